Source: an optimization exercise on an open RTL-to-GDS flow (aim: small area, a short achievable clock period and few clock cycles per item). Production flows keep margins and buffers that such runs may drop. At most, simulation tests tie the RTL to the original design; equivalence was not proved. Order is by start time. A run may have started before the one above it ended, and the first run may already hold edits. Not every run is shown, and edits may drop behaviour that the tests do not exercise. No functional check of the RTL was part of runs 3 to 11, 19 to 23, 27, 29 to 31, 33, 36 and 40. Power and IR drop assume default switching activity.

==> design/flow/design.v <==
package tpu_pkg;
        localparam int ARRAY_DIM  = 4;
        localparam int DATA_WIDTH = 8;
        localparam int DRAIN_STEPS = 2 * ARRAY_DIM;
        localparam int CNT_WIDTH = $clog2(DRAIN_STEPS + 1);
        typedef logic [DATA_WIDTH-1:0] elem_t;
        localparam int VEC_WIDTH = ARRAY_DIM * DATA_WIDTH;
        typedef logic [VEC_WIDTH-1:0] vec_t;
        typedef logic [CNT_WIDTH-1:0] cnt_t;
        typedef enum logic [2:0] {
                IDLE,
                LOAD,
                DRAIN,
                WRITE,
                DONE
        } tpu_state_t;
endpackage
`timescale 1ns/10ps
module tpu_pe
(
        input  logic  clk,
        input  logic  rst_n,
        input  logic  step,
        input  logic  clear,
        input  tpu_pkg::elem_t a_in,
        input  tpu_pkg::elem_t b_in,
        output tpu_pkg::elem_t a_out,
        output tpu_pkg::elem_t b_out,
        output tpu_pkg::elem_t acc
);
        tpu_pkg::elem_t prod;
        assign prod = tpu_pkg::elem_t'(a_in * b_in);
        always_ff @(posedge clk or negedge rst_n) begin
                if (!rst_n) begin
                        acc   <= '0;
                        a_out <= '0;
                        b_out <= '0;
                end else if (clear) begin
                        acc   <= '0;
                        a_out <= '0;
                        b_out <= '0;
                end else if (step) begin
                        acc   <= acc + prod;
                        a_out <= a_in;
                        b_out <= b_in;
                end
        end
endmodule
`timescale 1ns/10ps
module tpu_pe_array
(
        input  logic clk,
        input  logic rst_n,
        input  logic step,
        input  logic clear,
        input  tpu_pkg::vec_t a_skew,
        input  tpu_pkg::vec_t b_skew,
        input  tpu_pkg::cnt_t row_sel,
        output tpu_pkg::vec_t row_out
);
        localparam int N = tpu_pkg::ARRAY_DIM;
        localparam int W = tpu_pkg::DATA_WIDTH;
        logic [N-1:0][N:0][W-1:0]   a_link;
        logic [N:0][N-1:0][W-1:0]   b_link;
        logic [N-1:0][N-1:0][W-1:0] acc_grid;
        for (genvar e = 0; e < N; e++) begin : g_edge
                assign a_link[e][0] = a_skew[(N-1-e)*W +: W];
                assign b_link[0][e] = b_skew[(N-1-e)*W +: W];
        end
        for (genvar r = 0; r < N; r++) begin : g_row
                for (genvar c = 0; c < N; c++) begin : g_col
                        tpu_pe u_pe (
                                .clk   (clk),
                                .rst_n (rst_n),
                                .step  (step),
                                .clear (clear),
                                .a_in  (a_link[r][c]),
                                .b_in  (b_link[r][c]),
                                .a_out (a_link[r][c+1]),
                                .b_out (b_link[r+1][c]),
                                .acc   (acc_grid[r][c])
                        );
                end
        end
        always_comb begin
                row_out = '0;
                for (int i = 0; i < N; i++) begin
                        if (row_sel == tpu_pkg::cnt_t'(i)) begin
                                for (int j = 0; j < N; j++) begin
                                        row_out[(N-1-j)*W +: W] = acc_grid[i][j];
                                end
                        end
                end
        end
endmodule
`timescale 1ns/10ps
module tpu_skew_buffer
(
        input  logic clk,
        input  logic rst_n,
        input  logic step,
        input  logic feed,
        input  logic clear,
        input  tpu_pkg::vec_t lanes_in,
        output tpu_pkg::vec_t lanes_out
);
        localparam int N = tpu_pkg::ARRAY_DIM;
        localparam int W = tpu_pkg::DATA_WIDTH;
        tpu_pkg::vec_t lanes_gated;
        assign lanes_gated = feed ? lanes_in : '0;
        assign lanes_out[(N-1)*W +: W] = lanes_gated[(N-1)*W +: W];
        for (genvar g = 1; g < N; g++) begin : g_lane
                logic [g*W-1:0] line;
                always_ff @(posedge clk or negedge rst_n) begin
                        if (!rst_n) begin
                                line <= '0;
                        end else if (clear) begin
                                line <= '0;
                        end else if (step) begin
                                line <= {line, lanes_gated[(N-1-g)*W +: W]};
                        end
                end
                assign lanes_out[(N-1-g)*W +: W] = line[(g-1)*W +: W];
        end
endmodule
`timescale 1ns/10ps
module tpu_phase_counter
(
        input  logic       clk,
        input  logic       rst_n,
        input  tpu_pkg::tpu_state_t state,
        input  logic       step,
        input  logic       out_ready,
        output tpu_pkg::cnt_t       count,
        output logic       load_last,
        output logic       drain_last,
        output logic       write_last
);
        logic in_load;
        logic inc;
        logic phase_end;
        assign in_load = (state == tpu_pkg::IDLE) || (state == tpu_pkg::LOAD);
        assign inc = (state == tpu_pkg::WRITE) ? out_ready : step;
        assign load_last  = in_load && step && (count == tpu_pkg::cnt_t'(tpu_pkg::ARRAY_DIM - 1));
        assign drain_last = (state == tpu_pkg::DRAIN) && (count == tpu_pkg::cnt_t'(tpu_pkg::DRAIN_STEPS - 1));
        assign write_last = (state == tpu_pkg::WRITE) && out_ready &&
                            (count == tpu_pkg::cnt_t'(tpu_pkg::ARRAY_DIM - 1));
        assign phase_end = load_last || drain_last || write_last || (state == tpu_pkg::DONE);
        always_ff @(posedge clk or negedge rst_n) begin
                if (!rst_n) begin
                        count <= '0;
                end else if (phase_end) begin
                        count <= '0;
                end else if (inc) begin
                        count <= count + 1'b1;
                end
        end
endmodule
`timescale 1ns/10ps
module tpu_ctrl
(
        input  logic       clk,
        input  logic       rst_n,
        input  logic       in_valid,
        input  logic       out_ready,
        input  logic       load_last,
        input  logic       drain_last,
        input  logic       write_last,
        output tpu_pkg::tpu_state_t state,
        output logic       in_ready,
        output logic       out_valid,
        output logic       done,
        output logic       step,
        output logic       feed,
        output logic       clear
);
        tpu_pkg::tpu_state_t state_next;
        logic       in_beat;
        logic       out_beat;
        assign in_ready  = (state == tpu_pkg::IDLE) || (state == tpu_pkg::LOAD);
        assign out_valid = (state == tpu_pkg::WRITE);
        assign done      = (state == tpu_pkg::DONE);
        assign in_beat  = in_valid && in_ready;
        assign out_beat = out_valid && out_ready;
        assign step = in_beat || (state == tpu_pkg::DRAIN);
        assign feed = in_beat;
        assign clear = (state == tpu_pkg::DONE) ||
                       ((state == tpu_pkg::IDLE) && !in_beat);
        always_comb begin
                state_next = state;
                unique case (state)
                        tpu_pkg::IDLE: begin
                                if (in_beat) begin
                                        state_next = load_last ? tpu_pkg::DRAIN : tpu_pkg::LOAD;
                                end
                        end
                        tpu_pkg::LOAD: begin
                                if (load_last) begin
                                        state_next = tpu_pkg::DRAIN;
                                end
                        end
                        tpu_pkg::DRAIN: begin
                                if (drain_last) begin
                                        state_next = tpu_pkg::WRITE;
                                end
                        end
                        tpu_pkg::WRITE: begin
                                if (out_beat && write_last) begin
                                        state_next = tpu_pkg::DONE;
                                end
                        end
                        tpu_pkg::DONE: begin
                                state_next = tpu_pkg::IDLE;
                        end
                        default: begin
                                state_next = tpu_pkg::IDLE;
                        end
                endcase
        end
        always_ff @(posedge clk or negedge rst_n) begin
                if (!rst_n) begin
                        state <= tpu_pkg::IDLE;
                end else begin
                        state <= state_next;
                end
        end
endmodule
`timescale 1ns/10ps
module tpu_top
(
        input  logic clk,
        input  logic rst_n,
        input  logic in_valid,
        input  logic [31:0] a,
        input  logic [31:0] b,
        input  logic out_ready,
        output logic in_ready,
        output logic [31:0] out,
        output logic out_valid,
        output logic done
);
        tpu_pkg::tpu_state_t state;
        logic       step;
        logic       feed;
        logic       clear;
        tpu_pkg::cnt_t       count;
        logic       load_last;
        logic       drain_last;
        logic       write_last;
        tpu_pkg::vec_t       a_skew;
        tpu_pkg::vec_t       b_skew;
        tpu_ctrl u_ctrl (
                .clk        (clk),
                .rst_n      (rst_n),
                .in_valid   (in_valid),
                .out_ready  (out_ready),
                .load_last  (load_last),
                .drain_last (drain_last),
                .write_last (write_last),
                .state      (state),
                .in_ready   (in_ready),
                .out_valid  (out_valid),
                .done       (done),
                .step       (step),
                .feed       (feed),
                .clear      (clear)
        );
        tpu_phase_counter u_phase_counter (
                .clk        (clk),
                .rst_n      (rst_n),
                .state      (state),
                .step       (step),
                .out_ready  (out_ready),
                .count      (count),
                .load_last  (load_last),
                .drain_last (drain_last),
                .write_last (write_last)
        );
        tpu_skew_buffer u_skew_a (
                .clk       (clk),
                .rst_n     (rst_n),
                .step      (step),
                .feed      (feed),
                .clear     (clear),
                .lanes_in  (a),
                .lanes_out (a_skew)
        );
        tpu_skew_buffer u_skew_b (
                .clk       (clk),
                .rst_n     (rst_n),
                .step      (step),
                .feed      (feed),
                .clear     (clear),
                .lanes_in  (b),
                .lanes_out (b_skew)
        );
        tpu_pe_array u_pe_array (
                .clk     (clk),
                .rst_n   (rst_n),
                .step    (step),
                .clear   (clear),
                .a_skew  (a_skew),
                .b_skew  (b_skew),
                .row_sel (count),
                .row_out (out)
        );
endmodule
==> design/flow/run.sh <==
#!/bin/bash
# synth_recipe.tcl (not shown) runs the flow's synth.tcl, then flattens the netlist and writes it again
# the make line also repeats each setting of config.mk as NAME=value (left out here)
make -C /OpenROAD-flow-scripts/flow DESIGN_CONFIG=/design/flow/config.mk WORK_HOME=/design/flow/orfs CLKGATE_MAP_FILE= SYNTH_SCRIPT=/design/flow/synth_recipe.tcl finish
==> design/flow/config.mk <==
export PLATFORM = sky130hd
export DESIGN_NAME = tpu_top
export DESIGN_NICKNAME = tpu_top
export VERILOG_FILES = /design/flow/design.v
export SDC_FILE = /design/flow/constraint.sdc
export NUM_CORES = 4
export LEC_CHECK = 0
export CAP_MARGIN = 20
export CORE_MARGIN = 2
export CORE_UTILIZATION = 40
export PLACE_DENSITY = 0.6
export SLEW_MARGIN = 20
==> design/flow/constraint.sdc <==
create_clock -name core_clock -period 5.0 [get_ports {clk}]
set_input_delay 1.0000 -clock core_clock [delete_from_list [all_inputs] [get_ports {clk}]]
set_output_delay 1.0000 -clock core_clock [all_outputs]
set_load 0.01 [all_outputs]
==> key figures, run 1 <==
Run status
  • Status: complete, no violations

Clocking
  • CTS Sinks: 423
  • Post-CTS Setup Bufs: 0
  • Clock slew seen by the registers of the worst setup and hold paths: 0.06 ns
  • CTS tree: done
  • Clk latency of the worst-skew pair: 0.64 ns
  • Hold-fix buffers, CTS: 0
  • PostCTS Resize Cnt: 0
  • Total CTS buffers: 52
  • Clk buf depth: 3
  • Root Buffer: clkbuf_16
  • CTS H-tree lvls: 2

Synth
  • Top-area cell type share of the netlist area: 0.308
  • Commonest cells post-synth: nand2_1 (1026), inv_1 (579), dfrtp_1 (423)
  • Synth cell types: 37
  • FF+latch count, synth: 423
  • Post-synth EDFFs: 0
  • Post-synth ARST share: 1.00
  • Post-Synthesis Cells: 3947
  • Register area share after synthesis: 0.308
  • Cell Area, Synth: ~34000 sq um
  • Most frequent cell after synthesis: nand2_1
  • Syn_area_per_cell: 8.72 sq um
  • Largest cells by area after synthesis: dfrtp_1 (31%), fa_1 (17%), nand2_1 (11%), ha_1 (10%), inv_1 (6.3%)
  • Syn Nets: 4579
  • Yosys warns: 5
  • Post-synth top flop: dfrtp_1
  • Leading area contributor after synthesis: dfrtp_1

Layout
  • Final Util: 0.450
  • Area Overhead vs Synth: 11.4%
  • NumNets Final: around 4600
  • Finished Cell Area: ~38000 sq um
  • Antenna Cells: 0
  • Share of cells above drive strength 1: 0.0384

Floorplan
  • Rows: around 110
  • # IOs: 103
  • Die Y: 297 um
  • Die footprint: 88400 sq um
  • Die W: roughly 300 um
  • Core area: 85300 sq um
  • Starting Density: 0.404

Drt
  • DR iter-0 viols: about 1500
  • DRT Wirelength: 88.0 mm
  • Routed len/inst: 17.2 um
  • Post-DRT Antenna Nets: 0
  • Drt drc: 0
  • DR vias/cell: 5.02
  • Drt pass-1 iters: 5
  • Via Count: 25700

Worst setup path
  • CP Cell Sequence: clkdlybuf4s50_1 > nand2b_1 > nor2_4 > buf_12 > nand3_1 > fa_1 > inv_1 > ha_1 > ha_1 > inv_1 > fa_1 > inv_1 > ha_1 > inv_1 > fa_1 > inv_1 > a21o_1 > a21oi_1 > xnor3_1 > xnor2_1 > o21ai_1
  • CP Data Arrival Time: approximately 5.2 ns
  • Critical Path End Type: flop
  • Worst setup path class: in -> reg
  • Crit path max fanout: 9
  • Family with the most delay on the worst path: adder cells
  • Crit path largest cell delay: 0.52 ns
  • CP max-delay cell: fa_1
  • Worst path bufs/invs: 7
  • Worst Path Required: 5.49 ns
  • Startpoint Class: primary input
  • Worst path most repeated cell: inv_1

Global routing
  • Total GRT Usage: 0.205
  • Pin count of the biggest net entering global routing: 184
  • Total grt overflow: 0
  • Antenna violations before repair: 0
  • Vias in the first global route: 26400
  • First-pass GRT wire length: 148 mm

STA
  • Post-layout min period: 4.67 ns
  • WHS: 0.368 ns
  • Fmax: approximately 0.21 GHz
  • Max-slew headroom: 0.330
  • Clock Skew: 0.0339 ns
  • Final hold vios: 0
  • Fin. max-slew vios: 0
  • Setup violations, final: 0
  • Final Cycle Share: 0.935
  • Worst-margin pin slew: 1.00 ns
  • RSZ-0062 raised after global routing: no
  • Setup_tns: 0 ns

Placed design
  • Dpl cell area: 36500 sq um
  • I/O Buffers: 102
  • DPL Wire Length: 64.0 mm
  • RePlAce Congestion: 0.839

Min path
  • Worst hold path type: in -> async

Flow run
  • Max_cap viols: 0

Power
  • Pwr Density: 575 nW/um^2
  • Total power: approximately 22 mW
  • VDD IR max: 0.000377 V
  • Leakage: around 19 nW
metrics by stage:
stage	instances	setup slack [ns]
after floorplan	3947	0.0225
after global placement	5030	-0.343
after detailed placement	5030	-0.343
after CTS	5126	0.337
after global routing	5126	0.0318
final	5126	0.327
state kept, by name, summed over array words and instances, names as in the netlist:
register / count
u_pe_array.g_row.g_col.u_pe.acc: 128
u_phase_counter.count: 4
u_pe_array.g_row.g_col.u_pe.b_out: 96
u_skew_b.g_lane.line: 48
u_skew_a.g_lane.line: 48
u_pe_array.g_row.g_col.u_pe.a_out: 96
u_ctrl.state: 3
cells by family after synthesis:
kind of cell / synth area share
adders and majority gates: 0.268
AOI/OAI and AO/OA: 0.100
and+or+nand+nor: 0.158
buffers and inverters: 0.0922
xor gates and xnor gates: 0.0745
DFF: 0.308
layout by cell type (no fill, tap or decap), drive strengths merged, types with 72 or more instances in the layout:
master | synthesis | layout
clkbuf | 101 | 75
ha | 276 | 276
xnor2 | 236 | 236
clkdlybuf4s50 | 0 | 101
inv | 579 | 582
a21oi | 333 | 333
nand2 | 1027 | 1027
o21ai | 72 | 72
fa | 288 | 288
and2 | 158 | 158
dfrtp | 423 | 423
routing by layer:
layer	global-route usage	wire [um]
met5	0	0
met1	0.298	42100
met3	0.0259	3570
met4	0.0405	1440
met2	0.330	41000
area by class of cell:
cell class	count	area [sq um]
Fill cell	8430	46900
Multi-Input combinational cell	2725	20700
Sequential cell	423	10600
Inverter	579	2170
Timing Repair Buffer	159	1630
Clock buffer	75	1500
Tap cell	1144	1430
Clock inverter	21	328
power by group:
group | switching [mW] | internal [mW]
combinational | 6.22 | 4.88
sequential | 2.16 | 4.75
clock | 1.64 | 2.41
total | 10.0 | 12.0
worst paths after layout:
path | start | to | slack, ns | cells past startpoint
min reg2reg | u_skew_a.g_lane[2].line[5] | u_skew_a.g_lane[2].line[5] | 0.50 | 1
max in group asynchronous | rst_n | u_pe_array.g_row[2].g_col[2].u_pe.acc[6] | 3.56 | 2
max reg2reg | u_ctrl.state[1] | u_pe_array.g_row[0].g_col[0].u_pe.acc[7] | 0.70 | 14
min | rst_n | u_skew_a.g_lane[3].line[3] | 0.37 | 1
min in group core_clock | u_skew_a.g_lane[2].line[5] | u_skew_a.g_lane[2].line[5] | 0.50 | 1
max | in_valid | u_pe_array.g_row[0].g_col[0].u_pe.acc[7] | 0.33 | 21
Testbench counts, summed over its fixed seeds: cycles 5,440, jobs 320.
==> run 2: changes to the inputs <==
==> design/flow/design.v (replaced) <==
package tpu_pkg;
        localparam int ARRAY_DIM  = 4;
        localparam int DATA_WIDTH = 8;
        typedef logic [DATA_WIDTH-1:0] elem_t;
endpackage
`timescale 1ns/10ps
module tpu_pe
(
        input  logic           clk,
        input  logic           en,
        input  logic           first,
        input  logic [7:0]     a_in,
        input  logic [7:0]     b_in,
        output logic [7:0]     acc
);
        always_ff @(posedge clk) begin
                if (en) begin
                        acc <= (first ? 8'd0 : acc) + 8'(a_in * b_in);
                end
        end
endmodule
`timescale 1ns/10ps
module tpu_top
(
        input  logic clk,
        input  logic rst_n,
        input  logic in_valid,
        input  logic [31:0] a,
        input  logic [31:0] b,
        input  logic out_ready,
        output logic in_ready,
        output logic [31:0] out,
        output logic out_valid,
        output logic done
);
        localparam int N = 4;
        localparam int W = 8;
        logic [1:0]  kin;        
        logic        full;       
        logic [1:0]  ocnt;       
        logic [N*W-1:0] acc_row [N];
        logic [N*W-1:0] obuf [N-1];
        logic in_fire, out_fire, obuf_has, take0;
        assign obuf_has  = (ocnt != 2'd0);
        assign out_valid = obuf_has || full;
        assign out_fire  = out_valid && out_ready;
        assign take0     = full && !obuf_has && out_ready;
        assign in_ready  = !full || take0;
        assign in_fire   = in_valid && in_ready;
        assign out = obuf_has ? obuf[0] : acc_row[0];
        always_ff @(posedge clk or negedge rst_n) begin
                if (!rst_n) begin
                        kin  <= 2'd0;
                        full <= 1'b0;
                        ocnt <= 2'd0;
                        done <= 1'b0;
                end else begin
                        done <= out_fire && (ocnt == 2'd1);
                        if (in_fire) begin
                                kin <= kin + 2'd1;
                        end
                        if (in_fire && (kin == 2'd3)) begin
                                full <= 1'b1;
                        end else if (take0) begin
                                full <= 1'b0;
                        end
                        if (take0) begin
                                ocnt <= 2'd3;
                        end else if (out_fire) begin
                                ocnt <= ocnt - 2'd1;
                        end
                end
        end
        always_ff @(posedge clk) begin
                if (take0) begin
                        obuf[0] <= acc_row[1];
                        obuf[1] <= acc_row[2];
                        obuf[2] <= acc_row[3];
                end else if (out_fire) begin
                        obuf[0] <= obuf[1];
                        obuf[1] <= obuf[2];
                end
        end
        for (genvar i = 0; i < N; i++) begin : g_row
                for (genvar j = 0; j < N; j++) begin : g_col
                        tpu_pe u_pe (
                                .clk   (clk),
                                .en    (in_fire),
                                .first (kin == 2'd0),
                                .a_in  (a[(N-1-i)*W +: W]),
                                .b_in  (b[(N-1-j)*W +: W]),
                                .acc   (acc_row[i][(N-1-j)*W +: W])
                        );
                end
        end
endmodule
==> run 2 against run 1 <==
Still clean. Critical path depth shrank 6. Count of clock-buffer cells in the layout shrank 43. Cell count shrank 28%. Power shrank 5.5%. Global-route usage shrank 0.37 points. Flip-flop and latch count shrank 193. Sequential share of layout area shrank 5.3 points. Hold slack gained 0.074 ns. Combinational power grew about 30%. Wire length shrank 26%. Maximum frequency grew 0.50%. Largest power group unchanged.
==> key figures, run 2 <==
Drt
  • Via Count: 17600 (-31%)
  • Drt drc: 0 (unchanged)
  • DR vias/cell: 4.80 (-4.2%)
  • DR iter-0 viols: 1009 (-33%)
  • Post-DRT Antenna Nets: 0 (unchanged)
  • DRT Wirelength: 64.8 mm (-26%)
  • Routed len/inst: 17.7 um (+2.9%)
  • Drt pass-1 iters: 5 (unchanged)

Synth
  • Yosys warns: 5 (unchanged)
  • Synth cell types: 25 (-32%)
  • Syn Nets: 3203 (-30%)
  • Register area share after synthesis: 0.264 (-0.0434)
  • Post-Synthesis Cells: 2571 (-35%)
  • Leading area contributor after synthesis: edfxtp_1
  • Most frequent cell after synthesis: inv_1
  • Top-area cell type share of the netlist area: 0.258 (-0.0492)
  • Post-synth ARST share: 0.0261 (-0.974)
  • Largest cells by area after synthesis: edfxtp_1 (26%), fa_1 (22%), ha_1 (13%), xnor2_1 (7.5%), inv_1 (7.1%)
  • Syn_area_per_cell: 10.1 sq um (+16%)
  • Post-synth top flop: edfxtp_1
  • Post-synth EDFFs: 224 (+224)
  • Commonest cells post-synth: inv_1 (493), nand2_1 (404), fa_1 (288)
  • Cell Area, Synth: 26000 sq um (-24%)
  • FF+latch count, synth: 230 (-46%)

Layout
  • Share of cells above drive strength 1: 0.128 (+0.0896)
  • Finished Cell Area: 30900 sq um (-19%)
  • Max reg flops: 128 (unchanged)
  • Commonest non-fill, non-tap cell in the layout: inv_1
  • NumNets Final: 3422 (-25%)
  • Most flops, register: g_row.g_col.u_pe.acc
  • Area Overhead vs Synth: 18.7%
  • Largest registers: g_row.g_col.u_pe.acc (128), obuf (96)
  • Highest-count cells in the layout ignoring fill and taps: inv_1 (492), nand2_1 (404), fa_1 (288)
  • Antenna Cells: 0 (unchanged)

Worst setup path
  • Critical Path End Type: flop
  • CP Data Arrival Time: 4.98 ns (-0.19 ns)
  • Crit path max fanout: 12 (+3)
  • CP Cell Sequence: clkdlybuf4s50_1 > buf_4 > nand2_1 > fa_1 > fa_1 > inv_1 > fa_1 > inv_1 > fa_1 > inv_1 > ha_1 > a21oi_1 > xnor2_1 > xnor2_1 > xnor2_1
  • CP max-delay cell: clkdlybuf4s50_1
  • Family with the most delay on the worst path: adder cells
  • Worst Path Required: 5.33 ns (-0.16 ns)
  • Startpoint Class: primary input
  • Worst setup path class: in -> reg
  • Worst path bufs/invs: 5 (-2)
  • Worst path most repeated cell: fa_1
  • Crit path largest cell delay: 0.57 ns (+0.05 ns)

Clocking
  • Root Buffer: clkbuf_16
  • Clock slew seen by the registers of the worst setup and hold paths: 0.06 ns (about the same)
  • Hold-fix buffers, CTS: 0 (unchanged)
  • PostCTS Resize Cnt: 0 (unchanged)
  • CTS H-tree lvls: 1 (-1)
  • Clk latency of the worst-skew pair: 0.57 ns (-0.07 ns)
  • CTS Sinks: 230 (-46%)
  • Total CTS buffers: 30 (-42%)
  • Post-CTS Setup Bufs: 0 (unchanged)
  • Clk buf depth: 3 (unchanged)
  • CTS tree: done

Floorplan
  • Die Y: 259 um (-13%)
  • Die W: 259 um (-13%)
  • # IOs: 103 (unchanged)
  • Starting Density: 0.405 (+0.00102)
  • Rows: 93 (-13%)
  • Die footprint: 67100 sq um (-24%)
  • Core area: 64300 sq um (-25%)

Power
  • Net Switching: 8.38 mW (-16%)
  • Internal: 12.5 mW (+3.5%)
  • VDD IR max: 0.000326 V (-13%)
  • Combinational share of power: 0.692 (+0.189)
  • Switching Share: 0.402 (-0.0523)
  • Clock power share: 0.112 (-0.071)
  • Pwr Density: 675 nW/um^2 (+17%)
  • Leakage: 14.5 nW (-22%)
  • Sequential share of power: 0.197 (-0.116)

Run status
  • Status: complete, no violations

STA
  • Fin. max-slew vios: 0 (unchanged)
  • Clock Skew: 0.0100 ns (-0.0239 ns)
  • Fmax: 0.215 GHz (+0.50%)
  • Max-slew headroom: 0.332 (+0.00263)
  • Worst Setup Slack, final: 0.350 ns (+0.0233 ns)
  • Final hold vios: 0 (unchanged)
  • Post-layout min period: 4.65 ns (-0.0233 ns)
  • Worst-margin pin slew: 1.00 ns (-0.000392 ns)
  • Setup violations, final: 0 (unchanged)
  • RSZ-0062 raised after global routing: no
  • Final Cycle Share: 0.930 (-0.00466)

Placed design
  • I/O Buffers: 102 (unchanged)
  • Place WS: -0.284 ns (+0.0589 ns)
  • RePlAce Congestion: 0.872 (+4.0%)
  • DPL Wire Length: 49.7 mm (-22%)
  • Dpl cell area: 29800 sq um (-18%)

Global routing
  • First-pass GRT wire length: 107 mm (-28%)
  • Pin count of the biggest net entering global routing: 68 (-63%)
  • Vias in the first global route: 19400 (-26%)
  • Total GRT Usage: 0.202 (-0.00370)
  • Antenna violations before repair: 0 (unchanged)
  • Total grt overflow: 0 (unchanged)

Min path
  • Worst hold path type: reg -> reg

Flow run
  • Max_cap viols: 0 (unchanged)
-- run 2: power groups by stage --
| stage | registers [mW] | clock network [mW] | logic, mW |
|---|---|---|---|
| after floorplan | 4.01 | 0 | 10.1 |
| after global placement | 4.11 | 0 | 13.9 |
| after detailed placement | 4.13 | 0 | 14.5 |
| after CTS | 4.10 | 2.38 | 14.6 |
| after global routing | 4.19 | 2.45 | 16.6 |
| final | 4.10 | 2.33 | 14.4 |
-- run 2: layout make-up --
class / count / area [sq um]
Fill cell: 5820 / 33500
Multi-Input combinational cell: 1723 / 16800
Sequential cell: 230 / 6880
Timing Repair Buffer: 312 / 3240
Inverter: 493 / 1860
Tap cell: 855 / 1070
Clock buffer: 32 / 779
Clock inverter: 23 / 270
-- run 2: worst paths after layout --
kind                                               start                            end  slack [ns]  depth (start not counted)
max                                                 b[1]  g_row[2].g_col[3].u_pe.acc[7]        0.35                         15
min                        g_row[3].g_col[3].u_pe.acc[0]                     obuf[2][0]        0.44                          0
max reg2reg                                       kin[0]  g_row[1].g_col[0].u_pe.acc[7]        0.46                         17
min reg2reg                g_row[3].g_col[3].u_pe.acc[0]                     obuf[2][0]        0.44                          0
max in group asynchronous                          rst_n                           full        4.10                          1
min in group asynchronous                          rst_n                        ocnt[0]        0.67                          1
-- run 2: stage by stage --
| step | power (mW) | TNS (ns) | instances | util | hold WS (ns) |
|---|---|---|---|---|---|
| 6_report | 20.8 | 0 | 3668 | 0.480 | 0.442 |
| 5_1_grt | 23.2 | 0 | 3668 | 0.480 | 0.448 |
| 4_1_cts | 21.1 | 0 | 3668 | 0.480 | 0.446 |
| 3_5_place_dp | 18.6 | -2.40 | 3613 | 0.464 | 0.428 |
| 3_3_place_gp | 18.0 | -1.73 | 3613 | 0.464 | 0.430 |
| 2_1_floorplan | 14.2 | 0 | 2571 | - | 0.418 |
-- run 2: routing by layer --
layer / global-route usage / vias to the layer above / wire length [um]
li1: - / 8259 / -
met1: 0.276 / 8866 / 29500
met2: 0.340 / 421 / 30600
met3: 0.0244 / 78 / 3220
met4: 0.0481 / 0 / 1430
met5: 0 / - / 0
-- run 2: kinds of logic (layout without fill, tap and decap cells) --
logic type	Yosys count	after routing	synth area share
and+or+nand+nor	716	716	0.133
buffers and inverters	618	860	0.0915
adders and majority gates	564	564	0.354
xor gates and xnor gates	280	280	0.0998
DFF	230	230	0.264
muxes	96	96	0.0415
AOI/OAI and AO/OA	67	67	0.0160
-- run 2: worst reg2reg max path: cells and delay by family (launching register included) --
| kind | cells | cell delay, ns |
|---|---|---|
| flip-flops | 1 | 0.39 |
| AND/OR/NAND/NOR | 1 | 0.22 |
| buffers and inverters | 5 | 0.46 |
| AO/OA/AOI/OAI | 2 | 0.36 |
| adder cells (fa/ha/maj) | 6 | 2.44 |
| XOR/XNOR | 3 | 0.43 |
Testbench counts for the RTL of run 2, summed over its fixed seeds: cycles 1,320, jobs 320.
==> run 3: changes to the inputs <==
==> design/flow/design.v (replaced) <==
package tpu_pkg;
        localparam int ARRAY_DIM  = 4;
        localparam int DATA_WIDTH = 8;
        typedef logic [DATA_WIDTH-1:0] elem_t;
endpackage
`timescale 1ns/10ps
module tpu_pe
(
        input  logic [7:0] a_in,
        input  logic [7:0] b_in,
        input  logic [7:0] acc_in,
        output logic [7:0] sum
);
        logic pp1, pp2, pp3, pp4, pp5, pp6, pp7, pp8, pp9, pp10, pp11, pp12, pp13, pp14, pp15, pp16, pp17, pp18, pp19, pp20, pp21, pp22, pp23, pp24, pp25, pp26, pp27, pp28, pp29, pp30, pp31, pp32, pp33, pp34, pp35, pp36, s37, c38, s39, c40, s41, c42, s43, c44, s45, c46, s47, c48, s49, c50, s51, c52, s53, c54, s55, c56, s57, c58, s59, c60, s61, c62, s63, c64, s65, c66, s67, c68, s69, c70, s71, c72, s73, c74, s75, c76, s77, c78, s79, c80, s81, c82, s83, c84, s85, c86, s87, c88, s89, c90, s91, c92, x93, x94, x95, x96, x97, x98, x99, x100, x101, x102, x103, x104, x105, x106, x107;
        assign pp1 = a_in[0] & b_in[0];
        assign pp2 = a_in[0] & b_in[1];
        assign pp3 = a_in[0] & b_in[2];
        assign pp4 = a_in[0] & b_in[3];
        assign pp5 = a_in[0] & b_in[4];
        assign pp6 = a_in[0] & b_in[5];
        assign pp7 = a_in[0] & b_in[6];
        assign pp8 = a_in[0] & b_in[7];
        assign pp9 = a_in[1] & b_in[0];
        assign pp10 = a_in[1] & b_in[1];
        assign pp11 = a_in[1] & b_in[2];
        assign pp12 = a_in[1] & b_in[3];
        assign pp13 = a_in[1] & b_in[4];
        assign pp14 = a_in[1] & b_in[5];
        assign pp15 = a_in[1] & b_in[6];
        assign pp16 = a_in[2] & b_in[0];
        assign pp17 = a_in[2] & b_in[1];
        assign pp18 = a_in[2] & b_in[2];
        assign pp19 = a_in[2] & b_in[3];
        assign pp20 = a_in[2] & b_in[4];
        assign pp21 = a_in[2] & b_in[5];
        assign pp22 = a_in[3] & b_in[0];
        assign pp23 = a_in[3] & b_in[1];
        assign pp24 = a_in[3] & b_in[2];
        assign pp25 = a_in[3] & b_in[3];
        assign pp26 = a_in[3] & b_in[4];
        assign pp27 = a_in[4] & b_in[0];
        assign pp28 = a_in[4] & b_in[1];
        assign pp29 = a_in[4] & b_in[2];
        assign pp30 = a_in[4] & b_in[3];
        assign pp31 = a_in[5] & b_in[0];
        assign pp32 = a_in[5] & b_in[1];
        assign pp33 = a_in[5] & b_in[2];
        assign pp34 = a_in[6] & b_in[0];
        assign pp35 = a_in[6] & b_in[1];
        assign pp36 = a_in[7] & b_in[0];
        assign s37 = acc_in[0] ^ pp1;
        assign c38 = acc_in[0] & pp1;
        assign s39 = acc_in[1] ^ pp2 ^ pp9;
        assign c40 = (acc_in[1] & pp2) | (acc_in[1] & pp9) | (pp2 & pp9);
        assign s41 = c38 ^ s39;
        assign c42 = c38 & s39;
        assign s43 = acc_in[2] ^ pp10 ^ pp16;
        assign c44 = (acc_in[2] & pp10) | (acc_in[2] & pp16) | (pp10 & pp16);
        assign s45 = pp3 ^ c40 ^ s43;
        assign c46 = (pp3 & c40) | (pp3 & s43) | (c40 & s43);
        assign s47 = c42 ^ s45;
        assign c48 = c42 & s45;
        assign s49 = acc_in[3] ^ pp11 ^ pp17;
        assign c50 = (acc_in[3] & pp11) | (acc_in[3] & pp17) | (pp11 & pp17);
        assign s51 = pp22 ^ pp4 ^ c44;
        assign c52 = (pp22 & pp4) | (pp22 & c44) | (pp4 & c44);
        assign s53 = s49 ^ c46 ^ s51;
        assign c54 = (s49 & c46) | (s49 & s51) | (c46 & s51);
        assign s55 = c48 ^ s53;
        assign c56 = c48 & s53;
        assign s57 = acc_in[4] ^ pp12 ^ pp18;
        assign c58 = (acc_in[4] & pp12) | (acc_in[4] & pp18) | (pp12 & pp18);
        assign s59 = pp23 ^ pp27 ^ pp5;
        assign c60 = (pp23 & pp27) | (pp23 & pp5) | (pp27 & pp5);
        assign s61 = c50 ^ s57 ^ s59;
        assign c62 = (c50 & s57) | (c50 & s59) | (s57 & s59);
        assign s63 = c52 ^ s61 ^ c54;
        assign c64 = (c52 & s61) | (c52 & c54) | (s61 & c54);
        assign s65 = c56 ^ s63;
        assign c66 = c56 & s63;
        assign s67 = acc_in[5] ^ pp13 ^ pp19;
        assign c68 = (acc_in[5] & pp13) | (acc_in[5] & pp19) | (pp13 & pp19);
        assign s69 = pp24 ^ pp28 ^ pp31;
        assign c70 = (pp24 & pp28) | (pp24 & pp31) | (pp28 & pp31);
        assign s71 = pp6 ^ c58 ^ c60;
        assign c72 = (pp6 & c58) | (pp6 & c60) | (c58 & c60);
        assign s73 = s67 ^ s69 ^ c62;
        assign c74 = (s67 & s69) | (s67 & c62) | (s69 & c62);
        assign s75 = s71 ^ s73 ^ c64;
        assign c76 = (s71 & s73) | (s71 & c64) | (s73 & c64);
        assign s77 = c66 ^ s75;
        assign c78 = c66 & s75;
        assign s79 = acc_in[6] ^ pp14 ^ pp20;
        assign c80 = (acc_in[6] & pp14) | (acc_in[6] & pp20) | (pp14 & pp20);
        assign s81 = pp25 ^ pp29 ^ pp32;
        assign c82 = (pp25 & pp29) | (pp25 & pp32) | (pp29 & pp32);
        assign s83 = pp34 ^ pp7 ^ c68;
        assign c84 = (pp34 & pp7) | (pp34 & c68) | (pp7 & c68);
        assign s85 = c70 ^ s79 ^ s81;
        assign c86 = (c70 & s79) | (c70 & s81) | (s79 & s81);
        assign s87 = c72 ^ s83 ^ s85;
        assign c88 = (c72 & s83) | (c72 & s85) | (s83 & s85);
        assign s89 = c74 ^ s87 ^ c76;
        assign c90 = (c74 & s87) | (c74 & c76) | (s87 & c76);
        assign s91 = c78 ^ s89;
        assign c92 = c78 & s89;
        assign x93 = acc_in[7] ^ pp15;
        assign x94 = pp21 ^ pp26;
        assign x95 = pp30 ^ pp33;
        assign x96 = pp35 ^ pp36;
        assign x97 = pp8 ^ x93;
        assign x98 = x94 ^ x95;
        assign x99 = x96 ^ c80;
        assign x100 = c82 ^ x97;
        assign x101 = x98 ^ x99;
        assign x102 = x100 ^ c84;
        assign x103 = x101 ^ c86;
        assign x104 = x102 ^ x103;
        assign x105 = x104 ^ c88;
        assign x106 = x105 ^ c90;
        assign x107 = x106 ^ c92;
        assign sum[0] = s37;
        assign sum[1] = s41;
        assign sum[2] = s47;
        assign sum[3] = s55;
        assign sum[4] = s65;
        assign sum[5] = s77;
        assign sum[6] = s91;
        assign sum[7] = x107;
endmodule
`timescale 1ns/10ps
module tpu_top
(
        input  logic clk,
        input  logic rst_n,
        input  logic in_valid,
        input  logic [31:0] a,
        input  logic [31:0] b,
        input  logic out_ready,
        output logic in_ready,
        output logic [31:0] out,
        output logic out_valid,
        output logic done
);
        localparam int N = 4;
        localparam int W = 8;
        logic [N*W-1:0] a_r, b_r;        
        logic           v_r;             
        logic [1:0]     k_r;             
        logic [1:0]     kin;             
        logic           acc_full;        
        logic [2:0]     ocnt;            
        logic [N*W-1:0] obuf [N];
        logic [N*W-1:0] c_row [N];       
        logic ob_free, xfer, s2_ok, adv2, in_fire, out_fire, first;
        assign ob_free  = (ocnt == 3'd0) || ((ocnt == 3'd1) && out_ready);
        assign xfer     = acc_full && ob_free;
        assign s2_ok    = (k_r != 2'd0) || !acc_full || ob_free;
        assign adv2     = v_r && s2_ok;
        assign in_ready = !v_r || s2_ok;
        assign in_fire  = in_valid && in_ready;
        assign out_valid = (ocnt != 3'd0);
        assign out_fire  = out_valid && out_ready;
        assign out       = obuf[3'd4 - ocnt];
        assign first = (k_r == 2'd0);
        always_ff @(posedge clk or negedge rst_n) begin
                if (!rst_n) begin
                        v_r      <= 1'b0;
                        kin      <= 2'd0;
                        acc_full <= 1'b0;
                        ocnt     <= 3'd0;
                        done     <= 1'b0;
                end else begin
                        done <= out_fire && (ocnt == 3'd1);
                        if (in_ready) begin
                                v_r <= in_valid;
                        end
                        if (in_fire) begin
                                kin <= kin + 2'd1;
                        end
                        if (adv2 && (k_r == 2'd3)) begin
                                acc_full <= 1'b1;
                        end else if (xfer) begin
                                acc_full <= 1'b0;
                        end
                        if (xfer) begin
                                ocnt <= 3'd4;
                        end else if (out_fire) begin
                                ocnt <= ocnt - 3'd1;
                        end
                end
        end
        always_ff @(posedge clk) begin
                if (in_ready) begin
                        a_r <= a;
                        b_r <= b;
                        k_r <= kin;
                end
        end
        always_ff @(posedge clk) begin
                if (xfer) begin
                        for (int r = 0; r < N; r++) begin
                                obuf[r] <= c_row[r];
                        end
                end
        end
        for (genvar i = 0; i < N; i++) begin : g_row
                for (genvar j = 0; j < N; j++) begin : g_col
                        logic [W-1:0] acc, sum;
                        tpu_pe u_pe (
                                .a_in   (a_r[(N-1-i)*W +: W]),
                                .b_in   (b_r[(N-1-j)*W +: W]),
                                .acc_in (first ? 8'd0 : acc),
                                .sum    (sum)
                        );
                        always_ff @(posedge clk) begin
                                if (adv2) begin
                                        acc <= sum;
                                end
                        end
                        assign c_row[i][(N-1-j)*W +: W] = acc;
                end
        end
endmodule
==> run 3 against run 2 <==
Synthesized area rose by 1.7%. Flip-flop and latch count rose by 100. Via count fell by 7.5%.
==> key figures, run 3 <==
Run status
  • Status: complete, no violations

Drt
  • DRT Wirelength: 69.5 mm (+7.3%)
  • DR vias/cell: 4.98 (+3.5%)
  • Via Count: 16300 (-7.5%)
  • Routed len/inst: 21.2 um (+20%)
  • Post-DRT Antenna Nets: 0 (unchanged)
  • DR iter-0 viols: 1182 (+17%)
  • Drt drc: 0 (unchanged)
  • Drt pass-1 iters: 6 (+1)

Synth
  • Synth cell types: 33 (+32%)
  • Syn_area_per_cell: 11.8 sq um (+17%)
  • Largest cells by area after synthesis: edfxtp_1 (37%), fa_1 (25%), and2_1 (8.2%), ha_1 (5.5%), nand2_1 (5.0%)
  • Most frequent cell after synthesis: nand2_1
  • Post-synth EDFFs: 322 (+44%)
  • Leading area contributor after synthesis: edfxtp_1
  • Yosys warns: 3 (-2)
  • FF+latch count, synth: 330 (+43%)
  • Post-Synthesis Cells: 2242 (-13%)
  • Cell Area, Synth: 26500 sq um (+1.7%)
  • Register area share after synthesis: 0.373 (+0.109)
  • Syn Nets: 2763 (-14%)
  • Commonest cells post-synth: nand2_1 (356), and2_1 (346), fa_1 (336)
  • Post-synth top flop: edfxtp_1
  • Post-synth ARST share: 0.0242 (-0.00184)
  • Top-area cell type share of the netlist area: 0.365 (+0.107)

Worst setup path
  • Worst Path Required: 5.31 ns (-0.02 ns)
  • Crit path max fanout: 7 (-5)
  • CP max-delay cell: fa_1
  • Worst path bufs/invs: 4 (-1)
  • Crit path largest cell delay: 0.51 ns (-0.06 ns)
  • Worst reg2reg startpoint: k_r[0]
  • CP Data Arrival Time: 5.19 ns (+0.21 ns)
  • CP Cell Sequence: or2_4 > bufbuf_16 > buf_4 > and2_1 > fa_1 > inv_1 > fa_1 > fa_2 > fa_2 > fa_1 > inv_1 > ha_1 > xor2_1 > xnor2_1 > xnor2_1 > xnor3_1
  • Cells on worst reg2reg path: 16 (-1)
  • CP startpoint: k_r[0]
  • Startpoint Class: flop
  • Worst setup path class: reg -> reg
  • Worst path most repeated cell: fa_1
  • FF-to-FF End: g_row[3].g_col[3].acc[7]
  • R2R Setup Slk: 0.11 ns (-0.35 ns)
  • Family with the most delay on the worst path: adder cells
  • Critical Path End Type: flop

Clocking
  • CTS Sinks: 330 (+43%)
  • CTS H-tree lvls: 2 (+1)
  • Root Buffer: clkbuf_16
  • Clock slew seen by the registers of the worst setup and hold paths: 0.07 ns (about the same)
  • CTS tree: done
  • Total CTS buffers: 40 (+33%)
  • Clk latency of the worst-skew pair: 0.57 ns (about the same)
  • Clk buf depth: 3 (unchanged)
  • Hold-fix buffers, CTS: 0 (unchanged)

Layout
  • Antenna Cells: 0 (unchanged)
  • Share of cells above drive strength 1: 0.115 (-0.0127)
  • Largest registers: g_row.g_col.acc (128), obuf (128)
  • Area Overhead vs Synth: 17.0%
  • Final Util: 0.472 (-0.00830)
  • Commonest non-fill, non-tap cell in the layout: nand2_1
  • Highest-count cells in the layout ignoring fill and taps: nand2_1 (355), and2_1 (345), edfxtp_1 (322)
  • NumNets Final: 2902 (-15%)
  • Final cell count without fillers: 3275 (-11%)

Min path
  • WHS Path Cells: 0 (unchanged)
  • Min-delay src: g_row[1].g_col[2].acc[0]
  • Sink of the worst hold path: obuf[1][8]
  • Worst hold path type: reg -> reg

STA
  • Worst Setup Slack, final: 0.115 ns (-0.236 ns)
  • Fmax: 0.205 GHz (-4.8%)
  • WHS: 0.431 ns (-0.0108 ns)
  • Fin. max-slew vios: 0 (unchanged)
  • Max-slew headroom: 0.450 (+0.118)
  • Post-layout min period: 4.89 ns (+0.236 ns)
  • Worst-margin pin slew: 0.825 ns (-0.176 ns)
  • Final hold vios: 0 (unchanged)
  • RSZ-0062 raised after global routing: yes
  • Final Cycle Share: 0.977 (+0.0471)
  • Setup violations, final: 0 (unchanged)
  • Clock Skew: 0.0190 ns (+0.00893 ns)

Global routing
  • Total grt overflow: 0 (unchanged)
  • Pin count of the biggest net entering global routing: 68 (unchanged)
  • Antenna violations before repair: 2 (+2)
  • Total GRT Usage: 0.212 (+0.0106)
  • First-pass GRT wire length: 108 mm (+0.91%)
  • Vias in the first global route: 17900 (-7.8%)

Placed design
  • I/O Buffers: 102 (unchanged)
  • RePlAce Congestion: 0.851 (-2.4%)
  • Placed cell count: 3188 (-12%)
  • Place WS: -0.151 ns (+0.133 ns)
  • DPL Wire Length: 49.0 mm (-1.3%)

Floorplan
  • Die W: 261 um (+0.82%)
  • # IOs: 103 (unchanged)
  • Rows: 94 (+1.1%)
  • Die footprint: 68300 sq um (+1.7%)
  • Die Y: 261 um (+0.82%)
  • Starting Density: 0.403 (-0.00124)
  • Core area: 65600 sq um (+2.0%)

Flow run
  • Max_cap viols: 0 (unchanged)
## run 3: changes by cell type in the layout (fill, tap and decap cells not counted), moves of 33 or more
cell	previous run	this run
inv_1	492	320
and2_1	177	345
ha_1	274	108
edfxtp_1	224	322
mux2_2	96	0
xnor2_1	223	134
nand2b_1	86	2
buf_4	159	83
fa_2	0	52
nand2_1	404	355
nor2b_1	43	0
mux2i_1	0	33
## run 3: worst max path at each step
| stage | depth (start not counted) | to | slack (ns) |
|---|---|---|---|
| final | 16 | g_row[3].g_col[3].acc[7] | 0.11 |
| after global routing | 18 | g_row[3].g_col[1].acc[7] | -0.07 |
| after CTS | 16 | g_row[2].g_col[1].acc[7] | 0.001 |
| after detailed placement | 15 | g_row[3].g_col[3].acc[7] | -0.15 |
| after global placement | 15 | g_row[0].g_col[0].acc[7] | -0.02 |
| after floorplan | 17 | g_row[1].g_col[0].acc[7] | -0.12 |
## run 3: layer usage
metal,vias up,global-route usage,part of all wire
met3,143,0.0399,0.062
met5,-,0,0
met2,497,0.347,0.48
met1,8387,0.282,0.42
li1,7267,-,-
met4,0,0.0783,0.040
## run 3: per-stage QoR
step	TNS, ns	instance area, sq um
global route	-0.113	31000
floorplan	-1.05	26500
detailed placement	-1.32	29300
finish	0	31000
global placement	-0.0625	29300
CTS	0	30800
## run 3: timing repair
item,in CTS,in global routing
gates cloned,2,0
pin swaps,32,80
hold endpoints to repair,0,0
setup endpoints to repair,16,16
setup buffers,11,2
gates resized for setup,27,51
## run 3: cells by family after synthesis
group           after synthesis  synth area share
compound gates               43            0.0147
simple gates                718             0.136
mux                          33            0.0125
fa+ha+maj                   453             0.309
flops                       330             0.373
xor+xnor                    210            0.0864
buf+inv                     455            0.0682
## run 3: final cells by class
type	instances	area [sq um]
Clock inverter	28	204
Fill cell	5950	34700
Multi-Input combinational cell	1458	15100
Clock buffer	44	1040
Inverter	323	1210
Tap cell	864	1080
Timing Repair Buffer	228	2470
Sequential cell	330	9870
Power of run 3 is not shown: the default activity estimate is doubtful for this run.
==> run 4: changes to the inputs <==
==> design/flow/design.v (replaced) <==
package tpu_pkg;
        localparam int ARRAY_DIM  = 4;
        localparam int DATA_WIDTH = 8;
        typedef logic [DATA_WIDTH-1:0] elem_t;
endpackage
`timescale 1ns/10ps
module tpu_pe
(
        input  logic [3:0] one,
        input  logic [3:0] two,
        input  logic [3:0] neg,
        input  logic [7:0] b_in,
        input  logic [7:0] acc_s,
        input  logic [7:0] acc_c,
        output logic [7:0] sum_s,
        output logic [7:0] sum_c
);
        logic pp1, pp2, pp3, pp4, pp5, pp6, pp7, pp8, pp9, pp10, pp11, pp12, pp13, pp14, pp15, pp16, pp17, pp18, pp19, pp20, s21, c22, s23, c24, s25, c26, s27, c28, s29, c30, s31, c32, s33, c34, s35, c36, s37, c38, s39, c40, s41, c42, s43, c44, s45, c46, s47, c48, s49, c50, s51, c52, x53, x54, x55, x56, x57, x58, x59, x60;
        assign pp1 = ((one[0] & b_in[0]) | (two[0] & 1'b0)) ^ neg[0];
        assign pp2 = ((one[0] & b_in[1]) | (two[0] & b_in[0])) ^ neg[0];
        assign pp3 = ((one[0] & b_in[2]) | (two[0] & b_in[1])) ^ neg[0];
        assign pp4 = ((one[0] & b_in[3]) | (two[0] & b_in[2])) ^ neg[0];
        assign pp5 = ((one[0] & b_in[4]) | (two[0] & b_in[3])) ^ neg[0];
        assign pp6 = ((one[0] & b_in[5]) | (two[0] & b_in[4])) ^ neg[0];
        assign pp7 = ((one[0] & b_in[6]) | (two[0] & b_in[5])) ^ neg[0];
        assign pp8 = ((one[0] & b_in[7]) | (two[0] & b_in[6])) ^ neg[0];
        assign pp9 = ((one[1] & b_in[0]) | (two[1] & 1'b0)) ^ neg[1];
        assign pp10 = ((one[1] & b_in[1]) | (two[1] & b_in[0])) ^ neg[1];
        assign pp11 = ((one[1] & b_in[2]) | (two[1] & b_in[1])) ^ neg[1];
        assign pp12 = ((one[1] & b_in[3]) | (two[1] & b_in[2])) ^ neg[1];
        assign pp13 = ((one[1] & b_in[4]) | (two[1] & b_in[3])) ^ neg[1];
        assign pp14 = ((one[1] & b_in[5]) | (two[1] & b_in[4])) ^ neg[1];
        assign pp15 = ((one[2] & b_in[0]) | (two[2] & 1'b0)) ^ neg[2];
        assign pp16 = ((one[2] & b_in[1]) | (two[2] & b_in[0])) ^ neg[2];
        assign pp17 = ((one[2] & b_in[2]) | (two[2] & b_in[1])) ^ neg[2];
        assign pp18 = ((one[2] & b_in[3]) | (two[2] & b_in[2])) ^ neg[2];
        assign pp19 = ((one[3] & b_in[0]) | (two[3] & 1'b0)) ^ neg[3];
        assign pp20 = ((one[3] & b_in[1]) | (two[3] & b_in[0])) ^ neg[3];
        assign s21 = acc_c[0] ^ acc_s[0] ^ neg[0];
        assign c22 = (acc_c[0] & acc_s[0]) | (acc_c[0] & neg[0]) | (acc_s[0] & neg[0]);
        assign s23 = acc_c[1] ^ acc_s[1] ^ pp2;
        assign c24 = (acc_c[1] & acc_s[1]) | (acc_c[1] & pp2) | (acc_s[1] & pp2);
        assign s25 = acc_c[2] ^ acc_s[2] ^ neg[1];
        assign c26 = (acc_c[2] & acc_s[2]) | (acc_c[2] & neg[1]) | (acc_s[2] & neg[1]);
        assign s27 = pp3 ^ pp9 ^ s25;
        assign c28 = (pp3 & pp9) | (pp3 & s25) | (pp9 & s25);
        assign s29 = acc_c[3] ^ acc_s[3] ^ pp10;
        assign c30 = (acc_c[3] & acc_s[3]) | (acc_c[3] & pp10) | (acc_s[3] & pp10);
        assign s31 = pp4 ^ c26 ^ s29;
        assign c32 = (pp4 & c26) | (pp4 & s29) | (c26 & s29);
        assign s33 = acc_c[4] ^ acc_s[4] ^ neg[2];
        assign c34 = (acc_c[4] & acc_s[4]) | (acc_c[4] & neg[2]) | (acc_s[4] & neg[2]);
        assign s35 = pp11 ^ pp15 ^ pp5;
        assign c36 = (pp11 & pp15) | (pp11 & pp5) | (pp15 & pp5);
        assign s37 = s33 ^ c30 ^ s35;
        assign c38 = (s33 & c30) | (s33 & s35) | (c30 & s35);
        assign s39 = acc_c[5] ^ acc_s[5] ^ pp12;
        assign c40 = (acc_c[5] & acc_s[5]) | (acc_c[5] & pp12) | (acc_s[5] & pp12);
        assign s41 = pp16 ^ pp6 ^ c34;
        assign c42 = (pp16 & pp6) | (pp16 & c34) | (pp6 & c34);
        assign s43 = c36 ^ s39 ^ s41;
        assign c44 = (c36 & s39) | (c36 & s41) | (s39 & s41);
        assign s45 = acc_c[6] ^ acc_s[6] ^ neg[3];
        assign c46 = (acc_c[6] & acc_s[6]) | (acc_c[6] & neg[3]) | (acc_s[6] & neg[3]);
        assign s47 = pp13 ^ pp17 ^ pp19;
        assign c48 = (pp13 & pp17) | (pp13 & pp19) | (pp17 & pp19);
        assign s49 = pp7 ^ s45 ^ c40;
        assign c50 = (pp7 & s45) | (pp7 & c40) | (s45 & c40);
        assign s51 = s47 ^ c42 ^ s49;
        assign c52 = (s47 & c42) | (s47 & s49) | (c42 & s49);
        assign x53 = acc_c[7] ^ acc_s[7];
        assign x54 = x53 ^ pp14;
        assign x55 = pp18 ^ pp20;
        assign x56 = pp8 ^ c46;
        assign x57 = x54 ^ x55;
        assign x58 = x56 ^ c48;
        assign x59 = x57 ^ x58;
        assign x60 = c50 ^ x59;
        assign sum_s[0] = pp1;
        assign sum_c[0] = s21;
        assign sum_s[1] = c22;
        assign sum_c[1] = s23;
        assign sum_s[2] = c24;
        assign sum_c[2] = s27;
        assign sum_s[3] = c28;
        assign sum_c[3] = s31;
        assign sum_s[4] = c32;
        assign sum_c[4] = s37;
        assign sum_s[5] = c38;
        assign sum_c[5] = s43;
        assign sum_s[6] = c44;
        assign sum_c[6] = s51;
        assign sum_s[7] = x60;
        assign sum_c[7] = c52;
endmodule
`timescale 1ns/10ps
module tpu_top
(
        input  logic clk,
        input  logic rst_n,
        input  logic in_valid,
        input  logic [31:0] a,
        input  logic [31:0] b,
        input  logic out_ready,
        output logic in_ready,
        output logic [31:0] out,
        output logic out_valid,
        output logic done
);
        localparam int N = 4;
        localparam int W = 8;
        logic [N*W-1:0] a_r, b_r;        
        logic           v_r;             
        logic [1:0]     k_r;             
        logic [1:0]     kin;             
        logic           acc_full;        
        logic [2:0]     ocnt;            
        logic [N*W-1:0] obuf [N];
        logic [N*W-1:0] c_row [N];       
        logic ob_free, xfer, s2_ok, adv2, in_fire, out_fire, first;
        assign ob_free  = (ocnt == 3'd0) || ((ocnt == 3'd1) && out_ready);
        assign xfer     = acc_full && ob_free;
        assign s2_ok    = (k_r != 2'd0) || !acc_full || ob_free;
        assign adv2     = v_r && s2_ok;
        assign in_ready = !v_r || s2_ok;
        assign in_fire  = in_valid && in_ready;
        assign out_valid = (ocnt != 3'd0);
        assign out_fire  = out_valid && out_ready;
        assign out       = obuf[3'd4 - ocnt];
        assign first = (k_r == 2'd0);
        always_ff @(posedge clk or negedge rst_n) begin
                if (!rst_n) begin
                        v_r      <= 1'b0;
                        kin      <= 2'd0;
                        acc_full <= 1'b0;
                        ocnt     <= 3'd0;
                        done     <= 1'b0;
                end else begin
                        done <= out_fire && (ocnt == 3'd1);
                        if (in_ready) begin
                                v_r <= in_valid;
                        end
                        if (in_fire) begin
                                kin <= kin + 2'd1;
                        end
                        if (adv2 && (k_r == 2'd3)) begin
                                acc_full <= 1'b1;
                        end else if (xfer) begin
                                acc_full <= 1'b0;
                        end
                        if (xfer) begin
                                ocnt <= 3'd4;
                        end else if (out_fire) begin
                                ocnt <= ocnt - 3'd1;
                        end
                end
        end
        always_ff @(posedge clk) begin
                if (in_ready) begin
                        a_r <= a;
                        b_r <= b;
                        k_r <= kin;
                end
        end
        always_ff @(posedge clk) begin
                if (xfer) begin
                        for (int r = 0; r < N; r++) begin
                                obuf[r] <= c_row[r];
                        end
                end
        end
        for (genvar i = 0; i < N; i++) begin : g_row
                logic [W:0] ax;
                logic [3:0] one, two, neg;
                assign ax = {a_r[(N-1-i)*W +: W], 1'b0};
                for (genvar r = 0; r < 4; r++) begin : g_dig
                        assign one[r] = ax[2*r+1] ^ ax[2*r];
                        assign two[r] = (ax[2*r+2] & ~ax[2*r+1] & ~ax[2*r]) |
                                        (~ax[2*r+2] & ax[2*r+1] & ax[2*r]);
                        assign neg[r] = ax[2*r+2];
                end
                for (genvar j = 0; j < N; j++) begin : g_col
                        logic [W-1:0] acc_s, acc_c, sum_s, sum_c;
                        tpu_pe u_pe (
                                .one   (one),
                                .two   (two),
                                .neg   (neg),
                                .b_in  (b_r[(N-1-j)*W +: W]),
                                .acc_s (first ? 8'd0 : acc_s),
                                .acc_c (first ? 8'd0 : acc_c),
                                .sum_s (sum_s),
                                .sum_c (sum_c)
                        );
                        always_ff @(posedge clk) begin
                                if (adv2) begin
                                        acc_s <= sum_s;
                                        acc_c <= sum_c;
                                end
                        end
                        assign c_row[i][(N-1-j)*W +: W] = acc_s + acc_c;
                end
        end
endmodule
==> run 4 against run 3 <==
Still clean on timing, DRC and antenna. Clock skew up 0.0084 ns. Hold slack better by 0.11 ns. Synthesized cell count rose by 45%. Core utilization down 2.1 points. Critical endpoint is now out[19]. Largest cell class unchanged.
==> key figures, run 4 <==
Drt
  • Highest routed layer: met5
  • Drt drc: 0 (unchanged)
  • Routed wl met2: 44.6 mm (+34%)
  • Metal1 wirelength: 48.4 mm (+66%)
  • Via Count: 24700 (+51%)
  • Post-DRT Antenna Nets: 0 (unchanged)
  • DRT Wirelength: 107 mm (+54%)
  • Met3 Wirelength: 11.0 mm (+150%)
  • Routed len/inst: 24.0 um (+13%)
  • Drt pass-1 iters: 9 (+3)
  • DR iter-0 viols: 2614 (+120%)
  • DR vias/cell: 5.54 (+11%)

Synth
  • Syn Nets: 3705 (+34%)
  • Main combinational cell family by area after synthesis: adder cells
  • Leading area contributor after synthesis: edfxtp_1
  • Post-synth EDFFs: 450 (+40%)
  • Top-area cell type share of the netlist area: 0.387 (+0.0212)
  • Post-synthesis compound-gate area fraction: 0.125 (+0.110)
  • Post-synth ARST share: 0.0175 (-0.00678)
  • Simple-Gate Fraction of Synth Area: 0.0979 (-0.0381)
  • Post-Synthesis Cells: 3248 (+45%)
  • Mux cell area share after synthesis: 0.0378 (+0.0253)
  • Syn_area_per_cell: 10.8 sq um (-8.8%)
  • Post-synthesis adder-cell area fraction: 0.203 (-0.106)
  • Most frequent cell after synthesis: edfxtp_1
  • FF+latch count, synth: 458 (+39%)
  • Largest cells by area after synthesis: edfxtp_1 (39%), fa_1 (16%), xnor2_1 (6.6%), ha_1 (4.2%), mux2i_1 (3.7%)
  • Yosys warns: 3 (unchanged)
  • Cell Area, Synth: 35000 sq um (+32%)
  • Synth cell types: 57 (+73%)
  • Register area share after synthesis: 0.392 (+0.0194)
  • Commonest cells post-synth: edfxtp_1 (450), nand2_1 (328), inv_1 (293)
  • Post-synth top flop: edfxtp_1
  • XOR/XNOR Fraction of Synth Area: 0.0825 (-0.00387)

Floorplan
  • Die footprint: 89800 sq um (+32%)
  • # IOs: 103 (unchanged)
  • Die W: 300 um (+15%)
  • Starting Density: 0.403 (about the same)
  • Die Y: 300 um (+15%)
  • Core area: 86800 sq um (+32%)
  • Rows: 108 (+15%)

Clocking
  • Clk buf depth: 3 (unchanged)
  • Clock slew seen by the registers of the worst setup and hold paths: 0.06 ns (about the same)
  • Clk latency of the worst-skew pair: 0.65 ns (+0.08 ns)
  • Hold-fix buffers, CTS: 0 (unchanged)
  • CTS H-tree lvls: 2 (unchanged)
  • CTS tree: done
  • Post-CTS Setup Bufs: 0 (-11)
  • CTS Sinks: 458 (+39%)
  • PostCTS Resize Cnt: 0 (-100%)
  • Root Buffer: clkbuf_16
  • Total CTS buffers: 55 (+38%)

Worst setup path
  • CP Cell Sequence: inv_1 > ha_1 > buf_4 > a222oi_1 > mux2i_1 > clkdlybuf4s50_1
  • CP Data Arrival Time: 3.27 ns (-1.92 ns)
  • Worst setup path class: reg -> out
  • Startpoint Class: flop
  • CP startpoint: ocnt[1]
  • Worst reg2reg startpoint: a_r[9]
  • Worst Path Required: 4.00 ns (-1.31 ns)
  • Critical Path End Type: output pin
  • CP endpoint: out[19]
  • R2R Setup Slk: 1.29 ns (+1.18 ns)
  • Crit path max fanout: 19 (+12)
  • CP max-delay cell: ha_1
  • Cells on worst reg2reg path: 12 (-4)
  • FF-to-FF End: g_row[2].g_col[1].acc_s[7]
  • Crit path largest cell delay: 0.69 ns (+0.18 ns)

Flow run
  • Max_cap viols: 0 (unchanged)

STA
  • RSZ-0062 raised after global routing: no
  • Clock Skew: 0.0274 ns (+0.00843 ns)
  • Setup_tns: 0 ns (unchanged)
  • Post-layout min period: 4.27 ns (-0.613 ns)
  • Final Cycle Share: 0.854 (-0.123)
  • WHS: 0.537 ns (+0.106 ns)
  • Final hold vios: 0 (unchanged)
  • Fmax: 0.234 GHz (+14%)
  • Worst Setup Slack, final: 0.728 ns (+0.613 ns)
  • Worst-margin pin slew: 1.11 ns (+0.289 ns)
  • Fin. max-slew vios: 0 (unchanged)
  • Max-slew headroom: 0.257 (-0.193)
  • Setup violations, final: 0 (unchanged)

Global routing
  • Antenna violations before repair: 5 (+3)
  • First-pass GRT wire length: 159 mm (+48%)
  • Vias in the first global route: 23800 (+32%)
  • Total grt overflow: 0 (unchanged)
  • Total GRT Usage: 0.238 (+0.0263)
  • Pin count of the biggest net entering global routing: 69 (+1.5%)

Layout
  • Commonest non-fill, non-tap cell in the layout: edfxtp_1
  • Share of cells above drive strength 1: 0.0640 (-0.0513)
  • Largest registers: g_row.g_col.acc_c (128), g_row.g_col.acc_s (128), obuf (128)
  • Area Overhead vs Synth: 11.8%
  • Final cell count without fillers: 4451 (+36%)
  • Highest-count cells in the layout ignoring fill and taps: edfxtp_1 (450), nand2_1 (327), inv_1 (293)
  • Antenna Cells: 0 (unchanged)
  • NumNets Final: 3708 (+28%)

Placed design
  • Placed cell count: 4349 (+36%)
  • DPL Wire Length: 74.2 mm (+51%)
  • Place WS: 1.04 ns (+1.19 ns)
  • I/O Buffers: 102 (unchanged)
  • RePlAce Congestion: 0.865 (+1.7%)

Min path
  • Worst hold path type: reg -> reg

Run status
  • Status: complete, no violations
==> run 4: layout make-up <==
cell class	instances	area, sq um
Inverter	297	1110
Timing Repair Buffer	201	1860
Fill cell	8116	47700
Sequential cell	458	13700
Tap cell	1155	1450
Clock buffer	65	1410
Clock inverter	37	382
Multi-Input combinational cell	2238	19200
==> run 4: per-layer routing <==
metal / vias up / GRT usage
li1: 11200 / -
met1: 12100 / 0.365
met2: 1243 / 0.340
met3: 156 / 0.0465
met4: 2 / 0.0690
met5: - / 0
==> run 4: worst min-delay path by stage <==
stage | from | endpoint | slack [ns] | cells after the start
2_1_floorplan | kin[1] | kin[1] | 0.44 | 1
3_3_place_gp | ocnt[1] | ocnt[1] | 0.53 | 2
3_5_place_dp | ocnt[1] | ocnt[1] | 0.52 | 2
4_1_cts | ocnt[1] | ocnt[1] | 0.54 | 2
5_1_grt | g_row[0].g_col[0].acc_s[0] | obuf[0][24] | 0.60 | 1
6_report | ocnt[1] | ocnt[1] | 0.54 | 2
==> run 4: worst max-delay path, delay by kind of cell (launching register included) <==
family / cells / cell delay [ns]
adder cells (fa/ha/maj): 1 / 0.69
multiplexers: 1 / 0.26
flip-flops: 1 / 0.41
buffers and inverters: 3 / 1.09
AO/OA/AOI/OAI: 1 / 0.16
==> run 4: cells by family after synthesis <==
group,count (synthesis)
flops,458
buf+inv,552
fa+ha+maj,408
mux,131
xor+xnor,326
compound gates,622
simple gates,751
==> run 4: through the flow <==
step                instance area (sq um)   util
CTS                                 39100  0.450
floorplan                           35000      -
global route                        39100  0.450
finish                              39100  0.450
detailed placement                  37300  0.430
global placement                    37300  0.430
Power of run 4 is not shown: the default activity estimate is doubtful for this run.
==> run 5: changes to the inputs <==
==> design/flow/design.v (replaced) <==
package tpu_pkg;
        localparam int ARRAY_DIM  = 4;
        localparam int DATA_WIDTH = 8;
        typedef logic [DATA_WIDTH-1:0] elem_t;
endpackage
`timescale 1ns/10ps
module tpu_pe
(
        input  logic [7:0] a_in,
        input  logic [7:0] b_in,
        input  logic [7:0] acc_in,
        output logic [7:0] sum
);
        logic pp1, pp2, pp3, pp4, pp5, pp6, pp7, pp8, pp9, pp10, pp11, pp12, pp13, pp14, pp15, pp16, pp17, pp18, pp19, pp20, pp21, pp22, pp23, pp24, pp25, pp26, pp27, pp28, pp29, pp30, pp31, pp32, pp33, pp34, pp35, pp36, s37, c38, s39, c40, s41, c42, s43, c44, s45, c46, s47, c48, s49, c50, s51, c52, s53, c54, s55, c56, s57, c58, s59, c60, s61, c62, s63, c64, s65, c66, s67, c68, s69, c70, s71, c72, s73, c74, s75, c76, s77, c78, s79, c80, s81, c82, s83, c84, s85, c86, s87, c88, s89, c90, s91, c92, x93, x94, x95, x96, x97, x98, x99, x100, x101, x102, x103, x104, x105, x106, x107;
        assign pp1 = a_in[0] & b_in[0];
        assign pp2 = a_in[0] & b_in[1];
        assign pp3 = a_in[0] & b_in[2];
        assign pp4 = a_in[0] & b_in[3];
        assign pp5 = a_in[0] & b_in[4];
        assign pp6 = a_in[0] & b_in[5];
        assign pp7 = a_in[0] & b_in[6];
        assign pp8 = a_in[0] & b_in[7];
        assign pp9 = a_in[1] & b_in[0];
        assign pp10 = a_in[1] & b_in[1];
        assign pp11 = a_in[1] & b_in[2];
        assign pp12 = a_in[1] & b_in[3];
        assign pp13 = a_in[1] & b_in[4];
        assign pp14 = a_in[1] & b_in[5];
        assign pp15 = a_in[1] & b_in[6];
        assign pp16 = a_in[2] & b_in[0];
        assign pp17 = a_in[2] & b_in[1];
        assign pp18 = a_in[2] & b_in[2];
        assign pp19 = a_in[2] & b_in[3];
        assign pp20 = a_in[2] & b_in[4];
        assign pp21 = a_in[2] & b_in[5];
        assign pp22 = a_in[3] & b_in[0];
        assign pp23 = a_in[3] & b_in[1];
        assign pp24 = a_in[3] & b_in[2];
        assign pp25 = a_in[3] & b_in[3];
        assign pp26 = a_in[3] & b_in[4];
        assign pp27 = a_in[4] & b_in[0];
        assign pp28 = a_in[4] & b_in[1];
        assign pp29 = a_in[4] & b_in[2];
        assign pp30 = a_in[4] & b_in[3];
        assign pp31 = a_in[5] & b_in[0];
        assign pp32 = a_in[5] & b_in[1];
        assign pp33 = a_in[5] & b_in[2];
        assign pp34 = a_in[6] & b_in[0];
        assign pp35 = a_in[6] & b_in[1];
        assign pp36 = a_in[7] & b_in[0];
        assign s37 = acc_in[0] ^ pp1;
        assign c38 = acc_in[0] & pp1;
        assign s39 = acc_in[1] ^ pp2 ^ pp9;
        assign c40 = (acc_in[1] & pp2) | (acc_in[1] & pp9) | (pp2 & pp9);
        assign s41 = c38 ^ s39;
        assign c42 = c38 & s39;
        assign s43 = acc_in[2] ^ pp10 ^ pp16;
        assign c44 = (acc_in[2] & pp10) | (acc_in[2] & pp16) | (pp10 & pp16);
        assign s45 = pp3 ^ c40 ^ s43;
        assign c46 = (pp3 & c40) | (pp3 & s43) | (c40 & s43);
        assign s47 = c42 ^ s45;
        assign c48 = c42 & s45;
        assign s49 = acc_in[3] ^ pp11 ^ pp17;
        assign c50 = (acc_in[3] & pp11) | (acc_in[3] & pp17) | (pp11 & pp17);
        assign s51 = pp22 ^ pp4 ^ c44;
        assign c52 = (pp22 & pp4) | (pp22 & c44) | (pp4 & c44);
        assign s53 = s49 ^ c46 ^ s51;
        assign c54 = (s49 & c46) | (s49 & s51) | (c46 & s51);
        assign s55 = c48 ^ s53;
        assign c56 = c48 & s53;
        assign s57 = acc_in[4] ^ pp12 ^ pp18;
        assign c58 = (acc_in[4] & pp12) | (acc_in[4] & pp18) | (pp12 & pp18);
        assign s59 = pp23 ^ pp27 ^ pp5;
        assign c60 = (pp23 & pp27) | (pp23 & pp5) | (pp27 & pp5);
        assign s61 = c50 ^ s57 ^ s59;
        assign c62 = (c50 & s57) | (c50 & s59) | (s57 & s59);
        assign s63 = c52 ^ s61 ^ c54;
        assign c64 = (c52 & s61) | (c52 & c54) | (s61 & c54);
        assign s65 = c56 ^ s63;
        assign c66 = c56 & s63;
        assign s67 = acc_in[5] ^ pp13 ^ pp19;
        assign c68 = (acc_in[5] & pp13) | (acc_in[5] & pp19) | (pp13 & pp19);
        assign s69 = pp24 ^ pp28 ^ pp31;
        assign c70 = (pp24 & pp28) | (pp24 & pp31) | (pp28 & pp31);
        assign s71 = pp6 ^ c58 ^ c60;
        assign c72 = (pp6 & c58) | (pp6 & c60) | (c58 & c60);
        assign s73 = s67 ^ s69 ^ c62;
        assign c74 = (s67 & s69) | (s67 & c62) | (s69 & c62);
        assign s75 = s71 ^ s73 ^ c64;
        assign c76 = (s71 & s73) | (s71 & c64) | (s73 & c64);
        assign s77 = c66 ^ s75;
        assign c78 = c66 & s75;
        assign s79 = acc_in[6] ^ pp14 ^ pp20;
        assign c80 = (acc_in[6] & pp14) | (acc_in[6] & pp20) | (pp14 & pp20);
        assign s81 = pp25 ^ pp29 ^ pp32;
        assign c82 = (pp25 & pp29) | (pp25 & pp32) | (pp29 & pp32);
        assign s83 = pp34 ^ pp7 ^ c68;
        assign c84 = (pp34 & pp7) | (pp34 & c68) | (pp7 & c68);
        assign s85 = c70 ^ s79 ^ s81;
        assign c86 = (c70 & s79) | (c70 & s81) | (s79 & s81);
        assign s87 = c72 ^ s83 ^ s85;
        assign c88 = (c72 & s83) | (c72 & s85) | (s83 & s85);
        assign s89 = c74 ^ s87 ^ c76;
        assign c90 = (c74 & s87) | (c74 & c76) | (s87 & c76);
        assign s91 = c78 ^ s89;
        assign c92 = c78 & s89;
        assign x93 = acc_in[7] ^ pp15;
        assign x94 = pp21 ^ pp26;
        assign x95 = pp30 ^ pp33;
        assign x96 = pp35 ^ pp36;
        assign x97 = pp8 ^ x93;
        assign x98 = x94 ^ x95;
        assign x99 = x96 ^ c80;
        assign x100 = c82 ^ x97;
        assign x101 = x98 ^ x99;
        assign x102 = x100 ^ c84;
        assign x103 = x101 ^ c86;
        assign x104 = x102 ^ x103;
        assign x105 = x104 ^ c88;
        assign x106 = x105 ^ c90;
        assign x107 = x106 ^ c92;
        assign sum[0] = s37;
        assign sum[1] = s41;
        assign sum[2] = s47;
        assign sum[3] = s55;
        assign sum[4] = s65;
        assign sum[5] = s77;
        assign sum[6] = s91;
        assign sum[7] = x107;
endmodule
`timescale 1ns/10ps
module tpu_top
(
        input  logic clk,
        input  logic rst_n,
        input  logic in_valid,
        input  logic [31:0] a,
        input  logic [31:0] b,
        input  logic out_ready,
        output logic in_ready,
        output logic [31:0] out,
        output logic out_valid,
        output logic done
);
        localparam int N = 4;
        localparam int W = 8;
        logic [N*W-1:0] a_r, b_r;        
        logic           v_r;             
        logic [1:0]     k_r;             
        logic [1:0]     kin;             
        logic           clr;             
        logic [2:0]     ocnt;            
        logic [N*W-1:0] obuf [N];
        logic [N*W-1:0] c_row [N];       
        logic last, ob_free, xfer, s2_ok, adv2, in_fire, out_fire, zero;
        assign last     = (k_r == 2'd3);
        assign ob_free  = (ocnt == 3'd0) || ((ocnt == 3'd1) && out_ready);
        assign s2_ok    = !last || ob_free;
        assign adv2     = v_r && s2_ok;
        assign xfer     = v_r && last && ob_free;
        assign in_ready = !v_r || s2_ok;
        assign in_fire  = in_valid && in_ready;
        assign out_valid = (ocnt != 3'd0);
        assign out_fire  = out_valid && out_ready;
        assign out       = obuf[3'd4 - ocnt];
        assign zero = last || clr;
        always_ff @(posedge clk or negedge rst_n) begin
                if (!rst_n) begin
                        v_r  <= 1'b0;
                        kin  <= 2'd0;
                        clr  <= 1'b1;
                        ocnt <= 3'd0;
                        done <= 1'b0;
                end else begin
                        clr  <= 1'b0;
                        done <= out_fire && (ocnt == 3'd1);
                        if (in_ready) begin
                                v_r <= in_valid;
                        end
                        if (in_fire) begin
                                kin <= kin + 2'd1;
                        end
                        if (xfer) begin
                                ocnt <= 3'd4;
                        end else if (out_fire) begin
                                ocnt <= ocnt - 3'd1;
                        end
                end
        end
        always_ff @(posedge clk) begin
                if (in_ready) begin
                        a_r <= a;
                        b_r <= b;
                        k_r <= kin;
                end
        end
        always_ff @(posedge clk) begin
                if (xfer) begin
                        for (int r = 0; r < N; r++) begin
                                obuf[r] <= c_row[r];
                        end
                end
        end
        for (genvar i = 0; i < N; i++) begin : g_row
                for (genvar j = 0; j < N; j++) begin : g_col
                        logic [W-1:0] acc, sum;
                        tpu_pe u_pe (
                                .a_in   (a_r[(N-1-i)*W +: W]),
                                .b_in   (b_r[(N-1-j)*W +: W]),
                                .acc_in (acc),
                                .sum    (sum)
                        );
                        always_ff @(posedge clk) begin
                                if (adv2 || clr) begin
                                        acc <= zero ? 8'd0 : sum;
                                end
                        end
                        assign c_row[i][(N-1-j)*W +: W] = sum;
                end
        end
endmodule
==> run 5 against run 4 <==
Still clean. Setup slack got worse by 0.59 ns. Clock skew fell by 0.0067 ns. Cell area fell by 19%. Global-route usage fell by 2.2 points. Register-to-register slack got worse by 1.2 ns. Synthesized cell count fell by 28%. Cell count fell by 24%. Flip-flop and latch count fell by 128. Core utilization rose by 2.1 points. Highest routed layer unchanged.
==> key figures, run 5 <==
Placed design
  • RePlAce Congestion: 0.808 (-6.6%)
  • I/O Buffers: 102 (unchanged)
  • DPL Wire Length: 49.7 mm (-33%)

Worst setup path
  • Worst setup path class: reg -> reg
  • Worst path bufs/invs: 2 (-1)
  • CP Data Arrival Time: 5.18 ns (+1.91 ns)
  • Worst path most repeated cell: fa_1
  • Crit path largest cell delay: 0.54 ns (-0.15 ns)
  • Worst Path Required: 5.32 ns (+1.32 ns)
  • Crit path max fanout: 6 (-13)
  • CP Cell Sequence: buf_12 > nand2_1 > fa_1 > fa_1 > fa_1 > fa_2 > fa_1 > fa_1 > inv_1 > ha_1 > xor2_1 > xnor2_1 > xnor2_2 > nand2b_1 > mux2i_1
  • Startpoint Class: flop
  • Family with the most delay on the worst path: adder cells
  • Critical Path End Type: flop
  • CP max-delay cell: fa_1

Synth
  • Post-Synthesis Cells: 2354 (-28%)
  • Top-area cell type share of the netlist area: 0.358 (-0.0280)
  • Register area share after synthesis: 0.366 (-0.0263)
  • Synth cell types: 34 (-40%)
  • Yosys warns: 3 (unchanged)
  • Post-synth ARST share: 0.0242 (+0.00678)
  • Post-synth top flop: edfxtp_1
  • Leading area contributor after synthesis: edfxtp_1
  • Largest cells by area after synthesis: edfxtp_1 (36%), fa_1 (25%), and2_1 (9.2%), xnor2_1 (5.9%), ha_1 (5.4%)
  • Commonest cells post-synth: and2_1 (397), inv_1 (370), fa_1 (336)
  • FF+latch count, synth: 330 (-28%)
  • Syn_area_per_cell: 11.5 sq um (+6.4%)
  • Post-synth EDFFs: 322 (-28%)
  • Cell Area, Synth: 27000 sq um (-23%)
  • Syn Nets: 2875 (-22%)
  • Most frequent cell after synthesis: and2_1

Drt
  • Routed len/inst: 22.0 um (-8.5%)
  • Drt pass-1 iters: 6 (-3)
  • DRT Wirelength: 74.8 mm (-30%)
  • Via Count: 17100 (-31%)
  • DR iter-0 viols: 1454 (-44%)
  • DR vias/cell: 5.02 (-9.3%)
  • Drt drc: 0 (unchanged)
  • Post-DRT Antenna Nets: 0 (unchanged)

Global routing
  • Antenna violations before repair: 3 (-2)
  • Vias in the first global route: 18800 (-21%)
  • First-pass GRT wire length: 113 mm (-29%)
  • Total GRT Usage: 0.216 (-0.0220)
  • Total grt overflow: 0 (unchanged)
  • Pin count of the biggest net entering global routing: 131 (+90%)

Clocking
  • Clk buf depth: 3 (unchanged)
  • Clock slew seen by the registers of the worst setup and hold paths: 0.06 ns (about the same)
  • Total CTS buffers: 41 (-25%)
  • CTS H-tree lvls: 2 (unchanged)
  • Root Buffer: clkbuf_16
  • CTS Sinks: 330 (-28%)
  • CTS tree: done
  • Clk latency of the worst-skew pair: 0.59 ns (-0.06 ns)

Floorplan
  • Die W: 264 um (-12%)
  • # IOs: 103 (unchanged)
  • Die Y: 264 um (-12%)
  • Starting Density: 0.403 (about the same)
  • Core area: 66900 sq um (-23%)
  • Rows: 95 (-12%)
  • Die footprint: 69500 sq um (-23%)

STA
  • WHS: 0.484 ns (-0.0526 ns)
  • Clock Skew: 0.0207 ns (-0.00666 ns)
  • Final Cycle Share: 0.972 (+0.118)
  • Setup violations, final: 0 (unchanged)
  • Max-slew headroom: 0.344 (+0.0866)
  • Post-layout min period: 4.86 ns (+0.590 ns)
  • Worst-margin pin slew: 0.985 ns (-0.130 ns)
  • Fin. max-slew vios: 0 (unchanged)
  • Fmax: 0.206 GHz (-12%)
  • Final hold vios: 0 (unchanged)

Run status
  • Status: complete, no violations

Layout
  • Highest-count cells in the layout ignoring fill and taps: and2_1 (397), inv_1 (370), edfxtp_1 (322)
  • NumNets Final: 3015 (-19%)
  • Area Overhead vs Synth: 17.0%
  • Commonest non-fill, non-tap cell in the layout: and2_1
  • Fill cells: 6025 (-26%)
  • Share of cells above drive strength 1: 0.100 (+0.0362)
  • Largest registers: g_row.g_col.acc (128), obuf (128)

Flow run
  • Max_cap viols: 0 (unchanged)

Min path
  • Worst hold path type: reg -> reg
## run 5: worst paths after layout
| check | cells past startpoint | slack, ns | startpoint | end |
|---|---|---|---|---|
| worst max-delay path | 15 | 0.14 | a_r[26] | g_row[0].g_col[3].acc[7] |
| worst min-delay path | 1 | 0.48 | kin[1] | kin[1] |
| worst max register to register | 15 | 0.14 | a_r[26] | g_row[0].g_col[3].acc[7] |
| worst min register to register | 1 | 0.48 | kin[1] | kin[1] |
| max in group asynchronous | 1 | 3.98 | rst_n | clr |
| min in group asynchronous | 1 | 0.71 | rst_n | ocnt[0] |
## run 5: kinds of logic after synthesis
group,share of synthesized area
xor+xnor,0.0816
compound gates,0.0144
other cells,0.000139
fa+ha+maj,0.304
simple gates,0.142
buf+inv,0.0741
mux,0.0178
flops,0.366
## run 5: timing repair
action                     in CTS  in global routing
setup endpoints to repair       0                 27
gates resized for setup         0                 35
hold buffers                    0                  0
setup buffers                   0                 20
## run 5: metal layers
layer,vias to the layer above,GRT usage,share of wire
li1,7548,-,-
met1,8832,0.297,0.43
met2,540,0.358,0.47
met3,141,0.0311,0.064
met4,4,0.0632,0.037
met5,-,0,0.00029
## run 5: layout make-up
cell class	instances	area, sq um	area share
Inverter	370	1390	0.0440
Clock inverter	26	312	0.00987
Tap cell	873	1090	0.0346
Multi-Input combinational cell	1521	15300	0.484
Clock buffer	48	1090	0.0347
Timing Repair Buffer	230	2520	0.0798
Sequential cell	330	9870	0.313
Antenna cell	1	2.50	0.0000793
## run 5: stage by stage
stage	TNS, ns	cell area (sq um)	std cells	setup WS, ns	util
global placement	0	29700	3296	0.151	0.443
detailed placement	0	29700	3296	0.0512	0.443
global route	-0.0887	31600	3398	-0.0394	0.472
finish	0	31600	3399	0.138	0.472
floorplan	0	27000	2354	0.0106	-
CTS	0	31100	3370	0.0203	0.464
Power of run 5 is not shown: the default activity estimate is doubtful for this run.
==> run 6: changes to the inputs <==
==> design/flow/design.v: back to that of run 4 <==
--- a/design/flow/config.mk
+++ b/design/flow/config.mk
@@ -10,3 +10,4 @@
 export CORE_UTILIZATION = 40
 export PLACE_DENSITY = 0.6
+export SETUP_SLACK_MARGIN = 1.5
 export SLEW_MARGIN = 20
==> run 6 against run 5 <==
Still clean. Die area is 29% higher. Clock skew grew 0.0067 ns. Synthesized area increased by 30%. Count of clock-buffer cells in the layout increased by 22. Global-route usage up 2.5 points. Sequential share of layout area up 3.5 points. Highest routed layer is now met4.
==> key figures, run 6 <==
Synth
  • Top-area cell type share of the netlist area: 0.387 (+0.0280)
  • Syn_area_per_cell: 10.8 sq um (-6.1%)
  • Post-Synthesis Cells: 3248 (+38%)
  • Cell Area, Synth: 35000 sq um (+30%)
  • Syn Nets: 3705 (+29%)
  • Synth cell types: 57 (+68%)
  • Most frequent cell after synthesis: edfxtp_1
  • Register area share after synthesis: 0.392 (+0.0263)
  • Commonest cells post-synth: edfxtp_1 (450), nand2_1 (328), inv_1 (293)
  • FF+latch count, synth: 458 (+39%)
  • Post-synth ARST share: 0.0175 (-0.00678)
  • Post-synth EDFFs: 450 (+40%)
  • Largest cells by area after synthesis: edfxtp_1 (39%), fa_1 (16%), xnor2_1 (6.6%), ha_1 (4.2%), mux2i_1 (3.7%)
  • Yosys warns: 3 (unchanged)
  • Leading area contributor after synthesis: edfxtp_1
  • Post-synth top flop: edfxtp_1

STA
  • Worst-margin pin slew: 0.986 ns (+0.00176 ns)
  • Fin. max-slew vios: 0 (unchanged)
  • Setup violations, final: 0 (unchanged)
  • Post-layout min period: 3.63 ns (-1.24 ns)
  • Max-slew headroom: 0.342 (-0.00188)
  • RSZ-0062 raised after global routing: yes
  • Fmax: 0.276 GHz (+34%)
  • Final Cycle Share: 0.725 (-0.247)
  • Clock Skew: 0.0274 ns (+0.00670 ns)
  • Final hold vios: 0 (unchanged)
  • WHS: 0.480 ns (-0.00413 ns)

Clocking
  • CTS H-tree lvls: 2 (unchanged)
  • Clk latency of the worst-skew pair: 0.65 ns (+0.06 ns)
  • Total CTS buffers: 54 (+32%)
  • Root Buffer: clkbuf_16
  • Clock slew seen by the registers of the worst setup and hold paths: 0.06 ns (about the same)
  • Clk buf depth: 3 (unchanged)
  • CTS Sinks: 458 (+39%)
  • CTS tree: done
  • Hold-fix buffers, CTS: 0 (unchanged)

Layout
  • Share of cells above drive strength 1: 0.0878 (-0.0124)
  • Antenna Cells: 0 (-1)
  • Area of the multi-input gates: 19300 sq um (+26%)
  • FF+latch area: 13700 sq um (+39%)
  • Area Overhead vs Synth: 12.9%
  • Largest registers: g_row.g_col.acc_c (128), g_row.g_col.acc_s (128), obuf (128)
  • Highest-count cells in the layout ignoring fill and taps: edfxtp_1 (450), nand2_1 (326), inv_1 (292)
  • Fill cells: 8069 (+34%)
  • Commonest non-fill, non-tap cell in the layout: edfxtp_1
  • NumNets Final: 3743 (+24%)

Worst setup path
  • Crit path max fanout: 10 (+4)
  • CP Data Arrival Time: 2.63 ns (-2.55 ns)
  • Startpoint Class: flop
  • Worst Path Required: 4.00 ns (-1.32 ns)
  • Family with the most delay on the worst path: compound AO/OA/AOI/OAI gates
  • Worst path bufs/invs: 3 (+1)
  • Crit path largest cell delay: 0.66 ns (+0.12 ns)
  • CP Cell Sequence: buf_4 > ha_4 > buf_8 > a222oi_1 > mux2i_1 > buf_2
  • CP max-delay cell: a222oi_1
  • Critical Path End Type: output pin
  • Worst setup path class: reg -> out

Global routing
  • Total GRT Usage: 0.242 (+0.0253)
  • Total grt overflow: 0 (unchanged)
  • Met1 Use GR: 0.365 (+0.0675)
  • Antenna violations before repair: 0 (-3)
  • Vias in the first global route: 23500 (+25%)
  • First-pass GRT wire length: 160 mm (+42%)
  • Met2 GRT Util: 0.344 (-0.0131)
  • Pin count of the biggest net entering global routing: 80 (-39%)
  • Met3 usage: 0.0586 (+0.0274)
  • Busiest grt layer: met1

Flow run
  • Max_cap viols: 0 (unchanged)

Floorplan
  • Die W: 300 um (+14%)
  • # IOs: 103 (unchanged)
  • Die Y: 300 um (+14%)
  • Die footprint: 89800 sq um (+29%)
  • Rows: 108 (+14%)
  • Starting Density: 0.403 (about the same)
  • Core area: 86800 sq um (+30%)

Drt
  • DR vias/cell: 5.49 (+9.4%)
  • Routed len/inst: 24.2 um (+10%)
  • DR iter-0 viols: 3175 (+120%)
  • DRT Wirelength: 108 mm (+45%)
  • Drt drc: 0 (unchanged)
  • Via Count: 24600 (+44%)
  • Drt pass-1 iters: 9 (+3)
  • Post-DRT Antenna Nets: 0 (unchanged)

Run status
  • Status: complete, no violations

Min path
  • Worst hold path type: reg -> reg

Placed design
  • I/O Buffers: 102 (unchanged)
  • RePlAce Congestion: 0.848 (+4.9%)
  • DPL Wire Length: 72.8 mm (+47%)
==> run 6: cell types whose count changed in the layout (fill, tap and decap cells not counted), moves of 65 or more <==
cell	delta
and2_1	-264
nor2_1	+161
a21oi_1	+142
edfxtp_1	+128
a22oi_1	+111
xnor2_1	+91
mux2i_1	+80
inv_1	-78
o21ai_0	+65
==> run 6: metrics by stage <==
stage	setup TNS [ns]	area, sq um	util	instances	worst slack (ns)
6_report	0	39500	0.455	4482	1.37
5_1_grt	0	39500	0.455	4482	1.31
4_1_cts	0	39300	0.453	4463	1.34
3_5_place_dp	0	37300	0.430	4343	0.964
3_3_place_gp	0	37300	0.429	4340	1.00
2_1_floorplan	-132.56	35000	-	3248	-0.518
==> run 6: area by class of cell <==
type                       instances  area share
clock inverter                    27     0.00941
tap                             1155      0.0366
clock buffer                      70      0.0363
sequential                       458       0.347
timing repair buffer             235      0.0540
inverter                         297      0.0283
multi-input combinational       2240       0.488
==> run 6: routing by layer <==
metal,vias to the layer above,routed length (um)
li1,11300,-
met4,0,3080
met1,11900,48400
met5,-,0
met2,1279,45100
met3,164,11900
==> run 6: path summary, 6_finish.rpt <==
| kind | cells after the start | slack [ns] | start | end |
|---|---|---|---|---|
| worst max-delay path | 6 | 1.37 | ocnt[0] | out[5] |
| worst min-delay path | 1 | 0.48 | kin[1] | kin[1] |
| worst max register to register | 6 | 1.61 | a_r[17] | g_row[1].g_col[1].acc_c[4] |
| worst min register to register | 1 | 0.48 | kin[1] | kin[1] |
| max in group asynchronous | 1 | 4.05 | rst_n | ocnt[0] |
| min in group asynchronous | 1 | 0.64 | rst_n | ocnt[1] |
==> run 6: what timing repair did <==
| item | 4_1_cts | 5_1_grt |
|---|---|---|
| setup buffers | 20 | 19 |
| resized for setup | 138 | 27 |
| cloned | 3 | 0 |
| hold endpoints to repair | 0 | 0 |
| pin swaps | 34 | 20 |
| endpoints found under the setup margin | 58 | 82 |
==> run 6: cells by family after synthesis <==
group	share of synthesized area
AOI/OAI and AO/OA	0.125
xor gates and xnor gates	0.0825
adders and majority gates	0.203
buffers and inverters	0.0618
DFF	0.392
muxes	0.0378
and+or+nand+nor	0.0979
Power of run 6 is not shown: the default activity estimate is doubtful for this run.
==> run 7: changes to the inputs <==
==> design/flow/design.v (replaced) <==
package tpu_pkg;
        localparam int ARRAY_DIM  = 4;
        localparam int DATA_WIDTH = 8;
        typedef logic [DATA_WIDTH-1:0] elem_t;
endpackage
`timescale 1ns/10ps
module tpu_pe
(
        input  logic [7:0] a_in,
        input  logic [7:0] b_in,
        input  logic [7:0] acc_in,
        output logic [7:0] sum
);
        logic pp1, pp2, pp3, pp4, pp5, pp6, pp7, pp8, pp9, pp10, pp11, pp12, pp13, pp14, pp15, pp16, pp17, pp18, pp19, pp20, pp21, pp22, pp23, pp24, pp25, pp26, pp27, pp28, pp29, pp30, pp31, pp32, pp33, pp34, pp35, pp36, s37, c38, s39, c40, s41, c42, s43, c44, s45, c46, s47, c48, s49, c50, s51, c52, s53, c54, s55, c56, s57, c58, s59, c60, s61, c62, s63, c64, s65, c66, s67, c68, s69, c70, s71, c72, s73, c74, s75, c76, s77, c78, x79, x80, x81, x82, x83, x84, x85, x86, x87, x88, x89, x90, x91;
        logic [7:0] row0, row1;
        assign pp1 = a_in[0] & b_in[0];
        assign pp2 = a_in[0] & b_in[1];
        assign pp3 = a_in[0] & b_in[2];
        assign pp4 = a_in[0] & b_in[3];
        assign pp5 = a_in[0] & b_in[4];
        assign pp6 = a_in[0] & b_in[5];
        assign pp7 = a_in[0] & b_in[6];
        assign pp8 = a_in[0] & b_in[7];
        assign pp9 = a_in[1] & b_in[0];
        assign pp10 = a_in[1] & b_in[1];
        assign pp11 = a_in[1] & b_in[2];
        assign pp12 = a_in[1] & b_in[3];
        assign pp13 = a_in[1] & b_in[4];
        assign pp14 = a_in[1] & b_in[5];
        assign pp15 = a_in[1] & b_in[6];
        assign pp16 = a_in[2] & b_in[0];
        assign pp17 = a_in[2] & b_in[1];
        assign pp18 = a_in[2] & b_in[2];
        assign pp19 = a_in[2] & b_in[3];
        assign pp20 = a_in[2] & b_in[4];
        assign pp21 = a_in[2] & b_in[5];
        assign pp22 = a_in[3] & b_in[0];
        assign pp23 = a_in[3] & b_in[1];
        assign pp24 = a_in[3] & b_in[2];
        assign pp25 = a_in[3] & b_in[3];
        assign pp26 = a_in[3] & b_in[4];
        assign pp27 = a_in[4] & b_in[0];
        assign pp28 = a_in[4] & b_in[1];
        assign pp29 = a_in[4] & b_in[2];
        assign pp30 = a_in[4] & b_in[3];
        assign pp31 = a_in[5] & b_in[0];
        assign pp32 = a_in[5] & b_in[1];
        assign pp33 = a_in[5] & b_in[2];
        assign pp34 = a_in[6] & b_in[0];
        assign pp35 = a_in[6] & b_in[1];
        assign pp36 = a_in[7] & b_in[0];
        assign s37 = acc_in[1] ^ pp2;
        assign c38 = acc_in[1] & pp2;
        assign s39 = acc_in[2] ^ pp10 ^ pp16;
        assign c40 = (acc_in[2] & pp10) | (acc_in[2] & pp16) | (pp10 & pp16);
        assign s41 = pp3 ^ c38;
        assign c42 = pp3 & c38;
        assign s43 = acc_in[3] ^ pp11 ^ pp17;
        assign c44 = (acc_in[3] & pp11) | (acc_in[3] & pp17) | (pp11 & pp17);
        assign s45 = pp22 ^ pp4 ^ c40;
        assign c46 = (pp22 & pp4) | (pp22 & c40) | (pp4 & c40);
        assign s47 = c42 ^ s43;
        assign c48 = c42 & s43;
        assign s49 = acc_in[4] ^ pp12 ^ pp18;
        assign c50 = (acc_in[4] & pp12) | (acc_in[4] & pp18) | (pp12 & pp18);
        assign s51 = pp23 ^ pp27 ^ pp5;
        assign c52 = (pp23 & pp27) | (pp23 & pp5) | (pp27 & pp5);
        assign s53 = c44 ^ s49 ^ s51;
        assign c54 = (c44 & s49) | (c44 & s51) | (s49 & s51);
        assign s55 = c48 ^ c46;
        assign c56 = c48 & c46;
        assign s57 = acc_in[5] ^ pp13 ^ pp19;
        assign c58 = (acc_in[5] & pp13) | (acc_in[5] & pp19) | (pp13 & pp19);
        assign s59 = pp24 ^ pp28 ^ pp31;
        assign c60 = (pp24 & pp28) | (pp24 & pp31) | (pp28 & pp31);
        assign s61 = pp6 ^ c50 ^ c52;
        assign c62 = (pp6 & c50) | (pp6 & c52) | (c50 & c52);
        assign s63 = s57 ^ s59 ^ c54;
        assign c64 = (s57 & s59) | (s57 & c54) | (s59 & c54);
        assign s65 = s61 ^ c56;
        assign c66 = s61 & c56;
        assign s67 = acc_in[6] ^ pp14 ^ pp20;
        assign c68 = (acc_in[6] & pp14) | (acc_in[6] & pp20) | (pp14 & pp20);
        assign s69 = pp25 ^ pp29 ^ pp32;
        assign c70 = (pp25 & pp29) | (pp25 & pp32) | (pp29 & pp32);
        assign s71 = pp34 ^ pp7 ^ c58;
        assign c72 = (pp34 & pp7) | (pp34 & c58) | (pp7 & c58);
        assign s73 = c60 ^ s67 ^ s69;
        assign c74 = (c60 & s67) | (c60 & s69) | (s67 & s69);
        assign s75 = c62 ^ s71 ^ s73;
        assign c76 = (c62 & s71) | (c62 & s73) | (s71 & s73);
        assign s77 = c66 ^ c64;
        assign c78 = c66 & c64;
        assign x79 = acc_in[7] ^ pp15;
        assign x80 = pp21 ^ pp26;
        assign x81 = pp30 ^ pp33;
        assign x82 = pp35 ^ pp36;
        assign x83 = pp8 ^ x79;
        assign x84 = x80 ^ x81;
        assign x85 = x82 ^ c68;
        assign x86 = c70 ^ x83;
        assign x87 = x84 ^ x85;
        assign x88 = x86 ^ c72;
        assign x89 = x87 ^ c74;
        assign x90 = x88 ^ x89;
        assign x91 = x90 ^ c76;
        assign row0[0] = acc_in[0];
        assign row1[0] = pp1;
        assign row0[1] = pp9;
        assign row1[1] = s37;
        assign row0[2] = s39;
        assign row1[2] = s41;
        assign row0[3] = s47;
        assign row1[3] = s45;
        assign row0[4] = s53;
        assign row1[4] = s55;
        assign row0[5] = s65;
        assign row1[5] = s63;
        assign row0[6] = s75;
        assign row1[6] = s77;
        assign row0[7] = c78;
        assign row1[7] = x91;
        assign sum = row0 + row1;
endmodule
`timescale 1ns/10ps
module tpu_top
(
        input  logic clk,
        input  logic rst_n,
        input  logic in_valid,
        input  logic [31:0] a,
        input  logic [31:0] b,
        input  logic out_ready,
        output logic in_ready,
        output logic [31:0] out,
        output logic out_valid,
        output logic done
);
        localparam int N = 4;
        localparam int W = 8;
        logic [N*W-1:0] a_r, b_r;        
        logic           v_r;             
        logic [1:0]     k_r;             
        logic [1:0]     kin;             
        logic           clr;             
        logic [N-1:0]   orow;            
        logic [N*W-1:0] obuf [N];
        logic [N*W-1:0] c_row [N];       
        logic last, ob_free, xfer, s2_ok, adv2, in_fire, out_fire, zero;
        assign last     = (k_r == 2'd3);
        assign ob_free  = !out_valid || (orow[N-1] && out_ready);
        assign s2_ok    = !last || ob_free;
        assign adv2     = v_r && s2_ok;
        assign xfer     = v_r && last && ob_free;
        assign in_ready = !v_r || s2_ok;
        assign in_fire  = in_valid && in_ready;
        assign out_valid = |orow;
        assign out_fire  = out_valid && out_ready;
        always_comb begin
                out = '0;
                for (int r = 0; r < N; r++) begin
                        out = out | (obuf[r] & {(N*W){orow[r]}});
                end
        end
        assign zero = last || clr;
        always_ff @(posedge clk or negedge rst_n) begin
                if (!rst_n) begin
                        v_r  <= 1'b0;
                        kin  <= 2'd0;
                        clr  <= 1'b1;
                        orow <= '0;
                        done <= 1'b0;
                end else begin
                        clr  <= 1'b0;
                        done <= out_fire && orow[N-1];
                        if (in_ready) begin
                                v_r <= in_valid;
                        end
                        if (in_fire) begin
                                kin <= kin + 2'd1;
                        end
                        if (xfer) begin
                                orow <= 4'b0001;
                        end else if (out_fire) begin
                                orow <= {orow[N-2:0], 1'b0};
                        end
                end
        end
        always_ff @(posedge clk) begin
                if (in_ready) begin
                        a_r <= a;
                        b_r <= b;
                        k_r <= kin;
                end
        end
        always_ff @(posedge clk) begin
                if (xfer) begin
                        for (int r = 0; r < N; r++) begin
                                obuf[r] <= c_row[r];
                        end
                end
        end
        for (genvar i = 0; i < N; i++) begin : g_row
                for (genvar j = 0; j < N; j++) begin : g_col
                        logic [W-1:0] acc, sum;
                        tpu_pe u_pe (
                                .a_in   (a_r[(N-1-i)*W +: W]),
                                .b_in   (b_r[(N-1-j)*W +: W]),
                                .acc_in (acc),
                                .sum    (sum)
                        );
                        always_ff @(posedge clk) begin
                                if (adv2 || clr) begin
                                        acc <= zero ? 8'd0 : sum;
                                end
                        end
                        assign c_row[i][(N-1-j)*W +: W] = sum;
                end
        end
endmodule
--- a/design/flow/config.mk
+++ b/design/flow/config.mk
@@ -10,4 +10,3 @@
 export CORE_UTILIZATION = 40
 export PLACE_DENSITY = 0.6
-export SETUP_SLACK_MARGIN = 1.5
 export SLEW_MARGIN = 20
==> run 7 against run 6 <==
Hold slack improved by 0.0044 ns. Non-clock buffer count decreased by 79. Largest cell class unchanged. Synthesized area decreased by 19%. Synthesized cell count decreased by 21%. Critical path depth increased by 5.
==> key figures, run 7 <==
Run status
  • Status: complete, no violations

Placed design
  • I/O Buffers: 102 (unchanged)
  • DPL Wire Length: 54.2 mm (-26%)
  • RePlAce Congestion: 0.869 (+2.5%)

Global routing
  • Antenna violations before repair: 4 (+4)
  • Total grt overflow: 0 (unchanged)
  • Total GRT Usage: 0.219 (-0.0223)
  • First-pass GRT wire length: 121 mm (-25%)
  • Pin count of the biggest net entering global routing: 129 (+61%)
  • Vias in the first global route: 20300 (-14%)

Drt
  • Routed len/inst: 21.6 um (-11%)
  • Drt drc: 0 (unchanged)
  • Post-DRT Antenna Nets: 0 (unchanged)
  • Via Count: 18600 (-24%)
  • DR iter-0 viols: 1303 (-59%)
  • DR vias/cell: 5.13 (-6.6%)
  • Drt pass-1 iters: 5 (-4)
  • DRT Wirelength: 78.4 mm (-28%)

STA
  • Final Cycle Share: 0.853 (+0.128)
  • Worst-margin pin slew: 1.17 ns (+0.187 ns)
  • Post-layout min period: 4.27 ns (+0.639 ns)
  • Fin. max-slew vios: 0 (unchanged)
  • Clock Skew: 0.0286 ns (+0.00114 ns)
  • RSZ-0062 raised after global routing: no
  • Setup_tns: 0 ns (unchanged)
  • Max-slew headroom: 0.218 (-0.124)
  • Fmax: 0.234 GHz (-15%)
  • Setup violations, final: 0 (unchanged)
  • Final hold vios: 0 (unchanged)

Layout
  • Area of the multi-input gates: 16600 sq um (-14%)
  • Antenna Cells: 0 (unchanged)
  • Share of cells above drive strength 1: 0.0492 (-0.0386)
  • NumNets Final: 3185 (-15%)
  • Area Overhead vs Synth: 12.3%
  • Largest registers: g_row.g_col.acc (128), obuf (128)
  • Highest-count cells in the layout ignoring fill and taps: and2_1 (492), edfxtp_1 (322), inv_1 (306)
  • FF+latch area: 9900 sq um (-28%)
  • Commonest non-fill, non-tap cell in the layout: and2_1
  • Fill cells: 6575 (-19%)

Worst setup path
  • Worst path bufs/invs: 2 (-1)
  • CP Cell Sequence: and2_1 > fa_1 > inv_1 > fa_1 > fa_1 > inv_1 > ha_1 > or4_1 > a31oi_1 > xor2_1 > and2_1
  • Family with the most delay on the worst path: adder cells
  • R2R Setup Slk: 0.73 ns (-0.88 ns)
  • Worst path most repeated cell: fa_1
  • Worst setup path class: reg -> reg
  • Critical Path End Type: flop
  • Cells on worst reg2reg path: 11 (+5)
  • FF-to-FF End: g_row[1].g_col[0].acc[7]
  • Worst reg2reg startpoint: b_r[25]
  • Crit path max fanout: 28 (+18)
  • CP max-delay cell: edfxtp_1
  • CP Data Arrival Time: 4.60 ns (+1.97 ns)
  • Crit path largest cell delay: 0.81 ns (+0.15 ns)
  • Worst Path Required: 5.33 ns (+1.33 ns)
  • Startpoint Class: flop

Min path
  • Min-delay src: kin[1]
  • Sink of the worst hold path: k_r[1]
  • Worst hold path type: reg -> reg
  • WHS Path Cells: 0 (-1)

Floorplan
  • Die W: 269 um (-10%)
  • Core area: 69900 sq um (-19%)
  • Die Y: 269 um (-10%)
  • Rows: 97 (-10%)
  • Starting Density: 0.403 (about the same)
  • # IOs: 103 (unchanged)
  • Die footprint: 72600 sq um (-19%)

Synth
  • FF+latch count, synth: 331 (-28%)
  • Register area share after synthesis: 0.351 (-0.0412)
  • Commonest cells post-synth: and2_1 (492), edfxtp_1 (322), inv_1 (306)
  • Syn Nets: 3112 (-16%)
  • Synth cell types: 38 (-33%)
  • Post-Synthesis Cells: 2580 (-21%)
  • Post-synth ARST share: 0.0272 (+0.00972)
  • Yosys warns: 3 (unchanged)
  • Leading area contributor after synthesis: edfxtp_1
  • Cell Area, Synth: 28200 sq um (-19%)
  • Largest cells by area after synthesis: edfxtp_1 (34%), fa_1 (18%), and2_1 (11%), ha_1 (9.2%), xnor2_1 (5.7%)
  • Most frequent cell after synthesis: and2_1
  • Top-area cell type share of the netlist area: 0.343 (-0.0435)
  • Post-synth EDFFs: 322 (-28%)
  • Syn_area_per_cell: 10.9 sq um (+1.5%)
  • Post-synth top flop: edfxtp_1

Flow run
  • Max_cap viols: 0 (unchanged)

Clocking
  • Clk latency of the worst-skew pair: 0.59 ns (-0.06 ns)
  • PostCTS Resize Cnt: 0 (-100%)
  • Hold-fix buffers, CTS: 0 (unchanged)
  • Clk buf depth: 3 (unchanged)
  • CTS Sinks: 331 (-28%)
  • Clock slew seen by the registers of the worst setup and hold paths: 0.06 ns (about the same)
  • Post-CTS Setup Bufs: 0 (-100%)
  • Total CTS buffers: 42 (-22%)
  • CTS tree: done
  • CTS H-tree lvls: 2 (unchanged)
  • Root Buffer: clkbuf_16
## run 7: cell count changes after synthesis, moves of 44 or more
cell / before / now
a221oi_1: 63 / 0
and2_1: 139 / 492
a22oi_1: 111 / 64
buf_1: 56 / 1
nand2_1: 328 / 256
a21oi_1: 145 / 69
clkbuf_1: 147 / 103
edfxtp_1: 450 / 322
ha_1: 117 / 208
nor2_1: 169 / 23
xnor2_1: 264 / 185
mux2i_1: 128 / 3
o21ai_0: 68 / 22
## run 7: per-stage QoR
step / instance area, sq um / util / worst slack (ns) / hold WS [ns] / instances
final: 31700 / 0.453 / 0.734 / 0.485 / 3625
after global routing: 31700 / 0.453 / 0.543 / 0.503 / 3625
after CTS: 31600 / 0.453 / 0.663 / 0.491 / 3624
after detailed placement: 30300 / 0.434 / 0.678 / 0.476 / 3548
after global placement: 30300 / 0.434 / 0.740 / 0.458 / 3547
after floorplan: 28200 / - / 0.307 / 0.441 / 2580
## run 7: routing by layer
| layer | GRT usage | up-vias | share of wire |
|---|---|---|---|
| met1 | 0.291 | 9474 | 0.43 |
| met5 | 0 | - | 0 |
| met3 | 0.0404 | 122 | 0.063 |
| met2 | 0.363 | 550 | 0.47 |
| li1 | - | 8454 | - |
| met4 | 0.0711 | 0 | 0.031 |
## run 7: kinds of logic after synthesis
family / Yosys count / share of synthesized area
AND/OR/NAND/NOR: 795 / 0.152
adder cells (fa/ha/maj): 464 / 0.274
buffers and inverters: 433 / 0.0601
flip-flops: 331 / 0.351
XOR/XNOR: 300 / 0.102
AO/OA/AOI/OAI: 253 / 0.0590
multiplexers: 3 / 0.00107
other: 1 / 0.000133
## run 7: worst max-delay path by stage
stage / startpoint / end / slack (ns) / cells past startpoint
6_report: b_r[25] / g_row[1].g_col[0].acc[7] / 0.73 / 11
5_1_grt: a_r[2] / g_row[3].g_col[0].acc[7] / 0.54 / 12
4_1_cts: a_r[26] / g_row[0].g_col[3].acc[7] / 0.66 / 10
3_5_place_dp: a_r[26] / g_row[0].g_col[3].acc[7] / 0.68 / 10
3_3_place_gp: a_r[25] / g_row[0].g_col[3].acc[7] / 0.74 / 10
2_1_floorplan: out_ready / g_row[0].g_col[0].acc[0] / 0.31 / 5
## run 7: area by class of cell
type | instances | share of cell area
Timing Repair Buffer | 156 | 0.0475
Clock inverter | 26 | 0.00628
Inverter | 306 | 0.0363
Multi-Input combinational cell | 1816 | 0.525
Clock buffer | 50 | 0.0348
Sequential cell | 331 | 0.313
Tap cell | 940 | 0.0372
Power of run 7 is not shown: the default activity estimate is doubtful for this run.
==> run 8: changes to the inputs <==
--- a/design/flow/config.mk
+++ b/design/flow/config.mk
@@ -10,3 +10,4 @@
 export CORE_UTILIZATION = 40
 export PLACE_DENSITY = 0.6
+export SETUP_SLACK_MARGIN = 1.0
 export SLEW_MARGIN = 20
==> run 8 against run 7 <==
Still clean. Flip-flop and latch count unchanged. Maximum frequency increased by 10%. Via count up 3.9%. Cell area grew 5.1%. Core utilization grew 2.3 points. Wire length is 2.8% higher. Synthesized cell count stayed put. Largest cell class unchanged.
==> key figures, run 8 <==
Worst setup path
  • Worst setup path class: reg -> reg
  • Critical Path End Type: flop
  • Startpoint Class: flop
  • Worst Path Required: 5.32 ns (about the same)
  • CP Data Arrival Time: 4.20 ns (-0.40 ns)
  • Crit path max fanout: 3 (-89%)

Clocking
  • Hold-fix buffers, CTS: 0 (unchanged)
  • Root Buffer: clkbuf_16
  • CTS Sinks: 331 (unchanged)
  • Clk latency of the worst-skew pair: 0.58 ns (about the same)
  • Clk buf depth: 3 (unchanged)
  • CTS H-tree lvls: 2 (unchanged)
  • Clock slew seen by the registers of the worst setup and hold paths: 0.06 ns (about the same)
  • CTS tree: done
  • Total CTS buffers: 41 (-2.4%)

Floorplan
  • Die footprint: 72600 sq um (unchanged)
  • Rows: 97 (unchanged)
  • Starting Density: 0.403 (unchanged)
  • # IOs: 103 (unchanged)
  • Die W: 269 um (unchanged)
  • Core area: 69900 sq um (unchanged)
  • Die Y: 269 um (unchanged)

STA
  • Max-slew headroom: 0.357 (+0.139)
  • Final Cycle Share: 0.775 (-0.0779)
  • Final hold vios: 0 (unchanged)
  • Worst-margin pin slew: 0.965 ns (-0.208 ns)
  • Setup violations, final: 0 (unchanged)
  • Fin. max-slew vios: 0 (unchanged)
  • Fmax: 0.258 GHz (+10%)
  • Post-layout min period: 3.88 ns (-0.389 ns)
  • Worst Setup Slack, final: 1.12 ns (+0.389 ns)
  • Clock Skew: 0.0205 ns (-0.00811 ns)
  • Setup_tns: 0 ns (unchanged)
  • RSZ-0062 raised after global routing: yes

Layout
  • Highest-count cells in the layout ignoring fill and taps: and2_1 (492), edfxtp_1 (322), inv_1 (306)
  • Commonest non-fill, non-tap cell in the layout: and2_1
  • Largest registers: g_row.g_col.acc (128), obuf (128)
  • NumNets Final: 3322 (+4.3%)
  • Fill cells: 6398 (-2.7%)
  • Area Overhead vs Synth: 18.0%
  • Share of cells above drive strength 1: 0.101 (+0.0518)
  • Final cell count without fillers: 3763 (+3.8%)

Global routing
  • Vias in the first global route: 20300 (+0.36%)
  • Antenna violations before repair: 2 (-2)
  • Total GRT Usage: 0.224 (+0.00420)
  • Pin count of the biggest net entering global routing: 80 (-38%)
  • Total grt overflow: 0 (unchanged)
  • First-pass GRT wire length: 122 mm (+1.2%)

Synth
  • Leading area contributor after synthesis: edfxtp_1
  • Register area share after synthesis: 0.351 (unchanged)
  • Yosys warns: 3 (unchanged)
  • Synth cell types: 38 (unchanged)
  • FF+latch count, synth: 331 (unchanged)
  • Syn_area_per_cell: 10.9 sq um (unchanged)
  • Most frequent cell after synthesis: and2_1
  • Post-synth top flop: edfxtp_1
  • Top-area cell type share of the netlist area: 0.343 (unchanged)
  • Post-Synthesis Cells: 2580 (unchanged)
  • Commonest cells post-synth: and2_1 (492), edfxtp_1 (322), inv_1 (306)
  • Post-synth EDFFs: 322 (unchanged)
  • Largest cells by area after synthesis: edfxtp_1 (34%), fa_1 (18%), and2_1 (11%), ha_1 (9.2%), xnor2_1 (5.7%)
  • Post-synth ARST share: 0.0272 (unchanged)
  • Syn Nets: 3112 (unchanged)
  • Cell Area, Synth: 28200 sq um (unchanged)

Drt
  • Metal1 wirelength: 34.7 mm (+1.8%)
  • Routed len/inst: 21.4 um (-0.98%)
  • DR vias/cell: 5.13 (about the same)
  • Drt drc: 0 (unchanged)
  • Routed wl met2: 38.0 mm (+2.7%)
  • Post-DRT Antenna Nets: 0 (unchanged)
  • Met3 Wirelength: 5.98 mm (+21%)
  • Highest routed layer: met4
  • Via Count: 19300 (+3.9%)
  • DRT Wirelength: 80.6 mm (+2.8%)
  • Drt pass-1 iters: 5 (unchanged)
  • DR iter-0 viols: 1260 (-3.3%)

Run status
  • Status: complete, no violations

Placed design
  • DPL Wire Length: 53.3 mm (-1.7%)
  • RePlAce Congestion: 0.835 (-3.9%)
  • Place WS: 0.732 ns (+0.0533 ns)
  • Placed cell count: 3556 (+0.23%)
  • I/O Buffers: 102 (unchanged)

Flow run
  • Max_cap viols: 0 (unchanged)

Min path
  • Worst hold path type: reg -> reg
-- run 8: cell counts after synthesis --
No cell type changed its count.
-- run 8: repair_timing --
item                                   in CTS  in global routing
resized for setup                           0                 15
cloned                                      0                  0
endpoints found under the hold margin       0                  0
pin swaps                                   0                 11
setup buffers                             103                 28
setup endpoints to repair                  29                 20
-- run 8: cell families (layout without fill, tap and decap cells) --
logic type	Yosys count	in the layout	share of synthesized area
multiplexers	3	3	0.00107
buffers and inverters	433	675	0.0601
XOR/XNOR	300	300	0.102
adder cells (fa/ha/maj)	464	464	0.274
AO/OA/AOI/OAI	253	253	0.0590
other	1	2	0.000133
flip-flops	331	331	0.351
AND/OR/NAND/NOR	795	795	0.152
-- run 8: final timing paths --
kind                               from                       end  slack (ns)  cells past startpoint
worst max-delay path            b_r[12]  g_row[1].g_col[2].acc[7]        1.12                     13
worst min-delay path             kin[1]                    kin[1]        0.47                      1
worst max register to register  b_r[12]  g_row[1].g_col[2].acc[7]        1.12                     13
worst min register to register   kin[1]                    kin[1]        0.47                      1
max in group asynchronous         rst_n                       clr        3.93                      1
min in group asynchronous         rst_n                    kin[0]        0.74                      1
-- run 8: metal layers --
| layer | global-route usage | up-vias |
|---|---|---|
| li1 | - | 8723 |
| met1 | 0.300 | 9866 |
| met2 | 0.369 | 612 |
| met3 | 0.0421 | 116 |
| met4 | 0.0639 | 0 |
| met5 | 0 | - |
-- run 8: final cells by class --
cell class	count	area [sq um]	share of cell area
clock buffers	49	1130	0.0340
well taps	940	1180	0.0354
inverters	306	1150	0.0345
clock inverters	26	310	0.00933
repair buffers	294	2920	0.0879
flip-flops and latches	331	9900	0.298
multi-input cells	1816	16700	0.501
diodes	1	2.50	0.0000753
-- run 8: per-stage QoR --
stage / util / hold slack (ns) / area, sq um
detailed placement: 0.435 / 0.468 / 30400
finish: 0.476 / 0.469 / 33300
global placement: 0.435 / 0.457 / 30400
CTS: 0.470 / 0.476 / 32900
global route: 0.476 / 0.489 / 33300
floorplan: - / 0.441 / 28200
-- run 8: worst max-delay path: stages, from the launching register on --
cell and delay (ns):
edfxtp_1 0.38, buf_4 0.18, buf_6 0.12, and2_1 0.16
fa_1 0.54, inv_1 0.06, fa_2 0.39, fa_1 0.54
inv_1 0.05, ha_1 0.21, or4_1 0.55, a31oi_2 0.21
xor2_1 0.11, and2_1 0.14
Power of run 8 is not shown: the default activity estimate is doubtful for this run.
==> run 9: changes to the inputs <==
--- a/design/flow/config.mk
+++ b/design/flow/config.mk
@@ -10,4 +10,4 @@
 export CORE_UTILIZATION = 40
 export PLACE_DENSITY = 0.6
-export SETUP_SLACK_MARGIN = 1.0
+export SETUP_SLACK_MARGIN = 2.0
 export SLEW_MARGIN = 20
==> run 9 against run 8 <==
Clock skew fell by 0.00074 ns. Die area is the same. Flip-flop and latch count is the same. Hold slack better by 0.013 ns. Global-route usage rose by 2.1 points. Still clean on timing, DRC and antenna. Setup slack improved by 0.20 ns. First-iteration DRC count is 4.8% higher. Critical endpoint is now g_row[1].g_col[0].acc[7]. Core utilization is 5.1 points higher. Cell area up 11%. Register-to-register slack better by 0.20 ns.
==> key figures, run 9 <==
Drt
  • DR vias/cell: 5.24 (+2.1%)
  • Drt pass-1 iters: 5 (unchanged)
  • DR iter-0 viols: 1321 (+4.8%)
  • Via Count: 20300 (+5.1%)
  • Drt drc: 0 (unchanged)
  • Routed len/inst: 23.0 um (+7.6%)
  • Post-DRT Antenna Nets: 0 (unchanged)
  • DRT Wirelength: 89.3 mm (+11%)

Synth
  • Post-Synthesis Cells: 2580 (unchanged)
  • Register area share after synthesis: 0.351 (unchanged)
  • Yosys warns: 3 (unchanged)
  • Post-synth ARST share: 0.0272 (unchanged)
  • Post-synth EDFFs: 322 (unchanged)
  • Synth cell types: 38 (unchanged)
  • Commonest cells post-synth: and2_1 (492), edfxtp_1 (322), inv_1 (306)
  • Leading area contributor after synthesis: edfxtp_1
  • Post-synth top flop: edfxtp_1
  • Syn Nets: 3112 (unchanged)
  • Cell Area, Synth: 28200 sq um (unchanged)
  • Top-area cell type share of the netlist area: 0.343 (unchanged)
  • Largest cells by area after synthesis: edfxtp_1 (34%), fa_1 (18%), and2_1 (11%), ha_1 (9.2%), xnor2_1 (5.7%)
  • Most frequent cell after synthesis: and2_1
  • Syn_area_per_cell: 10.9 sq um (unchanged)
  • FF+latch count, synth: 331 (unchanged)

Min path
  • Worst hold path type: reg -> reg
  • Min-delay src: kin[1]
  • Sink of the worst hold path: k_r[1]
  • WHS Path Cells: 0 (-1)

Global routing
  • Antenna violations before repair: 5 (+3)
  • First-pass GRT wire length: 134 mm (+9.2%)
  • Pin count of the biggest net entering global routing: 129 (+61%)
  • Vias in the first global route: 22100 (+8.4%)
  • Total grt overflow: 0 (unchanged)
  • Total GRT Usage: 0.245 (+0.0214)

Layout
  • Commonest non-fill, non-tap cell in the layout: and2_1
  • Final Util: 0.526 (+0.0507)
  • NumNets Final: 3435 (+3.4%)
  • Fill cells: 5934 (-7.3%)
  • Highest-count cells in the layout ignoring fill and taps: and2_1 (412), edfxtp_1 (322), nand2_1 (251)
  • Share of cells above drive strength 1: 0.293 (+0.192)
  • Largest registers: g_row.g_col.acc (128), obuf (128)
  • Area Overhead vs Synth: 30.5%

Worst setup path
  • CP Data Arrival Time: 4.00 ns (-0.20 ns)
  • CP max-delay cell: edfxtp_1
  • R2R Setup Slk: 1.32 ns (+0.20 ns)
  • Crit path largest cell delay: 0.49 ns (-0.06 ns)
  • Startpoint Class: flop
  • Worst reg2reg startpoint: a_r[17]
  • Critical Path End Type: flop
  • Cells on worst reg2reg path: 12 (-1)
  • CP Cell Sequence: buf_6 > buf_16 > and2_4 > fa_1 > inv_1 > fa_1 > fa_2 > xor2_1 > xnor2_1 > xnor3_1 > xor2_1 > and2_1
  • Crit path max fanout: 6 (+3)
  • Worst setup path class: reg -> reg
  • FF-to-FF End: g_row[1].g_col[0].acc[7]
  • Worst Path Required: 5.32 ns (about the same)

STA
  • Fmax: 0.272 GHz (+5.4%)
  • Setup violations, final: 0 (unchanged)
  • RSZ-0062 raised after global routing: yes
  • Worst-margin pin slew: 1.04 ns (+0.0764 ns)
  • Final hold vios: 0 (unchanged)
  • Setup_tns: 0 ns (unchanged)
  • Final Cycle Share: 0.736 (-0.0398)
  • Max-slew headroom: 0.306 (-0.0510)
  • Fin. max-slew vios: 0 (unchanged)
  • Clock Skew: 0.0197 ns (-0.000743 ns)
  • Post-layout min period: 3.68 ns (-0.199 ns)

Clocking
  • CTS H-tree lvls: 2 (unchanged)
  • CTS tree: done
  • CTS Sinks: 331 (unchanged)
  • Total CTS buffers: 41 (unchanged)
  • Hold-fix buffers, CTS: 0 (unchanged)
  • Clk buf depth: 3 (unchanged)
  • Clock slew seen by the registers of the worst setup and hold paths: 0.06 ns (about the same)
  • Root Buffer: clkbuf_16
  • Clk latency of the worst-skew pair: 0.58 ns (about the same)

Floorplan
  • # IOs: 103 (unchanged)
  • Starting Density: 0.403 (unchanged)
  • Die footprint: 72600 sq um (unchanged)
  • Die W: 269 um (unchanged)
  • Die Y: 269 um (unchanged)
  • Core area: 69900 sq um (unchanged)
  • Rows: 97 (unchanged)

Placed design
  • I/O Buffers: 102 (unchanged)
  • DPL Wire Length: 51.4 mm (-3.6%)
  • RePlAce Congestion: 0.838 (+0.44%)

Flow run
  • Max_cap viols: 0 (unchanged)

Run status
  • Status: complete, no violations
==> run 9: cell counts after synthesis <==
No cell type changed its count.
==> run 9: cells by family (layout without fill, tap and decap cells) <==
logic type | Yosys count | in the layout | synth area share
other | 1 | 2 | 0.000133
xor gates and xnor gates | 300 | 300 | 0.102
buffers and inverters | 433 | 785 | 0.0601
and+or+nand+nor | 795 | 795 | 0.152
muxes | 3 | 3 | 0.00107
adders and majority gates | 464 | 464 | 0.274
DFF | 331 | 331 | 0.351
AOI/OAI and AO/OA | 253 | 254 | 0.0590
==> run 9: worst max-delay path by stage <==
stage / startpoint / end / cells after the start / slack (ns)
3_5_place_dp: a_r[10] / g_row[2].g_col[0].acc[7] / 10 / 0.83
6_report: a_r[17] / g_row[1].g_col[0].acc[7] / 12 / 1.32
3_3_place_gp: a_r[26] / g_row[0].g_col[3].acc[7] / 10 / 0.75
2_1_floorplan: out_ready / obuf[0][0] / 4 / 1.32
5_1_grt: a_r[21] / g_row[1].g_col[2].acc[7] / 13 / 1.24
4_1_cts: a_r[19] / g_row[1].g_col[0].acc[7] / 12 / 1.37
==> run 9: layout make-up <==
cell class	count	area [sq um]	share of cell area
Antenna cell	1	2.50	0.0000680
Clock buffer	48	1080	0.0294
Clock inverter	25	313	0.00850
Inverter	306	1150	0.0312
Multi-Input combinational cell	1817	18800	0.512
Sequential cell	331	9900	0.269
Tap cell	940	1180	0.0320
Timing Repair Buffer	406	4340	0.118
==> run 9: metal layers <==
metal	global-route usage	wire length, um
met1	0.310	35800
met2	0.415	43300
met4	0.0816	2990
met5	0	13
met3	0.0547	7130
==> run 9: worst max-delay path, delay by kind of cell (launching register included) <==
family        cells  cell delay [ns]
fa+ha+maj         3             1.30
xor+xnor          4             0.96
buf+inv           3             0.39
flops             1             0.49
simple gates      2             0.28
==> run 9: through the flow <==
step | instance area [sq um] | hold slack, ns | instances | setup slack [ns]
detailed placement | 31100 | 0.473 | 3533 | 0.831
CTS | 35800 | 0.484 | 3839 | 1.37
finish | 36800 | 0.482 | 3874 | 1.32
global placement | 31000 | 0.458 | 3530 | 0.752
floorplan | 29400 | 0.441 | 2580 | 1.32
global route | 36800 | 0.496 | 3873 | 1.24
==> run 9: timing repair <==
item                                    4_1_cts  5_1_grt
resized for setup                           295      208
setup buffers                               224       32
cloned                                        9        2
pin swaps                                   116      105
endpoints found under the setup margin      272      141
Power of run 9 is not shown: the default activity estimate is doubtful for this run.
==> run 10: changes to the inputs <==
--- a/design/flow/design.v
+++ b/design/flow/design.v
@@ -139,7 +139,4 @@
         localparam int N = 4;
         localparam int W = 8;
-        logic [N*W-1:0] a_r, b_r;        
-        logic           v_r;             
-        logic [1:0]     k_r;             
         logic [1:0]     kin;             
         logic           clr;             
@@ -147,12 +144,10 @@
         logic [N*W-1:0] obuf [N];
         logic [N*W-1:0] c_row [N];       
-        logic last, ob_free, xfer, s2_ok, adv2, in_fire, out_fire, zero;
-        assign last     = (k_r == 2'd3);
+        logic last, ob_free, xfer, in_fire, out_fire, zero;
+        assign last     = (kin == 2'd3);
         assign ob_free  = !out_valid || (orow[N-1] && out_ready);
-        assign s2_ok    = !last || ob_free;
-        assign adv2     = v_r && s2_ok;
-        assign xfer     = v_r && last && ob_free;
-        assign in_ready = !v_r || s2_ok;
+        assign in_ready = !clr && (!last || ob_free);
         assign in_fire  = in_valid && in_ready;
+        assign xfer     = in_fire && last;
         assign out_valid = |orow;
         assign out_fire  = out_valid && out_ready;
@@ -166,5 +161,4 @@
         always_ff @(posedge clk or negedge rst_n) begin
                 if (!rst_n) begin
-                        v_r  <= 1'b0;
                         kin  <= 2'd0;
                         clr  <= 1'b1;
@@ -174,7 +168,4 @@
                         clr  <= 1'b0;
                         done <= out_fire && orow[N-1];
-                        if (in_ready) begin
-                                v_r <= in_valid;
-                        end
                         if (in_fire) begin
                                 kin <= kin + 2'd1;
@@ -188,11 +179,4 @@
         end
         always_ff @(posedge clk) begin
-                if (in_ready) begin
-                        a_r <= a;
-                        b_r <= b;
-                        k_r <= kin;
-                end
-        end
-        always_ff @(posedge clk) begin
                 if (xfer) begin
                         for (int r = 0; r < N; r++) begin
@@ -205,11 +189,11 @@
                         logic [W-1:0] acc, sum;
                         tpu_pe u_pe (
-                                .a_in   (a_r[(N-1-i)*W +: W]),
-                                .b_in   (b_r[(N-1-j)*W +: W]),
+                                .a_in   (a[(N-1-i)*W +: W]),
+                                .b_in   (b[(N-1-j)*W +: W]),
                                 .acc_in (acc),
                                 .sum    (sum)
                         );
                         always_ff @(posedge clk) begin
-                                if (adv2 || clr) begin
+                                if (in_fire || clr) begin
                                         acc <= zero ? 8'd0 : sum;
                                 end
--- a/design/flow/config.mk
+++ b/design/flow/config.mk
@@ -10,4 +10,4 @@
 export CORE_UTILIZATION = 40
 export PLACE_DENSITY = 0.6
-export SETUP_SLACK_MARGIN = 2.0
+export SETUP_SLACK_MARGIN = 1.0
 export SLEW_MARGIN = 20
==> run 10 against run 9 <==
Still clean. Die area down 7.0%. Non-clock buffer count down 152. Sequential share of layout area down 2.0 points.
==> key figures, run 10 <==
Drt
  • Drt pass-1 iters: 5 (unchanged)
  • Drt drc: 0 (unchanged)
  • Post-DRT Antenna Nets: 0 (unchanged)
  • Routed len/inst: 23.7 um (+2.9%)
  • DR vias/cell: 5.34 (+1.9%)
  • Via Count: 19000 (-6.4%)
  • DR iter-0 viols: 1463 (+11%)
  • DRT Wirelength: 84.4 mm (-5.5%)

Floorplan
  • Starting Density: 0.405 (+0.00222)
  • # IOs: 103 (unchanged)
  • Rows: 93 (-4.1%)
  • Core area: 64600 sq um (-7.6%)
  • Die W: 260 um (-3.6%)
  • Die footprint: 67500 sq um (-7.0%)
  • Die Y: 260 um (-3.6%)

Layout
  • Commonest non-fill, non-tap cell in the layout: and2_1
  • Share of cells above drive strength 1: 0.156 (-0.137)
  • Highest-count cells in the layout ignoring fill and taps: and2_1 (458), inv_1 (290), edfxtp_1 (256)
  • NumNets Final: 3205 (-6.7%)
  • Largest registers: g_row.g_col.acc (128), obuf (128), orow (4)
  • Area Overhead vs Synth: 21.2%

Worst setup path
  • Crit path largest cell delay: 0.78 ns (+0.29 ns)
  • Family with the most delay on the worst path: XOR/XNOR gates
  • Worst Path Required: 5.31 ns (about the same)
  • CP Cell Sequence: clkdlybuf4s50_1 > and2_1 > fa_1 > inv_1 > fa_2 > xor2_2 > xnor2_1 > xnor2_1 > xnor3_1 > xor2_2 > and2_1
  • Worst reg2reg startpoint: g_row[1].g_col[0].acc[6]
  • Cells on worst reg2reg path: 10 (-2)
  • Worst setup path class: in -> reg
  • Worst path bufs/invs: 2 (-1)
  • R2R Setup Slk: 1.62 ns (+0.30 ns)
  • FF-to-FF End: g_row[1].g_col[0].acc[7]
  • CP max-delay cell: clkdlybuf4s50_1
  • Crit path max fanout: 7 (+1)
  • Critical Path End Type: flop
  • CP Data Arrival Time: 4.30 ns (+0.30 ns)
  • Startpoint Class: primary input

Synth
  • Main combinational cell family by area after synthesis: adder cells
  • Cell Area, Synth: 26200 sq um (-7.1%)
  • Simple-Gate Fraction of Synth Area: 0.162 (+0.00969)
  • Post-synthesis compound-gate area fraction: 0.0647 (+0.00576)
  • Largest cells by area after synthesis: edfxtp_1 (29%), fa_1 (20%), and2_1 (12%), ha_1 (10%), xnor2_1 (6.2%)
  • Commonest cells post-synth: and2_1 (494), inv_1 (307), edfxtp_1 (256), fa_1 (256), nand2_1 (256)
  • Register area share after synthesis: 0.301 (-0.0498)
  • Top-area cell type share of the netlist area: 0.294 (-0.0494)
  • Yosys warns: 3 (unchanged)
  • Post-synthesis adder-cell area fraction: 0.296 (+0.0215)
  • Post-synth ARST share: 0.0303 (+0.00311)
  • Post-Synthesis Cells: 2508 (-2.8%)
  • Post-synth top flop: edfxtp_1
  • Post-synth EDFFs: 256 (-20%)
  • FF+latch count, synth: 264 (-20%)
  • XOR/XNOR Fraction of Synth Area: 0.110 (+0.00726)
  • Most frequent cell after synthesis: and2_1
  • Synth cell types: 36 (-5.3%)
  • Syn_area_per_cell: 10.4 sq um (-4.4%)
  • Syn Nets: 3041 (-2.3%)
  • Leading area contributor after synthesis: edfxtp_1
  • Mux cell area share after synthesis: 0.00158 (+0.000512)

Clocking
  • Total CTS buffers: 35 (-15%)
  • Clock slew seen by the registers of the worst setup and hold paths: 0.06 ns (about the same)
  • Hold-fix buffers, CTS: 0 (unchanged)
  • CTS Sinks: 264 (-20%)
  • CTS tree: done
  • Clk latency of the worst-skew pair: 0.55 ns (-0.03 ns)
  • Root Buffer: clkbuf_16
  • CTS H-tree lvls: 2 (unchanged)
  • Clk buf depth: 3 (unchanged)

STA
  • Max-slew headroom: 0.261 (-0.0450)
  • Setup_tns: 0 ns (unchanged)
  • Worst-margin pin slew: 1.11 ns (+0.0675 ns)
  • Fmax: 0.251 GHz (-7.8%)
  • Final Cycle Share: 0.798 (+0.0620)
  • Setup violations, final: 0 (unchanged)
  • Post-layout min period: 3.99 ns (+0.310 ns)
  • Final hold vios: 0 (unchanged)
  • RSZ-0062 raised after global routing: yes
  • Clock Skew: 0.0139 ns (-0.00585 ns)
  • Fin. max-slew vios: 0 (unchanged)

Power
  • Total power: between 15 and 20 mW
  • VDD IR max: 0.000358 V
  • Leakage: 14.1 nW
  • Pwr Density: roughly 540 nW/um^2

Min path
  • WHS Path Cells: 1 (+1)
  • Sink of the worst hold path: kin[0]
  • Worst hold path type: reg -> reg
  • Min-delay src: kin[0]

Global routing
  • Total grt overflow: 0 (unchanged)
  • Vias in the first global route: 20700 (-6.2%)
  • Antenna violations before repair: 8 (+3)
  • First-pass GRT wire length: 125 mm (-6.7%)
  • Pin count of the biggest net entering global routing: 83 (-36%)
  • Total GRT Usage: 0.250 (+0.00483)

Flow run
  • Max_cap viols: 0 (unchanged)

Run status
  • Status: complete, no violations

Placed design
  • I/O Buffers: 102 (unchanged)
  • RePlAce Congestion: 0.868 (+3.5%)
  • DPL Wire Length: 49.9 mm (-2.9%)
## run 10: cell types whose count changed after synthesis, moves of 2 or more
cell	previous run	this run
nand3_1	3	0
nor2_1	23	19
edfxtp_1	322	256
and2_2	4	2
a21oi_1	69	71
xor2_1	94	97
and2_1	492	494
nand2b_1	7	5
## run 10: what timing repair did
item,CTS,global route
setup endpoints to repair,33,21
pin swaps,29,48
setup buffers,26,16
gates cloned,24,7
resized for setup,99,131
## run 10: metrics by stage
stage          hold slack, ns  worst slack (ns)  area, sq um  utilization  std cells
3_5_place_dp            0.470            0.0352        29200        0.453       3417
5_1_grt                 0.496             0.953        31700        0.491       3551
4_1_cts                 0.479             0.959        31400        0.486       3528
6_report                0.476              1.01        31700        0.491       3557
2_1_floorplan           0.448             0.866        27100            -       2508
3_3_place_gp            0.463            0.0823        29200        0.453       3417
## run 10: power breakdown
group	total, mW	leakage, nW	switching (mW)	internal (mW)
clock network	2.44	0.524	1.04	1.40
registers	4.18	2.61	0.337	3.84
logic	10.6	10.9	5.60	5.03
total	17.3	14.1	6.98	10.3
## run 10: final cells by class
class | instances | area (sq um)
multi-input cells | 1810 | 17300
clock inverters | 16 | 97.6
inverters | 307 | 1150
fillers | 5793 | 32900
well taps | 855 | 1070
flip-flops and latches | 264 | 7890
diodes | 6 | 15.0
clock buffers | 45 | 956
repair buffers | 254 | 3230
## run 10: cells by family after synthesis
| logic type | Yosys count |
|---|---|
| simple gates | 785 |
| fa+ha+maj | 465 |
| buf+inv | 434 |
| xor+xnor | 300 |
| flops | 264 |
| compound gates | 255 |
| mux | 4 |
| other cells | 1 |
## run 10: worst max path at each step
stage,cells after the start,start,slack (ns),to
after CTS,14,a[16],0.96,g_row[1].g_col[1].acc[7]
after detailed placement,12,b[20],0.04,g_row[1].g_col[1].acc[7]
after floorplan,13,a[3],0.87,g_row[3].g_col[0].acc[7]
after global routing,14,a[21],0.95,g_row[1].g_col[0].acc[7]
final,11,a[22],1.01,g_row[1].g_col[0].acc[7]
after global placement,14,b[20],0.08,g_row[0].g_col[1].acc[7]
## run 10: routing by layer
metal,part of all wire,track usage,routed length [um]
met5,0.00021,0,18
met2,0.48,0.424,40600
met1,0.40,0.320,34000
met3,0.083,0.0463,6980
met4,0.033,0.0848,2770
==> run 11: changes to the inputs <==
--- a/design/flow/config.mk
+++ b/design/flow/config.mk
@@ -8,6 +8,6 @@
 export CAP_MARGIN = 20
 export CORE_MARGIN = 2
-export CORE_UTILIZATION = 40
-export PLACE_DENSITY = 0.6
+export CORE_UTILIZATION = 65
+export PLACE_DENSITY = 0.8
 export SETUP_SLACK_MARGIN = 1.0
 export SLEW_MARGIN = 20
==> run 11 against run 10 <==
Still clean. Critical path depth up 2. Cell count down 10%. First-iteration DRC count up 1.5%. Synthesized cell count unchanged. Global-route usage up 12 points. Non-clock buffer count down 29. Sequential share of layout area up 0.77 points. Largest cell class unchanged.
==> key figures, run 11 <==
STA
  • Clock Skew: 0.0159 ns (+0.00201 ns)
  • Post-layout min period: 4.03 ns (+0.0415 ns)
  • Worst Setup Slack, final: 0.971 ns (-0.0415 ns)
  • Setup violations, final: 0 (unchanged)
  • Setup_tns: 0 ns (unchanged)
  • Max-slew headroom: 0.451 (+0.190)
  • Worst-margin pin slew: 0.823 ns (-0.285 ns)
  • Fin. max-slew vios: 0 (unchanged)
  • RSZ-0062 raised after global routing: yes
  • Final hold vios: 0 (unchanged)
  • Final Cycle Share: 0.806 (+0.00831)
  • Fmax: 0.248 GHz (-1.0%)

Power
  • Total power: 16.7 mW (-3.1%)
  • Leakage: 13.8 nW (-1.6%)
  • VDD IR max: 0.000355 V (-0.98%)
  • Pwr Density: 543 nW/um^2 (-0.11%)

Floorplan
  • Die W: 205 um (-21%)
  • Starting Density: 0.659 (+0.254)
  • Core area: 39700 sq um (-38%)
  • Rows: 73 (-22%)
  • # IOs: 103 (unchanged)
  • Die Y: 205 um (-21%)
  • Die footprint: 41900 sq um (-38%)

Synth
  • Commonest cells post-synth: and2_1 (494), inv_1 (307), edfxtp_1 (256), fa_1 (256), nand2_1 (256)
  • Syn Nets: 3041 (unchanged)
  • Main combinational cell family by area after synthesis: adder cells
  • Syn_area_per_cell: 10.4 sq um (unchanged)
  • Post-Synthesis Cells: 2508 (unchanged)
  • Post-synth ARST share: 0.0303 (unchanged)
  • Leading area contributor after synthesis: edfxtp_1
  • Register area share after synthesis: 0.301 (unchanged)
  • Post-synth EDFFs: 256 (unchanged)
  • Post-synthesis compound-gate area fraction: 0.0647 (unchanged)
  • Cell Area, Synth: 26200 sq um (unchanged)
  • Top-area cell type share of the netlist area: 0.294 (unchanged)
  • Yosys warns: 3 (unchanged)
  • XOR/XNOR Fraction of Synth Area: 0.110 (unchanged)
  • Post-synthesis adder-cell area fraction: 0.296 (unchanged)
  • Post-synth top flop: edfxtp_1
  • Largest cells by area after synthesis: edfxtp_1 (29%), fa_1 (20%), and2_1 (12%), ha_1 (10%), xnor2_1 (6.2%)
  • Simple-Gate Fraction of Synth Area: 0.162 (unchanged)
  • Mux cell area share after synthesis: 0.00158 (unchanged)
  • FF+latch count, synth: 264 (unchanged)
  • Synth cell types: 36 (unchanged)
  • Most frequent cell after synthesis: and2_1

Worst setup path
  • Critical Path End Type: flop
  • Startpoint Class: primary input
  • CP Data Arrival Time: 4.39 ns (+0.09 ns)
  • Worst setup path class: in -> reg
  • R2R Setup Slk: 1.60 ns (-0.02 ns)
  • Crit path max fanout: 14 (+7)
  • Worst Path Required: 5.36 ns (+0.05 ns)

Layout
  • Final cell count without fillers: 3186 (-10%)
  • NumNets Final: 3172 (-1.0%)
  • Largest registers: g_row.g_col.acc (128), obuf (128), orow (4)
  • Share of cells above drive strength 1: 0.134 (-0.0223)
  • FF+latch area: 7890 sq um (about the same)
  • Fill cells: 2544 (-56%)
  • Highest-count cells in the layout ignoring fill and taps: and2_1 (460), inv_1 (293), edfxtp_1 (256)
  • Area of the multi-input gates: 17300 sq um (-0.17%)
  • Area Overhead vs Synth: 17.5%
  • Commonest non-fill, non-tap cell in the layout: and2_1

Placed design
  • Placed cell count: 3086 (-9.7%)
  • DPL Wire Length: 45.8 mm (-8.2%)
  • RePlAce Congestion: 0.907 (+4.5%)
  • Place WS: 0.0830 ns (+0.0478 ns)
  • I/O Buffers: 102 (unchanged)

Clocking
  • Clock slew seen by the registers of the worst setup and hold paths: 0.07 ns (about the same)
  • Clk buf depth: 3 (unchanged)
  • CTS tree: done
  • Root Buffer: clkbuf_16
  • Total CTS buffers: 31 (-11%)
  • Hold-fix buffers, CTS: 0 (unchanged)
  • CTS Sinks: 264 (unchanged)
  • Clk latency of the worst-skew pair: 0.60 ns (+0.05 ns)
  • CTS H-tree lvls: 1 (-1)

Global routing
  • Total GRT Usage: 0.368 (+0.118)
  • Vias in the first global route: 21100 (+1.9%)
  • Antenna violations before repair: 3 (-5)
  • First-pass GRT wire length: 116 mm (-7.3%)
  • Total grt overflow: 0 (unchanged)
  • Pin count of the biggest net entering global routing: 133 (+60%)

Drt
  • DR vias/cell: 6.10 (+14%)
  • DRT Wirelength: 77.5 mm (-8.2%)
  • Via Count: 19400 (+2.3%)
  • Drt drc: 0 (unchanged)
  • Drt pass-1 iters: 8 (+3)
  • Routed len/inst: 24.3 um (+2.5%)
  • DR iter-0 viols: 1485 (+1.5%)
  • Post-DRT Antenna Nets: 0 (unchanged)

Flow run
  • Max_cap viols: 0 (unchanged)

Run status
  • Status: complete, no violations

Min path
  • Worst hold path type: reg -> reg
==> run 11: cell counts after synthesis <==
No cell type changed its count.
==> run 11: cell type report <==
type / count / area share
clock inverters: 17 / 0.00358
multi-input cells: 1810 / 0.562
diodes: 2 / 0.000163
inverters: 307 / 0.0375
repair buffers: 225 / 0.0931
well taps: 525 / 0.0214
flip-flops and latches: 264 / 0.256
clock buffers: 36 / 0.0258
==> run 11: worst max-delay path: stages <==
cell             delay [ns]
clkdlybuf4s15_1        0.30
buf_12                 0.24
and2_1                 0.17
fa_1                   0.49
inv_1                  0.09
fa_1                   0.54
fa_2                   0.46
xor2_2                 0.18
xnor2_2                0.15
xnor2_1                0.20
xnor3_1                0.25
xor2_1                 0.16
and2_1                 0.14
==> run 11: logic make-up after synthesis <==
kind of cell | count (synthesis)
AOI/OAI and AO/OA | 255
adders and majority gates | 465
muxes | 4
xor gates and xnor gates | 300
buffers and inverters | 434
and+or+nand+nor | 785
other | 1
DFF | 264
==> run 11: metrics by stage <==
| step | area (sq um) | hold WS, ns | utilization |
|---|---|---|---|
| CTS | 30400 | 0.483 | 0.764 |
| global route | 30800 | 0.511 | 0.774 |
| finish | 30800 | 0.489 | 0.774 |
| global placement | 28700 | 0.463 | 0.723 |
| floorplan | 27100 | 0.448 | - |
| detailed placement | 28700 | 0.475 | 0.723 |
==> run 11: per-layer routing <==
| metal | part of all wire | up-vias | global-route usage |
|---|---|---|---|
| met5 | 0 | - | 0 |
| met4 | 0.060 | 0 | 0.183 |
| met3 | 0.12 | 365 | 0.0813 |
| met2 | 0.47 | 1179 | 0.614 |
| met1 | 0.35 | 9612 | 0.453 |
| li1 | - | 8278 | - |
==> run 11: where the power goes <==
part / internal, mW / total, mW / switching [mW]
logic: 4.86 / 10.4 / 5.57
registers: 3.85 / 4.14 / 0.294
clock network: 1.17 / 2.14 / 0.964
total: 9.88 / 16.7 / 6.83
==> run 11: worst paths after layout <==
path	startpoint	end	depth (start not counted)
max	a[9]	g_row[2].g_col[0].acc[7]	13
min	kin[0]	kin[0]	1
max reg2reg	g_row[1].g_col[3].acc[6]	g_row[1].g_col[3].acc[7]	10
min reg2reg	kin[0]	kin[0]	1
max in group asynchronous	rst_n	clr	1
min in group asynchronous	rst_n	done	1
==> run 11: repair_timing <==
item	in CTS	in global routing
setup buffers	12	6
gates resized for setup	60	95
pin swaps	19	28
gates cloned	18	9
setup endpoints to repair	34	26
==> run 12: changes to the inputs <==
--- a/design/flow/design.v
+++ b/design/flow/design.v
@@ -123,4 +123,122 @@
         assign sum = row0 + row1;
 endmodule
+module tpu_pe_first
+(
+        input  logic [7:0] a_in,
+        input  logic [7:0] b_in,
+        input  logic [7:0] acc_in,
+        output logic [7:0] sum
+);
+        logic pp1, pp2, pp3, pp4, pp5, pp6, pp7, pp8, pp9, pp10, pp11, pp12, pp13, pp14, pp15, pp16, pp17, pp18, pp19, pp20, pp21, pp22, pp23, pp24, pp25, pp26, pp27, pp28, pp29, pp30, pp31, pp32, pp33, pp34, pp35, pp36, s37, c38, s39, c40, s41, c42, s43, c44, s45, c46, s47, c48, s49, c50, s51, c52, s53, c54, s55, c56, s57, c58, s59, c60, s61, c62, s63, c64, s65, c66, s67, c68, s69, c70, s71, c72, s73, c74, s75, c76, s77, c78, x79, x80, x81, x82, x83, x84, x85, x86, x87, x88, x89, x90, x91;
+        logic [7:0] row0, row1;
+        assign pp1 = a_in[0] & b_in[0];
+        assign pp2 = a_in[0] & b_in[1];
+        assign pp3 = a_in[0] & b_in[2];
+        assign pp4 = a_in[0] & b_in[3];
+        assign pp5 = a_in[0] & b_in[4];
+        assign pp6 = a_in[0] & b_in[5];
+        assign pp7 = a_in[0] & b_in[6];
+        assign pp8 = a_in[0] & b_in[7];
+        assign pp9 = a_in[1] & b_in[0];
+        assign pp10 = a_in[1] & b_in[1];
+        assign pp11 = a_in[1] & b_in[2];
+        assign pp12 = a_in[1] & b_in[3];
+        assign pp13 = a_in[1] & b_in[4];
+        assign pp14 = a_in[1] & b_in[5];
+        assign pp15 = a_in[1] & b_in[6];
+        assign pp16 = a_in[2] & b_in[0];
+        assign pp17 = a_in[2] & b_in[1];
+        assign pp18 = a_in[2] & b_in[2];
+        assign pp19 = a_in[2] & b_in[3];
+        assign pp20 = a_in[2] & b_in[4];
+        assign pp21 = a_in[2] & b_in[5];
+        assign pp22 = a_in[3] & b_in[0];
+        assign pp23 = a_in[3] & b_in[1];
+        assign pp24 = a_in[3] & b_in[2];
+        assign pp25 = a_in[3] & b_in[3];
+        assign pp26 = a_in[3] & b_in[4];
+        assign pp27 = a_in[4] & b_in[0];
+        assign pp28 = a_in[4] & b_in[1];
+        assign pp29 = a_in[4] & b_in[2];
+        assign pp30 = a_in[4] & b_in[3];
+        assign pp31 = a_in[5] & b_in[0];
+        assign pp32 = a_in[5] & b_in[1];
+        assign pp33 = a_in[5] & b_in[2];
+        assign pp34 = a_in[6] & b_in[0];
+        assign pp35 = a_in[6] & b_in[1];
+        assign pp36 = a_in[7] & b_in[0];
+        assign s37 = pp2 ^ pp9;
+        assign c38 = pp2 & pp9;
+        assign s39 = pp10 ^ pp16 ^ pp3;
+        assign c40 = (pp10 & pp16) | (pp10 & pp3) | (pp16 & pp3);
+        assign s41 = c38 ^ acc_in[2];
+        assign c42 = c38 & acc_in[2];
+        assign s43 = pp11 ^ pp17 ^ pp22;
+        assign c44 = (pp11 & pp17) | (pp11 & pp22) | (pp17 & pp22);
+        assign s45 = pp4 ^ acc_in[3] ^ c40;
+        assign c46 = (pp4 & acc_in[3]) | (pp4 & c40) | (acc_in[3] & c40);
+        assign s47 = s43 ^ c42;
+        assign c48 = s43 & c42;
+        assign s49 = pp12 ^ pp18 ^ pp23;
+        assign c50 = (pp12 & pp18) | (pp12 & pp23) | (pp18 & pp23);
+        assign s51 = pp27 ^ pp5 ^ acc_in[4];
+        assign c52 = (pp27 & pp5) | (pp27 & acc_in[4]) | (pp5 & acc_in[4]);
+        assign s53 = c44 ^ s49 ^ c46;
+        assign c54 = (c44 & s49) | (c44 & c46) | (s49 & c46);
+        assign s55 = c48 ^ s51;
+        assign c56 = c48 & s51;
+        assign s57 = pp13 ^ pp19 ^ pp24;
+        assign c58 = (pp13 & pp19) | (pp13 & pp24) | (pp19 & pp24);
+        assign s59 = pp28 ^ pp31 ^ pp6;
+        assign c60 = (pp28 & pp31) | (pp28 & pp6) | (pp31 & pp6);
+        assign s61 = acc_in[5] ^ c50 ^ s57;
+        assign c62 = (acc_in[5] & c50) | (acc_in[5] & s57) | (c50 & s57);
+        assign s63 = s59 ^ c52 ^ s61;
+        assign c64 = (s59 & c52) | (s59 & s61) | (c52 & s61);
+        assign s65 = c56 ^ c54;
+        assign c66 = c56 & c54;
+        assign s67 = pp14 ^ pp20 ^ pp25;
+        assign c68 = (pp14 & pp20) | (pp14 & pp25) | (pp20 & pp25);
+        assign s69 = pp29 ^ pp32 ^ pp34;
+        assign c70 = (pp29 & pp32) | (pp29 & pp34) | (pp32 & pp34);
+        assign s71 = pp7 ^ acc_in[6] ^ c58;
+        assign c72 = (pp7 & acc_in[6]) | (pp7 & c58) | (acc_in[6] & c58);
+        assign s73 = c60 ^ s67 ^ s69;
+        assign c74 = (c60 & s67) | (c60 & s69) | (s67 & s69);
+        assign s75 = c62 ^ s71 ^ s73;
+        assign c76 = (c62 & s71) | (c62 & s73) | (s71 & s73);
+        assign s77 = c64 ^ s75;
+        assign c78 = c64 & s75;
+        assign x79 = pp15 ^ pp21;
+        assign x80 = pp26 ^ pp30;
+        assign x81 = pp33 ^ pp35;
+        assign x82 = pp36 ^ pp8;
+        assign x83 = x79 ^ x80;
+        assign x84 = x81 ^ x82;
+        assign x85 = acc_in[7] ^ c68;
+        assign x86 = c70 ^ x83;
+        assign x87 = x84 ^ x85;
+        assign x88 = x86 ^ c72;
+        assign x89 = x87 ^ c74;
+        assign x90 = x88 ^ x89;
+        assign x91 = x90 ^ c76;
+        assign row0[0] = pp1;
+        assign row1[0] = acc_in[0];
+        assign row0[1] = s37;
+        assign row1[1] = acc_in[1];
+        assign row0[2] = s39;
+        assign row1[2] = s41;
+        assign row0[3] = s45;
+        assign row1[3] = s47;
+        assign row0[4] = s55;
+        assign row1[4] = s53;
+        assign row0[5] = s63;
+        assign row1[5] = s65;
+        assign row0[6] = c66;
+        assign row1[6] = s77;
+        assign row0[7] = x91;
+        assign row1[7] = c78;
+        assign sum = row0 + row1;
+endmodule
 `timescale 1ns/10ps
 module tpu_top
@@ -142,10 +260,13 @@
         logic           clr;             
         logic [N-1:0]   orow;            
-        logic [N*W-1:0] obuf [N];
-        logic [N*W-1:0] c_row [N];       
-        logic last, ob_free, xfer, in_fire, out_fire, zero;
+        logic [N*W-1:0] obuf [1:N-1];    
+        logic [N*W-1:0] acc0;            
+        logic [N*W-1:0] c_row [1:N-1];   
+        logic first, last, ob_free, xfer, in_fire, out_fire, zero;
+        assign first    = (kin == 2'd0);
         assign last     = (kin == 2'd3);
         assign ob_free  = !out_valid || (orow[N-1] && out_ready);
-        assign in_ready = !clr && (!last || ob_free);
+        assign in_ready = !clr && (first ? (!orow[0] || out_ready) :
+                                   last  ? ob_free : 1'b1);
         assign in_fire  = in_valid && in_ready;
         assign xfer     = in_fire && last;
@@ -153,6 +274,6 @@
         assign out_fire  = out_valid && out_ready;
         always_comb begin
-                out = '0;
-                for (int r = 0; r < N; r++) begin
+                out = acc0 & {(N*W){orow[0]}};
+                for (int r = 1; r < N; r++) begin
                         out = out | (obuf[r] & {(N*W){orow[r]}});
                 end
@@ -180,10 +301,25 @@
         always_ff @(posedge clk) begin
                 if (xfer) begin
-                        for (int r = 0; r < N; r++) begin
+                        for (int r = 1; r < N; r++) begin
                                 obuf[r] <= c_row[r];
                         end
                 end
         end
-        for (genvar i = 0; i < N; i++) begin : g_row
+        for (genvar j = 0; j < N; j++) begin : g_col0
+                logic [W-1:0] acc, sum;
+                tpu_pe_first u_pe (
+                        .a_in   (a[(N-1)*W +: W]),
+                        .b_in   (b[(N-1-j)*W +: W]),
+                        .acc_in (first ? 8'd0 : acc),
+                        .sum    (sum)
+                );
+                always_ff @(posedge clk) begin
+                        if (in_fire) begin
+                                acc <= sum;
+                        end
+                end
+                assign acc0[(N-1-j)*W +: W] = acc;
+        end
+        for (genvar i = 1; i < N; i++) begin : g_row
                 for (genvar j = 0; j < N; j++) begin : g_col
                         logic [W-1:0] acc, sum;
--- a/design/flow/config.mk
+++ b/design/flow/config.mk
@@ -8,6 +8,6 @@
 export CAP_MARGIN = 20
 export CORE_MARGIN = 2
-export CORE_UTILIZATION = 65
-export PLACE_DENSITY = 0.8
+export CORE_UTILIZATION = 40
+export PLACE_DENSITY = 0.6
 export SETUP_SLACK_MARGIN = 1.0
 export SLEW_MARGIN = 20
==> run 12 against run 11 <==
Combinational power is 5% higher. Global-route usage is 13 points lower. Still clean. Highest routed layer is now met5. Sequential share of layout area is 2.7 points lower. Sequential power is 6.8% lower.
==> key figures, run 12 <==
STA
  • Final hold vios: 0 (unchanged)
  • Fmax: 0.248 GHz (+0.10%)
  • Worst-margin pin slew: 0.993 ns (+0.169 ns)
  • RSZ-0062 raised after global routing: yes
  • Setup violations, final: 0 (unchanged)
  • Fin. max-slew vios: 0 (unchanged)
  • Max-slew headroom: 0.337 (-0.114)
  • Final Cycle Share: 0.805 (-0.000816)
  • Post-layout min period: 4.02 ns (-0.00408 ns)
  • Clock Skew: 0.0163 ns (+0.000439 ns)
  • Setup_tns: 0 ns (unchanged)

Layout
  • Commonest non-fill, non-tap cell in the layout: and2_1
  • NumNets Final: 3104 (-2.1%)
  • Area Overhead vs Synth: 21.2%
  • Final Util: 0.489 (-0.285)
  • Fill cells: 5573 (+120%)
  • Finished Cell Area: 30200 sq um (-1.8%)
  • Share of cells above drive strength 1: 0.137 (+0.00340)
  • Largest registers: g_row.g_col.acc (96), obuf (96), g_col0.acc (32)
  • Highest-count cells in the layout ignoring fill and taps: and2_1 (409), nand2_1 (261), inv_1 (261)

Worst setup path
  • Worst reg2reg startpoint: kin[0]
  • CP Data Arrival Time: 4.36 ns (-0.03 ns)
  • Family with the most delay on the worst path: adder cells
  • CP Cell Sequence: clkdlybuf4s15_2 > buf_4 > nand2_1 > fa_1 > fa_1 > fa_1 > inv_2 > ha_4 > xor2_2 > xnor2_1 > xnor2_1 > xnor2_1 > xnor2_1
  • R2R Setup Slk: 1.26 ns (-0.34 ns)
  • Worst setup path class: in -> reg
  • Worst Path Required: 5.33 ns (-0.03 ns)
  • Crit path largest cell delay: 0.58 ns (+0.04 ns)
  • Cells on worst reg2reg path: 12 (+2)
  • Worst path bufs/invs: 3 (unchanged)
  • Critical Path End Type: flop
  • CP max-delay cell: fa_1
  • Crit path max fanout: 13 (-1)
  • FF-to-FF End: g_col0[3].acc[7]
  • Worst path most repeated cell: xnor2_1
  • Startpoint Class: primary input

Power
  • Internal: 10.1 mW (+2.5%)
  • Combinational share of power: 0.637 (+0.013)
  • Leakage: 13.4 nW (-3.5%)
  • Net Switching: 7.02 mW (+2.8%)
  • Clock power share: 0.138 (+0.010)
  • Switching Share: 0.409 (+0.000730)
  • Sequential share of power: 0.225 (-0.023)
  • VDD IR max: 0.000330 V (-7.0%)
  • Total power: 17.1 mW (+2.6%)
  • Pwr Density: 568 nW/um^2 (+4.5%)

Placed design
  • DPL Wire Length: 50.7 mm (+11%)
  • RePlAce Congestion: 0.841 (-7.3%)
  • I/O Buffers: 102 (unchanged)
  • Dpl cell area: 28000 sq um (-2.4%)

Synth
  • Yosys warns: 3 (unchanged)
  • Post-synth EDFFs: 224 (-13%)
  • Commonest cells post-synth: and2_1 (443), inv_1 (280), nand2_1 (262)
  • Cell Area, Synth: 24900 sq um (-4.8%)
  • FF+latch count, synth: 232 (-12%)
  • Post-Synthesis Cells: 2442 (-2.6%)
  • Largest cells by area after synthesis: edfxtp_1 (27%), fa_1 (21%), and2_1 (11%), ha_1 (11%), xnor2_1 (7.3%)
  • Leading area contributor after synthesis: edfxtp_1
  • Most frequent cell after synthesis: and2_1
  • Synth cell types: 42 (+17%)
  • Post-synth top flop: edfxtp_1
  • Syn_area_per_cell: 10.2 sq um (-2.2%)
  • Post-synth ARST share: 0.0345 (+0.00418)
  • Syn Nets: 2976 (-2.1%)
  • Top-area cell type share of the netlist area: 0.270 (-0.0238)
  • Register area share after synthesis: 0.278 (-0.0234)

Run status
  • Status: complete, no violations

Global routing
  • Vias in the first global route: 19300 (-8.2%)
  • Total GRT Usage: 0.239 (-0.129)
  • Pin count of the biggest net entering global routing: 40 (-70%)
  • Total grt overflow: 0 (unchanged)
  • First-pass GRT wire length: 115 mm (-0.60%)
  • Antenna violations before repair: 4 (+1)

Clocking
  • Clock slew seen by the registers of the worst setup and hold paths: 0.06 ns (about the same)
  • Clk buf depth: 3 (unchanged)
  • Root Buffer: clkbuf_16
  • CTS tree: done
  • CTS Sinks: 232 (-12%)
  • CTS H-tree lvls: 1 (unchanged)
  • Total CTS buffers: 30 (-3.2%)
  • Clk latency of the worst-skew pair: 0.60 ns (about the same)

Floorplan
  • Starting Density: 0.404 (-0.255)
  • Die Y: 254 um (+24%)
  • # IOs: 103 (unchanged)
  • Die footprint: 64300 sq um (+54%)
  • Rows: 91 (+25%)
  • Die W: 254 um (+24%)
  • Core area: 61700 sq um (+55%)

Drt
  • DR iter-0 viols: 1269 (-15%)
  • DR vias/cell: 5.29 (-13%)
  • Routed len/inst: 23.7 um (-2.4%)
  • Post-DRT Antenna Nets: 0 (unchanged)
  • DRT Wirelength: 81.5 mm (+5.1%)
  • Via Count: 18100 (-6.6%)
  • Drt pass-1 iters: 5 (-3)
  • Drt drc: 0 (unchanged)

Min path
  • Min-delay src: kin[0]
  • Sink of the worst hold path: kin[0]
  • Worst hold path type: reg -> reg
  • WHS Path Cells: 1 (unchanged)

Flow run
  • Max_cap viols: 0 (unchanged)
run 12: worst max path at each step:
stage	startpoint	end	slack, ns	cells after the start
after floorplan	b[9]	g_row[3].g_col[2].acc[7]	0.87	15
after global placement	b[4]	g_col0[3].acc[7]	0.04	13
after detailed placement	b[4]	g_col0[3].acc[7]	0.01	13
after CTS	a[24]	g_col0[3].acc[7]	0.95	13
after global routing	b[2]	g_col0[3].acc[7]	0.91	14
final	b[4]	g_col0[3].acc[7]	0.98	13
run 12: cell type report:
| class | count | area, sq um | share of cell area |
|---|---|---|---|
| tap | 837 | 1050 | 0.0347 |
| sequential | 232 | 6930 | 0.229 |
| clock inverter | 17 | 236 | 0.00783 |
| clock buffer | 38 | 802 | 0.0266 |
| antenna | 2 | 5.00 | 0.000166 |
| timing repair buffer | 223 | 3010 | 0.0995 |
| inverter | 280 | 1050 | 0.0348 |
| multi-input combinational | 1803 | 17100 | 0.567 |
run 12: power by group through the flow:
stage,combinational (mW),sequential [mW],clock (mW)
final,10.9,3.86,2.36
after global routing,12.1,3.92,2.46
after CTS,10.6,3.85,2.39
after detailed placement,10.5,3.89,0
after global placement,10.1,3.87,0
after floorplan,7.88,3.72,0
run 12: stage by stage:
stage,worst slack (ns),std cells,hold slack [ns]
3_5_place_dp,0.0146,3330,0.501
6_report,0.975,3432,0.501
2_1_floorplan,0.873,2442,0.473
4_1_cts,0.947,3401,0.510
5_1_grt,0.913,3430,0.529
3_3_place_gp,0.0437,3330,0.487
run 12: cells by family after synthesis:
| logic type | after synthesis | share of synthesized area |
|---|---|---|
| AO/OA/AOI/OAI | 218 | 0.0586 |
| XOR/XNOR | 309 | 0.116 |
| adder cells (fa/ha/maj) | 466 | 0.311 |
| buffers and inverters | 407 | 0.0630 |
| flip-flops | 232 | 0.278 |
| multiplexers | 4 | 0.00166 |
| other | 1 | 0.000150 |
| AND/OR/NAND/NOR | 805 | 0.172 |
run 12: worst register-to-register path: cells and delay by family, from the launching register on:
kind / cells / cell delay [ns]
xor gates and xnor gates: 5 / 0.85
adders and majority gates: 4 / 1.88
buffers and inverters: 2 / 0.12
DFF: 1 / 0.40
and+or+nand+nor: 1 / 0.24
run 12: what timing repair did:
action                     in CTS  in global routing
resized for setup              41                 96
pin swaps                      11                 35
hold buffers                    0                  0
setup buffers                   4                  9
setup endpoints to repair      32                 25
gates cloned                   12                 20
run 12: per-layer routing:
layer / global-route usage / vias up / wire [um]
li1: - / 8035 / -
met1: 0.317 / 9231 / 33800
met2: 0.400 / 720 / 38000
met3: 0.0434 / 155 / 7060
met4: 0.0681 / 2 / 2570
met5: 0 / - / 19
Testbench counts for the RTL of run 12, summed over its fixed seeds: cycles 1,328, jobs 320.
==> run 13: changes to the inputs <==
==> design/flow/flow/run.sh (new file) <==
#!/bin/bash
# The standard layout, with the port buffers that buffer_ports inserts made of
# sky130_fd_sc_hd__buf_4 instead of the library's default pick, so the input
# ports can drive their fanout; every port still gets its own buffer.
set -euo pipefail
export BUFFER_PORTS_ARGS="-buffer_cell sky130_fd_sc_hd__buf_4"
bash standard.sh > standard.log 2>&1
==> design/flow/standard.sh (new file) <==
#!/bin/bash
# synth_recipe.tcl (not shown) runs the flow's synth.tcl, then flattens the netlist and writes it again
# the make line also repeats each setting of config.mk as NAME=value (left out here)
make -C /OpenROAD-flow-scripts/flow DESIGN_CONFIG=/design/flow/config.mk WORK_HOME=/design/flow/orfs CLKGATE_MAP_FILE= SYNTH_SCRIPT=/design/flow/synth_recipe.tcl "${@:-finish}"
removed: design/flow/run.sh
==> run 13 against run 12 <==
Still clean. Via count down 5.2%. Die area unchanged. Flip-flop and latch count unchanged. Sequential share of layout area up 1.9 points. Synthesized cell count is the same. Sequential power fell by 1%. Wire length decreased by 12%. Critical path type unchanged. Largest cell class unchanged. Largest power group unchanged.
==> key figures, run 13 <==
Run status
  • Status: complete, no violations

Worst setup path
  • Startpoint Class: primary input
  • Crit path max fanout: 28 (+15)
  • Worst setup path class: in -> reg
  • CP Data Arrival Time: 4.10 ns (-0.26 ns)
  • R2R Setup Slk: 1.33 ns (+0.07 ns)
  • Critical Path End Type: flop
  • Worst Path Required: 5.34 ns (about the same)

Drt
  • Routed len/inst: 21.5 um (-9.2%)
  • DRT Wirelength: 71.7 mm (-12%)
  • DR vias/cell: 5.17 (-2.2%)
  • Post-DRT Antenna Nets: 0 (unchanged)
  • DR iter-0 viols: 995 (-22%)
  • Drt drc: 0 (unchanged)
  • Drt pass-1 iters: 5 (unchanged)
  • Via Count: 17200 (-5.2%)

Floorplan
  • Starting Density: 0.404 (unchanged)
  • # IOs: 103 (unchanged)
  • Die footprint: 64300 sq um (unchanged)
  • Rows: 91 (unchanged)
  • Die W: 254 um (unchanged)
  • Core area: 61700 sq um (unchanged)
  • Die Y: 254 um (unchanged)

Synth
  • Top-area cell type share of the netlist area: 0.270 (unchanged)
  • Largest cells by area after synthesis: edfxtp_1 (27%), fa_1 (21%), and2_1 (11%), ha_1 (11%), xnor2_1 (7.3%)
  • Commonest cells post-synth: and2_1 (443), inv_1 (280), nand2_1 (262)
  • Most frequent cell after synthesis: and2_1
  • Yosys warns: 3 (unchanged)
  • Post-synth top flop: edfxtp_1
  • Post-synth EDFFs: 224 (unchanged)
  • Syn Nets: 2976 (unchanged)
  • Syn_area_per_cell: 10.2 sq um (unchanged)
  • Cell Area, Synth: 24900 sq um (unchanged)
  • Register area share after synthesis: 0.278 (unchanged)
  • FF+latch count, synth: 232 (unchanged)
  • Post-synth ARST share: 0.0345 (unchanged)
  • Synth cell types: 42 (unchanged)
  • Leading area contributor after synthesis: edfxtp_1
  • Post-Synthesis Cells: 2442 (unchanged)

Global routing
  • Antenna violations before repair: 2 (-2)
  • Total GRT Usage: 0.230 (-0.00925)
  • Pin count of the biggest net entering global routing: 69 (+73%)
  • Vias in the first global route: 18700 (-3.6%)
  • First-pass GRT wire length: 111 mm (-3.3%)
  • Total grt overflow: 0 (unchanged)

Layout
  • Antenna Cells: 0 (-2)
  • Area Overhead vs Synth: 11.9%
  • Highest-count cells in the layout ignoring fill and taps: and2_1 (411), inv_1 (266), nand2_1 (261)
  • Commonest non-fill, non-tap cell in the layout: and2_1
  • NumNets Final: 3000 (-3.4%)
  • Largest registers: g_row.g_col.acc (96), obuf (96), g_col0.acc (32)
  • Share of cells above drive strength 1: 0.124 (-0.0128)
  • Final cell count without fillers: 3327 (-3.1%)

Min path
  • Worst hold path type: in -> async

Power
  • Pwr Density: 583 nW/um^2 (+2.8%)
  • VDD IR max: 0.000307 V (-7.0%)
  • Leakage: 12.2 nW (-8.5%)

Placed design
  • RePlAce Congestion: 0.852 (+1.3%)
  • Placed cell count: 3270 (-1.8%)
  • I/O Buffers: 102 (unchanged)
  • DPL Wire Length: 49.9 mm (-1.5%)

Clocking
  • CTS H-tree lvls: 1 (unchanged)
  • Clk latency of the worst-skew pair: 0.58 ns (-0.02 ns)
  • CTS tree: done
  • Hold-fix buffers, CTS: 0 (unchanged)
  • Total CTS buffers: 31 (+3.3%)
  • CTS Sinks: 232 (unchanged)
  • PostCTS Resize Cnt: 0 (-100%)
  • Clk buf depth: 3 (unchanged)
  • Post-CTS Setup Bufs: 0 (-4)
  • Clock slew seen by the registers of the worst setup and hold paths: 0.06 ns (about the same)
  • Root Buffer: clkbuf_16

Flow run
  • Max_cap viols: 0 (unchanged)

STA
  • RSZ-0062 raised after global routing: no
  • Clock Skew: 0.0129 ns (-0.00340 ns)
  • Fin. max-slew vios: 0 (unchanged)
  • Fmax: 0.266 GHz (+6.9%)
  • Setup violations, final: 0 (unchanged)
  • Worst-margin pin slew: 0.969 ns (-0.0236 ns)
  • Max-slew headroom: 0.352 (+0.0158)
  • Setup_tns: 0 ns (unchanged)
  • Post-layout min period: 3.77 ns (-0.260 ns)
  • Final hold vios: 0 (unchanged)
  • Final Cycle Share: 0.753 (-0.0519)
[run 13: critical path: stages]
cell	delay (ns)
buf_4	0.37
nand2_1	0.15
fa_1	0.49
fa_2	0.38
fa_2	0.34
inv_2	0.07
ha_4	0.12
xor2_1	0.15
xnor2_1	0.16
xnor2_1	0.16
xnor3_1	0.34
xor2_1	0.18
and2_1	0.16
[run 13: cell type report]
cell class	instances	area, sq um
Clock buffer	39	826
Clock inverter	18	129
Fill cell	5886	33800
Inverter	280	1050
Multi-Input combinational cell	1803	17000
Sequential cell	232	6930
Tap cell	837	1050
Timing Repair Buffer	118	923
[run 13: worst paths after layout]
path / cells after the start / from / end
setup / recovery: 13 / a[17] / g_row[1].g_col[0].acc[7]
hold / removal: 1 / rst_n / kin[0]
setup reg to reg: 13 / kin[0] / g_col0[3].acc[7]
hold reg to reg: 1 / kin[0] / kin[0]
max in group asynchronous: 1 / rst_n / clr
min in group core_clock: 1 / kin[0] / kin[0]
[run 13: cells by family after synthesis]
group                    Yosys count  synth area share
buffers and inverters            407            0.0630
other                              1          0.000150
adder cells (fa/ha/maj)          466             0.311
multiplexers                       4           0.00166
AND/OR/NAND/NOR                  805             0.172
flip-flops                       232             0.278
XOR/XNOR                         309             0.116
AO/OA/AOI/OAI                    218            0.0586
[run 13: where the power goes]
part	switching [mW]	internal, mW
Clock	0.931	1.21
Sequential	0.326	3.50
Combinational	5.49	4.81
Total	6.75	9.52
[run 13: stage by stage]
step / util / worst slack, ns / area [sq um] / total power, mW / hold slack [ns]
2_1_floorplan: - / 0.873 / 25900 / 11.6 / 0.473
3_3_place_gp: 0.436 / 0.691 / 26900 / 13.9 / 0.486
3_5_place_dp: 0.436 / 0.640 / 26900 / 14.1 / 0.505
4_1_cts: 0.452 / 1.01 / 27900 / 16.4 / 0.199
5_1_grt: 0.452 / 1.07 / 27900 / 17.7 / 0.209
6_report: 0.452 / 1.23 / 27900 / 16.3 / 0.225
[run 13: metal layers]
metal  global-route usage  vias to the layer above  part of all wire
met1                0.316                     8825              0.45
li1                     -                     7807                 -
met2                0.387                      461              0.47
met4               0.0595                        2             0.025
met5                    0                        -           0.00015
met3               0.0244                      108             0.052
==> run 14: changes to the inputs <==
--- a/design/flow/config.mk
+++ b/design/flow/config.mk
@@ -10,4 +10,4 @@
 export CORE_UTILIZATION = 40
 export PLACE_DENSITY = 0.6
-export SETUP_SLACK_MARGIN = 1.0
+export SETUP_SLACK_MARGIN = 1.5
 export SLEW_MARGIN = 20
==> run 14 against run 13 <==
Synthesized area unchanged. Critical endpoint is now g_row[3].g_col[3].acc[7]. Still clean on timing, DRC and antenna. Cell count is 0.78% higher. Global-route usage increased by 0.72 points. Clock power up 11%.
==> key figures, run 14 <==
Run status
  • Status: complete, no violations

Global routing
  • Antenna violations before repair: 3 (+1)
  • Total grt overflow: 0 (unchanged)
  • Vias in the first global route: 19200 (+3.0%)
  • Pin count of the biggest net entering global routing: 101 (+46%)
  • Total GRT Usage: 0.237 (+0.00718)
  • First-pass GRT wire length: 114 mm (+2.6%)

Drt
  • Via Count: 17800 (+3.5%)
  • Post-DRT Antenna Nets: 0 (unchanged)
  • Highest routed layer: met5
  • Routed len/inst: 23.8 um (+11%)
  • Drt pass-1 iters: 5 (unchanged)
  • DRT Wirelength: 79.8 mm (+11%)
  • DR iter-0 viols: 1251 (+26%)
  • Drt drc: 0 (unchanged)
  • Met3 Wirelength: 5.39 mm (+43%)
  • DR vias/cell: 5.31 (+2.7%)
  • Metal1 wirelength: 32.3 mm (+0.26%)
  • Routed wl met2: 39.7 mm (+17%)

Worst setup path
  • Worst path bufs/invs: 3 (+1)
  • Startpoint Class: primary input
  • Crit path max fanout: 16 (-43%)
  • Critical Path End Type: flop
  • Worst setup path class: in -> reg
  • CP max-delay cell: fa_1
  • Worst Path Required: 5.35 ns (about the same)
  • CP Data Arrival Time: 3.89 ns (-0.21 ns)
  • CP Cell Sequence: buf_16 > and2_4 > fa_1 > inv_2 > fa_2 > fa_2 > inv_2 > ha_4 > xor2_4 > xnor2_2 > xnor2_1 > xnor3_1 > xnor2_2 > and2_1
  • Crit path largest cell delay: 0.55 ns (+0.06 ns)
  • Family with the most delay on the worst path: adder cells

Clocking
  • Total CTS buffers: 30 (-3.2%)
  • Root Buffer: clkbuf_16
  • Clk buf depth: 3 (unchanged)
  • CTS tree: done
  • Clock slew seen by the registers of the worst setup and hold paths: 0.06 ns (about the same)
  • CTS Sinks: 232 (unchanged)
  • CTS H-tree lvls: 1 (unchanged)
  • Clk latency of the worst-skew pair: 0.60 ns (+0.02 ns)

Placed design
  • Place WS: 0.633 ns (-0.00655 ns)
  • RePlAce Congestion: 0.846 (-0.70%)
  • Dpl cell area: 27500 sq um (+2.0%)
  • DPL Wire Length: 50.3 mm (+0.74%)
  • I/O Buffers: 102 (unchanged)
  • Placed cell count: 3270 (unchanged)

Floorplan
  • Die footprint: 64300 sq um (unchanged)
  • Starting Density: 0.404 (unchanged)
  • Core area: 61700 sq um (unchanged)
  • Die Y: 254 um (unchanged)
  • # IOs: 103 (unchanged)
  • Rows: 91 (unchanged)
  • Die W: 254 um (unchanged)

STA
  • Worst-margin pin slew: 0.895 ns (-0.0743 ns)
  • Max-slew headroom: 0.402 (+0.0496)
  • Final hold vios: 0 (unchanged)
  • Clock Skew: 0.0251 ns (+0.0122 ns)
  • Setup violations, final: 0 (unchanged)
  • Worst Setup Slack, final: 1.47 ns (+0.232 ns)
  • Fmax: 0.283 GHz (+6.6%)
  • RSZ-0062 raised after global routing: yes
  • Final Cycle Share: 0.707 (-0.0463)
  • Setup_tns: 0 ns (unchanged)
  • Fin. max-slew vios: 0 (unchanged)
  • Post-layout min period: 3.53 ns (-0.231 ns)

Power
  • Pwr Density: 596 nW/um^2 (+2.2%)
  • Internal: 10.7 mW (+12%)
  • Leakage: 13.0 nW (+6.0%)
  • Switching Share: 0.406 (-0.00863)
  • Clock power share: 0.133 (about the same)
  • Total power: 18.0 mW (+10%)
  • VDD IR max: 0.000341 V (+11%)
  • Combinational share of power: 0.655 (+0.022)
  • Sequential share of power: 0.213 (-0.022)
  • Net Switching: 7.30 mW (+8.1%)

Synth
  • Register area share after synthesis: 0.278 (unchanged)
  • Commonest cells post-synth: and2_1 (443), inv_1 (280), nand2_1 (262)
  • Post-Synthesis Cells: 2442 (unchanged)
  • Post-synth top flop: edfxtp_1
  • Post-synth ARST share: 0.0345 (unchanged)
  • Cell Area, Synth: 24900 sq um (unchanged)
  • Syn_area_per_cell: 10.2 sq um (unchanged)
  • Largest cells by area after synthesis: edfxtp_1 (27%), fa_1 (21%), and2_1 (11%), ha_1 (11%), xnor2_1 (7.3%)
  • FF+latch count, synth: 232 (unchanged)
  • Leading area contributor after synthesis: edfxtp_1
  • Top-area cell type share of the netlist area: 0.270 (unchanged)
  • Post-synth EDFFs: 224 (unchanged)
  • Syn Nets: 2976 (unchanged)
  • Synth cell types: 42 (unchanged)
  • Yosys warns: 3 (unchanged)
  • Most frequent cell after synthesis: and2_1

Flow run
  • Max_cap viols: 0 (unchanged)

Min path
  • Worst hold path type: in -> async

Layout
  • Final cell count without fillers: 3353 (+0.78%)
  • Commonest non-fill, non-tap cell in the layout: and2_1
  • Finished Cell Area: 30100 sq um (+8.1%)
  • Highest-count cells in the layout ignoring fill and taps: and2_1 (362), nand2_1 (258), inv_1 (227)
  • Area Overhead vs Synth: 20.9%
  • Largest registers: g_row.g_col.acc (96), obuf (96), g_col0.acc (32)
  • NumNets Final: 3027 (+0.90%)
  • Share of cells above drive strength 1: 0.205 (+0.0804)
run 14: cell count changes in the layout (fill, tap and decap cells not counted), moves of 14 or more:
cell	previous run	this run
and2_1	411	362
and2_4	32	81
buf_12	3	21
buf_16	0	18
buf_4	115	77
clkbuf_16	31	45
ha_1	181	152
ha_4	19	55
inv_1	266	227
inv_2	14	53
xnor2_1	200	186
xnor2_2	9	23
run 14: cells by family (layout without fill, tap and decap cells):
| logic type | Yosys count | after routing | share of synthesized area |
|---|---|---|---|
| simple gates | 805 | 805 | 0.172 |
| fa+ha+maj | 466 | 466 | 0.311 |
| buf+inv | 407 | 478 | 0.0630 |
| xor+xnor | 309 | 309 | 0.116 |
| flops | 232 | 232 | 0.278 |
| compound gates | 218 | 218 | 0.0586 |
| mux | 4 | 4 | 0.00166 |
| other cells | 1 | 4 | 0.000150 |
run 14: through the flow:
| step | hold WS [ns] | util |
|---|---|---|
| after global placement | 0.488 | 0.445 |
| after CTS | 0.192 | 0.472 |
| after global routing | 0.205 | 0.488 |
| final | 0.226 | 0.488 |
| after floorplan | 0.473 | - |
| after detailed placement | 0.508 | 0.445 |
run 14: cell type report:
| type | count | area [sq um] |
|---|---|---|
| Clock buffer | 33 | 783 |
| Tap cell | 837 | 1050 |
| Multi-Input combinational cell | 1803 | 17900 |
| Antenna cell | 3 | 7.51 |
| Clock inverter | 19 | 268 |
| Sequential cell | 232 | 6930 |
| Timing Repair Buffer | 146 | 2140 |
| Fill cell | 5663 | 31600 |
| Inverter | 280 | 1050 |
run 14: timing repair:
action                                  in CTS  in global routing
hold buffers                                 0                  0
pin swaps                                   44                 83
endpoints found under the setup margin      29                 22
setup buffers                                0                 10
gates cloned                                 4                 14
gates resized for setup                    113                133
run 14: worst register-to-register path: cells and delay by family (launching register included):
kind            cells  cell delay [ns]
fa+ha+maj           4             1.41
compound gates      2             0.58
buf+inv             3             0.42
flops               1             0.39
simple gates        1             0.17
xor+xnor            1             0.15
run 14: power by group through the flow:
stage                     clock network (mW)  registers (mW)  logic [mW]
after global placement                     0            3.84        10.8
after CTS                               2.44            3.82        11.2
after global routing                    2.51            3.89        13.0
final                                   2.39            3.82        11.8
after detailed placement                   0            3.85        11.1
after floorplan                            0            3.72        8.56
run 14: routing by layer:
| layer | up-vias | global-route usage |
|---|---|---|
| met3 | 132 | 0.0295 |
| met1 | 9223 | 0.299 |
| met5 | - | 0 |
| li1 | 7868 | - |
| met4 | 2 | 0.0671 |
| met2 | 573 | 0.425 |
run 14: final timing paths:
| kind | endpoint | slack [ns] | from | cells past startpoint |
|---|---|---|---|---|
| max | g_row[3].g_col[3].acc[7] | 1.47 | b[0] | 14 |
| min | orow[3] | 0.23 | rst_n | 1 |
| max reg2reg | g_col0[2].acc[7] | 1.64 | kin[0] | 11 |
| min reg2reg | kin[0] | 0.51 | kin[0] | 1 |
| max in group asynchronous | clr | 4.57 | rst_n | 1 |
| min in group core_clock | kin[0] | 0.51 | kin[0] | 1 |
==> run 15: changes to the inputs <==
--- a/design/flow/config.mk
+++ b/design/flow/config.mk
@@ -9,5 +9,6 @@
 export CORE_MARGIN = 2
 export CORE_UTILIZATION = 40
+export CTS_BUF_LIST = sky130_fd_sc_hd__clkbuf_8
 export PLACE_DENSITY = 0.6
-export SETUP_SLACK_MARGIN = 1.5
+export SETUP_SLACK_MARGIN = 1.0
 export SLEW_MARGIN = 20
==> run 15 against run 14 <==
First-iteration DRC count down 20%. Via count fell by 2.5%. Combinational power is 13% lower. Clock power shrank 13%. Die area is the same. Count of clock-buffer cells in the layout up 22. Flip-flop and latch count is the same. Critical path depth decreased by 1. Synthesized cell count did not move. Highest routed layer unchanged.
==> key figures, run 15 <==
Synth
  • XOR/XNOR Fraction of Synth Area: 0.116 (unchanged)
  • Main combinational cell family by area after synthesis: adder cells
  • Cell Area, Synth: 24900 sq um (unchanged)
  • Post-Synthesis Cells: 2442 (unchanged)
  • Top-area cell type share of the netlist area: 0.270 (unchanged)
  • Synth cell types: 42 (unchanged)
  • Post-synthesis adder-cell area fraction: 0.311 (unchanged)
  • Syn_area_per_cell: 10.2 sq um (unchanged)
  • Syn Nets: 2976 (unchanged)
  • Commonest cells post-synth: and2_1 (443), inv_1 (280), nand2_1 (262)
  • Largest cells by area after synthesis: edfxtp_1 (27%), fa_1 (21%), and2_1 (11%), ha_1 (11%), xnor2_1 (7.3%)
  • Post-synthesis compound-gate area fraction: 0.0586 (unchanged)
  • Simple-Gate Fraction of Synth Area: 0.172 (unchanged)
  • Post-synth ARST share: 0.0345 (unchanged)
  • Register area share after synthesis: 0.278 (unchanged)
  • Yosys warns: 3 (unchanged)
  • Most frequent cell after synthesis: and2_1
  • Mux cell area share after synthesis: 0.00166 (unchanged)
  • Post-synth top flop: edfxtp_1
  • Leading area contributor after synthesis: edfxtp_1
  • Post-synth EDFFs: 224 (unchanged)
  • FF+latch count, synth: 232 (unchanged)

STA
  • Clock Skew: 0.0200 ns (-0.00513 ns)
  • Post-layout min period: 3.72 ns (+0.184 ns)
  • Fmax: 0.269 GHz (-5.0%)
  • Fin. max-slew vios: 0 (unchanged)
  • Final hold vios: 0 (unchanged)
  • Setup violations, final: 0 (unchanged)
  • Setup_tns: 0 ns (unchanged)
  • Worst-margin pin slew: 0.980 ns (+0.0848 ns)
  • Max-slew headroom: 0.345 (-0.0566)
  • RSZ-0062 raised after global routing: no
  • Final Cycle Share: 0.744 (+0.0368)
  • WHS: 0.193 ns (-0.0324 ns)
  • Worst Setup Slack, final: 1.28 ns (-0.184 ns)

Clocking
  • Clock slew seen by the registers of the worst setup and hold paths: 0.06 ns (about the same)
  • Clk latency of the worst-skew pair: 0.63 ns (+0.03 ns)
  • CTS Sinks: 232 (unchanged)
  • CTS tree: done
  • Post-CTS Setup Bufs: 0 (unchanged)
  • Clk buf depth: 3 (unchanged)
  • CTS H-tree lvls: 2 (+1)
  • Total CTS buffers: 47 (+57%)
  • Root Buffer: clkbuf_8
  • Hold-fix buffers, CTS: 0 (unchanged)

Global routing
  • Total GRT Usage: 0.231 (-0.00534)
  • Total grt overflow: 0 (unchanged)
  • Antenna violations before repair: 3 (unchanged)
  • Vias in the first global route: 18800 (-2.1%)
  • First-pass GRT wire length: 112 mm (-2.2%)
  • Pin count of the biggest net entering global routing: 69 (-32%)

Drt
  • Drt drc: 0 (unchanged)
  • Routed len/inst: 21.5 um (-9.8%)
  • DR iter-0 viols: 999 (-20%)
  • Post-DRT Antenna Nets: 0 (unchanged)
  • Drt pass-1 iters: 5 (unchanged)
  • DR vias/cell: 5.17 (-2.5%)
  • DRT Wirelength: 72.0 mm (-9.8%)
  • Via Count: 17300 (-2.5%)

Run status
  • Status: complete, no violations

Worst setup path
  • Crit path max fanout: 28 (+12)
  • Worst setup path class: in -> reg
  • Worst reg2reg startpoint: kin[0]
  • CP startpoint: a[17]
  • Family with the most delay on the worst path: adder cells
  • Worst path bufs/invs: 2 (-1)
  • Cells on worst reg2reg path: 13 (+2)
  • Crit path largest cell delay: 0.49 ns (-0.06 ns)
  • Startpoint Class: primary input
  • FF-to-FF End: g_col0[3].acc[7]
  • CP max-delay cell: fa_1
  • R2R Setup Slk: 1.34 ns (-0.30 ns)
  • CP Data Arrival Time: 4.09 ns (+0.20 ns)
  • Worst Path Required: 5.38 ns (+0.03 ns)
  • Critical path depth: 13 (-1)
  • CP Cell Sequence: buf_4 > nand2_1 > fa_1 > fa_2 > fa_2 > inv_2 > ha_4 > xor2_1 > xnor2_1 > xnor2_1 > xnor3_1 > xor2_1 > and2_1
  • Critical Path End Type: flop

Layout
  • Largest registers: g_row.g_col.acc (96), obuf (96), g_col0.acc (32)
  • Highest-count cells in the layout ignoring fill and taps: and2_1 (411), inv_1 (280), nand2_1 (261)
  • Commonest non-fill, non-tap cell in the layout: and2_1
  • Share of cells above drive strength 1: 0.129 (-0.0757)
  • Fill cells: 5909 (+4.3%)
  • NumNets Final: 3016 (-0.36%)
  • Final Util: 0.452 (-0.0365)
  • Area Overhead vs Synth: 11.8%

Placed design
  • Place WS: 0.640 ns (+0.00655 ns)
  • DPL Wire Length: 49.9 mm (-0.73%)
  • I/O Buffers: 102 (unchanged)
  • RePlAce Congestion: 0.852 (+0.71%)

Floorplan
  • Core area: 61700 sq um (unchanged)
  • Die Y: 254 um (unchanged)
  • Rows: 91 (unchanged)
  • Die footprint: 64300 sq um (unchanged)
  • Starting Density: 0.404 (unchanged)
  • # IOs: 103 (unchanged)
  • Die W: 254 um (unchanged)

Min path
  • Worst hold path type: in -> async

Flow run
  • Max_cap viols: 0 (unchanged)

Power
  • VDD IR max: 0.000229 V (-33%)
  • Pwr Density: 582 nW/um^2 (-2.5%)
  • Total power: 16.2 mW (-9.8%)
  • Leakage: 12.3 nW (-5.1%)
[run 15: cell types whose count changed in the layout (fill, tap and decap cells not counted), moves of 18 or more]
cell / previous run / this run
clkbuf_8: 0 / 55
buf_12: 21 / 3
inv_1: 227 / 280
ha_1: 152 / 181
buf_16: 18 / 0
and2_1: 362 / 411
and2_4: 81 / 32
ha_4: 55 / 19
inv_2: 53 / 14
buf_4: 77 / 115
clkbuf_16: 45 / 0
[run 15: logic make-up (layout without fill, tap and decap cells)]
kind of cell    Yosys count  in the layout
other cells               1              2
flops                   232            232
buf+inv                 407            480
mux                       4              4
xor+xnor                309            309
fa+ha+maj               466            466
simple gates            805            805
compound gates          218            218
[run 15: per-stage QoR]
step / cell area [sq um] / std cells
global route: 27900 / 3353
finish: 27900 / 3353
detailed placement: 26900 / 3270
CTS: 27900 / 3352
global placement: 26900 / 3270
floorplan: 25900 / 2442
[run 15: layout make-up]
cell class	instances	area [sq um]	share of cell area
Clock buffer	55	757	0.0271
Clock inverter	27	186	0.00669
Inverter	280	1050	0.0377
Timing Repair Buffer	118	923	0.0331
Antenna cell	1	2.50	0.0000897
Tap cell	837	1050	0.0376
Sequential cell	232	6930	0.248
Multi-Input combinational cell	1803	17000	0.609
[run 15: what timing repair did]
item                                    in CTS  in global routing
endpoints found under the hold margin        0                  0
gates resized for setup                      0                  1
endpoints found under the setup margin       0                  2
[run 15: layer usage]
| metal | GRT usage | wire, um | part of all wire |
|---|---|---|---|
| met2 | 0.386 | 34200 | 0.47 |
| met1 | 0.317 | 32100 | 0.45 |
| met3 | 0.0292 | 4040 | 0.056 |
| met5 | 0 | 11 | 0.00015 |
| met4 | 0.0632 | 1760 | 0.024 |
[run 15: worst max-delay path by stage]
stage                                          end  slack [ns]
after floorplan           g_row[3].g_col[2].acc[7]        0.87
after global placement    g_row[1].g_col[2].acc[7]        0.69
after detailed placement  g_row[3].g_col[2].acc[7]        0.64
after CTS                         g_col0[3].acc[7]        1.03
after global routing              g_col0[1].acc[7]        1.12
final                     g_row[1].g_col[0].acc[7]        1.28
[run 15: where the power goes]
part | total [mW] | internal, mW | switching [mW]
Clock | 2.07 | 1.15 | 0.928
Combinational | 10.3 | 4.81 | 5.50
Sequential | 3.82 | 3.50 | 0.326
Total | 16.2 | 9.46 | 6.76
==> run 16: changes to the inputs <==
==> design/flow/flow/run.sh (replaced) <==
#!/bin/bash
# The standard layout, with the port buffers that buffer_ports inserts made of
# sky130_fd_sc_hd__buf_2 instead of the library's default pick, so the input
# ports can drive their fanout; every port still gets its own buffer.
set -euo pipefail
export BUFFER_PORTS_ARGS="-buffer_cell sky130_fd_sc_hd__buf_2"
bash standard.sh > standard.log 2>&1
==> run 16 against run 15 <==
Die area did not move. Setup slack lost 0.21 ns. Wire length rose by 1.3%. Hold slack improved by 0.025 ns. Combinational power about the same. Synthesized cell count is the same.
==> key figures, run 16 <==
Synth
  • Post-synthesis compound-gate area fraction: 0.0586 (unchanged)
  • Syn_area_per_cell: 10.2 sq um (unchanged)
  • Leading area contributor after synthesis: edfxtp_1
  • Post-synthesis adder-cell area fraction: 0.311 (unchanged)
  • Most frequent cell after synthesis: and2_1
  • Simple-Gate Fraction of Synth Area: 0.172 (unchanged)
  • Synth cell types: 42 (unchanged)
  • Register area share after synthesis: 0.278 (unchanged)
  • Post-synth top flop: edfxtp_1
  • Top-area cell type share of the netlist area: 0.270 (unchanged)
  • FF+latch count, synth: 232 (unchanged)
  • Mux cell area share after synthesis: 0.00166 (unchanged)
  • Post-Synthesis Cells: 2442 (unchanged)
  • Syn Nets: 2976 (unchanged)
  • Commonest cells post-synth: and2_1 (443), inv_1 (280), nand2_1 (262)
  • Largest cells by area after synthesis: edfxtp_1 (27%), fa_1 (21%), and2_1 (11%), ha_1 (11%), xnor2_1 (7.3%)
  • Main combinational cell family by area after synthesis: adder cells
  • Post-synth EDFFs: 224 (unchanged)
  • Yosys warns: 3 (unchanged)
  • Post-synth ARST share: 0.0345 (unchanged)
  • XOR/XNOR Fraction of Synth Area: 0.116 (unchanged)
  • Cell Area, Synth: 24900 sq um (unchanged)

Layout
  • Final Util: 0.451 (-0.00111)
  • Largest registers: g_row.g_col.acc (96), obuf (96), g_col0.acc (32)
  • Commonest non-fill, non-tap cell in the layout: and2_1
  • Share of cells above drive strength 1: 0.135 (+0.00640)
  • Final cell count without fillers: 3369 (+0.48%)
  • Highest-count cells in the layout ignoring fill and taps: and2_1 (411), inv_1 (276), nand2_1 (261)
  • Area Overhead vs Synth: 11.6%
  • NumNets Final: 3028 (+0.40%)

Clocking
  • Clk latency of the worst-skew pair: 0.64 ns (about the same)
  • Post-CTS Setup Bufs: 0 (unchanged)
  • Clock slew seen by the registers of the worst setup and hold paths: 0.06 ns (about the same)
  • CTS H-tree lvls: 2 (unchanged)
  • Clk buf depth: 3 (unchanged)
  • Root Buffer: clkbuf_8
  • CTS tree: done
  • CTS Sinks: 232 (unchanged)
  • Total CTS buffers: 46 (-2.1%)

Floorplan
  • Starting Density: 0.404 (unchanged)
  • Die W: 254 um (unchanged)
  • # IOs: 103 (unchanged)
  • Rows: 91 (unchanged)
  • Core area: 61700 sq um (unchanged)
  • Die footprint: 64300 sq um (unchanged)
  • Die Y: 254 um (unchanged)

Placed design
  • DPL Wire Length: 51.1 mm (+2.3%)
  • I/O Buffers: 102 (unchanged)
  • Placed cell count: 3283 (+0.40%)
  • RePlAce Congestion: 0.880 (+3.3%)

Worst setup path
  • Startpoint Class: primary input
  • CP Cell Sequence: buf_2 > and2_1 > fa_1 > inv_1 > fa_1 > fa_1 > inv_2 > ha_4 > xor2_1 > xnor2_1 > xnor2_1 > xnor2_1 > xnor2_1
  • Family with the most delay on the worst path: adder cells
  • Worst setup path class: in -> reg
  • Worst path most repeated cell: xnor2_1
  • CP max-delay cell: buf_2
  • Worst Path Required: 5.37 ns (about the same)
  • Crit path max fanout: 29 (+3.6%)
  • CP Data Arrival Time: 4.30 ns (+0.21 ns)
  • Critical Path End Type: flop
  • Crit path largest cell delay: 0.55 ns (+0.06 ns)
  • Worst path bufs/invs: 3 (+1)

Power
  • Pwr Density: 585 nW/um^2 (+0.59%)
  • VDD IR max: 0.000210 V (-8.0%)
  • Total power: 16.3 mW (+0.34%)
  • Leakage: 12.3 nW (+0.19%)

Global routing
  • Total GRT Usage: 0.234 (+0.00305)
  • Antenna violations before repair: 4 (+1)
  • First-pass GRT wire length: 113 mm (+1.0%)
  • Pin count of the biggest net entering global routing: 97 (+41%)
  • Vias in the first global route: 19200 (+1.7%)
  • Total grt overflow: 0 (unchanged)

STA
  • Fmax: 0.255 GHz (-5.3%)
  • Setup_tns: 0 ns (unchanged)
  • Worst-margin pin slew: 1.12 ns (+0.143 ns)
  • Setup violations, final: 0 (unchanged)
  • Fin. max-slew vios: 0 (unchanged)
  • WHS: 0.218 ns (+0.0248 ns)
  • Final hold vios: 0 (unchanged)
  • RSZ-0062 raised after global routing: yes
  • Clock Skew: 0.0293 ns (+0.00933 ns)
  • Post-layout min period: 3.93 ns (+0.209 ns)
  • Final Cycle Share: 0.785 (+0.0419)
  • Max-slew headroom: 0.252 (-0.0938)

Drt
  • Post-DRT Antenna Nets: 0 (unchanged)
  • Drt drc: 0 (unchanged)
  • DRT Wirelength: 73.0 mm (+1.3%)
  • Routed len/inst: 21.7 um (+0.86%)
  • DR iter-0 viols: 978 (-2.1%)
  • DR vias/cell: 5.19 (+0.37%)
  • Drt pass-1 iters: 4 (-1)
  • Via Count: 17500 (+0.85%)

Run status
  • Status: complete, no violations

Flow run
  • Max_cap viols: 0 (unchanged)

Min path
  • Worst hold path type: in -> async
[run 16: path summary, 6_finish.rpt]
check                      depth (start not counted)          endpoint    from  slack [ns]
setup / recovery                                  13  g_col0[3].acc[7]    b[1]        1.07
hold / removal                                     1            kin[0]   rst_n        0.22
setup reg to reg                                  13  g_col0[0].acc[7]  kin[0]        1.23
hold reg to reg                                    1            kin[0]  kin[0]        0.51
max in group asynchronous                          1               clr   rst_n        4.54
min in group core_clock                            1            kin[0]  kin[0]        0.51
[run 16: kinds of logic after synthesis]
logic type,Yosys count
AO/OA/AOI/OAI,218
XOR/XNOR,309
adder cells (fa/ha/maj),466
buffers and inverters,407
flip-flops,232
multiplexers,4
other,1
AND/OR/NAND/NOR,805
[run 16: routing by layer]
layer / vias to the layer above / wire [um] / GRT usage
met5: - / 13 / 0
met2: 451 / 35700 / 0.402
met1: 9045 / 31000 / 0.303
met3: 119 / 4490 / 0.0409
met4: 2 / 1870 / 0.0697
li1: 7876 / - / -
[run 16: final cells by class]
cell class              count  area, sq um
clock buffers              50          688
well taps                 837         1050
clock inverters            33          329
inverters                 280         1050
diodes                      3         7.51
flip-flops and latches    232         6930
multi-input cells        1803        17000
repair buffers            131          778
fillers                  5821        33900
[run 16: where the power goes]
part | switching [mW] | total, mW | internal [mW]
registers | 0.335 | 3.83 | 3.50
clock network | 0.951 | 2.24 | 1.29
logic | 5.48 | 10.2 | 4.72
[run 16: through the flow]
step	cell area, sq um	setup slack, ns
after global placement	26800	0.472
after CTS	27800	1.02
after global routing	27800	0.998
after detailed placement	26800	0.340
final	27800	1.07
after floorplan	25900	0.873
[run 16: what timing repair did]
action	in CTS	in global routing
hold buffers	0	0
setup endpoints to repair	0	6
resized for setup	0	10
==> run 17: changes to the inputs <==
==> design/flow/flow/run.sh (replaced) <==
#!/bin/bash
# The standard layout with two changes:
# - the port buffers that buffer_ports inserts are sky130_fd_sc_hd__buf_4 instead of the
#   library's default pick, so the input ports can drive their fanout; every port still
#   gets its own buffer;
# - synthesis is the standard flow's own script (synth_recipe.tcl) except that Yosys's synth skips its
#   generic ABC pass (-noabc), so the full and half adders written in the RTL reach
#   extract_fa as written instead of re-expressed with inverters. Everything else (the
#   -nofsm -noshare synth, flattening, renaming, flip-flop mapping and the final ABC
#   mapping) is unchanged, so the registers are the standard synthesis's.
set -euo pipefail
sed '1s/.*/proc synth {args} { yosys synth -nofsm -noshare -noabc {*}$args }/' \
        synth_recipe.tcl > noabc_synth.tcl
sed "s#SYNTH_SCRIPT=[^ ]*#SYNTH_SCRIPT=$PWD/noabc_synth.tcl#" standard.sh > standard_noabc.sh
export BUFFER_PORTS_ARGS="-buffer_cell sky130_fd_sc_hd__buf_4"
bash standard_noabc.sh > standard.log 2>&1
==> run 17 against run 16 <==
Still clean. Clock skew up 0.0012 ns. Sequential power is essentially flat. Die area is 2.6% lower. Hold slack lost 0.054 ns. Synthesized cell count down 11%. Global-route usage fell by 1.1 points. Cell count decreased by 9.9%. Core utilization down 0.31 points. Maximum frequency up 6.1%. Flip-flop and latch count stayed put. Combinational power down 4%. Register-to-register slack better by 0.36 ns.
==> key figures, run 17 <==
Layout
  • Share of cells above drive strength 1: 0.134 (-0.00113)
  • Highest-count cells in the layout ignoring fill and taps: and2_1 (527), edfxtp_1 (224), fa_1 (196)
  • Commonest non-fill, non-tap cell in the layout: and2_1
  • NumNets Final: 2751 (-9.1%)
  • Largest registers: g_row.g_col.acc (96), obuf (96), g_col0.acc (32)
  • Area Overhead vs Synth: 11.0%

Synth
  • Syn Nets: 2710 (-8.9%)
  • Leading area contributor after synthesis: edfxtp_1
  • Cell Area, Synth: 24300 sq um (-2.7%)
  • Syn_area_per_cell: 11.1 sq um (+9.2%)
  • Most frequent cell after synthesis: and2_1
  • Largest cells by area after synthesis: edfxtp_1 (28%), fa_1 (21%), and2_1 (14%), ha_1 (11%), xnor2_1 (7.2%)
  • Register area share after synthesis: 0.286 (+0.00767)
  • Commonest cells post-synth: and2_1 (539), fa_1 (256), edfxtp_1 (224)
  • Post-synth ARST share: 0.0345 (unchanged)
  • Post-Synthesis Cells: 2176 (-11%)
  • Yosys warns: 3 (unchanged)
  • Post-synth top flop: edfxtp_1
  • FF+latch count, synth: 232 (unchanged)
  • Synth cell types: 43 (+2.4%)
  • Top-area cell type share of the netlist area: 0.277 (+0.00744)
  • Post-synth EDFFs: 224 (unchanged)

Floorplan
  • Rows: 90 (-1.1%)
  • # IOs: 103 (unchanged)
  • Core area: 60100 sq um (-2.6%)
  • Die Y: 250 um (-1.3%)
  • Die W: 250 um (-1.3%)
  • Die footprint: 62600 sq um (-2.6%)
  • Starting Density: 0.403 (-0.000524)

STA
  • Fmax: 0.270 GHz (+6.1%)
  • Worst-margin pin slew: 0.792 ns (-0.330 ns)
  • Setup_tns: 0 ns (unchanged)
  • Clock Skew: 0.0306 ns (+0.00122 ns)
  • Final hold vios: 0 (unchanged)
  • RSZ-0062 raised after global routing: no
  • Post-layout min period: 3.70 ns (-0.227 ns)
  • Fin. max-slew vios: 0 (unchanged)
  • Final Cycle Share: 0.740 (-0.0455)
  • Setup violations, final: 0 (unchanged)
  • Max-slew headroom: 0.472 (+0.220)

Worst setup path
  • Startpoint Class: primary input
  • Critical Path End Type: flop
  • Worst reg2reg startpoint: kin[0]
  • Worst Path Required: 5.39 ns (+0.02 ns)
  • Crit path max fanout: 28 (-3.4%)
  • CP startpoint: a[1]
  • Worst setup path class: in -> reg
  • CP Data Arrival Time: 4.09 ns (-0.21 ns)

Clocking
  • Clock slew seen by the registers of the worst setup and hold paths: 0.06 ns (about the same)
  • CTS H-tree lvls: 2 (unchanged)
  • CTS tree: done
  • Hold-fix buffers, CTS: 0 (unchanged)
  • Post-CTS Setup Bufs: 0 (unchanged)
  • Clk buf depth: 3 (unchanged)
  • PostCTS Resize Cnt: 0 (unchanged)
  • Total CTS buffers: 48 (+4.3%)
  • Clk latency of the worst-skew pair: 0.67 ns (+0.03 ns)
  • CTS Sinks: 232 (unchanged)
  • Root Buffer: clkbuf_8

Power
  • Leakage: 11.5 nW (-6.9%)
  • Pwr Density: 577 nW/um^2 (-1.3%)
  • Total power: 15.5 mW (-4.5%)
  • VDD IR max: 0.000441 V (+110%)

Drt
  • DR iter-0 viols: 1154 (+18%)
  • Drt pass-1 iters: 6 (+2)
  • Via Count: 16400 (-6.5%)
  • DRT Wirelength: 68.1 mm (-6.7%)
  • Routed len/inst: 22.5 um (+3.6%)
  • Drt drc: 0 (unchanged)
  • DR vias/cell: 5.39 (+3.8%)
  • Post-DRT Antenna Nets: 0 (unchanged)

Min path
  • Worst hold path type: in -> async

Flow run
  • Max_cap viols: 0 (unchanged)

Global routing
  • Total GRT Usage: 0.223 (-0.0112)
  • Vias in the first global route: 17900 (-6.5%)
  • First-pass GRT wire length: 106 mm (-5.9%)
  • Met3 usage: 0.0443 (+0.00340)
  • Met2 GRT Util: 0.365 (-0.0367)
  • Pin count of the biggest net entering global routing: 76 (-22%)
  • Met1 Use GR: 0.297 (-0.00580)
  • Busiest grt layer: met2
  • Total grt overflow: 0 (unchanged)
  • Antenna violations before repair: 3 (-1)

Run status
  • Status: complete, no violations

Placed design
  • RePlAce Congestion: 0.843 (-4.2%)
  • I/O Buffers: 102 (unchanged)
  • DPL Wire Length: 47.5 mm (-7.0%)
[run 17: cell types whose count changed in the layout (fill, tap and decap cells not counted), moves of 14 or more]
cell,before,now
inv_1,276,34
and2_1,411,527
nand2_1,261,162
buf_2,92,0
buf_4,27,117
and2_4,32,12
nor2_1,38,22
fa_1,211,196
fa_2,45,60
inv_2,14,0
[run 17: report_power, final]
part	leakage [nW]	internal, mW	switching (mW)	total [mW]
Clock	0.476	0.956	0.962	1.92
Combinational	8.71	4.66	5.13	9.78
Sequential	2.29	3.50	0.340	3.84
Total	11.5	9.12	6.43	15.5
[run 17: cells by family (layout without fill, tap and decap cells)]
kind of cell	count (synthesis)	in the layout	share of synthesized area
adder cells (fa/ha/maj)	466	466	0.320
XOR/XNOR	309	309	0.120
flip-flops	232	232	0.286
AO/OA/AOI/OAI	226	226	0.0625
buffers and inverters	149	225	0.0252
other	1	2	0.000155
multiplexers	4	4	0.00186
AND/OR/NAND/NOR	789	789	0.185
[run 17: final timing paths]
kind | to | slack, ns | cells after the start
worst max register to register | g_col0[3].acc[7] | 1.59 | 12
min in group core_clock | kin[0] | 0.53 | 1
max in group asynchronous | clr | 4.62 | 1
worst min-delay path | done | 0.16 | 1
worst max-delay path | g_row[3].g_col[1].acc[7] | 1.30 | 12
worst min register to register | kin[0] | 0.53 | 1
[run 17: per-layer routing]
metal / up-vias / routed length (um)
met5: - / 24
met4: 4 / 2120
met3: 123 / 4700
met2: 516 / 31700
met1: 8383 / 29600
li1: 7330 / -
[run 17: critical path: stages]
cell,delay (ns)
buf_4,0.30
and2_4,0.22
fa_1,0.45
fa_2,0.40
fa_2,0.39
ha_4,0.17
xnor2_2,0.13
xnor2_1,0.19
xnor2_1,0.17
xnor3_1,0.35
xor2_1,0.17
and2_1,0.16
[run 17: area by class of cell]
class                           instances  area, sq um
Timing Repair Buffer                  118          898
Inverter                               22         82.6
Antenna cell                            1         2.50
Multi-Input combinational cell       1795        17200
Clock buffer                           49          674
Clock inverter                         36          180
Tap cell                              782          978
Fill cell                            5667        33200
Sequential cell                       232         6930
[run 17: through the flow]
stage	setup WS, ns	utilization	cell area, sq um	instances	hold slack (ns)
final	1.30	0.448	26900	3035	0.164
after global routing	1.19	0.448	26900	3035	0.146
after CTS	1.34	0.448	26900	3034	0.127
after detailed placement	0.627	0.433	26100	2949	0.525
after global placement	0.717	0.433	26100	2949	0.496
after floorplan	0.859	-	25100	2176	0.473
==> run 18: changes to the inputs <==
--- a/design/flow/config.mk
+++ b/design/flow/config.mk
@@ -9,5 +9,4 @@
 export CORE_MARGIN = 2
 export CORE_UTILIZATION = 40
-export CTS_BUF_LIST = sky130_fd_sc_hd__clkbuf_8
 export PLACE_DENSITY = 0.6
 export SETUP_SLACK_MARGIN = 1.0
==> run 18 against run 17 <==
Synthesized area unchanged. Critical path depth stayed put. Hold slack better by 0.021 ns. Die area unchanged. Maximum frequency fell by 0.58%. Sequential share of layout area decreased by 0.16 points. Non-clock buffer count is the same. Cell area grew 0.64%. Critical path type unchanged. Largest power group unchanged.
==> key figures, run 18 <==
STA
  • Setup violations, final: 0 (unchanged)
  • Final hold vios: 0 (unchanged)
  • WHS: 0.185 ns (+0.0214 ns)
  • Post-layout min period: 3.72 ns (+0.0214 ns)
  • RSZ-0062 raised after global routing: no
  • Clock Skew: 0.0372 ns (+0.00663 ns)
  • Setup_tns: 0 ns (unchanged)
  • Worst-margin pin slew: 0.790 ns (-0.00272 ns)
  • Fin. max-slew vios: 0 (unchanged)
  • Worst Setup Slack, final: 1.28 ns (-0.0214 ns)
  • Fmax: 0.269 GHz (-0.58%)
  • Max-slew headroom: 0.474 (+0.00182)
  • Final Cycle Share: 0.744 (+0.00428)

Synth
  • Syn_area_per_cell: 11.1 sq um (unchanged)
  • Cell Area, Synth: 24300 sq um (unchanged)
  • Synth cell types: 43 (unchanged)
  • Syn Nets: 2710 (unchanged)
  • Top-area cell type share of the netlist area: 0.277 (unchanged)
  • Post-Synthesis Cells: 2176 (unchanged)
  • Post-synth EDFFs: 224 (unchanged)
  • Leading area contributor after synthesis: edfxtp_1
  • Post-synth ARST share: 0.0345 (unchanged)
  • Post-synth top flop: edfxtp_1
  • Most frequent cell after synthesis: and2_1
  • Register area share after synthesis: 0.286 (unchanged)
  • FF+latch count, synth: 232 (unchanged)
  • Commonest cells post-synth: and2_1 (539), fa_1 (256), edfxtp_1 (224)
  • Yosys warns: 3 (unchanged)
  • Largest cells by area after synthesis: edfxtp_1 (28%), fa_1 (21%), and2_1 (14%), ha_1 (11%), xnor2_1 (7.2%)

Drt
  • DRT Wirelength: 68.0 mm (-0.17%)
  • Routed len/inst: 22.6 um (+0.79%)
  • Drt drc: 0 (unchanged)
  • Via Count: 16300 (-0.27%)
  • DR iter-0 viols: 989 (-14%)
  • Post-DRT Antenna Nets: 0 (unchanged)
  • Drt pass-1 iters: 5 (-1)
  • DR vias/cell: 5.43 (+0.69%)

Global routing
  • First-pass GRT wire length: 106 mm (-0.46%)
  • Total GRT Usage: 0.221 (-0.00242)
  • Vias in the first global route: 17800 (-0.63%)
  • Total grt overflow: 0 (unchanged)
  • Antenna violations before repair: 2 (-1)
  • Pin count of the biggest net entering global routing: 76 (unchanged)

Power
  • Total power: 16.0 mW (+2.7%)
  • VDD IR max: 0.000420 V (-4.8%)
  • Leakage: 11.5 nW (+0.32%)
  • Pwr Density: 589 nW/um^2 (+2.0%)

Floorplan
  • Die Y: 250 um (unchanged)
  • Die footprint: 62600 sq um (unchanged)
  • Die W: 250 um (unchanged)
  • Rows: 90 (unchanged)
  • Core area: 60100 sq um (unchanged)
  • # IOs: 103 (unchanged)
  • Starting Density: 0.403 (unchanged)

Clocking
  • Total CTS buffers: 31 (-35%)
  • CTS tree: done
  • Clk latency of the worst-skew pair: 0.62 ns (-0.05 ns)
  • CTS Sinks: 232 (unchanged)
  • PostCTS Resize Cnt: 0 (unchanged)
  • Post-CTS Setup Bufs: 0 (unchanged)
  • CTS H-tree lvls: 1 (-1)
  • Root Buffer: clkbuf_16
  • Clk buf depth: 3 (unchanged)
  • Hold-fix buffers, CTS: 0 (unchanged)
  • Clock slew seen by the registers of the worst setup and hold paths: 0.06 ns (about the same)

Worst setup path
  • CP Data Arrival Time: 4.09 ns (about the same)
  • Family with the most delay on the worst path: adder cells
  • Worst path bufs/invs: 1 (unchanged)
  • Cells on worst reg2reg path: 12 (unchanged)
  • Worst reg2reg startpoint: kin[0]
  • Worst setup path class: in -> reg
  • CP Cell Sequence: buf_4 > and2_4 > fa_1 > fa_2 > fa_2 > ha_4 > xnor2_2 > xnor2_1 > xnor2_1 > xnor3_1 > xor2_1 > and2_1
  • FF-to-FF End: g_col0[3].acc[7]
  • R2R Setup Slk: 1.56 ns (-0.03 ns)
  • Startpoint Class: primary input
  • CP max-delay cell: fa_1
  • Crit path max fanout: 28 (unchanged)
  • Critical Path End Type: flop
  • Worst Path Required: 5.37 ns (-0.02 ns)
  • Crit path largest cell delay: 0.45 ns (about the same)

Run status
  • Status: complete, no violations

Layout
  • Finished Cell Area: 27100 sq um (+0.64%)
  • Highest-count cells in the layout ignoring fill and taps: and2_1 (527), edfxtp_1 (224), fa_1 (196)
  • Commonest non-fill, non-tap cell in the layout: and2_1
  • Largest registers: g_row.g_col.acc (96), obuf (96), g_col0.acc (32)
  • Share of cells above drive strength 1: 0.132 (-0.00191)
  • Area of the multi-input gates: 17200 sq um (unchanged)
  • Fill cells: 5630 (-0.65%)
  • Antenna Cells: 0 (-1)
  • NumNets Final: 2734 (-0.62%)
  • Area Overhead vs Synth: 11.7%
  • FF+latch area: 6930 sq um (unchanged)

Placed design
  • I/O Buffers: 102 (unchanged)
  • RePlAce Congestion: 0.843 (unchanged)
  • Dpl cell area: 26100 sq um (unchanged)
  • DPL Wire Length: 47.5 mm (unchanged)
  • Place WS: 0.627 ns (unchanged)

Flow run
  • Max_cap viols: 0 (unchanged)

Min path
  • Worst hold path type: in -> async
-- run 18: changes by cell type in the layout (fill, tap and decap cells not counted) --
cell and delta:
bufinv_16 +3, clkbuf_1 +4, clkbuf_16 +31, clkbuf_8 -47, clkinv_1 -12, clkinv_2 +4, clkinv_4 +1, clkinvlp_4 -2
diode_2 -1, inv_1 -12, inv_6 +2
-- run 18: layout make-up --
type                    instances  share of cell area
flip-flops and latches        232               0.256
repair buffers                118              0.0332
well taps                     782              0.0361
multi-input cells            1795               0.634
clock buffers                  37              0.0302
clock inverters                20             0.00780
inverters                      22             0.00305
-- run 18: cells by family after synthesis --
group / count (synthesis) / synth area share
buffers and inverters: 149 / 0.0252
other: 1 / 0.000155
adders and majority gates: 466 / 0.320
DFF: 232 / 0.286
and+or+nand+nor: 789 / 0.185
xor gates and xnor gates: 309 / 0.120
muxes: 4 / 0.00186
AOI/OAI and AO/OA: 226 / 0.0625
-- run 18: metrics by stage --
stage           util  cells
4_1_cts        0.451   3006
6_report       0.451   3006
5_1_grt        0.451   3006
3_3_place_gp   0.433   2949
2_1_floorplan      -   2176
3_5_place_dp   0.433   2949
-- run 18: per-layer routing --
layer	global-route usage	wire length, um	vias to the layer above
li1	-	-	7284
met1	0.296	29700	8411
met2	0.365	31700	494
met3	0.0433	4800	119
met4	0.0624	1860	4
met5	0	24	-
-- run 18: how the worst max path moves through the flow --
stage                     slack, ns  depth (start not counted)                       end  start
after floorplan                0.86                         13  g_row[3].g_col[1].acc[7]  b[19]
after global placement         0.72                         12  g_row[2].g_col[0].acc[7]   a[8]
after detailed placement       0.63                         12  g_row[3].g_col[1].acc[7]   a[1]
after CTS                      1.30                         12  g_row[3].g_col[1].acc[7]   a[1]
after global routing           1.15                         12  g_row[3].g_col[1].acc[7]   a[1]
final                          1.28                         12  g_row[3].g_col[1].acc[7]   a[1]
-- run 18: power breakdown --
| part | internal [mW] | switching [mW] | leakage, nW |
|---|---|---|---|
| combinational | 4.66 | 5.12 | 8.71 |
| clock | 1.37 | 0.968 | 0.513 |
| sequential | 3.50 | 0.344 | 2.29 |
==> run 19: changes to the inputs <==
--- a/design/flow/design.v
+++ b/design/flow/design.v
@@ -14,40 +14,40 @@
         logic pp1, pp2, pp3, pp4, pp5, pp6, pp7, pp8, pp9, pp10, pp11, pp12, pp13, pp14, pp15, pp16, pp17, pp18, pp19, pp20, pp21, pp22, pp23, pp24, pp25, pp26, pp27, pp28, pp29, pp30, pp31, pp32, pp33, pp34, pp35, pp36, s37, c38, s39, c40, s41, c42, s43, c44, s45, c46, s47, c48, s49, c50, s51, c52, s53, c54, s55, c56, s57, c58, s59, c60, s61, c62, s63, c64, s65, c66, s67, c68, s69, c70, s71, c72, s73, c74, s75, c76, s77, c78, x79, x80, x81, x82, x83, x84, x85, x86, x87, x88, x89, x90, x91;
         logic [7:0] row0, row1;
-        assign pp1 = a_in[0] & b_in[0];
-        assign pp2 = a_in[0] & b_in[1];
-        assign pp3 = a_in[0] & b_in[2];
-        assign pp4 = a_in[0] & b_in[3];
-        assign pp5 = a_in[0] & b_in[4];
-        assign pp6 = a_in[0] & b_in[5];
-        assign pp7 = a_in[0] & b_in[6];
-        assign pp8 = a_in[0] & b_in[7];
-        assign pp9 = a_in[1] & b_in[0];
-        assign pp10 = a_in[1] & b_in[1];
-        assign pp11 = a_in[1] & b_in[2];
-        assign pp12 = a_in[1] & b_in[3];
-        assign pp13 = a_in[1] & b_in[4];
-        assign pp14 = a_in[1] & b_in[5];
-        assign pp15 = a_in[1] & b_in[6];
-        assign pp16 = a_in[2] & b_in[0];
-        assign pp17 = a_in[2] & b_in[1];
-        assign pp18 = a_in[2] & b_in[2];
-        assign pp19 = a_in[2] & b_in[3];
-        assign pp20 = a_in[2] & b_in[4];
-        assign pp21 = a_in[2] & b_in[5];
-        assign pp22 = a_in[3] & b_in[0];
-        assign pp23 = a_in[3] & b_in[1];
-        assign pp24 = a_in[3] & b_in[2];
-        assign pp25 = a_in[3] & b_in[3];
-        assign pp26 = a_in[3] & b_in[4];
-        assign pp27 = a_in[4] & b_in[0];
-        assign pp28 = a_in[4] & b_in[1];
-        assign pp29 = a_in[4] & b_in[2];
-        assign pp30 = a_in[4] & b_in[3];
-        assign pp31 = a_in[5] & b_in[0];
-        assign pp32 = a_in[5] & b_in[1];
-        assign pp33 = a_in[5] & b_in[2];
-        assign pp34 = a_in[6] & b_in[0];
-        assign pp35 = a_in[6] & b_in[1];
-        assign pp36 = a_in[7] & b_in[0];
+        assign pp1 = ~a_in[0] | ~b_in[0];
+        assign pp2 = ~a_in[0] | ~b_in[1];
+        assign pp3 = ~a_in[0] | ~b_in[2];
+        assign pp4 = ~a_in[0] | ~b_in[3];
+        assign pp5 = ~a_in[0] | ~b_in[4];
+        assign pp6 = ~a_in[0] | ~b_in[5];
+        assign pp7 = ~a_in[0] | ~b_in[6];
+        assign pp8 = ~a_in[0] | ~b_in[7];
+        assign pp9 = ~a_in[1] | ~b_in[0];
+        assign pp10 = ~a_in[1] | ~b_in[1];
+        assign pp11 = ~a_in[1] | ~b_in[2];
+        assign pp12 = ~a_in[1] | ~b_in[3];
+        assign pp13 = ~a_in[1] | ~b_in[4];
+        assign pp14 = ~a_in[1] | ~b_in[5];
+        assign pp15 = ~a_in[1] | ~b_in[6];
+        assign pp16 = ~a_in[2] | ~b_in[0];
+        assign pp17 = ~a_in[2] | ~b_in[1];
+        assign pp18 = ~a_in[2] | ~b_in[2];
+        assign pp19 = ~a_in[2] | ~b_in[3];
+        assign pp20 = ~a_in[2] | ~b_in[4];
+        assign pp21 = ~a_in[2] | ~b_in[5];
+        assign pp22 = ~a_in[3] | ~b_in[0];
+        assign pp23 = ~a_in[3] | ~b_in[1];
+        assign pp24 = ~a_in[3] | ~b_in[2];
+        assign pp25 = ~a_in[3] | ~b_in[3];
+        assign pp26 = ~a_in[3] | ~b_in[4];
+        assign pp27 = ~a_in[4] | ~b_in[0];
+        assign pp28 = ~a_in[4] | ~b_in[1];
+        assign pp29 = ~a_in[4] | ~b_in[2];
+        assign pp30 = ~a_in[4] | ~b_in[3];
+        assign pp31 = ~a_in[5] | ~b_in[0];
+        assign pp32 = ~a_in[5] | ~b_in[1];
+        assign pp33 = ~a_in[5] | ~b_in[2];
+        assign pp34 = ~a_in[6] | ~b_in[0];
+        assign pp35 = ~a_in[6] | ~b_in[1];
+        assign pp36 = ~a_in[7] | ~b_in[0];
         assign s37 = acc_in[1] ^ pp2;
         assign c38 = acc_in[1] & pp2;
@@ -132,40 +132,40 @@
         logic pp1, pp2, pp3, pp4, pp5, pp6, pp7, pp8, pp9, pp10, pp11, pp12, pp13, pp14, pp15, pp16, pp17, pp18, pp19, pp20, pp21, pp22, pp23, pp24, pp25, pp26, pp27, pp28, pp29, pp30, pp31, pp32, pp33, pp34, pp35, pp36, s37, c38, s39, c40, s41, c42, s43, c44, s45, c46, s47, c48, s49, c50, s51, c52, s53, c54, s55, c56, s57, c58, s59, c60, s61, c62, s63, c64, s65, c66, s67, c68, s69, c70, s71, c72, s73, c74, s75, c76, s77, c78, x79, x80, x81, x82, x83, x84, x85, x86, x87, x88, x89, x90, x91;
         logic [7:0] row0, row1;
-        assign pp1 = a_in[0] & b_in[0];
-        assign pp2 = a_in[0] & b_in[1];
-        assign pp3 = a_in[0] & b_in[2];
-        assign pp4 = a_in[0] & b_in[3];
-        assign pp5 = a_in[0] & b_in[4];
-        assign pp6 = a_in[0] & b_in[5];
-        assign pp7 = a_in[0] & b_in[6];
-        assign pp8 = a_in[0] & b_in[7];
-        assign pp9 = a_in[1] & b_in[0];
-        assign pp10 = a_in[1] & b_in[1];
-        assign pp11 = a_in[1] & b_in[2];
-        assign pp12 = a_in[1] & b_in[3];
-        assign pp13 = a_in[1] & b_in[4];
-        assign pp14 = a_in[1] & b_in[5];
-        assign pp15 = a_in[1] & b_in[6];
-        assign pp16 = a_in[2] & b_in[0];
-        assign pp17 = a_in[2] & b_in[1];
-        assign pp18 = a_in[2] & b_in[2];
-        assign pp19 = a_in[2] & b_in[3];
-        assign pp20 = a_in[2] & b_in[4];
-        assign pp21 = a_in[2] & b_in[5];
-        assign pp22 = a_in[3] & b_in[0];
-        assign pp23 = a_in[3] & b_in[1];
-        assign pp24 = a_in[3] & b_in[2];
-        assign pp25 = a_in[3] & b_in[3];
-        assign pp26 = a_in[3] & b_in[4];
-        assign pp27 = a_in[4] & b_in[0];
-        assign pp28 = a_in[4] & b_in[1];
-        assign pp29 = a_in[4] & b_in[2];
-        assign pp30 = a_in[4] & b_in[3];
-        assign pp31 = a_in[5] & b_in[0];
-        assign pp32 = a_in[5] & b_in[1];
-        assign pp33 = a_in[5] & b_in[2];
-        assign pp34 = a_in[6] & b_in[0];
-        assign pp35 = a_in[6] & b_in[1];
-        assign pp36 = a_in[7] & b_in[0];
+        assign pp1 = ~a_in[0] | ~b_in[0];
+        assign pp2 = ~a_in[0] | ~b_in[1];
+        assign pp3 = ~a_in[0] | ~b_in[2];
+        assign pp4 = ~a_in[0] | ~b_in[3];
+        assign pp5 = ~a_in[0] | ~b_in[4];
+        assign pp6 = ~a_in[0] | ~b_in[5];
+        assign pp7 = ~a_in[0] | ~b_in[6];
+        assign pp8 = ~a_in[0] | ~b_in[7];
+        assign pp9 = ~a_in[1] | ~b_in[0];
+        assign pp10 = ~a_in[1] | ~b_in[1];
+        assign pp11 = ~a_in[1] | ~b_in[2];
+        assign pp12 = ~a_in[1] | ~b_in[3];
+        assign pp13 = ~a_in[1] | ~b_in[4];
+        assign pp14 = ~a_in[1] | ~b_in[5];
+        assign pp15 = ~a_in[1] | ~b_in[6];
+        assign pp16 = ~a_in[2] | ~b_in[0];
+        assign pp17 = ~a_in[2] | ~b_in[1];
+        assign pp18 = ~a_in[2] | ~b_in[2];
+        assign pp19 = ~a_in[2] | ~b_in[3];
+        assign pp20 = ~a_in[2] | ~b_in[4];
+        assign pp21 = ~a_in[2] | ~b_in[5];
+        assign pp22 = ~a_in[3] | ~b_in[0];
+        assign pp23 = ~a_in[3] | ~b_in[1];
+        assign pp24 = ~a_in[3] | ~b_in[2];
+        assign pp25 = ~a_in[3] | ~b_in[3];
+        assign pp26 = ~a_in[3] | ~b_in[4];
+        assign pp27 = ~a_in[4] | ~b_in[0];
+        assign pp28 = ~a_in[4] | ~b_in[1];
+        assign pp29 = ~a_in[4] | ~b_in[2];
+        assign pp30 = ~a_in[4] | ~b_in[3];
+        assign pp31 = ~a_in[5] | ~b_in[0];
+        assign pp32 = ~a_in[5] | ~b_in[1];
+        assign pp33 = ~a_in[5] | ~b_in[2];
+        assign pp34 = ~a_in[6] | ~b_in[0];
+        assign pp35 = ~a_in[6] | ~b_in[1];
+        assign pp36 = ~a_in[7] | ~b_in[0];
         assign s37 = pp2 ^ pp9;
         assign c38 = pp2 & pp9;
@@ -274,7 +274,7 @@
         assign out_fire  = out_valid && out_ready;
         always_comb begin
-                out = acc0 & {(N*W){orow[0]}};
+                out = ~acc0 & {(N*W){orow[0]}};
                 for (int r = 1; r < N; r++) begin
-                        out = out | (obuf[r] & {(N*W){orow[r]}});
+                        out = out | (~obuf[r] & {(N*W){orow[r]}});
                 end
         end
@@ -311,5 +311,5 @@
                         .a_in   (a[(N-1)*W +: W]),
                         .b_in   (b[(N-1-j)*W +: W]),
-                        .acc_in (first ? 8'd0 : acc),
+                        .acc_in (first ? 8'd251 : acc),
                         .sum    (sum)
                 );
@@ -332,5 +332,5 @@
                         always_ff @(posedge clk) begin
                                 if (in_fire || clr) begin
-                                        acc <= zero ? 8'd0 : sum;
+                                        acc <= zero ? 8'd251 : sum;
                                 end
                         end
==> run 19 against run 18 <==
Still clean. Synthesized cell count grew 2.3%. Cell area shrank 4.5%. Flip-flop and latch count is the same. Critical path type unchanged. Critical endpoint is now g_row[2].g_col[1].acc[7].
==> key figures, run 19 <==
Run status
  • Status: complete, no violations

Global routing
  • Total grt overflow: 0 (unchanged)
  • Pin count of the biggest net entering global routing: 73 (-3.9%)
  • Total GRT Usage: 0.236 (+0.0154)
  • First-pass GRT wire length: 108 mm (+1.8%)
  • Vias in the first global route: 18000 (+1.2%)
  • Antenna violations before repair: 1 (-1)

Layout
  • Area Overhead vs Synth: 10.8%
  • Largest registers: g_row.g_col.acc (96), obuf (96), g_col0.acc (32)
  • Commonest non-fill, non-tap cell in the layout: nand2_1
  • NumNets Final: 2775 (+1.5%)
  • Antenna Cells: 0 (unchanged)
  • Highest-count cells in the layout ignoring fill and taps: nand2_1 (572), fa_1 (226), edfxtp_1 (224)
  • Final Util: 0.448 (-0.00207)
  • Share of cells above drive strength 1: 0.112 (-0.0205)

STA
  • WHS: 0.227 ns (+0.0414 ns)
  • Fin. max-slew vios: 0 (unchanged)
  • Setup violations, final: 0 (unchanged)
  • Clock Skew: 0.00874 ns (-0.0285 ns)
  • Worst-margin pin slew: 1.07 ns (+0.283 ns)
  • Max-slew headroom: 0.285 (-0.189)
  • Post-layout min period: 3.90 ns (+0.183 ns)
  • Final Cycle Share: 0.781 (+0.0366)
  • Worst Setup Slack, final: 1.10 ns (-0.183 ns)
  • Setup_tns: 0 ns (unchanged)
  • RSZ-0062 raised after global routing: no
  • Fmax: 0.256 GHz (-4.7%)
  • Final hold vios: 0 (unchanged)

Power
  • Total power: 18.5 mW (+16%)
  • VDD IR max: 0.000413 V (-1.7%)
  • Pwr Density: 713 nW/um^2 (+21%)
  • Leakage: 9.90 nW (-14%)

Synth
  • Commonest cells post-synth: nand2_1 (576), fa_1 (256), edfxtp_1 (224)
  • Yosys warns: 3 (unchanged)
  • FF+latch count, synth: 232 (unchanged)
  • Post-Synthesis Cells: 2227 (+2.3%)
  • Leading area contributor after synthesis: edfxtp_1
  • Post-synth ARST share: 0.0345 (unchanged)
  • Post-synth EDFFs: 224 (unchanged)
  • Most frequent cell after synthesis: nand2_1
  • Syn_area_per_cell: 10.5 sq um (-6.0%)
  • Syn Nets: 2761 (+1.9%)
  • Top-area cell type share of the netlist area: 0.288 (+0.0108)
  • Cell Area, Synth: 23300 sq um (-3.8%)
  • Post-synth top flop: edfxtp_1
  • Register area share after synthesis: 0.297 (+0.0111)
  • Largest cells by area after synthesis: edfxtp_1 (29%), fa_1 (22%), ha_1 (11%), nand2_1 (9.3%), xnor2_1 (7.5%)
  • Synth cell types: 47 (+9.3%)

Worst setup path
  • Worst Path Required: 5.31 ns (-0.06 ns)
  • Critical Path End Type: flop
  • Startpoint Class: primary input
  • Crit path max fanout: 24 (-14%)
  • CP Data Arrival Time: 4.21 ns (+0.12 ns)
  • Worst setup path class: in -> reg

Floorplan
  • # IOs: 103 (unchanged)
  • Die W: 246 um (-1.9%)
  • Rows: 88 (-2.2%)
  • Die Y: 246 um (-1.9%)
  • Die footprint: 60300 sq um (-3.7%)
  • Starting Density: 0.405 (+0.00126)
  • Core area: 57700 sq um (-4.1%)

Drt
  • Drt drc: 0 (unchanged)
  • Routed len/inst: 23.1 um (+2.1%)
  • DR iter-0 viols: 1320 (+33%)
  • Post-DRT Antenna Nets: 0 (unchanged)
  • DRT Wirelength: 70.0 mm (+2.9%)
  • DR vias/cell: 5.55 (+2.3%)
  • Via Count: 16800 (+3.1%)
  • Drt pass-1 iters: 5 (unchanged)

Clocking
  • CTS tree: done
  • Root Buffer: clkbuf_16
  • Total CTS buffers: 30 (-3.2%)
  • Clk latency of the worst-skew pair: 0.59 ns (-0.03 ns)
  • Hold-fix buffers, CTS: 0 (unchanged)
  • CTS Sinks: 232 (unchanged)
  • Clock slew seen by the registers of the worst setup and hold paths: 0.06 ns (about the same)
  • CTS H-tree lvls: 1 (unchanged)
  • Clk buf depth: 3 (unchanged)

Min path
  • Worst hold path type: in -> async

Placed design
  • Place WS: 0.521 ns (-0.105 ns)
  • DPL Wire Length: 48.4 mm (+2.0%)
  • RePlAce Congestion: 0.855 (+1.4%)
  • I/O Buffers: 102 (unchanged)

Flow run
  • Max_cap viols: 0 (unchanged)
==> run 19: power by group <==
part	switching [mW]	total (mW)	internal, mW
sequential	0.326	4.06	3.74
combinational	6.37	12.0	5.66
clock	0.929	2.36	1.43
==> run 19: through the flow <==
stage	instances	instance area, sq um
global placement	2974	24800
finish	3030	25900
global route	3030	25900
detailed placement	2974	24800
floorplan	2227	24100
CTS	3030	25800
==> run 19: critical path, cell delays in order <==
cell and delay [ns]:
buf_4 0.31, nand2_1 0.13, fa_1 0.50, fa_2 0.39, fa_1 0.38, ha_1 0.21
xnor2_1 0.23, xnor2_1 0.13, xnor2_1 0.26, xnor3_1 0.33, xnor2_1 0.17, nand2b_1 0.15
==> run 19: worst paths after layout <==
kind,slack (ns),endpoint,start,cells past startpoint
max reg2reg,1.30,g_col0[0].acc[7],kin[0],12
min,0.23,orow[3],rst_n,1
min in group core_clock,0.52,kin[0],kin[0],1
max,1.10,g_row[2].g_col[1].acc[7],b[18],12
max in group asynchronous,4.56,clr,rst_n,1
min reg2reg,0.52,kin[0],kin[0],1
==> run 19: layout make-up <==
cell class              count  area, sq um
clock buffers              35          791
repair buffers            124          982
fillers                  5445        31800
clock inverters            21          262
flip-flops and latches    232         6930
well taps                 765          957
inverters                  87          327
multi-input cells        1766        15600
==> run 19: cell families (layout without fill, tap and decap cells) <==
group / Yosys count / after routing / synth area share
muxes: 4 / 4 / 0.00193
other: 1 / 1 / 0.000161
xor gates and xnor gates: 309 / 309 / 0.124
AOI/OAI and AO/OA: 223 / 223 / 0.0657
adders and majority gates: 466 / 466 / 0.332
buffers and inverters: 229 / 267 / 0.0405
and+or+nand+nor: 763 / 763 / 0.139
DFF: 232 / 232 / 0.297
==> run 19: timing repair <==
| item | in CTS | in global routing |
|---|---|---|
| gates resized for setup | 0 | 7 |
| setup buffers | 0 | 0 |
| endpoints found under the setup margin | 0 | 2 |
==> run 19: metal layers <==
layer	part of all wire	global-route usage
met4	0.026	0.0654
met1	0.42	0.320
met5	0.00019	0
met3	0.088	0.0505
met2	0.46	0.383
## Run 20: large edit since run 19, in outline
design/flow/design.v: 340 -> 348 lines; modules unchanged: 1
  tpu_pe: edited, 118 -> 122 lines, not shown
  tpu_pe_first: edited, 118 -> 122 lines, shown in part
==> module tpu_pe_first as of run 20, first 12 of 122 lines <==
module tpu_pe_first
(
        input  logic [7:0] a_in,
        input  logic [7:0] b_in,
        input  logic [7:0] acc_in,
        output logic [7:0] sum
);
        logic pp1, pp2, pp3, pp4, pp5, pp6, pp7, pp8, pp9, pp10, pp11, pp12, pp13, pp14, pp15, pp16, pp17, pp18, pp19, pp20, pp21, pp22, pp23, pp24, pp25, pp26, pp27, pp28, pp29, pp30, pp31, pp32, pp33, pp34, pp35, pp36, s37, c38, s39, c40, s41, c42, s43, c44, s45, c46, s47, c48, s49, c50, s51, c52, s53, c54, s55, c56, s57, c58, s59, c60, s61, c62, s63, c64, s65, c66, s67, c68, s69, c70, s71, c72, s73, c74, s75, c76, s77, c78, s79, c80, s81, c82, s83, c84, s85, c86, x87, x88, x89, x90, x91, x92, x93, x94, x95, x96, x97, x98, x99;
        logic [7:4] row0, row1;
        assign pp1 = ~a_in[0] | ~b_in[0];
        assign pp2 = ~a_in[0] | ~b_in[1];
        assign pp3 = ~a_in[0] | ~b_in[2];
==> run 20 against run 19 <==
Flip-flop and latch count unchanged. Critical path type unchanged. Clock power is 9.3% lower. Power up 3.8%. Wire length shrank 5.4%. Combinational power grew 7%. Largest cell class unchanged. Core utilization increased by 2.1 points. Sequential power about the same. Die area fell by 5.3%.
==> key figures, run 20 <==
Run status
  • Status: complete, no violations

Worst setup path
  • Startpoint Class: primary input
  • Crit path largest cell delay: 0.55 ns (+0.05 ns)
  • Worst Path Required: 5.30 ns (about the same)
  • Crit path max fanout: 28 (+17%)
  • Cells on worst reg2reg path: 12 (unchanged)
  • CP Cell Sequence: buf_6 > nand2_1 > fa_1 > fa_2 > fa_1 > ha_4 > ha_1 > a21o_1 > a21oi_2 > xnor3_1 > xnor3_1 > nand2_1
  • Worst setup path class: in -> reg
  • Critical Path End Type: flop
  • CP Data Arrival Time: 4.18 ns (-0.03 ns)
  • CP max-delay cell: fa_1

STA
  • Max-slew headroom: 0.399 (+0.114)
  • Final hold vios: 0 (unchanged)
  • Final Cycle Share: 0.776 (-0.00486)
  • Fmax: 0.258 GHz (+0.63%)
  • Clock Skew: 0.0165 ns (+0.00774 ns)
  • Worst-margin pin slew: 0.902 ns (-0.171 ns)
  • Post-layout min period: 3.88 ns (-0.0243 ns)
  • Setup violations, final: 0 (unchanged)
  • Setup_tns: 0 ns (unchanged)
  • Fin. max-slew vios: 0 (unchanged)
  • RSZ-0062 raised after global routing: no
  • Worst Setup Slack, final: 1.12 ns (+0.0243 ns)
  • WHS: 0.245 ns (+0.0177 ns)

Drt
  • Routed len/inst: 24.7 um (+6.7%)
  • Post-DRT Antenna Nets: 0 (unchanged)
  • Drt drc: 0 (unchanged)
  • DR iter-0 viols: 1152 (-13%)
  • Via Count: 14900 (-12%)
  • Drt pass-1 iters: 5 (unchanged)
  • DR vias/cell: 5.54 (-0.14%)
  • DRT Wirelength: 66.2 mm (-5.4%)

Global routing
  • First-pass GRT wire length: 103 mm (-4.8%)
  • Total GRT Usage: 0.241 (+0.00440)
  • Antenna violations before repair: 0 (-1)
  • Vias in the first global route: 16500 (-8.2%)
  • Pin count of the biggest net entering global routing: 71 (-2.7%)
  • Total grt overflow: 0 (unchanged)

Clocking
  • Hold-fix buffers, CTS: 0 (unchanged)
  • Total CTS buffers: 28 (-6.7%)
  • Clk latency of the worst-skew pair: 0.57 ns (-0.02 ns)
  • Clk buf depth: 3 (unchanged)
  • CTS H-tree lvls: 1 (unchanged)
  • Root Buffer: clkbuf_16
  • Clock slew seen by the registers of the worst setup and hold paths: 0.06 ns (about the same)
  • CTS Sinks: 232 (unchanged)
  • CTS tree: done

Placed design
  • I/O Buffers: 102 (unchanged)
  • Dpl cell area: 24700 sq um (-0.42%)
  • Place WS: 0.354 ns (-0.168 ns)
  • DPL Wire Length: 45.7 mm (-5.6%)
  • RePlAce Congestion: 0.836 (-2.1%)
  • Placed cell count: 2633 (-11%)

Synth
  • Mux cell area share after synthesis: 0.00204 (+0.000110)
  • Top-area cell type share of the netlist area: 0.305 (+0.0165)
  • Post-synthesis compound-gate area fraction: 0.0280 (-0.0377)
  • Largest cells by area after synthesis: edfxtp_1 (30%), fa_1 (29%), nand2_1 (10%), ha_1 (8.3%), xnor2_1 (5.8%)
  • Leading area contributor after synthesis: edfxtp_1
  • XOR/XNOR Fraction of Synth Area: 0.107 (-0.0166)
  • Syn Nets: 2484 (-10%)
  • FF+latch count, synth: 232 (unchanged)
  • Simple-Gate Fraction of Synth Area: 0.146 (+0.00659)
  • Synth cell types: 35 (-26%)
  • Post-synth EDFFs: 224 (unchanged)
  • Syn_area_per_cell: 11.3 sq um (+8.0%)
  • Cell Area, Synth: 22100 sq um (-5.4%)
  • Commonest cells post-synth: nand2_1 (588), fa_1 (320), edfxtp_1 (224)
  • Post-synthesis adder-cell area fraction: 0.373 (+0.0407)
  • Post-synth top flop: edfxtp_1
  • Yosys warns: 3 (unchanged)
  • Main combinational cell family by area after synthesis: adder cells
  • Post-synth ARST share: 0.0345 (unchanged)
  • Register area share after synthesis: 0.314 (+0.0170)
  • Most frequent cell after synthesis: nand2_1
  • Post-Synthesis Cells: 1950 (-12%)

Layout
  • Antenna Cells: 0 (unchanged)
  • Area Overhead vs Synth: 16.6%
  • Final cell count without fillers: 2685 (-11%)
  • NumNets Final: 2494 (-10%)
  • Commonest non-fill, non-tap cell in the layout: nand2_1
  • Highest-count cells in the layout ignoring fill and taps: nand2_1 (544), fa_1 (239), edfxtp_1 (224)
  • Largest registers: g_row.g_col.acc (96), obuf (96), g_col0.acc (32)
  • Finished Cell Area: 25800 sq um (-0.43%)
  • Share of cells above drive strength 1: 0.226 (+0.114)
  • Final Util: 0.469 (+0.0210)

Floorplan
  • Core area: 54900 sq um (-4.9%)
  • Die W: 239 um (-2.7%)
  • Die footprint: 57100 sq um (-5.3%)
  • Rows: 86 (-2.3%)
  • Starting Density: 0.402 (-0.00223)
  • Die Y: 239 um (-2.7%)
  • # IOs: 103 (unchanged)

Power
  • Leakage: 9.30 nW (-6.0%)
  • Total power: 19.2 mW (+3.8%)
  • Pwr Density: 744 nW/um^2 (+4.2%)
  • VDD IR max: 0.000393 V (-4.8%)

Flow run
  • Max_cap viols: 0 (unchanged)

Min path
  • Worst hold path type: in -> async
-- run 20: cell type report --
cell class | instances | area, sq um
sequential | 232 | 6930
clock inverter | 16 | 176
tap | 704 | 881
timing repair buffer | 127 | 1110
clock buffer | 35 | 748
inverter | 20 | 75.1
fill | 4935 | 29100
multi-input combinational | 1551 | 15800
-- run 20: what timing repair did --
action	in CTS	in global routing
setup buffers	0	1
endpoints found under the setup margin	15	34
resized for setup	2	33
pin swaps	0	1
endpoints found under the hold margin	0	0
-- run 20: report_power, final --
part / leakage (nW) / internal (mW) / switching (mW)
Sequential: 2.13 / 3.72 / 0.361
Combinational: 6.72 / 6.77 / 6.17
Clock: 0.454 / 1.26 / 0.877
-- run 20: worst paths after layout --
kind,startpoint,end,slack [ns]
worst max-delay path,b[25],g_row[1].g_col[0].acc[7],1.12
worst min-delay path,rst_n,kin[0],0.24
worst max register to register,kin[0],g_col0[3].acc[7],1.14
worst min register to register,kin[0],kin[0],0.51
max in group asynchronous,rst_n,clr,4.55
min in group core_clock,kin[0],kin[0],0.51
-- run 20: per-layer routing --
layer	vias up	GRT usage	routed length, um
met4	0	0.0708	2290
met2	538	0.413	32500
met5	-	0	0
met3	113	0.0293	3730
met1	7844	0.320	27700
li1	6384	-	-
-- run 20: kinds of logic after synthesis --
logic type,Yosys count
adder cells (fa/ha/maj),466
flip-flops,232
AND/OR/NAND/NOR,748
buffers and inverters,167
XOR/XNOR,233
multiplexers,4
other,1
AO/OA/AOI/OAI,99
-- run 20: critical path, delay by kind of cell --
family	cells	cell delay [ns]
xor gates and xnor gates	2	0.49
AOI/OAI and AO/OA	2	0.30
adders and majority gates	5	1.92
buffers and inverters	1	0.25
and+or+nand+nor	2	0.18
==> run 21: changes to the inputs <==
==> design/flow/design.v (replaced) <==
package tpu_pkg;
        localparam int ARRAY_DIM  = 4;
        localparam int DATA_WIDTH = 8;
        typedef logic [DATA_WIDTH-1:0] elem_t;
endpackage
`timescale 1ns/10ps
module tpu_pe
(
        input  logic [7:0] a_in,
        input  logic [7:0] b_in,
        input  logic [7:0] acc_in,
        output logic [7:0] sum
);
        logic pp1, pp2, pp3, pp4, pp5, pp6, pp7, pp8, pp9, pp10, pp11, pp12, pp13, pp14, pp15, pp16, pp17, pp18, pp19, pp20, pp21, pp22, pp23, pp24, pp25, pp26, pp27, pp28, pp29, pp30, pp31, pp32, pp33, pp34, pp35, pp36, s37, c38, s39, c40, s41, c42, s43, c44, s45, c46, s47, c48, s49, c50, s51, c52, s53, c54, s55, c56, s57, c58, s59, c60, s61, c62, s63, c64, s65, c66, s67, c68, s69, c70, s71, c72, s73, c74, s75, c76, s77, c78, x79, x80, x81, x82, x83, x84, x85, x86, x87, x88, x89, x90, x91;
        logic [7:0] row0, row1;
        assign pp1 = ~a_in[0] | ~b_in[0];
        assign pp2 = ~a_in[0] | ~b_in[1];
        assign pp3 = ~a_in[0] | ~b_in[2];
        assign pp4 = ~a_in[0] | ~b_in[3];
        assign pp5 = ~a_in[0] | ~b_in[4];
        assign pp6 = ~a_in[0] | ~b_in[5];
        assign pp7 = ~a_in[0] | ~b_in[6];
        assign pp8 = ~a_in[0] | ~b_in[7];
        assign pp9 = ~a_in[1] | ~b_in[0];
        assign pp10 = ~a_in[1] | ~b_in[1];
        assign pp11 = ~a_in[1] | ~b_in[2];
        assign pp12 = ~a_in[1] | ~b_in[3];
        assign pp13 = ~a_in[1] | ~b_in[4];
        assign pp14 = ~a_in[1] | ~b_in[5];
        assign pp15 = ~a_in[1] | ~b_in[6];
        assign pp16 = ~a_in[2] | ~b_in[0];
        assign pp17 = ~a_in[2] | ~b_in[1];
        assign pp18 = ~a_in[2] | ~b_in[2];
        assign pp19 = ~a_in[2] | ~b_in[3];
        assign pp20 = ~a_in[2] | ~b_in[4];
        assign pp21 = ~a_in[2] | ~b_in[5];
        assign pp22 = ~a_in[3] | ~b_in[0];
        assign pp23 = ~a_in[3] | ~b_in[1];
        assign pp24 = ~a_in[3] | ~b_in[2];
        assign pp25 = ~a_in[3] | ~b_in[3];
        assign pp26 = ~a_in[3] | ~b_in[4];
        assign pp27 = ~a_in[4] | ~b_in[0];
        assign pp28 = ~a_in[4] | ~b_in[1];
        assign pp29 = ~a_in[4] | ~b_in[2];
        assign pp30 = ~a_in[4] | ~b_in[3];
        assign pp31 = ~a_in[5] | ~b_in[0];
        assign pp32 = ~a_in[5] | ~b_in[1];
        assign pp33 = ~a_in[5] | ~b_in[2];
        assign pp34 = ~a_in[6] | ~b_in[0];
        assign pp35 = ~a_in[6] | ~b_in[1];
        assign pp36 = ~a_in[7] | ~b_in[0];
        assign s37 = pp2 ^ pp9;
        assign c38 = pp2 & pp9;
        assign s39 = pp10 ^ pp16 ^ pp3;
        assign c40 = (pp10 & pp16) | (pp10 & pp3) | (pp16 & pp3);
        assign s41 = c38 ^ acc_in[2];
        assign c42 = c38 & acc_in[2];
        assign s43 = pp11 ^ pp17 ^ pp22;
        assign c44 = (pp11 & pp17) | (pp11 & pp22) | (pp17 & pp22);
        assign s45 = pp4 ^ acc_in[3] ^ c40;
        assign c46 = (pp4 & acc_in[3]) | (pp4 & c40) | (acc_in[3] & c40);
        assign s47 = s43 ^ c42;
        assign c48 = s43 & c42;
        assign s49 = pp12 ^ pp18 ^ pp23;
        assign c50 = (pp12 & pp18) | (pp12 & pp23) | (pp18 & pp23);
        assign s51 = pp27 ^ pp5 ^ acc_in[4];
        assign c52 = (pp27 & pp5) | (pp27 & acc_in[4]) | (pp5 & acc_in[4]);
        assign s53 = c44 ^ s49 ^ c46;
        assign c54 = (c44 & s49) | (c44 & c46) | (s49 & c46);
        assign s55 = c48 ^ s51;
        assign c56 = c48 & s51;
        assign s57 = pp13 ^ pp19 ^ pp24;
        assign c58 = (pp13 & pp19) | (pp13 & pp24) | (pp19 & pp24);
        assign s59 = pp28 ^ pp31 ^ pp6;
        assign c60 = (pp28 & pp31) | (pp28 & pp6) | (pp31 & pp6);
        assign s61 = acc_in[5] ^ c50 ^ s57;
        assign c62 = (acc_in[5] & c50) | (acc_in[5] & s57) | (c50 & s57);
        assign s63 = s59 ^ c52 ^ s61;
        assign c64 = (s59 & c52) | (s59 & s61) | (c52 & s61);
        assign s65 = c56 ^ c54;
        assign c66 = c56 & c54;
        assign s67 = pp14 ^ pp20 ^ pp25;
        assign c68 = (pp14 & pp20) | (pp14 & pp25) | (pp20 & pp25);
        assign s69 = pp29 ^ pp32 ^ pp34;
        assign c70 = (pp29 & pp32) | (pp29 & pp34) | (pp32 & pp34);
        assign s71 = pp7 ^ acc_in[6] ^ c58;
        assign c72 = (pp7 & acc_in[6]) | (pp7 & c58) | (acc_in[6] & c58);
        assign s73 = c60 ^ s67 ^ s69;
        assign c74 = (c60 & s67) | (c60 & s69) | (s67 & s69);
        assign s75 = c62 ^ s71 ^ s73;
        assign c76 = (c62 & s71) | (c62 & s73) | (s71 & s73);
        assign s77 = c64 ^ s75;
        assign c78 = c64 & s75;
        assign x79 = pp15 ^ pp21;
        assign x80 = pp26 ^ pp30;
        assign x81 = pp33 ^ pp35;
        assign x82 = pp36 ^ pp8;
        assign x83 = x79 ^ x80;
        assign x84 = x81 ^ x82;
        assign x85 = acc_in[7] ^ c68;
        assign x86 = c70 ^ x83;
        assign x87 = x84 ^ x85;
        assign x88 = x86 ^ c72;
        assign x89 = x87 ^ c74;
        assign x90 = x88 ^ x89;
        assign x91 = x90 ^ c76;
        assign row0[0] = pp1;
        assign row1[0] = acc_in[0];
        assign row0[1] = s37;
        assign row1[1] = acc_in[1];
        assign row0[2] = s39;
        assign row1[2] = s41;
        assign row0[3] = s45;
        assign row1[3] = s47;
        assign row0[4] = s55;
        assign row1[4] = s53;
        assign row0[5] = s63;
        assign row1[5] = s65;
        assign row0[6] = c66;
        assign row1[6] = s77;
        assign row0[7] = x91;
        assign row1[7] = c78;
        assign sum = row0 + row1;
endmodule
`timescale 1ns/10ps
module tpu_top
(
        input  logic clk,
        input  logic rst_n,
        input  logic in_valid,
        input  logic [31:0] a,
        input  logic [31:0] b,
        input  logic out_ready,
        output logic in_ready,
        output logic [31:0] out,
        output logic out_valid,
        output logic done
);
        localparam int N = 4;
        localparam int W = 8;
        logic [1:0]     kin;             
        logic [N-1:0]   orow;            
        logic [N*W-1:0] obuf [1:N-1];    
        logic [N*W-1:0] acc0;            
        logic [N*W-1:0] c_row [1:N-1];   
        logic first, last, ob_free, xfer, in_fire, out_fire;
        assign first    = (kin == 2'd0);
        assign last     = (kin == 2'd3);
        assign ob_free  = !out_valid || (orow[N-1] && out_ready);
        assign in_ready = first ? (!orow[0] || out_ready) :
                          last  ? ob_free : 1'b1;
        assign in_fire  = in_valid && in_ready;
        assign xfer     = in_fire && last;
        assign out_valid = |orow;
        assign out_fire  = out_valid && out_ready;
        always_comb begin
                out = ~acc0 & {(N*W){orow[0]}};
                for (int r = 1; r < N; r++) begin
                        out = out | (~obuf[r] & {(N*W){orow[r]}});
                end
        end
        always_ff @(posedge clk or negedge rst_n) begin
                if (!rst_n) begin
                        kin  <= 2'd0;
                        orow <= '0;
                        done <= 1'b0;
                end else begin
                        done <= out_fire && orow[N-1];
                        if (in_fire) begin
                                kin <= kin + 2'd1;
                        end
                        if (xfer) begin
                                orow <= 4'b0001;
                        end else if (out_fire) begin
                                orow <= {orow[N-2:0], 1'b0};
                        end
                end
        end
        always_ff @(posedge clk) begin
                if (xfer) begin
                        for (int r = 1; r < N; r++) begin
                                obuf[r] <= c_row[r];
                        end
                end
        end
        for (genvar i = 0; i < N; i++) begin : g_row
                for (genvar j = 0; j < N; j++) begin : g_col
                        logic [W-1:0] acc, sum;
                        tpu_pe u_pe (
                                .a_in   (a[(N-1-i)*W +: W]),
                                .b_in   (b[(N-1-j)*W +: W]),
                                .acc_in (first ? 8'd251 : acc),
                                .sum    (sum)
                        );
                        always_ff @(posedge clk) begin
                                if (in_fire) begin
                                        acc <= sum;
                                end
                        end
                        if (i == 0) begin : g_out0
                                assign acc0[(N-1-j)*W +: W] = acc;
                        end else begin : g_sum
                                assign c_row[i][(N-1-j)*W +: W] = sum;
                        end
                end
        end
endmodule
==> run 21 against run 20 <==
Still clean on timing, DRC and antenna. Sequential share of layout area shrank 0.18 points. Flip-flop and latch count decreased by 1. Core utilization shrank 2.0 points. Register-to-register slack gained 0.08 ns. Clock skew barely moved. Synthesized area rose by 4.9%. First-iteration DRC count down 9.0%. Critical path type unchanged. Critical endpoint is now g_row[2].g_col[2].acc[7]. Largest cell class unchanged. Highest routed layer unchanged.
==> key figures, run 21 <==
Layout
  • Max reg flops: approximately 130
  • Commonest non-fill, non-tap cell in the layout: nand2_1
  • Area Overhead vs Synth: 11.6%
  • Fill cells: 5378 (+9.0%)
  • Most flops, register: g_row.g_col.acc
  • Share of cells above drive strength 1: 0.171 (-0.0550)
  • Final cell count without fillers: 3010 (+12%)
  • Finished Cell Area: 25800 sq um (+0.30%)
  • Largest registers: g_row.g_col.acc (128), obuf (96), orow (4)
  • NumNets Final: 2755 (+10%)
  • Highest-count cells in the layout ignoring fill and taps: nand2_1 (585), edfxtp_1 (224), fa_1 (216)

Worst setup path
  • Worst Path Required: 5.31 ns (about the same)
  • Cells on worst reg2reg path: 12 (unchanged)
  • CP startpoint: b[9]
  • CP endpoint: g_row[2].g_col[2].acc[7]
  • FF-to-FF End: obuf[2][31]
  • Crit path max fanout: 28 (unchanged)
  • Worst setup path class: in -> reg
  • Critical Path End Type: flop
  • CP Data Arrival Time: 4.17 ns (about the same)
  • R2R Setup Slk: 1.22 ns (+0.08 ns)
  • Startpoint Class: primary input
  • Worst reg2reg startpoint: kin[0]

Placed design
  • Placed cell count: 2954 (+12%)
  • I/O Buffers: 102 (unchanged)
  • Dpl cell area: 24800 sq um (+0.54%)
  • DPL Wire Length: 44.4 mm (-2.9%)
  • RePlAce Congestion: 0.837 (about the same)

STA
  • Fmax: 0.259 GHz (+0.43%)
  • Setup_tns: 0 ns (unchanged)
  • Post-layout min period: 3.86 ns (-0.0164 ns)
  • Worst-margin pin slew: 1.10 ns (+0.196 ns)
  • Clock Skew: 0.0161 ns (-0.000400 ns)
  • Final Cycle Share: 0.773 (-0.00329)
  • Max-slew headroom: 0.266 (-0.133)
  • RSZ-0062 raised after global routing: no
  • WHS: 0.218 ns (-0.0263 ns)
  • Final hold vios: 0 (unchanged)
  • Setup violations, final: 0 (unchanged)
  • Fin. max-slew vios: 0 (unchanged)

Clocking
  • Clk latency of the worst-skew pair: 0.58 ns (about the same)
  • Root Buffer: clkbuf_16
  • CTS Sinks: 231 (-0.43%)
  • Clk buf depth: 3 (unchanged)
  • CTS tree: done
  • Hold-fix buffers, CTS: 0 (unchanged)
  • Clock slew seen by the registers of the worst setup and hold paths: 0.06 ns (about the same)
  • Total CTS buffers: 29 (+3.6%)
  • CTS H-tree lvls: 1 (unchanged)

Global routing
  • Total GRT Usage: 0.223 (-0.0180)
  • Pin count of the biggest net entering global routing: 132 (+86%)
  • Vias in the first global route: 17800 (+7.5%)
  • First-pass GRT wire length: 102 mm (-0.16%)
  • Antenna violations before repair: 1 (+1)
  • Total grt overflow: 0 (unchanged)

Floorplan
  • Die W: 245 um (+2.4%)
  • Rows: 88 (+2.3%)
  • Die footprint: 59900 sq um (+4.8%)
  • # IOs: 103 (unchanged)
  • Starting Density: 0.403 (+0.000554)
  • Core area: 57500 sq um (+4.7%)
  • Die Y: 245 um (+2.4%)

Synth
  • Top-area cell type share of the netlist area: 0.290 (-0.0142)
  • Syn_area_per_cell: 10.5 sq um (-7.0%)
  • Post-synthesis compound-gate area fraction: 0.0548 (+0.0267)
  • Post-synth top flop: edfxtp_1
  • Post-Synthesis Cells: 2200 (+13%)
  • Post-synth EDFFs: 224 (unchanged)
  • FF+latch count, synth: 231 (-0.43%)
  • Most frequent cell after synthesis: nand2_1
  • Cell Area, Synth: 23200 sq um (+4.9%)
  • Simple-Gate Fraction of Synth Area: 0.157 (+0.0113)
  • Yosys warns: 3 (unchanged)
  • Post-synthesis adder-cell area fraction: 0.335 (-0.0381)
  • XOR/XNOR Fraction of Synth Area: 0.125 (+0.0175)
  • Commonest cells post-synth: nand2_1 (594), fa_1 (256), edfxtp_1 (224)
  • Largest cells by area after synthesis: edfxtp_1 (29%), fa_1 (22%), ha_1 (11%), nand2_1 (9.6%), xnor2_1 (8.3%)
  • Mux cell area share after synthesis: 0.00130 (-0.000743)
  • Syn Nets: 2734 (+10%)
  • Register area share after synthesis: 0.298 (-0.0157)
  • Main combinational cell family by area after synthesis: adder cells
  • Synth cell types: 37 (+5.7%)
  • Post-synth ARST share: 0.0303 (-0.00418)
  • Leading area contributor after synthesis: edfxtp_1

Drt
  • DRT Wirelength: 65.6 mm (-0.91%)
  • Drt pass-1 iters: 5 (unchanged)
  • Drt drc: 0 (unchanged)
  • DR vias/cell: 5.47 (-1.3%)
  • Routed len/inst: 21.8 um (-12%)
  • Post-DRT Antenna Nets: 0 (unchanged)
  • Via Count: 16500 (+11%)
  • DR iter-0 viols: 1048 (-9.0%)

Min path
  • Worst hold path type: in -> async

Run status
  • Status: complete, no violations

Flow run
  • Max_cap viols: 0 (unchanged)
==> run 21: worst max-delay path: stages <==
cell and delay [ns]:
buf_4 0.34, nand2_1 0.14, fa_1 0.55, fa_1 0.46, fa_1 0.50, ha_2 0.20, xnor2_1 0.21, xnor2_1 0.18
xnor2_1 0.16, xnor3_1 0.25, xnor2_1 0.16
==> run 21: layout make-up <==
cell class	instances	area, sq um	share of cell area
Antenna cell	1	2.50	0.0000968
Clock buffer	38	790	0.0306
Clock inverter	16	193	0.00746
Inverter	28	105	0.00407
Multi-Input combinational cell	1802	15800	0.613
Sequential cell	231	6900	0.267
Tap cell	765	957	0.0370
Timing Repair Buffer	129	1050	0.0407
==> run 21: layer usage <==
layer	global-route usage	vias to the layer above	routed length, um
li1	-	7347	-
met1	0.302	8306	28200
met2	0.359	654	30000
met3	0.0411	149	5200
met4	0.0771	0	2290
met5	0	-	0
==> run 21: worst min path at each step <==
stage	endpoint	slack, ns	cells after the start
after global placement	orow[3]	0.56	2
after detailed placement	done	0.58	1
after global routing	orow[2]	0.21	1
after floorplan	orow[1]	0.53	2
final	done	0.22	1
after CTS	done	0.20	1
==> run 21: per-stage QoR <==
stage                     utilization  worst slack (ns)
final                           0.450              1.14
after global routing            0.450              1.02
after CTS                       0.449              1.01
after detailed placement        0.432             0.517
after global placement          0.432             0.604
after floorplan                     -             0.995
==> run 21: repair_timing <==
action	CTS	global route
resized for setup	0	3
setup buffers	0	1
setup endpoints to repair	0	19
==> run 21: logic make-up after synthesis <==
group	Yosys count
AO/OA/AOI/OAI	201
XOR/XNOR	305
adder cells (fa/ha/maj)	466
buffers and inverters	167
flip-flops	231
multiplexers	3
AND/OR/NAND/NOR	827
Power of run 21 is not shown: the default activity estimate is doubtful for this run.
==> run 22: changes to the inputs <==
--- a/design/flow/design.v
+++ b/design/flow/design.v
@@ -12,6 +12,6 @@
         output logic [7:0] sum
 );
-        logic pp1, pp2, pp3, pp4, pp5, pp6, pp7, pp8, pp9, pp10, pp11, pp12, pp13, pp14, pp15, pp16, pp17, pp18, pp19, pp20, pp21, pp22, pp23, pp24, pp25, pp26, pp27, pp28, pp29, pp30, pp31, pp32, pp33, pp34, pp35, pp36, s37, c38, s39, c40, s41, c42, s43, c44, s45, c46, s47, c48, s49, c50, s51, c52, s53, c54, s55, c56, s57, c58, s59, c60, s61, c62, s63, c64, s65, c66, s67, c68, s69, c70, s71, c72, s73, c74, s75, c76, s77, c78, x79, x80, x81, x82, x83, x84, x85, x86, x87, x88, x89, x90, x91;
-        logic [7:0] row0, row1;
+        logic pp1, pp2, pp3, pp4, pp5, pp6, pp7, pp8, pp9, pp10, pp11, pp12, pp13, pp14, pp15, pp16, pp17, pp18, pp19, pp20, pp21, pp22, pp23, pp24, pp25, pp26, pp27, pp28, pp29, pp30, pp31, pp32, pp33, pp34, pp35, pp36, s37, c38, s39, c40, s41, c42, s43, c44, s45, c46, s47, c48, s49, c50, s51, c52, s53, c54, s55, c56, s57, c58, s59, c60, s61, c62, s63, c64, s65, c66, s67, c68, s69, c70, s71, c72, s73, c74, s75, c76, s77, c78, s79, c80, s81, c82, s83, c84, s85, c86, x87, x88, x89, x90, x91, x92, x93, x94, x95, x96, x97, x98, x99;
+        logic [7:4] row0, row1;
         assign pp1 = ~a_in[0] | ~b_in[0];
         assign pp2 = ~a_in[0] | ~b_in[1];
@@ -50,76 +50,80 @@
         assign pp35 = ~a_in[6] | ~b_in[1];
         assign pp36 = ~a_in[7] | ~b_in[0];
-        assign s37 = pp2 ^ pp9;
-        assign c38 = pp2 & pp9;
-        assign s39 = pp10 ^ pp16 ^ pp3;
-        assign c40 = (pp10 & pp16) | (pp10 & pp3) | (pp16 & pp3);
-        assign s41 = c38 ^ acc_in[2];
-        assign c42 = c38 & acc_in[2];
-        assign s43 = pp11 ^ pp17 ^ pp22;
-        assign c44 = (pp11 & pp17) | (pp11 & pp22) | (pp17 & pp22);
-        assign s45 = pp4 ^ acc_in[3] ^ c40;
-        assign c46 = (pp4 & acc_in[3]) | (pp4 & c40) | (acc_in[3] & c40);
-        assign s47 = s43 ^ c42;
-        assign c48 = s43 & c42;
-        assign s49 = pp12 ^ pp18 ^ pp23;
-        assign c50 = (pp12 & pp18) | (pp12 & pp23) | (pp18 & pp23);
-        assign s51 = pp27 ^ pp5 ^ acc_in[4];
-        assign c52 = (pp27 & pp5) | (pp27 & acc_in[4]) | (pp5 & acc_in[4]);
-        assign s53 = c44 ^ s49 ^ c46;
-        assign c54 = (c44 & s49) | (c44 & c46) | (s49 & c46);
-        assign s55 = c48 ^ s51;
-        assign c56 = c48 & s51;
-        assign s57 = pp13 ^ pp19 ^ pp24;
-        assign c58 = (pp13 & pp19) | (pp13 & pp24) | (pp19 & pp24);
-        assign s59 = pp28 ^ pp31 ^ pp6;
-        assign c60 = (pp28 & pp31) | (pp28 & pp6) | (pp31 & pp6);
-        assign s61 = acc_in[5] ^ c50 ^ s57;
-        assign c62 = (acc_in[5] & c50) | (acc_in[5] & s57) | (c50 & s57);
-        assign s63 = s59 ^ c52 ^ s61;
-        assign c64 = (s59 & c52) | (s59 & s61) | (c52 & s61);
-        assign s65 = c56 ^ c54;
-        assign c66 = c56 & c54;
-        assign s67 = pp14 ^ pp20 ^ pp25;
-        assign c68 = (pp14 & pp20) | (pp14 & pp25) | (pp20 & pp25);
-        assign s69 = pp29 ^ pp32 ^ pp34;
-        assign c70 = (pp29 & pp32) | (pp29 & pp34) | (pp32 & pp34);
-        assign s71 = pp7 ^ acc_in[6] ^ c58;
-        assign c72 = (pp7 & acc_in[6]) | (pp7 & c58) | (acc_in[6] & c58);
-        assign s73 = c60 ^ s67 ^ s69;
-        assign c74 = (c60 & s67) | (c60 & s69) | (s67 & s69);
-        assign s75 = c62 ^ s71 ^ s73;
-        assign c76 = (c62 & s71) | (c62 & s73) | (s71 & s73);
-        assign s77 = c64 ^ s75;
-        assign c78 = c64 & s75;
-        assign x79 = pp15 ^ pp21;
-        assign x80 = pp26 ^ pp30;
-        assign x81 = pp33 ^ pp35;
-        assign x82 = pp36 ^ pp8;
-        assign x83 = x79 ^ x80;
-        assign x84 = x81 ^ x82;
-        assign x85 = acc_in[7] ^ c68;
-        assign x86 = c70 ^ x83;
-        assign x87 = x84 ^ x85;
-        assign x88 = x86 ^ c72;
-        assign x89 = x87 ^ c74;
-        assign x90 = x88 ^ x89;
-        assign x91 = x90 ^ c76;
-        assign row0[0] = pp1;
-        assign row1[0] = acc_in[0];
-        assign row0[1] = s37;
-        assign row1[1] = acc_in[1];
-        assign row0[2] = s39;
-        assign row1[2] = s41;
-        assign row0[3] = s45;
-        assign row1[3] = s47;
-        assign row0[4] = s55;
-        assign row1[4] = s53;
-        assign row0[5] = s63;
-        assign row1[5] = s65;
-        assign row0[6] = c66;
-        assign row1[6] = s77;
-        assign row0[7] = x91;
-        assign row1[7] = c78;
-        assign sum = row0 + row1;
+        assign s37 = pp1 ^ acc_in[0];
+        assign c38 = pp1 & acc_in[0];
+        assign s39 = pp2 ^ pp9 ^ acc_in[1];
+        assign c40 = (pp2 & pp9) | (pp2 & acc_in[1]) | (pp9 & acc_in[1]);
+        assign s41 = c38 ^ s39;
+        assign c42 = c38 & s39;
+        assign s43 = pp10 ^ pp16 ^ pp3;
+        assign c44 = (pp10 & pp16) | (pp10 & pp3) | (pp16 & pp3);
+        assign s45 = acc_in[2] ^ s43 ^ c40;
+        assign c46 = (acc_in[2] & s43) | (acc_in[2] & c40) | (s43 & c40);
+        assign s47 = c42 ^ s45;
+        assign c48 = c42 & s45;
+        assign s49 = pp11 ^ pp17 ^ pp22;
+        assign c50 = (pp11 & pp17) | (pp11 & pp22) | (pp17 & pp22);
+        assign s51 = pp4 ^ acc_in[3] ^ c44;
+        assign c52 = (pp4 & acc_in[3]) | (pp4 & c44) | (acc_in[3] & c44);
+        assign s53 = s49 ^ s51 ^ c46;
+        assign c54 = (s49 & s51) | (s49 & c46) | (s51 & c46);
+        assign s55 = c48 ^ s53;
+        assign c56 = c48 & s53;
+        assign s57 = pp12 ^ pp18 ^ pp23;
+        assign c58 = (pp12 & pp18) | (pp12 & pp23) | (pp18 & pp23);
+        assign s59 = pp27 ^ pp5 ^ acc_in[4];
+        assign c60 = (pp27 & pp5) | (pp27 & acc_in[4]) | (pp5 & acc_in[4]);
+        assign s61 = c50 ^ s57 ^ c52;
+        assign c62 = (c50 & s57) | (c50 & c52) | (s57 & c52);
+        assign s63 = s59 ^ s61 ^ c54;
+        assign c64 = (s59 & s61) | (s59 & c54) | (s61 & c54);
+        assign s65 = pp13 ^ pp19 ^ pp24;
+        assign c66 = (pp13 & pp19) | (pp13 & pp24) | (pp19 & pp24);
+        assign s67 = pp28 ^ pp31 ^ pp6;
+        assign c68 = (pp28 & pp31) | (pp28 & pp6) | (pp31 & pp6);
+        assign s69 = acc_in[5] ^ c58 ^ s65;
+        assign c70 = (acc_in[5] & c58) | (acc_in[5] & s65) | (c58 & s65);
+        assign s71 = s67 ^ c60 ^ s69;
+        assign c72 = (s67 & c60) | (s67 & s69) | (c60 & s69);
+        assign s73 = c62 ^ s71;
+        assign c74 = c62 & s71;
+        assign s75 = pp14 ^ pp20 ^ pp25;
+        assign c76 = (pp14 & pp20) | (pp14 & pp25) | (pp20 & pp25);
+        assign s77 = pp29 ^ pp32 ^ pp34;
+        assign c78 = (pp29 & pp32) | (pp29 & pp34) | (pp32 & pp34);
+        assign s79 = pp7 ^ acc_in[6] ^ c66;
+        assign c80 = (pp7 & acc_in[6]) | (pp7 & c66) | (acc_in[6] & c66);
+        assign s81 = c68 ^ s75 ^ s77;
+        assign c82 = (c68 & s75) | (c68 & s77) | (s75 & s77);
+        assign s83 = c70 ^ s79 ^ s81;
+        assign c84 = (c70 & s79) | (c70 & s81) | (s79 & s81);
+        assign s85 = c72 ^ s83;
+        assign c86 = c72 & s83;
+        assign x87 = pp15 ^ pp21;
+        assign x88 = pp26 ^ pp30;
+        assign x89 = pp33 ^ pp35;
+        assign x90 = pp36 ^ pp8;
+        assign x91 = x87 ^ x88;
+        assign x92 = x89 ^ x90;
+        assign x93 = acc_in[7] ^ c76;
+        assign x94 = c78 ^ x91;
+        assign x95 = x92 ^ x93;
+        assign x96 = x94 ^ c80;
+        assign x97 = x95 ^ c82;
+        assign x98 = x96 ^ x97;
+        assign x99 = x98 ^ c84;
+        assign sum[0] = s37;
+        assign sum[1] = s41;
+        assign sum[2] = s47;
+        assign sum[3] = s55;
+        assign row0[4] = c56;
+        assign row1[4] = s63;
+        assign row0[5] = s73;
+        assign row1[5] = c64;
+        assign row0[6] = c74;
+        assign row1[6] = s85;
+        assign row0[7] = x99;
+        assign row1[7] = c86;
+        assign sum[7:4] = row0[7:4] + row1[7:4];
 endmodule
 `timescale 1ns/10ps
==> run 22 against run 21 <==
Critical endpoint is now g_row[0].g_col[2].acc[7]. Die area decreased by 5.0%. Non-clock buffer count increased by 46. Wire length decreased by 3.2%. Synthesized area decreased by 5.1%. Count of clock-buffer cells in the layout decreased by 7. Register-to-register slack got worse by 0.17 ns.
==> key figures, run 22 <==
Run status
  • Status: complete, no violations

Placed design
  • Place WS: 0.369 ns (-0.148 ns)
  • I/O Buffers: 102 (unchanged)
  • DPL Wire Length: 43.5 mm (-1.9%)
  • RePlAce Congestion: 0.815 (-2.6%)
  • Dpl cell area: 24600 sq um (-0.92%)

Flow run
  • Max_cap viols: 0 (unchanged)

STA
  • Max-slew headroom: 0.286 (+0.0196)
  • Worst Setup Slack, final: 1.05 ns (-0.0835 ns)
  • Clock Skew: 0.0175 ns (+0.00145 ns)
  • Fin. max-slew vios: 0 (unchanged)
  • RSZ-0062 raised after global routing: yes
  • Setup violations, final: 0 (unchanged)
  • Post-layout min period: 3.95 ns (+0.0835 ns)
  • Fmax: 0.253 GHz (-2.1%)
  • Final hold vios: 0 (unchanged)
  • Worst-margin pin slew: 1.07 ns (-0.0280 ns)
  • Final Cycle Share: 0.789 (+0.0167)
  • Setup_tns: 0 ns (unchanged)

Drt
  • Routed len/inst: 23.5 um (+7.8%)
  • DR iter-0 viols: 1040 (-0.76%)
  • Via Count: 14700 (-11%)
  • DR vias/cell: 5.45 (-0.33%)
  • Post-DRT Antenna Nets: 0 (unchanged)
  • Drt drc: 0 (unchanged)
  • DRT Wirelength: 63.5 mm (-3.2%)
  • Drt pass-1 iters: 5 (unchanged)

Worst setup path
  • Worst Path Required: 5.31 ns (about the same)
  • Startpoint Class: flop
  • Worst setup path class: reg -> reg
  • FF-to-FF End: g_row[0].g_col[2].acc[7]
  • CP Data Arrival Time: 4.26 ns (+0.09 ns)
  • R2R Setup Slk: 1.05 ns (-0.17 ns)
  • Critical Path End Type: flop
  • CP endpoint: g_row[0].g_col[2].acc[7]
  • CP startpoint: kin[1]
  • Worst reg2reg startpoint: kin[1]
  • Crit path max fanout: 8 (-71%)
  • Cells on worst reg2reg path: 14 (+2)

Floorplan
  • Rows: 85 (-3.4%)
  • Starting Density: 0.406 (+0.00320)
  • Core area: 54100 sq um (-5.8%)
  • Die footprint: 56900 sq um (-5.0%)
  • # IOs: 103 (unchanged)
  • Die Y: 238 um (-2.5%)
  • Die W: 238 um (-2.5%)

Global routing
  • Antenna violations before repair: 2 (+1)
  • Vias in the first global route: 16300 (-8.2%)
  • Pin count of the biggest net entering global routing: 99 (-25%)
  • First-pass GRT wire length: 98.3 mm (-4.0%)
  • Total grt overflow: 0 (unchanged)
  • Total GRT Usage: 0.229 (+0.00640)

Synth
  • Register area share after synthesis: 0.314 (+0.0159)
  • Post-synth top flop: edfxtp_1
  • Most frequent cell after synthesis: nand2_1
  • Leading area contributor after synthesis: edfxtp_1
  • Post-synth ARST share: 0.0303 (unchanged)
  • Yosys warns: 3 (unchanged)
  • Top-area cell type share of the netlist area: 0.306 (+0.0155)
  • Syn Nets: 2451 (-10%)
  • Syn_area_per_cell: 11.5 sq um (+8.9%)
  • Commonest cells post-synth: nand2_1 (577), fa_1 (320), edfxtp_1 (224)
  • Largest cells by area after synthesis: edfxtp_1 (31%), fa_1 (29%), nand2_1 (9.8%), ha_1 (8.3%), xnor2_1 (5.5%)
  • Synth cell types: 31 (-16%)
  • Post-synth EDFFs: 224 (unchanged)
  • Cell Area, Synth: 22000 sq um (-5.1%)
  • Post-Synthesis Cells: 1917 (-13%)
  • FF+latch count, synth: 231 (unchanged)

Layout
  • NumNets Final: 2518 (-8.6%)
  • Share of cells above drive strength 1: 0.293 (+0.122)
  • Antenna Cells: 0 (-1)
  • Final Util: 0.485 (+0.0357)
  • Most flops, register: g_row.g_col.acc
  • Commonest non-fill, non-tap cell in the layout: nand2_1
  • Finished Cell Area: 26300 sq um (+1.7%)
  • Area Overhead vs Synth: 19.5%
  • Largest registers: g_row.g_col.acc (128), obuf (96), orow (4)
  • Highest-count cells in the layout ignoring fill and taps: nand2_1 (542), edfxtp_1 (224), fa_1 (215)
  • Max reg flops: 128 (unchanged)

Clocking
  • CTS tree: done
  • CTS Sinks: 231 (unchanged)
  • Total CTS buffers: 29 (unchanged)
  • Clk buf depth: 3 (unchanged)
  • CTS H-tree lvls: 1 (unchanged)
  • Clock slew seen by the registers of the worst setup and hold paths: 0.06 ns (about the same)
  • Clk latency of the worst-skew pair: 0.57 ns (about the same)
  • Root Buffer: clkbuf_16
  • Hold-fix buffers, CTS: 0 (unchanged)

Min path
  • Worst hold path type: in -> async
==> run 22: cell count changes in the layout (fill, tap and decap cells not counted), sizes merged, moves of 17 or more <==
cell	delta
ha	-64
o21ai	-17
fa	+64
xnor2	-80
inv	-18
a21oi	-32
buf	+44
o21bai	-21
nand2	-17
nand3	-21
==> run 22: worst min-delay path by stage <==
stage,startpoint,endpoint,slack (ns),depth (start not counted)
2_1_floorplan,kin[1],kin[1],0.51,1
3_3_place_gp,kin[1],kin[1],0.52,1
3_5_place_dp,kin[1],kin[1],0.54,1
4_1_cts,rst_n,kin[0],0.21,1
5_1_grt,rst_n,kin[0],0.22,1
6_report,rst_n,kin[0],0.23,1
==> run 22: area by class of cell <==
cell class | instances | area (sq um)
clock buffers | 31 | 733
clock inverters | 22 | 259
fillers | 4734 | 27900
inverters | 7 | 26.3
multi-input cells | 1540 | 15900
flip-flops and latches | 231 | 6900
well taps | 696 | 871
repair buffers | 175 | 1610
==> run 22: cell families after synthesis <==
kind of cell    Yosys count  synth area share
simple gates            746             0.145
mux                       4           0.00188
compound gates           99            0.0282
fa+ha+maj               466             0.374
xor+xnor                225             0.110
flops                   231             0.314
buf+inv                 146            0.0269
==> run 22: routing by layer <==
metal / global-route usage / part of all wire / wire length [um]
met4: 0.0583 / 0.023 / 1460
met3: 0.0360 / 0.073 / 4620
met1: 0.317 / 0.42 / 26900
met2: 0.378 / 0.48 / 30500
met5: 0 / 0 / 0
==> run 22: stage by stage <==
stage,hold slack [ns],std cells
floorplan,0.508,1917
global placement,0.518,2606
detailed placement,0.538,2606
CTS,0.209,2678
global route,0.221,2702
finish,0.230,2702
==> run 22: timing repair <==
item,4_1_cts,5_1_grt
setup buffers,18,23
gates resized for setup,16,62
endpoints found under the setup margin,32,28
pin swaps,29,84
gates cloned,1,1
==> run 22: worst max-delay path, cell delays in order (launching register included) <==
cell and delay, ns:
dfrtp_1 0.37, inv_2 0.05, ha_4 0.18, buf_12 0.15
buf_4 0.14, clkbuf_16 0.16, or2_2 0.32, fa_2 0.51
fa_2 0.41, fa_2 0.44, ha_4 0.25, a21o_1 0.16
a21oi_2 0.12, xnor3_1 0.23, xnor3_1 0.20
Power of run 22 is not shown: the default activity estimate is doubtful for this run.
## Run 23: large edit since run 22, in outline
design/flow/design.v: 211 -> 217 lines; modules unchanged: 1
  tpu_pe: edited, 122 -> 120 lines, shown in part
  tpu_x: new, 8 lines
==> module tpu_pe as of run 23, first 7 of 120 lines <==
module tpu_pe
(
        input  logic [7:0] a_in,
        input  logic [7:0] b_in,
        input  logic [7:0] acc_in,
        output logic [7:0] sum
);
==> module tpu_x as of run 23 <==
module tpu_x
(
        input  logic a,
        input  logic b,
        output logic y
);
        assign y = a ^ b;
endmodule
--- a/design/flow/config.mk
+++ b/design/flow/config.mk
@@ -12,2 +12,3 @@
 export SETUP_SLACK_MARGIN = 1.0
 export SLEW_MARGIN = 20
+export SYNTH_HIERARCHICAL = 1
==> run 23 against run 22 <==
Register-to-register slack better by 0.19 ns. Synthesized cell count is 13% higher. Sequential share of layout area is 0.56 points higher. Die area rose by 4.3%. Synthesized area grew 4.4%. Core utilization decreased by 3.1 points. Cell area shrank 2.1%. Setup slack gained 0.057 ns. Via count grew 10%. Global-route usage fell by 1.8 points. Non-clock buffer count down 60.
==> key figures, run 23 <==
STA
  • Final hold vios: 0 (unchanged)
  • Post-layout min period: 3.89 ns (-0.0565 ns)
  • Final Cycle Share: 0.778 (-0.0113)
  • Fin. max-slew vios: 0 (unchanged)
  • Worst-margin pin slew: 1.04 ns (-0.0312 ns)
  • Max-slew headroom: 0.303 (+0.0173)
  • Setup_tns: 0 ns (unchanged)
  • Clock Skew: 0.0195 ns (+0.00198 ns)
  • RSZ-0062 raised after global routing: no
  • Fmax: 0.257 GHz (+1.5%)
  • Setup violations, final: 0 (unchanged)

Layout
  • Most flops, register: g_row.g_col.acc
  • Share of cells above drive strength 1: 0.161 (-0.132)
  • Area Overhead vs Synth: 12.1%
  • Max reg flops: 128 (unchanged)
  • Fill cells: 5309 (+12%)
  • NumNets Final: 2781 (+10%)
  • Largest registers: g_row.g_col.acc (128), obuf (96), orow (4)
  • Commonest non-fill, non-tap cell in the layout: nand2_1
  • Highest-count cells in the layout ignoring fill and taps: nand2_1 (610), xor2_1 (256), fa_1 (256)

Synth
  • Syn Nets: 2693 (+9.9%)
  • Syn_area_per_cell: 10.6 sq um (-7.3%)
  • Main combinational cell family by area after synthesis: adder cells
  • Leading area contributor after synthesis: edfxtp_1
  • Post-synth top flop: edfxtp_1
  • Register area share after synthesis: 0.301 (-0.0131)
  • FF+latch count, synth: 231 (unchanged)
  • Post-synthesis adder-cell area fraction: 0.338 (-0.0366)
  • Most frequent cell after synthesis: nand2_1
  • Commonest cells post-synth: nand2_1 (610), fa_1 (256), xor2_1 (256)
  • Yosys warns: 9 (+6)
  • Top-area cell type share of the netlist area: 0.293 (-0.0128)
  • Mux cell area share after synthesis: 0.00196 (+0.0000850)
  • Post-Synthesis Cells: 2159 (+13%)
  • Post-synth ARST share: 0.0303 (unchanged)
  • Post-synthesis compound-gate area fraction: 0.0700 (+0.0418)
  • Synth cell types: 29 (-6.5%)
  • Post-synth EDFFs: 224 (unchanged)
  • Largest cells by area after synthesis: edfxtp_1 (29%), fa_1 (22%), ha_1 (11%), nand2_1 (10%), xor2_1 (9.8%)
  • Simple-Gate Fraction of Synth Area: 0.156 (+0.0107)
  • Cell Area, Synth: 23000 sq um (+4.4%)
  • XOR/XNOR Fraction of Synth Area: 0.122 (+0.0129)

Floorplan
  • # IOs: 103 (unchanged)
  • Die footprint: 59300 sq um (+4.3%)
  • Core area: 56600 sq um (+4.6%)
  • Die Y: 244 um (+2.1%)
  • Starting Density: 0.405 (-0.000781)
  • Die W: 244 um (+2.1%)
  • Rows: 87 (+2.4%)

Drt
  • Routed len/inst: 20.5 um (-13%)
  • Post-DRT Antenna Nets: 0 (unchanged)
  • Drt pass-1 iters: 5 (unchanged)
  • Drt drc: 0 (unchanged)
  • DR iter-0 viols: 1154 (+11%)
  • DR vias/cell: 5.36 (-1.6%)
  • Via Count: 16200 (+10%)
  • DRT Wirelength: 62.0 mm (-2.4%)

Clocking
  • CTS H-tree lvls: 1 (unchanged)
  • CTS Sinks: 231 (unchanged)
  • Total CTS buffers: 30 (+3.4%)
  • CTS tree: done
  • Clk latency of the worst-skew pair: 0.58 ns (about the same)
  • Root Buffer: clkbuf_16
  • Clock slew seen by the registers of the worst setup and hold paths: 0.07 ns (about the same)
  • Hold-fix buffers, CTS: 0 (unchanged)
  • Clk buf depth: 3 (unchanged)

Worst setup path
  • Family with the most delay on the worst path: adder cells
  • Critical Path End Type: flop
  • CP startpoint: a[17]
  • CP Data Arrival Time: 4.30 ns (+0.04 ns)
  • Worst reg2reg startpoint: kin[0]
  • R2R Setup Slk: 1.24 ns (+0.19 ns)
  • FF-to-FF End: g_row[0].g_col[1].acc[7]
  • CP max-delay cell: fa_1
  • Worst Path Required: 5.41 ns (+0.10 ns)
  • Worst path bufs/invs: 1 (-3)
  • Startpoint Class: primary input
  • Crit path largest cell delay: 0.56 ns (+0.05 ns)
  • Worst path most repeated cell: fa_1
  • Worst setup path class: in -> reg
  • Cells on worst reg2reg path: 12 (-2)
  • Crit path max fanout: 28 (+20)
  • CP Cell Sequence: buf_4 > nand2_1 > fa_1 > fa_1 > fa_1 > ha_1 > ha_1 > nand2_1 > o21ai_0 > xor2_1

Placed design
  • I/O Buffers: 102 (unchanged)
  • DPL Wire Length: 41.0 mm (-5.7%)
  • RePlAce Congestion: 0.847 (+3.9%)

Global routing
  • Antenna violations before repair: 2 (unchanged)
  • Pin count of the biggest net entering global routing: 129 (+30%)
  • Total GRT Usage: 0.211 (-0.0180)
  • First-pass GRT wire length: 98.6 mm (+0.31%)
  • Vias in the first global route: 17500 (+7.0%)
  • Total grt overflow: 0 (unchanged)

Flow run
  • Max_cap viols: 0 (unchanged)

Run status
  • Status: complete, no violations

Min path
  • Worst hold path type: in -> async
run 23: cell count changes in the layout (fill, tap and decap cells not counted), moves of 20 or more:
cell	previous run	this run
nand2_1	542	610
ha_4	64	1
ha_1	78	209
fa_1	215	256
o21ai_0	0	32
or2_2	109	144
buf_6	26	1
fa_2	105	0
xnor3_1	32	0
a21oi_1	0	64
xnor2_1	139	65
buf_4	130	109
nand2_2	20	0
xor2_1	54	256
run 23: logic make-up after synthesis:
family,count (synthesis)
AND/OR/NAND/NOR,826
adder cells (fa/ha/maj),466
XOR/XNOR,321
AO/OA/AOI/OAI,243
flip-flops,231
buffers and inverters,68
multiplexers,4
run 23: worst max path at each step:
stage                               end  slack, ns  cells after the start
6_report                    obuf[1][23]       1.11                     10
2_1_floorplan                obuf[1][0]       0.53                      3
3_3_place_gp                obuf[1][23]       0.63                     11
5_1_grt        g_row[3].g_col[3].acc[7]       1.00                     12
3_5_place_dp                obuf[1][23]       0.59                     10
4_1_cts                     obuf[1][23]       1.06                     12
run 23: Yosys stat by module, one instance, submodules excluded:
module   flip-flops and latches  cell area [sq um]  cells
tpu_pe                        0                766     88
tpu_top                     231               8600    511
tpu_x                         0               8.76      1
run 23: area by class of cell:
type / instances / area (sq um) / share of cell area
repair buffers: 115 / 925 / 0.0359
well taps: 756 / 946 / 0.0368
clock buffers: 37 / 828 / 0.0322
inverters: 9 / 37.5 / 0.00146
clock inverters: 19 / 243 / 0.00944
multi-input cells: 1860 / 15800 / 0.616
diodes: 1 / 2.50 / 0.0000973
flip-flops and latches: 231 / 6900 / 0.268
run 23: repair_timing:
action                                  CTS  global route
resized for setup                         0             3
setup buffers                             0             2
endpoints found under the setup margin    0            17
run 23: stage by stage:
stage                     setup WS, ns  cell area (sq um)  hold slack [ns]   util  instances
after CTS                         1.06              25700            0.213  0.453       3025
after global routing              1.00              25700            0.218  0.454       3028
final                             1.11              25700            0.233  0.454       3028
after detailed placement         0.588              24600            0.505  0.435       2969
after floorplan                  0.534              23000            0.473      -       2159
after global placement           0.632              24600            0.492  0.435       2969
run 23: routing by layer:
metal / vias to the layer above / track usage / routed length, um
li1: 7453 / - / -
met1: 8140 / 0.289 / 27200
met2: 537 / 0.349 / 28900
met3: 110 / 0.0281 / 3590
met4: 2 / 0.0655 / 2180
met5: - / 0 / 12
Power of run 23 is not shown: the default activity estimate is doubtful for this run.
==> run 24: too many edits to list; what changed since run 23 <==
design/flow/design.v: 217 -> 221 lines; modules unchanged: 2
  tpu_pe: edited, 120 -> 124 lines, shown in part
==> module tpu_pe as of run 24, first 13 of 124 lines <==
module tpu_pe
(
        input  logic [7:0] a_in,
        input  logic [7:0] b_in,
        input  logic [7:0] acc_in,
        output logic [7:0] sum
);
        logic pp1, pp2, pp3, pp4, pp5, pp6, pp7, pp8, pp9, pp10, pp11, pp12, pp13, pp14, pp15, pp16, pp17, pp18, pp19, pp20, pp21, pp22, pp23, pp24, pp25, pp26, pp27, pp28, pp29, pp30, pp31, pp32, pp33, pp34, pp35, pp36, s37, c38, s39, c40, s41, c42, s43, c44, s45, c46, s47, c48, s49, c50, s51, c52, s53, c54, s55, c56, s57, c58, s59, c60, s61, c62, s63, c64, s65, c66, s67, c68, s69, c70, s71, c72, s73, c74, s75, c76, s77, c78, s79, c80, s81, c82, s83, c84, s85, c86, x87, x88, x89, x90, x91, x92, x93, x94, x95, x96, x97, x98, x99, x100;
        logic [7:4] row0, row1;
        logic top, c7;
        assign pp1 = ~a_in[0] | ~b_in[0];
        assign pp2 = ~a_in[0] | ~b_in[1];
        assign pp3 = ~a_in[0] | ~b_in[2];
==> run 24 against run 23 <==
Hold slack gained 0.011 ns. Setup slack lost 0.050 ns. Clock skew decreased by 0.0063 ns. Critical path depth did not move. Global-route usage grew 1.0 points. Critical endpoint is now obuf[1][30]. Maximum frequency down 1.3%. Cell count decreased by 10%. Die area is 3.8% lower.
==> key figures, run 24 <==
Run status
  • Status: complete, no violations

Layout
  • Antenna Cells: 0 (-1)
  • NumNets Final: 2522 (-9.3%)
  • Max reg flops: 128 (unchanged)
  • Share of cells above drive strength 1: 0.179 (+0.0185)
  • Finished Cell Area: 24200 sq um (-5.8%)
  • Area Overhead vs Synth: 9.79%
  • Commonest non-fill, non-tap cell in the layout: nand2_1
  • Highest-count cells in the layout ignoring fill and taps: nand2_1 (594), fa_1 (280), xor2_1 (256)
  • Most flops, register: g_row.g_col.acc
  • Largest registers: g_row.g_col.acc (128), obuf (96), orow (4)

Global routing
  • Total GRT Usage: 0.221 (+0.0101)
  • Antenna violations before repair: 0 (-2)
  • First-pass GRT wire length: 95.8 mm (-2.8%)
  • Pin count of the biggest net entering global routing: 129 (unchanged)
  • Vias in the first global route: 16300 (-6.9%)
  • Total grt overflow: 0 (unchanged)

Synth
  • Yosys warns: 9 (unchanged)
  • Post-synth ARST share: 0.0303 (unchanged)
  • Top-area cell type share of the netlist area: 0.305 (+0.0117)
  • Most frequent cell after synthesis: nand2_1
  • Cell Area, Synth: 22100 sq um (-3.8%)
  • Synth cell types: 25 (-14%)
  • Syn_area_per_cell: 11.3 sq um (+6.4%)
  • Commonest cells post-synth: nand2_1 (594), fa_1 (320), xor2_1 (256)
  • Syn Nets: 2485 (-7.7%)
  • Register area share after synthesis: 0.313 (+0.0120)
  • Post-Synthesis Cells: 1951 (-9.6%)
  • Post-synth top flop: edfxtp_1
  • Leading area contributor after synthesis: edfxtp_1
  • Post-synth EDFFs: 224 (unchanged)
  • Largest cells by area after synthesis: edfxtp_1 (30%), fa_1 (29%), xor2_1 (10%), nand2_1 (10%), ha_1 (8.3%)
  • FF+latch count, synth: 231 (unchanged)

Flow run
  • Max_cap viols: 0 (unchanged)

STA
  • RSZ-0062 raised after global routing: no
  • Fmax: 0.254 GHz (-1.3%)
  • Setup violations, final: 0 (unchanged)
  • Max-slew headroom: 0.435 (+0.132)
  • Clock Skew: 0.0132 ns (-0.00630 ns)
  • Final Cycle Share: 0.788 (+0.0100)
  • Worst-margin pin slew: 0.848 ns (-0.191 ns)
  • Fin. max-slew vios: 0 (unchanged)
  • Worst Setup Slack, final: 1.06 ns (-0.0502 ns)
  • Setup_tns: 0 ns (unchanged)
  • Post-layout min period: 3.94 ns (+0.0502 ns)
  • Final hold vios: 0 (unchanged)

Min path
  • Worst hold path type: in -> async

Floorplan
  • Starting Density: 0.403 (-0.00250)
  • Die Y: 239 um (-1.9%)
  • Die footprint: 57100 sq um (-3.8%)
  • Core area: 54800 sq um (-3.2%)
  • Rows: 86 (-1.1%)
  • # IOs: 103 (unchanged)
  • Die W: 239 um (-1.9%)

Drt
  • Drt drc: 0 (unchanged)
  • DR vias/cell: 5.42 (+1.0%)
  • Post-DRT Antenna Nets: 0 (unchanged)
  • Via Count: 14700 (-9.5%)
  • DRT Wirelength: 60.4 mm (-2.6%)
  • DR iter-0 viols: 1142 (-1.0%)
  • Drt pass-1 iters: 5 (unchanged)
  • Routed len/inst: 22.2 um (+8.7%)

Worst setup path
  • CP Data Arrival Time: 4.25 ns (-0.05 ns)
  • Worst setup path class: in -> reg
  • Crit path max fanout: 16 (-43%)
  • Startpoint Class: primary input
  • Critical Path End Type: flop
  • Worst Path Required: 5.31 ns (-0.10 ns)

Clocking
  • Clock slew seen by the registers of the worst setup and hold paths: 0.06 ns (about the same)
  • CTS tree: done
  • Root Buffer: clkbuf_16
  • CTS Sinks: 231 (unchanged)
  • Hold-fix buffers, CTS: 0 (unchanged)
  • Total CTS buffers: 29 (-3.3%)
  • CTS H-tree lvls: 1 (unchanged)
  • Clk buf depth: 3 (unchanged)
  • Clk latency of the worst-skew pair: 0.57 ns (about the same)

Placed design
  • I/O Buffers: 102 (unchanged)
  • RePlAce Congestion: 0.807 (-4.7%)
  • DPL Wire Length: 38.9 mm (-5.2%)
  • Place WS: 0.529 ns (-0.0589 ns)
  • Dpl cell area: 23200 sq um (-5.5%)
-- run 24: final cells by class --
cell class	instances	area [sq um]
multi-input cells	1588	14500
inverters	9	37.5
well taps	704	881
flip-flops and latches	231	6900
fillers	5053	30500
clock buffers	39	783
clock inverters	13	61.3
repair buffers	129	1030
-- run 24: path summary, 6_finish.rpt --
kind / startpoint / to / slack (ns) / cells after the start
hold / removal: rst_n / orow[1] / 0.24 / 1
hold reg to reg: kin[1] / kin[1] / 0.55 / 1
min in group core_clock: kin[1] / kin[1] / 0.55 / 1
setup reg to reg: kin[1] / g_row[0].g_col[3].acc[6] / 1.10 / 11
setup / recovery: a[16] / obuf[1][30] / 1.06 / 10
max in group asynchronous: rst_n / orow[2] / 4.63 / 1
-- run 24: timing repair --
| action | in CTS | in global routing |
|---|---|---|
| setup endpoints to repair | 84 | 46 |
| pin swaps | 1 | 0 |
| setup buffers | 5 | 0 |
| gates cloned | 0 | 0 |
| gates resized for setup | 0 | 28 |
-- run 24: modules after synthesis, one instance, submodules excluded --
module,flops+latches,copies in the design,cells
tpu_top,231,1,511
tpu_pe,0,16,75
tpu_x,0,240,1
-- run 24: metrics by stage --
| stage | hold WS (ns) | instances | util |
|---|---|---|---|
| global route | 0.222 | 2713 | 0.442 |
| global placement | 0.491 | 2656 | 0.424 |
| detailed placement | 0.507 | 2656 | 0.424 |
| floorplan | 0.473 | 1951 | - |
| finish | 0.244 | 2713 | 0.442 |
| CTS | 0.226 | 2713 | 0.441 |
-- run 24: logic make-up (layout without fill, tap and decap cells) --
kind of cell             count (synthesis)  in the layout  synth area share
buffers and inverters                  132            190            0.0351
XOR/XNOR                               257            257             0.102
AO/OA/AOI/OAI                           83             83            0.0229
adder cells (fa/ha/maj)                466            466             0.373
flip-flops                             231            231             0.313
AND/OR/NAND/NOR                        778            778             0.152
multiplexers                             4              4           0.00204
-- run 24: critical path, stage by stage --
cell,delay [ns]
buf_4,0.24
buf_4,0.22
nand2_1,0.09
fa_1,0.52
fa_2,0.37
fa_1,0.47
fa_1,0.52
ha_1,0.24
fa_1,0.39
xor2_1,0.17
-- run 24: routing by layer --
layer / global-route usage / wire length, um / vias to the layer above
li1: - / - / 6385
met1: 0.303 / 25700 / 7630
met2: 0.365 / 28600 / 557
met3: 0.0326 / 4300 / 129
met4: 0.0657 / 1750 / 0
met5: 0 / 0 / -
Testbench counts for the RTL of run 24, summed over its fixed seeds: cycles 1,320, jobs 320.
Power of run 24 is not shown: the default activity estimate is doubtful for this run.
==> run 25: changes to the inputs <==
--- a/design/flow/flow/run.sh
+++ b/design/flow/flow/run.sh
@@ -1,5 +1,5 @@
 #!/bin/bash
 # The standard layout with two changes:
-# - the port buffers that buffer_ports inserts are sky130_fd_sc_hd__buf_4 instead of the
+# - the port buffers that buffer_ports inserts are sky130_fd_sc_hd__buf_8 instead of the
 #   library's default pick, so the input ports can drive their fanout; every port still
 #   gets its own buffer;
@@ -13,4 +13,4 @@
         synth_recipe.tcl > noabc_synth.tcl
 sed "s#SYNTH_SCRIPT=[^ ]*#SYNTH_SCRIPT=$PWD/noabc_synth.tcl#" standard.sh > standard_noabc.sh
-export BUFFER_PORTS_ARGS="-buffer_cell sky130_fd_sc_hd__buf_4"
+export BUFFER_PORTS_ARGS="-buffer_cell sky130_fd_sc_hd__buf_8"
 bash standard_noabc.sh > standard.log 2>&1
==> run 25 against run 24 <==
Count of clock-buffer cells in the layout is 7 lower. First-iteration DRC count is 7.4% lower. Non-clock buffer count is 6 lower. Synthesized area stayed put. Register-to-register slack hardly changed. Core utilization is 1.5 points higher. Critical path type is now reg -> reg.
==> key figures, run 25 <==
Run status
  • Status: complete, no violations

Clocking
  • Hold-fix buffers, CTS: 0 (unchanged)
  • CTS Sinks: 231 (unchanged)
  • Root Buffer: clkbuf_16
  • CTS H-tree lvls: 1 (unchanged)
  • Clock slew seen by the registers of the worst setup and hold paths: 0.06 ns (about the same)
  • Total CTS buffers: 29 (unchanged)
  • Clk buf depth: 3 (unchanged)
  • Clk latency of the worst-skew pair: 0.58 ns (about the same)
  • CTS tree: done

Floorplan
  • Die Y: 239 um (unchanged)
  • Starting Density: 0.403 (unchanged)
  • # IOs: 103 (unchanged)
  • Die footprint: 57100 sq um (unchanged)
  • Core area: 54800 sq um (unchanged)
  • Die W: 239 um (unchanged)
  • Rows: 86 (unchanged)

Layout
  • Max reg flops: 128 (unchanged)
  • Highest-count cells in the layout ignoring fill and taps: nand2_1 (594), fa_1 (285), xor2_1 (256)
  • NumNets Final: 2516 (-0.24%)
  • Antenna Cells: 0 (unchanged)
  • Share of cells above drive strength 1: 0.178 (-0.00164)
  • Largest registers: g_row.g_col.acc (128), obuf (96), orow (4)
  • Commonest non-fill, non-tap cell in the layout: nand2_1
  • Area Overhead vs Synth: 13.5%
  • Most flops, register: g_row.g_col.acc
  • Fill cells: 4949 (-2.1%)

Synth
  • Yosys warns: 9 (unchanged)
  • Most frequent cell after synthesis: nand2_1
  • Syn Nets: 2485 (unchanged)
  • Main combinational cell family by area after synthesis: adder cells
  • Post-Synthesis Cells: 1951 (unchanged)
  • Synth cell types: 25 (unchanged)
  • Post-synthesis adder-cell area fraction: 0.373 (unchanged)
  • Post-synth top flop: edfxtp_1
  • Post-synth EDFFs: 224 (unchanged)
  • FF+latch count, synth: 231 (unchanged)
  • Commonest cells post-synth: nand2_1 (594), fa_1 (320), xor2_1 (256)
  • Top-area cell type share of the netlist area: 0.305 (unchanged)
  • XOR/XNOR Fraction of Synth Area: 0.102 (unchanged)
  • Register area share after synthesis: 0.313 (unchanged)
  • Leading area contributor after synthesis: edfxtp_1
  • Cell Area, Synth: 22100 sq um (unchanged)
  • Syn_area_per_cell: 11.3 sq um (unchanged)
  • Mux cell area share after synthesis: 0.00204 (unchanged)
  • Simple-Gate Fraction of Synth Area: 0.152 (unchanged)
  • Post-synthesis compound-gate area fraction: 0.0229 (unchanged)
  • Largest cells by area after synthesis: edfxtp_1 (30%), fa_1 (29%), xor2_1 (10%), nand2_1 (10%), ha_1 (8.3%)
  • Post-synth ARST share: 0.0303 (unchanged)

Drt
  • DRT Wirelength: 60.5 mm (+0.18%)
  • Post-DRT Antenna Nets: 0 (unchanged)
  • Drt pass-1 iters: 5 (unchanged)
  • DR iter-0 viols: 1057 (-7.4%)
  • Via Count: 14700 (-0.061%)
  • Drt drc: 0 (unchanged)
  • Routed len/inst: 22.3 um (+0.33%)
  • DR vias/cell: 5.42 (about the same)

Worst setup path
  • Worst Path Required: 5.30 ns (about the same)
  • Crit path max fanout: 9 (-7)
  • Critical Path End Type: flop
  • Worst setup path class: reg -> reg
  • Startpoint Class: flop
  • CP Data Arrival Time: 4.20 ns (-0.05 ns)

STA
  • Final Cycle Share: 0.780 (-0.00814)
  • Setup violations, final: 0 (unchanged)
  • Setup_tns: 0 ns (unchanged)
  • Post-layout min period: 3.90 ns (-0.0407 ns)
  • Fmax: 0.256 GHz (+1.0%)
  • Worst-margin pin slew: 0.843 ns (-0.00533 ns)
  • Final hold vios: 0 (unchanged)
  • Max-slew headroom: 0.438 (+0.00355)
  • RSZ-0062 raised after global routing: no
  • Fin. max-slew vios: 0 (unchanged)
  • Clock Skew: 0.0232 ns (+0.0100 ns)

Global routing
  • Met2 GRT Util: 0.365 (about the same)
  • First-pass GRT wire length: 95.2 mm (-0.63%)
  • Pin count of the biggest net entering global routing: 129 (unchanged)
  • Total grt overflow: 0 (unchanged)
  • Busiest grt layer: met2
  • Met3 usage: 0.0398 (+0.00727)
  • Vias in the first global route: 16200 (-0.40%)
  • Met1 Use GR: 0.298 (-0.00459)
  • Total GRT Usage: 0.220 (-0.00116)
  • Antenna violations before repair: 2 (+2)

Placed design
  • I/O Buffers: 102 (unchanged)
  • DPL Wire Length: 38.1 mm (-2.2%)
  • RePlAce Congestion: 0.809 (+0.26%)

Min path
  • Worst hold path type: in -> async

Flow run
  • Max_cap viols: 0 (unchanged)
==> run 25: changes by cell type in the layout (fill, tap and decap cells not counted), sizes merged <==
| cell | change |
|---|---|
| clkbuf | -7 |
| clkinv | +4 |
| buf | -6 |
| inv | +1 |
| bufinv | +2 |
| clkinvlp | +2 |
==> run 25: layout make-up <==
cell class	instances	area [sq um]	area share
clock buffer	32	737	0.0294
clock inverter	22	181	0.00724
inverter	9	37.5	0.00150
multi-input combinational	1588	14500	0.580
sequential	231	6900	0.276
tap	704	881	0.0352
timing repair buffer	123	1790	0.0713
==> run 25: cells by family after synthesis <==
group / after synthesis
AO/OA/AOI/OAI: 83
XOR/XNOR: 257
adder cells (fa/ha/maj): 466
buffers and inverters: 132
flip-flops: 231
multiplexers: 4
AND/OR/NAND/NOR: 778
==> run 25: worst max-delay path, cell delays in order (launching register included) <==
cell and delay (ns):
dfrtp_1 0.36, inv_1 0.08, ha_4 0.18, buf_12 0.16
or2_2 0.32, fa_2 0.42, fa_2 0.38, fa_1 0.46
fa_1 0.49, ha_1 0.23, fa_1 0.39, xor2_1 0.17
==> run 25: path summary, 6_finish.rpt <==
kind                       startpoint                       end  slack [ns]  depth (start not counted)
hold reg to reg                kin[0]                    kin[0]        0.57                          2
setup reg to reg               kin[1]  g_row[2].g_col[2].acc[6]        1.10                         11
setup / recovery               kin[1]  g_row[2].g_col[2].acc[6]        1.10                         11
max in group asynchronous       rst_n                   orow[3]        4.70                          1
min in group core_clock        kin[0]                    kin[0]        0.57                          2
hold / removal                  rst_n                      done        0.20                          1
==> run 25: stage by stage <==
step | utilization | area (sq um) | std cells | setup WS (ns) | hold slack (ns)
3_5_place_dp | 0.437 | 23900 | 2646 | 0.709 | 0.499
5_1_grt | 0.457 | 25000 | 2709 | 0.995 | 0.181
3_3_place_gp | 0.437 | 23900 | 2646 | 0.763 | 0.488
6_report | 0.457 | 25000 | 2709 | 1.10 | 0.196
2_1_floorplan | - | 22200 | 1951 | 0.534 | 0.473
4_1_cts | 0.455 | 24900 | 2707 | 0.995 | 0.171
==> run 25: what timing repair did <==
| action | in CTS | in global routing |
|---|---|---|
| setup endpoints to repair | 84 | 63 |
| setup buffers | 7 | 1 |
| gates resized for setup | 0 | 23 |
| pin swaps | 1 | 0 |
==> run 25: metal layers <==
layer  part of all wire  vias to the layer above  wire length, um
li1                   -                     6380                -
met1               0.42                     7640            25600
met2               0.48                      566            29000
met3              0.072                      106             4360
met4              0.025                        0             1510
met5                  0                        -                0
==> run 25: Yosys stat by module, one instance, submodules excluded <==
module / flip-flops and latches / copies in the design / cell area (sq um) / cells
tpu_x: 0 / 240 / 8.76 / 1
tpu_pe: 0 / 16 / 711 / 75
tpu_top: 231 / 1 / 8600 / 511
Power of run 25 is not shown: the default activity estimate is doubtful for this run.
==> run 26: changes to the inputs <==
--- a/design/flow/flow/run.sh
+++ b/design/flow/flow/run.sh
@@ -1,5 +1,5 @@
 #!/bin/bash
 # The standard layout with two changes:
-# - the port buffers that buffer_ports inserts are sky130_fd_sc_hd__buf_8 instead of the
+# - the port buffers that buffer_ports inserts are sky130_fd_sc_hd__buf_4 instead of the
 #   library's default pick, so the input ports can drive their fanout; every port still
 #   gets its own buffer;
@@ -13,4 +13,4 @@
         synth_recipe.tcl > noabc_synth.tcl
 sed "s#SYNTH_SCRIPT=[^ ]*#SYNTH_SCRIPT=$PWD/noabc_synth.tcl#" standard.sh > standard_noabc.sh
-export BUFFER_PORTS_ARGS="-buffer_cell sky130_fd_sc_hd__buf_8"
+export BUFFER_PORTS_ARGS="-buffer_cell sky130_fd_sc_hd__buf_4"
 bash standard_noabc.sh > standard.log 2>&1
--- a/design/flow/config.mk
+++ b/design/flow/config.mk
@@ -8,6 +8,6 @@
 export CAP_MARGIN = 20
 export CORE_MARGIN = 2
-export CORE_UTILIZATION = 40
-export PLACE_DENSITY = 0.6
+export CORE_UTILIZATION = 55
+export PLACE_DENSITY = 0.7
 export SETUP_SLACK_MARGIN = 1.0
 export SLEW_MARGIN = 20
==> run 26 against run 25 <==
Global-route usage up 6.3 points. Die area down 27%. Count of clock-buffer cells in the layout down 2.
==> key figures, run 26 <==
Run status
  • Status: complete, no violations

Layout
  • Highest-count cells in the layout ignoring fill and taps: nand2_1 (594), fa_1 (282), xor2_1 (255)
  • Antenna Cells: 0 (unchanged)
  • Most flops, register: g_row.g_col.acc
  • Share of cells above drive strength 1: 0.176 (-0.00112)
  • Finished Cell Area: 24000 sq um (-4.3%)
  • Fill cells: 3216 (-35%)
  • NumNets Final: 2512 (-0.16%)
  • Area Overhead vs Synth: 8.58%
  • Commonest non-fill, non-tap cell in the layout: nand2_1
  • Final Util: 0.605 (+0.147)
  • Max reg flops: 128 (unchanged)
  • Largest registers: g_row.g_col.acc (128), obuf (96), orow (4)

STA
  • Final Cycle Share: 0.780 (about the same)
  • Setup_tns: 0 ns (unchanged)
  • RSZ-0062 raised after global routing: yes
  • Worst-margin pin slew: 1.07 ns (+0.229 ns)
  • Clock Skew: 0.00846 ns (-0.0148 ns)
  • Fmax: 0.256 GHz (about the same)
  • Setup violations, final: 0 (unchanged)
  • WHS: 0.256 ns (+0.0605 ns)
  • Final hold vios: 0 (unchanged)
  • Max-slew headroom: 0.282 (-0.157)
  • Fin. max-slew vios: 0 (unchanged)
  • Post-layout min period: 3.90 ns (+0.000770 ns)

Flow run
  • Max_cap viols: 0 (unchanged)

Global routing
  • Pin count of the biggest net entering global routing: 100 (-22%)
  • Vias in the first global route: 15700 (-3.1%)
  • Total GRT Usage: 0.283 (+0.0630)
  • Antenna violations before repair: 1 (-1)
  • Total grt overflow: 0 (unchanged)
  • First-pass GRT wire length: 89.7 mm (-5.7%)

Placed design
  • RePlAce Congestion: 0.844 (+4.2%)
  • DPL Wire Length: 36.9 mm (-2.9%)
  • I/O Buffers: 102 (unchanged)
  • Dpl cell area: 22900 sq um (-4.1%)

Floorplan
  • Die footprint: 41700 sq um (-27%)
  • # IOs: 103 (unchanged)
  • Starting Density: 0.557 (+0.154)
  • Core area: 39600 sq um (-28%)
  • Rows: 73 (-15%)
  • Die W: 204 um (-14%)
  • Die Y: 204 um (-14%)

Clocking
  • Clk latency of the worst-skew pair: 0.55 ns (-0.03 ns)
  • Clk buf depth: 3 (unchanged)
  • Total CTS buffers: 27 (-6.9%)
  • CTS Sinks: 231 (unchanged)
  • Root Buffer: clkbuf_16
  • Clock slew seen by the registers of the worst setup and hold paths: 0.06 ns (about the same)
  • CTS tree: done
  • CTS H-tree lvls: 1 (unchanged)

Synth
  • Syn_area_per_cell: 11.3 sq um (unchanged)
  • Post-synth top flop: edfxtp_1
  • Register area share after synthesis: 0.313 (unchanged)
  • Most frequent cell after synthesis: nand2_1
  • Top-area cell type share of the netlist area: 0.305 (unchanged)
  • Post-synth EDFFs: 224 (unchanged)
  • Syn Nets: 2485 (unchanged)
  • Post-Synthesis Cells: 1951 (unchanged)
  • FF+latch count, synth: 231 (unchanged)
  • Yosys warns: 9 (unchanged)
  • Synth cell types: 25 (unchanged)
  • Leading area contributor after synthesis: edfxtp_1
  • Post-synth ARST share: 0.0303 (unchanged)
  • Commonest cells post-synth: nand2_1 (594), fa_1 (320), xor2_1 (256)
  • Largest cells by area after synthesis: edfxtp_1 (30%), fa_1 (29%), xor2_1 (10%), nand2_1 (10%), ha_1 (8.3%)
  • Cell Area, Synth: 22100 sq um (unchanged)

Worst setup path
  • Cells on worst reg2reg path: 11 (unchanged)
  • CP Data Arrival Time: 4.20 ns (about the same)
  • CP Cell Sequence: inv_1 > ha_4 > buf_12 > or2_2 > fa_2 > fa_2 > fa_1 > fa_1 > ha_1 > fa_1 > xor2_1
  • R2R Setup Slk: 1.10 ns (about the same)
  • Startpoint Class: flop
  • Worst Path Required: 5.30 ns (about the same)
  • Worst path bufs/invs: 2 (unchanged)
  • CP max-delay cell: fa_1
  • Worst setup path class: reg -> reg
  • Crit path largest cell delay: 0.49 ns (about the same)
  • Family with the most delay on the worst path: adder cells
  • Worst reg2reg startpoint: kin[1]
  • CP startpoint: kin[1]
  • Crit path max fanout: 11 (+2)
  • Critical Path End Type: flop
  • Critical path depth: 11 (unchanged)
  • CP endpoint: g_row[0].g_col[2].acc[6]
  • Worst path most repeated cell: fa_1
  • FF-to-FF End: g_row[0].g_col[2].acc[6]

Drt
  • DR vias/cell: 5.84 (+7.7%)
  • Drt pass-1 iters: 5 (unchanged)
  • Post-DRT Antenna Nets: 0 (unchanged)
  • DR iter-0 viols: 1080 (+2.2%)
  • Routed len/inst: 22.6 um (+1.3%)
  • Drt drc: 0 (unchanged)
  • DRT Wirelength: 57.0 mm (-5.8%)
  • Via Count: 14700 (+0.17%)

Min path
  • Worst hold path type: in -> async
==> run 26: changes by cell type in the layout (fill, tap and decap cells not counted), sizes merged <==
cell / change
clkbuf: -2
bufinv: +1
inv: -1
clkinv: -5
buf: -2
clkinvlp: -1
==> run 26: area by class of cell <==
| class | count | area, sq um | share of cell area |
|---|---|---|---|
| clock buffer | 30 | 687 | 0.0287 |
| clock inverter | 16 | 159 | 0.00663 |
| inverter | 9 | 37.5 | 0.00157 |
| multi-input combinational | 1588 | 14500 | 0.607 |
| sequential | 231 | 6900 | 0.288 |
| tap | 525 | 657 | 0.0274 |
| timing repair buffer | 121 | 982 | 0.0410 |
==> run 26: worst reg2reg max path, delay by kind of cell, from the launching register on <==
kind	cells	cell delay [ns]
XOR/XNOR	1	0.15
AND/OR/NAND/NOR	1	0.33
flip-flops	1	0.37
buffers and inverters	2	0.24
adder cells (fa/ha/maj)	7	2.55
==> run 26: per-module statistics from Yosys (local to each module, per instance) <==
module / cell area, sq um / cells inside / copies in the design / flip-flops and latches
tpu_pe: 711 / 75 / 16 / 0
tpu_x: 8.76 / 1 / 240 / 0
tpu_top: 8600 / 511 / 1 / 231
==> run 26: how the worst min path moves through the flow <==
stage	depth (start not counted)	endpoint
2_1_floorplan	1	kin[0]
3_3_place_gp	1	kin[0]
3_5_place_dp	1	kin[0]
4_1_cts	1	kin[1]
5_1_grt	1	orow[0]
6_report	1	kin[1]
==> run 26: per-layer routing <==
layer | vias to the layer above | global-route usage | share of wire
met5 | - | 0 | 0
met4 | 0 | 0.0844 | 0.032
met3 | 92 | 0.0381 | 0.080
met2 | 690 | 0.453 | 0.47
met1 | 7577 | 0.406 | 0.42
li1 | 6358 | - | -
==> run 26: repair_timing <==
action | CTS | global route
setup buffers | 6 | 0
pin swaps | 1 | 1
endpoints found under the hold margin | 0 | 0
resized for setup | 0 | 29
setup endpoints to repair | 84 | 47
hold buffers | 0 | 0
==> run 26: stage by stage <==
step,cells,worst slack (ns)
after floorplan,1951,0.534
after global placement,2468,0.633
after detailed placement,2468,0.564
after CTS,2520,1.01
after global routing,2520,0.974
final,2520,1.10
==> run 26: cells by family (layout without fill, tap and decap cells) <==
kind of cell    after synthesis  after routing  share of synthesized area
simple gates                778            778                      0.152
fa+ha+maj                   466            466                      0.373
xor+xnor                    257            257                      0.102
flops                       231            231                      0.313
buf+inv                     132            176                     0.0351
compound gates               83             83                     0.0229
mux                           4              4                    0.00204
Power of run 26 is not shown: the default activity estimate is doubtful for this run.
==> run 27: changes to the inputs <==
--- a/design/flow/design.v
+++ b/design/flow/design.v
@@ -12,6 +12,6 @@
         output logic [7:0] sum
 );
-        logic pp1, pp2, pp3, pp4, pp5, pp6, pp7, pp8, pp9, pp10, pp11, pp12, pp13, pp14, pp15, pp16, pp17, pp18, pp19, pp20, pp21, pp22, pp23, pp24, pp25, pp26, pp27, pp28, pp29, pp30, pp31, pp32, pp33, pp34, pp35, pp36, s37, c38, s39, c40, s41, c42, s43, c44, s45, c46, s47, c48, s49, c50, s51, c52, s53, c54, s55, c56, s57, c58, s59, c60, s61, c62, s63, c64, s65, c66, s67, c68, s69, c70, s71, c72, s73, c74, s75, c76, s77, c78, s79, c80, s81, c82, s83, c84, s85, c86, x87, x88, x89, x90, x91, x92, x93, x94, x95, x96, x97, x98, x99, x100;
-        logic [7:4] row0, row1;
+        logic pp1, pp2, pp3, pp4, pp5, pp6, pp7, pp8, pp9, pp10, pp11, pp12, pp13, pp14, pp15, pp16, pp17, pp18, pp19, pp20, pp21, pp22, pp23, pp24, pp25, pp26, pp27, pp28, pp29, pp30, pp31, pp32, pp33, pp34, pp35, pp36, s37, c38, s39, c40, s41, c42, s43, c44, s45, c46, s47, c48, s49, c50, s51, c52, s53, c54, s55, c56, s57, c58, s59, c60, s61, c62, s63, c64, s65, c66, s67, c68, s69, c70, s71, c72, s73, c74, s75, c76, s77, c78, s79, c80, s81, c82, s83, c84, x85, x86, x87, x88, x89, x90, x91, x92, x93, x94, x95, x96, x97, x98;
+        logic [7:3] row0, row1;
         logic top, c7;
         assign pp1 = ~a_in[0] | ~b_in[0];
@@ -69,62 +69,61 @@
         assign s53 = s49 ^ s51 ^ c46;
         assign c54 = (s49 & s51) | (s49 & c46) | (s51 & c46);
-        assign s55 = c48 ^ s53;
-        assign c56 = c48 & s53;
-        assign s57 = pp12 ^ pp18 ^ pp23;
-        assign c58 = (pp12 & pp18) | (pp12 & pp23) | (pp18 & pp23);
-        assign s59 = pp27 ^ pp5 ^ acc_in[4];
-        assign c60 = (pp27 & pp5) | (pp27 & acc_in[4]) | (pp5 & acc_in[4]);
-        assign s61 = c50 ^ s57 ^ c52;
-        assign c62 = (c50 & s57) | (c50 & c52) | (s57 & c52);
-        assign s63 = s59 ^ s61 ^ c54;
-        assign c64 = (s59 & s61) | (s59 & c54) | (s61 & c54);
-        assign s65 = pp13 ^ pp19 ^ pp24;
-        assign c66 = (pp13 & pp19) | (pp13 & pp24) | (pp19 & pp24);
-        assign s67 = pp28 ^ pp31 ^ pp6;
-        assign c68 = (pp28 & pp31) | (pp28 & pp6) | (pp31 & pp6);
-        assign s69 = acc_in[5] ^ c58 ^ s65;
-        assign c70 = (acc_in[5] & c58) | (acc_in[5] & s65) | (c58 & s65);
-        assign s71 = s67 ^ c60 ^ s69;
-        assign c72 = (s67 & c60) | (s67 & s69) | (c60 & s69);
-        assign s73 = c62 ^ s71;
-        assign c74 = c62 & s71;
-        assign s75 = pp14 ^ pp20 ^ pp25;
-        assign c76 = (pp14 & pp20) | (pp14 & pp25) | (pp20 & pp25);
-        assign s77 = pp29 ^ pp32 ^ pp34;
-        assign c78 = (pp29 & pp32) | (pp29 & pp34) | (pp32 & pp34);
-        assign s79 = pp7 ^ acc_in[6] ^ c66;
-        assign c80 = (pp7 & acc_in[6]) | (pp7 & c66) | (acc_in[6] & c66);
-        assign s81 = c68 ^ s75 ^ s77;
-        assign c82 = (c68 & s75) | (c68 & s77) | (s75 & s77);
-        assign s83 = c70 ^ s79 ^ s81;
-        assign c84 = (c70 & s79) | (c70 & s81) | (s79 & s81);
-        assign s85 = c72 ^ s83;
-        assign c86 = c72 & s83;
-        tpu_x u_x87 (.a(pp15), .b(pp21), .y(x87));
-        tpu_x u_x88 (.a(pp26), .b(pp30), .y(x88));
-        tpu_x u_x89 (.a(pp33), .b(pp35), .y(x89));
-        tpu_x u_x90 (.a(pp36), .b(pp8), .y(x90));
-        tpu_x u_x91 (.a(x87), .b(x88), .y(x91));
-        tpu_x u_x92 (.a(x89), .b(x90), .y(x92));
-        tpu_x u_x93 (.a(acc_in[7]), .b(c76), .y(x93));
-        tpu_x u_x94 (.a(c78), .b(x91), .y(x94));
-        tpu_x u_x95 (.a(x92), .b(x93), .y(x95));
-        tpu_x u_x96 (.a(x94), .b(c80), .y(x96));
-        tpu_x u_x97 (.a(x95), .b(c82), .y(x97));
-        tpu_x u_x98 (.a(x96), .b(x97), .y(x98));
-        tpu_x u_x99 (.a(x98), .b(c84), .y(x99));
-        tpu_x u_x100 (.a(x99), .b(c86), .y(x100));
+        assign s55 = pp12 ^ pp18 ^ pp23;
+        assign c56 = (pp12 & pp18) | (pp12 & pp23) | (pp18 & pp23);
+        assign s57 = pp27 ^ pp5 ^ acc_in[4];
+        assign c58 = (pp27 & pp5) | (pp27 & acc_in[4]) | (pp5 & acc_in[4]);
+        assign s59 = c50 ^ s55 ^ c52;
+        assign c60 = (c50 & s55) | (c50 & c52) | (s55 & c52);
+        assign s61 = s57 ^ s59;
+        assign c62 = s57 & s59;
+        assign s63 = pp13 ^ pp19 ^ pp24;
+        assign c64 = (pp13 & pp19) | (pp13 & pp24) | (pp19 & pp24);
+        assign s65 = pp28 ^ pp31 ^ pp6;
+        assign c66 = (pp28 & pp31) | (pp28 & pp6) | (pp31 & pp6);
+        assign s67 = acc_in[5] ^ c56 ^ s63;
+        assign c68 = (acc_in[5] & c56) | (acc_in[5] & s63) | (c56 & s63);
+        assign s69 = s65 ^ c58 ^ s67;
+        assign c70 = (s65 & c58) | (s65 & s67) | (c58 & s67);
+        assign s71 = c60 ^ s69;
+        assign c72 = c60 & s69;
+        assign s73 = pp14 ^ pp20 ^ pp25;
+        assign c74 = (pp14 & pp20) | (pp14 & pp25) | (pp20 & pp25);
+        assign s75 = pp29 ^ pp32 ^ pp34;
+        assign c76 = (pp29 & pp32) | (pp29 & pp34) | (pp32 & pp34);
+        assign s77 = pp7 ^ acc_in[6] ^ c64;
+        assign c78 = (pp7 & acc_in[6]) | (pp7 & c64) | (acc_in[6] & c64);
+        assign s79 = c66 ^ s73 ^ s75;
+        assign c80 = (c66 & s73) | (c66 & s75) | (s73 & s75);
+        assign s81 = c68 ^ s77 ^ s79;
+        assign c82 = (c68 & s77) | (c68 & s79) | (s77 & s79);
+        assign s83 = c70 ^ s81;
+        assign c84 = c70 & s81;
+        tpu_x u_x85 (.a(pp15), .b(pp21), .y(x85));
+        tpu_x u_x86 (.a(pp26), .b(pp30), .y(x86));
+        tpu_x u_x87 (.a(pp33), .b(pp35), .y(x87));
+        tpu_x u_x88 (.a(pp36), .b(pp8), .y(x88));
+        tpu_x u_x89 (.a(x85), .b(x86), .y(x89));
+        tpu_x u_x90 (.a(x87), .b(x88), .y(x90));
+        tpu_x u_x91 (.a(acc_in[7]), .b(c74), .y(x91));
+        tpu_x u_x92 (.a(c76), .b(x89), .y(x92));
+        tpu_x u_x93 (.a(x90), .b(x91), .y(x93));
+        tpu_x u_x94 (.a(x92), .b(c78), .y(x94));
+        tpu_x u_x95 (.a(x93), .b(c80), .y(x95));
+        tpu_x u_x96 (.a(x94), .b(x95), .y(x96));
+        tpu_x u_x97 (.a(x96), .b(c82), .y(x97));
+        tpu_x u_x98 (.a(x97), .b(c84), .y(x98));
         assign sum[0] = s37;
         assign sum[1] = s41;
         assign sum[2] = s47;
-        assign sum[3] = s55;
-        assign row0[4] = c56;
-        assign row1[4] = s63;
-        assign row0[5] = s73;
-        assign row1[5] = c64;
-        assign row0[6] = c74;
-        assign row1[6] = s85;
-        assign top = x100;
-        assign {c7, sum[6:4]} = {1'b0, row0[6:4]} + {1'b0, row1[6:4]};
+        assign row0[3] = c48;
+        assign row1[3] = s53;
+        assign row0[4] = s61;
+        assign row1[4] = c54;
+        assign row0[5] = c62;
+        assign row1[5] = s71;
+        assign row0[6] = c72;
+        assign row1[6] = s83;
+        assign top = x98;
+        assign {c7, sum[6:3]} = {1'b0, row0[6:3]} + {1'b0, row1[6:3]};
         tpu_x u_top (.a(top), .b(c7), .y(sum[7]));
 endmodule
--- a/design/flow/config.mk
+++ b/design/flow/config.mk
@@ -8,6 +8,6 @@
 export CAP_MARGIN = 20
 export CORE_MARGIN = 2
-export CORE_UTILIZATION = 55
-export PLACE_DENSITY = 0.7
+export CORE_UTILIZATION = 40
+export PLACE_DENSITY = 0.6
 export SETUP_SLACK_MARGIN = 1.0
 export SLEW_MARGIN = 20
==> run 27 against run 26 <==
Still clean on timing, DRC and antenna. Hold slack got worse by 0.017 ns. Synthesized area is 0.63% higher. Flip-flop and latch count unchanged. Global-route usage shrank 6.7 points. Core utilization down 16 points. Non-clock buffer count grew 6. Cell count up 11%. First-iteration DRC count decreased by 18%. Count of clock-buffer cells in the layout grew 5. Clock skew up 0.0031 ns. Register-to-register slack better by 0.02 ns. Largest cell class unchanged. Highest routed layer unchanged.
==> key figures, run 27 <==
Drt
  • DR iter-0 viols: 889 (-18%)
  • Via Count: 14600 (-0.72%)
  • Metal1 wirelength: 25.8 mm (+7.8%)
  • Post-DRT Antenna Nets: 0 (unchanged)
  • DRT Wirelength: 59.9 mm (+5.1%)
  • Drt drc: 0 (unchanged)
  • Met3 Wirelength: 3.83 mm (-16%)
  • Drt pass-1 iters: 5 (unchanged)
  • DR vias/cell: 5.24 (-10%)
  • Highest routed layer: met4
  • Routed len/inst: 21.5 um (-5.0%)
  • Routed wl met2: 28.6 mm (+7.0%)

Floorplan
  • # IOs: 103 (unchanged)
  • Die Y: 240 um (+17%)
  • Die footprint: 57400 sq um (+38%)
  • Rows: 86 (+18%)
  • Die W: 240 um (+17%)
  • Core area: 55000 sq um (+39%)
  • Starting Density: 0.404 (-0.153)

Placed design
  • DPL Wire Length: 39.2 mm (+6.2%)
  • I/O Buffers: 102 (unchanged)
  • Dpl cell area: 23500 sq um (+2.5%)
  • RePlAce Congestion: 0.840 (-0.47%)

Global routing
  • Vias in the first global route: 16100 (+2.7%)
  • Total GRT Usage: 0.216 (-0.0669)
  • Antenna violations before repair: 2 (+1)
  • Total grt overflow: 0 (unchanged)
  • Pin count of the biggest net entering global routing: 100 (unchanged)
  • First-pass GRT wire length: 94.2 mm (+5.0%)

Worst setup path
  • CP Data Arrival Time: 4.19 ns (about the same)
  • Crit path max fanout: 7 (-4)
  • Worst setup path class: reg -> reg
  • Startpoint Class: flop
  • Worst Path Required: 5.31 ns (about the same)
  • Critical Path End Type: flop
  • R2R Setup Slk: 1.12 ns (+0.02 ns)

STA
  • Setup violations, final: 0 (unchanged)
  • Worst-margin pin slew: 0.997 ns (-0.0740 ns)
  • Fin. max-slew vios: 0 (unchanged)
  • Setup_tns: 0 ns (unchanged)
  • Final Cycle Share: 0.776 (-0.00463)
  • RSZ-0062 raised after global routing: no
  • Fmax: 0.258 GHz (+0.60%)
  • Max-slew headroom: 0.334 (+0.0524)
  • Clock Skew: 0.0116 ns (+0.00313 ns)
  • Final hold vios: 0 (unchanged)
  • Post-layout min period: 3.88 ns (-0.0231 ns)

Synth
  • Leading area contributor after synthesis: edfxtp_1
  • Syn_area_per_cell: 11.3 sq um (-0.18%)
  • Synth cell types: 24 (-4.0%)
  • Largest cells by area after synthesis: edfxtp_1 (30%), fa_1 (27%), xor2_1 (10%), nand2_1 (9.8%), ha_1 (9.1%)
  • Cell Area, Synth: 22200 sq um (+0.63%)
  • FF+latch count, synth: 231 (unchanged)
  • Top-area cell type share of the netlist area: 0.303 (-0.00192)
  • Syn Nets: 2501 (+0.64%)
  • Post-synth ARST share: 0.0303 (unchanged)
  • Post-synth top flop: edfxtp_1
  • Commonest cells post-synth: nand2_1 (578), fa_1 (304), xor2_1 (256)
  • Post-synth EDFFs: 224 (unchanged)
  • Yosys warns: 9 (unchanged)
  • Post-Synthesis Cells: 1967 (+0.82%)
  • Most frequent cell after synthesis: nand2_1
  • Register area share after synthesis: 0.311 (-0.00197)

Layout
  • Area Overhead vs Synth: 11.0%
  • Antenna Cells: 0 (unchanged)
  • Fill cells: 5102 (+59%)
  • FF+latch area: 6900 sq um (unchanged)
  • NumNets Final: 2552 (+1.6%)
  • Highest-count cells in the layout ignoring fill and taps: nand2_1 (578), fa_1 (273), xor2_1 (255)
  • Commonest non-fill, non-tap cell in the layout: nand2_1
  • Most flops, register: g_row.g_col.acc
  • Finished Cell Area: 24600 sq um (+2.9%)
  • Max reg flops: 128 (unchanged)
  • Largest registers: g_row.g_col.acc (128), obuf (96), orow (4)
  • Area of the multi-input gates: 14800 sq um (+1.9%)
  • Share of cells above drive strength 1: 0.182 (+0.00542)

Clocking
  • CTS Sinks: 231 (unchanged)
  • Clock slew seen by the registers of the worst setup and hold paths: 0.06 ns (about the same)
  • Total CTS buffers: 29 (+7.4%)
  • Clk buf depth: 3 (unchanged)
  • CTS tree: done
  • Clk latency of the worst-skew pair: 0.57 ns (+0.02 ns)
  • Hold-fix buffers, CTS: 0 (unchanged)
  • Root Buffer: clkbuf_16
  • CTS H-tree lvls: 1 (unchanged)

Min path
  • Worst hold path type: in -> async

Flow run
  • Max_cap viols: 0 (unchanged)

Run status
  • Status: complete, no violations
run 27: critical path, cell delays in order (launching register included):
cell     delay [ns]
dfrtp_1        0.37
inv_1          0.08
ha_4           0.20
buf_12         0.15
or2_2          0.33
fa_1           0.46
fa_2           0.39
fa_1           0.50
ha_1           0.24
fa_2           0.37
a21o_1         0.19
a21o_1         0.18
xor2_1         0.15
run 27: cell type report:
type / count / share of cell area
multi-input cells: 1620 / 0.601
flip-flops and latches: 231 / 0.280
repair buffers: 127 / 0.0422
well taps: 748 / 0.0380
clock buffers: 35 / 0.0308
clock inverters: 18 / 0.00655
inverters: 9 / 0.00152
run 27: final timing paths:
path | from | endpoint | depth (start not counted)
setup / recovery | kin[1] | obuf[2][23] | 12
hold / removal | rst_n | done | 1
setup reg to reg | kin[1] | obuf[2][23] | 12
hold reg to reg | kin[1] | kin[1] | 1
max in group asynchronous | rst_n | kin[0] | 1
min in group core_clock | kin[1] | kin[1] | 1
run 27: per-module statistics from Yosys (local to each module, per instance):
module	flops+latches	cells inside	times used	cell area, sq um
tpu_top	231	511	1	8600
tpu_pe	0	76	16	719
tpu_x	0	1	240	8.76
run 27: stage by stage:
step	util	setup slack (ns)	hold WS, ns	instances
6_report	0.448	1.12	0.240	2788
4_1_cts	0.447	1.01	0.209	2787
5_1_grt	0.448	1.01	0.224	2788
3_5_place_dp	0.428	0.540	0.496	2729
2_1_floorplan	-	0.534	0.473	1967
3_3_place_gp	0.428	0.611	0.489	2729
run 27: cell families after synthesis:
family,Yosys count,synth area share
adders and majority gates,466,0.365
xor gates and xnor gates,273,0.108
muxes,4,0.00203
DFF,231,0.311
and+or+nand+nor,746,0.145
buffers and inverters,116,0.0277
AOI/OAI and AO/OA,131,0.0417
run 27: layer usage:
layer	track usage	vias up
li1	-	6527
met1	0.292	7517
met2	0.360	478
met3	0.0320	89
met4	0.0646	0
met5	0	-
run 27: what timing repair did:
action / CTS / global route
setup buffers: 5 / 1
setup endpoints to repair: 28 / 28
pin swaps: 1 / 0
resized for setup: 4 / 30
Power of run 27 is not shown: the default activity estimate is doubtful for this run.
==> run 28: changes to the inputs <==
==> design/flow/design.v: back to that of run 24 <==
--- a/design/flow/config.mk
+++ b/design/flow/config.mk
@@ -8,6 +8,6 @@
 export CAP_MARGIN = 20
 export CORE_MARGIN = 2
-export CORE_UTILIZATION = 40
-export PLACE_DENSITY = 0.6
+export CORE_UTILIZATION = 65
+export PLACE_DENSITY = 0.8
 export SETUP_SLACK_MARGIN = 1.0
 export SLEW_MARGIN = 20
==> run 28 against run 27 <==
Largest cell class unchanged. Critical path type unchanged. Cell area decreased by 3.4%. Die area shrank 38%. Sequential share of layout area rose by 0.98 points. Synthesized area decreased by 0.63%. Hold slack gained 0.037 ns. Via count rose by 1.7%. Wire length decreased by 6.3%. Synthesized cell count is 0.81% lower.
==> key figures, run 28 <==
Synth
  • Post-synth top flop: edfxtp_1
  • Register area share after synthesis: 0.313 (+0.00197)
  • Post-synth EDFFs: 224 (unchanged)
  • Syn Nets: 2485 (-0.64%)
  • Most frequent cell after synthesis: nand2_1
  • Post-Synthesis Cells: 1951 (-0.81%)
  • Cell Area, Synth: 22100 sq um (-0.63%)
  • Commonest cells post-synth: nand2_1 (594), fa_1 (320), xor2_1 (256)
  • FF+latch count, synth: 231 (unchanged)
  • Syn_area_per_cell: 11.3 sq um (+0.18%)
  • Yosys warns: 9 (unchanged)
  • Leading area contributor after synthesis: edfxtp_1
  • Largest cells by area after synthesis: edfxtp_1 (30%), fa_1 (29%), xor2_1 (10%), nand2_1 (10%), ha_1 (8.3%)
  • Top-area cell type share of the netlist area: 0.305 (+0.00192)
  • Post-synth ARST share: 0.0303 (unchanged)
  • Synth cell types: 25 (+4.2%)

Floorplan
  • Rows: 67 (-22%)
  • # IOs: 103 (unchanged)
  • Die W: 188 um (-21%)
  • Die footprint: 35400 sq um (-38%)
  • Core area: 33400 sq um (-39%)
  • Starting Density: 0.660 (+0.256)
  • Die Y: 188 um (-21%)

Drt
  • Drt drc: 0 (unchanged)
  • DR vias/cell: 6.09 (+16%)
  • Routed len/inst: 23.0 um (+6.9%)
  • Via Count: 14900 (+1.7%)
  • Post-DRT Antenna Nets: 0 (unchanged)
  • DR iter-0 viols: 1468 (+65%)
  • DRT Wirelength: 56.1 mm (-6.3%)
  • Drt pass-1 iters: 5 (unchanged)

Clocking
  • Root Buffer: clkbuf_16
  • Hold-fix buffers, CTS: 0 (unchanged)
  • CTS tree: done
  • CTS Sinks: 231 (unchanged)
  • Total CTS buffers: 25 (-14%)
  • Clock slew seen by the registers of the worst setup and hold paths: 0.06 ns (about the same)
  • CTS H-tree lvls: 1 (unchanged)
  • Clk latency of the worst-skew pair: 0.54 ns (-0.03 ns)
  • Clk buf depth: 3 (unchanged)

Layout
  • Finished Cell Area: 23800 sq um (-3.4%)
  • NumNets Final: 2512 (-1.6%)
  • Fill cells: 2336 (-54%)
  • Most flops, register: g_row.g_col.acc
  • Antenna Cells: 0 (unchanged)
  • Commonest non-fill, non-tap cell in the layout: nand2_1
  • Share of cells above drive strength 1: 0.172 (-0.0103)
  • Area Overhead vs Synth: 7.90%
  • Highest-count cells in the layout ignoring fill and taps: nand2_1 (594), fa_1 (289), xor2_1 (256)
  • Largest registers: g_row.g_col.acc (128), obuf (96), orow (4)
  • Max reg flops: 128 (unchanged)
  • Final Util: 0.712 (+0.264)

Worst setup path
  • Worst setup path class: reg -> reg
  • Worst path bufs/invs: 2 (unchanged)
  • Family with the most delay on the worst path: adder cells
  • FF-to-FF End: g_row[0].g_col[1].acc[6]
  • Worst reg2reg startpoint: kin[0]
  • Crit path largest cell delay: 0.49 ns (about the same)
  • CP Data Arrival Time: 4.22 ns (+0.03 ns)
  • CP max-delay cell: fa_1
  • Startpoint Class: flop
  • R2R Setup Slk: 1.07 ns (-0.05 ns)
  • CP Cell Sequence: inv_1 > ha_4 > buf_8 > or2_2 > fa_1 > fa_2 > fa_1 > fa_1 > ha_1 > fa_1 > xor2_1
  • Cells on worst reg2reg path: 11 (-1)
  • Critical Path End Type: flop
  • Worst path most repeated cell: fa_1
  • CP startpoint: kin[0]
  • Crit path max fanout: 11 (+4)
  • Worst Path Required: 5.29 ns (-0.02 ns)

STA
  • Final hold vios: 0 (unchanged)
  • Max-slew headroom: 0.312 (-0.0219)
  • Fin. max-slew vios: 0 (unchanged)
  • Setup_tns: 0 ns (unchanged)
  • RSZ-0062 raised after global routing: no
  • Post-layout min period: 3.93 ns (+0.0486 ns)
  • Setup violations, final: 0 (unchanged)
  • Worst-margin pin slew: 1.03 ns (+0.0338 ns)
  • Final Cycle Share: 0.785 (+0.00973)
  • Clock Skew: 0.0131 ns (+0.00149 ns)
  • Fmax: 0.255 GHz (-1.2%)

Placed design
  • RePlAce Congestion: 0.888 (+5.8%)
  • Dpl cell area: 22900 sq um (-2.9%)
  • I/O Buffers: 102 (unchanged)
  • DPL Wire Length: 36.7 mm (-6.6%)

Run status
  • Status: complete, no violations

Global routing
  • Pin count of the biggest net entering global routing: 100 (unchanged)
  • First-pass GRT wire length: 88.9 mm (-5.7%)
  • Vias in the first global route: 16100 (-0.26%)
  • Total grt overflow: 0 (unchanged)
  • Total GRT Usage: 0.326 (+0.110)
  • Antenna violations before repair: 0 (-2)

Min path
  • Worst hold path type: in -> async

Flow run
  • Max_cap viols: 0 (unchanged)
-- run 28: changes by cell type in the layout (fill, tap and decap cells not counted), moves of 7 or more --
cell	change
ha_1	-19
nand3_1	+16
xnor2_1	-16
a21oi_2	-16
a21oi_1	+16
buf_4	-7
nand2_1	+16
a21o_1	-48
fa_1	+16
-- run 28: logic make-up (layout without fill, tap and decap cells) --
group,count (synthesis),after routing,synth area share
AOI/OAI and AO/OA,83,83,0.0229
xor gates and xnor gates,257,257,0.102
adders and majority gates,466,466,0.373
buffers and inverters,132,175,0.0351
DFF,231,231,0.313
muxes,4,4,0.00204
and+or+nand+nor,778,778,0.152
-- run 28: layer usage --
| metal | up-vias | track usage | part of all wire |
|---|---|---|---|
| li1 | 6362 | - | - |
| met1 | 7559 | 0.444 | 0.39 |
| met2 | 792 | 0.519 | 0.47 |
| met3 | 152 | 0.0667 | 0.095 |
| met4 | 0 | 0.136 | 0.050 |
| met5 | - | 0 | 0 |
-- run 28: through the flow --
stage | std cells | setup slack (ns) | hold WS [ns]
after global routing | 2442 | 0.983 | 0.266
after floorplan | 1951 | 0.534 | 0.473
after global placement | 2390 | 0.649 | 0.495
after CTS | 2438 | 0.993 | 0.267
after detailed placement | 2390 | 0.545 | 0.524
final | 2442 | 1.07 | 0.276
-- run 28: how the worst max path moves through the flow --
stage | endpoint | slack (ns) | cells past startpoint
CTS | g_row[2].g_col[2].acc[6] | 0.99 | 11
global placement | g_row[2].g_col[2].acc[6] | 0.65 | 9
global route | obuf[2][30] | 0.98 | 11
finish | g_row[0].g_col[1].acc[6] | 1.07 | 11
detailed placement | g_row[2].g_col[2].acc[6] | 0.55 | 9
floorplan | obuf[1][0] | 0.53 | 3
-- run 28: area by class of cell --
class	instances	area, sq um	area share
Sequential cell	231	6900	0.290
Clock inverter	13	119	0.00499
Timing Repair Buffer	123	1040	0.0436
Tap cell	448	561	0.0235
Clock buffer	30	644	0.0271
Inverter	9	37.5	0.00158
Multi-Input combinational cell	1588	14500	0.609
-- run 28: repair_timing --
item | CTS | global route
cloned | 0 | 1
setup buffers | 5 | 3
pin swaps | 1 | 1
gates resized for setup | 0 | 22
setup endpoints to repair | 83 | 51
-- run 28: worst reg2reg max path, delay by kind of cell, from the launching register on --
kind / cells / cell delay, ns
XOR/XNOR: 1 / 0.15
adder cells (fa/ha/maj): 7 / 2.56
buffers and inverters: 2 / 0.26
flip-flops: 1 / 0.39
AND/OR/NAND/NOR: 1 / 0.33
-- run 28: modules after synthesis, one instance, submodules excluded --
module,area (sq um),flip-flops and latches
tpu_pe,711,0
tpu_top,8600,231
tpu_x,8.76,0
Testbench counts for the RTL of run 28, summed over its fixed seeds: cycles 1,320, jobs 320.
Power of run 28 is not shown: the default activity estimate is doubtful for this run.
==> run 29: changes to the inputs <==
--- a/design/flow/design.v
+++ b/design/flow/design.v
@@ -12,6 +12,6 @@
         output logic [7:0] sum
 );
-        logic pp1, pp2, pp3, pp4, pp5, pp6, pp7, pp8, pp9, pp10, pp11, pp12, pp13, pp14, pp15, pp16, pp17, pp18, pp19, pp20, pp21, pp22, pp23, pp24, pp25, pp26, pp27, pp28, pp29, pp30, pp31, pp32, pp33, pp34, pp35, pp36, s37, c38, s39, c40, s41, c42, s43, c44, s45, c46, s47, c48, s49, c50, s51, c52, s53, c54, s55, c56, s57, c58, s59, c60, s61, c62, s63, c64, s65, c66, s67, c68, s69, c70, s71, c72, s73, c74, s75, c76, s77, c78, s79, c80, s81, c82, s83, c84, s85, c86, x87, x88, x89, x90, x91, x92, x93, x94, x95, x96, x97, x98, x99, x100;
-        logic [7:4] row0, row1;
+        logic pp1, pp2, pp3, pp4, pp5, pp6, pp7, pp8, pp9, pp10, pp11, pp12, pp13, pp14, pp15, pp16, pp17, pp18, pp19, pp20, pp21, pp22, pp23, pp24, pp25, pp26, pp27, pp28, pp29, pp30, pp31, pp32, pp33, pp34, pp35, pp36, s37, c38, s39, c40, s41, c42, s43, c44, s45, c46, s47, c48, s49, c50, s51, c52, s53, c54, s55, c56, s57, c58, s59, c60, s61, c62, s63, c64, s65, c66, s67, c68, s69, c70, s71, c72, s73, c74, s75, c76, s77, c78, s79, c80, s81, c82, s83, c84, s85, c86, s87, c88, x89, x90, x91, x92, x93, x94, x95, x96, x97, x98, x99, x100, x101, x102;
+        logic [7:5] row0, row1;
         logic top, c7;
         assign pp1 = ~a_in[0] | ~b_in[0];
@@ -79,52 +79,53 @@
         assign s63 = s59 ^ s61 ^ c54;
         assign c64 = (s59 & s61) | (s59 & c54) | (s61 & c54);
-        assign s65 = pp13 ^ pp19 ^ pp24;
-        assign c66 = (pp13 & pp19) | (pp13 & pp24) | (pp19 & pp24);
-        assign s67 = pp28 ^ pp31 ^ pp6;
-        assign c68 = (pp28 & pp31) | (pp28 & pp6) | (pp31 & pp6);
-        assign s69 = acc_in[5] ^ c58 ^ s65;
-        assign c70 = (acc_in[5] & c58) | (acc_in[5] & s65) | (c58 & s65);
-        assign s71 = s67 ^ c60 ^ s69;
-        assign c72 = (s67 & c60) | (s67 & s69) | (c60 & s69);
-        assign s73 = c62 ^ s71;
-        assign c74 = c62 & s71;
-        assign s75 = pp14 ^ pp20 ^ pp25;
-        assign c76 = (pp14 & pp20) | (pp14 & pp25) | (pp20 & pp25);
-        assign s77 = pp29 ^ pp32 ^ pp34;
-        assign c78 = (pp29 & pp32) | (pp29 & pp34) | (pp32 & pp34);
-        assign s79 = pp7 ^ acc_in[6] ^ c66;
-        assign c80 = (pp7 & acc_in[6]) | (pp7 & c66) | (acc_in[6] & c66);
-        assign s81 = c68 ^ s75 ^ s77;
-        assign c82 = (c68 & s75) | (c68 & s77) | (s75 & s77);
-        assign s83 = c70 ^ s79 ^ s81;
-        assign c84 = (c70 & s79) | (c70 & s81) | (s79 & s81);
-        assign s85 = c72 ^ s83;
-        assign c86 = c72 & s83;
-        tpu_x u_x87 (.a(pp15), .b(pp21), .y(x87));
-        tpu_x u_x88 (.a(pp26), .b(pp30), .y(x88));
-        tpu_x u_x89 (.a(pp33), .b(pp35), .y(x89));
-        tpu_x u_x90 (.a(pp36), .b(pp8), .y(x90));
-        tpu_x u_x91 (.a(x87), .b(x88), .y(x91));
-        tpu_x u_x92 (.a(x89), .b(x90), .y(x92));
-        tpu_x u_x93 (.a(acc_in[7]), .b(c76), .y(x93));
-        tpu_x u_x94 (.a(c78), .b(x91), .y(x94));
-        tpu_x u_x95 (.a(x92), .b(x93), .y(x95));
-        tpu_x u_x96 (.a(x94), .b(c80), .y(x96));
-        tpu_x u_x97 (.a(x95), .b(c82), .y(x97));
-        tpu_x u_x98 (.a(x96), .b(x97), .y(x98));
-        tpu_x u_x99 (.a(x98), .b(c84), .y(x99));
-        tpu_x u_x100 (.a(x99), .b(c86), .y(x100));
+        assign s65 = c56 ^ s63;
+        assign c66 = c56 & s63;
+        assign s67 = pp13 ^ pp19 ^ pp24;
+        assign c68 = (pp13 & pp19) | (pp13 & pp24) | (pp19 & pp24);
+        assign s69 = pp28 ^ pp31 ^ pp6;
+        assign c70 = (pp28 & pp31) | (pp28 & pp6) | (pp31 & pp6);
+        assign s71 = acc_in[5] ^ c58 ^ s67;
+        assign c72 = (acc_in[5] & c58) | (acc_in[5] & s67) | (c58 & s67);
+        assign s73 = s69 ^ c60 ^ s71;
+        assign c74 = (s69 & c60) | (s69 & s71) | (c60 & s71);
+        assign s75 = c62 ^ s73 ^ c64;
+        assign c76 = (c62 & s73) | (c62 & c64) | (s73 & c64);
+        assign s77 = pp14 ^ pp20 ^ pp25;
+        assign c78 = (pp14 & pp20) | (pp14 & pp25) | (pp20 & pp25);
+        assign s79 = pp29 ^ pp32 ^ pp34;
+        assign c80 = (pp29 & pp32) | (pp29 & pp34) | (pp32 & pp34);
+        assign s81 = pp7 ^ acc_in[6] ^ c68;
+        assign c82 = (pp7 & acc_in[6]) | (pp7 & c68) | (acc_in[6] & c68);
+        assign s83 = c70 ^ s77 ^ s79;
+        assign c84 = (c70 & s77) | (c70 & s79) | (s77 & s79);
+        assign s85 = c72 ^ s81 ^ s83;
+        assign c86 = (c72 & s81) | (c72 & s83) | (s81 & s83);
+        assign s87 = c74 ^ s85;
+        assign c88 = c74 & s85;
+        tpu_x u_x89 (.a(pp15), .b(pp21), .y(x89));
+        tpu_x u_x90 (.a(pp26), .b(pp30), .y(x90));
+        tpu_x u_x91 (.a(pp33), .b(pp35), .y(x91));
+        tpu_x u_x92 (.a(pp36), .b(pp8), .y(x92));
+        tpu_x u_x93 (.a(x89), .b(x90), .y(x93));
+        tpu_x u_x94 (.a(x91), .b(x92), .y(x94));
+        tpu_x u_x95 (.a(acc_in[7]), .b(c78), .y(x95));
+        tpu_x u_x96 (.a(c80), .b(x93), .y(x96));
+        tpu_x u_x97 (.a(x94), .b(x95), .y(x97));
+        tpu_x u_x98 (.a(x96), .b(c82), .y(x98));
+        tpu_x u_x99 (.a(x97), .b(c84), .y(x99));
+        tpu_x u_x100 (.a(x98), .b(x99), .y(x100));
+        tpu_x u_x101 (.a(x100), .b(c86), .y(x101));
+        tpu_x u_x102 (.a(x101), .b(c88), .y(x102));
         assign sum[0] = s37;
         assign sum[1] = s41;
         assign sum[2] = s47;
         assign sum[3] = s55;
-        assign row0[4] = c56;
-        assign row1[4] = s63;
-        assign row0[5] = s73;
-        assign row1[5] = c64;
-        assign row0[6] = c74;
-        assign row1[6] = s85;
-        assign top = x100;
-        assign {c7, sum[6:4]} = {1'b0, row0[6:4]} + {1'b0, row1[6:4]};
+        assign sum[4] = s65;
+        assign row0[5] = c66;
+        assign row1[5] = s75;
+        assign row0[6] = s87;
+        assign row1[6] = c76;
+        assign top = x102;
+        assign {c7, sum[6:5]} = {1'b0, row0[6:5]} + {1'b0, row1[6:5]};
         tpu_x u_top (.a(top), .b(c7), .y(sum[7]));
 endmodule
--- a/design/flow/config.mk
+++ b/design/flow/config.mk
@@ -8,6 +8,6 @@
 export CAP_MARGIN = 20
 export CORE_MARGIN = 2
-export CORE_UTILIZATION = 65
-export PLACE_DENSITY = 0.8
+export CORE_UTILIZATION = 55
+export PLACE_DENSITY = 0.7
 export SETUP_SLACK_MARGIN = 1.0
 export SLEW_MARGIN = 20
==> run 29 against run 28 <==
Critical path depth grew 1. Clock skew increased by 0.0019 ns. Setup slack got worse by 0.082 ns. Core utilization shrank 8.0 points. Hold slack lost 0.025 ns. Highest routed layer unchanged.
==> key figures, run 29 <==
Layout
  • Antenna Cells: 0 (unchanged)
  • Area of the multi-input gates: 14500 sq um (about the same)
  • Max reg flops: 128 (unchanged)
  • Fill cells: 2949 (+26%)
  • Commonest non-fill, non-tap cell in the layout: nand2_1
  • Share of cells above drive strength 1: 0.260 (+0.0889)
  • Largest registers: g_row.g_col.acc (128), obuf (96), orow (4)
  • Most flops, register: g_row.g_col.acc
  • Area Overhead vs Synth: 12.9%
  • NumNets Final: 2446 (-2.6%)
  • FF+latch area: 6900 sq um (unchanged)
  • Highest-count cells in the layout ignoring fill and taps: nand2_1 (546), xor2_1 (240), edfxtp_1 (224)

STA
  • Final hold vios: 0 (unchanged)
  • Fin. max-slew vios: 0 (unchanged)
  • Max-slew headroom: 0.472 (+0.160)
  • Final Cycle Share: 0.802 (+0.0164)
  • Fmax: 0.249 GHz (-2.0%)
  • RSZ-0062 raised after global routing: yes
  • Post-layout min period: 4.01 ns (+0.0821 ns)
  • Worst-margin pin slew: 0.791 ns (-0.240 ns)
  • Worst Setup Slack, final: 0.992 ns (-0.0821 ns)
  • Clock Skew: 0.0150 ns (+0.00192 ns)
  • Setup violations, final: 0 (unchanged)
  • Setup_tns: 0 ns (unchanged)

Global routing
  • First-pass GRT wire length: 89.1 mm (+0.29%)
  • Vias in the first global route: 15500 (-4.0%)
  • Met1 Use GR: 0.399 (-0.0457)
  • Pin count of the biggest net entering global routing: 100 (unchanged)
  • Busiest grt layer: met2
  • Total GRT Usage: 0.285 (-0.0418)
  • Met2 GRT Util: 0.465 (-0.0539)
  • Antenna violations before repair: 0 (unchanged)
  • Total grt overflow: 0 (unchanged)
  • Met3 usage: 0.0464 (-0.0203)

Worst setup path
  • CP Data Arrival Time: 4.30 ns (+0.08 ns)
  • Family with the most delay on the worst path: adder cells
  • Crit path max fanout: 9 (-2)
  • Critical Path End Type: flop
  • Worst setup path class: reg -> reg
  • Worst Path Required: 5.29 ns (about the same)
  • CP Cell Sequence: inv_2 > ha_4 > clkbuf_16 > or2_2 > fa_2 > fa_2 > fa_2 > fa_2 > fa_1 > ha_2 > fa_2 > xor2_1
  • Worst path most repeated cell: fa_2
  • CP max-delay cell: fa_1
  • Crit path largest cell delay: 0.45 ns (-0.04 ns)
  • Startpoint Class: flop
  • Worst path bufs/invs: 2 (unchanged)

Drt
  • DRT Wirelength: 57.3 mm (+2.2%)
  • Drt drc: 0 (unchanged)
  • DR iter-0 viols: 939 (-36%)
  • DR vias/cell: 5.80 (-4.8%)
  • Drt pass-1 iters: 5 (unchanged)
  • Routed len/inst: 23.2 um (+1.2%)
  • Via Count: 14300 (-3.9%)
  • Post-DRT Antenna Nets: 0 (unchanged)

Synth
  • Cell Area, Synth: 21700 sq um (-1.5%)
  • Yosys warns: 9 (unchanged)
  • Post-Synthesis Cells: 1887 (-3.3%)
  • Post-synth ARST share: 0.0303 (unchanged)
  • FF+latch count, synth: 231 (unchanged)
  • Register area share after synthesis: 0.317 (+0.00461)
  • Most frequent cell after synthesis: nand2_1
  • Commonest cells post-synth: nand2_1 (578), fa_1 (336), xor2_1 (240)
  • Post-synth EDFFs: 224 (unchanged)
  • Largest cells by area after synthesis: edfxtp_1 (31%), fa_1 (31%), nand2_1 (10%), xor2_1 (9.7%), ha_1 (6.6%)
  • Syn_area_per_cell: 11.5 sq um (+1.9%)
  • Syn Nets: 2405 (-3.2%)
  • Synth cell types: 23 (-8.0%)
  • Leading area contributor after synthesis: edfxtp_1
  • Top-area cell type share of the netlist area: 0.309 (+0.00449)
  • Post-synth top flop: edfxtp_1

Floorplan
  • Die W: 203 um (+7.8%)
  • Die Y: 203 um (+7.8%)
  • # IOs: 103 (unchanged)
  • Die footprint: 41200 sq um (+16%)
  • Starting Density: 0.560 (-0.0997)
  • Rows: 72 (+7.5%)
  • Core area: 38800 sq um (+16%)

Run status
  • Status: complete, no violations

Clocking
  • CTS tree: done
  • CTS Sinks: 231 (unchanged)
  • Total CTS buffers: 28 (+12%)
  • Clock slew seen by the registers of the worst setup and hold paths: 0.06 ns (about the same)
  • CTS H-tree lvls: 1 (unchanged)
  • Clk buf depth: 3 (unchanged)
  • Clk latency of the worst-skew pair: 0.55 ns (about the same)
  • Root Buffer: clkbuf_16
  • Hold-fix buffers, CTS: 0 (unchanged)

Placed design
  • I/O Buffers: 102 (unchanged)
  • RePlAce Congestion: 0.854 (-3.9%)
  • Place WS: 0.454 ns (-0.0911 ns)
  • DPL Wire Length: 37.0 mm (+0.88%)

Power
  • Pwr Density: 757 nW/um^2
  • Leakage: 9.33 nW
  • VDD IR max: 0.000497 V

Flow run
  • Max_cap viols: 0 (unchanged)

Min path
  • Worst hold path type: in -> async
-- run 29: changes by cell type after synthesis --
| cell | delta |
|---|---|
| buf_4 | +16 |
| a21oi_1 | -16 |
| nand3_1 | -16 |
| ha_1 | -32 |
| xor2_1 | -16 |
| nand2_1 | -16 |
| fa_1 | +16 |
-- run 29: per-layer routing --
layer	wire length, um	part of all wire	up-vias
met5	0	0	-
met4	1500	0.026	0
met3	4640	0.081	103
met2	27800	0.48	673
met1	23400	0.41	7373
li1	-	-	6137
-- run 29: area by class of cell --
cell class,count,area share
multi-input cells,1508,0.591
flip-flops and latches,231,0.281
repair buffers,150,0.0591
clock buffers,31,0.0299
well taps,518,0.0264
clock inverters,18,0.0106
inverters,9,0.00153
-- run 29: kinds of logic after synthesis --
kind of cell	Yosys count	share of synthesized area
AOI/OAI and AO/OA	67	0.0196
xor gates and xnor gates	241	0.0970
adders and majority gates	450	0.375
buffers and inverters	148	0.0412
DFF	231	0.317
muxes	4	0.00207
and+or+nand+nor	746	0.148
-- run 29: timing repair --
item | in CTS | in global routing
resized for setup | 18 | 47
endpoints found under the setup margin | 56 | 56
cloned | 2 | 4
setup buffers | 10 | 7
pin swaps | 9 | 24
-- run 29: worst paths after layout --
path | start | endpoint | slack (ns) | cells past startpoint
min in group core_clock | orow[1] | orow[2] | 0.58 | 2
worst max register to register | kin[1] | g_row[0].g_col[0].acc[7] | 0.99 | 12
max in group asynchronous | rst_n | orow[0] | 4.61 | 1
worst max-delay path | kin[1] | g_row[0].g_col[0].acc[7] | 0.99 | 12
worst min register to register | orow[1] | orow[2] | 0.58 | 2
worst min-delay path | rst_n | done | 0.25 | 1
-- run 29: power breakdown --
| part | total (mW) | internal [mW] | leakage (nW) | switching [mW] |
|---|---|---|---|---|
| Combinational | 11.4 | 5.35 | 6.63 | 6.10 |
| Clock | 2.21 | 1.36 | 0.483 | 0.845 |
| Sequential | 4.94 | 4.63 | 2.21 | 0.316 |
-- run 29: stage by stage --
step	power [mW]	hold WS (ns)	cells	utilization	area [sq um]
floorplan	13.9	0.473	1887	-	22400
global placement	15.3	0.491	2393	0.593	23000
detailed placement	15.8	0.498	2393	0.593	23000
CTS	18.4	0.244	2454	0.625	24200
global route	20.1	0.246	2465	0.632	24600
finish	18.6	0.251	2465	0.632	24600
-- run 29: per-module statistics from Yosys (local to each module, per instance) --
module	cells	flops+latches	copies in the design
tpu_pe	71	0	16
tpu_top	511	231	1
tpu_x	1	0	240
==> run 30: changes to the inputs <==
==> design/flow/design.v: back to that of run 27 <==
==> run 30 against run 29 <==
First-iteration DRC count grew 27%. Setup slack gained 0.13 ns. Register-to-register slack improved by 0.13 ns. Synthesized area grew 2.1%. Wire length hardly changed. Hold slack improved by 0.0042 ns. Maximum frequency rose by 3.5%. Critical path type unchanged. Critical endpoint is now g_row[0].g_col[1].acc[7].
==> key figures, run 30 <==
Synth
  • Main combinational cell family by area after synthesis: adder cells
  • Synth cell types: 24 (+4.3%)
  • Syn Nets: 2501 (+4.0%)
  • Simple-Gate Fraction of Synth Area: 0.145 (-0.00307)
  • Post-synthesis adder-cell area fraction: 0.365 (-0.00957)
  • FF+latch count, synth: 231 (unchanged)
  • Leading area contributor after synthesis: edfxtp_1
  • Post-synth ARST share: 0.0303 (unchanged)
  • Register area share after synthesis: 0.311 (-0.00658)
  • Cell Area, Synth: 22200 sq um (+2.1%)
  • Yosys warns: 9 (unchanged)
  • XOR/XNOR Fraction of Synth Area: 0.108 (+0.0106)
  • Post-synth top flop: edfxtp_1
  • Syn_area_per_cell: 11.3 sq um (-2.0%)
  • Top-area cell type share of the netlist area: 0.303 (-0.00641)
  • Post-synth EDFFs: 224 (unchanged)
  • Post-synthesis compound-gate area fraction: 0.0417 (+0.0221)
  • Most frequent cell after synthesis: nand2_1
  • Post-Synthesis Cells: 1967 (+4.2%)
  • Largest cells by area after synthesis: edfxtp_1 (30%), fa_1 (27%), xor2_1 (10%), nand2_1 (9.8%), ha_1 (9.1%)
  • Mux cell area share after synthesis: 0.00203 (-0.0000429)
  • Commonest cells post-synth: nand2_1 (578), fa_1 (304), xor2_1 (256)

STA
  • Final Cycle Share: 0.775 (-0.0269)
  • Fmax: 0.258 GHz (+3.5%)
  • Setup_tns: 0 ns (unchanged)
  • Clock Skew: 0.0133 ns (-0.00174 ns)
  • Post-layout min period: 3.87 ns (-0.135 ns)
  • RSZ-0062 raised after global routing: no
  • Max-slew headroom: 0.462 (-0.00987)
  • Setup violations, final: 0 (unchanged)
  • Fin. max-slew vios: 0 (unchanged)
  • Worst-margin pin slew: 0.806 ns (+0.0148 ns)
  • Final hold vios: 0 (unchanged)

Layout
  • Commonest non-fill, non-tap cell in the layout: nand2_1
  • Fill cells: 3296 (+12%)
  • NumNets Final: 2552 (+4.3%)
  • Share of cells above drive strength 1: 0.174 (-0.0866)
  • Max reg flops: 128 (unchanged)
  • Largest registers: g_row.g_col.acc (128), obuf (96), orow (4)
  • Antenna Cells: 0 (unchanged)
  • Highest-count cells in the layout ignoring fill and taps: nand2_1 (578), fa_1 (284), xor2_1 (256)
  • Area Overhead vs Synth: 9.11%
  • Most flops, register: g_row.g_col.acc

Placed design
  • I/O Buffers: 102 (unchanged)
  • DPL Wire Length: 37.6 mm (+1.7%)
  • RePlAce Congestion: 0.855 (about the same)

Clocking
  • CTS tree: done
  • CTS Sinks: 231 (unchanged)
  • Clk latency of the worst-skew pair: 0.56 ns (about the same)
  • Clock slew seen by the registers of the worst setup and hold paths: 0.06 ns (about the same)
  • CTS H-tree lvls: 1 (unchanged)
  • Hold-fix buffers, CTS: 0 (unchanged)
  • Clk buf depth: 3 (unchanged)
  • Root Buffer: clkbuf_16
  • Total CTS buffers: 27 (-3.6%)

Drt
  • Routed len/inst: 22.4 um (-3.8%)
  • DRT Wirelength: 57.3 mm (about the same)
  • Post-DRT Antenna Nets: 0 (unchanged)
  • Via Count: 15000 (+5.1%)
  • DR iter-0 viols: 1193 (+27%)
  • Drt drc: 0 (unchanged)
  • Drt pass-1 iters: 5 (unchanged)
  • DR vias/cell: 5.86 (+1.1%)

Worst setup path
  • Worst setup path class: reg -> reg
  • Worst path bufs/invs: 2 (unchanged)
  • Family with the most delay on the worst path: adder cells
  • Critical Path End Type: flop
  • CP Data Arrival Time: 4.17 ns (-0.13 ns)
  • Crit path max fanout: 8 (-1)
  • CP max-delay cell: fa_1
  • Worst Path Required: 5.30 ns (about the same)
  • Crit path largest cell delay: 0.50 ns (+0.05 ns)
  • Startpoint Class: flop
  • Worst path most repeated cell: fa_1
  • CP Cell Sequence: inv_1 > ha_4 > buf_12 > or2_2 > fa_2 > fa_1 > fa_1 > ha_1 > fa_1 > a21o_1 > a21o_1 > xor2_1

Global routing
  • Total GRT Usage: 0.286 (+0.00147)
  • Met2 GRT Util: 0.465 (about the same)
  • Total grt overflow: 0 (unchanged)
  • Pin count of the biggest net entering global routing: 100 (unchanged)
  • Busiest grt layer: met2
  • Vias in the first global route: 16100 (+4.4%)
  • Met1 Use GR: 0.401 (+0.00218)
  • First-pass GRT wire length: 91.3 mm (+2.4%)
  • Met3 usage: 0.0406 (-0.00582)
  • Antenna violations before repair: 2 (+2)

Min path
  • Worst hold path type: in -> async

Floorplan
  • # IOs: 103 (unchanged)
  • Die W: 205 um (+1.0%)
  • Die footprint: 42000 sq um (+2.1%)
  • Core area: 39800 sq um (+2.6%)
  • Rows: 73 (+1.4%)
  • Starting Density: 0.558 (-0.00245)
  • Die Y: 205 um (+1.0%)

Flow run
  • Max_cap viols: 0 (unchanged)

Run status
  • Status: complete, no violations
run 30: cell count changes after synthesis, sizes merged, moves of 32 or more:
cell    delta
fa        -32
a21o      +48
buf       -64
clkbuf    +32
ha        +48
run 30: per-module statistics from Yosys, one instance, submodules excluded:
module   flops+latches  times used  cells inside
tpu_x                0         240             1
tpu_pe               0          16            76
tpu_top            231           1           511
run 30: worst paths after layout:
| check | startpoint | end | slack, ns | cells past startpoint |
|---|---|---|---|---|
| max | kin[1] | g_row[0].g_col[1].acc[7] | 1.13 | 12 |
| min | rst_n | orow[3] | 0.25 | 1 |
| max reg2reg | kin[1] | g_row[0].g_col[1].acc[7] | 1.13 | 12 |
| min reg2reg | kin[0] | kin[0] | 0.56 | 2 |
| max in group asynchronous | rst_n | orow[1] | 4.62 | 1 |
| min in group core_clock | kin[0] | kin[0] | 0.56 | 2 |
run 30: stage by stage:
step / cell area (sq um) / hold slack [ns] / setup slack [ns] / std cells / utilization
final: 24200 / 0.255 / 1.13 / 2562 / 0.609
after global routing: 24200 / 0.252 / 1.00 / 2562 / 0.609
after CTS: 24100 / 0.243 / 0.975 / 2556 / 0.605
after detailed placement: 23300 / 0.493 / 0.492 / 2506 / 0.584
after global placement: 23300 / 0.489 / 0.604 / 2506 / 0.584
after floorplan: 22300 / 0.473 / 0.534 / 1967 / -
run 30: area by class of cell:
class | count | area [sq um] | share of cell area
inverters | 9 | 37.5 | 0.00155
clock inverters | 16 | 109 | 0.00449
well taps | 525 | 657 | 0.0271
flip-flops and latches | 231 | 6900 | 0.285
repair buffers | 129 | 1060 | 0.0437
clock buffers | 32 | 694 | 0.0287
multi-input cells | 1620 | 14800 | 0.610
run 30: cells by family (layout without fill, tap and decap cells):
family / count (synthesis) / after routing
buffers and inverters: 116 / 186
and+or+nand+nor: 746 / 746
adders and majority gates: 466 / 466
muxes: 4 / 4
xor gates and xnor gates: 273 / 273
AOI/OAI and AO/OA: 131 / 131
DFF: 231 / 231
run 30: worst reg2reg max path, delay by kind of cell, from the launching register on:
family / cells / cell delay (ns)
DFF: 1 / 0.37
xor gates and xnor gates: 1 / 0.13
and+or+nand+nor: 1 / 0.34
AOI/OAI and AO/OA: 2 / 0.38
adders and majority gates: 6 / 2.17
buffers and inverters: 2 / 0.24
run 30: routing by layer:
layer  share of wire  wire length (um)
met2            0.48             27300
met5         0.00023                13
met1            0.41             23400
met4           0.030              1690
met3           0.084              4830
run 30: timing repair:
item / 4_1_cts / 5_1_grt
setup buffers: 2 / 6
endpoints found under the setup margin: 28 / 28
pin swaps: 1 / 0
resized for setup: 0 / 21
hold endpoints to repair: 0 / 0
Power of run 30 is not shown: the default activity estimate is doubtful for this run.
==> run 31: changes to the inputs <==
--- a/design/flow/design.v
+++ b/design/flow/design.v
@@ -12,7 +12,9 @@
         output logic [7:0] sum
 );
-        logic pp1, pp2, pp3, pp4, pp5, pp6, pp7, pp8, pp9, pp10, pp11, pp12, pp13, pp14, pp15, pp16, pp17, pp18, pp19, pp20, pp21, pp22, pp23, pp24, pp25, pp26, pp27, pp28, pp29, pp30, pp31, pp32, pp33, pp34, pp35, pp36, s37, c38, s39, c40, s41, c42, s43, c44, s45, c46, s47, c48, s49, c50, s51, c52, s53, c54, s55, c56, s57, c58, s59, c60, s61, c62, s63, c64, s65, c66, s67, c68, s69, c70, s71, c72, s73, c74, s75, c76, s77, c78, s79, c80, s81, c82, s83, c84, x85, x86, x87, x88, x89, x90, x91, x92, x93, x94, x95, x96, x97, x98;
-        logic [7:3] row0, row1;
+        logic pp1, pp2, pp3, pp4, pp5, pp6, pp7, pp8, pp9, pp10, pp11, pp12, pp13, pp14, pp15, pp16, pp17, pp18, pp19, pp20, pp21, pp22, pp23, pp24, pp25, pp26, pp27, pp28, pp29, pp30, pp31, pp32, pp33, pp34, pp35, pp36, s37, c38, s39, c40, s41, c42, s43, c44, s45, c46, s47, c48, s49, c50, s51, c52, s53, c54, s55, c56, s57, c58, s59, c60, s61, c62, s63, c64, s65, c66, s67, c68, s69, c70, s71, c72, s73, c74, s75, c76, s77, c78, s79, c80, s81, c82, s83, c84, s85, c86, x87, x88, x89, x90, x91, x92, x93, x94, x95, x96, x97, x98, x99, x100;
+        logic [7:4] row0, row1;
         logic top, c7;
+        logic [6:4] p, g;
+        logic [6:5] cy;
         assign pp1 = ~a_in[0] | ~b_in[0];
         assign pp2 = ~a_in[0] | ~b_in[1];
@@ -69,61 +71,69 @@
         assign s53 = s49 ^ s51 ^ c46;
         assign c54 = (s49 & s51) | (s49 & c46) | (s51 & c46);
-        assign s55 = pp12 ^ pp18 ^ pp23;
-        assign c56 = (pp12 & pp18) | (pp12 & pp23) | (pp18 & pp23);
-        assign s57 = pp27 ^ pp5 ^ acc_in[4];
-        assign c58 = (pp27 & pp5) | (pp27 & acc_in[4]) | (pp5 & acc_in[4]);
-        assign s59 = c50 ^ s55 ^ c52;
-        assign c60 = (c50 & s55) | (c50 & c52) | (s55 & c52);
-        assign s61 = s57 ^ s59;
-        assign c62 = s57 & s59;
-        assign s63 = pp13 ^ pp19 ^ pp24;
-        assign c64 = (pp13 & pp19) | (pp13 & pp24) | (pp19 & pp24);
-        assign s65 = pp28 ^ pp31 ^ pp6;
-        assign c66 = (pp28 & pp31) | (pp28 & pp6) | (pp31 & pp6);
-        assign s67 = acc_in[5] ^ c56 ^ s63;
-        assign c68 = (acc_in[5] & c56) | (acc_in[5] & s63) | (c56 & s63);
-        assign s69 = s65 ^ c58 ^ s67;
-        assign c70 = (s65 & c58) | (s65 & s67) | (c58 & s67);
-        assign s71 = c60 ^ s69;
-        assign c72 = c60 & s69;
-        assign s73 = pp14 ^ pp20 ^ pp25;
-        assign c74 = (pp14 & pp20) | (pp14 & pp25) | (pp20 & pp25);
-        assign s75 = pp29 ^ pp32 ^ pp34;
-        assign c76 = (pp29 & pp32) | (pp29 & pp34) | (pp32 & pp34);
-        assign s77 = pp7 ^ acc_in[6] ^ c64;
-        assign c78 = (pp7 & acc_in[6]) | (pp7 & c64) | (acc_in[6] & c64);
-        assign s79 = c66 ^ s73 ^ s75;
-        assign c80 = (c66 & s73) | (c66 & s75) | (s73 & s75);
-        assign s81 = c68 ^ s77 ^ s79;
-        assign c82 = (c68 & s77) | (c68 & s79) | (s77 & s79);
-        assign s83 = c70 ^ s81;
-        assign c84 = c70 & s81;
-        tpu_x u_x85 (.a(pp15), .b(pp21), .y(x85));
-        tpu_x u_x86 (.a(pp26), .b(pp30), .y(x86));
-        tpu_x u_x87 (.a(pp33), .b(pp35), .y(x87));
-        tpu_x u_x88 (.a(pp36), .b(pp8), .y(x88));
-        tpu_x u_x89 (.a(x85), .b(x86), .y(x89));
-        tpu_x u_x90 (.a(x87), .b(x88), .y(x90));
-        tpu_x u_x91 (.a(acc_in[7]), .b(c74), .y(x91));
-        tpu_x u_x92 (.a(c76), .b(x89), .y(x92));
-        tpu_x u_x93 (.a(x90), .b(x91), .y(x93));
-        tpu_x u_x94 (.a(x92), .b(c78), .y(x94));
-        tpu_x u_x95 (.a(x93), .b(c80), .y(x95));
-        tpu_x u_x96 (.a(x94), .b(x95), .y(x96));
-        tpu_x u_x97 (.a(x96), .b(c82), .y(x97));
-        tpu_x u_x98 (.a(x97), .b(c84), .y(x98));
+        assign s55 = c48 ^ s53;
+        assign c56 = c48 & s53;
+        assign s57 = pp12 ^ pp18 ^ pp23;
+        assign c58 = (pp12 & pp18) | (pp12 & pp23) | (pp18 & pp23);
+        assign s59 = pp27 ^ pp5 ^ acc_in[4];
+        assign c60 = (pp27 & pp5) | (pp27 & acc_in[4]) | (pp5 & acc_in[4]);
+        assign s61 = c50 ^ s57 ^ c52;
+        assign c62 = (c50 & s57) | (c50 & c52) | (s57 & c52);
+        assign s63 = s59 ^ s61 ^ c54;
+        assign c64 = (s59 & s61) | (s59 & c54) | (s61 & c54);
+        assign s65 = pp13 ^ pp19 ^ pp24;
+        assign c66 = (pp13 & pp19) | (pp13 & pp24) | (pp19 & pp24);
+        assign s67 = pp28 ^ pp31 ^ pp6;
+        assign c68 = (pp28 & pp31) | (pp28 & pp6) | (pp31 & pp6);
+        assign s69 = acc_in[5] ^ c58 ^ s65;
+        assign c70 = (acc_in[5] & c58) | (acc_in[5] & s65) | (c58 & s65);
+        assign s71 = s67 ^ c60 ^ s69;
+        assign c72 = (s67 & c60) | (s67 & s69) | (c60 & s69);
+        assign s73 = c62 ^ s71;
+        assign c74 = c62 & s71;
+        assign s75 = pp14 ^ pp20 ^ pp25;
+        assign c76 = (pp14 & pp20) | (pp14 & pp25) | (pp20 & pp25);
+        assign s77 = pp29 ^ pp32 ^ pp34;
+        assign c78 = (pp29 & pp32) | (pp29 & pp34) | (pp32 & pp34);
+        assign s79 = pp7 ^ acc_in[6] ^ c66;
+        assign c80 = (pp7 & acc_in[6]) | (pp7 & c66) | (acc_in[6] & c66);
+        assign s81 = c68 ^ s75 ^ s77;
+        assign c82 = (c68 & s75) | (c68 & s77) | (s75 & s77);
+        assign s83 = c70 ^ s79 ^ s81;
+        assign c84 = (c70 & s79) | (c70 & s81) | (s79 & s81);
+        assign s85 = c72 ^ s83;
+        assign c86 = c72 & s83;
+        tpu_x u_x87 (.a(pp15), .b(pp21), .y(x87));
+        tpu_x u_x88 (.a(pp26), .b(pp30), .y(x88));
+        tpu_x u_x89 (.a(pp33), .b(pp35), .y(x89));
+        tpu_x u_x90 (.a(pp36), .b(pp8), .y(x90));
+        tpu_x u_x91 (.a(x87), .b(x88), .y(x91));
+        tpu_x u_x92 (.a(x89), .b(x90), .y(x92));
+        tpu_x u_x93 (.a(acc_in[7]), .b(c76), .y(x93));
+        tpu_x u_x94 (.a(c78), .b(x91), .y(x94));
+        tpu_x u_x95 (.a(x92), .b(x93), .y(x95));
+        tpu_x u_x96 (.a(x94), .b(c80), .y(x96));
+        tpu_x u_x97 (.a(x95), .b(c82), .y(x97));
+        tpu_x u_x98 (.a(x96), .b(x97), .y(x98));
+        tpu_x u_x99 (.a(x98), .b(c84), .y(x99));
+        tpu_x u_x100 (.a(x99), .b(c86), .y(x100));
         assign sum[0] = s37;
         assign sum[1] = s41;
         assign sum[2] = s47;
-        assign row0[3] = c48;
-        assign row1[3] = s53;
-        assign row0[4] = s61;
-        assign row1[4] = c54;
-        assign row0[5] = c62;
-        assign row1[5] = s71;
-        assign row0[6] = c72;
-        assign row1[6] = s83;
-        assign top = x98;
-        assign {c7, sum[6:3]} = {1'b0, row0[6:3]} + {1'b0, row1[6:3]};
+        assign sum[3] = s55;
+        assign row0[4] = c56;
+        assign row1[4] = s63;
+        assign row0[5] = s73;
+        assign row1[5] = c64;
+        assign row0[6] = c74;
+        assign row1[6] = s85;
+        assign top = x100;
+        assign p = row0[6:4] ^ row1[6:4];
+        assign g = row0[6:4] & row1[6:4];
+        assign cy[5] = (g[4]);
+        assign cy[6] = (g[4] & p[5]) | (g[5]);
+        assign c7 = (g[4] & p[5] & p[6]) | (g[5] & p[6]) | (g[6]);
+        assign sum[4] = p[4];
+        assign sum[5] = p[5] ^ cy[5];
+        assign sum[6] = p[6] ^ cy[6];
         tpu_x u_top (.a(top), .b(c7), .y(sum[7]));
 endmodule
@@ -153,10 +163,10 @@
         localparam int W = 8;
         logic [1:0]     kin;             
+        logic           first;           
         logic [N-1:0]   orow;            
         logic [N*W-1:0] obuf [1:N-1];    
         logic [N*W-1:0] acc0;            
         logic [N*W-1:0] c_row [1:N-1];   
-        logic first, last, ob_free, xfer, in_fire, out_fire;
-        assign first    = (kin == 2'd0);
+        logic last, ob_free, xfer, in_fire, out_fire;
         assign last     = (kin == 2'd3);
         assign ob_free  = !out_valid || (orow[N-1] && out_ready);
@@ -176,4 +186,5 @@
                 if (!rst_n) begin
                         kin  <= 2'd0;
+                        first <= 1'b1;
                         orow <= '0;
                         done <= 1'b0;
@@ -181,5 +192,6 @@
                         done <= out_fire && orow[N-1];
                         if (in_fire) begin
-                                kin <= kin + 2'd1;
+                                kin   <= kin + 2'd1;
+                                first <= last;
                         end
                         if (xfer) begin
==> run 31 against run 30 <==
Register-to-register slack got worse by 0.02 ns. Hold slack got worse by 0.0015 ns. Setup slack got worse by 0.022 ns. Via count fell by 1.2%. Critical endpoint is now g_row[0].g_col[0].acc[7]. Die area rose by 0.71%.
==> key figures, run 31 <==
Run status
  • Status: complete, no violations

Layout
  • Commonest non-fill, non-tap cell in the layout: nand2_1
  • Max reg flops: 128 (unchanged)
  • Area Overhead vs Synth: 8.86%
  • Highest-count cells in the layout ignoring fill and taps: nand2_1 (578), fa_1 (259), xor2_1 (253)
  • Most flops, register: g_row.g_col.acc
  • Fill cells: 3174 (-3.7%)
  • Share of cells above drive strength 1: 0.190 (+0.0158)
  • Largest registers: g_row.g_col.acc (128), obuf (96), orow (4)
  • NumNets Final: 2534 (-0.71%)

STA
  • Worst-margin pin slew: 1.07 ns (+0.267 ns)
  • Final Cycle Share: 0.779 (+0.00435)
  • Setup_tns: 0 ns (unchanged)
  • Fmax: 0.257 GHz (-0.56%)
  • WHS: 0.253 ns (-0.00153 ns)
  • Max-slew headroom: 0.284 (-0.178)
  • Fin. max-slew vios: 0 (unchanged)
  • Post-layout min period: 3.90 ns (+0.0218 ns)
  • RSZ-0062 raised after global routing: no
  • Final hold vios: 0 (unchanged)
  • Clock Skew: 0.0106 ns (-0.00268 ns)
  • Setup violations, final: 0 (unchanged)

Clocking
  • CTS tree: done
  • Hold-fix buffers, CTS: 0 (unchanged)
  • CTS H-tree lvls: 1 (unchanged)
  • Total CTS buffers: 26 (-3.7%)
  • Clk buf depth: 3 (unchanged)
  • CTS Sinks: 232 (+0.43%)
  • Clock slew seen by the registers of the worst setup and hold paths: 0.06 ns (about the same)
  • Root Buffer: clkbuf_16
  • Clk latency of the worst-skew pair: 0.55 ns (about the same)

Worst setup path
  • Worst reg2reg startpoint: first
  • Startpoint Class: flop
  • Family with the most delay on the worst path: adder cells
  • Critical Path End Type: flop
  • CP Data Arrival Time: 4.19 ns (+0.02 ns)
  • CP startpoint: first
  • Critical path depth: 12 (unchanged)
  • CP max-delay cell: dfstp_4
  • Worst path most repeated cell: fa_2
  • R2R Setup Slk: 1.10 ns (-0.02 ns)
  • Worst setup path class: reg -> reg
  • FF-to-FF End: g_row[0].g_col[0].acc[7]
  • CP Cell Sequence: buf_4 > buf_6 > or2_2 > fa_2 > fa_2 > fa_2 > fa_2 > ha_1 > ha_1 > o21ai_0 > nand2b_1 > xor2_1
  • Crit path largest cell delay: 0.49 ns (about the same)
  • CP endpoint: g_row[0].g_col[0].acc[7]
  • Cells on worst reg2reg path: 12 (unchanged)
  • Worst path bufs/invs: 2 (unchanged)
  • Worst Path Required: 5.30 ns (about the same)
  • Crit path max fanout: 13 (+5)

Floorplan
  • # IOs: 103 (unchanged)
  • Core area: 39900 sq um (+0.23%)
  • Die Y: 206 um (+0.35%)
  • Die W: 206 um (+0.35%)
  • Die footprint: 42300 sq um (+0.71%)
  • Rows: 73 (unchanged)
  • Starting Density: 0.560 (+0.00274)

Synth
  • Register area share after synthesis: 0.310 (-0.00105)
  • Post-synthesis compound-gate area fraction: 0.0232 (-0.0185)
  • Yosys warns: 9 (unchanged)
  • Post-synth ARST share: 0.0345 (+0.00418)
  • Synth cell types: 27 (+13%)
  • Main combinational cell family by area after synthesis: adder cells
  • Syn_area_per_cell: 11.4 sq um (+0.77%)
  • Simple-Gate Fraction of Synth Area: 0.148 (+0.00344)
  • Post-Synthesis Cells: 1966 (-0.051%)
  • Largest cells by area after synthesis: edfxtp_1 (30%), fa_1 (29%), xor2_1 (10%), nand2_1 (9.7%), ha_1 (9.0%)
  • Mux cell area share after synthesis: 0.00201 (-0.0000145)
  • Syn Nets: 2515 (+0.56%)
  • Post-synth top flop: edfxtp_1
  • Top-area cell type share of the netlist area: 0.301 (-0.00217)
  • Post-synthesis adder-cell area fraction: 0.376 (+0.0111)
  • Commonest cells post-synth: nand2_1 (578), fa_1 (320), xor2_1 (256)
  • Most frequent cell after synthesis: nand2_1
  • Cell Area, Synth: 22400 sq um (+0.72%)
  • FF+latch count, synth: 232 (+0.43%)
  • Post-synth EDFFs: 224 (unchanged)
  • Leading area contributor after synthesis: edfxtp_1
  • XOR/XNOR Fraction of Synth Area: 0.101 (-0.00704)

Global routing
  • Pin count of the biggest net entering global routing: 101 (+1.0%)
  • Met2 GRT Util: 0.455 (-0.00974)
  • Antenna violations before repair: 0 (-2)
  • Total grt overflow: 0 (unchanged)
  • Total GRT Usage: 0.291 (+0.00452)
  • Busiest grt layer: met2
  • First-pass GRT wire length: 91.5 mm (+0.27%)
  • Met1 Use GR: 0.408 (+0.00759)
  • Met3 usage: 0.0578 (+0.0172)
  • Vias in the first global route: 15700 (-2.6%)

Drt
  • DR iter-0 viols: 1240 (+3.9%)
  • DRT Wirelength: 58.8 mm (+2.6%)
  • Drt pass-1 iters: 6 (+1)
  • Post-DRT Antenna Nets: 0 (unchanged)
  • Drt drc: 0 (unchanged)
  • Via Count: 14800 (-1.2%)
  • DR vias/cell: 5.86 (about the same)
  • Routed len/inst: 23.2 um (+3.9%)

Placed design
  • I/O Buffers: 102 (unchanged)
  • RePlAce Congestion: 0.877 (+2.6%)
  • DPL Wire Length: 39.5 mm (+4.9%)

Min path
  • Worst hold path type: in -> async

Flow run
  • Max_cap viols: 0 (unchanged)
==> run 31: cell count changes in the layout (fill, tap and decap cells not counted), moves of 5 or more <==
| cell | before | now |
|---|---|---|
| a21o_1 | 48 | 1 |
| fa_2 | 20 | 61 |
| fa_1 | 284 | 259 |
| a21oi_2 | 16 | 0 |
| nand2b_1 | 0 | 16 |
| xnor2_1 | 17 | 1 |
| buf_4 | 121 | 108 |
| o21ai_1 | 0 | 11 |
| buf_6 | 1 | 11 |
| o21ai_0 | 0 | 5 |
==> run 31: layout make-up <==
cell class                      instances  area, sq um  area share
Antenna cell                            1         2.50    0.000103
Clock buffer                           34          702      0.0288
Clock inverter                         13          134     0.00550
Inverter                                7         33.8     0.00139
Multi-Input combinational cell       1588        14700       0.605
Sequential cell                       232         6930       0.285
Tap cell                              525          657      0.0270
Timing Repair Buffer                  130         1150      0.0472
==> run 31: worst min path at each step <==
| stage | startpoint | end | slack, ns | depth (start not counted) |
|---|---|---|---|---|
| after floorplan | kin[0] | kin[0] | 0.45 | 1 |
| after global placement | kin[0] | kin[0] | 0.47 | 1 |
| after detailed placement | kin[0] | kin[0] | 0.48 | 1 |
| after CTS | rst_n | done | 0.23 | 1 |
| after global routing | rst_n | done | 0.24 | 1 |
| final | rst_n | done | 0.25 | 1 |
==> run 31: cells by family (layout without fill, tap and decap cells) <==
logic type      count (synthesis)  in the layout
compound gates                 84             84
xor+xnor                      257            257
fa+ha+maj                     481            481
buf+inv                       146            184
flops                         232            232
mux                             4              4
other cells                     0              1
simple gates                  762            762
==> run 31: per-module statistics from Yosys, one instance, submodules excluded <==
module / area [sq um] / times used
tpu_x: 8.76 / 240
tpu_top: 8620 / 1
tpu_pe: 728 / 16
==> run 31: repair_timing <==
action,CTS,global route
setup buffers,4,4
hold endpoints to repair,0,0
endpoints found under the setup margin,54,36
pin swaps,0,13
gates resized for setup,0,39
==> run 31: through the flow <==
step	instance area, sq um	setup slack, ns	util	cells
after floorplan	22500	0.514	-	1966
after global placement	23300	0.588	0.584	2474
after detailed placement	23300	0.506	0.584	2474
after CTS	24200	0.975	0.606	2525
after global routing	24300	0.992	0.610	2529
final	24400	1.10	0.610	2530
==> run 31: per-layer routing <==
metal | routed length, um | share of wire
met5 | 0 | 0
met4 | 2280 | 0.039
met3 | 5700 | 0.097
met2 | 26700 | 0.46
met1 | 24000 | 0.41
Power of run 31 is not shown: the default activity estimate is doubtful for this run.
==> run 32: changes to the inputs <==
--- a/design/flow/design.v
+++ b/design/flow/design.v
@@ -15,6 +15,4 @@
         logic [7:4] row0, row1;
         logic top, c7;
-        logic [6:4] p, g;
-        logic [6:5] cy;
         assign pp1 = ~a_in[0] | ~b_in[0];
         assign pp2 = ~a_in[0] | ~b_in[1];
@@ -128,12 +126,5 @@
         assign row1[6] = s85;
         assign top = x100;
-        assign p = row0[6:4] ^ row1[6:4];
-        assign g = row0[6:4] & row1[6:4];
-        assign cy[5] = (g[4]);
-        assign cy[6] = (g[4] & p[5]) | (g[5]);
-        assign c7 = (g[4] & p[5] & p[6]) | (g[5] & p[6]) | (g[6]);
-        assign sum[4] = p[4];
-        assign sum[5] = p[5] ^ cy[5];
-        assign sum[6] = p[6] ^ cy[6];
+        assign {c7, sum[6:4]} = {1'b0, row0[6:4]} + {1'b0, row1[6:4]};
         tpu_x u_top (.a(top), .b(c7), .y(sum[7]));
 endmodule
==> run 32 against run 31 <==
Cell area fell by 1.7%. Setup slack improved by 0.0051 ns. Clock skew fell by 0.0016 ns. Via count fell by 0.31%. Global-route usage rose by 0.21 points. Synthesized cell count fell by 0.81%. Count of clock-buffer cells in the layout fell by 2. First-iteration DRC count fell by 3.7%. Wire length fell by 0.29%. Hold slack got worse by 0.0020 ns. Critical endpoint is now g_row[0].g_col[3].acc[6]. Largest cell class unchanged.
==> key figures, run 32 <==
Layout
  • Final cell count without fillers: 2520 (-0.40%)
  • Commonest non-fill, non-tap cell in the layout: nand2_1
  • Most flops, register: g_row.g_col.acc
  • Antenna Cells: 0 (-1)
  • NumNets Final: 2509 (-0.99%)
  • Highest-count cells in the layout ignoring fill and taps: nand2_1 (594), fa_1 (304), xor2_1 (256)
  • Share of cells above drive strength 1: 0.162 (-0.0272)
  • Area Overhead vs Synth: 8.35%
  • Max reg flops: 128 (unchanged)
  • Largest registers: g_row.g_col.acc (128), obuf (96), orow (4)
  • Finished Cell Area: 23900 sq um (-1.7%)

Placed design
  • Dpl cell area: 23000 sq um (-1.4%)
  • RePlAce Congestion: 0.863 (-1.6%)
  • Placed cell count: 2467 (-0.28%)
  • DPL Wire Length: 38.3 mm (-2.8%)
  • I/O Buffers: 102 (unchanged)

Synth
  • Yosys warns: 9 (unchanged)
  • Synth cell types: 27 (unchanged)
  • Post-synth EDFFs: 224 (unchanged)
  • FF+latch count, synth: 232 (unchanged)
  • Largest cells by area after synthesis: edfxtp_1 (30%), fa_1 (29%), xor2_1 (10%), nand2_1 (10%), ha_1 (8.2%)
  • Syn Nets: 2483 (-1.3%)
  • Commonest cells post-synth: nand2_1 (594), fa_1 (320), xor2_1 (256)
  • Most frequent cell after synthesis: nand2_1
  • Top-area cell type share of the netlist area: 0.305 (+0.00382)
  • Cell Area, Synth: 22100 sq um (-1.3%)
  • Post-synth ARST share: 0.0345 (unchanged)
  • Post-Synthesis Cells: 1950 (-0.81%)
  • Register area share after synthesis: 0.314 (+0.00393)
  • Syn_area_per_cell: 11.3 sq um (-0.44%)
  • Leading area contributor after synthesis: edfxtp_1
  • Post-synth top flop: edfxtp_1

STA
  • Final hold vios: 0 (unchanged)
  • Fmax: 0.257 GHz (+0.13%)
  • Post-layout min period: 3.89 ns (-0.00509 ns)
  • Clock Skew: 0.00896 ns (-0.00161 ns)
  • RSZ-0062 raised after global routing: no
  • Max-slew headroom: 0.364 (+0.0796)
  • Setup_tns: 0 ns (unchanged)
  • Setup violations, final: 0 (unchanged)
  • WHS: 0.251 ns (-0.00196 ns)
  • Worst-margin pin slew: 0.954 ns (-0.119 ns)
  • Fin. max-slew vios: 0 (unchanged)
  • Final Cycle Share: 0.778 (-0.00102)

Flow run
  • Max_cap viols: 0 (unchanged)

Worst setup path
  • CP Cell Sequence: buf_12 > or2_2 > fa_1 > fa_2 > fa_1 > fa_1 > ha_1 > fa_1 > xor2_1
  • CP max-delay cell: fa_1
  • Critical Path End Type: flop
  • Cells on worst reg2reg path: 9 (-3)
  • Worst setup path class: reg -> reg
  • CP Data Arrival Time: 4.19 ns (about the same)
  • Family with the most delay on the worst path: adder cells
  • Worst Path Required: 5.30 ns (about the same)
  • Worst path bufs/invs: 1 (-1)
  • Crit path largest cell delay: 0.50 ns (about the same)
  • Worst path most repeated cell: fa_1
  • Crit path max fanout: 28 (+15)
  • Startpoint Class: flop
  • Critical path depth: 9 (-3)

Floorplan
  • Die footprint: 41800 sq um (-1.2%)
  • # IOs: 103 (unchanged)
  • Core area: 39700 sq um (-0.46%)
  • Starting Density: 0.556 (-0.00448)
  • Die Y: 204 um (-0.62%)
  • Rows: 73 (unchanged)
  • Die W: 204 um (-0.62%)

Drt
  • Post-DRT Antenna Nets: 0 (unchanged)
  • Routed len/inst: 23.2 um (+0.10%)
  • Drt drc: 0 (unchanged)
  • Via Count: 14800 (-0.31%)
  • DR vias/cell: 5.87 (about the same)
  • DR iter-0 viols: 1194 (-3.7%)
  • Drt pass-1 iters: 7 (+1)
  • DRT Wirelength: 58.6 mm (-0.29%)

Clocking
  • Hold-fix buffers, CTS: 0 (unchanged)
  • Total CTS buffers: 26 (unchanged)
  • Root Buffer: clkbuf_16
  • Clock slew seen by the registers of the worst setup and hold paths: 0.06 ns (about the same)
  • Clk latency of the worst-skew pair: 0.55 ns (about the same)
  • CTS H-tree lvls: 1 (unchanged)
  • CTS Sinks: 232 (unchanged)
  • CTS tree: done
  • Clk buf depth: 3 (unchanged)

Global routing
  • Vias in the first global route: 15900 (+0.83%)
  • First-pass GRT wire length: 91.6 mm (+0.11%)
  • Total GRT Usage: 0.293 (+0.00208)
  • Antenna violations before repair: 0 (unchanged)
  • Total grt overflow: 0 (unchanged)
  • Pin count of the biggest net entering global routing: 101 (unchanged)

Min path
  • Worst hold path type: in -> async

Run status
  • Status: complete, no violations
run 32: modules after synthesis (local to each module, per instance):
module,copies in the design,flip-flops and latches,cells,cell area (sq um)
tpu_pe,16,0,75,711
tpu_x,240,0,1,8.76
tpu_top,1,232,510,8620
run 32: layout make-up:
cell class              instances  area (sq um)
flip-flops and latches        232          6930
inverters                       7          30.0
clock buffers                  32           694
repair buffers                121          1020
fillers                      3192         15800
clock inverters                15           154
well taps                     525           657
multi-input cells            1588         14400
run 32: per-layer routing:
layer | vias up | global-route usage | wire length, um
met3 | 133 | 0.0607 | 6050
li1 | 6368 | - | -
met5 | - | 0 | 0
met1 | 7477 | 0.408 | 23300
met2 | 810 | 0.452 | 26700
met4 | 0 | 0.117 | 2540
run 32: logic make-up after synthesis:
kind of cell               share of synthesized area
xor gates and xnor gates                       0.102
buffers and inverters                         0.0348
DFF                                            0.314
and+or+nand+nor                                0.152
muxes                                        0.00204
adders and majority gates                      0.372
AOI/OAI and AO/OA                             0.0235
run 32: worst paths after layout:
| check | startpoint | endpoint | slack [ns] |
|---|---|---|---|
| max in group asynchronous | rst_n | first | 4.54 |
| min reg2reg | kin[0] | kin[0] | 0.49 |
| min | rst_n | done | 0.25 |
| max reg2reg | first | g_row[0].g_col[3].acc[6] | 1.11 |
| min in group core_clock | kin[0] | kin[0] | 0.49 |
| max | first | g_row[0].g_col[3].acc[6] | 1.11 |
run 32: through the flow:
stage                     worst slack [ns]   util
after global routing                  1.02  0.602
after detailed placement             0.592  0.578
after floorplan                      0.514      -
final                                 1.11  0.602
after CTS                             1.10  0.602
after global placement               0.675  0.578
run 32: repair_timing:
item,4_1_cts,5_1_grt
setup buffers,5,0
gates resized for setup,0,1
endpoints found under the setup margin,61,1
Testbench counts for the RTL of run 32, summed over its fixed seeds: cycles 1,320, jobs 320.
Power of run 32 is not shown: the default activity estimate is doubtful for this run.
==> run 33: changes to the inputs <==
==> design/flow/design.v (replaced) <==
package tpu_pkg;
        localparam int ARRAY_DIM  = 4;
        localparam int DATA_WIDTH = 8;
        typedef logic [DATA_WIDTH-1:0] elem_t;
endpackage
`timescale 1ns/10ps
module tpu_pe
(
        input  logic [3:0] one,
        input  logic [3:0] two,
        input  logic [3:0] neg,
        input  logic [7:0] b_in,
        input  logic [7:0] acc_in,
        output logic [7:0] sum
);
        logic pp1, pp2, pp3, pp4, pp5, pp6, pp7, pp8, pp9, pp10, pp11, pp12, pp13, pp14, pp15, pp16, pp17, pp18, pp19, pp20, s21, c22, s23, c24, s25, c26, s27, c28, s29, c30, s31, c32, s33, c34, s35, c36, s37, c38, s39, c40, s41, c42, s43, c44, s45, c46, s47, c48, s49, c50, s51, c52, x53, x54, x55, x56, x57, x58, x59, x60;
        logic [7:4] row0, row1;
        logic top, c7;
        assign pp1 = ((one[0] & b_in[0]) | (two[0] & 1'b0)) ^ neg[0];
        assign pp2 = ((one[0] & b_in[1]) | (two[0] & b_in[0])) ^ neg[0];
        assign pp3 = ((one[0] & b_in[2]) | (two[0] & b_in[1])) ^ neg[0];
        assign pp4 = ((one[0] & b_in[3]) | (two[0] & b_in[2])) ^ neg[0];
        assign pp5 = ((one[0] & b_in[4]) | (two[0] & b_in[3])) ^ neg[0];
        assign pp6 = ((one[0] & b_in[5]) | (two[0] & b_in[4])) ^ neg[0];
        assign pp7 = ((one[0] & b_in[6]) | (two[0] & b_in[5])) ^ neg[0];
        assign pp8 = ((one[0] & b_in[7]) | (two[0] & b_in[6])) ^ neg[0];
        assign pp9 = ((one[1] & b_in[0]) | (two[1] & 1'b0)) ^ neg[1];
        assign pp10 = ((one[1] & b_in[1]) | (two[1] & b_in[0])) ^ neg[1];
        assign pp11 = ((one[1] & b_in[2]) | (two[1] & b_in[1])) ^ neg[1];
        assign pp12 = ((one[1] & b_in[3]) | (two[1] & b_in[2])) ^ neg[1];
        assign pp13 = ((one[1] & b_in[4]) | (two[1] & b_in[3])) ^ neg[1];
        assign pp14 = ((one[1] & b_in[5]) | (two[1] & b_in[4])) ^ neg[1];
        assign pp15 = ((one[2] & b_in[0]) | (two[2] & 1'b0)) ^ neg[2];
        assign pp16 = ((one[2] & b_in[1]) | (two[2] & b_in[0])) ^ neg[2];
        assign pp17 = ((one[2] & b_in[2]) | (two[2] & b_in[1])) ^ neg[2];
        assign pp18 = ((one[2] & b_in[3]) | (two[2] & b_in[2])) ^ neg[2];
        assign pp19 = ((one[3] & b_in[0]) | (two[3] & 1'b0)) ^ neg[3];
        assign pp20 = ((one[3] & b_in[1]) | (two[3] & b_in[0])) ^ neg[3];
        assign s21 = neg[0] ^ pp1 ^ acc_in[0];
        assign c22 = (neg[0] & pp1) | (neg[0] & acc_in[0]) | (pp1 & acc_in[0]);
        assign s23 = pp2 ^ acc_in[1] ^ c22;
        assign c24 = (pp2 & acc_in[1]) | (pp2 & c22) | (acc_in[1] & c22);
        assign s25 = neg[1] ^ pp3 ^ pp9;
        assign c26 = (neg[1] & pp3) | (neg[1] & pp9) | (pp3 & pp9);
        assign s27 = acc_in[2] ^ s25 ^ c24;
        assign c28 = (acc_in[2] & s25) | (acc_in[2] & c24) | (s25 & c24);
        assign s29 = pp10 ^ pp4 ^ acc_in[3];
        assign c30 = (pp10 & pp4) | (pp10 & acc_in[3]) | (pp4 & acc_in[3]);
        assign s31 = c26 ^ s29 ^ c28;
        assign c32 = (c26 & s29) | (c26 & c28) | (s29 & c28);
        assign s33 = neg[2] ^ pp11 ^ pp15;
        assign c34 = (neg[2] & pp11) | (neg[2] & pp15) | (pp11 & pp15);
        assign s35 = pp5 ^ acc_in[4] ^ s33;
        assign c36 = (pp5 & acc_in[4]) | (pp5 & s33) | (acc_in[4] & s33);
        assign s37 = c30 ^ s35;
        assign c38 = c30 & s35;
        assign s39 = pp12 ^ pp16 ^ pp6;
        assign c40 = (pp12 & pp16) | (pp12 & pp6) | (pp16 & pp6);
        assign s41 = acc_in[5] ^ c34 ^ s39;
        assign c42 = (acc_in[5] & c34) | (acc_in[5] & s39) | (c34 & s39);
        assign s43 = c36 ^ s41;
        assign c44 = c36 & s41;
        assign s45 = neg[3] ^ pp13 ^ pp17;
        assign c46 = (neg[3] & pp13) | (neg[3] & pp17) | (pp13 & pp17);
        assign s47 = pp19 ^ pp7 ^ acc_in[6];
        assign c48 = (pp19 & pp7) | (pp19 & acc_in[6]) | (pp7 & acc_in[6]);
        assign s49 = c40 ^ s45 ^ s47;
        assign c50 = (c40 & s45) | (c40 & s47) | (s45 & s47);
        assign s51 = c42 ^ c44;
        assign c52 = c42 & c44;
        tpu_x u_x53 (.a(pp14), .b(pp18), .y(x53));
        tpu_x u_x54 (.a(pp20), .b(pp8), .y(x54));
        tpu_x u_x55 (.a(acc_in[7]), .b(x53), .y(x55));
        tpu_x u_x56 (.a(x54), .b(c46), .y(x56));
        tpu_x u_x57 (.a(x55), .b(c48), .y(x57));
        tpu_x u_x58 (.a(x56), .b(x57), .y(x58));
        tpu_x u_x59 (.a(x58), .b(c50), .y(x59));
        tpu_x u_x60 (.a(x59), .b(c52), .y(x60));
        assign sum[0] = s21;
        assign sum[1] = s23;
        assign sum[2] = s27;
        assign sum[3] = s31;
        assign row0[4] = s37;
        assign row1[4] = c32;
        assign row0[5] = c38;
        assign row1[5] = s43;
        assign row0[6] = s49;
        assign row1[6] = s51;
        assign top = x60;
        assign {c7, sum[6:4]} = {1'b0, row0[6:4]} + {1'b0, row1[6:4]};
        tpu_x u_top (.a(top), .b(c7), .y(sum[7]));
endmodule
module tpu_x
(
        input  logic a,
        input  logic b,
        output logic y
);
        assign y = a ^ b;
endmodule
`timescale 1ns/10ps
module tpu_top
(
        input  logic clk,
        input  logic rst_n,
        input  logic in_valid,
        input  logic [31:0] a,
        input  logic [31:0] b,
        input  logic out_ready,
        output logic in_ready,
        output logic [31:0] out,
        output logic out_valid,
        output logic done
);
        localparam int N = 4;
        localparam int W = 8;
        logic [1:0]     kin;             
        logic           first;           
        logic [N-1:0]   orow;            
        logic [N*W-1:0] obuf [1:N-1];    
        logic [N*W-1:0] acc0;            
        logic [N*W-1:0] c_row [1:N-1];   
        logic last, ob_free, xfer, in_fire, out_fire;
        assign last     = (kin == 2'd3);
        assign ob_free  = !out_valid || (orow[N-1] && out_ready);
        assign in_ready = first ? (!orow[0] || out_ready) :
                          last  ? ob_free : 1'b1;
        assign in_fire  = in_valid && in_ready;
        assign xfer     = in_fire && last;
        assign out_valid = |orow;
        assign out_fire  = out_valid && out_ready;
        always_comb begin
                out = acc0 & {(N*W){orow[0]}};
                for (int r = 1; r < N; r++) begin
                        out = out | (obuf[r] & {(N*W){orow[r]}});
                end
        end
        always_ff @(posedge clk or negedge rst_n) begin
                if (!rst_n) begin
                        kin  <= 2'd0;
                        first <= 1'b1;
                        orow <= '0;
                        done <= 1'b0;
                end else begin
                        done <= out_fire && orow[N-1];
                        if (in_fire) begin
                                kin   <= kin + 2'd1;
                                first <= last;
                        end
                        if (xfer) begin
                                orow <= 4'b0001;
                        end else if (out_fire) begin
                                orow <= {orow[N-2:0], 1'b0};
                        end
                end
        end
        always_ff @(posedge clk) begin
                if (xfer) begin
                        for (int r = 1; r < N; r++) begin
                                obuf[r] <= c_row[r];
                        end
                end
        end
        for (genvar i = 0; i < N; i++) begin : g_row
                logic [W:0] ax;
                logic [3:0] one, two, neg;
                assign ax = {a[(N-1-i)*W +: W], 1'b0};
                for (genvar r = 0; r < 4; r++) begin : g_dig
                        assign one[r] = ax[2*r+1] ^ ax[2*r];
                        assign two[r] = (ax[2*r+2] & ~ax[2*r+1] & ~ax[2*r]) |
                                        (~ax[2*r+2] & ax[2*r+1] & ax[2*r]);
                        assign neg[r] = ax[2*r+2];
                end
                for (genvar j = 0; j < N; j++) begin : g_col
                        logic [W-1:0] acc, sum;
                        tpu_pe u_pe (
                                .one    (one),
                                .two    (two),
                                .neg    (neg),
                                .b_in   (b[(N-1-j)*W +: W]),
                                .acc_in (first ? 8'd0 : acc),
                                .sum    (sum)
                        );
                        always_ff @(posedge clk) begin
                                if (in_fire) begin
                                        acc <= sum;
                                end
                        end
                        if (i == 0) begin : g_out0
                                assign acc0[(N-1-j)*W +: W] = acc;
                        end else begin : g_sum
                                assign c_row[i][(N-1-j)*W +: W] = sum;
                        end
                end
        end
endmodule
==> run 33 against run 32 <==
Clock skew increased by 0.0032 ns. Global-route usage about the same. Critical endpoint is now g_row[0].g_col[1].acc[7]. Maximum frequency about the same. Synthesized cell count decreased by 3.0%. Critical path depth increased by 2.
==> key figures, run 33 <==
Run status
  • Status: complete, no violations

Min path
  • Worst hold path type: in -> async

Clocking
  • Clk latency of the worst-skew pair: 0.56 ns (about the same)
  • CTS tree: done
  • CTS Sinks: 232 (unchanged)
  • Total CTS buffers: 28 (+7.7%)
  • Root Buffer: clkbuf_16
  • CTS H-tree lvls: 1 (unchanged)
  • Clock slew seen by the registers of the worst setup and hold paths: 0.06 ns (about the same)
  • Hold-fix buffers, CTS: 0 (unchanged)
  • Clk buf depth: 3 (unchanged)

Floorplan
  • Rows: 74 (+1.4%)
  • Die footprint: 43200 sq um (+3.5%)
  • Die Y: 208 um (+1.7%)
  • Core area: 40900 sq um (+3.0%)
  • Die W: 208 um (+1.7%)
  • Starting Density: 0.559 (+0.00306)
  • # IOs: 103 (unchanged)

Power
  • Clock power share: 0.099
  • Switching Share: 0.402
  • Pwr Density: just under 800 nW/um^2
  • Sequential share of power: 0.248
  • Net Switching: 8.19 mW
  • VDD IR max: 0.000535 V
  • Internal: 12.2 mW
  • Leakage: 9.86 nW
  • Combinational share of power: 0.653

STA
  • Fmax: 0.257 GHz (about the same)
  • Clock Skew: 0.0122 ns (+0.00319 ns)
  • RSZ-0062 raised after global routing: no
  • Setup violations, final: 0 (unchanged)
  • Final Cycle Share: 0.778 (about the same)
  • Max-slew headroom: 0.385 (+0.0213)
  • Fin. max-slew vios: 0 (unchanged)
  • Setup_tns: 0 ns (unchanged)
  • Final hold vios: 0 (unchanged)
  • Post-layout min period: 3.89 ns (+0.00178 ns)
  • Worst Setup Slack, final: 1.11 ns (-0.00178 ns)
  • Worst-margin pin slew: 0.918 ns (-0.0351 ns)

Synth
  • Syn_area_per_cell: 12.1 sq um (+6.8%)
  • XOR/XNOR Fraction of Synth Area: 0.170 (+0.0685)
  • Commonest cells post-synth: xnor2_1 (273), a22oi_1 (272), edfxtp_1 (224), fa_1 (224), xor2_1 (172)
  • Post-synthesis compound-gate area fraction: 0.130 (+0.107)
  • Most frequent cell after synthesis: xnor2_1
  • Top-area cell type share of the netlist area: 0.294 (-0.0105)
  • Yosys warns: 9 (unchanged)
  • Post-synth ARST share: 0.0345 (unchanged)
  • FF+latch count, synth: 232 (unchanged)
  • Syn Nets: 2328 (-6.2%)
  • Synth cell types: 30 (+11%)
  • Post-Synthesis Cells: 1891 (-3.0%)
  • Post-synth EDFFs: 224 (unchanged)
  • Simple-Gate Fraction of Synth Area: 0.0615 (-0.0906)
  • Leading area contributor after synthesis: edfxtp_1
  • Post-synthesis adder-cell area fraction: 0.275 (-0.0968)
  • Cell Area, Synth: 22900 sq um (+3.6%)
  • Mux cell area share after synthesis: 0.00197 (-0.0000703)
  • Register area share after synthesis: 0.303 (-0.0108)
  • Post-synth top flop: edfxtp_1
  • Main combinational cell family by area after synthesis: adder cells
  • Largest cells by area after synthesis: edfxtp_1 (29%), fa_1 (20%), xnor2_1 (10%), a22oi_1 (8.9%), ha_1 (7.9%)

Drt
  • Post-DRT Antenna Nets: 0 (unchanged)
  • Drt drc: 0 (unchanged)
  • DR vias/cell: 6.13 (+4.5%)
  • Metal1 wirelength: 26.1 mm (+12%)
  • Via Count: 15300 (+3.7%)
  • Highest routed layer: met4
  • Drt pass-1 iters: 5 (-2)
  • Routed len/inst: 25.1 um (+8.2%)
  • Met3 Wirelength: 4.88 mm (-19%)
  • DR iter-0 viols: 1208 (+1.2%)
  • DRT Wirelength: 62.9 mm (+7.4%)
  • Routed wl met2: 30.5 mm (+14%)

Placed design
  • RePlAce Congestion: 0.857 (-0.73%)
  • Place WS: 0.421 ns (-0.171 ns)
  • I/O Buffers: 102 (unchanged)
  • DPL Wire Length: 43.4 mm (+13%)

Layout
  • Largest registers: g_row.g_col.acc (128), obuf (96), orow (4)
  • NumNets Final: 2386 (-4.9%)
  • Antenna Cells: 0 (unchanged)
  • Commonest non-fill, non-tap cell in the layout: xnor2_1
  • Area Overhead vs Synth: 15.4%
  • Share of cells above drive strength 1: 0.237 (+0.0745)
  • Most flops, register: g_row.g_col.acc
  • Max reg flops: 128 (unchanged)
  • Highest-count cells in the layout ignoring fill and taps: xnor2_1 (273), a22oi_1 (240), edfxtp_1 (224)

Flow run
  • Max_cap viols: 0 (unchanged)

Worst setup path
  • Worst Path Required: 5.31 ns (about the same)
  • CP Data Arrival Time: 4.21 ns (+0.02 ns)
  • Startpoint Class: primary input
  • Crit path max fanout: 28 (unchanged)
  • Critical Path End Type: flop
  • Worst setup path class: in -> reg

Global routing
  • Pin count of the biggest net entering global routing: 101 (unchanged)
  • First-pass GRT wire length: 97.7 mm (+6.6%)
  • Total GRT Usage: 0.292 (-0.000347)
  • Vias in the first global route: 16600 (+4.6%)
  • Antenna violations before repair: 0 (unchanged)
  • Total grt overflow: 0 (unchanged)
==> run 33: per-layer routing <==
layer | vias up | global-route usage
li1 | 6661 | -
met4 | 0 | 0.0780
met5 | - | 0
met2 | 595 | 0.483
met1 | 7975 | 0.405
met3 | 111 | 0.0448
==> run 33: kinds of logic after synthesis <==
family	count (synthesis)
XOR/XNOR	445
adder cells (fa/ha/maj)	369
AO/OA/AOI/OAI	368
AND/OR/NAND/NOR	262
flip-flops	232
buffers and inverters	211
multiplexers	4
==> run 33: worst max-delay path: stages <==
cell and delay [ns]:
buf_4 0.19, buf_4 0.51, buf_4 0.33, xnor2_1 0.13
fa_1 0.59, fa_1 0.47, ha_4 0.31, ha_4 0.19
a21o_1 0.17, a21o_1 0.16, xor2_1 0.13
==> run 33: power by group through the flow <==
stage	clock, mW	sequential, mW	combinational, mW
floorplan	0	4.89	10.5
global route	2.13	5.14	14.8
CTS	2.05	5.06	13.4
detailed placement	0	5.07	13.3
finish	2.01	5.06	13.3
global placement	0	5.05	12.8
==> run 33: path summary, 6_finish.rpt <==
check | from | end | slack, ns | depth (start not counted)
worst max register to register | first | obuf[2][6] | 1.27 | 8
min in group core_clock | kin[0] | kin[0] | 0.50 | 1
worst min-delay path | rst_n | kin[0] | 0.25 | 1
worst min register to register | kin[0] | kin[0] | 0.50 | 1
max in group asynchronous | rst_n | first | 4.54 | 1
worst max-delay path | a[25] | g_row[0].g_col[1].acc[7] | 1.11 | 11
==> run 33: what timing repair did <==
action,CTS,global route
gates resized for setup,0,5
cloned,0,4
setup buffers,0,14
pin swaps,1,5
setup endpoints to repair,2,49
==> run 33: cell type report <==
cell class              count  area [sq um]
multi-input cells        1452         16200
fillers                  3155         14500
flip-flops and latches    232          6930
repair buffers            183          1500
clock buffers              35           748
well taps                 532           666
inverters                  52           199
clock inverters            17           146
==> run 33: modules after synthesis (local to each module, per instance) <==
module / cells inside / cell area, sq um
tpu_x: 1 / 8.76
tpu_top: 563 / 8980
tpu_pe: 74 / 790
==> run 33: metrics by stage <==
| step | util | power [mW] | hold WS [ns] | cells | instance area [sq um] |
|---|---|---|---|---|---|
| 6_report | 0.645 | 20.4 | 0.247 | 2503 | 26400 |
| 5_1_grt | 0.645 | 22.1 | 0.238 | 2503 | 26400 |
| 4_1_cts | 0.639 | 20.5 | 0.226 | 2485 | 26200 |
| 3_5_place_dp | 0.618 | 18.4 | 0.484 | 2433 | 25300 |
| 3_3_place_gp | 0.618 | 17.9 | 0.468 | 2433 | 25300 |
| 2_1_floorplan | - | 15.4 | 0.453 | 1891 | 24400 |
==> run 34: changes to the inputs <==
==> design/flow/design.v: back to that of run 32 <==
--- a/design/flow/config.mk
+++ b/design/flow/config.mk
@@ -10,5 +10,5 @@
 export CORE_UTILIZATION = 55
 export PLACE_DENSITY = 0.7
-export SETUP_SLACK_MARGIN = 1.0
+export SETUP_SLACK_MARGIN = 0.7
 export SLEW_MARGIN = 20
 export SYNTH_HIERARCHICAL = 1
==> run 34 against run 33 <==
Core utilization decreased by 4.4 points. Maximum frequency decreased by 6.8%. Synthesized area decreased by 3.4%. Critical path depth decreased by 3. Largest cell class unchanged.
==> key figures, run 34 <==
Flow run
  • Max_cap viols: 0 (unchanged)

Synth
  • Largest cells by area after synthesis: edfxtp_1 (30%), fa_1 (29%), xor2_1 (10%), nand2_1 (10%), ha_1 (8.2%)
  • Synth cell types: 27 (-10%)
  • Syn_area_per_cell: 11.3 sq um (-6.4%)
  • FF+latch count, synth: 232 (unchanged)
  • Post-synth ARST share: 0.0345 (unchanged)
  • Cell Area, Synth: 22100 sq um (-3.4%)
  • Main combinational cell family by area after synthesis: adder cells
  • XOR/XNOR Fraction of Synth Area: 0.102 (-0.0685)
  • Mux cell area share after synthesis: 0.00204 (+0.0000703)
  • Post-Synthesis Cells: 1950 (+3.1%)
  • Post-synthesis compound-gate area fraction: 0.0235 (-0.107)
  • Leading area contributor after synthesis: edfxtp_1
  • Simple-Gate Fraction of Synth Area: 0.152 (+0.0906)
  • Yosys warns: 9 (unchanged)
  • Post-synth EDFFs: 224 (unchanged)
  • Post-synthesis adder-cell area fraction: 0.372 (+0.0968)
  • Commonest cells post-synth: nand2_1 (594), fa_1 (320), xor2_1 (256)
  • Most frequent cell after synthesis: nand2_1
  • Top-area cell type share of the netlist area: 0.305 (+0.0105)
  • Register area share after synthesis: 0.314 (+0.0108)
  • Post-synth top flop: edfxtp_1
  • Syn Nets: 2483 (+6.7%)

Drt
  • Drt pass-1 iters: 7 (+2)
  • DR vias/cell: 5.83 (-4.9%)
  • DR iter-0 viols: 1174 (-2.8%)
  • Post-DRT Antenna Nets: 0 (unchanged)
  • Via Count: 14700 (-4.1%)
  • Routed len/inst: 22.9 um (-8.9%)
  • Drt drc: 0 (unchanged)
  • DRT Wirelength: 57.7 mm (-8.2%)

Clocking
  • CTS Sinks: 232 (unchanged)
  • Clock slew seen by the registers of the worst setup and hold paths: 0.06 ns (about the same)
  • Total CTS buffers: 27 (-3.6%)
  • Root Buffer: clkbuf_16
  • Clk buf depth: 3 (unchanged)
  • Post-CTS Setup Bufs: 0 (unchanged)
  • Hold-fix buffers, CTS: 0 (unchanged)
  • CTS H-tree lvls: 1 (unchanged)
  • PostCTS Resize Cnt: 0 (unchanged)
  • CTS tree: done
  • Clk latency of the worst-skew pair: 0.55 ns (about the same)

Worst setup path
  • Critical Path End Type: flop
  • Worst Path Required: 5.29 ns (-0.02 ns)
  • R2R Setup Slk: 0.82 ns (-0.45 ns)
  • CP Data Arrival Time: 4.47 ns (+0.26 ns)
  • FF-to-FF End: g_row[3].g_col[0].acc[6]
  • Startpoint Class: flop
  • Worst setup path class: reg -> reg
  • Crit path max fanout: 95 (+240%)
  • Worst reg2reg startpoint: first
  • Cells on worst reg2reg path: 8 (unchanged)

STA
  • Final Cycle Share: 0.835 (+0.0570)
  • Worst-margin pin slew: 0.957 ns (+0.0384 ns)
  • Final hold vios: 0 (unchanged)
  • Post-layout min period: 4.18 ns (+0.285 ns)
  • Max-slew headroom: 0.362 (-0.0228)
  • Fmax: 0.239 GHz (-6.8%)
  • Setup_tns: 0 ns (unchanged)
  • Worst Setup Slack, final: 0.823 ns (-0.285 ns)
  • Clock Skew: 0.0182 ns (+0.00606 ns)
  • Fin. max-slew vios: 0 (unchanged)
  • RSZ-0062 raised after global routing: no
  • Setup violations, final: 0 (unchanged)

Layout
  • Fill cells: 3232 (+2.4%)
  • Highest-count cells in the layout ignoring fill and taps: nand2_1 (594), fa_1 (320), xor2_1 (256)
  • Largest registers: g_row.g_col.acc (128), obuf (96), orow (4)
  • Share of cells above drive strength 1: 0.156 (-0.0807)
  • FF+latch area: 6930 sq um (unchanged)
  • Final cell count without fillers: 2522 (+0.76%)
  • Max reg flops: 128 (unchanged)
  • Area of the multi-input gates: 14400 sq um (-11%)
  • Antenna Cells: 0 (unchanged)
  • Finished Cell Area: 23900 sq um (-9.6%)
  • Commonest non-fill, non-tap cell in the layout: nand2_1
  • Most flops, register: g_row.g_col.acc
  • NumNets Final: 2511 (+5.2%)
  • Area Overhead vs Synth: 8.08%

Floorplan
  • Die W: 204 um (-1.7%)
  • Die footprint: 41800 sq um (-3.4%)
  • Starting Density: 0.556 (-0.00306)
  • Die Y: 204 um (-1.7%)
  • # IOs: 103 (unchanged)
  • Core area: 39700 sq um (-2.9%)
  • Rows: 73 (-1.4%)

Global routing
  • First-pass GRT wire length: 90.8 mm (-7.0%)
  • Pin count of the biggest net entering global routing: 101 (unchanged)
  • Total grt overflow: 0 (unchanged)
  • Antenna violations before repair: 0 (unchanged)
  • Total GRT Usage: 0.288 (-0.00397)
  • Vias in the first global route: 15800 (-4.9%)

Min path
  • Worst hold path type: in -> async

Placed design
  • DPL Wire Length: 39.3 mm (-9.6%)
  • Place WS: 0.523 ns (+0.103 ns)
  • Dpl cell area: 23000 sq um (-9.1%)
  • I/O Buffers: 102 (unchanged)
  • RePlAce Congestion: 0.857 (about the same)
  • Placed cell count: 2474 (+1.7%)

Run status
  • Status: complete, no violations
## run 34: cell count changes in the layout (fill, tap and decap cells not counted), sizes merged, moves of 96 or more
cell / previous run / this run
a22oi: 320 / 0
fa: 224 / 320
nand2: 98 / 594
nor2b: 135 / 17
or2: 0 / 144
xnor2: 273 / 1
## run 34: final cells by class
class	count	area share
Clock buffer	30	0.0288
Tap cell	525	0.0275
Sequential cell	232	0.290
Timing Repair Buffer	122	0.0394
Inverter	7	0.00126
Multi-Input combinational cell	1588	0.603
Clock inverter	18	0.00933
## run 34: cells by family after synthesis
group                    Yosys count
adder cells (fa/ha/maj)          465
AND/OR/NAND/NOR                  778
AO/OA/AOI/OAI                     84
buffers and inverters            130
flip-flops                       232
XOR/XNOR                         257
multiplexers                       4
## run 34: per-module statistics from Yosys, one instance, submodules excluded
| module | flops+latches | times used | cells | area, sq um |
|---|---|---|---|---|
| tpu_x | 0 | 240 | 1 | 8.76 |
| tpu_top | 232 | 1 | 510 | 8620 |
| tpu_pe | 0 | 16 | 75 | 711 |
## run 34: worst max-delay path: stages (launching register included)
cell	delay [ns]
dfstp_4	0.75
or2_2	0.46
fa_1	0.46
fa_1	0.44
fa_1	0.48
fa_1	0.50
ha_1	0.24
fa_1	0.39
xor2_1	0.17
## run 34: worst max-delay path by stage
stage	slack, ns	endpoint	start
global placement	0.62	g_row[3].g_col[0].acc[6]	a[1]
floorplan	0.51	obuf[1][0]	out_ready
CTS	0.85	g_row[3].g_col[0].acc[6]	first
finish	0.82	g_row[3].g_col[0].acc[6]	first
detailed placement	0.52	g_row[1].g_col[3].acc[6]	a[16]
global route	0.71	g_row[3].g_col[0].acc[6]	first
## run 34: layer usage
layer	vias up	GRT usage	part of all wire
met3	118	0.0534	0.089
met5	-	0	0
met2	709	0.480	0.49
met4	0	0.0846	0.032
li1	6374	-	-
met1	7506	0.389	0.39
## run 34: metrics by stage
stage / hold slack, ns / util
floorplan: 0.453 / -
global placement: 0.467 / 0.578
detailed placement: 0.476 / 0.578
CTS: 0.261 / 0.601
global route: 0.262 / 0.601
finish: 0.274 / 0.601
Testbench counts for the RTL of run 34, summed over its fixed seeds: cycles 1,320, jobs 320.
Power of run 34 is not shown: the default activity estimate is doubtful for this run.
==> run 35: changes to the inputs <==
--- a/design/flow/config.mk
+++ b/design/flow/config.mk
@@ -10,5 +10,5 @@
 export CORE_UTILIZATION = 55
 export PLACE_DENSITY = 0.7
-export SETUP_SLACK_MARGIN = 0.7
+export SETUP_SLACK_MARGIN = 1.8
 export SLEW_MARGIN = 20
 export SYNTH_HIERARCHICAL = 1
==> run 35 against run 34 <==
Synthesized area unchanged. Wire length increased by 29%. Hold slack got worse by 0.030 ns. Cell count increased by 3.7%. Count of clock-buffer cells in the layout increased by 4. Largest cell class unchanged.
==> key figures, run 35 <==
Synth
  • Most frequent cell after synthesis: nand2_1
  • Commonest cells post-synth: nand2_1 (594), fa_1 (320), xor2_1 (256)
  • Yosys warns: 9 (unchanged)
  • Syn_area_per_cell: 11.3 sq um (unchanged)
  • Post-Synthesis Cells: 1950 (unchanged)
  • Register area share after synthesis: 0.314 (unchanged)
  • Leading area contributor after synthesis: edfxtp_1
  • Post-synth ARST share: 0.0345 (unchanged)
  • Top-area cell type share of the netlist area: 0.305 (unchanged)
  • Post-synth EDFFs: 224 (unchanged)
  • Syn Nets: 2483 (unchanged)
  • Largest cells by area after synthesis: edfxtp_1 (30%), fa_1 (29%), xor2_1 (10%), nand2_1 (10%), ha_1 (8.2%)
  • Cell Area, Synth: 22100 sq um (unchanged)
  • Post-synth top flop: edfxtp_1
  • Synth cell types: 27 (unchanged)
  • FF+latch count, synth: 232 (unchanged)

Drt
  • DR iter-0 viols: 1816 (+55%)
  • DR vias/cell: 6.12 (+4.9%)
  • Post-DRT Antenna Nets: 0 (unchanged)
  • Drt drc: 0 (unchanged)
  • Routed wl met2: 32.8 mm (+17%)
  • Routed len/inst: 28.4 um (+24%)
  • Drt pass-1 iters: 5 (-2)
  • DRT Wirelength: 74.3 mm (+29%)
  • Via Count: 16000 (+8.8%)
  • Met3 Wirelength: 9.05 mm (+76%)
  • Highest routed layer: met4
  • Metal1 wirelength: 28.6 mm (+26%)

Worst setup path
  • Worst setup path class: reg -> reg
  • Crit path largest cell delay: 0.56 ns (-0.19 ns)
  • Worst path most repeated cell: fa_2
  • Worst Path Required: 5.29 ns (about the same)
  • Worst path bufs/invs: 1 (+1)
  • Critical Path End Type: flop
  • FF-to-FF End: g_row[2].g_col[0].acc[5]
  • Cells on worst reg2reg path: 8 (unchanged)
  • Worst reg2reg startpoint: first
  • Startpoint Class: flop
  • CP Data Arrival Time: 3.88 ns (-0.59 ns)
  • Crit path max fanout: 8 (-92%)
  • CP max-delay cell: dfstp_4
  • Family with the most delay on the worst path: adder cells
  • CP Cell Sequence: buf_12 > or2_2 > fa_2 > fa_2 > fa_2 > fa_2 > ha_4 > fa_2
  • R2R Setup Slk: 1.41 ns (+0.59 ns)

Clocking
  • Root Buffer: clkbuf_16
  • Clk buf depth: 3 (unchanged)
  • CTS H-tree lvls: 1 (unchanged)
  • CTS tree: done
  • Clock slew seen by the registers of the worst setup and hold paths: 0.06 ns (about the same)
  • Clk latency of the worst-skew pair: 0.56 ns (about the same)
  • Total CTS buffers: 28 (+3.7%)
  • CTS Sinks: 232 (unchanged)

STA
  • WHS: 0.244 ns (-0.0303 ns)
  • Max-slew headroom: 0.409 (+0.0474)
  • Final hold vios: 0 (unchanged)
  • Worst Setup Slack, final: 1.41 ns (+0.591 ns)
  • Post-layout min period: 3.59 ns (-0.591 ns)
  • Fmax: 0.279 GHz (+16%)
  • Clock Skew: 0.0134 ns (-0.00479 ns)
  • Worst-margin pin slew: 0.881 ns (-0.0759 ns)
  • Setup_tns: 0 ns (unchanged)
  • Setup violations, final: 0 (unchanged)
  • Fin. max-slew vios: 0 (unchanged)
  • Final Cycle Share: 0.717 (-0.118)
  • RSZ-0062 raised after global routing: yes

Global routing
  • Pin count of the biggest net entering global routing: 101 (unchanged)
  • Antenna violations before repair: 0 (unchanged)
  • Total GRT Usage: 0.357 (+0.0688)
  • Total grt overflow: 0 (unchanged)
  • Vias in the first global route: 17300 (+9.5%)
  • First-pass GRT wire length: 108 mm (+19%)

Floorplan
  • Core area: 39700 sq um (unchanged)
  • # IOs: 103 (unchanged)
  • Starting Density: 0.556 (unchanged)
  • Die Y: 204 um (unchanged)
  • Die footprint: 41800 sq um (unchanged)
  • Die W: 204 um (unchanged)
  • Rows: 73 (unchanged)

Layout
  • Most flops, register: g_row.g_col.acc
  • Largest registers: g_row.g_col.acc (128), obuf (96), orow (4)
  • NumNets Final: 2603 (+3.7%)
  • Fill cells: 2628 (-19%)
  • Area Overhead vs Synth: 28.0%
  • Max reg flops: 128 (unchanged)
  • Share of cells above drive strength 1: 0.347 (+0.191)
  • Antenna Cells: 0 (unchanged)
  • Highest-count cells in the layout ignoring fill and taps: nand2_1 (541), xor2_1 (247), edfxtp_1 (224)
  • Commonest non-fill, non-tap cell in the layout: nand2_1

Min path
  • Worst hold path type: in -> async

Placed design
  • I/O Buffers: 102 (unchanged)
  • RePlAce Congestion: 0.839 (-2.1%)
  • DPL Wire Length: 40.1 mm (+2.0%)
  • Place WS: 0.649 ns (+0.126 ns)

Flow run
  • Max_cap viols: 0 (unchanged)

Run status
  • Status: complete, no violations
run 35: cell counts after synthesis:
Identical to the previous run, type by type.
run 35: worst max path at each step:
| stage | start | endpoint | slack [ns] | cells after the start |
|---|---|---|---|---|
| 2_1_floorplan | out_ready | obuf[1][0] | 0.51 | 3 |
| 3_3_place_gp | b[24] | g_row[3].g_col[0].acc[5] | 0.73 | 8 |
| 3_5_place_dp | a[16] | obuf[1][5] | 0.65 | 8 |
| 4_1_cts | first | g_row[2].g_col[0].acc[5] | 1.43 | 8 |
| 5_1_grt | first | obuf[1][29] | 1.39 | 8 |
| 6_report | first | g_row[2].g_col[0].acc[5] | 1.41 | 8 |
run 35: logic make-up after synthesis:
family / count (synthesis) / synth area share
and+or+nand+nor: 778 / 0.152
muxes: 4 / 0.00204
buffers and inverters: 130 / 0.0348
adders and majority gates: 465 / 0.372
xor gates and xnor gates: 257 / 0.102
AOI/OAI and AO/OA: 84 / 0.0235
DFF: 232 / 0.314
run 35: per-layer routing:
metal / global-route usage / vias to the layer above
li1: - / 6573
met1: 0.485 / 8180
met2: 0.544 / 1042
met3: 0.102 / 208
met4: 0.143 / 0
met5: 0 / -
run 35: modules after synthesis, one instance, submodules excluded:
module	cells inside	area, sq um	copies in the design
tpu_top	510	8620	1
tpu_x	1	8.76	240
tpu_pe	75	711	16
run 35: timing repair:
action	CTS	global route
hold buffers	0	0
setup buffers	33	28
gates cloned	28	4
setup endpoints to repair	282	125
pin swaps	86	92
gates resized for setup	246	80
run 35: layout make-up:
type                            instances  area (sq um)  share of cell area
Timing Repair Buffer                  211          3270               0.116
Sequential cell                       232          6930               0.245
Clock buffer                           34           744              0.0263
Inverter                                7          41.3             0.00146
Multi-Input combinational cell       1588         16400               0.581
Timing Repair inverter                  2          12.5            0.000442
Tap cell                              525           657              0.0232
Clock inverter                         16           190             0.00672
run 35: through the flow:
step	area, sq um	std cells	utilization
floorplan	23800	1950	-
global placement	24400	2472	0.614
finish	28300	2615	0.712
detailed placement	24400	2472	0.614
CTS	27600	2583	0.694
global route	28300	2615	0.712
run 35: worst register-to-register path, cell delays in order (launching register included):
cell     delay [ns]
dfstp_4        0.56
buf_12         0.19
or2_2          0.32
fa_2           0.39
fa_2           0.36
fa_2           0.36
fa_2           0.56
ha_4           0.15
fa_2           0.44
Power of run 35 is not shown: the default activity estimate is doubtful for this run.
==> run 36: changes to the inputs <==
--- a/design/flow/design.v
+++ b/design/flow/design.v
@@ -59,6 +59,6 @@
         assign s43 = pp10 ^ pp16 ^ pp3;
         assign c44 = (pp10 & pp16) | (pp10 & pp3) | (pp16 & pp3);
-        assign s45 = acc_in[2] ^ s43 ^ c40;
-        assign c46 = (acc_in[2] & s43) | (acc_in[2] & c40) | (s43 & c40);
+        assign s45 = acc_in[2] ^ c40 ^ s43;
+        assign c46 = (acc_in[2] & c40) | (acc_in[2] & s43) | (c40 & s43);
         assign s47 = c42 ^ s45;
         assign c48 = c42 & s45;
@@ -67,6 +67,6 @@
         assign s51 = pp4 ^ acc_in[3] ^ c44;
         assign c52 = (pp4 & acc_in[3]) | (pp4 & c44) | (acc_in[3] & c44);
-        assign s53 = s49 ^ s51 ^ c46;
-        assign c54 = (s49 & s51) | (s49 & c46) | (s51 & c46);
+        assign s53 = s49 ^ c46 ^ s51;
+        assign c54 = (s49 & c46) | (s49 & s51) | (c46 & s51);
         assign s55 = c48 ^ s53;
         assign c56 = c48 & s53;
@@ -75,18 +75,18 @@
         assign s59 = pp27 ^ pp5 ^ acc_in[4];
         assign c60 = (pp27 & pp5) | (pp27 & acc_in[4]) | (pp5 & acc_in[4]);
-        assign s61 = c50 ^ s57 ^ c52;
-        assign c62 = (c50 & s57) | (c50 & c52) | (s57 & c52);
-        assign s63 = s59 ^ s61 ^ c54;
-        assign c64 = (s59 & s61) | (s59 & c54) | (s61 & c54);
+        assign s61 = c50 ^ s57 ^ s59;
+        assign c62 = (c50 & s57) | (c50 & s59) | (s57 & s59);
+        assign s63 = c52 ^ s61 ^ c54;
+        assign c64 = (c52 & s61) | (c52 & c54) | (s61 & c54);
         assign s65 = pp13 ^ pp19 ^ pp24;
         assign c66 = (pp13 & pp19) | (pp13 & pp24) | (pp19 & pp24);
         assign s67 = pp28 ^ pp31 ^ pp6;
         assign c68 = (pp28 & pp31) | (pp28 & pp6) | (pp31 & pp6);
-        assign s69 = acc_in[5] ^ c58 ^ s65;
-        assign c70 = (acc_in[5] & c58) | (acc_in[5] & s65) | (c58 & s65);
-        assign s71 = s67 ^ c60 ^ s69;
-        assign c72 = (s67 & c60) | (s67 & s69) | (c60 & s69);
-        assign s73 = c62 ^ s71;
-        assign c74 = c62 & s71;
+        assign s69 = acc_in[5] ^ c58 ^ c60;
+        assign c70 = (acc_in[5] & c58) | (acc_in[5] & c60) | (c58 & c60);
+        assign s71 = s65 ^ s67 ^ c62;
+        assign c72 = (s65 & s67) | (s65 & c62) | (s67 & c62);
+        assign s73 = s69 ^ s71;
+        assign c74 = s69 & s71;
         assign s75 = pp14 ^ pp20 ^ pp25;
         assign c76 = (pp14 & pp20) | (pp14 & pp25) | (pp20 & pp25);
@@ -105,7 +105,7 @@
         tpu_x u_x89 (.a(pp33), .b(pp35), .y(x89));
         tpu_x u_x90 (.a(pp36), .b(pp8), .y(x90));
-        tpu_x u_x91 (.a(x87), .b(x88), .y(x91));
-        tpu_x u_x92 (.a(x89), .b(x90), .y(x92));
-        tpu_x u_x93 (.a(acc_in[7]), .b(c76), .y(x93));
+        tpu_x u_x91 (.a(acc_in[7]), .b(x87), .y(x91));
+        tpu_x u_x92 (.a(x88), .b(x89), .y(x92));
+        tpu_x u_x93 (.a(x90), .b(c76), .y(x93));
         tpu_x u_x94 (.a(c78), .b(x91), .y(x94));
         tpu_x u_x95 (.a(x92), .b(x93), .y(x95));
--- a/design/flow/config.mk
+++ b/design/flow/config.mk
@@ -10,5 +10,5 @@
 export CORE_UTILIZATION = 55
 export PLACE_DENSITY = 0.7
-export SETUP_SLACK_MARGIN = 1.8
+export SETUP_SLACK_MARGIN = 1.4
 export SLEW_MARGIN = 20
 export SYNTH_HIERARCHICAL = 1
==> run 36 against run 35 <==
Global-route usage fell by 5.3 points. Wire length fell by 17%. Sequential share of layout area rose by 2.2 points.
==> key figures, run 36 <==
Drt
  • Via Count: 14900 (-7.0%)
  • DRT Wirelength: 61.3 mm (-17%)
  • Drt drc: 0 (unchanged)
  • Routed len/inst: 24.1 um (-15%)
  • DR vias/cell: 5.86 (-4.3%)
  • Post-DRT Antenna Nets: 0 (unchanged)
  • DR iter-0 viols: 1021 (-44%)
  • Drt pass-1 iters: 5 (unchanged)

Flow run
  • Max_cap viols: 0 (unchanged)

Layout
  • Largest registers: g_row.g_col.acc (128), obuf (96), orow (4)
  • Commonest non-fill, non-tap cell in the layout: nand2_1
  • Share of cells above drive strength 1: 0.301 (-0.0455)
  • Most flops, register: g_row.g_col.acc
  • Area Overhead vs Synth: 17.4%
  • Highest-count cells in the layout ignoring fill and taps: nand2_1 (560), xor2_1 (245), edfxtp_1 (224)
  • Max reg flops: 128 (unchanged)
  • NumNets Final: 2527 (-2.9%)

STA
  • Worst-margin pin slew: 0.877 ns (-0.00378 ns)
  • Setup violations, final: 0 (unchanged)
  • Fin. max-slew vios: 0 (unchanged)
  • RSZ-0062 raised after global routing: yes
  • Post-layout min period: 3.64 ns (+0.0570 ns)
  • Final hold vios: 0 (unchanged)
  • Fmax: 0.274 GHz (-1.6%)
  • Setup_tns: 0 ns (unchanged)
  • Max-slew headroom: 0.415 (+0.00575)
  • Clock Skew: 0.0208 ns (+0.00739 ns)
  • Final Cycle Share: 0.729 (+0.0114)

Synth
  • Register area share after synthesis: 0.314 (unchanged)
  • Main combinational cell family by area after synthesis: adder cells
  • Leading area contributor after synthesis: edfxtp_1
  • Synth cell types: 27 (unchanged)
  • XOR/XNOR Fraction of Synth Area: 0.102 (unchanged)
  • Post-synthesis compound-gate area fraction: 0.0235 (unchanged)
  • Syn Nets: 2483 (unchanged)
  • Post-synth ARST share: 0.0345 (unchanged)
  • Mux cell area share after synthesis: 0.00204 (unchanged)
  • Most frequent cell after synthesis: nand2_1
  • Cell Area, Synth: 22100 sq um (unchanged)
  • Largest cells by area after synthesis: edfxtp_1 (30%), fa_1 (29%), xor2_1 (10%), nand2_1 (10%), ha_1 (8.2%)
  • Commonest cells post-synth: nand2_1 (594), fa_1 (320), xor2_1 (256)
  • Top-area cell type share of the netlist area: 0.305 (unchanged)
  • Post-synthesis adder-cell area fraction: 0.372 (unchanged)
  • Simple-Gate Fraction of Synth Area: 0.152 (unchanged)
  • Post-synth EDFFs: 224 (unchanged)
  • Post-synth top flop: edfxtp_1
  • Yosys warns: 9 (unchanged)
  • FF+latch count, synth: 232 (unchanged)
  • Post-Synthesis Cells: 1950 (unchanged)
  • Syn_area_per_cell: 11.3 sq um (unchanged)

Worst setup path
  • Crit path max fanout: 10 (+2)
  • CP Data Arrival Time: 3.95 ns (+0.07 ns)
  • Worst Path Required: 5.31 ns (+0.02 ns)
  • Startpoint Class: flop
  • Worst setup path class: reg -> reg
  • Critical Path End Type: flop

Clocking
  • Clk buf depth: 3 (unchanged)
  • CTS H-tree lvls: 1 (unchanged)
  • Hold-fix buffers, CTS: 0 (unchanged)
  • CTS Sinks: 232 (unchanged)
  • Total CTS buffers: 27 (-3.6%)
  • Clock slew seen by the registers of the worst setup and hold paths: 0.06 ns (about the same)
  • CTS tree: done
  • Clk latency of the worst-skew pair: 0.57 ns (about the same)
  • Root Buffer: clkbuf_16

Floorplan
  • # IOs: 103 (unchanged)
  • Die footprint: 41800 sq um (unchanged)
  • Starting Density: 0.556 (unchanged)
  • Rows: 73 (unchanged)
  • Die W: 204 um (unchanged)
  • Core area: 39700 sq um (unchanged)
  • Die Y: 204 um (unchanged)

Global routing
  • Antenna violations before repair: 2 (+2)
  • Total GRT Usage: 0.304 (-0.0529)
  • Vias in the first global route: 15900 (-7.8%)
  • First-pass GRT wire length: 94.4 mm (-13%)
  • Total grt overflow: 0 (unchanged)
  • Pin count of the biggest net entering global routing: 129 (+28%)

Placed design
  • RePlAce Congestion: 0.818 (-2.5%)
  • DPL Wire Length: 39.6 mm (-1.1%)
  • I/O Buffers: 102 (unchanged)

Run status
  • Status: complete, no violations

Min path
  • Worst hold path type: in -> async
[run 36: cell counts after synthesis]
No cell type changed its count.
[run 36: worst paths after layout]
path,endpoint,startpoint,slack (ns),depth (start not counted)
setup / recovery,g_row[2].g_col[0].acc[6],first,1.36,10
hold / removal,orow[0],rst_n,0.24,1
setup reg to reg,g_row[2].g_col[0].acc[6],first,1.36,10
hold reg to reg,kin[0],kin[0],0.49,1
max in group asynchronous,first,rst_n,4.55,1
min in group core_clock,kin[0],kin[0],0.49,1
[run 36: final cells by class]
cell class	count	area, sq um
fill	2987	13800
sequential	232	6930
antenna	1	2.50
inverter	7	42.5
clock inverter	20	186
timing repair inverter	1	7.51
tap	525	657
clock buffer	29	683
multi-input combinational	1588	16000
timing repair buffer	137	1400
[run 36: logic make-up (layout without fill, tap and decap cells)]
| group | count (synthesis) | in the layout |
|---|---|---|
| and+or+nand+nor | 778 | 778 |
| adders and majority gates | 465 | 465 |
| xor gates and xnor gates | 257 | 257 |
| DFF | 232 | 232 |
| buffers and inverters | 130 | 194 |
| AOI/OAI and AO/OA | 84 | 84 |
| muxes | 4 | 4 |
| other | 0 | 1 |
[run 36: metal layers]
metal | routed length [um] | global-route usage
met5 | 0 | 0
met4 | 2250 | 0.110
met3 | 4930 | 0.0617
met2 | 29100 | 0.490
met1 | 25100 | 0.412
[run 36: what timing repair did]
| item | 4_1_cts | 5_1_grt |
|---|---|---|
| gates resized for setup | 95 | 60 |
| pin swaps | 53 | 61 |
| endpoints found under the hold margin | 0 | 0 |
| setup buffers | 12 | 5 |
| setup endpoints to repair | 105 | 84 |
| cloned | 2 | 2 |
[run 36: stage by stage]
step                      hold WS, ns  utilization  setup WS, ns  std cells  cell area [sq um]
after global placement          0.467        0.608         0.749       2469              24200
after CTS                       0.222        0.644          1.36       2532              25600
after global routing            0.223        0.653          1.30       2540              25900
after floorplan                 0.453            -         0.514       1950              23500
final                           0.244        0.653          1.36       2540              25900
after detailed placement        0.485        0.608         0.680       2469              24200
[run 36: worst max-delay path, cell delays in order, from the launching register on]
cell     delay [ns]
dfstp_4        0.50
buf_12         0.16
buf_12         0.14
or2_4          0.25
fa_2           0.36
fa_2           0.37
fa_2           0.40
fa_2           0.48
ha_4           0.19
fa_2           0.37
xor2_2         0.16
[run 36: per-module statistics from Yosys (local to each module, per instance)]
module	cells inside	area, sq um
tpu_x	1	8.76
tpu_pe	75	711
tpu_top	510	8620
Power of run 36 is not shown: the default activity estimate is doubtful for this run.
==> run 37: changes to the inputs <==
==> design/flow/design.v: back to that of run 32 <==
==> run 37 against run 36 <==
Still clean. Clock skew down 0.0097 ns. Non-clock buffer count decreased by 11. Sequential share of layout area up 0.53 points. Core utilization is 1.3 points lower. Wire length decreased by 1.4%. Flip-flop and latch count unchanged. Via count about the same. Global-route usage is 0.21 points lower. Critical path depth fell by 2. Register-to-register slack improved by 0.09 ns. Die area unchanged. Largest cell class unchanged.
==> key figures, run 37 <==
Run status
  • Status: complete, no violations

Worst setup path
  • Crit path max fanout: 32 (+22)
  • CP Data Arrival Time: 3.87 ns (-0.08 ns)
  • Worst Path Required: 5.30 ns (about the same)
  • Worst setup path class: in -> reg
  • Critical Path End Type: flop
  • Crit path largest cell delay: 0.59 ns (+0.09 ns)
  • Worst path most repeated cell: fa_2
  • Worst path bufs/invs: 1 (-1)
  • Startpoint Class: primary input
  • CP max-delay cell: fa_2
  • Family with the most delay on the worst path: adder cells
  • CP Cell Sequence: buf_8 > nand2_4 > fa_2 > fa_2 > fa_1 > fa_2 > ha_2 > fa_2

Layout
  • Most flops, register: g_row.g_col.acc
  • Commonest non-fill, non-tap cell in the layout: nand2_1
  • Antenna Cells: 0 (-1)
  • Highest-count cells in the layout ignoring fill and taps: nand2_1 (566), xor2_1 (252), edfxtp_1 (224)
  • Share of cells above drive strength 1: 0.275 (-0.0268)
  • Max reg flops: 128 (unchanged)
  • Area Overhead vs Synth: 15.2%
  • Largest registers: g_row.g_col.acc (128), obuf (96), orow (4)
  • NumNets Final: 2516 (-0.44%)
  • Final Util: 0.640 (-0.0127)

Synth
  • Leading area contributor after synthesis: edfxtp_1
  • Post-synth EDFFs: 224 (unchanged)
  • Simple-Gate Fraction of Synth Area: 0.152 (unchanged)
  • Largest cells by area after synthesis: edfxtp_1 (30%), fa_1 (29%), xor2_1 (10%), nand2_1 (10%), ha_1 (8.2%)
  • Post-synth top flop: edfxtp_1
  • Main combinational cell family by area after synthesis: adder cells
  • Post-Synthesis Cells: 1950 (unchanged)
  • Syn Nets: 2483 (unchanged)
  • Post-synthesis compound-gate area fraction: 0.0235 (unchanged)
  • Mux cell area share after synthesis: 0.00204 (unchanged)
  • Most frequent cell after synthesis: nand2_1
  • Post-synth ARST share: 0.0345 (unchanged)
  • Commonest cells post-synth: nand2_1 (594), fa_1 (320), xor2_1 (256)
  • Yosys warns: 9 (unchanged)
  • Syn_area_per_cell: 11.3 sq um (unchanged)
  • Top-area cell type share of the netlist area: 0.305 (unchanged)
  • Register area share after synthesis: 0.314 (unchanged)
  • Synth cell types: 27 (unchanged)
  • FF+latch count, synth: 232 (unchanged)
  • Post-synthesis adder-cell area fraction: 0.372 (unchanged)
  • XOR/XNOR Fraction of Synth Area: 0.102 (unchanged)
  • Cell Area, Synth: 22100 sq um (unchanged)

Drt
  • Metal1 wirelength: 24.8 mm (-0.95%)
  • Drt drc: 0 (unchanged)
  • DR vias/cell: 5.88 (+0.41%)
  • Routed len/inst: 23.9 um (-0.90%)
  • DR iter-0 viols: 1201 (+18%)
  • Routed wl met2: 29.0 mm (-0.49%)
  • DRT Wirelength: 60.5 mm (-1.4%)
  • Met3 Wirelength: 4.92 mm (-0.14%)
  • Post-DRT Antenna Nets: 0 (unchanged)
  • Via Count: 14900 (-0.060%)
  • Drt pass-1 iters: 5 (unchanged)
  • Highest routed layer: met4

STA
  • Final hold vios: 0 (unchanged)
  • Clock Skew: 0.0112 ns (-0.00965 ns)
  • Worst-margin pin slew: 0.668 ns (-0.209 ns)
  • Setup_tns: 0 ns (unchanged)
  • Fmax: 0.279 GHz (+1.8%)
  • Final Cycle Share: 0.716 (-0.0130)
  • Setup violations, final: 0 (unchanged)
  • Fin. max-slew vios: 0 (unchanged)
  • Max-slew headroom: 0.555 (+0.140)
  • WHS: 0.258 ns (+0.0146 ns)
  • Post-layout min period: 3.58 ns (-0.0652 ns)
  • RSZ-0062 raised after global routing: yes

Clocking
  • CTS tree: done
  • CTS Sinks: 232 (unchanged)
  • Clock slew seen by the registers of the worst setup and hold paths: 0.06 ns (about the same)
  • CTS H-tree lvls: 1 (unchanged)
  • Clk latency of the worst-skew pair: 0.55 ns (-0.02 ns)
  • Root Buffer: clkbuf_16
  • Total CTS buffers: 28 (+3.7%)
  • Hold-fix buffers, CTS: 0 (unchanged)
  • Clk buf depth: 3 (unchanged)

Global routing
  • Antenna violations before repair: 0 (-2)
  • First-pass GRT wire length: 94.3 mm (about the same)
  • Total GRT Usage: 0.302 (-0.00214)
  • Total grt overflow: 0 (unchanged)
  • Vias in the first global route: 15900 (+0.057%)
  • Pin count of the biggest net entering global routing: 101 (-22%)

Floorplan
  • # IOs: 103 (unchanged)
  • Die W: 204 um (unchanged)
  • Starting Density: 0.556 (unchanged)
  • Die Y: 204 um (unchanged)
  • Core area: 39700 sq um (unchanged)
  • Rows: 73 (unchanged)
  • Die footprint: 41800 sq um (unchanged)

Min path
  • Worst hold path type: in -> async

Flow run
  • Max_cap viols: 0 (unchanged)

Placed design
  • RePlAce Congestion: 0.851 (+4.0%)
  • I/O Buffers: 102 (unchanged)
  • DPL Wire Length: 39.4 mm (-0.58%)
-- run 37: cell counts after synthesis --
No cell type changed its count.
-- run 37: kinds of logic after synthesis --
family | after synthesis
simple gates | 778
mux | 4
fa+ha+maj | 465
buf+inv | 130
xor+xnor | 257
compound gates | 84
flops | 232
-- run 37: Yosys stat by module, one instance, submodules excluded --
module	cells	flops+latches	cell area (sq um)	copies in the design
tpu_pe	75	0	711	16
tpu_x	1	0	8.76	240
tpu_top	510	232	8620	1
-- run 37: area by class of cell --
class	instances	area (sq um)
clock buffer	41	801
clock inverter	9	97.6
fill	3092	14300
inverter	7	41.3
multi-input combinational	1588	15600
sequential	232	6930
tap	525	657
timing repair buffer	126	1290
-- run 37: path summary, 6_finish.rpt --
| check | depth (start not counted) | startpoint | slack, ns | to |
|---|---|---|---|---|
| min in group core_clock | 1 | kin[0] | 0.49 | kin[0] |
| worst max-delay path | 8 | b[24] | 1.42 | obuf[1][29] |
| max in group asynchronous | 1 | rst_n | 4.53 | first |
| worst min register to register | 1 | kin[0] | 0.49 | kin[0] |
| worst min-delay path | 1 | rst_n | 0.26 | orow[1] |
| worst max register to register | 8 | first | 1.45 | obuf[3][29] |
-- run 37: layer usage --
metal,global-route usage,vias to the layer above
met2,0.501,660
met5,0,-
met4,0.0880,0
met3,0.0510,105
li1,-,6379
met1,0.412,7725
-- run 37: metrics by stage --
stage               worst slack [ns]  instances  cell area [sq um]
finish                          1.42       2528              25400
global route                    1.39       2528              25400
CTS                             1.40       2524              25200
detailed placement             0.687       2466              24000
global placement               0.776       2466              24000
floorplan                      0.514       1950              23400
-- run 37: timing repair --
action / CTS / global route
pin swaps: 0 / 2
resized for setup: 38 / 54
setup buffers: 7 / 4
cloned: 1 / 0
hold endpoints to repair: 0 / 0
setup endpoints to repair: 94 / 70
Testbench counts for the RTL of run 37, summed over its fixed seeds: cycles 1,320, jobs 320.
Power of run 37 is not shown: the default activity estimate is doubtful for this run.
==> run 38: changes to the inputs <==
--- a/design/flow/config.mk
+++ b/design/flow/config.mk
@@ -9,6 +9,7 @@
 export CORE_MARGIN = 2
 export CORE_UTILIZATION = 55
+export GPL_TIMING_DRIVEN = 0
 export PLACE_DENSITY = 0.7
-export SETUP_SLACK_MARGIN = 1.4
+export SETUP_SLACK_MARGIN = 1.2
 export SLEW_MARGIN = 20
 export SYNTH_HIERARCHICAL = 1
==> run 38 against run 37 <==
Synthesized area is the same. Via count increased by 0.50%. Clock skew shrank 0.0023 ns. Cell count is 3.9% higher. Hold slack better by 0.0033 ns. Flip-flop and latch count did not move. Critical path depth grew 1.
==> key figures, run 38 <==
Drt
  • DR iter-0 viols: 1011 (-16%)
  • Via Count: 14900 (+0.50%)
  • Routed len/inst: 21.4 um (-10%)
  • DR vias/cell: 5.69 (-3.2%)
  • DRT Wirelength: 56.3 mm (-7.0%)
  • Drt pass-1 iters: 5 (unchanged)
  • Post-DRT Antenna Nets: 0 (unchanged)
  • Drt drc: 0 (unchanged)

Clocking
  • Root Buffer: clkbuf_16
  • CTS tree: done
  • CTS H-tree lvls: 1 (unchanged)
  • Post-CTS Setup Bufs: 0 (-7)
  • CTS Sinks: 232 (unchanged)
  • Clock slew seen by the registers of the worst setup and hold paths: 0.06 ns (about the same)
  • Clk latency of the worst-skew pair: 0.55 ns (about the same)
  • Hold-fix buffers, CTS: 0 (unchanged)
  • Clk buf depth: 3 (unchanged)
  • Total CTS buffers: 27 (-3.6%)

Worst setup path
  • Worst setup path class: reg -> reg
  • Startpoint Class: flop
  • FF-to-FF End: obuf[3][6]
  • Critical Path End Type: flop
  • Worst Path Required: 5.34 ns (+0.04 ns)
  • Worst reg2reg startpoint: first
  • R2R Setup Slk: 1.25 ns (-0.20 ns)
  • Crit path max fanout: 10 (-69%)
  • Cells on worst reg2reg path: 9 (+1)
  • CP Data Arrival Time: 4.09 ns (+0.22 ns)

Run status
  • Status: complete, no violations

STA
  • Worst Setup Slack, final: 1.25 ns (-0.174 ns)
  • Fmax: 0.267 GHz (-4.6%)
  • Final hold vios: 0 (unchanged)
  • WHS: 0.262 ns (+0.00329 ns)
  • Fin. max-slew vios: 0 (unchanged)
  • Final Cycle Share: 0.750 (+0.0348)
  • Max-slew headroom: 0.267 (-0.288)
  • Post-layout min period: 3.75 ns (+0.174 ns)
  • Worst-margin pin slew: 1.10 ns (+0.431 ns)
  • RSZ-0062 raised after global routing: yes
  • Clock Skew: 0.00880 ns (-0.00235 ns)
  • Setup violations, final: 0 (unchanged)

Min path
  • Worst hold path type: in -> async

Global routing
  • Antenna violations before repair: 1 (+1)
  • Total grt overflow: 0 (unchanged)
  • First-pass GRT wire length: 88.6 mm (-6.0%)
  • Vias in the first global route: 15900 (-0.14%)
  • Pin count of the biggest net entering global routing: 31 (-69%)
  • Total GRT Usage: 0.280 (-0.0221)

Synth
  • Cell Area, Synth: 22100 sq um (unchanged)
  • Top-area cell type share of the netlist area: 0.305 (unchanged)
  • Leading area contributor after synthesis: edfxtp_1
  • Commonest cells post-synth: nand2_1 (594), fa_1 (320), xor2_1 (256)
  • Post-Synthesis Cells: 1950 (unchanged)
  • Synth cell types: 27 (unchanged)
  • FF+latch count, synth: 232 (unchanged)
  • Most frequent cell after synthesis: nand2_1
  • Post-synth ARST share: 0.0345 (unchanged)
  • Yosys warns: 9 (unchanged)
  • Syn Nets: 2483 (unchanged)
  • Register area share after synthesis: 0.314 (unchanged)
  • Post-synth top flop: edfxtp_1
  • Syn_area_per_cell: 11.3 sq um (unchanged)
  • Post-synth EDFFs: 224 (unchanged)
  • Largest cells by area after synthesis: edfxtp_1 (30%), fa_1 (29%), xor2_1 (10%), nand2_1 (10%), ha_1 (8.2%)

Layout
  • Area Overhead vs Synth: 13.9%
  • Commonest non-fill, non-tap cell in the layout: nand2_1
  • Largest registers: g_row.g_col.acc (128), obuf (96), orow (4)
  • Most flops, register: g_row.g_col.acc
  • Fill cells: 3169 (+2.5%)
  • NumNets Final: 2617 (+4.0%)
  • Antenna Cells: 0 (unchanged)
  • Max reg flops: 128 (unchanged)
  • Highest-count cells in the layout ignoring fill and taps: nand2_1 (578), xor2_1 (255), fa_1 (240)
  • Share of cells above drive strength 1: 0.246 (-0.0290)

Floorplan
  • Rows: 73 (unchanged)
  • Core area: 39700 sq um (unchanged)
  • Die W: 204 um (unchanged)
  • Starting Density: 0.556 (unchanged)
  • Die Y: 204 um (unchanged)
  • Die footprint: 41800 sq um (unchanged)
  • # IOs: 103 (unchanged)

Flow run
  • Max_cap viols: 0 (unchanged)

Placed design
  • DPL Wire Length: 42.8 mm (+8.7%)
  • Place WS: 0.569 ns (-0.118 ns)
  • RePlAce Congestion: 0.855 (+0.51%)
  • I/O Buffers: 93 (-8.8%)
==> run 38: cell counts after synthesis <==
No cell type changed its count.
==> run 38: cell type report <==
class	count	area (sq um)	area share
Inverter	7	30.0	0.00119
Timing Repair Buffer	105	917	0.0365
Tap cell	525	657	0.0261
Multi-Input combinational cell	1588	14800	0.587
Buffer	123	1000	0.0398
Sequential cell	232	6930	0.275
Clock inverter	17	183	0.00726
Clock buffer	29	683	0.0272
==> run 38: worst max-delay path, stage by stage, from the launching register on <==
cell and delay, ns:
dfstp_2 0.40, clkbuf_2 0.30, or2_2 0.40, fa_1 0.45, fa_2 0.35, fa_2 0.35, fa_1 0.46, ha_2 0.23
fa_2 0.34, xor2_1 0.28
==> run 38: worst max path at each step <==
stage               startpoint           to  slack, ns
floorplan            out_ready   obuf[1][0]       0.51
global placement     out_ready  obuf[3][30]      -0.81
detailed placement       first   obuf[1][6]       0.57
CTS                      first   obuf[3][6]       1.16
global route             first   obuf[3][6]       1.19
finish                   first   obuf[3][6]       1.25
==> run 38: repair_timing <==
action / in CTS / in global routing
pin swaps: 0 / 0
setup endpoints to repair: 93 / 74
resized for setup: 20 / 28
==> run 38: kinds of logic after synthesis <==
kind of cell,after synthesis,synth area share
and+or+nand+nor,778,0.152
adders and majority gates,465,0.372
xor gates and xnor gates,257,0.102
DFF,232,0.314
buffers and inverters,130,0.0348
AOI/OAI and AO/OA,84,0.0235
muxes,4,0.00204
==> run 38: through the flow <==
step	TNS (ns)	instances	util	instance area, sq um
finish	0	2626	0.633	25200
global route	0	2626	0.633	25200
CTS	0	2626	0.631	25100
detailed placement	0	2580	0.609	24200
global placement	-116.53	2568	0.604	24000
floorplan	0	1950	-	22600
==> run 38: per-layer routing <==
layer  routed length (um)  global-route usage  part of all wire
met2                27200               0.461              0.48
met4                 2120               0.101             0.038
met3                 4370              0.0512             0.078
met1                22600               0.374              0.40
met5                    0                   0                 0
==> run 38: modules after synthesis, one instance, submodules excluded <==
module / cell area [sq um] / cells / copies in the design
tpu_top: 8620 / 510 / 1
tpu_pe: 711 / 75 / 16
tpu_x: 8.76 / 1 / 240
Power of run 38 is not shown: the default activity estimate is doubtful for this run.
==> run 39: changes to the inputs <==
--- a/design/flow/config.mk
+++ b/design/flow/config.mk
@@ -9,5 +9,4 @@
 export CORE_MARGIN = 2
 export CORE_UTILIZATION = 55
-export GPL_TIMING_DRIVEN = 0
 export PLACE_DENSITY = 0.7
 export SETUP_SLACK_MARGIN = 1.2
==> run 39 against run 38 <==
Still clean. Sequential share of layout area rose by 0.98 points. Wire length rose by 4.1%. Register-to-register slack improved by 0.08 ns. Global-route usage rose by 1.3 points. First-iteration DRC count rose by 25%. Core utilization fell by 2.1 points. Die area did not move. Maximum frequency rose by 1.1%. Setup slack improved by 0.040 ns. Critical path type is now in -> reg. Highest routed layer is now met5.
==> key figures, run 39 <==
Worst setup path
  • Startpoint Class: primary input
  • Family with the most delay on the worst path: adder cells
  • Worst path bufs/invs: 1 (unchanged)
  • Crit path largest cell delay: 0.56 ns (+0.10 ns)
  • Worst path most repeated cell: fa_2
  • Crit path max fanout: 28 (+18)
  • Worst reg2reg startpoint: first
  • CP max-delay cell: fa_1
  • CP Cell Sequence: buf_4 > nand2_1 > fa_2 > fa_2 > fa_1 > fa_1 > ha_2 > fa_2
  • Critical Path End Type: flop
  • CP Data Arrival Time: 4.00 ns (-0.09 ns)
  • CP startpoint: b[1]
  • Worst setup path class: in -> reg
  • Worst Path Required: 5.29 ns (-0.05 ns)

Drt
  • Drt pass-1 iters: 5 (unchanged)
  • Routed len/inst: 23.2 um (+8.2%)
  • DRT Wirelength: 58.6 mm (+4.1%)
  • Via Count: 14800 (-1.1%)
  • Drt drc: 0 (unchanged)
  • DR vias/cell: 5.85 (+2.8%)
  • DR iter-0 viols: 1262 (+25%)
  • Post-DRT Antenna Nets: 0 (unchanged)

Clocking
  • Root Buffer: clkbuf_16
  • CTS H-tree lvls: 1 (unchanged)
  • Hold-fix buffers, CTS: 0 (unchanged)
  • Clk latency of the worst-skew pair: 0.55 ns (about the same)
  • CTS tree: done
  • Total CTS buffers: 27 (unchanged)
  • CTS Sinks: 232 (unchanged)
  • Clock slew seen by the registers of the worst setup and hold paths: 0.06 ns (about the same)
  • Clk buf depth: 3 (unchanged)

Global routing
  • Total GRT Usage: 0.293 (+0.0130)
  • Pin count of the biggest net entering global routing: 59 (+90%)
  • Total grt overflow: 0 (unchanged)
  • Vias in the first global route: 16100 (+1.0%)
  • First-pass GRT wire length: 92.4 mm (+4.3%)
  • Antenna violations before repair: 4 (+3)

STA
  • Setup_tns: 0 ns (unchanged)
  • Fmax: 0.269 GHz (+1.1%)
  • Post-layout min period: 3.71 ns (-0.0395 ns)
  • Setup violations, final: 0 (unchanged)
  • Max-slew headroom: 0.439 (+0.172)
  • Fin. max-slew vios: 0 (unchanged)
  • Clock Skew: 0.0111 ns (+0.00233 ns)
  • Worst-margin pin slew: 0.840 ns (-0.259 ns)
  • RSZ-0062 raised after global routing: no
  • Final hold vios: 0 (unchanged)
  • Final Cycle Share: 0.742 (-0.00791)
  • Worst Setup Slack, final: 1.29 ns (+0.0395 ns)

Floorplan
  • Die W: 204 um (unchanged)
  • Core area: 39700 sq um (unchanged)
  • Die Y: 204 um (unchanged)
  • # IOs: 103 (unchanged)
  • Rows: 73 (unchanged)
  • Die footprint: 41800 sq um (unchanged)
  • Starting Density: 0.556 (unchanged)

Layout
  • Fill cells: 3136 (-1.0%)
  • NumNets Final: 2511 (-4.1%)
  • Share of cells above drive strength 1: 0.213 (-0.0324)
  • Most flops, register: g_row.g_col.acc
  • Max reg flops: 128 (unchanged)
  • Largest registers: g_row.g_col.acc (128), obuf (96), orow (4)
  • Highest-count cells in the layout ignoring fill and taps: nand2_1 (578), xor2_1 (255), fa_1 (240)
  • Commonest non-fill, non-tap cell in the layout: nand2_1
  • Area Overhead vs Synth: 10.0%

Synth
  • FF+latch count, synth: 232 (unchanged)
  • Post-synth ARST share: 0.0345 (unchanged)
  • Commonest cells post-synth: nand2_1 (594), fa_1 (320), xor2_1 (256)
  • Leading area contributor after synthesis: edfxtp_1
  • Synth cell types: 27 (unchanged)
  • Most frequent cell after synthesis: nand2_1
  • Syn Nets: 2483 (unchanged)
  • Post-synth top flop: edfxtp_1
  • Post-Synthesis Cells: 1950 (unchanged)
  • Syn_area_per_cell: 11.3 sq um (unchanged)
  • Post-synth EDFFs: 224 (unchanged)
  • Yosys warns: 9 (unchanged)
  • Largest cells by area after synthesis: edfxtp_1 (30%), fa_1 (29%), xor2_1 (10%), nand2_1 (10%), ha_1 (8.2%)
  • Cell Area, Synth: 22100 sq um (unchanged)
  • Register area share after synthesis: 0.314 (unchanged)
  • Top-area cell type share of the netlist area: 0.305 (unchanged)

Placed design
  • RePlAce Congestion: 0.840 (-1.8%)
  • I/O Buffers: 102 (+9.7%)
  • DPL Wire Length: 38.9 mm (-9.2%)
  • Place WS: 0.697 ns (+0.128 ns)

Min path
  • Worst hold path type: in -> async

Flow run
  • Max_cap viols: 0 (unchanged)

Run status
  • Status: complete, no violations
[run 39: per-module statistics from Yosys (local to each module, per instance)]
module	flip-flops and latches	times used	area [sq um]	cells inside
tpu_pe	0	16	711	75
tpu_x	0	240	8.76	1
tpu_top	232	1	8620	510
[run 39: logic make-up after synthesis]
group	after synthesis	synth area share
AO/OA/AOI/OAI	84	0.0235
XOR/XNOR	257	0.102
adder cells (fa/ha/maj)	465	0.372
buffers and inverters	130	0.0348
flip-flops	232	0.314
multiplexers	4	0.00204
AND/OR/NAND/NOR	778	0.152
[run 39: worst reg2reg max path: stages, from the launching register on]
cell and delay [ns]:
dfstp_4 0.55, buf_4 0.20, or2_2 0.31, fa_1 0.45, fa_2 0.36, fa_2 0.35
fa_1 0.44, ha_2 0.22, fa_2 0.34, xor2_1 0.17
[run 39: what timing repair did]
action | CTS | global route
gates resized for setup | 0 | 19
setup buffers | 2 | 3
gates cloned | 0 | 0
setup endpoints to repair | 41 | 49
[run 39: cell type report]
type                    instances  area, sq um  area share
clock buffers                  32          694      0.0286
flip-flops and latches        232         6930       0.285
diodes                          4         10.0    0.000412
clock inverters                17          171     0.00705
well taps                     525          657      0.0270
multi-input cells            1588        14800       0.607
inverters                       7         30.0     0.00124
repair buffers                122         1050      0.0434
[run 39: path summary, 6_finish.rpt]
check,to,cells after the start,slack [ns]
worst max-delay path,g_row[1].g_col[3].acc[5],8,1.29
worst min-delay path,kin[1],1,0.26
worst max register to register,g_row[3].g_col[2].acc[6],9,1.33
worst min register to register,kin[0],1,0.49
max in group asynchronous,first,1,4.53
min in group core_clock,kin[0],1,0.49
[run 39: metrics by stage]
step | util | cells | area, sq um | hold slack, ns
after detailed placement | 0.586 | 2469 | 23300 | 0.477
after CTS | 0.609 | 2520 | 24200 | 0.242
after floorplan | - | 1950 | 22600 | 0.453
final | 0.612 | 2527 | 24300 | 0.260
after global routing | 0.611 | 2523 | 24300 | 0.248
after global placement | 0.586 | 2469 | 23300 | 0.468
[run 39: per-layer routing]
layer | GRT usage | routed length [um] | vias up
met4 | 0.101 | 2260 | 2
li1 | - | - | 6374
met2 | 0.463 | 27100 | 650
met3 | 0.0547 | 5030 | 135
met5 | 0 | 10 | -
met1 | 0.410 | 24100 | 7617
Power of run 39 is not shown: the default activity estimate is doubtful for this run.
==> run 40: changes to the inputs <==
--- a/design/flow/design.v
+++ b/design/flow/design.v
@@ -12,6 +12,6 @@
         output logic [7:0] sum
 );
-        logic pp1, pp2, pp3, pp4, pp5, pp6, pp7, pp8, pp9, pp10, pp11, pp12, pp13, pp14, pp15, pp16, pp17, pp18, pp19, pp20, pp21, pp22, pp23, pp24, pp25, pp26, pp27, pp28, pp29, pp30, pp31, pp32, pp33, pp34, pp35, pp36, s37, c38, s39, c40, s41, c42, s43, c44, s45, c46, s47, c48, s49, c50, s51, c52, s53, c54, s55, c56, s57, c58, s59, c60, s61, c62, s63, c64, s65, c66, s67, c68, s69, c70, s71, c72, s73, c74, s75, c76, s77, c78, s79, c80, s81, c82, s83, c84, s85, c86, x87, x88, x89, x90, x91, x92, x93, x94, x95, x96, x97, x98, x99, x100;
-        logic [7:4] row0, row1;
+        logic pp1, pp2, pp3, pp4, pp5, pp6, pp7, pp8, pp9, pp10, pp11, pp12, pp13, pp14, pp15, pp16, pp17, pp18, pp19, pp20, pp21, pp22, pp23, pp24, pp25, pp26, pp27, pp28, pp29, pp30, pp31, pp32, pp33, pp34, pp35, pp36, s37, c38, s39, c40, s41, c42, s43, c44, s45, c46, s47, c48, s49, c50, s51, c52, s53, c54, s55, c56, s57, c58, s59, c60, s61, c62, s63, c64, s65, c66, s67, c68, s69, c70, s71, c72, s73, c74, s75, c76, s77, c78, s79, c80, s81, c82, s83, c84, x85, x86, x87, x88, x89, x90, x91, x92, x93, x94, x95, x96, x97, x98;
+        logic [7:3] row0, row1;
         logic top, c7;
         assign pp1 = ~a_in[0] | ~b_in[0];
@@ -69,62 +69,61 @@
         assign s53 = s49 ^ s51 ^ c46;
         assign c54 = (s49 & s51) | (s49 & c46) | (s51 & c46);
-        assign s55 = c48 ^ s53;
-        assign c56 = c48 & s53;
-        assign s57 = pp12 ^ pp18 ^ pp23;
-        assign c58 = (pp12 & pp18) | (pp12 & pp23) | (pp18 & pp23);
-        assign s59 = pp27 ^ pp5 ^ acc_in[4];
-        assign c60 = (pp27 & pp5) | (pp27 & acc_in[4]) | (pp5 & acc_in[4]);
-        assign s61 = c50 ^ s57 ^ c52;
-        assign c62 = (c50 & s57) | (c50 & c52) | (s57 & c52);
-        assign s63 = s59 ^ s61 ^ c54;
-        assign c64 = (s59 & s61) | (s59 & c54) | (s61 & c54);
-        assign s65 = pp13 ^ pp19 ^ pp24;
-        assign c66 = (pp13 & pp19) | (pp13 & pp24) | (pp19 & pp24);
-        assign s67 = pp28 ^ pp31 ^ pp6;
-        assign c68 = (pp28 & pp31) | (pp28 & pp6) | (pp31 & pp6);
-        assign s69 = acc_in[5] ^ c58 ^ s65;
-        assign c70 = (acc_in[5] & c58) | (acc_in[5] & s65) | (c58 & s65);
-        assign s71 = s67 ^ c60 ^ s69;
-        assign c72 = (s67 & c60) | (s67 & s69) | (c60 & s69);
-        assign s73 = c62 ^ s71;
-        assign c74 = c62 & s71;
-        assign s75 = pp14 ^ pp20 ^ pp25;
-        assign c76 = (pp14 & pp20) | (pp14 & pp25) | (pp20 & pp25);
-        assign s77 = pp29 ^ pp32 ^ pp34;
-        assign c78 = (pp29 & pp32) | (pp29 & pp34) | (pp32 & pp34);
-        assign s79 = pp7 ^ acc_in[6] ^ c66;
-        assign c80 = (pp7 & acc_in[6]) | (pp7 & c66) | (acc_in[6] & c66);
-        assign s81 = c68 ^ s75 ^ s77;
-        assign c82 = (c68 & s75) | (c68 & s77) | (s75 & s77);
-        assign s83 = c70 ^ s79 ^ s81;
-        assign c84 = (c70 & s79) | (c70 & s81) | (s79 & s81);
-        assign s85 = c72 ^ s83;
-        assign c86 = c72 & s83;
-        tpu_x u_x87 (.a(pp15), .b(pp21), .y(x87));
-        tpu_x u_x88 (.a(pp26), .b(pp30), .y(x88));
-        tpu_x u_x89 (.a(pp33), .b(pp35), .y(x89));
-        tpu_x u_x90 (.a(pp36), .b(pp8), .y(x90));
-        tpu_x u_x91 (.a(x87), .b(x88), .y(x91));
-        tpu_x u_x92 (.a(x89), .b(x90), .y(x92));
-        tpu_x u_x93 (.a(acc_in[7]), .b(c76), .y(x93));
-        tpu_x u_x94 (.a(c78), .b(x91), .y(x94));
-        tpu_x u_x95 (.a(x92), .b(x93), .y(x95));
-        tpu_x u_x96 (.a(x94), .b(c80), .y(x96));
-        tpu_x u_x97 (.a(x95), .b(c82), .y(x97));
-        tpu_x u_x98 (.a(x96), .b(x97), .y(x98));
-        tpu_x u_x99 (.a(x98), .b(c84), .y(x99));
-        tpu_x u_x100 (.a(x99), .b(c86), .y(x100));
+        assign s55 = pp12 ^ pp18 ^ pp23;
+        assign c56 = (pp12 & pp18) | (pp12 & pp23) | (pp18 & pp23);
+        assign s57 = pp27 ^ pp5 ^ acc_in[4];
+        assign c58 = (pp27 & pp5) | (pp27 & acc_in[4]) | (pp5 & acc_in[4]);
+        assign s59 = c50 ^ s55 ^ c52;
+        assign c60 = (c50 & s55) | (c50 & c52) | (s55 & c52);
+        assign s61 = s57 ^ s59;
+        assign c62 = s57 & s59;
+        assign s63 = pp13 ^ pp19 ^ pp24;
+        assign c64 = (pp13 & pp19) | (pp13 & pp24) | (pp19 & pp24);
+        assign s65 = pp28 ^ pp31 ^ pp6;
+        assign c66 = (pp28 & pp31) | (pp28 & pp6) | (pp31 & pp6);
+        assign s67 = acc_in[5] ^ c56 ^ s63;
+        assign c68 = (acc_in[5] & c56) | (acc_in[5] & s63) | (c56 & s63);
+        assign s69 = s65 ^ c58 ^ s67;
+        assign c70 = (s65 & c58) | (s65 & s67) | (c58 & s67);
+        assign s71 = c60 ^ s69;
+        assign c72 = c60 & s69;
+        assign s73 = pp14 ^ pp20 ^ pp25;
+        assign c74 = (pp14 & pp20) | (pp14 & pp25) | (pp20 & pp25);
+        assign s75 = pp29 ^ pp32 ^ pp34;
+        assign c76 = (pp29 & pp32) | (pp29 & pp34) | (pp32 & pp34);
+        assign s77 = pp7 ^ acc_in[6] ^ c64;
+        assign c78 = (pp7 & acc_in[6]) | (pp7 & c64) | (acc_in[6] & c64);
+        assign s79 = c66 ^ s73 ^ s75;
+        assign c80 = (c66 & s73) | (c66 & s75) | (s73 & s75);
+        assign s81 = c68 ^ s77 ^ s79;
+        assign c82 = (c68 & s77) | (c68 & s79) | (s77 & s79);
+        assign s83 = c70 ^ s81;
+        assign c84 = c70 & s81;
+        tpu_x u_x85 (.a(pp15), .b(pp21), .y(x85));
+        tpu_x u_x86 (.a(pp26), .b(pp30), .y(x86));
+        tpu_x u_x87 (.a(pp33), .b(pp35), .y(x87));
+        tpu_x u_x88 (.a(pp36), .b(pp8), .y(x88));
+        tpu_x u_x89 (.a(x85), .b(x86), .y(x89));
+        tpu_x u_x90 (.a(x87), .b(x88), .y(x90));
+        tpu_x u_x91 (.a(acc_in[7]), .b(c74), .y(x91));
+        tpu_x u_x92 (.a(c76), .b(x89), .y(x92));
+        tpu_x u_x93 (.a(x90), .b(x91), .y(x93));
+        tpu_x u_x94 (.a(x92), .b(c78), .y(x94));
+        tpu_x u_x95 (.a(x93), .b(c80), .y(x95));
+        tpu_x u_x96 (.a(x94), .b(x95), .y(x96));
+        tpu_x u_x97 (.a(x96), .b(c82), .y(x97));
+        tpu_x u_x98 (.a(x97), .b(c84), .y(x98));
         assign sum[0] = s37;
         assign sum[1] = s41;
         assign sum[2] = s47;
-        assign sum[3] = s55;
-        assign row0[4] = c56;
-        assign row1[4] = s63;
-        assign row0[5] = s73;
-        assign row1[5] = c64;
-        assign row0[6] = c74;
-        assign row1[6] = s85;
-        assign top = x100;
-        assign {c7, sum[6:4]} = {1'b0, row0[6:4]} + {1'b0, row1[6:4]};
+        assign row0[3] = c48;
+        assign row1[3] = s53;
+        assign row0[4] = s61;
+        assign row1[4] = c54;
+        assign row0[5] = c62;
+        assign row1[5] = s71;
+        assign row0[6] = c72;
+        assign row1[6] = s83;
+        assign top = x98;
+        assign {c7, sum[6:3]} = {1'b0, row0[6:3]} + {1'b0, row1[6:3]};
         tpu_x u_top (.a(top), .b(c7), .y(sum[7]));
 endmodule
==> run 40 against run 39 <==
Still clean on timing, DRC and antenna. Synthesized area rose by 0.63%. Clock skew rose by 0.010 ns. Via count rose by 3.6%. Register-to-register slack got worse by 0.05 ns. Flip-flop and latch count did not move. Count of clock-buffer cells in the layout rose by 2. Setup slack got worse by 0.017 ns. Maximum frequency fell by 0.44%. Critical path type unchanged.
==> key figures, run 40 <==
Synth
  • Post-synth EDFFs: 224 (unchanged)
  • Post-Synthesis Cells: 1966 (+0.82%)
  • Largest cells by area after synthesis: edfxtp_1 (30%), fa_1 (27%), xor2_1 (10%), nand2_1 (9.8%), ha_1 (9.1%)
  • Syn_area_per_cell: 11.3 sq um (-0.18%)
  • Cell Area, Synth: 22200 sq um (+0.63%)
  • Register area share after synthesis: 0.312 (-0.00198)
  • Mux cell area share after synthesis: 0.00203 (-0.0000129)
  • Top-area cell type share of the netlist area: 0.303 (-0.00192)
  • Post-synth top flop: edfxtp_1
  • Commonest cells post-synth: nand2_1 (578), fa_1 (304), xor2_1 (256)
  • FF+latch count, synth: 232 (unchanged)
  • Main combinational cell family by area after synthesis: adder cells
  • Simple-Gate Fraction of Synth Area: 0.145 (-0.00726)
  • Leading area contributor after synthesis: edfxtp_1
  • Most frequent cell after synthesis: nand2_1
  • XOR/XNOR Fraction of Synth Area: 0.108 (+0.00566)
  • Syn Nets: 2499 (+0.64%)
  • Post-synthesis adder-cell area fraction: 0.364 (-0.00775)
  • Synth cell types: 25 (-7.4%)
  • Yosys warns: 9 (unchanged)
  • Post-synthesis compound-gate area fraction: 0.0423 (+0.0188)
  • Post-synth ARST share: 0.0345 (unchanged)

Worst setup path
  • CP startpoint: a[0]
  • Worst Path Required: 5.29 ns (about the same)
  • Worst reg2reg startpoint: first
  • Crit path max fanout: 32 (+14%)
  • Startpoint Class: primary input
  • CP Data Arrival Time: 4.02 ns (+0.02 ns)
  • Critical Path End Type: flop
  • Worst setup path class: in -> reg

STA
  • WHS: 0.256 ns (-0.00377 ns)
  • Setup violations, final: 0 (unchanged)
  • Fmax: 0.268 GHz (-0.44%)
  • Final hold vios: 0 (unchanged)
  • Worst Setup Slack, final: 1.27 ns (-0.0165 ns)
  • RSZ-0062 raised after global routing: yes
  • Max-slew headroom: 0.448 (+0.00857)
  • Final Cycle Share: 0.746 (+0.00330)
  • Worst-margin pin slew: 0.828 ns (-0.0120 ns)
  • Clock Skew: 0.0213 ns (+0.0102 ns)
  • Setup_tns: 0 ns (unchanged)
  • Post-layout min period: 3.73 ns (+0.0165 ns)
  • Fin. max-slew vios: 0 (unchanged)

Drt
  • DR vias/cell: 6.00 (+2.6%)
  • Drt pass-1 iters: 5 (unchanged)
  • DR iter-0 viols: 1205 (-4.5%)
  • Drt drc: 0 (unchanged)
  • DRT Wirelength: 61.0 mm (+4.2%)
  • Via Count: 15300 (+3.6%)
  • Post-DRT Antenna Nets: 0 (unchanged)
  • Routed len/inst: 23.9 um (+3.2%)

Placed design
  • DPL Wire Length: 40.0 mm (+3.0%)
  • I/O Buffers: 102 (unchanged)
  • Place WS: 0.609 ns (-0.0879 ns)
  • RePlAce Congestion: 0.852 (+1.5%)
  • Dpl cell area: 23600 sq um (+1.5%)

Global routing
  • First-pass GRT wire length: 95.7 mm (+3.6%)
  • Pin count of the biggest net entering global routing: 101 (+71%)
  • Total grt overflow: 0 (unchanged)
  • Antenna violations before repair: 2 (-2)
  • Total GRT Usage: 0.305 (+0.0114)
  • Vias in the first global route: 16400 (+2.2%)

Clocking
  • Hold-fix buffers, CTS: 0 (unchanged)
  • Clk latency of the worst-skew pair: 0.57 ns (+0.02 ns)
  • Clk buf depth: 3 (unchanged)
  • Total CTS buffers: 28 (+3.7%)
  • Clock slew seen by the registers of the worst setup and hold paths: 0.06 ns (about the same)
  • CTS H-tree lvls: 1 (unchanged)
  • CTS tree: done
  • Root Buffer: clkbuf_16
  • CTS Sinks: 232 (unchanged)

Layout
  • Finished Cell Area: 24700 sq um (+1.6%)
  • Commonest non-fill, non-tap cell in the layout: nand2_1
  • Fill cells: 3224 (+2.8%)
  • Share of cells above drive strength 1: 0.211 (-0.00256)
  • Area Overhead vs Synth: 11.1%
  • Max reg flops: 128 (unchanged)
  • Largest registers: g_row.g_col.acc (128), obuf (96), orow (4)
  • Most flops, register: g_row.g_col.acc
  • Highest-count cells in the layout ignoring fill and taps: nand2_1 (578), xor2_1 (256), fa_1 (234)
  • NumNets Final: 2540 (+1.2%)
  • Antenna Cells: 0 (-4)

Run status
  • Status: complete, no violations

Floorplan
  • Die Y: 205 um (+0.31%)
  • Starting Density: 0.558 (+0.00224)
  • Core area: 39800 sq um (+0.23%)
  • Die W: 205 um (+0.31%)
  • Die footprint: 42000 sq um (+0.62%)
  • Rows: 73 (unchanged)
  • # IOs: 103 (unchanged)

Flow run
  • Max_cap viols: 0 (unchanged)

Min path
  • Worst hold path type: in -> async
[run 40: cell count changes in the layout (fill, tap and decap cells not counted), moves of 6 or more]
cell	change
buf_4	-6
xnor2_1	+16
a21oi_2	+16
ha_4	+16
nand3_1	-16
nand2_4	-12
a21o_1	+48
fa_2	-10
a21oi_1	-16
fa_1	-6
[run 40: critical path, cell delays in order]
cell and delay, ns:
buf_4 0.37, nand2_1 0.16, fa_2 0.41, fa_2 0.54
fa_1 0.42, ha_2 0.21, fa_2 0.36, a21o_1 0.19
a21o_1 0.18, xor2_1 0.16
[run 40: what timing repair did]
action                                  in CTS  in global routing
pin swaps                                    0                  1
endpoints found under the setup margin      25                 38
gates resized for setup                      0                 25
setup buffers                                4                  0
[run 40: path summary, 6_finish.rpt]
path	end	depth (start not counted)	slack [ns]
max in group asynchronous	first	1	4.53
worst min register to register	kin[0]	1	0.49
worst max-delay path	g_row[3].g_col[2].acc[7]	10	1.27
worst min-delay path	kin[1]	1	0.26
min in group core_clock	kin[0]	1	0.49
worst max register to register	obuf[2][31]	10	1.28
[run 40: layer usage]
metal,routed length (um),vias to the layer above,global-route usage,part of all wire
met5,0,-,0,0
met4,3130,0,0.131,0.051
met3,5510,147,0.0506,0.090
met2,27300,795,0.467,0.45
met1,25100,7846,0.431,0.41
li1,-,6520,-,-
[run 40: metrics by stage]
step                utilization  std cells
finish                    0.620       2552
global route              0.620       2552
CTS                       0.618       2552
detailed placement        0.593       2498
global placement          0.593       2498
floorplan                     -       1966
[run 40: cell type report]
cell class / count / area (sq um) / share of cell area
clock buffers: 34 / 744 / 0.0302
flip-flops and latches: 232 / 6930 / 0.281
well taps: 525 / 657 / 0.0266
repair buffers: 118 / 1040 / 0.0423
multi-input cells: 1620 / 15100 / 0.612
inverters: 7 / 37.5 / 0.00152
clock inverters: 16 / 154 / 0.00623
[run 40: Yosys stat by module, one instance, submodules excluded]
module	flops+latches	area, sq um	cells	times used
tpu_pe	0	719	76	16
tpu_x	0	8.76	1	240
tpu_top	232	8620	510	1
[run 40: kinds of logic (layout without fill, tap and decap cells)]
kind of cell	Yosys count	count (layout)
AND/OR/NAND/NOR	746	746
adder cells (fa/ha/maj)	465	465
XOR/XNOR	273	273
flip-flops	232	232
AO/OA/AOI/OAI	132	132
buffers and inverters	114	175
multiplexers	4	4
Power of run 40 is not shown: the default activity estimate is doubtful for this run.
==> run 41: changes to the inputs <==
==> design/flow/design.v: back to that of run 32 <==
--- a/design/flow/config.mk
+++ b/design/flow/config.mk
@@ -9,5 +9,5 @@
 export CORE_MARGIN = 2
 export CORE_UTILIZATION = 55
-export PLACE_DENSITY = 0.7
+export PLACE_DENSITY = 0.62
 export SETUP_SLACK_MARGIN = 1.2
 export SLEW_MARGIN = 20
==> run 41 against run 40 <==
Synthesized cell count fell by 0.81%. Critical path depth unchanged. Still clean. Sequential share of layout area up 0.42 points. Largest cell class unchanged.
==> key figures, run 41 <==
Worst setup path
  • Family with the most delay on the worst path: adder cells
  • Worst path most repeated cell: fa_1
  • Worst setup path class: in -> reg
  • FF-to-FF End: obuf[3][30]
  • Worst path bufs/invs: 1 (unchanged)
  • Crit path largest cell delay: 0.59 ns (+0.05 ns)
  • R2R Setup Slk: 1.31 ns (+0.03 ns)
  • Crit path max fanout: 16 (-50%)
  • CP max-delay cell: fa_1
  • Worst Path Required: 5.29 ns (about the same)
  • CP Data Arrival Time: 4.05 ns (+0.03 ns)
  • Worst reg2reg startpoint: first
  • Cells on worst reg2reg path: 9 (-1)
  • Critical Path End Type: flop
  • CP Cell Sequence: buf_4 > nand2_1 > fa_1 > fa_1 > fa_1 > ha_1 > ha_1 > a21oi_1 > nand2_1 > xor2_1
  • Startpoint Class: primary input

Synth
  • Synth cell types: 27 (+8.0%)
  • FF+latch count, synth: 232 (unchanged)
  • Leading area contributor after synthesis: edfxtp_1
  • Cell Area, Synth: 22100 sq um (-0.63%)
  • Most frequent cell after synthesis: nand2_1
  • Register area share after synthesis: 0.314 (+0.00198)
  • Commonest cells post-synth: nand2_1 (594), fa_1 (320), xor2_1 (256)
  • Largest cells by area after synthesis: edfxtp_1 (30%), fa_1 (29%), xor2_1 (10%), nand2_1 (10%), ha_1 (8.2%)
  • Top-area cell type share of the netlist area: 0.305 (+0.00192)
  • Yosys warns: 9 (unchanged)
  • Post-Synthesis Cells: 1950 (-0.81%)
  • Syn Nets: 2483 (-0.64%)
  • Post-synth ARST share: 0.0345 (unchanged)
  • Syn_area_per_cell: 11.3 sq um (+0.18%)
  • Post-synth EDFFs: 224 (unchanged)
  • Post-synth top flop: edfxtp_1

Global routing
  • Vias in the first global route: 15500 (-5.5%)
  • Total GRT Usage: 0.301 (-0.00349)
  • Pin count of the biggest net entering global routing: 101 (unchanged)
  • Antenna violations before repair: 1 (-1)
  • First-pass GRT wire length: 93.5 mm (-2.3%)
  • Total grt overflow: 0 (unchanged)

Run status
  • Status: complete, no violations

STA
  • RSZ-0062 raised after global routing: no
  • Fmax: 0.266 GHz (-0.93%)
  • Final Cycle Share: 0.753 (+0.00701)
  • Setup violations, final: 0 (unchanged)
  • Fin. max-slew vios: 0 (unchanged)
  • Max-slew headroom: 0.382 (-0.0660)
  • Clock Skew: 0.0105 ns (-0.0108 ns)
  • Setup_tns: 0 ns (unchanged)
  • Final hold vios: 0 (unchanged)
  • Worst-margin pin slew: 0.926 ns (+0.0979 ns)
  • Post-layout min period: 3.76 ns (+0.0351 ns)

Layout
  • NumNets Final: 2510 (-1.2%)
  • Area Overhead vs Synth: 10.1%
  • Highest-count cells in the layout ignoring fill and taps: nand2_1 (578), xor2_1 (255), fa_1 (240)
  • FF+latch area: 6930 sq um (unchanged)
  • Most flops, register: g_row.g_col.acc
  • Largest registers: g_row.g_col.acc (128), obuf (96), orow (4)
  • Commonest non-fill, non-tap cell in the layout: nand2_1
  • Max reg flops: 128 (unchanged)
  • Area of the multi-input gates: 14800 sq um (-2.4%)
  • Share of cells above drive strength 1: 0.210 (-0.000341)
  • Fill cells: 3213 (-0.34%)
  • Antenna Cells: 0 (unchanged)

Floorplan
  • Die Y: 204 um (-0.31%)
  • Die W: 204 um (-0.31%)
  • Die footprint: 41800 sq um (-0.62%)
  • # IOs: 103 (unchanged)
  • Core area: 39700 sq um (-0.23%)
  • Rows: 73 (unchanged)
  • Starting Density: 0.556 (-0.00224)

Drt
  • Drt pass-1 iters: 5 (unchanged)
  • Via Count: 14700 (-4.2%)
  • Routed len/inst: 23.9 um (-0.18%)
  • Drt drc: 0 (unchanged)
  • DR vias/cell: 5.82 (-3.0%)
  • DRT Wirelength: 60.2 mm (-1.4%)
  • DR iter-0 viols: 1041 (-14%)
  • Post-DRT Antenna Nets: 0 (unchanged)

Placed design
  • I/O Buffers: 102 (unchanged)
  • DPL Wire Length: 39.6 mm (-1.2%)
  • RePlAce Congestion: 0.815 (-4.4%)

Flow run
  • Max_cap viols: 0 (unchanged)

Clocking
  • Clk latency of the worst-skew pair: 0.55 ns (-0.02 ns)
  • Total CTS buffers: 28 (unchanged)
  • Root Buffer: clkbuf_16
  • CTS tree: done
  • Clk buf depth: 3 (unchanged)
  • Hold-fix buffers, CTS: 0 (unchanged)
  • CTS H-tree lvls: 1 (unchanged)
  • Clock slew seen by the registers of the worst setup and hold paths: 0.06 ns (about the same)
  • CTS Sinks: 232 (unchanged)

Min path
  • Worst hold path type: in -> async
==> run 41: per-layer routing <==
layer	up-vias	global-route usage	routed length, um
li1	6374	-	-
met1	7609	0.431	26000
met2	606	0.476	27900
met3	81	0.0539	4600
met4	0	0.0805	1730
met5	-	0	0
==> run 41: repair_timing <==
item / 4_1_cts / 5_1_grt
setup buffers: 2 / 2
setup endpoints to repair: 39 / 53
gates cloned: 0 / 0
gates resized for setup: 0 / 18
==> run 41: cells by family (layout without fill, tap and decap cells) <==
kind of cell,Yosys count,in the layout,synth area share
adder cells (fa/ha/maj),465,465,0.372
buffers and inverters,130,177,0.0348
XOR/XNOR,257,257,0.102
AO/OA/AOI/OAI,84,84,0.0235
AND/OR/NAND/NOR,778,778,0.152
flip-flops,232,232,0.314
multiplexers,4,4,0.00204
==> run 41: how the worst max path moves through the flow <==
| stage | startpoint | end | slack [ns] | cells after the start |
|---|---|---|---|---|
| after floorplan | out_ready | obuf[1][0] | 0.51 | 3 |
| after global placement | a[17] | g_row[1].g_col[1].acc[6] | 0.71 | 9 |
| after global routing | b[10] | obuf[2][15] | 1.20 | 10 |
| after detailed placement | a[17] | obuf[1][29] | 0.68 | 8 |
| after CTS | orow[1] | out[25] | 1.20 | 5 |
| final | a[4] | g_row[3].g_col[0].acc[7] | 1.24 | 10 |
==> run 41: final cells by class <==
| cell class | count | area share |
|---|---|---|
| clock buffers | 46 | 0.0341 |
| clock inverters | 4 | 0.00180 |
| inverters | 7 | 0.00139 |
| multi-input cells | 1588 | 0.606 |
| flip-flops and latches | 232 | 0.285 |
| well taps | 525 | 0.0270 |
| repair buffers | 120 | 0.0444 |
==> run 41: per-module statistics from Yosys, one instance, submodules excluded <==
module	flops+latches	cell area, sq um
tpu_top	232	8620
tpu_pe	0	711
tpu_x	0	8.76
==> run 41: metrics by stage <==
stage / cell area [sq um] / worst slack (ns) / util / cells / hold slack [ns]
global route: 24300 / 1.20 / 0.612 / 2522 / 0.243
detailed placement: 23300 / 0.676 / 0.587 / 2468 / 0.475
global placement: 23300 / 0.715 / 0.587 / 2468 / 0.469
CTS: 24200 / 1.20 / 0.610 / 2520 / 0.245
floorplan: 22600 / 0.514 / - / 1950 / 0.453
finish: 24300 / 1.24 / 0.612 / 2522 / 0.258
Testbench counts for the RTL of run 41, summed over its fixed seeds: cycles 1,320, jobs 320.
Power of run 41 is not shown: the default activity estimate is doubtful for this run.
==> run 42: changes to the inputs <==
--- a/design/flow/config.mk
+++ b/design/flow/config.mk
@@ -9,5 +9,5 @@
 export CORE_MARGIN = 2
 export CORE_UTILIZATION = 55
-export PLACE_DENSITY = 0.62
+export PLACE_DENSITY = 0.78
 export SETUP_SLACK_MARGIN = 1.2
 export SLEW_MARGIN = 20
==> run 42 against run 41 <==
Still clean. Clock skew fell by 0.0037 ns. Synthesized cell count unchanged. Via count is 3.1% higher. Die area stayed put. Count of clock-buffer cells in the layout down 17. Register-to-register slack worse by 0.02 ns. First-iteration DRC count increased by 34%. Largest cell class unchanged. Highest routed layer unchanged.
==> key figures, run 42 <==
Run status
  • Status: complete, no violations

Drt
  • DR iter-0 viols: 1390 (+34%)
  • DRT Wirelength: 60.1 mm (-0.21%)
  • Post-DRT Antenna Nets: 0 (unchanged)
  • DR vias/cell: 5.99 (+3.0%)
  • Drt pass-1 iters: 5 (unchanged)
  • Via Count: 15100 (+3.1%)
  • Routed len/inst: 23.8 um (-0.25%)
  • Drt drc: 0 (unchanged)

STA
  • Clock Skew: 0.00677 ns (-0.00374 ns)
  • Final hold vios: 0 (unchanged)
  • Setup_tns: 0 ns (unchanged)
  • RSZ-0062 raised after global routing: no
  • Worst Setup Slack, final: 1.28 ns (+0.0461 ns)
  • Max-slew headroom: 0.415 (+0.0334)
  • Fin. max-slew vios: 0 (unchanged)
  • Fmax: 0.269 GHz (+1.2%)
  • WHS: 0.268 ns (+0.0103 ns)
  • Setup violations, final: 0 (unchanged)
  • Worst-margin pin slew: 0.877 ns (-0.0482 ns)
  • Final Cycle Share: 0.744 (-0.00923)
  • Post-layout min period: 3.72 ns (-0.0461 ns)

Clocking
  • CTS tree: done
  • CTS Sinks: 232 (unchanged)
  • Root Buffer: clkbuf_16
  • Clk buf depth: 3 (unchanged)
  • Hold-fix buffers, CTS: 0 (unchanged)
  • Clk latency of the worst-skew pair: 0.55 ns (about the same)
  • CTS H-tree lvls: 1 (unchanged)
  • Clock slew seen by the registers of the worst setup and hold paths: 0.06 ns (about the same)
  • Total CTS buffers: 26 (-7.1%)

Synth
  • Cell Area, Synth: 22100 sq um (unchanged)
  • Post-synth EDFFs: 224 (unchanged)
  • Top-area cell type share of the netlist area: 0.305 (unchanged)
  • Commonest cells post-synth: nand2_1 (594), fa_1 (320), xor2_1 (256)
  • Syn_area_per_cell: 11.3 sq um (unchanged)
  • Post-synth top flop: edfxtp_1
  • Yosys warns: 9 (unchanged)
  • Post-synth ARST share: 0.0345 (unchanged)
  • Register area share after synthesis: 0.314 (unchanged)
  • Post-Synthesis Cells: 1950 (unchanged)
  • Most frequent cell after synthesis: nand2_1
  • Synth cell types: 27 (unchanged)
  • FF+latch count, synth: 232 (unchanged)
  • Largest cells by area after synthesis: edfxtp_1 (30%), fa_1 (29%), xor2_1 (10%), nand2_1 (10%), ha_1 (8.2%)
  • Leading area contributor after synthesis: edfxtp_1
  • Syn Nets: 2483 (unchanged)

Layout
  • Final Util: 0.615 (+0.00243)
  • Area of the multi-input gates: 14700 sq um (about the same)
  • NumNets Final: 2510 (unchanged)
  • Commonest non-fill, non-tap cell in the layout: nand2_1
  • Share of cells above drive strength 1: 0.213 (+0.00300)
  • FF+latch area: 6930 sq um (unchanged)
  • Max reg flops: 128 (unchanged)
  • Area Overhead vs Synth: 10.6%
  • Most flops, register: g_row.g_col.acc
  • Fill cells: 3047 (-5.2%)
  • Highest-count cells in the layout ignoring fill and taps: nand2_1 (578), xor2_1 (256), fa_1 (239)
  • Largest registers: g_row.g_col.acc (128), obuf (96), orow (4)

Global routing
  • Total grt overflow: 0 (unchanged)
  • Antenna violations before repair: 1 (unchanged)
  • First-pass GRT wire length: 94.5 mm (+1.1%)
  • Vias in the first global route: 16500 (+6.1%)
  • Total GRT Usage: 0.299 (-0.00214)
  • Pin count of the biggest net entering global routing: 129 (+28%)

Floorplan
  • Die Y: 204 um (unchanged)
  • Starting Density: 0.556 (unchanged)
  • Rows: 73 (unchanged)
  • # IOs: 103 (unchanged)
  • Die W: 204 um (unchanged)
  • Core area: 39700 sq um (unchanged)
  • Die footprint: 41800 sq um (unchanged)

Worst setup path
  • CP endpoint: g_row[1].g_col[0].acc[6]
  • Worst setup path class: in -> reg
  • FF-to-FF End: obuf[3][22]
  • CP Data Arrival Time: 4.01 ns (-0.04 ns)
  • Critical Path End Type: flop
  • R2R Setup Slk: 1.29 ns (-0.02 ns)
  • Worst Path Required: 5.29 ns (about the same)
  • Cells on worst reg2reg path: 9 (unchanged)
  • Worst reg2reg startpoint: first
  • Crit path max fanout: 28 (+12)
  • Startpoint Class: primary input
  • CP startpoint: b[25]

Placed design
  • I/O Buffers: 102 (unchanged)
  • DPL Wire Length: 38.7 mm (-2.2%)
  • RePlAce Congestion: 0.864 (+6.0%)
  • Place WS: 0.656 ns (-0.0207 ns)

Flow run
  • Max_cap viols: 0 (unchanged)

Min path
  • Worst hold path type: in -> async
==> run 42: cell counts after synthesis <==
No cell type changed its count.
==> run 42: stage by stage <==
| stage | area [sq um] | cells |
|---|---|---|
| global placement | 23200 | 2464 |
| floorplan | 22600 | 1950 |
| detailed placement | 23200 | 2464 |
| CTS | 24300 | 2517 |
| finish | 24400 | 2523 |
| global route | 24400 | 2522 |
==> run 42: logic make-up after synthesis <==
| logic type | Yosys count | share of synthesized area |
|---|---|---|
| buffers and inverters | 130 | 0.0348 |
| DFF | 232 | 0.314 |
| adders and majority gates | 465 | 0.372 |
| muxes | 4 | 0.00204 |
| and+or+nand+nor | 778 | 0.152 |
| AOI/OAI and AO/OA | 84 | 0.0235 |
| xor gates and xnor gates | 257 | 0.102 |
==> run 42: final cells by class <==
type	instances	share of cell area
sequential	232	0.284
multi-input combinational	1588	0.604
clock inverter	19	0.0101
timing repair buffer	122	0.0459
clock buffer	29	0.0280
antenna	1	0.000102
inverter	7	0.00138
tap	525	0.0269
==> run 42: routing by layer <==
metal	GRT usage	part of all wire	up-vias
met5	0	0	-
met4	0.0914	0.032	0
met3	0.0651	0.097	134
met2	0.491	0.48	800
met1	0.400	0.39	7809
li1	-	-	6376
==> run 42: modules after synthesis (local to each module, per instance) <==
module   cells inside  flip-flops and latches
tpu_x               1                       0
tpu_pe             75                       0
tpu_top           510                     232
==> run 42: repair_timing <==
action,CTS,global route
hold endpoints to repair,0,0
setup endpoints to repair,78,81
setup buffers,5,3
gates resized for setup,0,24
gates cloned,0,1
==> run 42: worst min path at each step <==
stage	cells after the start	slack, ns	to	startpoint
2_1_floorplan	1	0.45	kin[0]	kin[0]
3_3_place_gp	1	0.47	kin[0]	kin[0]
3_5_place_dp	1	0.49	kin[0]	kin[0]
4_1_cts	1	0.25	done	rst_n
5_1_grt	1	0.26	done	rst_n
6_report	1	0.27	done	rst_n
==> run 42: worst max-delay path: stages <==
cell     delay [ns]
buf_4          0.33
nand2_1        0.15
fa_2           0.39
fa_2           0.40
fa_1           0.47
fa_1           0.53
ha_2           0.22
fa_2           0.34
xor2_1         0.17
Power of run 42 is not shown: the default activity estimate is doubtful for this run.

-- what the ideal ports hide --
The flow's constraints put no driver on any port. The routed layouts listed below were extracted and timed again, unchanged, in two steps.
Step 1, drivers: a clkbuf_16 drives clk and a buf_2 each remaining input, both assumed.
Step 2 moves the port delays by t, midway between the first and last clock arrival at a register: inputs arrive t later, outputs are due t later. That takes back most of the time a late clock gives input paths.
Three values: no drivers, after step 1, after step 2; two values: the first two.
run | t (ns) | setup slack, ns | worst setup path at the end
run 1 | 0.690 | 0.327 / 0.269 / -0.333 | input to register
run 2 | 0.623 | 0.350 / 0.377 / -0.246 | input to register
run 3 | 0.617 | 0.115 / 0.115 / 0.115 | register to register
run 4 | 0.708 | 0.728 / 0.657 / 1.058 | input to output
run 5 | 0.640 | 0.138 / 0.138 / 0.138 | register to register
run 6 | 0.706 | 1.373 / 1.309 / 1.584 | input to output
run 7 | 0.627 | 0.734 / 0.734 / 0.734 | register to register
run 8 | 0.624 | 1.124 / 1.070 / 1.124 | register to register
run 9 | 0.625 | 1.322 / 1.322 / 1.322 | register to register
run 10 | 0.607 | 1.012 / 1.047 / 0.440 | input to register
run 11 | 0.652 | 0.971 / 1.005 / 0.353 | input to register
run 12 | 0.646 | 0.975 / 0.967 / 0.356 | input to register
run 13 | 0.643 | 1.235 / 1.271 / 0.628 | input to register
run 14 | 0.647 | 1.466 / 1.371 / 0.723 | input to register
run 15 | 0.679 | 1.282 / 1.299 / 0.619 | input to register
run 16 | 0.678 | 1.073 / 1.067 / 0.389 | input to register
run 17 | 0.705 | 1.300 / 1.286 / 0.581 | input to register
run 18 | 0.659 | 1.279 / 1.271 / 0.612 | input to register
run 19 | 0.640 | 1.096 / 1.086 / 0.446 | input to register
run 20 | 0.619 | 1.120 / 1.100 / 0.481 | input to register
run 21 | 0.633 | 1.136 / 1.113 / 0.480 | input to register
run 22 | 0.619 | 1.053 / 1.053 / 0.457 | input to register
run 23 | 0.632 | 1.109 / 1.129 / 0.509 | input to register
run 24 | 0.621 | 1.059 / 1.086 / 0.465 | input to register
run 25 | 0.626 | 1.100 / 1.100 / 0.672 | input to register
run 26 | 0.595 | 1.099 / 1.078 / 0.574 | input to register
run 27 | 0.619 | 1.122 / 1.122 / 0.559 | input to register
run 28 | 0.584 | 1.074 / 1.074 / 0.532 | input to register
run 29 | 0.595 | 0.992 / 0.992 / 0.481 | input to register
run 30 | 0.605 | 1.126 / 1.126 / 0.577 | input to register
run 31 | 0.602 | 1.105 / 1.105 / 0.534 | input to register
run 32 | 0.605 | 1.110 / 1.110 / 0.552 | input to register
run 33 | 0.613 | 1.108 / 1.136 / 0.523 | input to register
run 34 | 0.591 | 0.823 / 0.823 / 0.502 | input to register
run 35 | 0.615 | 1.414 / 1.337 / 0.721 | input to register
run 36 | 0.610 | 1.357 / 1.357 / 0.786 | input to register
run 37 | 0.603 | 1.422 / 1.425 / 0.822 | input to register
run 38 | 0.600 | 1.248 / 1.248 / 0.736 | input to register
run 39 | 0.599 | 1.288 / 1.311 / 0.712 | input to register
run 40 | 0.613 | 1.271 / 1.278 / 0.691 | input to register
run 41 | 0.605 | 1.236 / 1.205 / 0.660 | input to register
run 42 | 0.594 | 1.282 / 1.270 / 0.707 | input to register
Met with ideal ports but missed after step 2: setup timing in run 1 and run 2. For run 14, which loses most, drivers alone change the setup slack by -0.095 ns; drivers and shift together by -0.743 ns.
